From an optimization exercise on the open Yosys and OpenROAD flow, aimed at small area, a short achievable clock period and few clock cycles per item; shortcuts taken in it are not production practice.
RTL that was checked went through simulation tests only; none was proved equivalent to the original.
Runs are listed by start time; runs that overlapped did not see each other's results, and the first one shown may already differ from the original design.
Not every run is shown, and edits may drop behaviour that the tests do not exercise.
Function not checked in runs 2 to 4: the RTL went through the layout flow alone.
Power and IR drop assume default switching activity.

[design.v]
package cjti_pkg;
  localparam logic [1:0] CMD_LOAD = 2'd0;
  localparam logic [1:0] CMD_RESTART = 2'd1;
  localparam logic [1:0] CMD_STEP = 2'd2;
  localparam logic [2:0] CFG_TAU_STEP = 3'd0;
  localparam logic [2:0] CFG_INV_DURATION = 3'd1;
  localparam logic [2:0] CFG_TIME_STEP = 3'd2;
  localparam logic [2:0] CFG_DURATION = 3'd3;
  localparam logic [2:0] CFG_POINT_COUNT = 3'd4;
  localparam logic [24:0] Q_ONE = 25'h1000000;
endpackage
module cjti_scalar (
  input  logic        clk,
  input  logic        rst,
  input  logic        go_step,      
  input  logic        go_cfg,       
  input  logic [20:0] idx,
  input  logic [24:0] tau_step,
  input  logic [27:0] inv6,
  input  logic [19:0] time_step,
  input  logic [24:0] tau_n,
  output logic        tau_load,     
  output logic [24:0] tau_val,
  output logic        x_load,       
  output logic [27:0] x_val,
  output logic        p_wr,         
  output logic [24:0] s_val,
  output logic [33:0] g_val,
  output logic        run_k0,       
  output logic        running
);
  logic [24:0] sm_a;
  logic [27:0] sm_b;
  logic        r23, r15;
  logic [52:0] cs_s, cs_c;
  logic [52:0] ms, mc;
  logic        mcin;
  logic [52:0] prod;
  logic [5:0]  sq;    
  logic [2:0]  cq;    
  logic [24:0] t2_r, t3_r;
  logic [26:0] s3, s2x, sd;
  cjti_mul_sc u_mul (.a(sm_a), .b(sm_b), .r23(r23), .r15(r15), .rs(ms), .rc(mc), .cin(mcin));
  assign prod = cs_s + cs_c;
  assign running = |sq | |cq;
  wire k0 = go_step | cq[2];
  assign run_k0 = k0;
  always_ff @(posedge clk) begin
    cs_s <= ms;
    cs_c <= mc;
    if (rst) begin
      sq <= '0;
      cq <= '0;
    end else begin
      sq <= {sq[4:0], k0};
      cq <= {cq[1:0], go_cfg};
    end
  end
  always_ff @(posedge clk) begin
    if (go_cfg) begin
      sm_a <= 25'(idx);
      sm_b <= 28'(tau_step);
      r23 <= 1'b0;
      r15 <= 1'b0;
    end else if (cq[0]) begin
      sm_b <= 28'(time_step);
    end else if (k0) begin
      sm_a <= tau_n;
      sm_b <= 28'(tau_n);
      r23 <= 1'b1;
      r15 <= 1'b0;
    end else if (sq[1]) begin
      sm_a <= prod[48:24];
    end else if (sq[3]) begin
      sm_a <= sm_b[24:0] - t2_r;
      sm_b <= inv6;
      r23 <= 1'b0;
      r15 <= 1'b1;
    end
    if (sq[1]) t2_r <= prod[48:24];
    if (sq[3]) t3_r <= prod[48:24];
  end
  assign tau_load = cq[1];
  assign tau_val = (prod > 53'(cjti_pkg::Q_ONE)) ? cjti_pkg::Q_ONE : prod[24:0];
  assign x_load = cq[2];
  assign x_val = (prod >= 53'(1 << 27)) ? 28'(1 << 27) : prod[27:0];
  assign s3 = 27'(t2_r) + 27'({t2_r, 1'b0});
  assign s2x = 27'({t3_r, 1'b0});
  assign sd = s3 - s2x;
  assign p_wr = sq[5];
  assign s_val = (s2x > s3) ? 25'd0 : (sd > 27'(cjti_pkg::Q_ONE)) ? cjti_pkg::Q_ONE : sd[24:0];
  assign g_val = prod[49:16];
endmodule
module cjti_mul_pos (
  input  logic [32:0] d,
  input  logic [31:0] st,
  input  logic [24:0] s,
  output logic [31:0] rs,
  output logic [31:0] rc,
  output logic cin
);
  wire w0 = s[1] & ~(s[0] & 1'b0);
  wire w1 = s[0] ^ 1'b0;
  wire w2 = (s[1] & ~s[0] & ~1'b0) | (~s[1] & s[0] & 1'b0);
  wire w3 = ((w1 & d[0]) | (w2 & 1'b0)) ^ w0;
  wire w4 = ((w1 & d[1]) | (w2 & d[0])) ^ w0;
  wire w5 = ((w1 & d[2]) | (w2 & d[1])) ^ w0;
  wire w6 = ((w1 & d[3]) | (w2 & d[2])) ^ w0;
  wire w7 = ((w1 & d[4]) | (w2 & d[3])) ^ w0;
  wire w8 = ((w1 & d[5]) | (w2 & d[4])) ^ w0;
  wire w9 = ((w1 & d[6]) | (w2 & d[5])) ^ w0;
  wire w10 = ((w1 & d[7]) | (w2 & d[6])) ^ w0;
  wire w11 = ((w1 & d[8]) | (w2 & d[7])) ^ w0;
  wire w12 = ((w1 & d[9]) | (w2 & d[8])) ^ w0;
  wire w13 = ((w1 & d[10]) | (w2 & d[9])) ^ w0;
  wire w14 = ((w1 & d[11]) | (w2 & d[10])) ^ w0;
  wire w15 = ((w1 & d[12]) | (w2 & d[11])) ^ w0;
  wire w16 = ((w1 & d[13]) | (w2 & d[12])) ^ w0;
  wire w17 = ((w1 & d[14]) | (w2 & d[13])) ^ w0;
  wire w18 = ((w1 & d[15]) | (w2 & d[14])) ^ w0;
  wire w19 = ((w1 & d[16]) | (w2 & d[15])) ^ w0;
  wire w20 = ((w1 & d[17]) | (w2 & d[16])) ^ w0;
  wire w21 = ((w1 & d[18]) | (w2 & d[17])) ^ w0;
  wire w22 = ((w1 & d[19]) | (w2 & d[18])) ^ w0;
  wire w23 = ((w1 & d[20]) | (w2 & d[19])) ^ w0;
  wire w24 = ((w1 & d[21]) | (w2 & d[20])) ^ w0;
  wire w25 = ((w1 & d[22]) | (w2 & d[21])) ^ w0;
  wire w26 = ((w1 & d[23]) | (w2 & d[22])) ^ w0;
  wire w27 = ((w1 & d[24]) | (w2 & d[23])) ^ w0;
  wire w28 = ((w1 & d[25]) | (w2 & d[24])) ^ w0;
  wire w29 = ((w1 & d[26]) | (w2 & d[25])) ^ w0;
  wire w30 = ((w1 & d[27]) | (w2 & d[26])) ^ w0;
  wire w31 = ((w1 & d[28]) | (w2 & d[27])) ^ w0;
  wire w32 = ((w1 & d[29]) | (w2 & d[28])) ^ w0;
  wire w33 = ((w1 & d[30]) | (w2 & d[29])) ^ w0;
  wire w34 = ((w1 & d[31]) | (w2 & d[30])) ^ w0;
  wire w35 = ((w1 & d[32]) | (w2 & d[31])) ^ w0;
  wire w36 = ~(((w1 & d[32]) | (w2 & d[32])) ^ w0);
  wire w37 = s[3] & ~(s[2] & s[1]);
  wire w38 = s[2] ^ s[1];
  wire w39 = (s[3] & ~s[2] & ~s[1]) | (~s[3] & s[2] & s[1]);
  wire w40 = ((w38 & d[0]) | (w39 & 1'b0)) ^ w37;
  wire w41 = ((w38 & d[1]) | (w39 & d[0])) ^ w37;
  wire w42 = ((w38 & d[2]) | (w39 & d[1])) ^ w37;
  wire w43 = ((w38 & d[3]) | (w39 & d[2])) ^ w37;
  wire w44 = ((w38 & d[4]) | (w39 & d[3])) ^ w37;
  wire w45 = ((w38 & d[5]) | (w39 & d[4])) ^ w37;
  wire w46 = ((w38 & d[6]) | (w39 & d[5])) ^ w37;
  wire w47 = ((w38 & d[7]) | (w39 & d[6])) ^ w37;
  wire w48 = ((w38 & d[8]) | (w39 & d[7])) ^ w37;
  wire w49 = ((w38 & d[9]) | (w39 & d[8])) ^ w37;
  wire w50 = ((w38 & d[10]) | (w39 & d[9])) ^ w37;
  wire w51 = ((w38 & d[11]) | (w39 & d[10])) ^ w37;
  wire w52 = ((w38 & d[12]) | (w39 & d[11])) ^ w37;
  wire w53 = ((w38 & d[13]) | (w39 & d[12])) ^ w37;
  wire w54 = ((w38 & d[14]) | (w39 & d[13])) ^ w37;
  wire w55 = ((w38 & d[15]) | (w39 & d[14])) ^ w37;
  wire w56 = ((w38 & d[16]) | (w39 & d[15])) ^ w37;
  wire w57 = ((w38 & d[17]) | (w39 & d[16])) ^ w37;
  wire w58 = ((w38 & d[18]) | (w39 & d[17])) ^ w37;
  wire w59 = ((w38 & d[19]) | (w39 & d[18])) ^ w37;
  wire w60 = ((w38 & d[20]) | (w39 & d[19])) ^ w37;
  wire w61 = ((w38 & d[21]) | (w39 & d[20])) ^ w37;
  wire w62 = ((w38 & d[22]) | (w39 & d[21])) ^ w37;
  wire w63 = ((w38 & d[23]) | (w39 & d[22])) ^ w37;
  wire w64 = ((w38 & d[24]) | (w39 & d[23])) ^ w37;
  wire w65 = ((w38 & d[25]) | (w39 & d[24])) ^ w37;
  wire w66 = ((w38 & d[26]) | (w39 & d[25])) ^ w37;
  wire w67 = ((w38 & d[27]) | (w39 & d[26])) ^ w37;
  wire w68 = ((w38 & d[28]) | (w39 & d[27])) ^ w37;
  wire w69 = ((w38 & d[29]) | (w39 & d[28])) ^ w37;
  wire w70 = ((w38 & d[30]) | (w39 & d[29])) ^ w37;
  wire w71 = ((w38 & d[31]) | (w39 & d[30])) ^ w37;
  wire w72 = ((w38 & d[32]) | (w39 & d[31])) ^ w37;
  wire w73 = ~(((w38 & d[32]) | (w39 & d[32])) ^ w37);
  wire w74 = s[5] & ~(s[4] & s[3]);
  wire w75 = s[4] ^ s[3];
  wire w76 = (s[5] & ~s[4] & ~s[3]) | (~s[5] & s[4] & s[3]);
  wire w77 = ((w75 & d[0]) | (w76 & 1'b0)) ^ w74;
  wire w78 = ((w75 & d[1]) | (w76 & d[0])) ^ w74;
  wire w79 = ((w75 & d[2]) | (w76 & d[1])) ^ w74;
  wire w80 = ((w75 & d[3]) | (w76 & d[2])) ^ w74;
  wire w81 = ((w75 & d[4]) | (w76 & d[3])) ^ w74;
  wire w82 = ((w75 & d[5]) | (w76 & d[4])) ^ w74;
  wire w83 = ((w75 & d[6]) | (w76 & d[5])) ^ w74;
  wire w84 = ((w75 & d[7]) | (w76 & d[6])) ^ w74;
  wire w85 = ((w75 & d[8]) | (w76 & d[7])) ^ w74;
  wire w86 = ((w75 & d[9]) | (w76 & d[8])) ^ w74;
  wire w87 = ((w75 & d[10]) | (w76 & d[9])) ^ w74;
  wire w88 = ((w75 & d[11]) | (w76 & d[10])) ^ w74;
  wire w89 = ((w75 & d[12]) | (w76 & d[11])) ^ w74;
  wire w90 = ((w75 & d[13]) | (w76 & d[12])) ^ w74;
  wire w91 = ((w75 & d[14]) | (w76 & d[13])) ^ w74;
  wire w92 = ((w75 & d[15]) | (w76 & d[14])) ^ w74;
  wire w93 = ((w75 & d[16]) | (w76 & d[15])) ^ w74;
  wire w94 = ((w75 & d[17]) | (w76 & d[16])) ^ w74;
  wire w95 = ((w75 & d[18]) | (w76 & d[17])) ^ w74;
  wire w96 = ((w75 & d[19]) | (w76 & d[18])) ^ w74;
  wire w97 = ((w75 & d[20]) | (w76 & d[19])) ^ w74;
  wire w98 = ((w75 & d[21]) | (w76 & d[20])) ^ w74;
  wire w99 = ((w75 & d[22]) | (w76 & d[21])) ^ w74;
  wire w100 = ((w75 & d[23]) | (w76 & d[22])) ^ w74;
  wire w101 = ((w75 & d[24]) | (w76 & d[23])) ^ w74;
  wire w102 = ((w75 & d[25]) | (w76 & d[24])) ^ w74;
  wire w103 = ((w75 & d[26]) | (w76 & d[25])) ^ w74;
  wire w104 = ((w75 & d[27]) | (w76 & d[26])) ^ w74;
  wire w105 = ((w75 & d[28]) | (w76 & d[27])) ^ w74;
  wire w106 = ((w75 & d[29]) | (w76 & d[28])) ^ w74;
  wire w107 = ((w75 & d[30]) | (w76 & d[29])) ^ w74;
  wire w108 = ((w75 & d[31]) | (w76 & d[30])) ^ w74;
  wire w109 = ((w75 & d[32]) | (w76 & d[31])) ^ w74;
  wire w110 = ~(((w75 & d[32]) | (w76 & d[32])) ^ w74);
  wire w111 = s[7] & ~(s[6] & s[5]);
  wire w112 = s[6] ^ s[5];
  wire w113 = (s[7] & ~s[6] & ~s[5]) | (~s[7] & s[6] & s[5]);
  wire w114 = ((w112 & d[0]) | (w113 & 1'b0)) ^ w111;
  wire w115 = ((w112 & d[1]) | (w113 & d[0])) ^ w111;
  wire w116 = ((w112 & d[2]) | (w113 & d[1])) ^ w111;
  wire w117 = ((w112 & d[3]) | (w113 & d[2])) ^ w111;
  wire w118 = ((w112 & d[4]) | (w113 & d[3])) ^ w111;
  wire w119 = ((w112 & d[5]) | (w113 & d[4])) ^ w111;
  wire w120 = ((w112 & d[6]) | (w113 & d[5])) ^ w111;
  wire w121 = ((w112 & d[7]) | (w113 & d[6])) ^ w111;
  wire w122 = ((w112 & d[8]) | (w113 & d[7])) ^ w111;
  wire w123 = ((w112 & d[9]) | (w113 & d[8])) ^ w111;
  wire w124 = ((w112 & d[10]) | (w113 & d[9])) ^ w111;
  wire w125 = ((w112 & d[11]) | (w113 & d[10])) ^ w111;
  wire w126 = ((w112 & d[12]) | (w113 & d[11])) ^ w111;
  wire w127 = ((w112 & d[13]) | (w113 & d[12])) ^ w111;
  wire w128 = ((w112 & d[14]) | (w113 & d[13])) ^ w111;
  wire w129 = ((w112 & d[15]) | (w113 & d[14])) ^ w111;
  wire w130 = ((w112 & d[16]) | (w113 & d[15])) ^ w111;
  wire w131 = ((w112 & d[17]) | (w113 & d[16])) ^ w111;
  wire w132 = ((w112 & d[18]) | (w113 & d[17])) ^ w111;
  wire w133 = ((w112 & d[19]) | (w113 & d[18])) ^ w111;
  wire w134 = ((w112 & d[20]) | (w113 & d[19])) ^ w111;
  wire w135 = ((w112 & d[21]) | (w113 & d[20])) ^ w111;
  wire w136 = ((w112 & d[22]) | (w113 & d[21])) ^ w111;
  wire w137 = ((w112 & d[23]) | (w113 & d[22])) ^ w111;
  wire w138 = ((w112 & d[24]) | (w113 & d[23])) ^ w111;
  wire w139 = ((w112 & d[25]) | (w113 & d[24])) ^ w111;
  wire w140 = ((w112 & d[26]) | (w113 & d[25])) ^ w111;
  wire w141 = ((w112 & d[27]) | (w113 & d[26])) ^ w111;
  wire w142 = ((w112 & d[28]) | (w113 & d[27])) ^ w111;
  wire w143 = ((w112 & d[29]) | (w113 & d[28])) ^ w111;
  wire w144 = ((w112 & d[30]) | (w113 & d[29])) ^ w111;
  wire w145 = ((w112 & d[31]) | (w113 & d[30])) ^ w111;
  wire w146 = ((w112 & d[32]) | (w113 & d[31])) ^ w111;
  wire w147 = ~(((w112 & d[32]) | (w113 & d[32])) ^ w111);
  wire w148 = s[9] & ~(s[8] & s[7]);
  wire w149 = s[8] ^ s[7];
  wire w150 = (s[9] & ~s[8] & ~s[7]) | (~s[9] & s[8] & s[7]);
  wire w151 = ((w149 & d[0]) | (w150 & 1'b0)) ^ w148;
  wire w152 = ((w149 & d[1]) | (w150 & d[0])) ^ w148;
  wire w153 = ((w149 & d[2]) | (w150 & d[1])) ^ w148;
  wire w154 = ((w149 & d[3]) | (w150 & d[2])) ^ w148;
  wire w155 = ((w149 & d[4]) | (w150 & d[3])) ^ w148;
  wire w156 = ((w149 & d[5]) | (w150 & d[4])) ^ w148;
  wire w157 = ((w149 & d[6]) | (w150 & d[5])) ^ w148;
  wire w158 = ((w149 & d[7]) | (w150 & d[6])) ^ w148;
  wire w159 = ((w149 & d[8]) | (w150 & d[7])) ^ w148;
  wire w160 = ((w149 & d[9]) | (w150 & d[8])) ^ w148;
  wire w161 = ((w149 & d[10]) | (w150 & d[9])) ^ w148;
  wire w162 = ((w149 & d[11]) | (w150 & d[10])) ^ w148;
  wire w163 = ((w149 & d[12]) | (w150 & d[11])) ^ w148;
  wire w164 = ((w149 & d[13]) | (w150 & d[12])) ^ w148;
  wire w165 = ((w149 & d[14]) | (w150 & d[13])) ^ w148;
  wire w166 = ((w149 & d[15]) | (w150 & d[14])) ^ w148;
  wire w167 = ((w149 & d[16]) | (w150 & d[15])) ^ w148;
  wire w168 = ((w149 & d[17]) | (w150 & d[16])) ^ w148;
  wire w169 = ((w149 & d[18]) | (w150 & d[17])) ^ w148;
  wire w170 = ((w149 & d[19]) | (w150 & d[18])) ^ w148;
  wire w171 = ((w149 & d[20]) | (w150 & d[19])) ^ w148;
  wire w172 = ((w149 & d[21]) | (w150 & d[20])) ^ w148;
  wire w173 = ((w149 & d[22]) | (w150 & d[21])) ^ w148;
  wire w174 = ((w149 & d[23]) | (w150 & d[22])) ^ w148;
  wire w175 = ((w149 & d[24]) | (w150 & d[23])) ^ w148;
  wire w176 = ((w149 & d[25]) | (w150 & d[24])) ^ w148;
  wire w177 = ((w149 & d[26]) | (w150 & d[25])) ^ w148;
  wire w178 = ((w149 & d[27]) | (w150 & d[26])) ^ w148;
  wire w179 = ((w149 & d[28]) | (w150 & d[27])) ^ w148;
  wire w180 = ((w149 & d[29]) | (w150 & d[28])) ^ w148;
  wire w181 = ((w149 & d[30]) | (w150 & d[29])) ^ w148;
  wire w182 = ((w149 & d[31]) | (w150 & d[30])) ^ w148;
  wire w183 = ((w149 & d[32]) | (w150 & d[31])) ^ w148;
  wire w184 = ~(((w149 & d[32]) | (w150 & d[32])) ^ w148);
  wire w185 = s[11] & ~(s[10] & s[9]);
  wire w186 = s[10] ^ s[9];
  wire w187 = (s[11] & ~s[10] & ~s[9]) | (~s[11] & s[10] & s[9]);
  wire w188 = ((w186 & d[0]) | (w187 & 1'b0)) ^ w185;
  wire w189 = ((w186 & d[1]) | (w187 & d[0])) ^ w185;
  wire w190 = ((w186 & d[2]) | (w187 & d[1])) ^ w185;
  wire w191 = ((w186 & d[3]) | (w187 & d[2])) ^ w185;
  wire w192 = ((w186 & d[4]) | (w187 & d[3])) ^ w185;
  wire w193 = ((w186 & d[5]) | (w187 & d[4])) ^ w185;
  wire w194 = ((w186 & d[6]) | (w187 & d[5])) ^ w185;
  wire w195 = ((w186 & d[7]) | (w187 & d[6])) ^ w185;
  wire w196 = ((w186 & d[8]) | (w187 & d[7])) ^ w185;
  wire w197 = ((w186 & d[9]) | (w187 & d[8])) ^ w185;
  wire w198 = ((w186 & d[10]) | (w187 & d[9])) ^ w185;
  wire w199 = ((w186 & d[11]) | (w187 & d[10])) ^ w185;
  wire w200 = ((w186 & d[12]) | (w187 & d[11])) ^ w185;
  wire w201 = ((w186 & d[13]) | (w187 & d[12])) ^ w185;
  wire w202 = ((w186 & d[14]) | (w187 & d[13])) ^ w185;
  wire w203 = ((w186 & d[15]) | (w187 & d[14])) ^ w185;
  wire w204 = ((w186 & d[16]) | (w187 & d[15])) ^ w185;
  wire w205 = ((w186 & d[17]) | (w187 & d[16])) ^ w185;
  wire w206 = ((w186 & d[18]) | (w187 & d[17])) ^ w185;
  wire w207 = ((w186 & d[19]) | (w187 & d[18])) ^ w185;
  wire w208 = ((w186 & d[20]) | (w187 & d[19])) ^ w185;
  wire w209 = ((w186 & d[21]) | (w187 & d[20])) ^ w185;
  wire w210 = ((w186 & d[22]) | (w187 & d[21])) ^ w185;
  wire w211 = ((w186 & d[23]) | (w187 & d[22])) ^ w185;
  wire w212 = ((w186 & d[24]) | (w187 & d[23])) ^ w185;
  wire w213 = ((w186 & d[25]) | (w187 & d[24])) ^ w185;
  wire w214 = ((w186 & d[26]) | (w187 & d[25])) ^ w185;
  wire w215 = ((w186 & d[27]) | (w187 & d[26])) ^ w185;
  wire w216 = ((w186 & d[28]) | (w187 & d[27])) ^ w185;
  wire w217 = ((w186 & d[29]) | (w187 & d[28])) ^ w185;
  wire w218 = ((w186 & d[30]) | (w187 & d[29])) ^ w185;
  wire w219 = ((w186 & d[31]) | (w187 & d[30])) ^ w185;
  wire w220 = ((w186 & d[32]) | (w187 & d[31])) ^ w185;
  wire w221 = ~(((w186 & d[32]) | (w187 & d[32])) ^ w185);
  wire w222 = s[13] & ~(s[12] & s[11]);
  wire w223 = s[12] ^ s[11];
  wire w224 = (s[13] & ~s[12] & ~s[11]) | (~s[13] & s[12] & s[11]);
  wire w225 = ((w223 & d[0]) | (w224 & 1'b0)) ^ w222;
  wire w226 = ((w223 & d[1]) | (w224 & d[0])) ^ w222;
  wire w227 = ((w223 & d[2]) | (w224 & d[1])) ^ w222;
  wire w228 = ((w223 & d[3]) | (w224 & d[2])) ^ w222;
  wire w229 = ((w223 & d[4]) | (w224 & d[3])) ^ w222;
  wire w230 = ((w223 & d[5]) | (w224 & d[4])) ^ w222;
  wire w231 = ((w223 & d[6]) | (w224 & d[5])) ^ w222;
  wire w232 = ((w223 & d[7]) | (w224 & d[6])) ^ w222;
  wire w233 = ((w223 & d[8]) | (w224 & d[7])) ^ w222;
  wire w234 = ((w223 & d[9]) | (w224 & d[8])) ^ w222;
  wire w235 = ((w223 & d[10]) | (w224 & d[9])) ^ w222;
  wire w236 = ((w223 & d[11]) | (w224 & d[10])) ^ w222;
  wire w237 = ((w223 & d[12]) | (w224 & d[11])) ^ w222;
  wire w238 = ((w223 & d[13]) | (w224 & d[12])) ^ w222;
  wire w239 = ((w223 & d[14]) | (w224 & d[13])) ^ w222;
  wire w240 = ((w223 & d[15]) | (w224 & d[14])) ^ w222;
  wire w241 = ((w223 & d[16]) | (w224 & d[15])) ^ w222;
  wire w242 = ((w223 & d[17]) | (w224 & d[16])) ^ w222;
  wire w243 = ((w223 & d[18]) | (w224 & d[17])) ^ w222;
  wire w244 = ((w223 & d[19]) | (w224 & d[18])) ^ w222;
  wire w245 = ((w223 & d[20]) | (w224 & d[19])) ^ w222;
  wire w246 = ((w223 & d[21]) | (w224 & d[20])) ^ w222;
  wire w247 = ((w223 & d[22]) | (w224 & d[21])) ^ w222;
  wire w248 = ((w223 & d[23]) | (w224 & d[22])) ^ w222;
  wire w249 = ((w223 & d[24]) | (w224 & d[23])) ^ w222;
  wire w250 = ((w223 & d[25]) | (w224 & d[24])) ^ w222;
  wire w251 = ((w223 & d[26]) | (w224 & d[25])) ^ w222;
  wire w252 = ((w223 & d[27]) | (w224 & d[26])) ^ w222;
  wire w253 = ((w223 & d[28]) | (w224 & d[27])) ^ w222;
  wire w254 = ((w223 & d[29]) | (w224 & d[28])) ^ w222;
  wire w255 = ((w223 & d[30]) | (w224 & d[29])) ^ w222;
  wire w256 = ((w223 & d[31]) | (w224 & d[30])) ^ w222;
  wire w257 = ((w223 & d[32]) | (w224 & d[31])) ^ w222;
  wire w258 = ~(((w223 & d[32]) | (w224 & d[32])) ^ w222);
  wire w259 = s[15] & ~(s[14] & s[13]);
  wire w260 = s[14] ^ s[13];
  wire w261 = (s[15] & ~s[14] & ~s[13]) | (~s[15] & s[14] & s[13]);
  wire w262 = ((w260 & d[0]) | (w261 & 1'b0)) ^ w259;
  wire w263 = ((w260 & d[1]) | (w261 & d[0])) ^ w259;
  wire w264 = ((w260 & d[2]) | (w261 & d[1])) ^ w259;
  wire w265 = ((w260 & d[3]) | (w261 & d[2])) ^ w259;
  wire w266 = ((w260 & d[4]) | (w261 & d[3])) ^ w259;
  wire w267 = ((w260 & d[5]) | (w261 & d[4])) ^ w259;
  wire w268 = ((w260 & d[6]) | (w261 & d[5])) ^ w259;
  wire w269 = ((w260 & d[7]) | (w261 & d[6])) ^ w259;
  wire w270 = ((w260 & d[8]) | (w261 & d[7])) ^ w259;
  wire w271 = ((w260 & d[9]) | (w261 & d[8])) ^ w259;
  wire w272 = ((w260 & d[10]) | (w261 & d[9])) ^ w259;
  wire w273 = ((w260 & d[11]) | (w261 & d[10])) ^ w259;
  wire w274 = ((w260 & d[12]) | (w261 & d[11])) ^ w259;
  wire w275 = ((w260 & d[13]) | (w261 & d[12])) ^ w259;
  wire w276 = ((w260 & d[14]) | (w261 & d[13])) ^ w259;
  wire w277 = ((w260 & d[15]) | (w261 & d[14])) ^ w259;
  wire w278 = ((w260 & d[16]) | (w261 & d[15])) ^ w259;
  wire w279 = ((w260 & d[17]) | (w261 & d[16])) ^ w259;
  wire w280 = ((w260 & d[18]) | (w261 & d[17])) ^ w259;
  wire w281 = ((w260 & d[19]) | (w261 & d[18])) ^ w259;
  wire w282 = ((w260 & d[20]) | (w261 & d[19])) ^ w259;
  wire w283 = ((w260 & d[21]) | (w261 & d[20])) ^ w259;
  wire w284 = ((w260 & d[22]) | (w261 & d[21])) ^ w259;
  wire w285 = ((w260 & d[23]) | (w261 & d[22])) ^ w259;
  wire w286 = ((w260 & d[24]) | (w261 & d[23])) ^ w259;
  wire w287 = ((w260 & d[25]) | (w261 & d[24])) ^ w259;
  wire w288 = ((w260 & d[26]) | (w261 & d[25])) ^ w259;
  wire w289 = ((w260 & d[27]) | (w261 & d[26])) ^ w259;
  wire w290 = ((w260 & d[28]) | (w261 & d[27])) ^ w259;
  wire w291 = ((w260 & d[29]) | (w261 & d[28])) ^ w259;
  wire w292 = ((w260 & d[30]) | (w261 & d[29])) ^ w259;
  wire w293 = ((w260 & d[31]) | (w261 & d[30])) ^ w259;
  wire w294 = ((w260 & d[32]) | (w261 & d[31])) ^ w259;
  wire w295 = ~(((w260 & d[32]) | (w261 & d[32])) ^ w259);
  wire w296 = s[17] & ~(s[16] & s[15]);
  wire w297 = s[16] ^ s[15];
  wire w298 = (s[17] & ~s[16] & ~s[15]) | (~s[17] & s[16] & s[15]);
  wire w299 = ((w297 & d[0]) | (w298 & 1'b0)) ^ w296;
  wire w300 = ((w297 & d[1]) | (w298 & d[0])) ^ w296;
  wire w301 = ((w297 & d[2]) | (w298 & d[1])) ^ w296;
  wire w302 = ((w297 & d[3]) | (w298 & d[2])) ^ w296;
  wire w303 = ((w297 & d[4]) | (w298 & d[3])) ^ w296;
  wire w304 = ((w297 & d[5]) | (w298 & d[4])) ^ w296;
  wire w305 = ((w297 & d[6]) | (w298 & d[5])) ^ w296;
  wire w306 = ((w297 & d[7]) | (w298 & d[6])) ^ w296;
  wire w307 = ((w297 & d[8]) | (w298 & d[7])) ^ w296;
  wire w308 = ((w297 & d[9]) | (w298 & d[8])) ^ w296;
  wire w309 = ((w297 & d[10]) | (w298 & d[9])) ^ w296;
  wire w310 = ((w297 & d[11]) | (w298 & d[10])) ^ w296;
  wire w311 = ((w297 & d[12]) | (w298 & d[11])) ^ w296;
  wire w312 = ((w297 & d[13]) | (w298 & d[12])) ^ w296;
  wire w313 = ((w297 & d[14]) | (w298 & d[13])) ^ w296;
  wire w314 = ((w297 & d[15]) | (w298 & d[14])) ^ w296;
  wire w315 = ((w297 & d[16]) | (w298 & d[15])) ^ w296;
  wire w316 = ((w297 & d[17]) | (w298 & d[16])) ^ w296;
  wire w317 = ((w297 & d[18]) | (w298 & d[17])) ^ w296;
  wire w318 = ((w297 & d[19]) | (w298 & d[18])) ^ w296;
  wire w319 = ((w297 & d[20]) | (w298 & d[19])) ^ w296;
  wire w320 = ((w297 & d[21]) | (w298 & d[20])) ^ w296;
  wire w321 = ((w297 & d[22]) | (w298 & d[21])) ^ w296;
  wire w322 = ((w297 & d[23]) | (w298 & d[22])) ^ w296;
  wire w323 = ((w297 & d[24]) | (w298 & d[23])) ^ w296;
  wire w324 = ((w297 & d[25]) | (w298 & d[24])) ^ w296;
  wire w325 = ((w297 & d[26]) | (w298 & d[25])) ^ w296;
  wire w326 = ((w297 & d[27]) | (w298 & d[26])) ^ w296;
  wire w327 = ((w297 & d[28]) | (w298 & d[27])) ^ w296;
  wire w328 = ((w297 & d[29]) | (w298 & d[28])) ^ w296;
  wire w329 = ((w297 & d[30]) | (w298 & d[29])) ^ w296;
  wire w330 = ((w297 & d[31]) | (w298 & d[30])) ^ w296;
  wire w331 = ((w297 & d[32]) | (w298 & d[31])) ^ w296;
  wire w332 = ~(((w297 & d[32]) | (w298 & d[32])) ^ w296);
  wire w333 = s[19] & ~(s[18] & s[17]);
  wire w334 = s[18] ^ s[17];
  wire w335 = (s[19] & ~s[18] & ~s[17]) | (~s[19] & s[18] & s[17]);
  wire w336 = ((w334 & d[0]) | (w335 & 1'b0)) ^ w333;
  wire w337 = ((w334 & d[1]) | (w335 & d[0])) ^ w333;
  wire w338 = ((w334 & d[2]) | (w335 & d[1])) ^ w333;
  wire w339 = ((w334 & d[3]) | (w335 & d[2])) ^ w333;
  wire w340 = ((w334 & d[4]) | (w335 & d[3])) ^ w333;
  wire w341 = ((w334 & d[5]) | (w335 & d[4])) ^ w333;
  wire w342 = ((w334 & d[6]) | (w335 & d[5])) ^ w333;
  wire w343 = ((w334 & d[7]) | (w335 & d[6])) ^ w333;
  wire w344 = ((w334 & d[8]) | (w335 & d[7])) ^ w333;
  wire w345 = ((w334 & d[9]) | (w335 & d[8])) ^ w333;
  wire w346 = ((w334 & d[10]) | (w335 & d[9])) ^ w333;
  wire w347 = ((w334 & d[11]) | (w335 & d[10])) ^ w333;
  wire w348 = ((w334 & d[12]) | (w335 & d[11])) ^ w333;
  wire w349 = ((w334 & d[13]) | (w335 & d[12])) ^ w333;
  wire w350 = ((w334 & d[14]) | (w335 & d[13])) ^ w333;
  wire w351 = ((w334 & d[15]) | (w335 & d[14])) ^ w333;
  wire w352 = ((w334 & d[16]) | (w335 & d[15])) ^ w333;
  wire w353 = ((w334 & d[17]) | (w335 & d[16])) ^ w333;
  wire w354 = ((w334 & d[18]) | (w335 & d[17])) ^ w333;
  wire w355 = ((w334 & d[19]) | (w335 & d[18])) ^ w333;
  wire w356 = ((w334 & d[20]) | (w335 & d[19])) ^ w333;
  wire w357 = ((w334 & d[21]) | (w335 & d[20])) ^ w333;
  wire w358 = ((w334 & d[22]) | (w335 & d[21])) ^ w333;
  wire w359 = ((w334 & d[23]) | (w335 & d[22])) ^ w333;
  wire w360 = ((w334 & d[24]) | (w335 & d[23])) ^ w333;
  wire w361 = ((w334 & d[25]) | (w335 & d[24])) ^ w333;
  wire w362 = ((w334 & d[26]) | (w335 & d[25])) ^ w333;
  wire w363 = ((w334 & d[27]) | (w335 & d[26])) ^ w333;
  wire w364 = ((w334 & d[28]) | (w335 & d[27])) ^ w333;
  wire w365 = ((w334 & d[29]) | (w335 & d[28])) ^ w333;
  wire w366 = ((w334 & d[30]) | (w335 & d[29])) ^ w333;
  wire w367 = ((w334 & d[31]) | (w335 & d[30])) ^ w333;
  wire w368 = ((w334 & d[32]) | (w335 & d[31])) ^ w333;
  wire w369 = ~(((w334 & d[32]) | (w335 & d[32])) ^ w333);
  wire w370 = s[21] & ~(s[20] & s[19]);
  wire w371 = s[20] ^ s[19];
  wire w372 = (s[21] & ~s[20] & ~s[19]) | (~s[21] & s[20] & s[19]);
  wire w373 = ((w371 & d[0]) | (w372 & 1'b0)) ^ w370;
  wire w374 = ((w371 & d[1]) | (w372 & d[0])) ^ w370;
  wire w375 = ((w371 & d[2]) | (w372 & d[1])) ^ w370;
  wire w376 = ((w371 & d[3]) | (w372 & d[2])) ^ w370;
  wire w377 = ((w371 & d[4]) | (w372 & d[3])) ^ w370;
  wire w378 = ((w371 & d[5]) | (w372 & d[4])) ^ w370;
  wire w379 = ((w371 & d[6]) | (w372 & d[5])) ^ w370;
  wire w380 = ((w371 & d[7]) | (w372 & d[6])) ^ w370;
  wire w381 = ((w371 & d[8]) | (w372 & d[7])) ^ w370;
  wire w382 = ((w371 & d[9]) | (w372 & d[8])) ^ w370;
  wire w383 = ((w371 & d[10]) | (w372 & d[9])) ^ w370;
  wire w384 = ((w371 & d[11]) | (w372 & d[10])) ^ w370;
  wire w385 = ((w371 & d[12]) | (w372 & d[11])) ^ w370;
  wire w386 = ((w371 & d[13]) | (w372 & d[12])) ^ w370;
  wire w387 = ((w371 & d[14]) | (w372 & d[13])) ^ w370;
  wire w388 = ((w371 & d[15]) | (w372 & d[14])) ^ w370;
  wire w389 = ((w371 & d[16]) | (w372 & d[15])) ^ w370;
  wire w390 = ((w371 & d[17]) | (w372 & d[16])) ^ w370;
  wire w391 = ((w371 & d[18]) | (w372 & d[17])) ^ w370;
  wire w392 = ((w371 & d[19]) | (w372 & d[18])) ^ w370;
  wire w393 = ((w371 & d[20]) | (w372 & d[19])) ^ w370;
  wire w394 = ((w371 & d[21]) | (w372 & d[20])) ^ w370;
  wire w395 = ((w371 & d[22]) | (w372 & d[21])) ^ w370;
  wire w396 = ((w371 & d[23]) | (w372 & d[22])) ^ w370;
  wire w397 = ((w371 & d[24]) | (w372 & d[23])) ^ w370;
  wire w398 = ((w371 & d[25]) | (w372 & d[24])) ^ w370;
  wire w399 = ((w371 & d[26]) | (w372 & d[25])) ^ w370;
  wire w400 = ((w371 & d[27]) | (w372 & d[26])) ^ w370;
  wire w401 = ((w371 & d[28]) | (w372 & d[27])) ^ w370;
  wire w402 = ((w371 & d[29]) | (w372 & d[28])) ^ w370;
  wire w403 = ((w371 & d[30]) | (w372 & d[29])) ^ w370;
  wire w404 = ((w371 & d[31]) | (w372 & d[30])) ^ w370;
  wire w405 = ((w371 & d[32]) | (w372 & d[31])) ^ w370;
  wire w406 = ~(((w371 & d[32]) | (w372 & d[32])) ^ w370);
  wire w407 = s[23] & ~(s[22] & s[21]);
  wire w408 = s[22] ^ s[21];
  wire w409 = (s[23] & ~s[22] & ~s[21]) | (~s[23] & s[22] & s[21]);
  wire w410 = ((w408 & d[0]) | (w409 & 1'b0)) ^ w407;
  wire w411 = ((w408 & d[1]) | (w409 & d[0])) ^ w407;
  wire w412 = ((w408 & d[2]) | (w409 & d[1])) ^ w407;
  wire w413 = ((w408 & d[3]) | (w409 & d[2])) ^ w407;
  wire w414 = ((w408 & d[4]) | (w409 & d[3])) ^ w407;
  wire w415 = ((w408 & d[5]) | (w409 & d[4])) ^ w407;
  wire w416 = ((w408 & d[6]) | (w409 & d[5])) ^ w407;
  wire w417 = ((w408 & d[7]) | (w409 & d[6])) ^ w407;
  wire w418 = ((w408 & d[8]) | (w409 & d[7])) ^ w407;
  wire w419 = ((w408 & d[9]) | (w409 & d[8])) ^ w407;
  wire w420 = ((w408 & d[10]) | (w409 & d[9])) ^ w407;
  wire w421 = ((w408 & d[11]) | (w409 & d[10])) ^ w407;
  wire w422 = ((w408 & d[12]) | (w409 & d[11])) ^ w407;
  wire w423 = ((w408 & d[13]) | (w409 & d[12])) ^ w407;
  wire w424 = ((w408 & d[14]) | (w409 & d[13])) ^ w407;
  wire w425 = ((w408 & d[15]) | (w409 & d[14])) ^ w407;
  wire w426 = ((w408 & d[16]) | (w409 & d[15])) ^ w407;
  wire w427 = ((w408 & d[17]) | (w409 & d[16])) ^ w407;
  wire w428 = ((w408 & d[18]) | (w409 & d[17])) ^ w407;
  wire w429 = ((w408 & d[19]) | (w409 & d[18])) ^ w407;
  wire w430 = ((w408 & d[20]) | (w409 & d[19])) ^ w407;
  wire w431 = ((w408 & d[21]) | (w409 & d[20])) ^ w407;
  wire w432 = ((w408 & d[22]) | (w409 & d[21])) ^ w407;
  wire w433 = ((w408 & d[23]) | (w409 & d[22])) ^ w407;
  wire w434 = ((w408 & d[24]) | (w409 & d[23])) ^ w407;
  wire w435 = ((w408 & d[25]) | (w409 & d[24])) ^ w407;
  wire w436 = ((w408 & d[26]) | (w409 & d[25])) ^ w407;
  wire w437 = ((w408 & d[27]) | (w409 & d[26])) ^ w407;
  wire w438 = ((w408 & d[28]) | (w409 & d[27])) ^ w407;
  wire w439 = ((w408 & d[29]) | (w409 & d[28])) ^ w407;
  wire w440 = ((w408 & d[30]) | (w409 & d[29])) ^ w407;
  wire w441 = ((w408 & d[31]) | (w409 & d[30])) ^ w407;
  wire w442 = ((w408 & d[32]) | (w409 & d[31])) ^ w407;
  wire w443 = ~(((w408 & d[32]) | (w409 & d[32])) ^ w407);
  wire w444 = 1'b0 & ~(s[24] & s[23]);
  wire w445 = s[24] ^ s[23];
  wire w446 = (1'b0 & ~s[24] & ~s[23]) | (~1'b0 & s[24] & s[23]);
  wire w447 = ((w445 & d[0]) | (w446 & 1'b0)) ^ w444;
  wire w448 = ((w445 & d[1]) | (w446 & d[0])) ^ w444;
  wire w449 = ((w445 & d[2]) | (w446 & d[1])) ^ w444;
  wire w450 = ((w445 & d[3]) | (w446 & d[2])) ^ w444;
  wire w451 = ((w445 & d[4]) | (w446 & d[3])) ^ w444;
  wire w452 = ((w445 & d[5]) | (w446 & d[4])) ^ w444;
  wire w453 = ((w445 & d[6]) | (w446 & d[5])) ^ w444;
  wire w454 = ((w445 & d[7]) | (w446 & d[6])) ^ w444;
  wire w455 = ((w445 & d[8]) | (w446 & d[7])) ^ w444;
  wire w456 = ((w445 & d[9]) | (w446 & d[8])) ^ w444;
  wire w457 = ((w445 & d[10]) | (w446 & d[9])) ^ w444;
  wire w458 = ((w445 & d[11]) | (w446 & d[10])) ^ w444;
  wire w459 = ((w445 & d[12]) | (w446 & d[11])) ^ w444;
  wire w460 = ((w445 & d[13]) | (w446 & d[12])) ^ w444;
  wire w461 = ((w445 & d[14]) | (w446 & d[13])) ^ w444;
  wire w462 = ((w445 & d[15]) | (w446 & d[14])) ^ w444;
  wire w463 = ((w445 & d[16]) | (w446 & d[15])) ^ w444;
  wire w464 = ((w445 & d[17]) | (w446 & d[16])) ^ w444;
  wire w465 = ((w445 & d[18]) | (w446 & d[17])) ^ w444;
  wire w466 = ((w445 & d[19]) | (w446 & d[18])) ^ w444;
  wire w467 = ((w445 & d[20]) | (w446 & d[19])) ^ w444;
  wire w468 = ((w445 & d[21]) | (w446 & d[20])) ^ w444;
  wire w469 = ((w445 & d[22]) | (w446 & d[21])) ^ w444;
  wire w470 = ((w445 & d[23]) | (w446 & d[22])) ^ w444;
  wire w471 = ((w445 & d[24]) | (w446 & d[23])) ^ w444;
  wire w472 = ((w445 & d[25]) | (w446 & d[24])) ^ w444;
  wire w473 = ((w445 & d[26]) | (w446 & d[25])) ^ w444;
  wire w474 = ((w445 & d[27]) | (w446 & d[26])) ^ w444;
  wire w475 = ((w445 & d[28]) | (w446 & d[27])) ^ w444;
  wire w476 = ((w445 & d[29]) | (w446 & d[28])) ^ w444;
  wire w477 = ((w445 & d[30]) | (w446 & d[29])) ^ w444;
  wire w478 = ((w445 & d[31]) | (w446 & d[30])) ^ w444;
  wire w479 = ((w445 & d[32]) | (w446 & d[31])) ^ w444;
  wire w480 = ~(((w445 & d[32]) | (w446 & d[32])) ^ w444);
  wire w481 = ~st[31];
  wire w482 = ~d[32];
  wire w483 = 1'b1 ^ w482 ^ w0;
  wire w484 = (1'b1 & w482) | (1'b1 & w0) | (w482 & w0);
  wire w485 = 1'b1 ^ w4 ^ w484;
  wire w486 = (1'b1 & w4) | (1'b1 & w484) | (w4 & w484);
  wire w487 = 1'b1 ^ w37 ^ w40;
  wire w488 = (1'b1 & w37) | (1'b1 & w40) | (w37 & w40);
  wire w489 = w5 ^ w487 ^ w486;
  wire w490 = (w5 & w487) | (w5 & w486) | (w487 & w486);
  wire w491 = 1'b1 ^ w41 ^ w6;
  wire w492 = (1'b1 & w41) | (1'b1 & w6) | (w41 & w6);
  wire w493 = w488 ^ w491 ^ w490;
  wire w494 = (w488 & w491) | (w488 & w490) | (w491 & w490);
  wire w495 = 1'b1 ^ w74 ^ w42;
  wire w496 = (1'b1 & w74) | (1'b1 & w42) | (w74 & w42);
  wire w497 = w7 ^ w77 ^ w492;
  wire w498 = (w7 & w77) | (w7 & w492) | (w77 & w492);
  wire w499 = w495 ^ w497 ^ w494;
  wire w500 = (w495 & w497) | (w495 & w494) | (w497 & w494);
  wire w501 = 1'b1 ^ w43 ^ w78;
  wire w502 = (1'b1 & w43) | (1'b1 & w78) | (w43 & w78);
  wire w503 = w8 ^ w496 ^ w501;
  wire w504 = (w8 & w496) | (w8 & w501) | (w496 & w501);
  wire w505 = w498 ^ w503 ^ w500;
  wire w506 = (w498 & w503) | (w498 & w500) | (w503 & w500);
  wire w507 = 1'b1 ^ w111 ^ w114;
  wire w508 = (1'b1 & w111) | (1'b1 & w114) | (w111 & w114);
  wire w509 = w44 ^ w79 ^ w9;
  wire w510 = (w44 & w79) | (w44 & w9) | (w79 & w9);
  wire w511 = w502 ^ w507 ^ w509;
  wire w512 = (w502 & w507) | (w502 & w509) | (w507 & w509);
  wire w513 = w504 ^ w511 ^ w506;
  wire w514 = (w504 & w511) | (w504 & w506) | (w511 & w506);
  wire w515 = 1'b1 ^ w10 ^ w115;
  wire w516 = (1'b1 & w10) | (1'b1 & w115) | (w10 & w115);
  wire w517 = w45 ^ w80 ^ w508;
  wire w518 = (w45 & w80) | (w45 & w508) | (w80 & w508);
  wire w519 = w510 ^ w515 ^ w512;
  wire w520 = (w510 & w515) | (w510 & w512) | (w515 & w512);
  wire w521 = w517 ^ w519 ^ w514;
  wire w522 = (w517 & w519) | (w517 & w514) | (w519 & w514);
  wire w523 = 1'b1 ^ w148 ^ w11;
  wire w524 = (1'b1 & w148) | (1'b1 & w11) | (w148 & w11);
  wire w525 = w116 ^ w151 ^ w46;
  wire w526 = (w116 & w151) | (w116 & w46) | (w151 & w46);
  wire w527 = w81 ^ w516 ^ w523;
  wire w528 = (w81 & w516) | (w81 & w523) | (w516 & w523);
  wire w529 = w525 ^ w518 ^ w527;
  wire w530 = (w525 & w518) | (w525 & w527) | (w518 & w527);
  wire w531 = w520 ^ w529 ^ w522;
  wire w532 = (w520 & w529) | (w520 & w522) | (w529 & w522);
  wire w533 = 1'b1 ^ w117 ^ w12;
  wire w534 = (1'b1 & w117) | (1'b1 & w12) | (w117 & w12);
  wire w535 = w152 ^ w47 ^ w82;
  wire w536 = (w152 & w47) | (w152 & w82) | (w47 & w82);
  wire w537 = w524 ^ w526 ^ w533;
  wire w538 = (w524 & w526) | (w524 & w533) | (w526 & w533);
  wire w539 = w535 ^ w528 ^ w537;
  wire w540 = (w535 & w528) | (w535 & w537) | (w528 & w537);
  wire w541 = w530 ^ w539 ^ w532;
  wire w542 = (w530 & w539) | (w530 & w532) | (w539 & w532);
  wire w543 = 1'b1 ^ w185 ^ w118;
  wire w544 = (1'b1 & w185) | (1'b1 & w118) | (w185 & w118);
  wire w545 = w13 ^ w153 ^ w188;
  wire w546 = (w13 & w153) | (w13 & w188) | (w153 & w188);
  wire w547 = w48 ^ w83 ^ w534;
  wire w548 = (w48 & w83) | (w48 & w534) | (w83 & w534);
  wire w549 = w536 ^ w543 ^ w545;
  wire w550 = (w536 & w543) | (w536 & w545) | (w543 & w545);
  wire w551 = w538 ^ w547 ^ w549;
  wire w552 = (w538 & w547) | (w538 & w549) | (w547 & w549);
  wire w553 = w540 ^ w551 ^ w542;
  wire w554 = (w540 & w551) | (w540 & w542) | (w551 & w542);
  wire w555 = 1'b1 ^ w119 ^ w14;
  wire w556 = (1'b1 & w119) | (1'b1 & w14) | (w119 & w14);
  wire w557 = w154 ^ w189 ^ w49;
  wire w558 = (w154 & w189) | (w154 & w49) | (w189 & w49);
  wire w559 = w84 ^ w544 ^ w546;
  wire w560 = (w84 & w544) | (w84 & w546) | (w544 & w546);
  wire w561 = w555 ^ w557 ^ w548;
  wire w562 = (w555 & w557) | (w555 & w548) | (w557 & w548);
  wire w563 = w550 ^ w559 ^ w561;
  wire w564 = (w550 & w559) | (w550 & w561) | (w559 & w561);
  wire w565 = w552 ^ w563 ^ w554;
  wire w566 = (w552 & w563) | (w552 & w554) | (w563 & w554);
  wire w567 = 1'b1 ^ w222 ^ w120;
  wire w568 = (1'b1 & w222) | (1'b1 & w120) | (w222 & w120);
  wire w569 = w15 ^ w155 ^ w190;
  wire w570 = (w15 & w155) | (w15 & w190) | (w155 & w190);
  wire w571 = w225 ^ w50 ^ w85;
  wire w572 = (w225 & w50) | (w225 & w85) | (w50 & w85);
  wire w573 = w556 ^ w558 ^ w567;
  wire w574 = (w556 & w558) | (w556 & w567) | (w558 & w567);
  wire w575 = w569 ^ w571 ^ w560;
  wire w576 = (w569 & w571) | (w569 & w560) | (w571 & w560);
  wire w577 = w573 ^ w562 ^ w575;
  wire w578 = (w573 & w562) | (w573 & w575) | (w562 & w575);
  wire w579 = w564 ^ w577 ^ w566;
  wire w580 = (w564 & w577) | (w564 & w566) | (w577 & w566);
  wire w581 = 1'b1 ^ w121 ^ w156;
  wire w582 = (1'b1 & w121) | (1'b1 & w156) | (w121 & w156);
  wire w583 = w16 ^ w191 ^ w226;
  wire w584 = (w16 & w191) | (w16 & w226) | (w191 & w226);
  wire w585 = w51 ^ w86 ^ w568;
  wire w586 = (w51 & w86) | (w51 & w568) | (w86 & w568);
  wire w587 = w570 ^ w572 ^ w581;
  wire w588 = (w570 & w572) | (w570 & w581) | (w572 & w581);
  wire w589 = w583 ^ w574 ^ w585;
  wire w590 = (w583 & w574) | (w583 & w585) | (w574 & w585);
  wire w591 = w587 ^ w576 ^ w589;
  wire w592 = (w587 & w576) | (w587 & w589) | (w576 & w589);
  wire w593 = w578 ^ w591 ^ w580;
  wire w594 = (w578 & w591) | (w578 & w580) | (w591 & w580);
  wire w595 = 1'b1 ^ w259 ^ w122;
  wire w596 = (1'b1 & w259) | (1'b1 & w122) | (w259 & w122);
  wire w597 = w157 ^ w17 ^ w192;
  wire w598 = (w157 & w17) | (w157 & w192) | (w17 & w192);
  wire w599 = w227 ^ w262 ^ w52;
  wire w600 = (w227 & w262) | (w227 & w52) | (w262 & w52);
  wire w601 = w87 ^ w582 ^ w584;
  wire w602 = (w87 & w582) | (w87 & w584) | (w582 & w584);
  wire w603 = w595 ^ w597 ^ w599;
  wire w604 = (w595 & w597) | (w595 & w599) | (w597 & w599);
  wire w605 = w586 ^ w588 ^ w601;
  wire w606 = (w586 & w588) | (w586 & w601) | (w588 & w601);
  wire w607 = w603 ^ w590 ^ w605;
  wire w608 = (w603 & w590) | (w603 & w605) | (w590 & w605);
  wire w609 = w592 ^ w607 ^ w594;
  wire w610 = (w592 & w607) | (w592 & w594) | (w607 & w594);
  wire w611 = 1'b1 ^ w123 ^ w158;
  wire w612 = (1'b1 & w123) | (1'b1 & w158) | (w123 & w158);
  wire w613 = w18 ^ w193 ^ w228;
  wire w614 = (w18 & w193) | (w18 & w228) | (w193 & w228);
  wire w615 = w263 ^ w53 ^ w88;
  wire w616 = (w263 & w53) | (w263 & w88) | (w53 & w88);
  wire w617 = w596 ^ w598 ^ w600;
  wire w618 = (w596 & w598) | (w596 & w600) | (w598 & w600);
  wire w619 = w611 ^ w613 ^ w615;
  wire w620 = (w611 & w613) | (w611 & w615) | (w613 & w615);
  wire w621 = w602 ^ w604 ^ w617;
  wire w622 = (w602 & w604) | (w602 & w617) | (w604 & w617);
  wire w623 = w619 ^ w606 ^ w621;
  wire w624 = (w619 & w606) | (w619 & w621) | (w606 & w621);
  wire w625 = w608 ^ w623 ^ w610;
  wire w626 = (w608 & w623) | (w608 & w610) | (w623 & w610);
  wire w627 = 1'b1 ^ w296 ^ w124;
  wire w628 = (1'b1 & w296) | (1'b1 & w124) | (w296 & w124);
  wire w629 = w159 ^ w19 ^ w194;
  wire w630 = (w159 & w19) | (w159 & w194) | (w19 & w194);
  wire w631 = w229 ^ w264 ^ w299;
  wire w632 = (w229 & w264) | (w229 & w299) | (w264 & w299);
  wire w633 = w54 ^ w89 ^ w612;
  wire w634 = (w54 & w89) | (w54 & w612) | (w89 & w612);
  wire w635 = w614 ^ w616 ^ w627;
  wire w636 = (w614 & w616) | (w614 & w627) | (w616 & w627);
  wire w637 = w629 ^ w631 ^ w618;
  wire w638 = (w629 & w631) | (w629 & w618) | (w631 & w618);
  wire w639 = w620 ^ w633 ^ w635;
  wire w640 = (w620 & w633) | (w620 & w635) | (w633 & w635);
  wire w641 = w622 ^ w637 ^ w639;
  wire w642 = (w622 & w637) | (w622 & w639) | (w637 & w639);
  wire w643 = w624 ^ w641 ^ w626;
  wire w644 = (w624 & w641) | (w624 & w626) | (w641 & w626);
  wire w645 = 1'b1 ^ w125 ^ w160;
  wire w646 = (1'b1 & w125) | (1'b1 & w160) | (w125 & w160);
  wire w647 = w195 ^ w20 ^ w230;
  wire w648 = (w195 & w20) | (w195 & w230) | (w20 & w230);
  wire w649 = w265 ^ w300 ^ w55;
  wire w650 = (w265 & w300) | (w265 & w55) | (w300 & w55);
  wire w651 = w90 ^ w628 ^ w630;
  wire w652 = (w90 & w628) | (w90 & w630) | (w628 & w630);
  wire w653 = w632 ^ w645 ^ w647;
  wire w654 = (w632 & w645) | (w632 & w647) | (w645 & w647);
  wire w655 = w649 ^ w634 ^ w636;
  wire w656 = (w649 & w634) | (w649 & w636) | (w634 & w636);
  wire w657 = w651 ^ w653 ^ w638;
  wire w658 = (w651 & w653) | (w651 & w638) | (w653 & w638);
  wire w659 = w640 ^ w655 ^ w657;
  wire w660 = (w640 & w655) | (w640 & w657) | (w655 & w657);
  wire w661 = w642 ^ w659 ^ w644;
  wire w662 = (w642 & w659) | (w642 & w644) | (w659 & w644);
  wire w663 = 1'b1 ^ w333 ^ w126;
  wire w664 = (1'b1 & w333) | (1'b1 & w126) | (w333 & w126);
  wire w665 = w161 ^ w196 ^ w21;
  wire w666 = (w161 & w196) | (w161 & w21) | (w196 & w21);
  wire w667 = w231 ^ w266 ^ w301;
  wire w668 = (w231 & w266) | (w231 & w301) | (w266 & w301);
  wire w669 = w336 ^ w56 ^ w91;
  wire w670 = (w336 & w56) | (w336 & w91) | (w56 & w91);
  wire w671 = w646 ^ w648 ^ w650;
  wire w672 = (w646 & w648) | (w646 & w650) | (w648 & w650);
  wire w673 = w663 ^ w665 ^ w667;
  wire w674 = (w663 & w665) | (w663 & w667) | (w665 & w667);
  wire w675 = w669 ^ w652 ^ w654;
  wire w676 = (w669 & w652) | (w669 & w654) | (w652 & w654);
  wire w677 = w671 ^ w673 ^ w656;
  wire w678 = (w671 & w673) | (w671 & w656) | (w673 & w656);
  wire w679 = w675 ^ w658 ^ w677;
  wire w680 = (w675 & w658) | (w675 & w677) | (w658 & w677);
  wire w681 = w660 ^ w679 ^ w662;
  wire w682 = (w660 & w679) | (w660 & w662) | (w679 & w662);
  wire w683 = 1'b1 ^ w127 ^ w162;
  wire w684 = (1'b1 & w127) | (1'b1 & w162) | (w127 & w162);
  wire w685 = w197 ^ w22 ^ w232;
  wire w686 = (w197 & w22) | (w197 & w232) | (w22 & w232);
  wire w687 = w267 ^ w302 ^ w337;
  wire w688 = (w267 & w302) | (w267 & w337) | (w302 & w337);
  wire w689 = w57 ^ w92 ^ w664;
  wire w690 = (w57 & w92) | (w57 & w664) | (w92 & w664);
  wire w691 = w666 ^ w668 ^ w670;
  wire w692 = (w666 & w668) | (w666 & w670) | (w668 & w670);
  wire w693 = w683 ^ w685 ^ w687;
  wire w694 = (w683 & w685) | (w683 & w687) | (w685 & w687);
  wire w695 = w672 ^ w674 ^ w689;
  wire w696 = (w672 & w674) | (w672 & w689) | (w674 & w689);
  wire w697 = w691 ^ w693 ^ w676;
  wire w698 = (w691 & w693) | (w691 & w676) | (w693 & w676);
  wire w699 = w695 ^ w678 ^ w697;
  wire w700 = (w695 & w678) | (w695 & w697) | (w678 & w697);
  wire w701 = w680 ^ w699 ^ w682;
  wire w702 = (w680 & w699) | (w680 & w682) | (w699 & w682);
  wire w703 = 1'b1 ^ w370 ^ w128;
  wire w704 = (1'b1 & w370) | (1'b1 & w128) | (w370 & w128);
  wire w705 = w163 ^ w198 ^ w23;
  wire w706 = (w163 & w198) | (w163 & w23) | (w198 & w23);
  wire w707 = w233 ^ w268 ^ w303;
  wire w708 = (w233 & w268) | (w233 & w303) | (w268 & w303);
  wire w709 = w338 ^ w373 ^ w58;
  wire w710 = (w338 & w373) | (w338 & w58) | (w373 & w58);
  wire w711 = w93 ^ w684 ^ w686;
  wire w712 = (w93 & w684) | (w93 & w686) | (w684 & w686);
  wire w713 = w688 ^ w703 ^ w705;
  wire w714 = (w688 & w703) | (w688 & w705) | (w703 & w705);
  wire w715 = w707 ^ w709 ^ w690;
  wire w716 = (w707 & w709) | (w707 & w690) | (w709 & w690);
  wire w717 = w692 ^ w694 ^ w711;
  wire w718 = (w692 & w694) | (w692 & w711) | (w694 & w711);
  wire w719 = w713 ^ w696 ^ w715;
  wire w720 = (w713 & w696) | (w713 & w715) | (w696 & w715);
  wire w721 = w717 ^ w698 ^ w719;
  wire w722 = (w717 & w698) | (w717 & w719) | (w698 & w719);
  wire w723 = w700 ^ w721 ^ w702;
  wire w724 = (w700 & w721) | (w700 & w702) | (w721 & w702);
  wire w725 = 1'b1 ^ w129 ^ w164;
  wire w726 = (1'b1 & w129) | (1'b1 & w164) | (w129 & w164);
  wire w727 = w199 ^ w234 ^ w24;
  wire w728 = (w199 & w234) | (w199 & w24) | (w234 & w24);
  wire w729 = w269 ^ w304 ^ w339;
  wire w730 = (w269 & w304) | (w269 & w339) | (w304 & w339);
  wire w731 = w374 ^ w59 ^ w94;
  wire w732 = (w374 & w59) | (w374 & w94) | (w59 & w94);
  wire w733 = w704 ^ w706 ^ w708;
  wire w734 = (w704 & w706) | (w704 & w708) | (w706 & w708);
  wire w735 = w710 ^ w725 ^ w727;
  wire w736 = (w710 & w725) | (w710 & w727) | (w725 & w727);
  wire w737 = w729 ^ w731 ^ w712;
  wire w738 = (w729 & w731) | (w729 & w712) | (w731 & w712);
  wire w739 = w714 ^ w733 ^ w735;
  wire w740 = (w714 & w733) | (w714 & w735) | (w733 & w735);
  wire w741 = w716 ^ w718 ^ w737;
  wire w742 = (w716 & w718) | (w716 & w737) | (w718 & w737);
  wire w743 = w739 ^ w720 ^ w741;
  wire w744 = (w739 & w720) | (w739 & w741) | (w720 & w741);
  wire w745 = w722 ^ w743 ^ w724;
  wire w746 = (w722 & w743) | (w722 & w724) | (w743 & w724);
  wire w747 = 1'b1 ^ w407 ^ w130;
  wire w748 = (1'b1 & w407) | (1'b1 & w130) | (w407 & w130);
  wire w749 = w165 ^ w200 ^ w235;
  wire w750 = (w165 & w200) | (w165 & w235) | (w200 & w235);
  wire w751 = w25 ^ w270 ^ w305;
  wire w752 = (w25 & w270) | (w25 & w305) | (w270 & w305);
  wire w753 = w340 ^ w375 ^ w410;
  wire w754 = (w340 & w375) | (w340 & w410) | (w375 & w410);
  wire w755 = w60 ^ w95 ^ w726;
  wire w756 = (w60 & w95) | (w60 & w726) | (w95 & w726);
  wire w757 = w728 ^ w730 ^ w732;
  wire w758 = (w728 & w730) | (w728 & w732) | (w730 & w732);
  wire w759 = w747 ^ w749 ^ w751;
  wire w760 = (w747 & w749) | (w747 & w751) | (w749 & w751);
  wire w761 = w753 ^ w734 ^ w736;
  wire w762 = (w753 & w734) | (w753 & w736) | (w734 & w736);
  wire w763 = w755 ^ w757 ^ w759;
  wire w764 = (w755 & w757) | (w755 & w759) | (w757 & w759);
  wire w765 = w738 ^ w740 ^ w761;
  wire w766 = (w738 & w740) | (w738 & w761) | (w740 & w761);
  wire w767 = w763 ^ w742 ^ w765;
  wire w768 = (w763 & w742) | (w763 & w765) | (w742 & w765);
  wire w769 = w744 ^ w767 ^ w746;
  wire w770 = (w744 & w767) | (w744 & w746) | (w767 & w746);
  wire w771 = w131 ^ w166 ^ w201;
  wire w772 = (w131 & w166) | (w131 & w201) | (w166 & w201);
  wire w773 = w236 ^ w26 ^ w271;
  wire w774 = (w236 & w26) | (w236 & w271) | (w26 & w271);
  wire w775 = w306 ^ w341 ^ w376;
  wire w776 = (w306 & w341) | (w306 & w376) | (w341 & w376);
  wire w777 = w411 ^ w61 ^ w96;
  wire w778 = (w411 & w61) | (w411 & w96) | (w61 & w96);
  wire w779 = w748 ^ w750 ^ w752;
  wire w780 = (w748 & w750) | (w748 & w752) | (w750 & w752);
  wire w781 = w754 ^ w771 ^ w773;
  wire w782 = (w754 & w771) | (w754 & w773) | (w771 & w773);
  wire w783 = w775 ^ w777 ^ w756;
  wire w784 = (w775 & w777) | (w775 & w756) | (w777 & w756);
  wire w785 = w758 ^ w760 ^ w779;
  wire w786 = (w758 & w760) | (w758 & w779) | (w760 & w779);
  wire w787 = w781 ^ w762 ^ w783;
  wire w788 = (w781 & w762) | (w781 & w783) | (w762 & w783);
  wire w789 = w764 ^ w785 ^ w766;
  wire w790 = (w764 & w785) | (w764 & w766) | (w785 & w766);
  wire w791 = w787 ^ w768 ^ w789;
  wire w792 = (w787 & w768) | (w787 & w789) | (w768 & w789);
  wire w793 = st[0] ^ w444 ^ w132;
  wire w794 = (st[0] & w444) | (st[0] & w132) | (w444 & w132);
  wire w795 = w167 ^ w202 ^ w237;
  wire w796 = (w167 & w202) | (w167 & w237) | (w202 & w237);
  wire w797 = w27 ^ w272 ^ w307;
  wire w798 = (w27 & w272) | (w27 & w307) | (w272 & w307);
  wire w799 = w342 ^ w377 ^ w412;
  wire w800 = (w342 & w377) | (w342 & w412) | (w377 & w412);
  wire w801 = w447 ^ w62 ^ w97;
  wire w802 = (w447 & w62) | (w447 & w97) | (w62 & w97);
  wire w803 = w772 ^ w774 ^ w776;
  wire w804 = (w772 & w774) | (w772 & w776) | (w774 & w776);
  wire w805 = w778 ^ w793 ^ w795;
  wire w806 = (w778 & w793) | (w778 & w795) | (w793 & w795);
  wire w807 = w797 ^ w799 ^ w801;
  wire w808 = (w797 & w799) | (w797 & w801) | (w799 & w801);
  wire w809 = w780 ^ w782 ^ w803;
  wire w810 = (w780 & w782) | (w780 & w803) | (w782 & w803);
  wire w811 = w805 ^ w807 ^ w784;
  wire w812 = (w805 & w807) | (w805 & w784) | (w807 & w784);
  wire w813 = w786 ^ w809 ^ w788;
  wire w814 = (w786 & w809) | (w786 & w788) | (w809 & w788);
  wire w815 = w811 ^ w790 ^ w813;
  wire w816 = (w811 & w790) | (w811 & w813) | (w790 & w813);
  wire w817 = st[1] ^ w133 ^ w168;
  wire w818 = (st[1] & w133) | (st[1] & w168) | (w133 & w168);
  wire w819 = w203 ^ w238 ^ w273;
  wire w820 = (w203 & w238) | (w203 & w273) | (w238 & w273);
  wire w821 = w28 ^ w308 ^ w343;
  wire w822 = (w28 & w308) | (w28 & w343) | (w308 & w343);
  wire w823 = w378 ^ w413 ^ w448;
  wire w824 = (w378 & w413) | (w378 & w448) | (w413 & w448);
  wire w825 = w63 ^ w98 ^ w794;
  wire w826 = (w63 & w98) | (w63 & w794) | (w98 & w794);
  wire w827 = w796 ^ w798 ^ w800;
  wire w828 = (w796 & w798) | (w796 & w800) | (w798 & w800);
  wire w829 = w802 ^ w817 ^ w819;
  wire w830 = (w802 & w817) | (w802 & w819) | (w817 & w819);
  wire w831 = w821 ^ w823 ^ w804;
  wire w832 = (w821 & w823) | (w821 & w804) | (w823 & w804);
  wire w833 = w806 ^ w808 ^ w825;
  wire w834 = (w806 & w808) | (w806 & w825) | (w808 & w825);
  wire w835 = w827 ^ w829 ^ w810;
  wire w836 = (w827 & w829) | (w827 & w810) | (w829 & w810);
  wire w837 = w831 ^ w833 ^ w812;
  wire w838 = (w831 & w833) | (w831 & w812) | (w833 & w812);
  wire w839 = w835 ^ w814 ^ w837;
  wire w840 = (w835 & w814) | (w835 & w837) | (w814 & w837);
  wire w841 = st[2] ^ w134 ^ w169;
  wire w842 = (st[2] & w134) | (st[2] & w169) | (w134 & w169);
  wire w843 = w204 ^ w239 ^ w274;
  wire w844 = (w204 & w239) | (w204 & w274) | (w239 & w274);
  wire w845 = w29 ^ w309 ^ w344;
  wire w846 = (w29 & w309) | (w29 & w344) | (w309 & w344);
  wire w847 = w379 ^ w414 ^ w449;
  wire w848 = (w379 & w414) | (w379 & w449) | (w414 & w449);
  wire w849 = w64 ^ w99 ^ w818;
  wire w850 = (w64 & w99) | (w64 & w818) | (w99 & w818);
  wire w851 = w820 ^ w822 ^ w824;
  wire w852 = (w820 & w822) | (w820 & w824) | (w822 & w824);
  wire w853 = w841 ^ w843 ^ w845;
  wire w854 = (w841 & w843) | (w841 & w845) | (w843 & w845);
  wire w855 = w847 ^ w826 ^ w828;
  wire w856 = (w847 & w826) | (w847 & w828) | (w826 & w828);
  wire w857 = w830 ^ w849 ^ w851;
  wire w858 = (w830 & w849) | (w830 & w851) | (w849 & w851);
  wire w859 = w853 ^ w832 ^ w834;
  wire w860 = (w853 & w832) | (w853 & w834) | (w832 & w834);
  wire w861 = w855 ^ w857 ^ w836;
  wire w862 = (w855 & w857) | (w855 & w836) | (w857 & w836);
  wire w863 = w859 ^ w838 ^ w861;
  wire w864 = (w859 & w838) | (w859 & w861) | (w838 & w861);
  wire w865 = st[3] ^ w100 ^ w135;
  wire w866 = (st[3] & w100) | (st[3] & w135) | (w100 & w135);
  wire w867 = w170 ^ w205 ^ w240;
  wire w868 = (w170 & w205) | (w170 & w240) | (w205 & w240);
  wire w869 = w275 ^ w30 ^ w310;
  wire w870 = (w275 & w30) | (w275 & w310) | (w30 & w310);
  wire w871 = w345 ^ w380 ^ w415;
  wire w872 = (w345 & w380) | (w345 & w415) | (w380 & w415);
  wire w873 = w450 ^ w65 ^ w842;
  wire w874 = (w450 & w65) | (w450 & w842) | (w65 & w842);
  wire w875 = w844 ^ w846 ^ w848;
  wire w876 = (w844 & w846) | (w844 & w848) | (w846 & w848);
  wire w877 = w865 ^ w867 ^ w869;
  wire w878 = (w865 & w867) | (w865 & w869) | (w867 & w869);
  wire w879 = w871 ^ w850 ^ w852;
  wire w880 = (w871 & w850) | (w871 & w852) | (w850 & w852);
  wire w881 = w854 ^ w873 ^ w875;
  wire w882 = (w854 & w873) | (w854 & w875) | (w873 & w875);
  wire w883 = w877 ^ w856 ^ w858;
  wire w884 = (w877 & w856) | (w877 & w858) | (w856 & w858);
  wire w885 = w879 ^ w881 ^ w860;
  wire w886 = (w879 & w881) | (w879 & w860) | (w881 & w860);
  wire w887 = w883 ^ w862 ^ w885;
  wire w888 = (w883 & w862) | (w883 & w885) | (w862 & w885);
  wire w889 = st[4] ^ w101 ^ w136;
  wire w890 = (st[4] & w101) | (st[4] & w136) | (w101 & w136);
  wire w891 = w171 ^ w206 ^ w241;
  wire w892 = (w171 & w206) | (w171 & w241) | (w206 & w241);
  wire w893 = w276 ^ w31 ^ w311;
  wire w894 = (w276 & w31) | (w276 & w311) | (w31 & w311);
  wire w895 = w346 ^ w381 ^ w416;
  wire w896 = (w346 & w381) | (w346 & w416) | (w381 & w416);
  wire w897 = w451 ^ w66 ^ w866;
  wire w898 = (w451 & w66) | (w451 & w866) | (w66 & w866);
  wire w899 = w868 ^ w870 ^ w872;
  wire w900 = (w868 & w870) | (w868 & w872) | (w870 & w872);
  wire w901 = w889 ^ w891 ^ w893;
  wire w902 = (w889 & w891) | (w889 & w893) | (w891 & w893);
  wire w903 = w895 ^ w874 ^ w876;
  wire w904 = (w895 & w874) | (w895 & w876) | (w874 & w876);
  wire w905 = w878 ^ w897 ^ w899;
  wire w906 = (w878 & w897) | (w878 & w899) | (w897 & w899);
  wire w907 = w901 ^ w880 ^ w882;
  wire w908 = (w901 & w880) | (w901 & w882) | (w880 & w882);
  wire w909 = w903 ^ w905 ^ w884;
  wire w910 = (w903 & w905) | (w903 & w884) | (w905 & w884);
  wire w911 = w907 ^ w886 ^ w909;
  wire w912 = (w907 & w886) | (w907 & w909) | (w886 & w909);
  wire w913 = st[5] ^ w102 ^ w137;
  wire w914 = (st[5] & w102) | (st[5] & w137) | (w102 & w137);
  wire w915 = w172 ^ w207 ^ w242;
  wire w916 = (w172 & w207) | (w172 & w242) | (w207 & w242);
  wire w917 = w277 ^ w312 ^ w32;
  wire w918 = (w277 & w312) | (w277 & w32) | (w312 & w32);
  wire w919 = w347 ^ w382 ^ w417;
  wire w920 = (w347 & w382) | (w347 & w417) | (w382 & w417);
  wire w921 = w452 ^ w67 ^ w890;
  wire w922 = (w452 & w67) | (w452 & w890) | (w67 & w890);
  wire w923 = w892 ^ w894 ^ w896;
  wire w924 = (w892 & w894) | (w892 & w896) | (w894 & w896);
  wire w925 = w913 ^ w915 ^ w917;
  wire w926 = (w913 & w915) | (w913 & w917) | (w915 & w917);
  wire w927 = w919 ^ w898 ^ w900;
  wire w928 = (w919 & w898) | (w919 & w900) | (w898 & w900);
  wire w929 = w902 ^ w921 ^ w923;
  wire w930 = (w902 & w921) | (w902 & w923) | (w921 & w923);
  wire w931 = w925 ^ w904 ^ w906;
  wire w932 = (w925 & w904) | (w925 & w906) | (w904 & w906);
  wire w933 = w927 ^ w929 ^ w908;
  wire w934 = (w927 & w929) | (w927 & w908) | (w929 & w908);
  wire w935 = w931 ^ w910 ^ w933;
  wire w936 = (w931 & w910) | (w931 & w933) | (w910 & w933);
  wire w937 = st[6] ^ w103 ^ w138;
  wire w938 = (st[6] & w103) | (st[6] & w138) | (w103 & w138);
  wire w939 = w173 ^ w208 ^ w243;
  wire w940 = (w173 & w208) | (w173 & w243) | (w208 & w243);
  wire w941 = w278 ^ w313 ^ w33;
  wire w942 = (w278 & w313) | (w278 & w33) | (w313 & w33);
  wire w943 = w348 ^ w383 ^ w418;
  wire w944 = (w348 & w383) | (w348 & w418) | (w383 & w418);
  wire w945 = w453 ^ w68 ^ w914;
  wire w946 = (w453 & w68) | (w453 & w914) | (w68 & w914);
  wire w947 = w916 ^ w918 ^ w920;
  wire w948 = (w916 & w918) | (w916 & w920) | (w918 & w920);
  wire w949 = w937 ^ w939 ^ w941;
  wire w950 = (w937 & w939) | (w937 & w941) | (w939 & w941);
  wire w951 = w943 ^ w922 ^ w924;
  wire w952 = (w943 & w922) | (w943 & w924) | (w922 & w924);
  wire w953 = w926 ^ w945 ^ w947;
  wire w954 = (w926 & w945) | (w926 & w947) | (w945 & w947);
  wire w955 = w949 ^ w928 ^ w930;
  wire w956 = (w949 & w928) | (w949 & w930) | (w928 & w930);
  wire w957 = w951 ^ w953 ^ w932;
  wire w958 = (w951 & w953) | (w951 & w932) | (w953 & w932);
  wire w959 = w955 ^ w934 ^ w957;
  wire w960 = (w955 & w934) | (w955 & w957) | (w934 & w957);
  wire w961 = st[7] ^ w104 ^ w139;
  wire w962 = (st[7] & w104) | (st[7] & w139) | (w104 & w139);
  wire w963 = w174 ^ w209 ^ w244;
  wire w964 = (w174 & w209) | (w174 & w244) | (w209 & w244);
  wire w965 = w279 ^ w314 ^ w34;
  wire w966 = (w279 & w314) | (w279 & w34) | (w314 & w34);
  wire w967 = w349 ^ w384 ^ w419;
  wire w968 = (w349 & w384) | (w349 & w419) | (w384 & w419);
  wire w969 = w454 ^ w69 ^ w938;
  wire w970 = (w454 & w69) | (w454 & w938) | (w69 & w938);
  wire w971 = w940 ^ w942 ^ w944;
  wire w972 = (w940 & w942) | (w940 & w944) | (w942 & w944);
  wire w973 = w961 ^ w963 ^ w965;
  wire w974 = (w961 & w963) | (w961 & w965) | (w963 & w965);
  wire w975 = w967 ^ w946 ^ w948;
  wire w976 = (w967 & w946) | (w967 & w948) | (w946 & w948);
  wire w977 = w950 ^ w969 ^ w971;
  wire w978 = (w950 & w969) | (w950 & w971) | (w969 & w971);
  wire w979 = w973 ^ w952 ^ w954;
  wire w980 = (w973 & w952) | (w973 & w954) | (w952 & w954);
  wire w981 = w975 ^ w977 ^ w956;
  wire w982 = (w975 & w977) | (w975 & w956) | (w977 & w956);
  wire w983 = w979 ^ w958 ^ w981;
  wire w984 = (w979 & w958) | (w979 & w981) | (w958 & w981);
  wire w985 = st[8] ^ w105 ^ w140;
  wire w986 = (st[8] & w105) | (st[8] & w140) | (w105 & w140);
  wire w987 = w175 ^ w210 ^ w245;
  wire w988 = (w175 & w210) | (w175 & w245) | (w210 & w245);
  wire w989 = w280 ^ w315 ^ w35;
  wire w990 = (w280 & w315) | (w280 & w35) | (w315 & w35);
  wire w991 = w350 ^ w385 ^ w420;
  wire w992 = (w350 & w385) | (w350 & w420) | (w385 & w420);
  wire w993 = w455 ^ w70 ^ w962;
  wire w994 = (w455 & w70) | (w455 & w962) | (w70 & w962);
  wire w995 = w964 ^ w966 ^ w968;
  wire w996 = (w964 & w966) | (w964 & w968) | (w966 & w968);
  wire w997 = w985 ^ w987 ^ w989;
  wire w998 = (w985 & w987) | (w985 & w989) | (w987 & w989);
  wire w999 = w991 ^ w970 ^ w972;
  wire w1000 = (w991 & w970) | (w991 & w972) | (w970 & w972);
  wire w1001 = w974 ^ w993 ^ w995;
  wire w1002 = (w974 & w993) | (w974 & w995) | (w993 & w995);
  wire w1003 = w997 ^ w976 ^ w978;
  wire w1004 = (w997 & w976) | (w997 & w978) | (w976 & w978);
  wire w1005 = w999 ^ w1001 ^ w980;
  wire w1006 = (w999 & w1001) | (w999 & w980) | (w1001 & w980);
  wire w1007 = w1003 ^ w982 ^ w1005;
  wire w1008 = (w1003 & w982) | (w1003 & w1005) | (w982 & w1005);
  wire w1009 = 1'b1 ^ st[9] ^ w106;
  wire w1010 = (1'b1 & st[9]) | (1'b1 & w106) | (st[9] & w106);
  wire w1011 = w141 ^ w176 ^ w211;
  wire w1012 = (w141 & w176) | (w141 & w211) | (w176 & w211);
  wire w1013 = w246 ^ w281 ^ w316;
  wire w1014 = (w246 & w281) | (w246 & w316) | (w281 & w316);
  wire w1015 = w351 ^ w36 ^ w386;
  wire w1016 = (w351 & w36) | (w351 & w386) | (w36 & w386);
  wire w1017 = w421 ^ w456 ^ w71;
  wire w1018 = (w421 & w456) | (w421 & w71) | (w456 & w71);
  wire w1019 = w986 ^ w988 ^ w990;
  wire w1020 = (w986 & w988) | (w986 & w990) | (w988 & w990);
  wire w1021 = w992 ^ w1009 ^ w1011;
  wire w1022 = (w992 & w1009) | (w992 & w1011) | (w1009 & w1011);
  wire w1023 = w1013 ^ w1015 ^ w1017;
  wire w1024 = (w1013 & w1015) | (w1013 & w1017) | (w1015 & w1017);
  wire w1025 = w994 ^ w996 ^ w1019;
  wire w1026 = (w994 & w996) | (w994 & w1019) | (w996 & w1019);
  wire w1027 = w998 ^ w1021 ^ w1023;
  wire w1028 = (w998 & w1021) | (w998 & w1023) | (w1021 & w1023);
  wire w1029 = w1000 ^ w1002 ^ w1025;
  wire w1030 = (w1000 & w1002) | (w1000 & w1025) | (w1002 & w1025);
  wire w1031 = w1027 ^ w1004 ^ w1029;
  wire w1032 = (w1027 & w1004) | (w1027 & w1029) | (w1004 & w1029);
  wire w1033 = w1006 ^ w1031 ^ w1008;
  wire w1034 = (w1006 & w1031) | (w1006 & w1008) | (w1031 & w1008);
  wire w1035 = 1'b1 ^ st[10] ^ w107;
  wire w1036 = (1'b1 & st[10]) | (1'b1 & w107) | (st[10] & w107);
  wire w1037 = w142 ^ w177 ^ w212;
  wire w1038 = (w142 & w177) | (w142 & w212) | (w177 & w212);
  wire w1039 = w247 ^ w282 ^ w317;
  wire w1040 = (w247 & w282) | (w247 & w317) | (w282 & w317);
  wire w1041 = w352 ^ w387 ^ w422;
  wire w1042 = (w352 & w387) | (w352 & w422) | (w387 & w422);
  wire w1043 = w457 ^ w72 ^ w1010;
  wire w1044 = (w457 & w72) | (w457 & w1010) | (w72 & w1010);
  wire w1045 = w1012 ^ w1014 ^ w1016;
  wire w1046 = (w1012 & w1014) | (w1012 & w1016) | (w1014 & w1016);
  wire w1047 = w1018 ^ w1035 ^ w1037;
  wire w1048 = (w1018 & w1035) | (w1018 & w1037) | (w1035 & w1037);
  wire w1049 = w1039 ^ w1041 ^ w1020;
  wire w1050 = (w1039 & w1041) | (w1039 & w1020) | (w1041 & w1020);
  wire w1051 = w1022 ^ w1024 ^ w1043;
  wire w1052 = (w1022 & w1024) | (w1022 & w1043) | (w1024 & w1043);
  wire w1053 = w1045 ^ w1047 ^ w1026;
  wire w1054 = (w1045 & w1047) | (w1045 & w1026) | (w1047 & w1026);
  wire w1055 = w1049 ^ w1028 ^ w1051;
  wire w1056 = (w1049 & w1028) | (w1049 & w1051) | (w1028 & w1051);
  wire w1057 = w1030 ^ w1053 ^ w1055;
  wire w1058 = (w1030 & w1053) | (w1030 & w1055) | (w1053 & w1055);
  wire w1059 = w1032 ^ w1057 ^ w1034;
  wire w1060 = (w1032 & w1057) | (w1032 & w1034) | (w1057 & w1034);
  wire w1061 = st[11] ^ w108 ^ w143;
  wire w1062 = (st[11] & w108) | (st[11] & w143) | (w108 & w143);
  wire w1063 = w178 ^ w213 ^ w248;
  wire w1064 = (w178 & w213) | (w178 & w248) | (w213 & w248);
  wire w1065 = w283 ^ w318 ^ w353;
  wire w1066 = (w283 & w318) | (w283 & w353) | (w318 & w353);
  wire w1067 = w388 ^ w423 ^ w458;
  wire w1068 = (w388 & w423) | (w388 & w458) | (w423 & w458);
  wire w1069 = w73 ^ w1036 ^ w1038;
  wire w1070 = (w73 & w1036) | (w73 & w1038) | (w1036 & w1038);
  wire w1071 = w1040 ^ w1042 ^ w1061;
  wire w1072 = (w1040 & w1042) | (w1040 & w1061) | (w1042 & w1061);
  wire w1073 = w1063 ^ w1065 ^ w1067;
  wire w1074 = (w1063 & w1065) | (w1063 & w1067) | (w1065 & w1067);
  wire w1075 = w1044 ^ w1046 ^ w1048;
  wire w1076 = (w1044 & w1046) | (w1044 & w1048) | (w1046 & w1048);
  wire w1077 = w1069 ^ w1071 ^ w1073;
  wire w1078 = (w1069 & w1071) | (w1069 & w1073) | (w1071 & w1073);
  wire w1079 = w1050 ^ w1052 ^ w1075;
  wire w1080 = (w1050 & w1052) | (w1050 & w1075) | (w1052 & w1075);
  wire w1081 = w1077 ^ w1054 ^ w1056;
  wire w1082 = (w1077 & w1054) | (w1077 & w1056) | (w1054 & w1056);
  wire w1083 = w1079 ^ w1058 ^ w1081;
  wire w1084 = (w1079 & w1058) | (w1079 & w1081) | (w1058 & w1081);
  wire w1085 = 1'b1 ^ st[12] ^ w109;
  wire w1086 = (1'b1 & st[12]) | (1'b1 & w109) | (st[12] & w109);
  wire w1087 = w144 ^ w179 ^ w214;
  wire w1088 = (w144 & w179) | (w144 & w214) | (w179 & w214);
  wire w1089 = w249 ^ w284 ^ w319;
  wire w1090 = (w249 & w284) | (w249 & w319) | (w284 & w319);
  wire w1091 = w354 ^ w389 ^ w424;
  wire w1092 = (w354 & w389) | (w354 & w424) | (w389 & w424);
  wire w1093 = w459 ^ w1062 ^ w1064;
  wire w1094 = (w459 & w1062) | (w459 & w1064) | (w1062 & w1064);
  wire w1095 = w1066 ^ w1068 ^ w1085;
  wire w1096 = (w1066 & w1068) | (w1066 & w1085) | (w1068 & w1085);
  wire w1097 = w1087 ^ w1089 ^ w1091;
  wire w1098 = (w1087 & w1089) | (w1087 & w1091) | (w1089 & w1091);
  wire w1099 = w1070 ^ w1072 ^ w1074;
  wire w1100 = (w1070 & w1072) | (w1070 & w1074) | (w1072 & w1074);
  wire w1101 = w1093 ^ w1095 ^ w1097;
  wire w1102 = (w1093 & w1095) | (w1093 & w1097) | (w1095 & w1097);
  wire w1103 = w1076 ^ w1078 ^ w1099;
  wire w1104 = (w1076 & w1078) | (w1076 & w1099) | (w1078 & w1099);
  wire w1105 = w1101 ^ w1080 ^ w1103;
  wire w1106 = (w1101 & w1080) | (w1101 & w1103) | (w1080 & w1103);
  wire w1107 = w1082 ^ w1105 ^ w1084;
  wire w1108 = (w1082 & w1105) | (w1082 & w1084) | (w1105 & w1084);
  wire w1109 = st[13] ^ w110 ^ w145;
  wire w1110 = (st[13] & w110) | (st[13] & w145) | (w110 & w145);
  wire w1111 = w180 ^ w215 ^ w250;
  wire w1112 = (w180 & w215) | (w180 & w250) | (w215 & w250);
  wire w1113 = w285 ^ w320 ^ w355;
  wire w1114 = (w285 & w320) | (w285 & w355) | (w320 & w355);
  wire w1115 = w390 ^ w425 ^ w460;
  wire w1116 = (w390 & w425) | (w390 & w460) | (w425 & w460);
  wire w1117 = w1086 ^ w1088 ^ w1090;
  wire w1118 = (w1086 & w1088) | (w1086 & w1090) | (w1088 & w1090);
  wire w1119 = w1092 ^ w1109 ^ w1111;
  wire w1120 = (w1092 & w1109) | (w1092 & w1111) | (w1109 & w1111);
  wire w1121 = w1113 ^ w1115 ^ w1094;
  wire w1122 = (w1113 & w1115) | (w1113 & w1094) | (w1115 & w1094);
  wire w1123 = w1096 ^ w1098 ^ w1117;
  wire w1124 = (w1096 & w1098) | (w1096 & w1117) | (w1098 & w1117);
  wire w1125 = w1119 ^ w1100 ^ w1121;
  wire w1126 = (w1119 & w1100) | (w1119 & w1121) | (w1100 & w1121);
  wire w1127 = w1102 ^ w1123 ^ w1104;
  wire w1128 = (w1102 & w1123) | (w1102 & w1104) | (w1123 & w1104);
  wire w1129 = w1125 ^ w1106 ^ w1127;
  wire w1130 = (w1125 & w1106) | (w1125 & w1127) | (w1106 & w1127);
  wire w1131 = 1'b1 ^ st[14] ^ w146;
  wire w1132 = (1'b1 & st[14]) | (1'b1 & w146) | (st[14] & w146);
  wire w1133 = w181 ^ w216 ^ w251;
  wire w1134 = (w181 & w216) | (w181 & w251) | (w216 & w251);
  wire w1135 = w286 ^ w321 ^ w356;
  wire w1136 = (w286 & w321) | (w286 & w356) | (w321 & w356);
  wire w1137 = w391 ^ w426 ^ w461;
  wire w1138 = (w391 & w426) | (w391 & w461) | (w426 & w461);
  wire w1139 = w1110 ^ w1112 ^ w1114;
  wire w1140 = (w1110 & w1112) | (w1110 & w1114) | (w1112 & w1114);
  wire w1141 = w1116 ^ w1131 ^ w1133;
  wire w1142 = (w1116 & w1131) | (w1116 & w1133) | (w1131 & w1133);
  wire w1143 = w1135 ^ w1137 ^ w1118;
  wire w1144 = (w1135 & w1137) | (w1135 & w1118) | (w1137 & w1118);
  wire w1145 = w1120 ^ w1139 ^ w1141;
  wire w1146 = (w1120 & w1139) | (w1120 & w1141) | (w1139 & w1141);
  wire w1147 = w1122 ^ w1124 ^ w1143;
  wire w1148 = (w1122 & w1124) | (w1122 & w1143) | (w1124 & w1143);
  wire w1149 = w1145 ^ w1126 ^ w1147;
  wire w1150 = (w1145 & w1126) | (w1145 & w1147) | (w1126 & w1147);
  wire w1151 = w1128 ^ w1149 ^ w1130;
  wire w1152 = (w1128 & w1149) | (w1128 & w1130) | (w1149 & w1130);
  wire w1153 = st[15] ^ w147 ^ w182;
  wire w1154 = (st[15] & w147) | (st[15] & w182) | (w147 & w182);
  wire w1155 = w217 ^ w252 ^ w287;
  wire w1156 = (w217 & w252) | (w217 & w287) | (w252 & w287);
  wire w1157 = w322 ^ w357 ^ w392;
  wire w1158 = (w322 & w357) | (w322 & w392) | (w357 & w392);
  wire w1159 = w427 ^ w462 ^ w1132;
  wire w1160 = (w427 & w462) | (w427 & w1132) | (w462 & w1132);
  wire w1161 = w1134 ^ w1136 ^ w1138;
  wire w1162 = (w1134 & w1136) | (w1134 & w1138) | (w1136 & w1138);
  wire w1163 = w1153 ^ w1155 ^ w1157;
  wire w1164 = (w1153 & w1155) | (w1153 & w1157) | (w1155 & w1157);
  wire w1165 = w1140 ^ w1142 ^ w1159;
  wire w1166 = (w1140 & w1142) | (w1140 & w1159) | (w1142 & w1159);
  wire w1167 = w1161 ^ w1163 ^ w1144;
  wire w1168 = (w1161 & w1163) | (w1161 & w1144) | (w1163 & w1144);
  wire w1169 = w1146 ^ w1165 ^ w1148;
  wire w1170 = (w1146 & w1165) | (w1146 & w1148) | (w1165 & w1148);
  wire w1171 = w1167 ^ w1150 ^ w1169;
  wire w1172 = (w1167 & w1150) | (w1167 & w1169) | (w1150 & w1169);
  wire w1173 = 1'b1 ^ st[16] ^ w183;
  wire w1174 = (1'b1 & st[16]) | (1'b1 & w183) | (st[16] & w183);
  wire w1175 = w218 ^ w253 ^ w288;
  wire w1176 = (w218 & w253) | (w218 & w288) | (w253 & w288);
  wire w1177 = w323 ^ w358 ^ w393;
  wire w1178 = (w323 & w358) | (w323 & w393) | (w358 & w393);
  wire w1179 = w428 ^ w463 ^ w1154;
  wire w1180 = (w428 & w463) | (w428 & w1154) | (w463 & w1154);
  wire w1181 = w1156 ^ w1158 ^ w1173;
  wire w1182 = (w1156 & w1158) | (w1156 & w1173) | (w1158 & w1173);
  wire w1183 = w1175 ^ w1177 ^ w1160;
  wire w1184 = (w1175 & w1177) | (w1175 & w1160) | (w1177 & w1160);
  wire w1185 = w1162 ^ w1164 ^ w1179;
  wire w1186 = (w1162 & w1164) | (w1162 & w1179) | (w1164 & w1179);
  wire w1187 = w1181 ^ w1166 ^ w1183;
  wire w1188 = (w1181 & w1166) | (w1181 & w1183) | (w1166 & w1183);
  wire w1189 = w1185 ^ w1168 ^ w1187;
  wire w1190 = (w1185 & w1168) | (w1185 & w1187) | (w1168 & w1187);
  wire w1191 = w1170 ^ w1189 ^ w1172;
  wire w1192 = (w1170 & w1189) | (w1170 & w1172) | (w1189 & w1172);
  wire w1193 = st[17] ^ w184 ^ w219;
  wire w1194 = (st[17] & w184) | (st[17] & w219) | (w184 & w219);
  wire w1195 = w254 ^ w289 ^ w324;
  wire w1196 = (w254 & w289) | (w254 & w324) | (w289 & w324);
  wire w1197 = w359 ^ w394 ^ w429;
  wire w1198 = (w359 & w394) | (w359 & w429) | (w394 & w429);
  wire w1199 = w464 ^ w1174 ^ w1176;
  wire w1200 = (w464 & w1174) | (w464 & w1176) | (w1174 & w1176);
  wire w1201 = w1178 ^ w1193 ^ w1195;
  wire w1202 = (w1178 & w1193) | (w1178 & w1195) | (w1193 & w1195);
  wire w1203 = w1197 ^ w1180 ^ w1182;
  wire w1204 = (w1197 & w1180) | (w1197 & w1182) | (w1180 & w1182);
  wire w1205 = w1199 ^ w1201 ^ w1184;
  wire w1206 = (w1199 & w1201) | (w1199 & w1184) | (w1201 & w1184);
  wire w1207 = w1186 ^ w1203 ^ w1188;
  wire w1208 = (w1186 & w1203) | (w1186 & w1188) | (w1203 & w1188);
  wire w1209 = w1205 ^ w1190 ^ w1207;
  wire w1210 = (w1205 & w1190) | (w1205 & w1207) | (w1190 & w1207);
  wire w1211 = 1'b1 ^ st[18] ^ w220;
  wire w1212 = (1'b1 & st[18]) | (1'b1 & w220) | (st[18] & w220);
  wire w1213 = w255 ^ w290 ^ w325;
  wire w1214 = (w255 & w290) | (w255 & w325) | (w290 & w325);
  wire w1215 = w360 ^ w395 ^ w430;
  wire w1216 = (w360 & w395) | (w360 & w430) | (w395 & w430);
  wire w1217 = w465 ^ w1194 ^ w1196;
  wire w1218 = (w465 & w1194) | (w465 & w1196) | (w1194 & w1196);
  wire w1219 = w1198 ^ w1211 ^ w1213;
  wire w1220 = (w1198 & w1211) | (w1198 & w1213) | (w1211 & w1213);
  wire w1221 = w1215 ^ w1200 ^ w1202;
  wire w1222 = (w1215 & w1200) | (w1215 & w1202) | (w1200 & w1202);
  wire w1223 = w1217 ^ w1219 ^ w1204;
  wire w1224 = (w1217 & w1219) | (w1217 & w1204) | (w1219 & w1204);
  wire w1225 = w1221 ^ w1206 ^ w1223;
  wire w1226 = (w1221 & w1206) | (w1221 & w1223) | (w1206 & w1223);
  wire w1227 = w1208 ^ w1225 ^ w1210;
  wire w1228 = (w1208 & w1225) | (w1208 & w1210) | (w1225 & w1210);
  wire w1229 = st[19] ^ w221 ^ w256;
  wire w1230 = (st[19] & w221) | (st[19] & w256) | (w221 & w256);
  wire w1231 = w291 ^ w326 ^ w361;
  wire w1232 = (w291 & w326) | (w291 & w361) | (w326 & w361);
  wire w1233 = w396 ^ w431 ^ w466;
  wire w1234 = (w396 & w431) | (w396 & w466) | (w431 & w466);
  wire w1235 = w1212 ^ w1214 ^ w1216;
  wire w1236 = (w1212 & w1214) | (w1212 & w1216) | (w1214 & w1216);
  wire w1237 = w1229 ^ w1231 ^ w1233;
  wire w1238 = (w1229 & w1231) | (w1229 & w1233) | (w1231 & w1233);
  wire w1239 = w1218 ^ w1220 ^ w1235;
  wire w1240 = (w1218 & w1220) | (w1218 & w1235) | (w1220 & w1235);
  wire w1241 = w1237 ^ w1222 ^ w1239;
  wire w1242 = (w1237 & w1222) | (w1237 & w1239) | (w1222 & w1239);
  wire w1243 = w1224 ^ w1241 ^ w1226;
  wire w1244 = (w1224 & w1241) | (w1224 & w1226) | (w1241 & w1226);
  wire w1245 = 1'b1 ^ st[20] ^ w257;
  wire w1246 = (1'b1 & st[20]) | (1'b1 & w257) | (st[20] & w257);
  wire w1247 = w292 ^ w327 ^ w362;
  wire w1248 = (w292 & w327) | (w292 & w362) | (w327 & w362);
  wire w1249 = w397 ^ w432 ^ w467;
  wire w1250 = (w397 & w432) | (w397 & w467) | (w432 & w467);
  wire w1251 = w1230 ^ w1232 ^ w1234;
  wire w1252 = (w1230 & w1232) | (w1230 & w1234) | (w1232 & w1234);
  wire w1253 = w1245 ^ w1247 ^ w1249;
  wire w1254 = (w1245 & w1247) | (w1245 & w1249) | (w1247 & w1249);
  wire w1255 = w1236 ^ w1238 ^ w1251;
  wire w1256 = (w1236 & w1238) | (w1236 & w1251) | (w1238 & w1251);
  wire w1257 = w1253 ^ w1240 ^ w1255;
  wire w1258 = (w1253 & w1240) | (w1253 & w1255) | (w1240 & w1255);
  wire w1259 = w1242 ^ w1257 ^ w1244;
  wire w1260 = (w1242 & w1257) | (w1242 & w1244) | (w1257 & w1244);
  wire w1261 = st[21] ^ w258 ^ w293;
  wire w1262 = (st[21] & w258) | (st[21] & w293) | (w258 & w293);
  wire w1263 = w328 ^ w363 ^ w398;
  wire w1264 = (w328 & w363) | (w328 & w398) | (w363 & w398);
  wire w1265 = w433 ^ w468 ^ w1246;
  wire w1266 = (w433 & w468) | (w433 & w1246) | (w468 & w1246);
  wire w1267 = w1248 ^ w1250 ^ w1261;
  wire w1268 = (w1248 & w1250) | (w1248 & w1261) | (w1250 & w1261);
  wire w1269 = w1263 ^ w1252 ^ w1254;
  wire w1270 = (w1263 & w1252) | (w1263 & w1254) | (w1252 & w1254);
  wire w1271 = w1265 ^ w1267 ^ w1256;
  wire w1272 = (w1265 & w1267) | (w1265 & w1256) | (w1267 & w1256);
  wire w1273 = w1269 ^ w1258 ^ w1271;
  wire w1274 = (w1269 & w1258) | (w1269 & w1271) | (w1258 & w1271);
  wire w1275 = 1'b1 ^ st[22] ^ w294;
  wire w1276 = (1'b1 & st[22]) | (1'b1 & w294) | (st[22] & w294);
  wire w1277 = w329 ^ w364 ^ w399;
  wire w1278 = (w329 & w364) | (w329 & w399) | (w364 & w399);
  wire w1279 = w434 ^ w469 ^ w1262;
  wire w1280 = (w434 & w469) | (w434 & w1262) | (w469 & w1262);
  wire w1281 = w1264 ^ w1275 ^ w1277;
  wire w1282 = (w1264 & w1275) | (w1264 & w1277) | (w1275 & w1277);
  wire w1283 = w1266 ^ w1268 ^ w1279;
  wire w1284 = (w1266 & w1268) | (w1266 & w1279) | (w1268 & w1279);
  wire w1285 = w1281 ^ w1270 ^ w1283;
  wire w1286 = (w1281 & w1270) | (w1281 & w1283) | (w1270 & w1283);
  wire w1287 = w1272 ^ w1285 ^ w1274;
  wire w1288 = (w1272 & w1285) | (w1272 & w1274) | (w1285 & w1274);
  wire w1289 = st[23] ^ w295 ^ w330;
  wire w1290 = (st[23] & w295) | (st[23] & w330) | (w295 & w330);
  wire w1291 = w365 ^ w400 ^ w435;
  wire w1292 = (w365 & w400) | (w365 & w435) | (w400 & w435);
  wire w1293 = w470 ^ w1276 ^ w1278;
  wire w1294 = (w470 & w1276) | (w470 & w1278) | (w1276 & w1278);
  wire w1295 = w1289 ^ w1291 ^ w1280;
  wire w1296 = (w1289 & w1291) | (w1289 & w1280) | (w1291 & w1280);
  wire w1297 = w1282 ^ w1293 ^ w1284;
  wire w1298 = (w1282 & w1293) | (w1282 & w1284) | (w1293 & w1284);
  wire w1299 = w1295 ^ w1286 ^ w1297;
  wire w1300 = (w1295 & w1286) | (w1295 & w1297) | (w1286 & w1297);
  wire w1301 = 1'b1 ^ st[24] ^ w331;
  wire w1302 = (1'b1 & st[24]) | (1'b1 & w331) | (st[24] & w331);
  wire w1303 = w366 ^ w401 ^ w436;
  wire w1304 = (w366 & w401) | (w366 & w436) | (w401 & w436);
  wire w1305 = w471 ^ w1290 ^ w1292;
  wire w1306 = (w471 & w1290) | (w471 & w1292) | (w1290 & w1292);
  wire w1307 = w1301 ^ w1303 ^ w1294;
  wire w1308 = (w1301 & w1303) | (w1301 & w1294) | (w1303 & w1294);
  wire w1309 = w1305 ^ w1296 ^ w1307;
  wire w1310 = (w1305 & w1296) | (w1305 & w1307) | (w1296 & w1307);
  wire w1311 = w1298 ^ w1309 ^ w1300;
  wire w1312 = (w1298 & w1309) | (w1298 & w1300) | (w1309 & w1300);
  wire w1313 = st[25] ^ w332 ^ w367;
  wire w1314 = (st[25] & w332) | (st[25] & w367) | (w332 & w367);
  wire w1315 = w402 ^ w437 ^ w472;
  wire w1316 = (w402 & w437) | (w402 & w472) | (w437 & w472);
  wire w1317 = w1302 ^ w1304 ^ w1313;
  wire w1318 = (w1302 & w1304) | (w1302 & w1313) | (w1304 & w1313);
  wire w1319 = w1315 ^ w1306 ^ w1317;
  wire w1320 = (w1315 & w1306) | (w1315 & w1317) | (w1306 & w1317);
  wire w1321 = w1308 ^ w1319 ^ w1310;
  wire w1322 = (w1308 & w1319) | (w1308 & w1310) | (w1319 & w1310);
  wire w1323 = 1'b1 ^ st[26] ^ w368;
  wire w1324 = (1'b1 & st[26]) | (1'b1 & w368) | (st[26] & w368);
  wire w1325 = w403 ^ w438 ^ w473;
  wire w1326 = (w403 & w438) | (w403 & w473) | (w438 & w473);
  wire w1327 = w1314 ^ w1316 ^ w1323;
  wire w1328 = (w1314 & w1316) | (w1314 & w1323) | (w1316 & w1323);
  wire w1329 = w1325 ^ w1318 ^ w1327;
  wire w1330 = (w1325 & w1318) | (w1325 & w1327) | (w1318 & w1327);
  wire w1331 = w1320 ^ w1329 ^ w1322;
  wire w1332 = (w1320 & w1329) | (w1320 & w1322) | (w1329 & w1322);
  wire w1333 = st[27] ^ w369 ^ w404;
  wire w1334 = (st[27] & w369) | (st[27] & w404) | (w369 & w404);
  wire w1335 = w439 ^ w474 ^ w1324;
  wire w1336 = (w439 & w474) | (w439 & w1324) | (w474 & w1324);
  wire w1337 = w1326 ^ w1333 ^ w1328;
  wire w1338 = (w1326 & w1333) | (w1326 & w1328) | (w1333 & w1328);
  wire w1339 = w1335 ^ w1330 ^ w1337;
  wire w1340 = (w1335 & w1330) | (w1335 & w1337) | (w1330 & w1337);
  wire w1341 = 1'b1 ^ st[28] ^ w405;
  wire w1342 = (1'b1 & st[28]) | (1'b1 & w405) | (st[28] & w405);
  wire w1343 = w440 ^ w475 ^ w1334;
  wire w1344 = (w440 & w475) | (w440 & w1334) | (w475 & w1334);
  wire w1345 = w1341 ^ w1336 ^ w1343;
  wire w1346 = (w1341 & w1336) | (w1341 & w1343) | (w1336 & w1343);
  wire w1347 = w1338 ^ w1345 ^ w1340;
  wire w1348 = (w1338 & w1345) | (w1338 & w1340) | (w1345 & w1340);
  wire w1349 = st[29] ^ w406 ^ w441;
  wire w1350 = (st[29] & w406) | (st[29] & w441) | (w406 & w441);
  wire w1351 = w476 ^ w1342 ^ w1349;
  wire w1352 = (w476 & w1342) | (w476 & w1349) | (w1342 & w1349);
  wire w1353 = w1344 ^ w1351 ^ w1346;
  wire w1354 = (w1344 & w1351) | (w1344 & w1346) | (w1351 & w1346);
  wire w1355 = 1'b1 ^ st[30] ^ w442;
  wire w1356 = (1'b1 & st[30]) | (1'b1 & w442) | (st[30] & w442);
  wire w1357 = w477 ^ w1350 ^ w1355;
  wire w1358 = (w477 & w1350) | (w477 & w1355) | (w1350 & w1355);
  wire w1359 = w1352 ^ w1357 ^ w1354;
  wire w1360 = (w1352 & w1357) | (w1352 & w1354) | (w1357 & w1354);
  wire w1361 = 1'b1 ^ w481 ^ w443;
  wire w1362 = (1'b1 & w481) | (1'b1 & w443) | (w481 & w443);
  wire w1363 = w478 ^ w1356 ^ w1361;
  wire w1364 = (w478 & w1356) | (w478 & w1361) | (w1356 & w1361);
  wire w1365 = w1358 ^ w1363 ^ w1360;
  wire w1366 = (w1358 & w1363) | (w1358 & w1360) | (w1363 & w1360);
  wire [23:0] la = {w791, w769, w745, w723, w701, w681, w661, w643, w625, w609, w593, w579, w565, w553, w541, w531, w521, w513, w505, w499, w493, w489, w485, w3};
  wire [23:0] lb = {w770, 1'b0, 1'b0, 1'b0, 1'b0, 1'b0, 1'b0, 1'b0, 1'b0, 1'b0, 1'b0, 1'b0, 1'b0, 1'b0, 1'b0, 1'b0, 1'b0, 1'b0, 1'b0, 1'b0, 1'b0, 1'b0, 1'b0, w483};
  wire [24:0] lsum = {1'b0, la} + {1'b0, lb};
  assign cin = lsum[24];
  assign rs = {w1365, w1359, w1353, w1347, w1339, w1331, w1321, w1311, w1299, w1287, w1273, w1259, w1243, w1227, w1209, w1191, w1171, w1151, w1129, w1107, w1083, w1059, w1033, w984, w960, w936, w912, w888, w864, w840, w816, w792};
  assign rc = {1'b0, 1'b0, w1348, 1'b0, w1332, 1'b0, w1312, 1'b0, w1288, 1'b0, w1260, 1'b0, w1228, 1'b0, w1192, 1'b0, w1152, 1'b0, w1108, 1'b0, w1060, 1'b0, 1'b0, w1007, w983, w959, w935, w911, w887, w863, w839, w815};
endmodule
module cjti_mul_vel (
  input  logic [32:0] d,
  input  logic [33:0] g,
  output logic [42:0] rs,
  output logic [42:0] rc,
  output logic cin
);
  wire w0 = g[1] & ~(g[0] & 1'b0);
  wire w1 = g[0] ^ 1'b0;
  wire w2 = (g[1] & ~g[0] & ~1'b0) | (~g[1] & g[0] & 1'b0);
  wire w3 = ((w1 & d[0]) | (w2 & 1'b0)) ^ w0;
  wire w4 = ((w1 & d[1]) | (w2 & d[0])) ^ w0;
  wire w5 = ((w1 & d[2]) | (w2 & d[1])) ^ w0;
  wire w6 = ((w1 & d[3]) | (w2 & d[2])) ^ w0;
  wire w7 = ((w1 & d[4]) | (w2 & d[3])) ^ w0;
  wire w8 = ((w1 & d[5]) | (w2 & d[4])) ^ w0;
  wire w9 = ((w1 & d[6]) | (w2 & d[5])) ^ w0;
  wire w10 = ((w1 & d[7]) | (w2 & d[6])) ^ w0;
  wire w11 = ((w1 & d[8]) | (w2 & d[7])) ^ w0;
  wire w12 = ((w1 & d[9]) | (w2 & d[8])) ^ w0;
  wire w13 = ((w1 & d[10]) | (w2 & d[9])) ^ w0;
  wire w14 = ((w1 & d[11]) | (w2 & d[10])) ^ w0;
  wire w15 = ((w1 & d[12]) | (w2 & d[11])) ^ w0;
  wire w16 = ((w1 & d[13]) | (w2 & d[12])) ^ w0;
  wire w17 = ((w1 & d[14]) | (w2 & d[13])) ^ w0;
  wire w18 = ((w1 & d[15]) | (w2 & d[14])) ^ w0;
  wire w19 = ((w1 & d[16]) | (w2 & d[15])) ^ w0;
  wire w20 = ((w1 & d[17]) | (w2 & d[16])) ^ w0;
  wire w21 = ((w1 & d[18]) | (w2 & d[17])) ^ w0;
  wire w22 = ((w1 & d[19]) | (w2 & d[18])) ^ w0;
  wire w23 = ((w1 & d[20]) | (w2 & d[19])) ^ w0;
  wire w24 = ((w1 & d[21]) | (w2 & d[20])) ^ w0;
  wire w25 = ((w1 & d[22]) | (w2 & d[21])) ^ w0;
  wire w26 = ((w1 & d[23]) | (w2 & d[22])) ^ w0;
  wire w27 = ((w1 & d[24]) | (w2 & d[23])) ^ w0;
  wire w28 = ((w1 & d[25]) | (w2 & d[24])) ^ w0;
  wire w29 = ((w1 & d[26]) | (w2 & d[25])) ^ w0;
  wire w30 = ((w1 & d[27]) | (w2 & d[26])) ^ w0;
  wire w31 = ((w1 & d[28]) | (w2 & d[27])) ^ w0;
  wire w32 = ((w1 & d[29]) | (w2 & d[28])) ^ w0;
  wire w33 = ((w1 & d[30]) | (w2 & d[29])) ^ w0;
  wire w34 = ((w1 & d[31]) | (w2 & d[30])) ^ w0;
  wire w35 = ((w1 & d[32]) | (w2 & d[31])) ^ w0;
  wire w36 = ~(((w1 & d[32]) | (w2 & d[32])) ^ w0);
  wire w37 = g[3] & ~(g[2] & g[1]);
  wire w38 = g[2] ^ g[1];
  wire w39 = (g[3] & ~g[2] & ~g[1]) | (~g[3] & g[2] & g[1]);
  wire w40 = ((w38 & d[0]) | (w39 & 1'b0)) ^ w37;
  wire w41 = ((w38 & d[1]) | (w39 & d[0])) ^ w37;
  wire w42 = ((w38 & d[2]) | (w39 & d[1])) ^ w37;
  wire w43 = ((w38 & d[3]) | (w39 & d[2])) ^ w37;
  wire w44 = ((w38 & d[4]) | (w39 & d[3])) ^ w37;
  wire w45 = ((w38 & d[5]) | (w39 & d[4])) ^ w37;
  wire w46 = ((w38 & d[6]) | (w39 & d[5])) ^ w37;
  wire w47 = ((w38 & d[7]) | (w39 & d[6])) ^ w37;
  wire w48 = ((w38 & d[8]) | (w39 & d[7])) ^ w37;
  wire w49 = ((w38 & d[9]) | (w39 & d[8])) ^ w37;
  wire w50 = ((w38 & d[10]) | (w39 & d[9])) ^ w37;
  wire w51 = ((w38 & d[11]) | (w39 & d[10])) ^ w37;
  wire w52 = ((w38 & d[12]) | (w39 & d[11])) ^ w37;
  wire w53 = ((w38 & d[13]) | (w39 & d[12])) ^ w37;
  wire w54 = ((w38 & d[14]) | (w39 & d[13])) ^ w37;
  wire w55 = ((w38 & d[15]) | (w39 & d[14])) ^ w37;
  wire w56 = ((w38 & d[16]) | (w39 & d[15])) ^ w37;
  wire w57 = ((w38 & d[17]) | (w39 & d[16])) ^ w37;
  wire w58 = ((w38 & d[18]) | (w39 & d[17])) ^ w37;
  wire w59 = ((w38 & d[19]) | (w39 & d[18])) ^ w37;
  wire w60 = ((w38 & d[20]) | (w39 & d[19])) ^ w37;
  wire w61 = ((w38 & d[21]) | (w39 & d[20])) ^ w37;
  wire w62 = ((w38 & d[22]) | (w39 & d[21])) ^ w37;
  wire w63 = ((w38 & d[23]) | (w39 & d[22])) ^ w37;
  wire w64 = ((w38 & d[24]) | (w39 & d[23])) ^ w37;
  wire w65 = ((w38 & d[25]) | (w39 & d[24])) ^ w37;
  wire w66 = ((w38 & d[26]) | (w39 & d[25])) ^ w37;
  wire w67 = ((w38 & d[27]) | (w39 & d[26])) ^ w37;
  wire w68 = ((w38 & d[28]) | (w39 & d[27])) ^ w37;
  wire w69 = ((w38 & d[29]) | (w39 & d[28])) ^ w37;
  wire w70 = ((w38 & d[30]) | (w39 & d[29])) ^ w37;
  wire w71 = ((w38 & d[31]) | (w39 & d[30])) ^ w37;
  wire w72 = ((w38 & d[32]) | (w39 & d[31])) ^ w37;
  wire w73 = ~(((w38 & d[32]) | (w39 & d[32])) ^ w37);
  wire w74 = g[5] & ~(g[4] & g[3]);
  wire w75 = g[4] ^ g[3];
  wire w76 = (g[5] & ~g[4] & ~g[3]) | (~g[5] & g[4] & g[3]);
  wire w77 = ((w75 & d[0]) | (w76 & 1'b0)) ^ w74;
  wire w78 = ((w75 & d[1]) | (w76 & d[0])) ^ w74;
  wire w79 = ((w75 & d[2]) | (w76 & d[1])) ^ w74;
  wire w80 = ((w75 & d[3]) | (w76 & d[2])) ^ w74;
  wire w81 = ((w75 & d[4]) | (w76 & d[3])) ^ w74;
  wire w82 = ((w75 & d[5]) | (w76 & d[4])) ^ w74;
  wire w83 = ((w75 & d[6]) | (w76 & d[5])) ^ w74;
  wire w84 = ((w75 & d[7]) | (w76 & d[6])) ^ w74;
  wire w85 = ((w75 & d[8]) | (w76 & d[7])) ^ w74;
  wire w86 = ((w75 & d[9]) | (w76 & d[8])) ^ w74;
  wire w87 = ((w75 & d[10]) | (w76 & d[9])) ^ w74;
  wire w88 = ((w75 & d[11]) | (w76 & d[10])) ^ w74;
  wire w89 = ((w75 & d[12]) | (w76 & d[11])) ^ w74;
  wire w90 = ((w75 & d[13]) | (w76 & d[12])) ^ w74;
  wire w91 = ((w75 & d[14]) | (w76 & d[13])) ^ w74;
  wire w92 = ((w75 & d[15]) | (w76 & d[14])) ^ w74;
  wire w93 = ((w75 & d[16]) | (w76 & d[15])) ^ w74;
  wire w94 = ((w75 & d[17]) | (w76 & d[16])) ^ w74;
  wire w95 = ((w75 & d[18]) | (w76 & d[17])) ^ w74;
  wire w96 = ((w75 & d[19]) | (w76 & d[18])) ^ w74;
  wire w97 = ((w75 & d[20]) | (w76 & d[19])) ^ w74;
  wire w98 = ((w75 & d[21]) | (w76 & d[20])) ^ w74;
  wire w99 = ((w75 & d[22]) | (w76 & d[21])) ^ w74;
  wire w100 = ((w75 & d[23]) | (w76 & d[22])) ^ w74;
  wire w101 = ((w75 & d[24]) | (w76 & d[23])) ^ w74;
  wire w102 = ((w75 & d[25]) | (w76 & d[24])) ^ w74;
  wire w103 = ((w75 & d[26]) | (w76 & d[25])) ^ w74;
  wire w104 = ((w75 & d[27]) | (w76 & d[26])) ^ w74;
  wire w105 = ((w75 & d[28]) | (w76 & d[27])) ^ w74;
  wire w106 = ((w75 & d[29]) | (w76 & d[28])) ^ w74;
  wire w107 = ((w75 & d[30]) | (w76 & d[29])) ^ w74;
  wire w108 = ((w75 & d[31]) | (w76 & d[30])) ^ w74;
  wire w109 = ((w75 & d[32]) | (w76 & d[31])) ^ w74;
  wire w110 = ~(((w75 & d[32]) | (w76 & d[32])) ^ w74);
  wire w111 = g[7] & ~(g[6] & g[5]);
  wire w112 = g[6] ^ g[5];
  wire w113 = (g[7] & ~g[6] & ~g[5]) | (~g[7] & g[6] & g[5]);
  wire w114 = ((w112 & d[0]) | (w113 & 1'b0)) ^ w111;
  wire w115 = ((w112 & d[1]) | (w113 & d[0])) ^ w111;
  wire w116 = ((w112 & d[2]) | (w113 & d[1])) ^ w111;
  wire w117 = ((w112 & d[3]) | (w113 & d[2])) ^ w111;
  wire w118 = ((w112 & d[4]) | (w113 & d[3])) ^ w111;
  wire w119 = ((w112 & d[5]) | (w113 & d[4])) ^ w111;
  wire w120 = ((w112 & d[6]) | (w113 & d[5])) ^ w111;
  wire w121 = ((w112 & d[7]) | (w113 & d[6])) ^ w111;
  wire w122 = ((w112 & d[8]) | (w113 & d[7])) ^ w111;
  wire w123 = ((w112 & d[9]) | (w113 & d[8])) ^ w111;
  wire w124 = ((w112 & d[10]) | (w113 & d[9])) ^ w111;
  wire w125 = ((w112 & d[11]) | (w113 & d[10])) ^ w111;
  wire w126 = ((w112 & d[12]) | (w113 & d[11])) ^ w111;
  wire w127 = ((w112 & d[13]) | (w113 & d[12])) ^ w111;
  wire w128 = ((w112 & d[14]) | (w113 & d[13])) ^ w111;
  wire w129 = ((w112 & d[15]) | (w113 & d[14])) ^ w111;
  wire w130 = ((w112 & d[16]) | (w113 & d[15])) ^ w111;
  wire w131 = ((w112 & d[17]) | (w113 & d[16])) ^ w111;
  wire w132 = ((w112 & d[18]) | (w113 & d[17])) ^ w111;
  wire w133 = ((w112 & d[19]) | (w113 & d[18])) ^ w111;
  wire w134 = ((w112 & d[20]) | (w113 & d[19])) ^ w111;
  wire w135 = ((w112 & d[21]) | (w113 & d[20])) ^ w111;
  wire w136 = ((w112 & d[22]) | (w113 & d[21])) ^ w111;
  wire w137 = ((w112 & d[23]) | (w113 & d[22])) ^ w111;
  wire w138 = ((w112 & d[24]) | (w113 & d[23])) ^ w111;
  wire w139 = ((w112 & d[25]) | (w113 & d[24])) ^ w111;
  wire w140 = ((w112 & d[26]) | (w113 & d[25])) ^ w111;
  wire w141 = ((w112 & d[27]) | (w113 & d[26])) ^ w111;
  wire w142 = ((w112 & d[28]) | (w113 & d[27])) ^ w111;
  wire w143 = ((w112 & d[29]) | (w113 & d[28])) ^ w111;
  wire w144 = ((w112 & d[30]) | (w113 & d[29])) ^ w111;
  wire w145 = ((w112 & d[31]) | (w113 & d[30])) ^ w111;
  wire w146 = ((w112 & d[32]) | (w113 & d[31])) ^ w111;
  wire w147 = ~(((w112 & d[32]) | (w113 & d[32])) ^ w111);
  wire w148 = g[9] & ~(g[8] & g[7]);
  wire w149 = g[8] ^ g[7];
  wire w150 = (g[9] & ~g[8] & ~g[7]) | (~g[9] & g[8] & g[7]);
  wire w151 = ((w149 & d[0]) | (w150 & 1'b0)) ^ w148;
  wire w152 = ((w149 & d[1]) | (w150 & d[0])) ^ w148;
  wire w153 = ((w149 & d[2]) | (w150 & d[1])) ^ w148;
  wire w154 = ((w149 & d[3]) | (w150 & d[2])) ^ w148;
  wire w155 = ((w149 & d[4]) | (w150 & d[3])) ^ w148;
  wire w156 = ((w149 & d[5]) | (w150 & d[4])) ^ w148;
  wire w157 = ((w149 & d[6]) | (w150 & d[5])) ^ w148;
  wire w158 = ((w149 & d[7]) | (w150 & d[6])) ^ w148;
  wire w159 = ((w149 & d[8]) | (w150 & d[7])) ^ w148;
  wire w160 = ((w149 & d[9]) | (w150 & d[8])) ^ w148;
  wire w161 = ((w149 & d[10]) | (w150 & d[9])) ^ w148;
  wire w162 = ((w149 & d[11]) | (w150 & d[10])) ^ w148;
  wire w163 = ((w149 & d[12]) | (w150 & d[11])) ^ w148;
  wire w164 = ((w149 & d[13]) | (w150 & d[12])) ^ w148;
  wire w165 = ((w149 & d[14]) | (w150 & d[13])) ^ w148;
  wire w166 = ((w149 & d[15]) | (w150 & d[14])) ^ w148;
  wire w167 = ((w149 & d[16]) | (w150 & d[15])) ^ w148;
  wire w168 = ((w149 & d[17]) | (w150 & d[16])) ^ w148;
  wire w169 = ((w149 & d[18]) | (w150 & d[17])) ^ w148;
  wire w170 = ((w149 & d[19]) | (w150 & d[18])) ^ w148;
  wire w171 = ((w149 & d[20]) | (w150 & d[19])) ^ w148;
  wire w172 = ((w149 & d[21]) | (w150 & d[20])) ^ w148;
  wire w173 = ((w149 & d[22]) | (w150 & d[21])) ^ w148;
  wire w174 = ((w149 & d[23]) | (w150 & d[22])) ^ w148;
  wire w175 = ((w149 & d[24]) | (w150 & d[23])) ^ w148;
  wire w176 = ((w149 & d[25]) | (w150 & d[24])) ^ w148;
  wire w177 = ((w149 & d[26]) | (w150 & d[25])) ^ w148;
  wire w178 = ((w149 & d[27]) | (w150 & d[26])) ^ w148;
  wire w179 = ((w149 & d[28]) | (w150 & d[27])) ^ w148;
  wire w180 = ((w149 & d[29]) | (w150 & d[28])) ^ w148;
  wire w181 = ((w149 & d[30]) | (w150 & d[29])) ^ w148;
  wire w182 = ((w149 & d[31]) | (w150 & d[30])) ^ w148;
  wire w183 = ((w149 & d[32]) | (w150 & d[31])) ^ w148;
  wire w184 = ~(((w149 & d[32]) | (w150 & d[32])) ^ w148);
  wire w185 = g[11] & ~(g[10] & g[9]);
  wire w186 = g[10] ^ g[9];
  wire w187 = (g[11] & ~g[10] & ~g[9]) | (~g[11] & g[10] & g[9]);
  wire w188 = ((w186 & d[0]) | (w187 & 1'b0)) ^ w185;
  wire w189 = ((w186 & d[1]) | (w187 & d[0])) ^ w185;
  wire w190 = ((w186 & d[2]) | (w187 & d[1])) ^ w185;
  wire w191 = ((w186 & d[3]) | (w187 & d[2])) ^ w185;
  wire w192 = ((w186 & d[4]) | (w187 & d[3])) ^ w185;
  wire w193 = ((w186 & d[5]) | (w187 & d[4])) ^ w185;
  wire w194 = ((w186 & d[6]) | (w187 & d[5])) ^ w185;
  wire w195 = ((w186 & d[7]) | (w187 & d[6])) ^ w185;
  wire w196 = ((w186 & d[8]) | (w187 & d[7])) ^ w185;
  wire w197 = ((w186 & d[9]) | (w187 & d[8])) ^ w185;
  wire w198 = ((w186 & d[10]) | (w187 & d[9])) ^ w185;
  wire w199 = ((w186 & d[11]) | (w187 & d[10])) ^ w185;
  wire w200 = ((w186 & d[12]) | (w187 & d[11])) ^ w185;
  wire w201 = ((w186 & d[13]) | (w187 & d[12])) ^ w185;
  wire w202 = ((w186 & d[14]) | (w187 & d[13])) ^ w185;
  wire w203 = ((w186 & d[15]) | (w187 & d[14])) ^ w185;
  wire w204 = ((w186 & d[16]) | (w187 & d[15])) ^ w185;
  wire w205 = ((w186 & d[17]) | (w187 & d[16])) ^ w185;
  wire w206 = ((w186 & d[18]) | (w187 & d[17])) ^ w185;
  wire w207 = ((w186 & d[19]) | (w187 & d[18])) ^ w185;
  wire w208 = ((w186 & d[20]) | (w187 & d[19])) ^ w185;
  wire w209 = ((w186 & d[21]) | (w187 & d[20])) ^ w185;
  wire w210 = ((w186 & d[22]) | (w187 & d[21])) ^ w185;
  wire w211 = ((w186 & d[23]) | (w187 & d[22])) ^ w185;
  wire w212 = ((w186 & d[24]) | (w187 & d[23])) ^ w185;
  wire w213 = ((w186 & d[25]) | (w187 & d[24])) ^ w185;
  wire w214 = ((w186 & d[26]) | (w187 & d[25])) ^ w185;
  wire w215 = ((w186 & d[27]) | (w187 & d[26])) ^ w185;
  wire w216 = ((w186 & d[28]) | (w187 & d[27])) ^ w185;
  wire w217 = ((w186 & d[29]) | (w187 & d[28])) ^ w185;
  wire w218 = ((w186 & d[30]) | (w187 & d[29])) ^ w185;
  wire w219 = ((w186 & d[31]) | (w187 & d[30])) ^ w185;
  wire w220 = ((w186 & d[32]) | (w187 & d[31])) ^ w185;
  wire w221 = ~(((w186 & d[32]) | (w187 & d[32])) ^ w185);
  wire w222 = g[13] & ~(g[12] & g[11]);
  wire w223 = g[12] ^ g[11];
  wire w224 = (g[13] & ~g[12] & ~g[11]) | (~g[13] & g[12] & g[11]);
  wire w225 = ((w223 & d[0]) | (w224 & 1'b0)) ^ w222;
  wire w226 = ((w223 & d[1]) | (w224 & d[0])) ^ w222;
  wire w227 = ((w223 & d[2]) | (w224 & d[1])) ^ w222;
  wire w228 = ((w223 & d[3]) | (w224 & d[2])) ^ w222;
  wire w229 = ((w223 & d[4]) | (w224 & d[3])) ^ w222;
  wire w230 = ((w223 & d[5]) | (w224 & d[4])) ^ w222;
  wire w231 = ((w223 & d[6]) | (w224 & d[5])) ^ w222;
  wire w232 = ((w223 & d[7]) | (w224 & d[6])) ^ w222;
  wire w233 = ((w223 & d[8]) | (w224 & d[7])) ^ w222;
  wire w234 = ((w223 & d[9]) | (w224 & d[8])) ^ w222;
  wire w235 = ((w223 & d[10]) | (w224 & d[9])) ^ w222;
  wire w236 = ((w223 & d[11]) | (w224 & d[10])) ^ w222;
  wire w237 = ((w223 & d[12]) | (w224 & d[11])) ^ w222;
  wire w238 = ((w223 & d[13]) | (w224 & d[12])) ^ w222;
  wire w239 = ((w223 & d[14]) | (w224 & d[13])) ^ w222;
  wire w240 = ((w223 & d[15]) | (w224 & d[14])) ^ w222;
  wire w241 = ((w223 & d[16]) | (w224 & d[15])) ^ w222;
  wire w242 = ((w223 & d[17]) | (w224 & d[16])) ^ w222;
  wire w243 = ((w223 & d[18]) | (w224 & d[17])) ^ w222;
  wire w244 = ((w223 & d[19]) | (w224 & d[18])) ^ w222;
  wire w245 = ((w223 & d[20]) | (w224 & d[19])) ^ w222;
  wire w246 = ((w223 & d[21]) | (w224 & d[20])) ^ w222;
  wire w247 = ((w223 & d[22]) | (w224 & d[21])) ^ w222;
  wire w248 = ((w223 & d[23]) | (w224 & d[22])) ^ w222;
  wire w249 = ((w223 & d[24]) | (w224 & d[23])) ^ w222;
  wire w250 = ((w223 & d[25]) | (w224 & d[24])) ^ w222;
  wire w251 = ((w223 & d[26]) | (w224 & d[25])) ^ w222;
  wire w252 = ((w223 & d[27]) | (w224 & d[26])) ^ w222;
  wire w253 = ((w223 & d[28]) | (w224 & d[27])) ^ w222;
  wire w254 = ((w223 & d[29]) | (w224 & d[28])) ^ w222;
  wire w255 = ((w223 & d[30]) | (w224 & d[29])) ^ w222;
  wire w256 = ((w223 & d[31]) | (w224 & d[30])) ^ w222;
  wire w257 = ((w223 & d[32]) | (w224 & d[31])) ^ w222;
  wire w258 = ~(((w223 & d[32]) | (w224 & d[32])) ^ w222);
  wire w259 = g[15] & ~(g[14] & g[13]);
  wire w260 = g[14] ^ g[13];
  wire w261 = (g[15] & ~g[14] & ~g[13]) | (~g[15] & g[14] & g[13]);
  wire w262 = ((w260 & d[0]) | (w261 & 1'b0)) ^ w259;
  wire w263 = ((w260 & d[1]) | (w261 & d[0])) ^ w259;
  wire w264 = ((w260 & d[2]) | (w261 & d[1])) ^ w259;
  wire w265 = ((w260 & d[3]) | (w261 & d[2])) ^ w259;
  wire w266 = ((w260 & d[4]) | (w261 & d[3])) ^ w259;
  wire w267 = ((w260 & d[5]) | (w261 & d[4])) ^ w259;
  wire w268 = ((w260 & d[6]) | (w261 & d[5])) ^ w259;
  wire w269 = ((w260 & d[7]) | (w261 & d[6])) ^ w259;
  wire w270 = ((w260 & d[8]) | (w261 & d[7])) ^ w259;
  wire w271 = ((w260 & d[9]) | (w261 & d[8])) ^ w259;
  wire w272 = ((w260 & d[10]) | (w261 & d[9])) ^ w259;
  wire w273 = ((w260 & d[11]) | (w261 & d[10])) ^ w259;
  wire w274 = ((w260 & d[12]) | (w261 & d[11])) ^ w259;
  wire w275 = ((w260 & d[13]) | (w261 & d[12])) ^ w259;
  wire w276 = ((w260 & d[14]) | (w261 & d[13])) ^ w259;
  wire w277 = ((w260 & d[15]) | (w261 & d[14])) ^ w259;
  wire w278 = ((w260 & d[16]) | (w261 & d[15])) ^ w259;
  wire w279 = ((w260 & d[17]) | (w261 & d[16])) ^ w259;
  wire w280 = ((w260 & d[18]) | (w261 & d[17])) ^ w259;
  wire w281 = ((w260 & d[19]) | (w261 & d[18])) ^ w259;
  wire w282 = ((w260 & d[20]) | (w261 & d[19])) ^ w259;
  wire w283 = ((w260 & d[21]) | (w261 & d[20])) ^ w259;
  wire w284 = ((w260 & d[22]) | (w261 & d[21])) ^ w259;
  wire w285 = ((w260 & d[23]) | (w261 & d[22])) ^ w259;
  wire w286 = ((w260 & d[24]) | (w261 & d[23])) ^ w259;
  wire w287 = ((w260 & d[25]) | (w261 & d[24])) ^ w259;
  wire w288 = ((w260 & d[26]) | (w261 & d[25])) ^ w259;
  wire w289 = ((w260 & d[27]) | (w261 & d[26])) ^ w259;
  wire w290 = ((w260 & d[28]) | (w261 & d[27])) ^ w259;
  wire w291 = ((w260 & d[29]) | (w261 & d[28])) ^ w259;
  wire w292 = ((w260 & d[30]) | (w261 & d[29])) ^ w259;
  wire w293 = ((w260 & d[31]) | (w261 & d[30])) ^ w259;
  wire w294 = ((w260 & d[32]) | (w261 & d[31])) ^ w259;
  wire w295 = ~(((w260 & d[32]) | (w261 & d[32])) ^ w259);
  wire w296 = g[17] & ~(g[16] & g[15]);
  wire w297 = g[16] ^ g[15];
  wire w298 = (g[17] & ~g[16] & ~g[15]) | (~g[17] & g[16] & g[15]);
  wire w299 = ((w297 & d[0]) | (w298 & 1'b0)) ^ w296;
  wire w300 = ((w297 & d[1]) | (w298 & d[0])) ^ w296;
  wire w301 = ((w297 & d[2]) | (w298 & d[1])) ^ w296;
  wire w302 = ((w297 & d[3]) | (w298 & d[2])) ^ w296;
  wire w303 = ((w297 & d[4]) | (w298 & d[3])) ^ w296;
  wire w304 = ((w297 & d[5]) | (w298 & d[4])) ^ w296;
  wire w305 = ((w297 & d[6]) | (w298 & d[5])) ^ w296;
  wire w306 = ((w297 & d[7]) | (w298 & d[6])) ^ w296;
  wire w307 = ((w297 & d[8]) | (w298 & d[7])) ^ w296;
  wire w308 = ((w297 & d[9]) | (w298 & d[8])) ^ w296;
  wire w309 = ((w297 & d[10]) | (w298 & d[9])) ^ w296;
  wire w310 = ((w297 & d[11]) | (w298 & d[10])) ^ w296;
  wire w311 = ((w297 & d[12]) | (w298 & d[11])) ^ w296;
  wire w312 = ((w297 & d[13]) | (w298 & d[12])) ^ w296;
  wire w313 = ((w297 & d[14]) | (w298 & d[13])) ^ w296;
  wire w314 = ((w297 & d[15]) | (w298 & d[14])) ^ w296;
  wire w315 = ((w297 & d[16]) | (w298 & d[15])) ^ w296;
  wire w316 = ((w297 & d[17]) | (w298 & d[16])) ^ w296;
  wire w317 = ((w297 & d[18]) | (w298 & d[17])) ^ w296;
  wire w318 = ((w297 & d[19]) | (w298 & d[18])) ^ w296;
  wire w319 = ((w297 & d[20]) | (w298 & d[19])) ^ w296;
  wire w320 = ((w297 & d[21]) | (w298 & d[20])) ^ w296;
  wire w321 = ((w297 & d[22]) | (w298 & d[21])) ^ w296;
  wire w322 = ((w297 & d[23]) | (w298 & d[22])) ^ w296;
  wire w323 = ((w297 & d[24]) | (w298 & d[23])) ^ w296;
  wire w324 = ((w297 & d[25]) | (w298 & d[24])) ^ w296;
  wire w325 = ((w297 & d[26]) | (w298 & d[25])) ^ w296;
  wire w326 = ((w297 & d[27]) | (w298 & d[26])) ^ w296;
  wire w327 = ((w297 & d[28]) | (w298 & d[27])) ^ w296;
  wire w328 = ((w297 & d[29]) | (w298 & d[28])) ^ w296;
  wire w329 = ((w297 & d[30]) | (w298 & d[29])) ^ w296;
  wire w330 = ((w297 & d[31]) | (w298 & d[30])) ^ w296;
  wire w331 = ((w297 & d[32]) | (w298 & d[31])) ^ w296;
  wire w332 = ~(((w297 & d[32]) | (w298 & d[32])) ^ w296);
  wire w333 = g[19] & ~(g[18] & g[17]);
  wire w334 = g[18] ^ g[17];
  wire w335 = (g[19] & ~g[18] & ~g[17]) | (~g[19] & g[18] & g[17]);
  wire w336 = ((w334 & d[0]) | (w335 & 1'b0)) ^ w333;
  wire w337 = ((w334 & d[1]) | (w335 & d[0])) ^ w333;
  wire w338 = ((w334 & d[2]) | (w335 & d[1])) ^ w333;
  wire w339 = ((w334 & d[3]) | (w335 & d[2])) ^ w333;
  wire w340 = ((w334 & d[4]) | (w335 & d[3])) ^ w333;
  wire w341 = ((w334 & d[5]) | (w335 & d[4])) ^ w333;
  wire w342 = ((w334 & d[6]) | (w335 & d[5])) ^ w333;
  wire w343 = ((w334 & d[7]) | (w335 & d[6])) ^ w333;
  wire w344 = ((w334 & d[8]) | (w335 & d[7])) ^ w333;
  wire w345 = ((w334 & d[9]) | (w335 & d[8])) ^ w333;
  wire w346 = ((w334 & d[10]) | (w335 & d[9])) ^ w333;
  wire w347 = ((w334 & d[11]) | (w335 & d[10])) ^ w333;
  wire w348 = ((w334 & d[12]) | (w335 & d[11])) ^ w333;
  wire w349 = ((w334 & d[13]) | (w335 & d[12])) ^ w333;
  wire w350 = ((w334 & d[14]) | (w335 & d[13])) ^ w333;
  wire w351 = ((w334 & d[15]) | (w335 & d[14])) ^ w333;
  wire w352 = ((w334 & d[16]) | (w335 & d[15])) ^ w333;
  wire w353 = ((w334 & d[17]) | (w335 & d[16])) ^ w333;
  wire w354 = ((w334 & d[18]) | (w335 & d[17])) ^ w333;
  wire w355 = ((w334 & d[19]) | (w335 & d[18])) ^ w333;
  wire w356 = ((w334 & d[20]) | (w335 & d[19])) ^ w333;
  wire w357 = ((w334 & d[21]) | (w335 & d[20])) ^ w333;
  wire w358 = ((w334 & d[22]) | (w335 & d[21])) ^ w333;
  wire w359 = ((w334 & d[23]) | (w335 & d[22])) ^ w333;
  wire w360 = ((w334 & d[24]) | (w335 & d[23])) ^ w333;
  wire w361 = ((w334 & d[25]) | (w335 & d[24])) ^ w333;
  wire w362 = ((w334 & d[26]) | (w335 & d[25])) ^ w333;
  wire w363 = ((w334 & d[27]) | (w335 & d[26])) ^ w333;
  wire w364 = ((w334 & d[28]) | (w335 & d[27])) ^ w333;
  wire w365 = ((w334 & d[29]) | (w335 & d[28])) ^ w333;
  wire w366 = ((w334 & d[30]) | (w335 & d[29])) ^ w333;
  wire w367 = ((w334 & d[31]) | (w335 & d[30])) ^ w333;
  wire w368 = ((w334 & d[32]) | (w335 & d[31])) ^ w333;
  wire w369 = ~(((w334 & d[32]) | (w335 & d[32])) ^ w333);
  wire w370 = g[21] & ~(g[20] & g[19]);
  wire w371 = g[20] ^ g[19];
  wire w372 = (g[21] & ~g[20] & ~g[19]) | (~g[21] & g[20] & g[19]);
  wire w373 = ((w371 & d[0]) | (w372 & 1'b0)) ^ w370;
  wire w374 = ((w371 & d[1]) | (w372 & d[0])) ^ w370;
  wire w375 = ((w371 & d[2]) | (w372 & d[1])) ^ w370;
  wire w376 = ((w371 & d[3]) | (w372 & d[2])) ^ w370;
  wire w377 = ((w371 & d[4]) | (w372 & d[3])) ^ w370;
  wire w378 = ((w371 & d[5]) | (w372 & d[4])) ^ w370;
  wire w379 = ((w371 & d[6]) | (w372 & d[5])) ^ w370;
  wire w380 = ((w371 & d[7]) | (w372 & d[6])) ^ w370;
  wire w381 = ((w371 & d[8]) | (w372 & d[7])) ^ w370;
  wire w382 = ((w371 & d[9]) | (w372 & d[8])) ^ w370;
  wire w383 = ((w371 & d[10]) | (w372 & d[9])) ^ w370;
  wire w384 = ((w371 & d[11]) | (w372 & d[10])) ^ w370;
  wire w385 = ((w371 & d[12]) | (w372 & d[11])) ^ w370;
  wire w386 = ((w371 & d[13]) | (w372 & d[12])) ^ w370;
  wire w387 = ((w371 & d[14]) | (w372 & d[13])) ^ w370;
  wire w388 = ((w371 & d[15]) | (w372 & d[14])) ^ w370;
  wire w389 = ((w371 & d[16]) | (w372 & d[15])) ^ w370;
  wire w390 = ((w371 & d[17]) | (w372 & d[16])) ^ w370;
  wire w391 = ((w371 & d[18]) | (w372 & d[17])) ^ w370;
  wire w392 = ((w371 & d[19]) | (w372 & d[18])) ^ w370;
  wire w393 = ((w371 & d[20]) | (w372 & d[19])) ^ w370;
  wire w394 = ((w371 & d[21]) | (w372 & d[20])) ^ w370;
  wire w395 = ((w371 & d[22]) | (w372 & d[21])) ^ w370;
  wire w396 = ((w371 & d[23]) | (w372 & d[22])) ^ w370;
  wire w397 = ((w371 & d[24]) | (w372 & d[23])) ^ w370;
  wire w398 = ((w371 & d[25]) | (w372 & d[24])) ^ w370;
  wire w399 = ((w371 & d[26]) | (w372 & d[25])) ^ w370;
  wire w400 = ((w371 & d[27]) | (w372 & d[26])) ^ w370;
  wire w401 = ((w371 & d[28]) | (w372 & d[27])) ^ w370;
  wire w402 = ((w371 & d[29]) | (w372 & d[28])) ^ w370;
  wire w403 = ((w371 & d[30]) | (w372 & d[29])) ^ w370;
  wire w404 = ((w371 & d[31]) | (w372 & d[30])) ^ w370;
  wire w405 = ((w371 & d[32]) | (w372 & d[31])) ^ w370;
  wire w406 = ~(((w371 & d[32]) | (w372 & d[32])) ^ w370);
  wire w407 = g[23] & ~(g[22] & g[21]);
  wire w408 = g[22] ^ g[21];
  wire w409 = (g[23] & ~g[22] & ~g[21]) | (~g[23] & g[22] & g[21]);
  wire w410 = ((w408 & d[0]) | (w409 & 1'b0)) ^ w407;
  wire w411 = ((w408 & d[1]) | (w409 & d[0])) ^ w407;
  wire w412 = ((w408 & d[2]) | (w409 & d[1])) ^ w407;
  wire w413 = ((w408 & d[3]) | (w409 & d[2])) ^ w407;
  wire w414 = ((w408 & d[4]) | (w409 & d[3])) ^ w407;
  wire w415 = ((w408 & d[5]) | (w409 & d[4])) ^ w407;
  wire w416 = ((w408 & d[6]) | (w409 & d[5])) ^ w407;
  wire w417 = ((w408 & d[7]) | (w409 & d[6])) ^ w407;
  wire w418 = ((w408 & d[8]) | (w409 & d[7])) ^ w407;
  wire w419 = ((w408 & d[9]) | (w409 & d[8])) ^ w407;
  wire w420 = ((w408 & d[10]) | (w409 & d[9])) ^ w407;
  wire w421 = ((w408 & d[11]) | (w409 & d[10])) ^ w407;
  wire w422 = ((w408 & d[12]) | (w409 & d[11])) ^ w407;
  wire w423 = ((w408 & d[13]) | (w409 & d[12])) ^ w407;
  wire w424 = ((w408 & d[14]) | (w409 & d[13])) ^ w407;
  wire w425 = ((w408 & d[15]) | (w409 & d[14])) ^ w407;
  wire w426 = ((w408 & d[16]) | (w409 & d[15])) ^ w407;
  wire w427 = ((w408 & d[17]) | (w409 & d[16])) ^ w407;
  wire w428 = ((w408 & d[18]) | (w409 & d[17])) ^ w407;
  wire w429 = ((w408 & d[19]) | (w409 & d[18])) ^ w407;
  wire w430 = ((w408 & d[20]) | (w409 & d[19])) ^ w407;
  wire w431 = ((w408 & d[21]) | (w409 & d[20])) ^ w407;
  wire w432 = ((w408 & d[22]) | (w409 & d[21])) ^ w407;
  wire w433 = ((w408 & d[23]) | (w409 & d[22])) ^ w407;
  wire w434 = ((w408 & d[24]) | (w409 & d[23])) ^ w407;
  wire w435 = ((w408 & d[25]) | (w409 & d[24])) ^ w407;
  wire w436 = ((w408 & d[26]) | (w409 & d[25])) ^ w407;
  wire w437 = ((w408 & d[27]) | (w409 & d[26])) ^ w407;
  wire w438 = ((w408 & d[28]) | (w409 & d[27])) ^ w407;
  wire w439 = ((w408 & d[29]) | (w409 & d[28])) ^ w407;
  wire w440 = ((w408 & d[30]) | (w409 & d[29])) ^ w407;
  wire w441 = ((w408 & d[31]) | (w409 & d[30])) ^ w407;
  wire w442 = ((w408 & d[32]) | (w409 & d[31])) ^ w407;
  wire w443 = ~(((w408 & d[32]) | (w409 & d[32])) ^ w407);
  wire w444 = g[25] & ~(g[24] & g[23]);
  wire w445 = g[24] ^ g[23];
  wire w446 = (g[25] & ~g[24] & ~g[23]) | (~g[25] & g[24] & g[23]);
  wire w447 = ((w445 & d[0]) | (w446 & 1'b0)) ^ w444;
  wire w448 = ((w445 & d[1]) | (w446 & d[0])) ^ w444;
  wire w449 = ((w445 & d[2]) | (w446 & d[1])) ^ w444;
  wire w450 = ((w445 & d[3]) | (w446 & d[2])) ^ w444;
  wire w451 = ((w445 & d[4]) | (w446 & d[3])) ^ w444;
  wire w452 = ((w445 & d[5]) | (w446 & d[4])) ^ w444;
  wire w453 = ((w445 & d[6]) | (w446 & d[5])) ^ w444;
  wire w454 = ((w445 & d[7]) | (w446 & d[6])) ^ w444;
  wire w455 = ((w445 & d[8]) | (w446 & d[7])) ^ w444;
  wire w456 = ((w445 & d[9]) | (w446 & d[8])) ^ w444;
  wire w457 = ((w445 & d[10]) | (w446 & d[9])) ^ w444;
  wire w458 = ((w445 & d[11]) | (w446 & d[10])) ^ w444;
  wire w459 = ((w445 & d[12]) | (w446 & d[11])) ^ w444;
  wire w460 = ((w445 & d[13]) | (w446 & d[12])) ^ w444;
  wire w461 = ((w445 & d[14]) | (w446 & d[13])) ^ w444;
  wire w462 = ((w445 & d[15]) | (w446 & d[14])) ^ w444;
  wire w463 = ((w445 & d[16]) | (w446 & d[15])) ^ w444;
  wire w464 = ((w445 & d[17]) | (w446 & d[16])) ^ w444;
  wire w465 = ((w445 & d[18]) | (w446 & d[17])) ^ w444;
  wire w466 = ((w445 & d[19]) | (w446 & d[18])) ^ w444;
  wire w467 = ((w445 & d[20]) | (w446 & d[19])) ^ w444;
  wire w468 = ((w445 & d[21]) | (w446 & d[20])) ^ w444;
  wire w469 = ((w445 & d[22]) | (w446 & d[21])) ^ w444;
  wire w470 = ((w445 & d[23]) | (w446 & d[22])) ^ w444;
  wire w471 = ((w445 & d[24]) | (w446 & d[23])) ^ w444;
  wire w472 = ((w445 & d[25]) | (w446 & d[24])) ^ w444;
  wire w473 = ((w445 & d[26]) | (w446 & d[25])) ^ w444;
  wire w474 = ((w445 & d[27]) | (w446 & d[26])) ^ w444;
  wire w475 = ((w445 & d[28]) | (w446 & d[27])) ^ w444;
  wire w476 = ((w445 & d[29]) | (w446 & d[28])) ^ w444;
  wire w477 = ((w445 & d[30]) | (w446 & d[29])) ^ w444;
  wire w478 = ((w445 & d[31]) | (w446 & d[30])) ^ w444;
  wire w479 = ((w445 & d[32]) | (w446 & d[31])) ^ w444;
  wire w480 = ~(((w445 & d[32]) | (w446 & d[32])) ^ w444);
  wire w481 = g[27] & ~(g[26] & g[25]);
  wire w482 = g[26] ^ g[25];
  wire w483 = (g[27] & ~g[26] & ~g[25]) | (~g[27] & g[26] & g[25]);
  wire w484 = ((w482 & d[0]) | (w483 & 1'b0)) ^ w481;
  wire w485 = ((w482 & d[1]) | (w483 & d[0])) ^ w481;
  wire w486 = ((w482 & d[2]) | (w483 & d[1])) ^ w481;
  wire w487 = ((w482 & d[3]) | (w483 & d[2])) ^ w481;
  wire w488 = ((w482 & d[4]) | (w483 & d[3])) ^ w481;
  wire w489 = ((w482 & d[5]) | (w483 & d[4])) ^ w481;
  wire w490 = ((w482 & d[6]) | (w483 & d[5])) ^ w481;
  wire w491 = ((w482 & d[7]) | (w483 & d[6])) ^ w481;
  wire w492 = ((w482 & d[8]) | (w483 & d[7])) ^ w481;
  wire w493 = ((w482 & d[9]) | (w483 & d[8])) ^ w481;
  wire w494 = ((w482 & d[10]) | (w483 & d[9])) ^ w481;
  wire w495 = ((w482 & d[11]) | (w483 & d[10])) ^ w481;
  wire w496 = ((w482 & d[12]) | (w483 & d[11])) ^ w481;
  wire w497 = ((w482 & d[13]) | (w483 & d[12])) ^ w481;
  wire w498 = ((w482 & d[14]) | (w483 & d[13])) ^ w481;
  wire w499 = ((w482 & d[15]) | (w483 & d[14])) ^ w481;
  wire w500 = ((w482 & d[16]) | (w483 & d[15])) ^ w481;
  wire w501 = ((w482 & d[17]) | (w483 & d[16])) ^ w481;
  wire w502 = ((w482 & d[18]) | (w483 & d[17])) ^ w481;
  wire w503 = ((w482 & d[19]) | (w483 & d[18])) ^ w481;
  wire w504 = ((w482 & d[20]) | (w483 & d[19])) ^ w481;
  wire w505 = ((w482 & d[21]) | (w483 & d[20])) ^ w481;
  wire w506 = ((w482 & d[22]) | (w483 & d[21])) ^ w481;
  wire w507 = ((w482 & d[23]) | (w483 & d[22])) ^ w481;
  wire w508 = ((w482 & d[24]) | (w483 & d[23])) ^ w481;
  wire w509 = ((w482 & d[25]) | (w483 & d[24])) ^ w481;
  wire w510 = ((w482 & d[26]) | (w483 & d[25])) ^ w481;
  wire w511 = ((w482 & d[27]) | (w483 & d[26])) ^ w481;
  wire w512 = ((w482 & d[28]) | (w483 & d[27])) ^ w481;
  wire w513 = ((w482 & d[29]) | (w483 & d[28])) ^ w481;
  wire w514 = ((w482 & d[30]) | (w483 & d[29])) ^ w481;
  wire w515 = ((w482 & d[31]) | (w483 & d[30])) ^ w481;
  wire w516 = ((w482 & d[32]) | (w483 & d[31])) ^ w481;
  wire w517 = ~(((w482 & d[32]) | (w483 & d[32])) ^ w481);
  wire w518 = g[29] & ~(g[28] & g[27]);
  wire w519 = g[28] ^ g[27];
  wire w520 = (g[29] & ~g[28] & ~g[27]) | (~g[29] & g[28] & g[27]);
  wire w521 = ((w519 & d[0]) | (w520 & 1'b0)) ^ w518;
  wire w522 = ((w519 & d[1]) | (w520 & d[0])) ^ w518;
  wire w523 = ((w519 & d[2]) | (w520 & d[1])) ^ w518;
  wire w524 = ((w519 & d[3]) | (w520 & d[2])) ^ w518;
  wire w525 = ((w519 & d[4]) | (w520 & d[3])) ^ w518;
  wire w526 = ((w519 & d[5]) | (w520 & d[4])) ^ w518;
  wire w527 = ((w519 & d[6]) | (w520 & d[5])) ^ w518;
  wire w528 = ((w519 & d[7]) | (w520 & d[6])) ^ w518;
  wire w529 = ((w519 & d[8]) | (w520 & d[7])) ^ w518;
  wire w530 = ((w519 & d[9]) | (w520 & d[8])) ^ w518;
  wire w531 = ((w519 & d[10]) | (w520 & d[9])) ^ w518;
  wire w532 = ((w519 & d[11]) | (w520 & d[10])) ^ w518;
  wire w533 = ((w519 & d[12]) | (w520 & d[11])) ^ w518;
  wire w534 = ((w519 & d[13]) | (w520 & d[12])) ^ w518;
  wire w535 = ((w519 & d[14]) | (w520 & d[13])) ^ w518;
  wire w536 = ((w519 & d[15]) | (w520 & d[14])) ^ w518;
  wire w537 = ((w519 & d[16]) | (w520 & d[15])) ^ w518;
  wire w538 = ((w519 & d[17]) | (w520 & d[16])) ^ w518;
  wire w539 = ((w519 & d[18]) | (w520 & d[17])) ^ w518;
  wire w540 = ((w519 & d[19]) | (w520 & d[18])) ^ w518;
  wire w541 = ((w519 & d[20]) | (w520 & d[19])) ^ w518;
  wire w542 = ((w519 & d[21]) | (w520 & d[20])) ^ w518;
  wire w543 = ((w519 & d[22]) | (w520 & d[21])) ^ w518;
  wire w544 = ((w519 & d[23]) | (w520 & d[22])) ^ w518;
  wire w545 = ((w519 & d[24]) | (w520 & d[23])) ^ w518;
  wire w546 = ((w519 & d[25]) | (w520 & d[24])) ^ w518;
  wire w547 = ((w519 & d[26]) | (w520 & d[25])) ^ w518;
  wire w548 = ((w519 & d[27]) | (w520 & d[26])) ^ w518;
  wire w549 = ((w519 & d[28]) | (w520 & d[27])) ^ w518;
  wire w550 = ((w519 & d[29]) | (w520 & d[28])) ^ w518;
  wire w551 = ((w519 & d[30]) | (w520 & d[29])) ^ w518;
  wire w552 = ((w519 & d[31]) | (w520 & d[30])) ^ w518;
  wire w553 = ((w519 & d[32]) | (w520 & d[31])) ^ w518;
  wire w554 = ~(((w519 & d[32]) | (w520 & d[32])) ^ w518);
  wire w555 = g[31] & ~(g[30] & g[29]);
  wire w556 = g[30] ^ g[29];
  wire w557 = (g[31] & ~g[30] & ~g[29]) | (~g[31] & g[30] & g[29]);
  wire w558 = ((w556 & d[0]) | (w557 & 1'b0)) ^ w555;
  wire w559 = ((w556 & d[1]) | (w557 & d[0])) ^ w555;
  wire w560 = ((w556 & d[2]) | (w557 & d[1])) ^ w555;
  wire w561 = ((w556 & d[3]) | (w557 & d[2])) ^ w555;
  wire w562 = ((w556 & d[4]) | (w557 & d[3])) ^ w555;
  wire w563 = ((w556 & d[5]) | (w557 & d[4])) ^ w555;
  wire w564 = ((w556 & d[6]) | (w557 & d[5])) ^ w555;
  wire w565 = ((w556 & d[7]) | (w557 & d[6])) ^ w555;
  wire w566 = ((w556 & d[8]) | (w557 & d[7])) ^ w555;
  wire w567 = ((w556 & d[9]) | (w557 & d[8])) ^ w555;
  wire w568 = ((w556 & d[10]) | (w557 & d[9])) ^ w555;
  wire w569 = ((w556 & d[11]) | (w557 & d[10])) ^ w555;
  wire w570 = ((w556 & d[12]) | (w557 & d[11])) ^ w555;
  wire w571 = ((w556 & d[13]) | (w557 & d[12])) ^ w555;
  wire w572 = ((w556 & d[14]) | (w557 & d[13])) ^ w555;
  wire w573 = ((w556 & d[15]) | (w557 & d[14])) ^ w555;
  wire w574 = ((w556 & d[16]) | (w557 & d[15])) ^ w555;
  wire w575 = ((w556 & d[17]) | (w557 & d[16])) ^ w555;
  wire w576 = ((w556 & d[18]) | (w557 & d[17])) ^ w555;
  wire w577 = ((w556 & d[19]) | (w557 & d[18])) ^ w555;
  wire w578 = ((w556 & d[20]) | (w557 & d[19])) ^ w555;
  wire w579 = ((w556 & d[21]) | (w557 & d[20])) ^ w555;
  wire w580 = ((w556 & d[22]) | (w557 & d[21])) ^ w555;
  wire w581 = ((w556 & d[23]) | (w557 & d[22])) ^ w555;
  wire w582 = ((w556 & d[24]) | (w557 & d[23])) ^ w555;
  wire w583 = ((w556 & d[25]) | (w557 & d[24])) ^ w555;
  wire w584 = ((w556 & d[26]) | (w557 & d[25])) ^ w555;
  wire w585 = ((w556 & d[27]) | (w557 & d[26])) ^ w555;
  wire w586 = ((w556 & d[28]) | (w557 & d[27])) ^ w555;
  wire w587 = ((w556 & d[29]) | (w557 & d[28])) ^ w555;
  wire w588 = ((w556 & d[30]) | (w557 & d[29])) ^ w555;
  wire w589 = ((w556 & d[31]) | (w557 & d[30])) ^ w555;
  wire w590 = ((w556 & d[32]) | (w557 & d[31])) ^ w555;
  wire w591 = ~(((w556 & d[32]) | (w557 & d[32])) ^ w555);
  wire w592 = g[33] & ~(g[32] & g[31]);
  wire w593 = g[32] ^ g[31];
  wire w594 = (g[33] & ~g[32] & ~g[31]) | (~g[33] & g[32] & g[31]);
  wire w595 = ((w593 & d[0]) | (w594 & 1'b0)) ^ w592;
  wire w596 = ((w593 & d[1]) | (w594 & d[0])) ^ w592;
  wire w597 = ((w593 & d[2]) | (w594 & d[1])) ^ w592;
  wire w598 = ((w593 & d[3]) | (w594 & d[2])) ^ w592;
  wire w599 = ((w593 & d[4]) | (w594 & d[3])) ^ w592;
  wire w600 = ((w593 & d[5]) | (w594 & d[4])) ^ w592;
  wire w601 = ((w593 & d[6]) | (w594 & d[5])) ^ w592;
  wire w602 = ((w593 & d[7]) | (w594 & d[6])) ^ w592;
  wire w603 = ((w593 & d[8]) | (w594 & d[7])) ^ w592;
  wire w604 = ((w593 & d[9]) | (w594 & d[8])) ^ w592;
  wire w605 = ((w593 & d[10]) | (w594 & d[9])) ^ w592;
  wire w606 = ((w593 & d[11]) | (w594 & d[10])) ^ w592;
  wire w607 = ((w593 & d[12]) | (w594 & d[11])) ^ w592;
  wire w608 = ((w593 & d[13]) | (w594 & d[12])) ^ w592;
  wire w609 = ((w593 & d[14]) | (w594 & d[13])) ^ w592;
  wire w610 = ((w593 & d[15]) | (w594 & d[14])) ^ w592;
  wire w611 = ((w593 & d[16]) | (w594 & d[15])) ^ w592;
  wire w612 = ((w593 & d[17]) | (w594 & d[16])) ^ w592;
  wire w613 = ((w593 & d[18]) | (w594 & d[17])) ^ w592;
  wire w614 = ((w593 & d[19]) | (w594 & d[18])) ^ w592;
  wire w615 = ((w593 & d[20]) | (w594 & d[19])) ^ w592;
  wire w616 = ((w593 & d[21]) | (w594 & d[20])) ^ w592;
  wire w617 = ((w593 & d[22]) | (w594 & d[21])) ^ w592;
  wire w618 = ((w593 & d[23]) | (w594 & d[22])) ^ w592;
  wire w619 = ((w593 & d[24]) | (w594 & d[23])) ^ w592;
  wire w620 = ((w593 & d[25]) | (w594 & d[24])) ^ w592;
  wire w621 = ((w593 & d[26]) | (w594 & d[25])) ^ w592;
  wire w622 = ((w593 & d[27]) | (w594 & d[26])) ^ w592;
  wire w623 = ((w593 & d[28]) | (w594 & d[27])) ^ w592;
  wire w624 = ((w593 & d[29]) | (w594 & d[28])) ^ w592;
  wire w625 = ((w593 & d[30]) | (w594 & d[29])) ^ w592;
  wire w626 = ((w593 & d[31]) | (w594 & d[30])) ^ w592;
  wire w627 = ((w593 & d[32]) | (w594 & d[31])) ^ w592;
  wire w628 = ~(((w593 & d[32]) | (w594 & d[32])) ^ w592);
  wire w629 = 1'b0 & ~(1'b0 & g[33]);
  wire w630 = 1'b0 ^ g[33];
  wire w631 = (1'b0 & ~1'b0 & ~g[33]) | (~1'b0 & 1'b0 & g[33]);
  wire w632 = ((w630 & d[0]) | (w631 & 1'b0)) ^ w629;
  wire w633 = ((w630 & d[1]) | (w631 & d[0])) ^ w629;
  wire w634 = ((w630 & d[2]) | (w631 & d[1])) ^ w629;
  wire w635 = ((w630 & d[3]) | (w631 & d[2])) ^ w629;
  wire w636 = ((w630 & d[4]) | (w631 & d[3])) ^ w629;
  wire w637 = ((w630 & d[5]) | (w631 & d[4])) ^ w629;
  wire w638 = ((w630 & d[6]) | (w631 & d[5])) ^ w629;
  wire w639 = ((w630 & d[7]) | (w631 & d[6])) ^ w629;
  wire w640 = ((w630 & d[8]) | (w631 & d[7])) ^ w629;
  wire w641 = ((w630 & d[9]) | (w631 & d[8])) ^ w629;
  wire w642 = ((w630 & d[10]) | (w631 & d[9])) ^ w629;
  wire w643 = ((w630 & d[11]) | (w631 & d[10])) ^ w629;
  wire w644 = ((w630 & d[12]) | (w631 & d[11])) ^ w629;
  wire w645 = ((w630 & d[13]) | (w631 & d[12])) ^ w629;
  wire w646 = ((w630 & d[14]) | (w631 & d[13])) ^ w629;
  wire w647 = ((w630 & d[15]) | (w631 & d[14])) ^ w629;
  wire w648 = ((w630 & d[16]) | (w631 & d[15])) ^ w629;
  wire w649 = ((w630 & d[17]) | (w631 & d[16])) ^ w629;
  wire w650 = ((w630 & d[18]) | (w631 & d[17])) ^ w629;
  wire w651 = ((w630 & d[19]) | (w631 & d[18])) ^ w629;
  wire w652 = ((w630 & d[20]) | (w631 & d[19])) ^ w629;
  wire w653 = ((w630 & d[21]) | (w631 & d[20])) ^ w629;
  wire w654 = ((w630 & d[22]) | (w631 & d[21])) ^ w629;
  wire w655 = ((w630 & d[23]) | (w631 & d[22])) ^ w629;
  wire w656 = ((w630 & d[24]) | (w631 & d[23])) ^ w629;
  wire w657 = ((w630 & d[25]) | (w631 & d[24])) ^ w629;
  wire w658 = ((w630 & d[26]) | (w631 & d[25])) ^ w629;
  wire w659 = ((w630 & d[27]) | (w631 & d[26])) ^ w629;
  wire w660 = ((w630 & d[28]) | (w631 & d[27])) ^ w629;
  wire w661 = ((w630 & d[29]) | (w631 & d[28])) ^ w629;
  wire w662 = ((w630 & d[30]) | (w631 & d[29])) ^ w629;
  wire w663 = ((w630 & d[31]) | (w631 & d[30])) ^ w629;
  wire w664 = ((w630 & d[32]) | (w631 & d[31])) ^ w629;
  wire w665 = ~(((w630 & d[32]) | (w631 & d[32])) ^ w629);
  wire w666 = ~d[32];
  wire w667 = 1'b1 ^ w666 ^ w0;
  wire w668 = (1'b1 & w666) | (1'b1 & w0) | (w666 & w0);
  wire w669 = 1'b1 ^ w4 ^ w668;
  wire w670 = (1'b1 & w4) | (1'b1 & w668) | (w4 & w668);
  wire w671 = 1'b1 ^ w37 ^ w40;
  wire w672 = (1'b1 & w37) | (1'b1 & w40) | (w37 & w40);
  wire w673 = w5 ^ w671 ^ w670;
  wire w674 = (w5 & w671) | (w5 & w670) | (w671 & w670);
  wire w675 = 1'b1 ^ w41 ^ w6;
  wire w676 = (1'b1 & w41) | (1'b1 & w6) | (w41 & w6);
  wire w677 = w672 ^ w675 ^ w674;
  wire w678 = (w672 & w675) | (w672 & w674) | (w675 & w674);
  wire w679 = 1'b1 ^ w74 ^ w42;
  wire w680 = (1'b1 & w74) | (1'b1 & w42) | (w74 & w42);
  wire w681 = w7 ^ w77 ^ w676;
  wire w682 = (w7 & w77) | (w7 & w676) | (w77 & w676);
  wire w683 = w679 ^ w681 ^ w678;
  wire w684 = (w679 & w681) | (w679 & w678) | (w681 & w678);
  wire w685 = 1'b1 ^ w43 ^ w78;
  wire w686 = (1'b1 & w43) | (1'b1 & w78) | (w43 & w78);
  wire w687 = w8 ^ w680 ^ w685;
  wire w688 = (w8 & w680) | (w8 & w685) | (w680 & w685);
  wire w689 = w682 ^ w687 ^ w684;
  wire w690 = (w682 & w687) | (w682 & w684) | (w687 & w684);
  wire w691 = 1'b1 ^ w111 ^ w114;
  wire w692 = (1'b1 & w111) | (1'b1 & w114) | (w111 & w114);
  wire w693 = w44 ^ w79 ^ w9;
  wire w694 = (w44 & w79) | (w44 & w9) | (w79 & w9);
  wire w695 = w686 ^ w691 ^ w693;
  wire w696 = (w686 & w691) | (w686 & w693) | (w691 & w693);
  wire w697 = w688 ^ w695 ^ w690;
  wire w698 = (w688 & w695) | (w688 & w690) | (w695 & w690);
  wire w699 = 1'b1 ^ w10 ^ w115;
  wire w700 = (1'b1 & w10) | (1'b1 & w115) | (w10 & w115);
  wire w701 = w45 ^ w80 ^ w692;
  wire w702 = (w45 & w80) | (w45 & w692) | (w80 & w692);
  wire w703 = w694 ^ w699 ^ w696;
  wire w704 = (w694 & w699) | (w694 & w696) | (w699 & w696);
  wire w705 = w701 ^ w703 ^ w698;
  wire w706 = (w701 & w703) | (w701 & w698) | (w703 & w698);
  wire w707 = 1'b1 ^ w148 ^ w11;
  wire w708 = (1'b1 & w148) | (1'b1 & w11) | (w148 & w11);
  wire w709 = w116 ^ w151 ^ w46;
  wire w710 = (w116 & w151) | (w116 & w46) | (w151 & w46);
  wire w711 = w81 ^ w700 ^ w707;
  wire w712 = (w81 & w700) | (w81 & w707) | (w700 & w707);
  wire w713 = w709 ^ w702 ^ w711;
  wire w714 = (w709 & w702) | (w709 & w711) | (w702 & w711);
  wire w715 = w704 ^ w713 ^ w706;
  wire w716 = (w704 & w713) | (w704 & w706) | (w713 & w706);
  wire w717 = 1'b1 ^ w117 ^ w12;
  wire w718 = (1'b1 & w117) | (1'b1 & w12) | (w117 & w12);
  wire w719 = w152 ^ w47 ^ w82;
  wire w720 = (w152 & w47) | (w152 & w82) | (w47 & w82);
  wire w721 = w708 ^ w710 ^ w717;
  wire w722 = (w708 & w710) | (w708 & w717) | (w710 & w717);
  wire w723 = w719 ^ w712 ^ w721;
  wire w724 = (w719 & w712) | (w719 & w721) | (w712 & w721);
  wire w725 = w714 ^ w723 ^ w716;
  wire w726 = (w714 & w723) | (w714 & w716) | (w723 & w716);
  wire w727 = 1'b1 ^ w185 ^ w118;
  wire w728 = (1'b1 & w185) | (1'b1 & w118) | (w185 & w118);
  wire w729 = w13 ^ w153 ^ w188;
  wire w730 = (w13 & w153) | (w13 & w188) | (w153 & w188);
  wire w731 = w48 ^ w83 ^ w718;
  wire w732 = (w48 & w83) | (w48 & w718) | (w83 & w718);
  wire w733 = w720 ^ w727 ^ w729;
  wire w734 = (w720 & w727) | (w720 & w729) | (w727 & w729);
  wire w735 = w722 ^ w731 ^ w733;
  wire w736 = (w722 & w731) | (w722 & w733) | (w731 & w733);
  wire w737 = w724 ^ w735 ^ w726;
  wire w738 = (w724 & w735) | (w724 & w726) | (w735 & w726);
  wire w739 = 1'b1 ^ w119 ^ w14;
  wire w740 = (1'b1 & w119) | (1'b1 & w14) | (w119 & w14);
  wire w741 = w154 ^ w189 ^ w49;
  wire w742 = (w154 & w189) | (w154 & w49) | (w189 & w49);
  wire w743 = w84 ^ w728 ^ w730;
  wire w744 = (w84 & w728) | (w84 & w730) | (w728 & w730);
  wire w745 = w739 ^ w741 ^ w732;
  wire w746 = (w739 & w741) | (w739 & w732) | (w741 & w732);
  wire w747 = w734 ^ w743 ^ w745;
  wire w748 = (w734 & w743) | (w734 & w745) | (w743 & w745);
  wire w749 = w736 ^ w747 ^ w738;
  wire w750 = (w736 & w747) | (w736 & w738) | (w747 & w738);
  wire w751 = 1'b1 ^ w222 ^ w120;
  wire w752 = (1'b1 & w222) | (1'b1 & w120) | (w222 & w120);
  wire w753 = w15 ^ w155 ^ w190;
  wire w754 = (w15 & w155) | (w15 & w190) | (w155 & w190);
  wire w755 = w225 ^ w50 ^ w85;
  wire w756 = (w225 & w50) | (w225 & w85) | (w50 & w85);
  wire w757 = w740 ^ w742 ^ w751;
  wire w758 = (w740 & w742) | (w740 & w751) | (w742 & w751);
  wire w759 = w753 ^ w755 ^ w744;
  wire w760 = (w753 & w755) | (w753 & w744) | (w755 & w744);
  wire w761 = w757 ^ w746 ^ w759;
  wire w762 = (w757 & w746) | (w757 & w759) | (w746 & w759);
  wire w763 = w748 ^ w761 ^ w750;
  wire w764 = (w748 & w761) | (w748 & w750) | (w761 & w750);
  wire w765 = 1'b1 ^ w121 ^ w156;
  wire w766 = (1'b1 & w121) | (1'b1 & w156) | (w121 & w156);
  wire w767 = w16 ^ w191 ^ w226;
  wire w768 = (w16 & w191) | (w16 & w226) | (w191 & w226);
  wire w769 = w51 ^ w86 ^ w752;
  wire w770 = (w51 & w86) | (w51 & w752) | (w86 & w752);
  wire w771 = w754 ^ w756 ^ w765;
  wire w772 = (w754 & w756) | (w754 & w765) | (w756 & w765);
  wire w773 = w767 ^ w758 ^ w769;
  wire w774 = (w767 & w758) | (w767 & w769) | (w758 & w769);
  wire w775 = w771 ^ w760 ^ w773;
  wire w776 = (w771 & w760) | (w771 & w773) | (w760 & w773);
  wire w777 = w762 ^ w775 ^ w764;
  wire w778 = (w762 & w775) | (w762 & w764) | (w775 & w764);
  wire w779 = 1'b1 ^ w259 ^ w122;
  wire w780 = (1'b1 & w259) | (1'b1 & w122) | (w259 & w122);
  wire w781 = w157 ^ w17 ^ w192;
  wire w782 = (w157 & w17) | (w157 & w192) | (w17 & w192);
  wire w783 = w227 ^ w262 ^ w52;
  wire w784 = (w227 & w262) | (w227 & w52) | (w262 & w52);
  wire w785 = w87 ^ w766 ^ w768;
  wire w786 = (w87 & w766) | (w87 & w768) | (w766 & w768);
  wire w787 = w779 ^ w781 ^ w783;
  wire w788 = (w779 & w781) | (w779 & w783) | (w781 & w783);
  wire w789 = w770 ^ w772 ^ w785;
  wire w790 = (w770 & w772) | (w770 & w785) | (w772 & w785);
  wire w791 = w787 ^ w774 ^ w789;
  wire w792 = (w787 & w774) | (w787 & w789) | (w774 & w789);
  wire w793 = w776 ^ w791 ^ w778;
  wire w794 = (w776 & w791) | (w776 & w778) | (w791 & w778);
  wire w795 = 1'b1 ^ w123 ^ w158;
  wire w796 = (1'b1 & w123) | (1'b1 & w158) | (w123 & w158);
  wire w797 = w18 ^ w193 ^ w228;
  wire w798 = (w18 & w193) | (w18 & w228) | (w193 & w228);
  wire w799 = w263 ^ w53 ^ w88;
  wire w800 = (w263 & w53) | (w263 & w88) | (w53 & w88);
  wire w801 = w780 ^ w782 ^ w784;
  wire w802 = (w780 & w782) | (w780 & w784) | (w782 & w784);
  wire w803 = w795 ^ w797 ^ w799;
  wire w804 = (w795 & w797) | (w795 & w799) | (w797 & w799);
  wire w805 = w786 ^ w788 ^ w801;
  wire w806 = (w786 & w788) | (w786 & w801) | (w788 & w801);
  wire w807 = w803 ^ w790 ^ w805;
  wire w808 = (w803 & w790) | (w803 & w805) | (w790 & w805);
  wire w809 = w792 ^ w807 ^ w794;
  wire w810 = (w792 & w807) | (w792 & w794) | (w807 & w794);
  wire w811 = 1'b1 ^ w296 ^ w124;
  wire w812 = (1'b1 & w296) | (1'b1 & w124) | (w296 & w124);
  wire w813 = w159 ^ w19 ^ w194;
  wire w814 = (w159 & w19) | (w159 & w194) | (w19 & w194);
  wire w815 = w229 ^ w264 ^ w299;
  wire w816 = (w229 & w264) | (w229 & w299) | (w264 & w299);
  wire w817 = w54 ^ w89 ^ w796;
  wire w818 = (w54 & w89) | (w54 & w796) | (w89 & w796);
  wire w819 = w798 ^ w800 ^ w811;
  wire w820 = (w798 & w800) | (w798 & w811) | (w800 & w811);
  wire w821 = w813 ^ w815 ^ w802;
  wire w822 = (w813 & w815) | (w813 & w802) | (w815 & w802);
  wire w823 = w804 ^ w817 ^ w819;
  wire w824 = (w804 & w817) | (w804 & w819) | (w817 & w819);
  wire w825 = w806 ^ w821 ^ w823;
  wire w826 = (w806 & w821) | (w806 & w823) | (w821 & w823);
  wire w827 = w808 ^ w825 ^ w810;
  wire w828 = (w808 & w825) | (w808 & w810) | (w825 & w810);
  wire w829 = 1'b1 ^ w125 ^ w160;
  wire w830 = (1'b1 & w125) | (1'b1 & w160) | (w125 & w160);
  wire w831 = w195 ^ w20 ^ w230;
  wire w832 = (w195 & w20) | (w195 & w230) | (w20 & w230);
  wire w833 = w265 ^ w300 ^ w55;
  wire w834 = (w265 & w300) | (w265 & w55) | (w300 & w55);
  wire w835 = w90 ^ w812 ^ w814;
  wire w836 = (w90 & w812) | (w90 & w814) | (w812 & w814);
  wire w837 = w816 ^ w829 ^ w831;
  wire w838 = (w816 & w829) | (w816 & w831) | (w829 & w831);
  wire w839 = w833 ^ w818 ^ w820;
  wire w840 = (w833 & w818) | (w833 & w820) | (w818 & w820);
  wire w841 = w835 ^ w837 ^ w822;
  wire w842 = (w835 & w837) | (w835 & w822) | (w837 & w822);
  wire w843 = w824 ^ w839 ^ w841;
  wire w844 = (w824 & w839) | (w824 & w841) | (w839 & w841);
  wire w845 = w826 ^ w843 ^ w828;
  wire w846 = (w826 & w843) | (w826 & w828) | (w843 & w828);
  wire w847 = 1'b1 ^ w333 ^ w126;
  wire w848 = (1'b1 & w333) | (1'b1 & w126) | (w333 & w126);
  wire w849 = w161 ^ w196 ^ w21;
  wire w850 = (w161 & w196) | (w161 & w21) | (w196 & w21);
  wire w851 = w231 ^ w266 ^ w301;
  wire w852 = (w231 & w266) | (w231 & w301) | (w266 & w301);
  wire w853 = w336 ^ w56 ^ w91;
  wire w854 = (w336 & w56) | (w336 & w91) | (w56 & w91);
  wire w855 = w830 ^ w832 ^ w834;
  wire w856 = (w830 & w832) | (w830 & w834) | (w832 & w834);
  wire w857 = w847 ^ w849 ^ w851;
  wire w858 = (w847 & w849) | (w847 & w851) | (w849 & w851);
  wire w859 = w853 ^ w836 ^ w838;
  wire w860 = (w853 & w836) | (w853 & w838) | (w836 & w838);
  wire w861 = w855 ^ w857 ^ w840;
  wire w862 = (w855 & w857) | (w855 & w840) | (w857 & w840);
  wire w863 = w859 ^ w842 ^ w861;
  wire w864 = (w859 & w842) | (w859 & w861) | (w842 & w861);
  wire w865 = w844 ^ w863 ^ w846;
  wire w866 = (w844 & w863) | (w844 & w846) | (w863 & w846);
  wire w867 = 1'b1 ^ w127 ^ w162;
  wire w868 = (1'b1 & w127) | (1'b1 & w162) | (w127 & w162);
  wire w869 = w197 ^ w22 ^ w232;
  wire w870 = (w197 & w22) | (w197 & w232) | (w22 & w232);
  wire w871 = w267 ^ w302 ^ w337;
  wire w872 = (w267 & w302) | (w267 & w337) | (w302 & w337);
  wire w873 = w57 ^ w92 ^ w848;
  wire w874 = (w57 & w92) | (w57 & w848) | (w92 & w848);
  wire w875 = w850 ^ w852 ^ w854;
  wire w876 = (w850 & w852) | (w850 & w854) | (w852 & w854);
  wire w877 = w867 ^ w869 ^ w871;
  wire w878 = (w867 & w869) | (w867 & w871) | (w869 & w871);
  wire w879 = w856 ^ w858 ^ w873;
  wire w880 = (w856 & w858) | (w856 & w873) | (w858 & w873);
  wire w881 = w875 ^ w877 ^ w860;
  wire w882 = (w875 & w877) | (w875 & w860) | (w877 & w860);
  wire w883 = w879 ^ w862 ^ w881;
  wire w884 = (w879 & w862) | (w879 & w881) | (w862 & w881);
  wire w885 = w864 ^ w883 ^ w866;
  wire w886 = (w864 & w883) | (w864 & w866) | (w883 & w866);
  wire w887 = 1'b1 ^ w370 ^ w128;
  wire w888 = (1'b1 & w370) | (1'b1 & w128) | (w370 & w128);
  wire w889 = w163 ^ w198 ^ w23;
  wire w890 = (w163 & w198) | (w163 & w23) | (w198 & w23);
  wire w891 = w233 ^ w268 ^ w303;
  wire w892 = (w233 & w268) | (w233 & w303) | (w268 & w303);
  wire w893 = w338 ^ w373 ^ w58;
  wire w894 = (w338 & w373) | (w338 & w58) | (w373 & w58);
  wire w895 = w93 ^ w868 ^ w870;
  wire w896 = (w93 & w868) | (w93 & w870) | (w868 & w870);
  wire w897 = w872 ^ w887 ^ w889;
  wire w898 = (w872 & w887) | (w872 & w889) | (w887 & w889);
  wire w899 = w891 ^ w893 ^ w874;
  wire w900 = (w891 & w893) | (w891 & w874) | (w893 & w874);
  wire w901 = w876 ^ w878 ^ w895;
  wire w902 = (w876 & w878) | (w876 & w895) | (w878 & w895);
  wire w903 = w897 ^ w880 ^ w899;
  wire w904 = (w897 & w880) | (w897 & w899) | (w880 & w899);
  wire w905 = w901 ^ w882 ^ w903;
  wire w906 = (w901 & w882) | (w901 & w903) | (w882 & w903);
  wire w907 = w884 ^ w905 ^ w886;
  wire w908 = (w884 & w905) | (w884 & w886) | (w905 & w886);
  wire w909 = 1'b1 ^ w129 ^ w164;
  wire w910 = (1'b1 & w129) | (1'b1 & w164) | (w129 & w164);
  wire w911 = w199 ^ w234 ^ w24;
  wire w912 = (w199 & w234) | (w199 & w24) | (w234 & w24);
  wire w913 = w269 ^ w304 ^ w339;
  wire w914 = (w269 & w304) | (w269 & w339) | (w304 & w339);
  wire w915 = w374 ^ w59 ^ w94;
  wire w916 = (w374 & w59) | (w374 & w94) | (w59 & w94);
  wire w917 = w888 ^ w890 ^ w892;
  wire w918 = (w888 & w890) | (w888 & w892) | (w890 & w892);
  wire w919 = w894 ^ w909 ^ w911;
  wire w920 = (w894 & w909) | (w894 & w911) | (w909 & w911);
  wire w921 = w913 ^ w915 ^ w896;
  wire w922 = (w913 & w915) | (w913 & w896) | (w915 & w896);
  wire w923 = w898 ^ w917 ^ w919;
  wire w924 = (w898 & w917) | (w898 & w919) | (w917 & w919);
  wire w925 = w900 ^ w902 ^ w921;
  wire w926 = (w900 & w902) | (w900 & w921) | (w902 & w921);
  wire w927 = w923 ^ w904 ^ w925;
  wire w928 = (w923 & w904) | (w923 & w925) | (w904 & w925);
  wire w929 = w906 ^ w927 ^ w908;
  wire w930 = (w906 & w927) | (w906 & w908) | (w927 & w908);
  wire w931 = 1'b1 ^ w407 ^ w130;
  wire w932 = (1'b1 & w407) | (1'b1 & w130) | (w407 & w130);
  wire w933 = w165 ^ w200 ^ w235;
  wire w934 = (w165 & w200) | (w165 & w235) | (w200 & w235);
  wire w935 = w25 ^ w270 ^ w305;
  wire w936 = (w25 & w270) | (w25 & w305) | (w270 & w305);
  wire w937 = w340 ^ w375 ^ w410;
  wire w938 = (w340 & w375) | (w340 & w410) | (w375 & w410);
  wire w939 = w60 ^ w95 ^ w910;
  wire w940 = (w60 & w95) | (w60 & w910) | (w95 & w910);
  wire w941 = w912 ^ w914 ^ w916;
  wire w942 = (w912 & w914) | (w912 & w916) | (w914 & w916);
  wire w943 = w931 ^ w933 ^ w935;
  wire w944 = (w931 & w933) | (w931 & w935) | (w933 & w935);
  wire w945 = w937 ^ w918 ^ w920;
  wire w946 = (w937 & w918) | (w937 & w920) | (w918 & w920);
  wire w947 = w939 ^ w941 ^ w943;
  wire w948 = (w939 & w941) | (w939 & w943) | (w941 & w943);
  wire w949 = w922 ^ w924 ^ w945;
  wire w950 = (w922 & w924) | (w922 & w945) | (w924 & w945);
  wire w951 = w947 ^ w926 ^ w949;
  wire w952 = (w947 & w926) | (w947 & w949) | (w926 & w949);
  wire w953 = w928 ^ w951 ^ w930;
  wire w954 = (w928 & w951) | (w928 & w930) | (w951 & w930);
  wire w955 = w131 ^ w166 ^ w201;
  wire w956 = (w131 & w166) | (w131 & w201) | (w166 & w201);
  wire w957 = w236 ^ w26 ^ w271;
  wire w958 = (w236 & w26) | (w236 & w271) | (w26 & w271);
  wire w959 = w306 ^ w341 ^ w376;
  wire w960 = (w306 & w341) | (w306 & w376) | (w341 & w376);
  wire w961 = w411 ^ w61 ^ w96;
  wire w962 = (w411 & w61) | (w411 & w96) | (w61 & w96);
  wire w963 = w932 ^ w934 ^ w936;
  wire w964 = (w932 & w934) | (w932 & w936) | (w934 & w936);
  wire w965 = w938 ^ w955 ^ w957;
  wire w966 = (w938 & w955) | (w938 & w957) | (w955 & w957);
  wire w967 = w959 ^ w961 ^ w940;
  wire w968 = (w959 & w961) | (w959 & w940) | (w961 & w940);
  wire w969 = w942 ^ w944 ^ w963;
  wire w970 = (w942 & w944) | (w942 & w963) | (w944 & w963);
  wire w971 = w965 ^ w946 ^ w967;
  wire w972 = (w965 & w946) | (w965 & w967) | (w946 & w967);
  wire w973 = w948 ^ w969 ^ w950;
  wire w974 = (w948 & w969) | (w948 & w950) | (w969 & w950);
  wire w975 = w971 ^ w952 ^ w973;
  wire w976 = (w971 & w952) | (w971 & w973) | (w952 & w973);
  wire w977 = w444 ^ w132 ^ w167;
  wire w978 = (w444 & w132) | (w444 & w167) | (w132 & w167);
  wire w979 = w202 ^ w237 ^ w27;
  wire w980 = (w202 & w237) | (w202 & w27) | (w237 & w27);
  wire w981 = w272 ^ w307 ^ w342;
  wire w982 = (w272 & w307) | (w272 & w342) | (w307 & w342);
  wire w983 = w377 ^ w412 ^ w447;
  wire w984 = (w377 & w412) | (w377 & w447) | (w412 & w447);
  wire w985 = w62 ^ w97 ^ w956;
  wire w986 = (w62 & w97) | (w62 & w956) | (w97 & w956);
  wire w987 = w958 ^ w960 ^ w962;
  wire w988 = (w958 & w960) | (w958 & w962) | (w960 & w962);
  wire w989 = w977 ^ w979 ^ w981;
  wire w990 = (w977 & w979) | (w977 & w981) | (w979 & w981);
  wire w991 = w983 ^ w964 ^ w966;
  wire w992 = (w983 & w964) | (w983 & w966) | (w964 & w966);
  wire w993 = w985 ^ w987 ^ w989;
  wire w994 = (w985 & w987) | (w985 & w989) | (w987 & w989);
  wire w995 = w968 ^ w970 ^ w991;
  wire w996 = (w968 & w970) | (w968 & w991) | (w970 & w991);
  wire w997 = w993 ^ w972 ^ w995;
  wire w998 = (w993 & w972) | (w993 & w995) | (w972 & w995);
  wire w999 = w974 ^ w997 ^ w976;
  wire w1000 = (w974 & w997) | (w974 & w976) | (w997 & w976);
  wire w1001 = w133 ^ w168 ^ w203;
  wire w1002 = (w133 & w168) | (w133 & w203) | (w168 & w203);
  wire w1003 = w238 ^ w273 ^ w28;
  wire w1004 = (w238 & w273) | (w238 & w28) | (w273 & w28);
  wire w1005 = w308 ^ w343 ^ w378;
  wire w1006 = (w308 & w343) | (w308 & w378) | (w343 & w378);
  wire w1007 = w413 ^ w448 ^ w63;
  wire w1008 = (w413 & w448) | (w413 & w63) | (w448 & w63);
  wire w1009 = w98 ^ w978 ^ w980;
  wire w1010 = (w98 & w978) | (w98 & w980) | (w978 & w980);
  wire w1011 = w982 ^ w984 ^ w1001;
  wire w1012 = (w982 & w984) | (w982 & w1001) | (w984 & w1001);
  wire w1013 = w1003 ^ w1005 ^ w1007;
  wire w1014 = (w1003 & w1005) | (w1003 & w1007) | (w1005 & w1007);
  wire w1015 = w986 ^ w988 ^ w1009;
  wire w1016 = (w986 & w988) | (w986 & w1009) | (w988 & w1009);
  wire w1017 = w990 ^ w1011 ^ w1013;
  wire w1018 = (w990 & w1011) | (w990 & w1013) | (w1011 & w1013);
  wire w1019 = w992 ^ w1015 ^ w994;
  wire w1020 = (w992 & w1015) | (w992 & w994) | (w1015 & w994);
  wire w1021 = w1017 ^ w996 ^ w1019;
  wire w1022 = (w1017 & w996) | (w1017 & w1019) | (w996 & w1019);
  wire w1023 = w998 ^ w1021 ^ w1000;
  wire w1024 = (w998 & w1021) | (w998 & w1000) | (w1021 & w1000);
  wire w1025 = w481 ^ w134 ^ w169;
  wire w1026 = (w481 & w134) | (w481 & w169) | (w134 & w169);
  wire w1027 = w204 ^ w239 ^ w274;
  wire w1028 = (w204 & w239) | (w204 & w274) | (w239 & w274);
  wire w1029 = w29 ^ w309 ^ w344;
  wire w1030 = (w29 & w309) | (w29 & w344) | (w309 & w344);
  wire w1031 = w379 ^ w414 ^ w449;
  wire w1032 = (w379 & w414) | (w379 & w449) | (w414 & w449);
  wire w1033 = w484 ^ w64 ^ w99;
  wire w1034 = (w484 & w64) | (w484 & w99) | (w64 & w99);
  wire w1035 = w1002 ^ w1004 ^ w1006;
  wire w1036 = (w1002 & w1004) | (w1002 & w1006) | (w1004 & w1006);
  wire w1037 = w1008 ^ w1025 ^ w1027;
  wire w1038 = (w1008 & w1025) | (w1008 & w1027) | (w1025 & w1027);
  wire w1039 = w1029 ^ w1031 ^ w1033;
  wire w1040 = (w1029 & w1031) | (w1029 & w1033) | (w1031 & w1033);
  wire w1041 = w1010 ^ w1012 ^ w1014;
  wire w1042 = (w1010 & w1012) | (w1010 & w1014) | (w1012 & w1014);
  wire w1043 = w1035 ^ w1037 ^ w1039;
  wire w1044 = (w1035 & w1037) | (w1035 & w1039) | (w1037 & w1039);
  wire w1045 = w1016 ^ w1018 ^ w1041;
  wire w1046 = (w1016 & w1018) | (w1016 & w1041) | (w1018 & w1041);
  wire w1047 = w1043 ^ w1020 ^ w1045;
  wire w1048 = (w1043 & w1020) | (w1043 & w1045) | (w1020 & w1045);
  wire w1049 = w1022 ^ w1047 ^ w1024;
  wire w1050 = (w1022 & w1047) | (w1022 & w1024) | (w1047 & w1024);
  wire w1051 = w100 ^ w135 ^ w170;
  wire w1052 = (w100 & w135) | (w100 & w170) | (w135 & w170);
  wire w1053 = w205 ^ w240 ^ w275;
  wire w1054 = (w205 & w240) | (w205 & w275) | (w240 & w275);
  wire w1055 = w30 ^ w310 ^ w345;
  wire w1056 = (w30 & w310) | (w30 & w345) | (w310 & w345);
  wire w1057 = w380 ^ w415 ^ w450;
  wire w1058 = (w380 & w415) | (w380 & w450) | (w415 & w450);
  wire w1059 = w485 ^ w65 ^ w1026;
  wire w1060 = (w485 & w65) | (w485 & w1026) | (w65 & w1026);
  wire w1061 = w1028 ^ w1030 ^ w1032;
  wire w1062 = (w1028 & w1030) | (w1028 & w1032) | (w1030 & w1032);
  wire w1063 = w1034 ^ w1051 ^ w1053;
  wire w1064 = (w1034 & w1051) | (w1034 & w1053) | (w1051 & w1053);
  wire w1065 = w1055 ^ w1057 ^ w1036;
  wire w1066 = (w1055 & w1057) | (w1055 & w1036) | (w1057 & w1036);
  wire w1067 = w1038 ^ w1040 ^ w1059;
  wire w1068 = (w1038 & w1040) | (w1038 & w1059) | (w1040 & w1059);
  wire w1069 = w1061 ^ w1063 ^ w1042;
  wire w1070 = (w1061 & w1063) | (w1061 & w1042) | (w1063 & w1042);
  wire w1071 = w1065 ^ w1044 ^ w1067;
  wire w1072 = (w1065 & w1044) | (w1065 & w1067) | (w1044 & w1067);
  wire w1073 = w1046 ^ w1069 ^ w1071;
  wire w1074 = (w1046 & w1069) | (w1046 & w1071) | (w1069 & w1071);
  wire w1075 = w1048 ^ w1073 ^ w1050;
  wire w1076 = (w1048 & w1073) | (w1048 & w1050) | (w1073 & w1050);
  wire w1077 = w518 ^ w101 ^ w136;
  wire w1078 = (w518 & w101) | (w518 & w136) | (w101 & w136);
  wire w1079 = w171 ^ w206 ^ w241;
  wire w1080 = (w171 & w206) | (w171 & w241) | (w206 & w241);
  wire w1081 = w276 ^ w31 ^ w311;
  wire w1082 = (w276 & w31) | (w276 & w311) | (w31 & w311);
  wire w1083 = w346 ^ w381 ^ w416;
  wire w1084 = (w346 & w381) | (w346 & w416) | (w381 & w416);
  wire w1085 = w451 ^ w486 ^ w521;
  wire w1086 = (w451 & w486) | (w451 & w521) | (w486 & w521);
  wire w1087 = w66 ^ w1052 ^ w1054;
  wire w1088 = (w66 & w1052) | (w66 & w1054) | (w1052 & w1054);
  wire w1089 = w1056 ^ w1058 ^ w1077;
  wire w1090 = (w1056 & w1058) | (w1056 & w1077) | (w1058 & w1077);
  wire w1091 = w1079 ^ w1081 ^ w1083;
  wire w1092 = (w1079 & w1081) | (w1079 & w1083) | (w1081 & w1083);
  wire w1093 = w1085 ^ w1060 ^ w1062;
  wire w1094 = (w1085 & w1060) | (w1085 & w1062) | (w1060 & w1062);
  wire w1095 = w1064 ^ w1087 ^ w1089;
  wire w1096 = (w1064 & w1087) | (w1064 & w1089) | (w1087 & w1089);
  wire w1097 = w1091 ^ w1066 ^ w1068;
  wire w1098 = (w1091 & w1066) | (w1091 & w1068) | (w1066 & w1068);
  wire w1099 = w1093 ^ w1095 ^ w1070;
  wire w1100 = (w1093 & w1095) | (w1093 & w1070) | (w1095 & w1070);
  wire w1101 = w1072 ^ w1097 ^ w1099;
  wire w1102 = (w1072 & w1097) | (w1072 & w1099) | (w1097 & w1099);
  wire w1103 = w1074 ^ w1101 ^ w1076;
  wire w1104 = (w1074 & w1101) | (w1074 & w1076) | (w1101 & w1076);
  wire w1105 = w102 ^ w137 ^ w172;
  wire w1106 = (w102 & w137) | (w102 & w172) | (w137 & w172);
  wire w1107 = w207 ^ w242 ^ w277;
  wire w1108 = (w207 & w242) | (w207 & w277) | (w242 & w277);
  wire w1109 = w312 ^ w32 ^ w347;
  wire w1110 = (w312 & w32) | (w312 & w347) | (w32 & w347);
  wire w1111 = w382 ^ w417 ^ w452;
  wire w1112 = (w382 & w417) | (w382 & w452) | (w417 & w452);
  wire w1113 = w487 ^ w522 ^ w67;
  wire w1114 = (w487 & w522) | (w487 & w67) | (w522 & w67);
  wire w1115 = w1078 ^ w1080 ^ w1082;
  wire w1116 = (w1078 & w1080) | (w1078 & w1082) | (w1080 & w1082);
  wire w1117 = w1084 ^ w1086 ^ w1105;
  wire w1118 = (w1084 & w1086) | (w1084 & w1105) | (w1086 & w1105);
  wire w1119 = w1107 ^ w1109 ^ w1111;
  wire w1120 = (w1107 & w1109) | (w1107 & w1111) | (w1109 & w1111);
  wire w1121 = w1113 ^ w1088 ^ w1090;
  wire w1122 = (w1113 & w1088) | (w1113 & w1090) | (w1088 & w1090);
  wire w1123 = w1092 ^ w1115 ^ w1117;
  wire w1124 = (w1092 & w1115) | (w1092 & w1117) | (w1115 & w1117);
  wire w1125 = w1119 ^ w1094 ^ w1096;
  wire w1126 = (w1119 & w1094) | (w1119 & w1096) | (w1094 & w1096);
  wire w1127 = w1121 ^ w1123 ^ w1098;
  wire w1128 = (w1121 & w1123) | (w1121 & w1098) | (w1123 & w1098);
  wire w1129 = w1125 ^ w1100 ^ w1127;
  wire w1130 = (w1125 & w1100) | (w1125 & w1127) | (w1100 & w1127);
  wire w1131 = w1102 ^ w1129 ^ w1104;
  wire w1132 = (w1102 & w1129) | (w1102 & w1104) | (w1129 & w1104);
  wire w1133 = w555 ^ w103 ^ w138;
  wire w1134 = (w555 & w103) | (w555 & w138) | (w103 & w138);
  wire w1135 = w173 ^ w208 ^ w243;
  wire w1136 = (w173 & w208) | (w173 & w243) | (w208 & w243);
  wire w1137 = w278 ^ w313 ^ w33;
  wire w1138 = (w278 & w313) | (w278 & w33) | (w313 & w33);
  wire w1139 = w348 ^ w383 ^ w418;
  wire w1140 = (w348 & w383) | (w348 & w418) | (w383 & w418);
  wire w1141 = w453 ^ w488 ^ w523;
  wire w1142 = (w453 & w488) | (w453 & w523) | (w488 & w523);
  wire w1143 = w558 ^ w68 ^ w1106;
  wire w1144 = (w558 & w68) | (w558 & w1106) | (w68 & w1106);
  wire w1145 = w1108 ^ w1110 ^ w1112;
  wire w1146 = (w1108 & w1110) | (w1108 & w1112) | (w1110 & w1112);
  wire w1147 = w1114 ^ w1133 ^ w1135;
  wire w1148 = (w1114 & w1133) | (w1114 & w1135) | (w1133 & w1135);
  wire w1149 = w1137 ^ w1139 ^ w1141;
  wire w1150 = (w1137 & w1139) | (w1137 & w1141) | (w1139 & w1141);
  wire w1151 = w1116 ^ w1118 ^ w1120;
  wire w1152 = (w1116 & w1118) | (w1116 & w1120) | (w1118 & w1120);
  wire w1153 = w1143 ^ w1145 ^ w1147;
  wire w1154 = (w1143 & w1145) | (w1143 & w1147) | (w1145 & w1147);
  wire w1155 = w1149 ^ w1122 ^ w1124;
  wire w1156 = (w1149 & w1122) | (w1149 & w1124) | (w1122 & w1124);
  wire w1157 = w1151 ^ w1153 ^ w1126;
  wire w1158 = (w1151 & w1153) | (w1151 & w1126) | (w1153 & w1126);
  wire w1159 = w1155 ^ w1128 ^ w1157;
  wire w1160 = (w1155 & w1128) | (w1155 & w1157) | (w1128 & w1157);
  wire w1161 = w1130 ^ w1159 ^ w1132;
  wire w1162 = (w1130 & w1159) | (w1130 & w1132) | (w1159 & w1132);
  wire w1163 = w104 ^ w139 ^ w174;
  wire w1164 = (w104 & w139) | (w104 & w174) | (w139 & w174);
  wire w1165 = w209 ^ w244 ^ w279;
  wire w1166 = (w209 & w244) | (w209 & w279) | (w244 & w279);
  wire w1167 = w314 ^ w34 ^ w349;
  wire w1168 = (w314 & w34) | (w314 & w349) | (w34 & w349);
  wire w1169 = w384 ^ w419 ^ w454;
  wire w1170 = (w384 & w419) | (w384 & w454) | (w419 & w454);
  wire w1171 = w489 ^ w524 ^ w559;
  wire w1172 = (w489 & w524) | (w489 & w559) | (w524 & w559);
  wire w1173 = w69 ^ w1134 ^ w1136;
  wire w1174 = (w69 & w1134) | (w69 & w1136) | (w1134 & w1136);
  wire w1175 = w1138 ^ w1140 ^ w1142;
  wire w1176 = (w1138 & w1140) | (w1138 & w1142) | (w1140 & w1142);
  wire w1177 = w1163 ^ w1165 ^ w1167;
  wire w1178 = (w1163 & w1165) | (w1163 & w1167) | (w1165 & w1167);
  wire w1179 = w1169 ^ w1171 ^ w1144;
  wire w1180 = (w1169 & w1171) | (w1169 & w1144) | (w1171 & w1144);
  wire w1181 = w1146 ^ w1148 ^ w1150;
  wire w1182 = (w1146 & w1148) | (w1146 & w1150) | (w1148 & w1150);
  wire w1183 = w1173 ^ w1175 ^ w1177;
  wire w1184 = (w1173 & w1175) | (w1173 & w1177) | (w1175 & w1177);
  wire w1185 = w1152 ^ w1179 ^ w1154;
  wire w1186 = (w1152 & w1179) | (w1152 & w1154) | (w1179 & w1154);
  wire w1187 = w1181 ^ w1183 ^ w1156;
  wire w1188 = (w1181 & w1183) | (w1181 & w1156) | (w1183 & w1156);
  wire w1189 = w1185 ^ w1158 ^ w1187;
  wire w1190 = (w1185 & w1158) | (w1185 & w1187) | (w1158 & w1187);
  wire w1191 = w1160 ^ w1189 ^ w1162;
  wire w1192 = (w1160 & w1189) | (w1160 & w1162) | (w1189 & w1162);
  wire w1193 = w592 ^ w105 ^ w140;
  wire w1194 = (w592 & w105) | (w592 & w140) | (w105 & w140);
  wire w1195 = w175 ^ w210 ^ w245;
  wire w1196 = (w175 & w210) | (w175 & w245) | (w210 & w245);
  wire w1197 = w280 ^ w315 ^ w35;
  wire w1198 = (w280 & w315) | (w280 & w35) | (w315 & w35);
  wire w1199 = w350 ^ w385 ^ w420;
  wire w1200 = (w350 & w385) | (w350 & w420) | (w385 & w420);
  wire w1201 = w455 ^ w490 ^ w525;
  wire w1202 = (w455 & w490) | (w455 & w525) | (w490 & w525);
  wire w1203 = w560 ^ w595 ^ w70;
  wire w1204 = (w560 & w595) | (w560 & w70) | (w595 & w70);
  wire w1205 = w1164 ^ w1166 ^ w1168;
  wire w1206 = (w1164 & w1166) | (w1164 & w1168) | (w1166 & w1168);
  wire w1207 = w1170 ^ w1172 ^ w1193;
  wire w1208 = (w1170 & w1172) | (w1170 & w1193) | (w1172 & w1193);
  wire w1209 = w1195 ^ w1197 ^ w1199;
  wire w1210 = (w1195 & w1197) | (w1195 & w1199) | (w1197 & w1199);
  wire w1211 = w1201 ^ w1203 ^ w1174;
  wire w1212 = (w1201 & w1203) | (w1201 & w1174) | (w1203 & w1174);
  wire w1213 = w1176 ^ w1178 ^ w1205;
  wire w1214 = (w1176 & w1178) | (w1176 & w1205) | (w1178 & w1205);
  wire w1215 = w1207 ^ w1209 ^ w1180;
  wire w1216 = (w1207 & w1209) | (w1207 & w1180) | (w1209 & w1180);
  wire w1217 = w1182 ^ w1211 ^ w1184;
  wire w1218 = (w1182 & w1211) | (w1182 & w1184) | (w1211 & w1184);
  wire w1219 = w1213 ^ w1215 ^ w1186;
  wire w1220 = (w1213 & w1215) | (w1213 & w1186) | (w1215 & w1186);
  wire w1221 = w1217 ^ w1188 ^ w1219;
  wire w1222 = (w1217 & w1188) | (w1217 & w1219) | (w1188 & w1219);
  wire w1223 = w1190 ^ w1221 ^ w1192;
  wire w1224 = (w1190 & w1221) | (w1190 & w1192) | (w1221 & w1192);
  wire w1225 = 1'b1 ^ w106 ^ w141;
  wire w1226 = (1'b1 & w106) | (1'b1 & w141) | (w106 & w141);
  wire w1227 = w176 ^ w211 ^ w246;
  wire w1228 = (w176 & w211) | (w176 & w246) | (w211 & w246);
  wire w1229 = w281 ^ w316 ^ w351;
  wire w1230 = (w281 & w316) | (w281 & w351) | (w316 & w351);
  wire w1231 = w36 ^ w386 ^ w421;
  wire w1232 = (w36 & w386) | (w36 & w421) | (w386 & w421);
  wire w1233 = w456 ^ w491 ^ w526;
  wire w1234 = (w456 & w491) | (w456 & w526) | (w491 & w526);
  wire w1235 = w561 ^ w596 ^ w71;
  wire w1236 = (w561 & w596) | (w561 & w71) | (w596 & w71);
  wire w1237 = w1194 ^ w1196 ^ w1198;
  wire w1238 = (w1194 & w1196) | (w1194 & w1198) | (w1196 & w1198);
  wire w1239 = w1200 ^ w1202 ^ w1204;
  wire w1240 = (w1200 & w1202) | (w1200 & w1204) | (w1202 & w1204);
  wire w1241 = w1225 ^ w1227 ^ w1229;
  wire w1242 = (w1225 & w1227) | (w1225 & w1229) | (w1227 & w1229);
  wire w1243 = w1231 ^ w1233 ^ w1235;
  wire w1244 = (w1231 & w1233) | (w1231 & w1235) | (w1233 & w1235);
  wire w1245 = w1206 ^ w1208 ^ w1210;
  wire w1246 = (w1206 & w1208) | (w1206 & w1210) | (w1208 & w1210);
  wire w1247 = w1237 ^ w1239 ^ w1241;
  wire w1248 = (w1237 & w1239) | (w1237 & w1241) | (w1239 & w1241);
  wire w1249 = w1243 ^ w1212 ^ w1214;
  wire w1250 = (w1243 & w1212) | (w1243 & w1214) | (w1212 & w1214);
  wire w1251 = w1245 ^ w1247 ^ w1216;
  wire w1252 = (w1245 & w1247) | (w1245 & w1216) | (w1247 & w1216);
  wire w1253 = w1218 ^ w1249 ^ w1251;
  wire w1254 = (w1218 & w1249) | (w1218 & w1251) | (w1249 & w1251);
  wire w1255 = w1220 ^ w1253 ^ w1222;
  wire w1256 = (w1220 & w1253) | (w1220 & w1222) | (w1253 & w1222);
  wire w1257 = 1'b1 ^ w629 ^ w107;
  wire w1258 = (1'b1 & w629) | (1'b1 & w107) | (w629 & w107);
  wire w1259 = w142 ^ w177 ^ w212;
  wire w1260 = (w142 & w177) | (w142 & w212) | (w177 & w212);
  wire w1261 = w247 ^ w282 ^ w317;
  wire w1262 = (w247 & w282) | (w247 & w317) | (w282 & w317);
  wire w1263 = w352 ^ w387 ^ w422;
  wire w1264 = (w352 & w387) | (w352 & w422) | (w387 & w422);
  wire w1265 = w457 ^ w492 ^ w527;
  wire w1266 = (w457 & w492) | (w457 & w527) | (w492 & w527);
  wire w1267 = w562 ^ w597 ^ w632;
  wire w1268 = (w562 & w597) | (w562 & w632) | (w597 & w632);
  wire w1269 = w72 ^ w1226 ^ w1228;
  wire w1270 = (w72 & w1226) | (w72 & w1228) | (w1226 & w1228);
  wire w1271 = w1230 ^ w1232 ^ w1234;
  wire w1272 = (w1230 & w1232) | (w1230 & w1234) | (w1232 & w1234);
  wire w1273 = w1236 ^ w1257 ^ w1259;
  wire w1274 = (w1236 & w1257) | (w1236 & w1259) | (w1257 & w1259);
  wire w1275 = w1261 ^ w1263 ^ w1265;
  wire w1276 = (w1261 & w1263) | (w1261 & w1265) | (w1263 & w1265);
  wire w1277 = w1267 ^ w1238 ^ w1240;
  wire w1278 = (w1267 & w1238) | (w1267 & w1240) | (w1238 & w1240);
  wire w1279 = w1242 ^ w1244 ^ w1269;
  wire w1280 = (w1242 & w1244) | (w1242 & w1269) | (w1244 & w1269);
  wire w1281 = w1271 ^ w1273 ^ w1275;
  wire w1282 = (w1271 & w1273) | (w1271 & w1275) | (w1273 & w1275);
  wire w1283 = w1246 ^ w1277 ^ w1248;
  wire w1284 = (w1246 & w1277) | (w1246 & w1248) | (w1277 & w1248);
  wire w1285 = w1279 ^ w1281 ^ w1250;
  wire w1286 = (w1279 & w1281) | (w1279 & w1250) | (w1281 & w1250);
  wire w1287 = w1283 ^ w1252 ^ w1285;
  wire w1288 = (w1283 & w1252) | (w1283 & w1285) | (w1252 & w1285);
  wire w1289 = w1254 ^ w1287 ^ w1256;
  wire w1290 = (w1254 & w1287) | (w1254 & w1256) | (w1287 & w1256);
  wire w1291 = w108 ^ w143 ^ w178;
  wire w1292 = (w108 & w143) | (w108 & w178) | (w143 & w178);
  wire w1293 = w213 ^ w248 ^ w283;
  wire w1294 = (w213 & w248) | (w213 & w283) | (w248 & w283);
  wire w1295 = w318 ^ w353 ^ w388;
  wire w1296 = (w318 & w353) | (w318 & w388) | (w353 & w388);
  wire w1297 = w423 ^ w458 ^ w493;
  wire w1298 = (w423 & w458) | (w423 & w493) | (w458 & w493);
  wire w1299 = w528 ^ w563 ^ w598;
  wire w1300 = (w528 & w563) | (w528 & w598) | (w563 & w598);
  wire w1301 = w633 ^ w73 ^ w1258;
  wire w1302 = (w633 & w73) | (w633 & w1258) | (w73 & w1258);
  wire w1303 = w1260 ^ w1262 ^ w1264;
  wire w1304 = (w1260 & w1262) | (w1260 & w1264) | (w1262 & w1264);
  wire w1305 = w1266 ^ w1268 ^ w1291;
  wire w1306 = (w1266 & w1268) | (w1266 & w1291) | (w1268 & w1291);
  wire w1307 = w1293 ^ w1295 ^ w1297;
  wire w1308 = (w1293 & w1295) | (w1293 & w1297) | (w1295 & w1297);
  wire w1309 = w1299 ^ w1270 ^ w1272;
  wire w1310 = (w1299 & w1270) | (w1299 & w1272) | (w1270 & w1272);
  wire w1311 = w1274 ^ w1276 ^ w1301;
  wire w1312 = (w1274 & w1276) | (w1274 & w1301) | (w1276 & w1301);
  wire w1313 = w1303 ^ w1305 ^ w1307;
  wire w1314 = (w1303 & w1305) | (w1303 & w1307) | (w1305 & w1307);
  wire w1315 = w1278 ^ w1280 ^ w1309;
  wire w1316 = (w1278 & w1280) | (w1278 & w1309) | (w1280 & w1309);
  wire w1317 = w1282 ^ w1311 ^ w1313;
  wire w1318 = (w1282 & w1311) | (w1282 & w1313) | (w1311 & w1313);
  wire w1319 = w1284 ^ w1315 ^ w1317;
  wire w1320 = (w1284 & w1315) | (w1284 & w1317) | (w1315 & w1317);
  wire w1321 = w1286 ^ w1319 ^ w1288;
  wire w1322 = (w1286 & w1319) | (w1286 & w1288) | (w1319 & w1288);
  wire w1323 = 1'b1 ^ w109 ^ w144;
  wire w1324 = (1'b1 & w109) | (1'b1 & w144) | (w109 & w144);
  wire w1325 = w179 ^ w214 ^ w249;
  wire w1326 = (w179 & w214) | (w179 & w249) | (w214 & w249);
  wire w1327 = w284 ^ w319 ^ w354;
  wire w1328 = (w284 & w319) | (w284 & w354) | (w319 & w354);
  wire w1329 = w389 ^ w424 ^ w459;
  wire w1330 = (w389 & w424) | (w389 & w459) | (w424 & w459);
  wire w1331 = w494 ^ w529 ^ w564;
  wire w1332 = (w494 & w529) | (w494 & w564) | (w529 & w564);
  wire w1333 = w599 ^ w634 ^ w1292;
  wire w1334 = (w599 & w634) | (w599 & w1292) | (w634 & w1292);
  wire w1335 = w1294 ^ w1296 ^ w1298;
  wire w1336 = (w1294 & w1296) | (w1294 & w1298) | (w1296 & w1298);
  wire w1337 = w1300 ^ w1323 ^ w1325;
  wire w1338 = (w1300 & w1323) | (w1300 & w1325) | (w1323 & w1325);
  wire w1339 = w1327 ^ w1329 ^ w1331;
  wire w1340 = (w1327 & w1329) | (w1327 & w1331) | (w1329 & w1331);
  wire w1341 = w1302 ^ w1304 ^ w1306;
  wire w1342 = (w1302 & w1304) | (w1302 & w1306) | (w1304 & w1306);
  wire w1343 = w1308 ^ w1333 ^ w1335;
  wire w1344 = (w1308 & w1333) | (w1308 & w1335) | (w1333 & w1335);
  wire w1345 = w1337 ^ w1339 ^ w1310;
  wire w1346 = (w1337 & w1339) | (w1337 & w1310) | (w1339 & w1310);
  wire w1347 = w1312 ^ w1314 ^ w1341;
  wire w1348 = (w1312 & w1314) | (w1312 & w1341) | (w1314 & w1341);
  wire w1349 = w1343 ^ w1316 ^ w1345;
  wire w1350 = (w1343 & w1316) | (w1343 & w1345) | (w1316 & w1345);
  wire w1351 = w1318 ^ w1347 ^ w1349;
  wire w1352 = (w1318 & w1347) | (w1318 & w1349) | (w1347 & w1349);
  wire w1353 = w1320 ^ w1351 ^ w1322;
  wire w1354 = (w1320 & w1351) | (w1320 & w1322) | (w1351 & w1322);
  wire w1355 = w110 ^ w145 ^ w180;
  wire w1356 = (w110 & w145) | (w110 & w180) | (w145 & w180);
  wire w1357 = w215 ^ w250 ^ w285;
  wire w1358 = (w215 & w250) | (w215 & w285) | (w250 & w285);
  wire w1359 = w320 ^ w355 ^ w390;
  wire w1360 = (w320 & w355) | (w320 & w390) | (w355 & w390);
  wire w1361 = w425 ^ w460 ^ w495;
  wire w1362 = (w425 & w460) | (w425 & w495) | (w460 & w495);
  wire w1363 = w530 ^ w565 ^ w600;
  wire w1364 = (w530 & w565) | (w530 & w600) | (w565 & w600);
  wire w1365 = w635 ^ w1324 ^ w1326;
  wire w1366 = (w635 & w1324) | (w635 & w1326) | (w1324 & w1326);
  wire w1367 = w1328 ^ w1330 ^ w1332;
  wire w1368 = (w1328 & w1330) | (w1328 & w1332) | (w1330 & w1332);
  wire w1369 = w1355 ^ w1357 ^ w1359;
  wire w1370 = (w1355 & w1357) | (w1355 & w1359) | (w1357 & w1359);
  wire w1371 = w1361 ^ w1363 ^ w1334;
  wire w1372 = (w1361 & w1363) | (w1361 & w1334) | (w1363 & w1334);
  wire w1373 = w1336 ^ w1338 ^ w1340;
  wire w1374 = (w1336 & w1338) | (w1336 & w1340) | (w1338 & w1340);
  wire w1375 = w1365 ^ w1367 ^ w1369;
  wire w1376 = (w1365 & w1367) | (w1365 & w1369) | (w1367 & w1369);
  wire w1377 = w1342 ^ w1344 ^ w1371;
  wire w1378 = (w1342 & w1344) | (w1342 & w1371) | (w1344 & w1371);
  wire w1379 = w1373 ^ w1375 ^ w1346;
  wire w1380 = (w1373 & w1375) | (w1373 & w1346) | (w1375 & w1346);
  wire w1381 = w1348 ^ w1377 ^ w1350;
  wire w1382 = (w1348 & w1377) | (w1348 & w1350) | (w1377 & w1350);
  wire w1383 = w1379 ^ w1352 ^ w1381;
  wire w1384 = (w1379 & w1352) | (w1379 & w1381) | (w1352 & w1381);
  wire w1385 = 1'b1 ^ w146 ^ w181;
  wire w1386 = (1'b1 & w146) | (1'b1 & w181) | (w146 & w181);
  wire w1387 = w216 ^ w251 ^ w286;
  wire w1388 = (w216 & w251) | (w216 & w286) | (w251 & w286);
  wire w1389 = w321 ^ w356 ^ w391;
  wire w1390 = (w321 & w356) | (w321 & w391) | (w356 & w391);
  wire w1391 = w426 ^ w461 ^ w496;
  wire w1392 = (w426 & w461) | (w426 & w496) | (w461 & w496);
  wire w1393 = w531 ^ w566 ^ w601;
  wire w1394 = (w531 & w566) | (w531 & w601) | (w566 & w601);
  wire w1395 = w636 ^ w1356 ^ w1358;
  wire w1396 = (w636 & w1356) | (w636 & w1358) | (w1356 & w1358);
  wire w1397 = w1360 ^ w1362 ^ w1364;
  wire w1398 = (w1360 & w1362) | (w1360 & w1364) | (w1362 & w1364);
  wire w1399 = w1385 ^ w1387 ^ w1389;
  wire w1400 = (w1385 & w1387) | (w1385 & w1389) | (w1387 & w1389);
  wire w1401 = w1391 ^ w1393 ^ w1366;
  wire w1402 = (w1391 & w1393) | (w1391 & w1366) | (w1393 & w1366);
  wire w1403 = w1368 ^ w1370 ^ w1395;
  wire w1404 = (w1368 & w1370) | (w1368 & w1395) | (w1370 & w1395);
  wire w1405 = w1397 ^ w1399 ^ w1372;
  wire w1406 = (w1397 & w1399) | (w1397 & w1372) | (w1399 & w1372);
  wire w1407 = w1374 ^ w1401 ^ w1376;
  wire w1408 = (w1374 & w1401) | (w1374 & w1376) | (w1401 & w1376);
  wire w1409 = w1403 ^ w1378 ^ w1405;
  wire w1410 = (w1403 & w1378) | (w1403 & w1405) | (w1378 & w1405);
  wire w1411 = w1407 ^ w1380 ^ w1409;
  wire w1412 = (w1407 & w1380) | (w1407 & w1409) | (w1380 & w1409);
  wire w1413 = w1382 ^ w1411 ^ w1384;
  wire w1414 = (w1382 & w1411) | (w1382 & w1384) | (w1411 & w1384);
  wire w1415 = w147 ^ w182 ^ w217;
  wire w1416 = (w147 & w182) | (w147 & w217) | (w182 & w217);
  wire w1417 = w252 ^ w287 ^ w322;
  wire w1418 = (w252 & w287) | (w252 & w322) | (w287 & w322);
  wire w1419 = w357 ^ w392 ^ w427;
  wire w1420 = (w357 & w392) | (w357 & w427) | (w392 & w427);
  wire w1421 = w462 ^ w497 ^ w532;
  wire w1422 = (w462 & w497) | (w462 & w532) | (w497 & w532);
  wire w1423 = w567 ^ w602 ^ w637;
  wire w1424 = (w567 & w602) | (w567 & w637) | (w602 & w637);
  wire w1425 = w1386 ^ w1388 ^ w1390;
  wire w1426 = (w1386 & w1388) | (w1386 & w1390) | (w1388 & w1390);
  wire w1427 = w1392 ^ w1394 ^ w1415;
  wire w1428 = (w1392 & w1394) | (w1392 & w1415) | (w1394 & w1415);
  wire w1429 = w1417 ^ w1419 ^ w1421;
  wire w1430 = (w1417 & w1419) | (w1417 & w1421) | (w1419 & w1421);
  wire w1431 = w1423 ^ w1396 ^ w1398;
  wire w1432 = (w1423 & w1396) | (w1423 & w1398) | (w1396 & w1398);
  wire w1433 = w1400 ^ w1425 ^ w1427;
  wire w1434 = (w1400 & w1425) | (w1400 & w1427) | (w1425 & w1427);
  wire w1435 = w1429 ^ w1402 ^ w1404;
  wire w1436 = (w1429 & w1402) | (w1429 & w1404) | (w1402 & w1404);
  wire w1437 = w1431 ^ w1433 ^ w1406;
  wire w1438 = (w1431 & w1433) | (w1431 & w1406) | (w1433 & w1406);
  wire w1439 = w1408 ^ w1435 ^ w1410;
  wire w1440 = (w1408 & w1435) | (w1408 & w1410) | (w1435 & w1410);
  wire w1441 = w1437 ^ w1412 ^ w1439;
  wire w1442 = (w1437 & w1412) | (w1437 & w1439) | (w1412 & w1439);
  wire w1443 = 1'b1 ^ w183 ^ w218;
  wire w1444 = (1'b1 & w183) | (1'b1 & w218) | (w183 & w218);
  wire w1445 = w253 ^ w288 ^ w323;
  wire w1446 = (w253 & w288) | (w253 & w323) | (w288 & w323);
  wire w1447 = w358 ^ w393 ^ w428;
  wire w1448 = (w358 & w393) | (w358 & w428) | (w393 & w428);
  wire w1449 = w463 ^ w498 ^ w533;
  wire w1450 = (w463 & w498) | (w463 & w533) | (w498 & w533);
  wire w1451 = w568 ^ w603 ^ w638;
  wire w1452 = (w568 & w603) | (w568 & w638) | (w603 & w638);
  wire w1453 = w1416 ^ w1418 ^ w1420;
  wire w1454 = (w1416 & w1418) | (w1416 & w1420) | (w1418 & w1420);
  wire w1455 = w1422 ^ w1424 ^ w1443;
  wire w1456 = (w1422 & w1424) | (w1422 & w1443) | (w1424 & w1443);
  wire w1457 = w1445 ^ w1447 ^ w1449;
  wire w1458 = (w1445 & w1447) | (w1445 & w1449) | (w1447 & w1449);
  wire w1459 = w1451 ^ w1426 ^ w1428;
  wire w1460 = (w1451 & w1426) | (w1451 & w1428) | (w1426 & w1428);
  wire w1461 = w1430 ^ w1453 ^ w1455;
  wire w1462 = (w1430 & w1453) | (w1430 & w1455) | (w1453 & w1455);
  wire w1463 = w1457 ^ w1432 ^ w1434;
  wire w1464 = (w1457 & w1432) | (w1457 & w1434) | (w1432 & w1434);
  wire w1465 = w1459 ^ w1461 ^ w1436;
  wire w1466 = (w1459 & w1461) | (w1459 & w1436) | (w1461 & w1436);
  wire w1467 = w1463 ^ w1438 ^ w1465;
  wire w1468 = (w1463 & w1438) | (w1463 & w1465) | (w1438 & w1465);
  wire w1469 = w1440 ^ w1467 ^ w1442;
  wire w1470 = (w1440 & w1467) | (w1440 & w1442) | (w1467 & w1442);
  wire w1471 = w184 ^ w219 ^ w254;
  wire w1472 = (w184 & w219) | (w184 & w254) | (w219 & w254);
  wire w1473 = w289 ^ w324 ^ w359;
  wire w1474 = (w289 & w324) | (w289 & w359) | (w324 & w359);
  wire w1475 = w394 ^ w429 ^ w464;
  wire w1476 = (w394 & w429) | (w394 & w464) | (w429 & w464);
  wire w1477 = w499 ^ w534 ^ w569;
  wire w1478 = (w499 & w534) | (w499 & w569) | (w534 & w569);
  wire w1479 = w604 ^ w639 ^ w1444;
  wire w1480 = (w604 & w639) | (w604 & w1444) | (w639 & w1444);
  wire w1481 = w1446 ^ w1448 ^ w1450;
  wire w1482 = (w1446 & w1448) | (w1446 & w1450) | (w1448 & w1450);
  wire w1483 = w1452 ^ w1471 ^ w1473;
  wire w1484 = (w1452 & w1471) | (w1452 & w1473) | (w1471 & w1473);
  wire w1485 = w1475 ^ w1477 ^ w1454;
  wire w1486 = (w1475 & w1477) | (w1475 & w1454) | (w1477 & w1454);
  wire w1487 = w1456 ^ w1458 ^ w1479;
  wire w1488 = (w1456 & w1458) | (w1456 & w1479) | (w1458 & w1479);
  wire w1489 = w1481 ^ w1483 ^ w1460;
  wire w1490 = (w1481 & w1483) | (w1481 & w1460) | (w1483 & w1460);
  wire w1491 = w1485 ^ w1462 ^ w1487;
  wire w1492 = (w1485 & w1462) | (w1485 & w1487) | (w1462 & w1487);
  wire w1493 = w1464 ^ w1489 ^ w1491;
  wire w1494 = (w1464 & w1489) | (w1464 & w1491) | (w1489 & w1491);
  wire w1495 = w1466 ^ w1493 ^ w1468;
  wire w1496 = (w1466 & w1493) | (w1466 & w1468) | (w1493 & w1468);
  wire w1497 = 1'b1 ^ w220 ^ w255;
  wire w1498 = (1'b1 & w220) | (1'b1 & w255) | (w220 & w255);
  wire w1499 = w290 ^ w325 ^ w360;
  wire w1500 = (w290 & w325) | (w290 & w360) | (w325 & w360);
  wire w1501 = w395 ^ w430 ^ w465;
  wire w1502 = (w395 & w430) | (w395 & w465) | (w430 & w465);
  wire w1503 = w500 ^ w535 ^ w570;
  wire w1504 = (w500 & w535) | (w500 & w570) | (w535 & w570);
  wire w1505 = w605 ^ w640 ^ w1472;
  wire w1506 = (w605 & w640) | (w605 & w1472) | (w640 & w1472);
  wire w1507 = w1474 ^ w1476 ^ w1478;
  wire w1508 = (w1474 & w1476) | (w1474 & w1478) | (w1476 & w1478);
  wire w1509 = w1497 ^ w1499 ^ w1501;
  wire w1510 = (w1497 & w1499) | (w1497 & w1501) | (w1499 & w1501);
  wire w1511 = w1503 ^ w1480 ^ w1482;
  wire w1512 = (w1503 & w1480) | (w1503 & w1482) | (w1480 & w1482);
  wire w1513 = w1484 ^ w1505 ^ w1507;
  wire w1514 = (w1484 & w1505) | (w1484 & w1507) | (w1505 & w1507);
  wire w1515 = w1509 ^ w1486 ^ w1488;
  wire w1516 = (w1509 & w1486) | (w1509 & w1488) | (w1486 & w1488);
  wire w1517 = w1511 ^ w1513 ^ w1490;
  wire w1518 = (w1511 & w1513) | (w1511 & w1490) | (w1513 & w1490);
  wire w1519 = w1492 ^ w1515 ^ w1517;
  wire w1520 = (w1492 & w1515) | (w1492 & w1517) | (w1515 & w1517);
  wire w1521 = w1494 ^ w1519 ^ w1496;
  wire w1522 = (w1494 & w1519) | (w1494 & w1496) | (w1519 & w1496);
  wire w1523 = w221 ^ w256 ^ w291;
  wire w1524 = (w221 & w256) | (w221 & w291) | (w256 & w291);
  wire w1525 = w326 ^ w361 ^ w396;
  wire w1526 = (w326 & w361) | (w326 & w396) | (w361 & w396);
  wire w1527 = w431 ^ w466 ^ w501;
  wire w1528 = (w431 & w466) | (w431 & w501) | (w466 & w501);
  wire w1529 = w536 ^ w571 ^ w606;
  wire w1530 = (w536 & w571) | (w536 & w606) | (w571 & w606);
  wire w1531 = w641 ^ w1498 ^ w1500;
  wire w1532 = (w641 & w1498) | (w641 & w1500) | (w1498 & w1500);
  wire w1533 = w1502 ^ w1504 ^ w1523;
  wire w1534 = (w1502 & w1504) | (w1502 & w1523) | (w1504 & w1523);
  wire w1535 = w1525 ^ w1527 ^ w1529;
  wire w1536 = (w1525 & w1527) | (w1525 & w1529) | (w1527 & w1529);
  wire w1537 = w1506 ^ w1508 ^ w1510;
  wire w1538 = (w1506 & w1508) | (w1506 & w1510) | (w1508 & w1510);
  wire w1539 = w1531 ^ w1533 ^ w1535;
  wire w1540 = (w1531 & w1533) | (w1531 & w1535) | (w1533 & w1535);
  wire w1541 = w1512 ^ w1514 ^ w1537;
  wire w1542 = (w1512 & w1514) | (w1512 & w1537) | (w1514 & w1537);
  wire w1543 = w1539 ^ w1516 ^ w1541;
  wire w1544 = (w1539 & w1516) | (w1539 & w1541) | (w1516 & w1541);
  wire w1545 = w1518 ^ w1543 ^ w1520;
  wire w1546 = (w1518 & w1543) | (w1518 & w1520) | (w1543 & w1520);
  wire w1547 = 1'b1 ^ w257 ^ w292;
  wire w1548 = (1'b1 & w257) | (1'b1 & w292) | (w257 & w292);
  wire w1549 = w327 ^ w362 ^ w397;
  wire w1550 = (w327 & w362) | (w327 & w397) | (w362 & w397);
  wire w1551 = w432 ^ w467 ^ w502;
  wire w1552 = (w432 & w467) | (w432 & w502) | (w467 & w502);
  wire w1553 = w537 ^ w572 ^ w607;
  wire w1554 = (w537 & w572) | (w537 & w607) | (w572 & w607);
  wire w1555 = w642 ^ w1524 ^ w1526;
  wire w1556 = (w642 & w1524) | (w642 & w1526) | (w1524 & w1526);
  wire w1557 = w1528 ^ w1530 ^ w1547;
  wire w1558 = (w1528 & w1530) | (w1528 & w1547) | (w1530 & w1547);
  wire w1559 = w1549 ^ w1551 ^ w1553;
  wire w1560 = (w1549 & w1551) | (w1549 & w1553) | (w1551 & w1553);
  wire w1561 = w1532 ^ w1534 ^ w1536;
  wire w1562 = (w1532 & w1534) | (w1532 & w1536) | (w1534 & w1536);
  wire w1563 = w1555 ^ w1557 ^ w1559;
  wire w1564 = (w1555 & w1557) | (w1555 & w1559) | (w1557 & w1559);
  wire w1565 = w1538 ^ w1540 ^ w1561;
  wire w1566 = (w1538 & w1540) | (w1538 & w1561) | (w1540 & w1561);
  wire w1567 = w1563 ^ w1542 ^ w1565;
  wire w1568 = (w1563 & w1542) | (w1563 & w1565) | (w1542 & w1565);
  wire w1569 = w1544 ^ w1567 ^ w1546;
  wire w1570 = (w1544 & w1567) | (w1544 & w1546) | (w1567 & w1546);
  wire w1571 = w258 ^ w293 ^ w328;
  wire w1572 = (w258 & w293) | (w258 & w328) | (w293 & w328);
  wire w1573 = w363 ^ w398 ^ w433;
  wire w1574 = (w363 & w398) | (w363 & w433) | (w398 & w433);
  wire w1575 = w468 ^ w503 ^ w538;
  wire w1576 = (w468 & w503) | (w468 & w538) | (w503 & w538);
  wire w1577 = w573 ^ w608 ^ w643;
  wire w1578 = (w573 & w608) | (w573 & w643) | (w608 & w643);
  wire w1579 = w1548 ^ w1550 ^ w1552;
  wire w1580 = (w1548 & w1550) | (w1548 & w1552) | (w1550 & w1552);
  wire w1581 = w1554 ^ w1571 ^ w1573;
  wire w1582 = (w1554 & w1571) | (w1554 & w1573) | (w1571 & w1573);
  wire w1583 = w1575 ^ w1577 ^ w1556;
  wire w1584 = (w1575 & w1577) | (w1575 & w1556) | (w1577 & w1556);
  wire w1585 = w1558 ^ w1560 ^ w1579;
  wire w1586 = (w1558 & w1560) | (w1558 & w1579) | (w1560 & w1579);
  wire w1587 = w1581 ^ w1562 ^ w1583;
  wire w1588 = (w1581 & w1562) | (w1581 & w1583) | (w1562 & w1583);
  wire w1589 = w1564 ^ w1585 ^ w1566;
  wire w1590 = (w1564 & w1585) | (w1564 & w1566) | (w1585 & w1566);
  wire w1591 = w1587 ^ w1568 ^ w1589;
  wire w1592 = (w1587 & w1568) | (w1587 & w1589) | (w1568 & w1589);
  wire w1593 = 1'b1 ^ w294 ^ w329;
  wire w1594 = (1'b1 & w294) | (1'b1 & w329) | (w294 & w329);
  wire w1595 = w364 ^ w399 ^ w434;
  wire w1596 = (w364 & w399) | (w364 & w434) | (w399 & w434);
  wire w1597 = w469 ^ w504 ^ w539;
  wire w1598 = (w469 & w504) | (w469 & w539) | (w504 & w539);
  wire w1599 = w574 ^ w609 ^ w644;
  wire w1600 = (w574 & w609) | (w574 & w644) | (w609 & w644);
  wire w1601 = w1572 ^ w1574 ^ w1576;
  wire w1602 = (w1572 & w1574) | (w1572 & w1576) | (w1574 & w1576);
  wire w1603 = w1578 ^ w1593 ^ w1595;
  wire w1604 = (w1578 & w1593) | (w1578 & w1595) | (w1593 & w1595);
  wire w1605 = w1597 ^ w1599 ^ w1580;
  wire w1606 = (w1597 & w1599) | (w1597 & w1580) | (w1599 & w1580);
  wire w1607 = w1582 ^ w1601 ^ w1603;
  wire w1608 = (w1582 & w1601) | (w1582 & w1603) | (w1601 & w1603);
  wire w1609 = w1584 ^ w1586 ^ w1605;
  wire w1610 = (w1584 & w1586) | (w1584 & w1605) | (w1586 & w1605);
  wire w1611 = w1607 ^ w1588 ^ w1609;
  wire w1612 = (w1607 & w1588) | (w1607 & w1609) | (w1588 & w1609);
  wire w1613 = w1590 ^ w1611 ^ w1592;
  wire w1614 = (w1590 & w1611) | (w1590 & w1592) | (w1611 & w1592);
  wire w1615 = w295 ^ w330 ^ w365;
  wire w1616 = (w295 & w330) | (w295 & w365) | (w330 & w365);
  wire w1617 = w400 ^ w435 ^ w470;
  wire w1618 = (w400 & w435) | (w400 & w470) | (w435 & w470);
  wire w1619 = w505 ^ w540 ^ w575;
  wire w1620 = (w505 & w540) | (w505 & w575) | (w540 & w575);
  wire w1621 = w610 ^ w645 ^ w1594;
  wire w1622 = (w610 & w645) | (w610 & w1594) | (w645 & w1594);
  wire w1623 = w1596 ^ w1598 ^ w1600;
  wire w1624 = (w1596 & w1598) | (w1596 & w1600) | (w1598 & w1600);
  wire w1625 = w1615 ^ w1617 ^ w1619;
  wire w1626 = (w1615 & w1617) | (w1615 & w1619) | (w1617 & w1619);
  wire w1627 = w1602 ^ w1604 ^ w1621;
  wire w1628 = (w1602 & w1604) | (w1602 & w1621) | (w1604 & w1621);
  wire w1629 = w1623 ^ w1625 ^ w1606;
  wire w1630 = (w1623 & w1625) | (w1623 & w1606) | (w1625 & w1606);
  wire w1631 = w1608 ^ w1627 ^ w1610;
  wire w1632 = (w1608 & w1627) | (w1608 & w1610) | (w1627 & w1610);
  wire w1633 = w1629 ^ w1612 ^ w1631;
  wire w1634 = (w1629 & w1612) | (w1629 & w1631) | (w1612 & w1631);
  wire w1635 = 1'b1 ^ w331 ^ w366;
  wire w1636 = (1'b1 & w331) | (1'b1 & w366) | (w331 & w366);
  wire w1637 = w401 ^ w436 ^ w471;
  wire w1638 = (w401 & w436) | (w401 & w471) | (w436 & w471);
  wire w1639 = w506 ^ w541 ^ w576;
  wire w1640 = (w506 & w541) | (w506 & w576) | (w541 & w576);
  wire w1641 = w611 ^ w646 ^ w1616;
  wire w1642 = (w611 & w646) | (w611 & w1616) | (w646 & w1616);
  wire w1643 = w1618 ^ w1620 ^ w1635;
  wire w1644 = (w1618 & w1620) | (w1618 & w1635) | (w1620 & w1635);
  wire w1645 = w1637 ^ w1639 ^ w1622;
  wire w1646 = (w1637 & w1639) | (w1637 & w1622) | (w1639 & w1622);
  wire w1647 = w1624 ^ w1626 ^ w1641;
  wire w1648 = (w1624 & w1626) | (w1624 & w1641) | (w1626 & w1641);
  wire w1649 = w1643 ^ w1628 ^ w1645;
  wire w1650 = (w1643 & w1628) | (w1643 & w1645) | (w1628 & w1645);
  wire w1651 = w1647 ^ w1630 ^ w1649;
  wire w1652 = (w1647 & w1630) | (w1647 & w1649) | (w1630 & w1649);
  wire w1653 = w1632 ^ w1651 ^ w1634;
  wire w1654 = (w1632 & w1651) | (w1632 & w1634) | (w1651 & w1634);
  wire w1655 = w332 ^ w367 ^ w402;
  wire w1656 = (w332 & w367) | (w332 & w402) | (w367 & w402);
  wire w1657 = w437 ^ w472 ^ w507;
  wire w1658 = (w437 & w472) | (w437 & w507) | (w472 & w507);
  wire w1659 = w542 ^ w577 ^ w612;
  wire w1660 = (w542 & w577) | (w542 & w612) | (w577 & w612);
  wire w1661 = w647 ^ w1636 ^ w1638;
  wire w1662 = (w647 & w1636) | (w647 & w1638) | (w1636 & w1638);
  wire w1663 = w1640 ^ w1655 ^ w1657;
  wire w1664 = (w1640 & w1655) | (w1640 & w1657) | (w1655 & w1657);
  wire w1665 = w1659 ^ w1642 ^ w1644;
  wire w1666 = (w1659 & w1642) | (w1659 & w1644) | (w1642 & w1644);
  wire w1667 = w1661 ^ w1663 ^ w1646;
  wire w1668 = (w1661 & w1663) | (w1661 & w1646) | (w1663 & w1646);
  wire w1669 = w1648 ^ w1665 ^ w1650;
  wire w1670 = (w1648 & w1665) | (w1648 & w1650) | (w1665 & w1650);
  wire w1671 = w1667 ^ w1652 ^ w1669;
  wire w1672 = (w1667 & w1652) | (w1667 & w1669) | (w1652 & w1669);
  wire w1673 = 1'b1 ^ w368 ^ w403;
  wire w1674 = (1'b1 & w368) | (1'b1 & w403) | (w368 & w403);
  wire w1675 = w438 ^ w473 ^ w508;
  wire w1676 = (w438 & w473) | (w438 & w508) | (w473 & w508);
  wire w1677 = w543 ^ w578 ^ w613;
  wire w1678 = (w543 & w578) | (w543 & w613) | (w578 & w613);
  wire w1679 = w648 ^ w1656 ^ w1658;
  wire w1680 = (w648 & w1656) | (w648 & w1658) | (w1656 & w1658);
  wire w1681 = w1660 ^ w1673 ^ w1675;
  wire w1682 = (w1660 & w1673) | (w1660 & w1675) | (w1673 & w1675);
  wire w1683 = w1677 ^ w1662 ^ w1664;
  wire w1684 = (w1677 & w1662) | (w1677 & w1664) | (w1662 & w1664);
  wire w1685 = w1679 ^ w1681 ^ w1666;
  wire w1686 = (w1679 & w1681) | (w1679 & w1666) | (w1681 & w1666);
  wire w1687 = w1683 ^ w1668 ^ w1685;
  wire w1688 = (w1683 & w1668) | (w1683 & w1685) | (w1668 & w1685);
  wire w1689 = w1670 ^ w1687 ^ w1672;
  wire w1690 = (w1670 & w1687) | (w1670 & w1672) | (w1687 & w1672);
  wire w1691 = w369 ^ w404 ^ w439;
  wire w1692 = (w369 & w404) | (w369 & w439) | (w404 & w439);
  wire w1693 = w474 ^ w509 ^ w544;
  wire w1694 = (w474 & w509) | (w474 & w544) | (w509 & w544);
  wire w1695 = w579 ^ w614 ^ w649;
  wire w1696 = (w579 & w614) | (w579 & w649) | (w614 & w649);
  wire w1697 = w1674 ^ w1676 ^ w1678;
  wire w1698 = (w1674 & w1676) | (w1674 & w1678) | (w1676 & w1678);
  wire w1699 = w1691 ^ w1693 ^ w1695;
  wire w1700 = (w1691 & w1693) | (w1691 & w1695) | (w1693 & w1695);
  wire w1701 = w1680 ^ w1682 ^ w1697;
  wire w1702 = (w1680 & w1682) | (w1680 & w1697) | (w1682 & w1697);
  wire w1703 = w1699 ^ w1684 ^ w1701;
  wire w1704 = (w1699 & w1684) | (w1699 & w1701) | (w1684 & w1701);
  wire w1705 = w1686 ^ w1703 ^ w1688;
  wire w1706 = (w1686 & w1703) | (w1686 & w1688) | (w1703 & w1688);
  wire w1707 = 1'b1 ^ w405 ^ w440;
  wire w1708 = (1'b1 & w405) | (1'b1 & w440) | (w405 & w440);
  wire w1709 = w475 ^ w510 ^ w545;
  wire w1710 = (w475 & w510) | (w475 & w545) | (w510 & w545);
  wire w1711 = w580 ^ w615 ^ w650;
  wire w1712 = (w580 & w615) | (w580 & w650) | (w615 & w650);
  wire w1713 = w1692 ^ w1694 ^ w1696;
  wire w1714 = (w1692 & w1694) | (w1692 & w1696) | (w1694 & w1696);
  wire w1715 = w1707 ^ w1709 ^ w1711;
  wire w1716 = (w1707 & w1709) | (w1707 & w1711) | (w1709 & w1711);
  wire w1717 = w1698 ^ w1700 ^ w1713;
  wire w1718 = (w1698 & w1700) | (w1698 & w1713) | (w1700 & w1713);
  wire w1719 = w1715 ^ w1702 ^ w1717;
  wire w1720 = (w1715 & w1702) | (w1715 & w1717) | (w1702 & w1717);
  wire w1721 = w1704 ^ w1719 ^ w1706;
  wire w1722 = (w1704 & w1719) | (w1704 & w1706) | (w1719 & w1706);
  wire w1723 = w406 ^ w441 ^ w476;
  wire w1724 = (w406 & w441) | (w406 & w476) | (w441 & w476);
  wire w1725 = w511 ^ w546 ^ w581;
  wire w1726 = (w511 & w546) | (w511 & w581) | (w546 & w581);
  wire w1727 = w616 ^ w651 ^ w1708;
  wire w1728 = (w616 & w651) | (w616 & w1708) | (w651 & w1708);
  wire w1729 = w1710 ^ w1712 ^ w1723;
  wire w1730 = (w1710 & w1712) | (w1710 & w1723) | (w1712 & w1723);
  wire w1731 = w1725 ^ w1714 ^ w1716;
  wire w1732 = (w1725 & w1714) | (w1725 & w1716) | (w1714 & w1716);
  wire w1733 = w1727 ^ w1729 ^ w1718;
  wire w1734 = (w1727 & w1729) | (w1727 & w1718) | (w1729 & w1718);
  wire w1735 = w1731 ^ w1720 ^ w1733;
  wire w1736 = (w1731 & w1720) | (w1731 & w1733) | (w1720 & w1733);
  wire w1737 = 1'b1 ^ w442 ^ w477;
  wire w1738 = (1'b1 & w442) | (1'b1 & w477) | (w442 & w477);
  wire w1739 = w512 ^ w547 ^ w582;
  wire w1740 = (w512 & w547) | (w512 & w582) | (w547 & w582);
  wire w1741 = w617 ^ w652 ^ w1724;
  wire w1742 = (w617 & w652) | (w617 & w1724) | (w652 & w1724);
  wire w1743 = w1726 ^ w1737 ^ w1739;
  wire w1744 = (w1726 & w1737) | (w1726 & w1739) | (w1737 & w1739);
  wire w1745 = w1728 ^ w1730 ^ w1741;
  wire w1746 = (w1728 & w1730) | (w1728 & w1741) | (w1730 & w1741);
  wire w1747 = w1743 ^ w1732 ^ w1745;
  wire w1748 = (w1743 & w1732) | (w1743 & w1745) | (w1732 & w1745);
  wire w1749 = w1734 ^ w1747 ^ w1736;
  wire w1750 = (w1734 & w1747) | (w1734 & w1736) | (w1747 & w1736);
  wire w1751 = w443 ^ w478 ^ w513;
  wire w1752 = (w443 & w478) | (w443 & w513) | (w478 & w513);
  wire w1753 = w548 ^ w583 ^ w618;
  wire w1754 = (w548 & w583) | (w548 & w618) | (w583 & w618);
  wire w1755 = w653 ^ w1738 ^ w1740;
  wire w1756 = (w653 & w1738) | (w653 & w1740) | (w1738 & w1740);
  wire w1757 = w1751 ^ w1753 ^ w1742;
  wire w1758 = (w1751 & w1753) | (w1751 & w1742) | (w1753 & w1742);
  wire w1759 = w1744 ^ w1755 ^ w1746;
  wire w1760 = (w1744 & w1755) | (w1744 & w1746) | (w1755 & w1746);
  wire w1761 = w1757 ^ w1748 ^ w1759;
  wire w1762 = (w1757 & w1748) | (w1757 & w1759) | (w1748 & w1759);
  wire w1763 = 1'b1 ^ w479 ^ w514;
  wire w1764 = (1'b1 & w479) | (1'b1 & w514) | (w479 & w514);
  wire w1765 = w549 ^ w584 ^ w619;
  wire w1766 = (w549 & w584) | (w549 & w619) | (w584 & w619);
  wire w1767 = w654 ^ w1752 ^ w1754;
  wire w1768 = (w654 & w1752) | (w654 & w1754) | (w1752 & w1754);
  wire w1769 = w1763 ^ w1765 ^ w1756;
  wire w1770 = (w1763 & w1765) | (w1763 & w1756) | (w1765 & w1756);
  wire w1771 = w1767 ^ w1758 ^ w1769;
  wire w1772 = (w1767 & w1758) | (w1767 & w1769) | (w1758 & w1769);
  wire w1773 = w1760 ^ w1771 ^ w1762;
  wire w1774 = (w1760 & w1771) | (w1760 & w1762) | (w1771 & w1762);
  wire w1775 = w480 ^ w515 ^ w550;
  wire w1776 = (w480 & w515) | (w480 & w550) | (w515 & w550);
  wire w1777 = w585 ^ w620 ^ w655;
  wire w1778 = (w585 & w620) | (w585 & w655) | (w620 & w655);
  wire w1779 = w1764 ^ w1766 ^ w1775;
  wire w1780 = (w1764 & w1766) | (w1764 & w1775) | (w1766 & w1775);
  wire w1781 = w1777 ^ w1768 ^ w1779;
  wire w1782 = (w1777 & w1768) | (w1777 & w1779) | (w1768 & w1779);
  wire w1783 = w1770 ^ w1781 ^ w1772;
  wire w1784 = (w1770 & w1781) | (w1770 & w1772) | (w1781 & w1772);
  wire w1785 = 1'b1 ^ w516 ^ w551;
  wire w1786 = (1'b1 & w516) | (1'b1 & w551) | (w516 & w551);
  wire w1787 = w586 ^ w621 ^ w656;
  wire w1788 = (w586 & w621) | (w586 & w656) | (w621 & w656);
  wire w1789 = w1776 ^ w1778 ^ w1785;
  wire w1790 = (w1776 & w1778) | (w1776 & w1785) | (w1778 & w1785);
  wire w1791 = w1787 ^ w1780 ^ w1789;
  wire w1792 = (w1787 & w1780) | (w1787 & w1789) | (w1780 & w1789);
  wire w1793 = w1782 ^ w1791 ^ w1784;
  wire w1794 = (w1782 & w1791) | (w1782 & w1784) | (w1791 & w1784);
  wire w1795 = w517 ^ w552 ^ w587;
  wire w1796 = (w517 & w552) | (w517 & w587) | (w552 & w587);
  wire w1797 = w622 ^ w657 ^ w1786;
  wire w1798 = (w622 & w657) | (w622 & w1786) | (w657 & w1786);
  wire w1799 = w1788 ^ w1795 ^ w1790;
  wire w1800 = (w1788 & w1795) | (w1788 & w1790) | (w1795 & w1790);
  wire w1801 = w1797 ^ w1792 ^ w1799;
  wire w1802 = (w1797 & w1792) | (w1797 & w1799) | (w1792 & w1799);
  wire w1803 = 1'b1 ^ w553 ^ w588;
  wire w1804 = (1'b1 & w553) | (1'b1 & w588) | (w553 & w588);
  wire w1805 = w623 ^ w658 ^ w1796;
  wire w1806 = (w623 & w658) | (w623 & w1796) | (w658 & w1796);
  wire w1807 = w1803 ^ w1798 ^ w1805;
  wire w1808 = (w1803 & w1798) | (w1803 & w1805) | (w1798 & w1805);
  wire w1809 = w1800 ^ w1807 ^ w1802;
  wire w1810 = (w1800 & w1807) | (w1800 & w1802) | (w1807 & w1802);
  wire w1811 = w554 ^ w589 ^ w624;
  wire w1812 = (w554 & w589) | (w554 & w624) | (w589 & w624);
  wire w1813 = w659 ^ w1804 ^ w1811;
  wire w1814 = (w659 & w1804) | (w659 & w1811) | (w1804 & w1811);
  wire w1815 = w1806 ^ w1813 ^ w1808;
  wire w1816 = (w1806 & w1813) | (w1806 & w1808) | (w1813 & w1808);
  wire w1817 = 1'b1 ^ w590 ^ w625;
  wire w1818 = (1'b1 & w590) | (1'b1 & w625) | (w590 & w625);
  wire w1819 = w660 ^ w1812 ^ w1817;
  wire w1820 = (w660 & w1812) | (w660 & w1817) | (w1812 & w1817);
  wire w1821 = w1814 ^ w1819 ^ w1816;
  wire w1822 = (w1814 & w1819) | (w1814 & w1816) | (w1819 & w1816);
  wire w1823 = w591 ^ w626 ^ w661;
  wire w1824 = (w591 & w626) | (w591 & w661) | (w626 & w661);
  wire w1825 = w1818 ^ w1823 ^ w1820;
  wire w1826 = (w1818 & w1823) | (w1818 & w1820) | (w1823 & w1820);
  wire w1827 = 1'b1 ^ w627 ^ w662;
  wire w1828 = (1'b1 & w627) | (1'b1 & w662) | (w627 & w662);
  wire w1829 = w1824 ^ w1827 ^ w1826;
  wire w1830 = (w1824 & w1827) | (w1824 & w1826) | (w1827 & w1826);
  wire w1831 = w628 ^ w663 ^ w1828;
  wire w1832 = (w628 & w663) | (w628 & w1828) | (w663 & w1828);
  wire w1833 = 1'b1 ^ w664 ^ w1832;
  wire w1834 = (1'b1 & w664) | (1'b1 & w1832) | (w664 & w1832);
  wire [23:0] la = {w975, w953, w929, w907, w885, w865, w845, w827, w809, w793, w777, w763, w749, w737, w725, w715, w705, w697, w689, w683, w677, w673, w669, w3};
  wire [23:0] lb = {w954, 1'b0, 1'b0, 1'b0, 1'b0, 1'b0, 1'b0, 1'b0, 1'b0, 1'b0, 1'b0, 1'b0, 1'b0, 1'b0, 1'b0, 1'b0, 1'b0, 1'b0, 1'b0, 1'b0, 1'b0, 1'b0, 1'b0, w667};
  wire [24:0] lsum = {1'b0, la} + {1'b0, lb};
  assign cin = lsum[24];
  assign rs = {w1833, w1831, w1829, w1825, w1821, w1815, w1809, w1801, w1793, w1783, w1773, w1761, w1749, w1735, w1721, w1705, w1689, w1671, w1653, w1633, w1613, w1591, w1569, w1545, w1521, w1495, w1469, w1441, w1413, w1383, w1353, w1321, w1289, w1255, w1223, w1191, w1161, w1131, w1103, w1075, w1049, w1023, w999};
  assign rc = {1'b0, w1830, 1'b0, w1822, 1'b0, w1810, 1'b0, w1794, 1'b0, w1774, 1'b0, w1750, 1'b0, w1722, 1'b0, w1690, 1'b0, w1654, 1'b0, w1614, 1'b0, w1570, 1'b0, w1522, 1'b0, w1470, 1'b0, w1414, 1'b0, w1354, 1'b0, w1290, 1'b0, w1224, 1'b0, 1'b0, 1'b0, 1'b0, 1'b0, 1'b0, 1'b0, 1'b0, 1'b0};
endmodule
module cjti_mul_sc (
  input  logic [24:0] a,
  input  logic [27:0] b,
  input  logic r23,
  input  logic r15,
  output logic [52:0] rs,
  output logic [52:0] rc,
  output logic cin
);
  wire w0 = a[1] & ~(a[0] & 1'b0);
  wire w1 = a[0] ^ 1'b0;
  wire w2 = (a[1] & ~a[0] & ~1'b0) | (~a[1] & a[0] & 1'b0);
  wire w3 = ((w1 & b[0]) | (w2 & 1'b0)) ^ w0;
  wire w4 = ((w1 & b[1]) | (w2 & b[0])) ^ w0;
  wire w5 = ((w1 & b[2]) | (w2 & b[1])) ^ w0;
  wire w6 = ((w1 & b[3]) | (w2 & b[2])) ^ w0;
  wire w7 = ((w1 & b[4]) | (w2 & b[3])) ^ w0;
  wire w8 = ((w1 & b[5]) | (w2 & b[4])) ^ w0;
  wire w9 = ((w1 & b[6]) | (w2 & b[5])) ^ w0;
  wire w10 = ((w1 & b[7]) | (w2 & b[6])) ^ w0;
  wire w11 = ((w1 & b[8]) | (w2 & b[7])) ^ w0;
  wire w12 = ((w1 & b[9]) | (w2 & b[8])) ^ w0;
  wire w13 = ((w1 & b[10]) | (w2 & b[9])) ^ w0;
  wire w14 = ((w1 & b[11]) | (w2 & b[10])) ^ w0;
  wire w15 = ((w1 & b[12]) | (w2 & b[11])) ^ w0;
  wire w16 = ((w1 & b[13]) | (w2 & b[12])) ^ w0;
  wire w17 = ((w1 & b[14]) | (w2 & b[13])) ^ w0;
  wire w18 = ((w1 & b[15]) | (w2 & b[14])) ^ w0;
  wire w19 = ((w1 & b[16]) | (w2 & b[15])) ^ w0;
  wire w20 = ((w1 & b[17]) | (w2 & b[16])) ^ w0;
  wire w21 = ((w1 & b[18]) | (w2 & b[17])) ^ w0;
  wire w22 = ((w1 & b[19]) | (w2 & b[18])) ^ w0;
  wire w23 = ((w1 & b[20]) | (w2 & b[19])) ^ w0;
  wire w24 = ((w1 & b[21]) | (w2 & b[20])) ^ w0;
  wire w25 = ((w1 & b[22]) | (w2 & b[21])) ^ w0;
  wire w26 = ((w1 & b[23]) | (w2 & b[22])) ^ w0;
  wire w27 = ((w1 & b[24]) | (w2 & b[23])) ^ w0;
  wire w28 = ((w1 & b[25]) | (w2 & b[24])) ^ w0;
  wire w29 = ((w1 & b[26]) | (w2 & b[25])) ^ w0;
  wire w30 = ((w1 & b[27]) | (w2 & b[26])) ^ w0;
  wire w31 = ((w1 & 1'b0) | (w2 & b[27])) ^ w0;
  wire w32 = ~(((w1 & 1'b0) | (w2 & 1'b0)) ^ w0);
  wire w33 = a[3] & ~(a[2] & a[1]);
  wire w34 = a[2] ^ a[1];
  wire w35 = (a[3] & ~a[2] & ~a[1]) | (~a[3] & a[2] & a[1]);
  wire w36 = ((w34 & b[0]) | (w35 & 1'b0)) ^ w33;
  wire w37 = ((w34 & b[1]) | (w35 & b[0])) ^ w33;
  wire w38 = ((w34 & b[2]) | (w35 & b[1])) ^ w33;
  wire w39 = ((w34 & b[3]) | (w35 & b[2])) ^ w33;
  wire w40 = ((w34 & b[4]) | (w35 & b[3])) ^ w33;
  wire w41 = ((w34 & b[5]) | (w35 & b[4])) ^ w33;
  wire w42 = ((w34 & b[6]) | (w35 & b[5])) ^ w33;
  wire w43 = ((w34 & b[7]) | (w35 & b[6])) ^ w33;
  wire w44 = ((w34 & b[8]) | (w35 & b[7])) ^ w33;
  wire w45 = ((w34 & b[9]) | (w35 & b[8])) ^ w33;
  wire w46 = ((w34 & b[10]) | (w35 & b[9])) ^ w33;
  wire w47 = ((w34 & b[11]) | (w35 & b[10])) ^ w33;
  wire w48 = ((w34 & b[12]) | (w35 & b[11])) ^ w33;
  wire w49 = ((w34 & b[13]) | (w35 & b[12])) ^ w33;
  wire w50 = ((w34 & b[14]) | (w35 & b[13])) ^ w33;
  wire w51 = ((w34 & b[15]) | (w35 & b[14])) ^ w33;
  wire w52 = ((w34 & b[16]) | (w35 & b[15])) ^ w33;
  wire w53 = ((w34 & b[17]) | (w35 & b[16])) ^ w33;
  wire w54 = ((w34 & b[18]) | (w35 & b[17])) ^ w33;
  wire w55 = ((w34 & b[19]) | (w35 & b[18])) ^ w33;
  wire w56 = ((w34 & b[20]) | (w35 & b[19])) ^ w33;
  wire w57 = ((w34 & b[21]) | (w35 & b[20])) ^ w33;
  wire w58 = ((w34 & b[22]) | (w35 & b[21])) ^ w33;
  wire w59 = ((w34 & b[23]) | (w35 & b[22])) ^ w33;
  wire w60 = ((w34 & b[24]) | (w35 & b[23])) ^ w33;
  wire w61 = ((w34 & b[25]) | (w35 & b[24])) ^ w33;
  wire w62 = ((w34 & b[26]) | (w35 & b[25])) ^ w33;
  wire w63 = ((w34 & b[27]) | (w35 & b[26])) ^ w33;
  wire w64 = ((w34 & 1'b0) | (w35 & b[27])) ^ w33;
  wire w65 = ~(((w34 & 1'b0) | (w35 & 1'b0)) ^ w33);
  wire w66 = a[5] & ~(a[4] & a[3]);
  wire w67 = a[4] ^ a[3];
  wire w68 = (a[5] & ~a[4] & ~a[3]) | (~a[5] & a[4] & a[3]);
  wire w69 = ((w67 & b[0]) | (w68 & 1'b0)) ^ w66;
  wire w70 = ((w67 & b[1]) | (w68 & b[0])) ^ w66;
  wire w71 = ((w67 & b[2]) | (w68 & b[1])) ^ w66;
  wire w72 = ((w67 & b[3]) | (w68 & b[2])) ^ w66;
  wire w73 = ((w67 & b[4]) | (w68 & b[3])) ^ w66;
  wire w74 = ((w67 & b[5]) | (w68 & b[4])) ^ w66;
  wire w75 = ((w67 & b[6]) | (w68 & b[5])) ^ w66;
  wire w76 = ((w67 & b[7]) | (w68 & b[6])) ^ w66;
  wire w77 = ((w67 & b[8]) | (w68 & b[7])) ^ w66;
  wire w78 = ((w67 & b[9]) | (w68 & b[8])) ^ w66;
  wire w79 = ((w67 & b[10]) | (w68 & b[9])) ^ w66;
  wire w80 = ((w67 & b[11]) | (w68 & b[10])) ^ w66;
  wire w81 = ((w67 & b[12]) | (w68 & b[11])) ^ w66;
  wire w82 = ((w67 & b[13]) | (w68 & b[12])) ^ w66;
  wire w83 = ((w67 & b[14]) | (w68 & b[13])) ^ w66;
  wire w84 = ((w67 & b[15]) | (w68 & b[14])) ^ w66;
  wire w85 = ((w67 & b[16]) | (w68 & b[15])) ^ w66;
  wire w86 = ((w67 & b[17]) | (w68 & b[16])) ^ w66;
  wire w87 = ((w67 & b[18]) | (w68 & b[17])) ^ w66;
  wire w88 = ((w67 & b[19]) | (w68 & b[18])) ^ w66;
  wire w89 = ((w67 & b[20]) | (w68 & b[19])) ^ w66;
  wire w90 = ((w67 & b[21]) | (w68 & b[20])) ^ w66;
  wire w91 = ((w67 & b[22]) | (w68 & b[21])) ^ w66;
  wire w92 = ((w67 & b[23]) | (w68 & b[22])) ^ w66;
  wire w93 = ((w67 & b[24]) | (w68 & b[23])) ^ w66;
  wire w94 = ((w67 & b[25]) | (w68 & b[24])) ^ w66;
  wire w95 = ((w67 & b[26]) | (w68 & b[25])) ^ w66;
  wire w96 = ((w67 & b[27]) | (w68 & b[26])) ^ w66;
  wire w97 = ((w67 & 1'b0) | (w68 & b[27])) ^ w66;
  wire w98 = ~(((w67 & 1'b0) | (w68 & 1'b0)) ^ w66);
  wire w99 = a[7] & ~(a[6] & a[5]);
  wire w100 = a[6] ^ a[5];
  wire w101 = (a[7] & ~a[6] & ~a[5]) | (~a[7] & a[6] & a[5]);
  wire w102 = ((w100 & b[0]) | (w101 & 1'b0)) ^ w99;
  wire w103 = ((w100 & b[1]) | (w101 & b[0])) ^ w99;
  wire w104 = ((w100 & b[2]) | (w101 & b[1])) ^ w99;
  wire w105 = ((w100 & b[3]) | (w101 & b[2])) ^ w99;
  wire w106 = ((w100 & b[4]) | (w101 & b[3])) ^ w99;
  wire w107 = ((w100 & b[5]) | (w101 & b[4])) ^ w99;
  wire w108 = ((w100 & b[6]) | (w101 & b[5])) ^ w99;
  wire w109 = ((w100 & b[7]) | (w101 & b[6])) ^ w99;
  wire w110 = ((w100 & b[8]) | (w101 & b[7])) ^ w99;
  wire w111 = ((w100 & b[9]) | (w101 & b[8])) ^ w99;
  wire w112 = ((w100 & b[10]) | (w101 & b[9])) ^ w99;
  wire w113 = ((w100 & b[11]) | (w101 & b[10])) ^ w99;
  wire w114 = ((w100 & b[12]) | (w101 & b[11])) ^ w99;
  wire w115 = ((w100 & b[13]) | (w101 & b[12])) ^ w99;
  wire w116 = ((w100 & b[14]) | (w101 & b[13])) ^ w99;
  wire w117 = ((w100 & b[15]) | (w101 & b[14])) ^ w99;
  wire w118 = ((w100 & b[16]) | (w101 & b[15])) ^ w99;
  wire w119 = ((w100 & b[17]) | (w101 & b[16])) ^ w99;
  wire w120 = ((w100 & b[18]) | (w101 & b[17])) ^ w99;
  wire w121 = ((w100 & b[19]) | (w101 & b[18])) ^ w99;
  wire w122 = ((w100 & b[20]) | (w101 & b[19])) ^ w99;
  wire w123 = ((w100 & b[21]) | (w101 & b[20])) ^ w99;
  wire w124 = ((w100 & b[22]) | (w101 & b[21])) ^ w99;
  wire w125 = ((w100 & b[23]) | (w101 & b[22])) ^ w99;
  wire w126 = ((w100 & b[24]) | (w101 & b[23])) ^ w99;
  wire w127 = ((w100 & b[25]) | (w101 & b[24])) ^ w99;
  wire w128 = ((w100 & b[26]) | (w101 & b[25])) ^ w99;
  wire w129 = ((w100 & b[27]) | (w101 & b[26])) ^ w99;
  wire w130 = ((w100 & 1'b0) | (w101 & b[27])) ^ w99;
  wire w131 = ~(((w100 & 1'b0) | (w101 & 1'b0)) ^ w99);
  wire w132 = a[9] & ~(a[8] & a[7]);
  wire w133 = a[8] ^ a[7];
  wire w134 = (a[9] & ~a[8] & ~a[7]) | (~a[9] & a[8] & a[7]);
  wire w135 = ((w133 & b[0]) | (w134 & 1'b0)) ^ w132;
  wire w136 = ((w133 & b[1]) | (w134 & b[0])) ^ w132;
  wire w137 = ((w133 & b[2]) | (w134 & b[1])) ^ w132;
  wire w138 = ((w133 & b[3]) | (w134 & b[2])) ^ w132;
  wire w139 = ((w133 & b[4]) | (w134 & b[3])) ^ w132;
  wire w140 = ((w133 & b[5]) | (w134 & b[4])) ^ w132;
  wire w141 = ((w133 & b[6]) | (w134 & b[5])) ^ w132;
  wire w142 = ((w133 & b[7]) | (w134 & b[6])) ^ w132;
  wire w143 = ((w133 & b[8]) | (w134 & b[7])) ^ w132;
  wire w144 = ((w133 & b[9]) | (w134 & b[8])) ^ w132;
  wire w145 = ((w133 & b[10]) | (w134 & b[9])) ^ w132;
  wire w146 = ((w133 & b[11]) | (w134 & b[10])) ^ w132;
  wire w147 = ((w133 & b[12]) | (w134 & b[11])) ^ w132;
  wire w148 = ((w133 & b[13]) | (w134 & b[12])) ^ w132;
  wire w149 = ((w133 & b[14]) | (w134 & b[13])) ^ w132;
  wire w150 = ((w133 & b[15]) | (w134 & b[14])) ^ w132;
  wire w151 = ((w133 & b[16]) | (w134 & b[15])) ^ w132;
  wire w152 = ((w133 & b[17]) | (w134 & b[16])) ^ w132;
  wire w153 = ((w133 & b[18]) | (w134 & b[17])) ^ w132;
  wire w154 = ((w133 & b[19]) | (w134 & b[18])) ^ w132;
  wire w155 = ((w133 & b[20]) | (w134 & b[19])) ^ w132;
  wire w156 = ((w133 & b[21]) | (w134 & b[20])) ^ w132;
  wire w157 = ((w133 & b[22]) | (w134 & b[21])) ^ w132;
  wire w158 = ((w133 & b[23]) | (w134 & b[22])) ^ w132;
  wire w159 = ((w133 & b[24]) | (w134 & b[23])) ^ w132;
  wire w160 = ((w133 & b[25]) | (w134 & b[24])) ^ w132;
  wire w161 = ((w133 & b[26]) | (w134 & b[25])) ^ w132;
  wire w162 = ((w133 & b[27]) | (w134 & b[26])) ^ w132;
  wire w163 = ((w133 & 1'b0) | (w134 & b[27])) ^ w132;
  wire w164 = ~(((w133 & 1'b0) | (w134 & 1'b0)) ^ w132);
  wire w165 = a[11] & ~(a[10] & a[9]);
  wire w166 = a[10] ^ a[9];
  wire w167 = (a[11] & ~a[10] & ~a[9]) | (~a[11] & a[10] & a[9]);
  wire w168 = ((w166 & b[0]) | (w167 & 1'b0)) ^ w165;
  wire w169 = ((w166 & b[1]) | (w167 & b[0])) ^ w165;
  wire w170 = ((w166 & b[2]) | (w167 & b[1])) ^ w165;
  wire w171 = ((w166 & b[3]) | (w167 & b[2])) ^ w165;
  wire w172 = ((w166 & b[4]) | (w167 & b[3])) ^ w165;
  wire w173 = ((w166 & b[5]) | (w167 & b[4])) ^ w165;
  wire w174 = ((w166 & b[6]) | (w167 & b[5])) ^ w165;
  wire w175 = ((w166 & b[7]) | (w167 & b[6])) ^ w165;
  wire w176 = ((w166 & b[8]) | (w167 & b[7])) ^ w165;
  wire w177 = ((w166 & b[9]) | (w167 & b[8])) ^ w165;
  wire w178 = ((w166 & b[10]) | (w167 & b[9])) ^ w165;
  wire w179 = ((w166 & b[11]) | (w167 & b[10])) ^ w165;
  wire w180 = ((w166 & b[12]) | (w167 & b[11])) ^ w165;
  wire w181 = ((w166 & b[13]) | (w167 & b[12])) ^ w165;
  wire w182 = ((w166 & b[14]) | (w167 & b[13])) ^ w165;
  wire w183 = ((w166 & b[15]) | (w167 & b[14])) ^ w165;
  wire w184 = ((w166 & b[16]) | (w167 & b[15])) ^ w165;
  wire w185 = ((w166 & b[17]) | (w167 & b[16])) ^ w165;
  wire w186 = ((w166 & b[18]) | (w167 & b[17])) ^ w165;
  wire w187 = ((w166 & b[19]) | (w167 & b[18])) ^ w165;
  wire w188 = ((w166 & b[20]) | (w167 & b[19])) ^ w165;
  wire w189 = ((w166 & b[21]) | (w167 & b[20])) ^ w165;
  wire w190 = ((w166 & b[22]) | (w167 & b[21])) ^ w165;
  wire w191 = ((w166 & b[23]) | (w167 & b[22])) ^ w165;
  wire w192 = ((w166 & b[24]) | (w167 & b[23])) ^ w165;
  wire w193 = ((w166 & b[25]) | (w167 & b[24])) ^ w165;
  wire w194 = ((w166 & b[26]) | (w167 & b[25])) ^ w165;
  wire w195 = ((w166 & b[27]) | (w167 & b[26])) ^ w165;
  wire w196 = ((w166 & 1'b0) | (w167 & b[27])) ^ w165;
  wire w197 = ~(((w166 & 1'b0) | (w167 & 1'b0)) ^ w165);
  wire w198 = a[13] & ~(a[12] & a[11]);
  wire w199 = a[12] ^ a[11];
  wire w200 = (a[13] & ~a[12] & ~a[11]) | (~a[13] & a[12] & a[11]);
  wire w201 = ((w199 & b[0]) | (w200 & 1'b0)) ^ w198;
  wire w202 = ((w199 & b[1]) | (w200 & b[0])) ^ w198;
  wire w203 = ((w199 & b[2]) | (w200 & b[1])) ^ w198;
  wire w204 = ((w199 & b[3]) | (w200 & b[2])) ^ w198;
  wire w205 = ((w199 & b[4]) | (w200 & b[3])) ^ w198;
  wire w206 = ((w199 & b[5]) | (w200 & b[4])) ^ w198;
  wire w207 = ((w199 & b[6]) | (w200 & b[5])) ^ w198;
  wire w208 = ((w199 & b[7]) | (w200 & b[6])) ^ w198;
  wire w209 = ((w199 & b[8]) | (w200 & b[7])) ^ w198;
  wire w210 = ((w199 & b[9]) | (w200 & b[8])) ^ w198;
  wire w211 = ((w199 & b[10]) | (w200 & b[9])) ^ w198;
  wire w212 = ((w199 & b[11]) | (w200 & b[10])) ^ w198;
  wire w213 = ((w199 & b[12]) | (w200 & b[11])) ^ w198;
  wire w214 = ((w199 & b[13]) | (w200 & b[12])) ^ w198;
  wire w215 = ((w199 & b[14]) | (w200 & b[13])) ^ w198;
  wire w216 = ((w199 & b[15]) | (w200 & b[14])) ^ w198;
  wire w217 = ((w199 & b[16]) | (w200 & b[15])) ^ w198;
  wire w218 = ((w199 & b[17]) | (w200 & b[16])) ^ w198;
  wire w219 = ((w199 & b[18]) | (w200 & b[17])) ^ w198;
  wire w220 = ((w199 & b[19]) | (w200 & b[18])) ^ w198;
  wire w221 = ((w199 & b[20]) | (w200 & b[19])) ^ w198;
  wire w222 = ((w199 & b[21]) | (w200 & b[20])) ^ w198;
  wire w223 = ((w199 & b[22]) | (w200 & b[21])) ^ w198;
  wire w224 = ((w199 & b[23]) | (w200 & b[22])) ^ w198;
  wire w225 = ((w199 & b[24]) | (w200 & b[23])) ^ w198;
  wire w226 = ((w199 & b[25]) | (w200 & b[24])) ^ w198;
  wire w227 = ((w199 & b[26]) | (w200 & b[25])) ^ w198;
  wire w228 = ((w199 & b[27]) | (w200 & b[26])) ^ w198;
  wire w229 = ((w199 & 1'b0) | (w200 & b[27])) ^ w198;
  wire w230 = ~(((w199 & 1'b0) | (w200 & 1'b0)) ^ w198);
  wire w231 = a[15] & ~(a[14] & a[13]);
  wire w232 = a[14] ^ a[13];
  wire w233 = (a[15] & ~a[14] & ~a[13]) | (~a[15] & a[14] & a[13]);
  wire w234 = ((w232 & b[0]) | (w233 & 1'b0)) ^ w231;
  wire w235 = ((w232 & b[1]) | (w233 & b[0])) ^ w231;
  wire w236 = ((w232 & b[2]) | (w233 & b[1])) ^ w231;
  wire w237 = ((w232 & b[3]) | (w233 & b[2])) ^ w231;
  wire w238 = ((w232 & b[4]) | (w233 & b[3])) ^ w231;
  wire w239 = ((w232 & b[5]) | (w233 & b[4])) ^ w231;
  wire w240 = ((w232 & b[6]) | (w233 & b[5])) ^ w231;
  wire w241 = ((w232 & b[7]) | (w233 & b[6])) ^ w231;
  wire w242 = ((w232 & b[8]) | (w233 & b[7])) ^ w231;
  wire w243 = ((w232 & b[9]) | (w233 & b[8])) ^ w231;
  wire w244 = ((w232 & b[10]) | (w233 & b[9])) ^ w231;
  wire w245 = ((w232 & b[11]) | (w233 & b[10])) ^ w231;
  wire w246 = ((w232 & b[12]) | (w233 & b[11])) ^ w231;
  wire w247 = ((w232 & b[13]) | (w233 & b[12])) ^ w231;
  wire w248 = ((w232 & b[14]) | (w233 & b[13])) ^ w231;
  wire w249 = ((w232 & b[15]) | (w233 & b[14])) ^ w231;
  wire w250 = ((w232 & b[16]) | (w233 & b[15])) ^ w231;
  wire w251 = ((w232 & b[17]) | (w233 & b[16])) ^ w231;
  wire w252 = ((w232 & b[18]) | (w233 & b[17])) ^ w231;
  wire w253 = ((w232 & b[19]) | (w233 & b[18])) ^ w231;
  wire w254 = ((w232 & b[20]) | (w233 & b[19])) ^ w231;
  wire w255 = ((w232 & b[21]) | (w233 & b[20])) ^ w231;
  wire w256 = ((w232 & b[22]) | (w233 & b[21])) ^ w231;
  wire w257 = ((w232 & b[23]) | (w233 & b[22])) ^ w231;
  wire w258 = ((w232 & b[24]) | (w233 & b[23])) ^ w231;
  wire w259 = ((w232 & b[25]) | (w233 & b[24])) ^ w231;
  wire w260 = ((w232 & b[26]) | (w233 & b[25])) ^ w231;
  wire w261 = ((w232 & b[27]) | (w233 & b[26])) ^ w231;
  wire w262 = ((w232 & 1'b0) | (w233 & b[27])) ^ w231;
  wire w263 = ~(((w232 & 1'b0) | (w233 & 1'b0)) ^ w231);
  wire w264 = a[17] & ~(a[16] & a[15]);
  wire w265 = a[16] ^ a[15];
  wire w266 = (a[17] & ~a[16] & ~a[15]) | (~a[17] & a[16] & a[15]);
  wire w267 = ((w265 & b[0]) | (w266 & 1'b0)) ^ w264;
  wire w268 = ((w265 & b[1]) | (w266 & b[0])) ^ w264;
  wire w269 = ((w265 & b[2]) | (w266 & b[1])) ^ w264;
  wire w270 = ((w265 & b[3]) | (w266 & b[2])) ^ w264;
  wire w271 = ((w265 & b[4]) | (w266 & b[3])) ^ w264;
  wire w272 = ((w265 & b[5]) | (w266 & b[4])) ^ w264;
  wire w273 = ((w265 & b[6]) | (w266 & b[5])) ^ w264;
  wire w274 = ((w265 & b[7]) | (w266 & b[6])) ^ w264;
  wire w275 = ((w265 & b[8]) | (w266 & b[7])) ^ w264;
  wire w276 = ((w265 & b[9]) | (w266 & b[8])) ^ w264;
  wire w277 = ((w265 & b[10]) | (w266 & b[9])) ^ w264;
  wire w278 = ((w265 & b[11]) | (w266 & b[10])) ^ w264;
  wire w279 = ((w265 & b[12]) | (w266 & b[11])) ^ w264;
  wire w280 = ((w265 & b[13]) | (w266 & b[12])) ^ w264;
  wire w281 = ((w265 & b[14]) | (w266 & b[13])) ^ w264;
  wire w282 = ((w265 & b[15]) | (w266 & b[14])) ^ w264;
  wire w283 = ((w265 & b[16]) | (w266 & b[15])) ^ w264;
  wire w284 = ((w265 & b[17]) | (w266 & b[16])) ^ w264;
  wire w285 = ((w265 & b[18]) | (w266 & b[17])) ^ w264;
  wire w286 = ((w265 & b[19]) | (w266 & b[18])) ^ w264;
  wire w287 = ((w265 & b[20]) | (w266 & b[19])) ^ w264;
  wire w288 = ((w265 & b[21]) | (w266 & b[20])) ^ w264;
  wire w289 = ((w265 & b[22]) | (w266 & b[21])) ^ w264;
  wire w290 = ((w265 & b[23]) | (w266 & b[22])) ^ w264;
  wire w291 = ((w265 & b[24]) | (w266 & b[23])) ^ w264;
  wire w292 = ((w265 & b[25]) | (w266 & b[24])) ^ w264;
  wire w293 = ((w265 & b[26]) | (w266 & b[25])) ^ w264;
  wire w294 = ((w265 & b[27]) | (w266 & b[26])) ^ w264;
  wire w295 = ((w265 & 1'b0) | (w266 & b[27])) ^ w264;
  wire w296 = ~(((w265 & 1'b0) | (w266 & 1'b0)) ^ w264);
  wire w297 = a[19] & ~(a[18] & a[17]);
  wire w298 = a[18] ^ a[17];
  wire w299 = (a[19] & ~a[18] & ~a[17]) | (~a[19] & a[18] & a[17]);
  wire w300 = ((w298 & b[0]) | (w299 & 1'b0)) ^ w297;
  wire w301 = ((w298 & b[1]) | (w299 & b[0])) ^ w297;
  wire w302 = ((w298 & b[2]) | (w299 & b[1])) ^ w297;
  wire w303 = ((w298 & b[3]) | (w299 & b[2])) ^ w297;
  wire w304 = ((w298 & b[4]) | (w299 & b[3])) ^ w297;
  wire w305 = ((w298 & b[5]) | (w299 & b[4])) ^ w297;
  wire w306 = ((w298 & b[6]) | (w299 & b[5])) ^ w297;
  wire w307 = ((w298 & b[7]) | (w299 & b[6])) ^ w297;
  wire w308 = ((w298 & b[8]) | (w299 & b[7])) ^ w297;
  wire w309 = ((w298 & b[9]) | (w299 & b[8])) ^ w297;
  wire w310 = ((w298 & b[10]) | (w299 & b[9])) ^ w297;
  wire w311 = ((w298 & b[11]) | (w299 & b[10])) ^ w297;
  wire w312 = ((w298 & b[12]) | (w299 & b[11])) ^ w297;
  wire w313 = ((w298 & b[13]) | (w299 & b[12])) ^ w297;
  wire w314 = ((w298 & b[14]) | (w299 & b[13])) ^ w297;
  wire w315 = ((w298 & b[15]) | (w299 & b[14])) ^ w297;
  wire w316 = ((w298 & b[16]) | (w299 & b[15])) ^ w297;
  wire w317 = ((w298 & b[17]) | (w299 & b[16])) ^ w297;
  wire w318 = ((w298 & b[18]) | (w299 & b[17])) ^ w297;
  wire w319 = ((w298 & b[19]) | (w299 & b[18])) ^ w297;
  wire w320 = ((w298 & b[20]) | (w299 & b[19])) ^ w297;
  wire w321 = ((w298 & b[21]) | (w299 & b[20])) ^ w297;
  wire w322 = ((w298 & b[22]) | (w299 & b[21])) ^ w297;
  wire w323 = ((w298 & b[23]) | (w299 & b[22])) ^ w297;
  wire w324 = ((w298 & b[24]) | (w299 & b[23])) ^ w297;
  wire w325 = ((w298 & b[25]) | (w299 & b[24])) ^ w297;
  wire w326 = ((w298 & b[26]) | (w299 & b[25])) ^ w297;
  wire w327 = ((w298 & b[27]) | (w299 & b[26])) ^ w297;
  wire w328 = ((w298 & 1'b0) | (w299 & b[27])) ^ w297;
  wire w329 = ~(((w298 & 1'b0) | (w299 & 1'b0)) ^ w297);
  wire w330 = a[21] & ~(a[20] & a[19]);
  wire w331 = a[20] ^ a[19];
  wire w332 = (a[21] & ~a[20] & ~a[19]) | (~a[21] & a[20] & a[19]);
  wire w333 = ((w331 & b[0]) | (w332 & 1'b0)) ^ w330;
  wire w334 = ((w331 & b[1]) | (w332 & b[0])) ^ w330;
  wire w335 = ((w331 & b[2]) | (w332 & b[1])) ^ w330;
  wire w336 = ((w331 & b[3]) | (w332 & b[2])) ^ w330;
  wire w337 = ((w331 & b[4]) | (w332 & b[3])) ^ w330;
  wire w338 = ((w331 & b[5]) | (w332 & b[4])) ^ w330;
  wire w339 = ((w331 & b[6]) | (w332 & b[5])) ^ w330;
  wire w340 = ((w331 & b[7]) | (w332 & b[6])) ^ w330;
  wire w341 = ((w331 & b[8]) | (w332 & b[7])) ^ w330;
  wire w342 = ((w331 & b[9]) | (w332 & b[8])) ^ w330;
  wire w343 = ((w331 & b[10]) | (w332 & b[9])) ^ w330;
  wire w344 = ((w331 & b[11]) | (w332 & b[10])) ^ w330;
  wire w345 = ((w331 & b[12]) | (w332 & b[11])) ^ w330;
  wire w346 = ((w331 & b[13]) | (w332 & b[12])) ^ w330;
  wire w347 = ((w331 & b[14]) | (w332 & b[13])) ^ w330;
  wire w348 = ((w331 & b[15]) | (w332 & b[14])) ^ w330;
  wire w349 = ((w331 & b[16]) | (w332 & b[15])) ^ w330;
  wire w350 = ((w331 & b[17]) | (w332 & b[16])) ^ w330;
  wire w351 = ((w331 & b[18]) | (w332 & b[17])) ^ w330;
  wire w352 = ((w331 & b[19]) | (w332 & b[18])) ^ w330;
  wire w353 = ((w331 & b[20]) | (w332 & b[19])) ^ w330;
  wire w354 = ((w331 & b[21]) | (w332 & b[20])) ^ w330;
  wire w355 = ((w331 & b[22]) | (w332 & b[21])) ^ w330;
  wire w356 = ((w331 & b[23]) | (w332 & b[22])) ^ w330;
  wire w357 = ((w331 & b[24]) | (w332 & b[23])) ^ w330;
  wire w358 = ((w331 & b[25]) | (w332 & b[24])) ^ w330;
  wire w359 = ((w331 & b[26]) | (w332 & b[25])) ^ w330;
  wire w360 = ((w331 & b[27]) | (w332 & b[26])) ^ w330;
  wire w361 = ((w331 & 1'b0) | (w332 & b[27])) ^ w330;
  wire w362 = ~(((w331 & 1'b0) | (w332 & 1'b0)) ^ w330);
  wire w363 = a[23] & ~(a[22] & a[21]);
  wire w364 = a[22] ^ a[21];
  wire w365 = (a[23] & ~a[22] & ~a[21]) | (~a[23] & a[22] & a[21]);
  wire w366 = ((w364 & b[0]) | (w365 & 1'b0)) ^ w363;
  wire w367 = ((w364 & b[1]) | (w365 & b[0])) ^ w363;
  wire w368 = ((w364 & b[2]) | (w365 & b[1])) ^ w363;
  wire w369 = ((w364 & b[3]) | (w365 & b[2])) ^ w363;
  wire w370 = ((w364 & b[4]) | (w365 & b[3])) ^ w363;
  wire w371 = ((w364 & b[5]) | (w365 & b[4])) ^ w363;
  wire w372 = ((w364 & b[6]) | (w365 & b[5])) ^ w363;
  wire w373 = ((w364 & b[7]) | (w365 & b[6])) ^ w363;
  wire w374 = ((w364 & b[8]) | (w365 & b[7])) ^ w363;
  wire w375 = ((w364 & b[9]) | (w365 & b[8])) ^ w363;
  wire w376 = ((w364 & b[10]) | (w365 & b[9])) ^ w363;
  wire w377 = ((w364 & b[11]) | (w365 & b[10])) ^ w363;
  wire w378 = ((w364 & b[12]) | (w365 & b[11])) ^ w363;
  wire w379 = ((w364 & b[13]) | (w365 & b[12])) ^ w363;
  wire w380 = ((w364 & b[14]) | (w365 & b[13])) ^ w363;
  wire w381 = ((w364 & b[15]) | (w365 & b[14])) ^ w363;
  wire w382 = ((w364 & b[16]) | (w365 & b[15])) ^ w363;
  wire w383 = ((w364 & b[17]) | (w365 & b[16])) ^ w363;
  wire w384 = ((w364 & b[18]) | (w365 & b[17])) ^ w363;
  wire w385 = ((w364 & b[19]) | (w365 & b[18])) ^ w363;
  wire w386 = ((w364 & b[20]) | (w365 & b[19])) ^ w363;
  wire w387 = ((w364 & b[21]) | (w365 & b[20])) ^ w363;
  wire w388 = ((w364 & b[22]) | (w365 & b[21])) ^ w363;
  wire w389 = ((w364 & b[23]) | (w365 & b[22])) ^ w363;
  wire w390 = ((w364 & b[24]) | (w365 & b[23])) ^ w363;
  wire w391 = ((w364 & b[25]) | (w365 & b[24])) ^ w363;
  wire w392 = ((w364 & b[26]) | (w365 & b[25])) ^ w363;
  wire w393 = ((w364 & b[27]) | (w365 & b[26])) ^ w363;
  wire w394 = ((w364 & 1'b0) | (w365 & b[27])) ^ w363;
  wire w395 = ~(((w364 & 1'b0) | (w365 & 1'b0)) ^ w363);
  wire w396 = 1'b0 & ~(a[24] & a[23]);
  wire w397 = a[24] ^ a[23];
  wire w398 = (1'b0 & ~a[24] & ~a[23]) | (~1'b0 & a[24] & a[23]);
  wire w399 = ((w397 & b[0]) | (w398 & 1'b0)) ^ w396;
  wire w400 = ((w397 & b[1]) | (w398 & b[0])) ^ w396;
  wire w401 = ((w397 & b[2]) | (w398 & b[1])) ^ w396;
  wire w402 = ((w397 & b[3]) | (w398 & b[2])) ^ w396;
  wire w403 = ((w397 & b[4]) | (w398 & b[3])) ^ w396;
  wire w404 = ((w397 & b[5]) | (w398 & b[4])) ^ w396;
  wire w405 = ((w397 & b[6]) | (w398 & b[5])) ^ w396;
  wire w406 = ((w397 & b[7]) | (w398 & b[6])) ^ w396;
  wire w407 = ((w397 & b[8]) | (w398 & b[7])) ^ w396;
  wire w408 = ((w397 & b[9]) | (w398 & b[8])) ^ w396;
  wire w409 = ((w397 & b[10]) | (w398 & b[9])) ^ w396;
  wire w410 = ((w397 & b[11]) | (w398 & b[10])) ^ w396;
  wire w411 = ((w397 & b[12]) | (w398 & b[11])) ^ w396;
  wire w412 = ((w397 & b[13]) | (w398 & b[12])) ^ w396;
  wire w413 = ((w397 & b[14]) | (w398 & b[13])) ^ w396;
  wire w414 = ((w397 & b[15]) | (w398 & b[14])) ^ w396;
  wire w415 = ((w397 & b[16]) | (w398 & b[15])) ^ w396;
  wire w416 = ((w397 & b[17]) | (w398 & b[16])) ^ w396;
  wire w417 = ((w397 & b[18]) | (w398 & b[17])) ^ w396;
  wire w418 = ((w397 & b[19]) | (w398 & b[18])) ^ w396;
  wire w419 = ((w397 & b[20]) | (w398 & b[19])) ^ w396;
  wire w420 = ((w397 & b[21]) | (w398 & b[20])) ^ w396;
  wire w421 = ((w397 & b[22]) | (w398 & b[21])) ^ w396;
  wire w422 = ((w397 & b[23]) | (w398 & b[22])) ^ w396;
  wire w423 = ((w397 & b[24]) | (w398 & b[23])) ^ w396;
  wire w424 = ((w397 & b[25]) | (w398 & b[24])) ^ w396;
  wire w425 = ((w397 & b[26]) | (w398 & b[25])) ^ w396;
  wire w426 = ((w397 & b[27]) | (w398 & b[26])) ^ w396;
  wire w427 = ((w397 & 1'b0) | (w398 & b[27])) ^ w396;
  wire w428 = ~(((w397 & 1'b0) | (w398 & 1'b0)) ^ w396);
  wire w429 = w33 ^ w36 ^ w5;
  wire w430 = (w33 & w36) | (w33 & w5) | (w36 & w5);
  wire w431 = w37 ^ w6 ^ w430;
  wire w432 = (w37 & w6) | (w37 & w430) | (w6 & w430);
  wire w433 = w66 ^ w38 ^ w69;
  wire w434 = (w66 & w38) | (w66 & w69) | (w38 & w69);
  wire w435 = w7 ^ w433 ^ w432;
  wire w436 = (w7 & w433) | (w7 & w432) | (w433 & w432);
  wire w437 = w39 ^ w70 ^ w8;
  wire w438 = (w39 & w70) | (w39 & w8) | (w70 & w8);
  wire w439 = w434 ^ w437 ^ w436;
  wire w440 = (w434 & w437) | (w434 & w436) | (w437 & w436);
  wire w441 = w99 ^ w102 ^ w40;
  wire w442 = (w99 & w102) | (w99 & w40) | (w102 & w40);
  wire w443 = w71 ^ w9 ^ w438;
  wire w444 = (w71 & w9) | (w71 & w438) | (w9 & w438);
  wire w445 = w441 ^ w443 ^ w440;
  wire w446 = (w441 & w443) | (w441 & w440) | (w443 & w440);
  wire w447 = w10 ^ w103 ^ w41;
  wire w448 = (w10 & w103) | (w10 & w41) | (w103 & w41);
  wire w449 = w72 ^ w442 ^ w447;
  wire w450 = (w72 & w442) | (w72 & w447) | (w442 & w447);
  wire w451 = w444 ^ w449 ^ w446;
  wire w452 = (w444 & w449) | (w444 & w446) | (w449 & w446);
  wire w453 = w132 ^ w104 ^ w11;
  wire w454 = (w132 & w104) | (w132 & w11) | (w104 & w11);
  wire w455 = w135 ^ w42 ^ w73;
  wire w456 = (w135 & w42) | (w135 & w73) | (w42 & w73);
  wire w457 = w448 ^ w453 ^ w455;
  wire w458 = (w448 & w453) | (w448 & w455) | (w453 & w455);
  wire w459 = w450 ^ w457 ^ w452;
  wire w460 = (w450 & w457) | (w450 & w452) | (w457 & w452);
  wire w461 = w105 ^ w12 ^ w136;
  wire w462 = (w105 & w12) | (w105 & w136) | (w12 & w136);
  wire w463 = w43 ^ w74 ^ w454;
  wire w464 = (w43 & w74) | (w43 & w454) | (w74 & w454);
  wire w465 = w456 ^ w461 ^ w458;
  wire w466 = (w456 & w461) | (w456 & w458) | (w461 & w458);
  wire w467 = w463 ^ w465 ^ w460;
  wire w468 = (w463 & w465) | (w463 & w460) | (w465 & w460);
  wire w469 = w165 ^ w106 ^ w13;
  wire w470 = (w165 & w106) | (w165 & w13) | (w106 & w13);
  wire w471 = w137 ^ w168 ^ w44;
  wire w472 = (w137 & w168) | (w137 & w44) | (w168 & w44);
  wire w473 = w75 ^ w462 ^ w469;
  wire w474 = (w75 & w462) | (w75 & w469) | (w462 & w469);
  wire w475 = w471 ^ w464 ^ w473;
  wire w476 = (w471 & w464) | (w471 & w473) | (w464 & w473);
  wire w477 = w466 ^ w475 ^ w468;
  wire w478 = (w466 & w475) | (w466 & w468) | (w475 & w468);
  wire w479 = w107 ^ w138 ^ w14;
  wire w480 = (w107 & w138) | (w107 & w14) | (w138 & w14);
  wire w481 = w169 ^ w45 ^ w76;
  wire w482 = (w169 & w45) | (w169 & w76) | (w45 & w76);
  wire w483 = w470 ^ w472 ^ w479;
  wire w484 = (w470 & w472) | (w470 & w479) | (w472 & w479);
  wire w485 = w481 ^ w474 ^ w483;
  wire w486 = (w481 & w474) | (w481 & w483) | (w474 & w483);
  wire w487 = w476 ^ w485 ^ w478;
  wire w488 = (w476 & w485) | (w476 & w478) | (w485 & w478);
  wire w489 = w198 ^ w108 ^ w139;
  wire w490 = (w198 & w108) | (w198 & w139) | (w108 & w139);
  wire w491 = w15 ^ w170 ^ w201;
  wire w492 = (w15 & w170) | (w15 & w201) | (w170 & w201);
  wire w493 = w46 ^ w77 ^ w480;
  wire w494 = (w46 & w77) | (w46 & w480) | (w77 & w480);
  wire w495 = w482 ^ w489 ^ w491;
  wire w496 = (w482 & w489) | (w482 & w491) | (w489 & w491);
  wire w497 = w484 ^ w493 ^ w495;
  wire w498 = (w484 & w493) | (w484 & w495) | (w493 & w495);
  wire w499 = w486 ^ w497 ^ w488;
  wire w500 = (w486 & w497) | (w486 & w488) | (w497 & w488);
  wire w501 = w109 ^ w140 ^ w16;
  wire w502 = (w109 & w140) | (w109 & w16) | (w140 & w16);
  wire w503 = w171 ^ w202 ^ w47;
  wire w504 = (w171 & w202) | (w171 & w47) | (w202 & w47);
  wire w505 = w78 ^ w490 ^ w492;
  wire w506 = (w78 & w490) | (w78 & w492) | (w490 & w492);
  wire w507 = w501 ^ w503 ^ w494;
  wire w508 = (w501 & w503) | (w501 & w494) | (w503 & w494);
  wire w509 = w496 ^ w505 ^ w507;
  wire w510 = (w496 & w505) | (w496 & w507) | (w505 & w507);
  wire w511 = w498 ^ w509 ^ w500;
  wire w512 = (w498 & w509) | (w498 & w500) | (w509 & w500);
  wire w513 = w231 ^ w110 ^ w141;
  wire w514 = (w231 & w110) | (w231 & w141) | (w110 & w141);
  wire w515 = w17 ^ w172 ^ w203;
  wire w516 = (w17 & w172) | (w17 & w203) | (w172 & w203);
  wire w517 = w234 ^ w48 ^ w79;
  wire w518 = (w234 & w48) | (w234 & w79) | (w48 & w79);
  wire w519 = w502 ^ w504 ^ w513;
  wire w520 = (w502 & w504) | (w502 & w513) | (w504 & w513);
  wire w521 = w515 ^ w517 ^ w506;
  wire w522 = (w515 & w517) | (w515 & w506) | (w517 & w506);
  wire w523 = w519 ^ w508 ^ w521;
  wire w524 = (w519 & w508) | (w519 & w521) | (w508 & w521);
  wire w525 = w510 ^ w523 ^ w512;
  wire w526 = (w510 & w523) | (w510 & w512) | (w523 & w512);
  wire w527 = r15 ^ w111 ^ w142;
  wire w528 = (r15 & w111) | (r15 & w142) | (w111 & w142);
  wire w529 = w173 ^ w18 ^ w204;
  wire w530 = (w173 & w18) | (w173 & w204) | (w18 & w204);
  wire w531 = w235 ^ w49 ^ w80;
  wire w532 = (w235 & w49) | (w235 & w80) | (w49 & w80);
  wire w533 = w514 ^ w516 ^ w518;
  wire w534 = (w514 & w516) | (w514 & w518) | (w516 & w518);
  wire w535 = w527 ^ w529 ^ w531;
  wire w536 = (w527 & w529) | (w527 & w531) | (w529 & w531);
  wire w537 = w520 ^ w533 ^ w535;
  wire w538 = (w520 & w533) | (w520 & w535) | (w533 & w535);
  wire w539 = w522 ^ w537 ^ w524;
  wire w540 = (w522 & w537) | (w522 & w524) | (w537 & w524);
  wire w541 = w264 ^ w112 ^ w143;
  wire w542 = (w264 & w112) | (w264 & w143) | (w112 & w143);
  wire w543 = w174 ^ w19 ^ w205;
  wire w544 = (w174 & w19) | (w174 & w205) | (w19 & w205);
  wire w545 = w236 ^ w267 ^ w50;
  wire w546 = (w236 & w267) | (w236 & w50) | (w267 & w50);
  wire w547 = w81 ^ w528 ^ w530;
  wire w548 = (w81 & w528) | (w81 & w530) | (w528 & w530);
  wire w549 = w532 ^ w541 ^ w543;
  wire w550 = (w532 & w541) | (w532 & w543) | (w541 & w543);
  wire w551 = w545 ^ w534 ^ w536;
  wire w552 = (w545 & w534) | (w545 & w536) | (w534 & w536);
  wire w553 = w547 ^ w549 ^ w538;
  wire w554 = (w547 & w549) | (w547 & w538) | (w549 & w538);
  wire w555 = w551 ^ w553 ^ w540;
  wire w556 = (w551 & w553) | (w551 & w540) | (w553 & w540);
  wire w557 = w113 ^ w144 ^ w175;
  wire w558 = (w113 & w144) | (w113 & w175) | (w144 & w175);
  wire w559 = w20 ^ w206 ^ w237;
  wire w560 = (w20 & w206) | (w20 & w237) | (w206 & w237);
  wire w561 = w268 ^ w51 ^ w82;
  wire w562 = (w268 & w51) | (w268 & w82) | (w51 & w82);
  wire w563 = w542 ^ w544 ^ w546;
  wire w564 = (w542 & w544) | (w542 & w546) | (w544 & w546);
  wire w565 = w557 ^ w559 ^ w561;
  wire w566 = (w557 & w559) | (w557 & w561) | (w559 & w561);
  wire w567 = w548 ^ w550 ^ w563;
  wire w568 = (w548 & w550) | (w548 & w563) | (w550 & w563);
  wire w569 = w565 ^ w552 ^ w567;
  wire w570 = (w565 & w552) | (w565 & w567) | (w552 & w567);
  wire w571 = w554 ^ w569 ^ w556;
  wire w572 = (w554 & w569) | (w554 & w556) | (w569 & w556);
  wire w573 = w297 ^ w114 ^ w145;
  wire w574 = (w297 & w114) | (w297 & w145) | (w114 & w145);
  wire w575 = w176 ^ w207 ^ w21;
  wire w576 = (w176 & w207) | (w176 & w21) | (w207 & w21);
  wire w577 = w238 ^ w269 ^ w300;
  wire w578 = (w238 & w269) | (w238 & w300) | (w269 & w300);
  wire w579 = w52 ^ w83 ^ w558;
  wire w580 = (w52 & w83) | (w52 & w558) | (w83 & w558);
  wire w581 = w560 ^ w562 ^ w573;
  wire w582 = (w560 & w562) | (w560 & w573) | (w562 & w573);
  wire w583 = w575 ^ w577 ^ w564;
  wire w584 = (w575 & w577) | (w575 & w564) | (w577 & w564);
  wire w585 = w566 ^ w579 ^ w581;
  wire w586 = (w566 & w579) | (w566 & w581) | (w579 & w581);
  wire w587 = w568 ^ w583 ^ w585;
  wire w588 = (w568 & w583) | (w568 & w585) | (w583 & w585);
  wire w589 = w570 ^ w587 ^ w572;
  wire w590 = (w570 & w587) | (w570 & w572) | (w587 & w572);
  wire w591 = w115 ^ w146 ^ w177;
  wire w592 = (w115 & w146) | (w115 & w177) | (w146 & w177);
  wire w593 = w208 ^ w22 ^ w239;
  wire w594 = (w208 & w22) | (w208 & w239) | (w22 & w239);
  wire w595 = w270 ^ w301 ^ w53;
  wire w596 = (w270 & w301) | (w270 & w53) | (w301 & w53);
  wire w597 = w84 ^ w574 ^ w576;
  wire w598 = (w84 & w574) | (w84 & w576) | (w574 & w576);
  wire w599 = w578 ^ w591 ^ w593;
  wire w600 = (w578 & w591) | (w578 & w593) | (w591 & w593);
  wire w601 = w595 ^ w580 ^ w582;
  wire w602 = (w595 & w580) | (w595 & w582) | (w580 & w582);
  wire w603 = w597 ^ w599 ^ w584;
  wire w604 = (w597 & w599) | (w597 & w584) | (w599 & w584);
  wire w605 = w586 ^ w601 ^ w603;
  wire w606 = (w586 & w601) | (w586 & w603) | (w601 & w603);
  wire w607 = w588 ^ w605 ^ w590;
  wire w608 = (w588 & w605) | (w588 & w590) | (w605 & w590);
  wire w609 = w330 ^ w116 ^ w147;
  wire w610 = (w330 & w116) | (w330 & w147) | (w116 & w147);
  wire w611 = w178 ^ w209 ^ w23;
  wire w612 = (w178 & w209) | (w178 & w23) | (w209 & w23);
  wire w613 = w240 ^ w271 ^ w302;
  wire w614 = (w240 & w271) | (w240 & w302) | (w271 & w302);
  wire w615 = w333 ^ w54 ^ w85;
  wire w616 = (w333 & w54) | (w333 & w85) | (w54 & w85);
  wire w617 = w592 ^ w594 ^ w596;
  wire w618 = (w592 & w594) | (w592 & w596) | (w594 & w596);
  wire w619 = w609 ^ w611 ^ w613;
  wire w620 = (w609 & w611) | (w609 & w613) | (w611 & w613);
  wire w621 = w615 ^ w598 ^ w600;
  wire w622 = (w615 & w598) | (w615 & w600) | (w598 & w600);
  wire w623 = w617 ^ w619 ^ w602;
  wire w624 = (w617 & w619) | (w617 & w602) | (w619 & w602);
  wire w625 = w621 ^ w604 ^ w623;
  wire w626 = (w621 & w604) | (w621 & w623) | (w604 & w623);
  wire w627 = w606 ^ w625 ^ w608;
  wire w628 = (w606 & w625) | (w606 & w608) | (w625 & w608);
  wire w629 = w117 ^ w148 ^ w179;
  wire w630 = (w117 & w148) | (w117 & w179) | (w148 & w179);
  wire w631 = w210 ^ w24 ^ w241;
  wire w632 = (w210 & w24) | (w210 & w241) | (w24 & w241);
  wire w633 = w272 ^ w303 ^ w334;
  wire w634 = (w272 & w303) | (w272 & w334) | (w303 & w334);
  wire w635 = w55 ^ w86 ^ w610;
  wire w636 = (w55 & w86) | (w55 & w610) | (w86 & w610);
  wire w637 = w612 ^ w614 ^ w616;
  wire w638 = (w612 & w614) | (w612 & w616) | (w614 & w616);
  wire w639 = w629 ^ w631 ^ w633;
  wire w640 = (w629 & w631) | (w629 & w633) | (w631 & w633);
  wire w641 = w618 ^ w620 ^ w635;
  wire w642 = (w618 & w620) | (w618 & w635) | (w620 & w635);
  wire w643 = w637 ^ w639 ^ w622;
  wire w644 = (w637 & w639) | (w637 & w622) | (w639 & w622);
  wire w645 = w641 ^ w624 ^ w643;
  wire w646 = (w641 & w624) | (w641 & w643) | (w624 & w643);
  wire w647 = w626 ^ w645 ^ w628;
  wire w648 = (w626 & w645) | (w626 & w628) | (w645 & w628);
  wire w649 = w363 ^ w118 ^ w149;
  wire w650 = (w363 & w118) | (w363 & w149) | (w118 & w149);
  wire w651 = w180 ^ w211 ^ w242;
  wire w652 = (w180 & w211) | (w180 & w242) | (w211 & w242);
  wire w653 = w25 ^ w273 ^ w304;
  wire w654 = (w25 & w273) | (w25 & w304) | (w273 & w304);
  wire w655 = w335 ^ w366 ^ w56;
  wire w656 = (w335 & w366) | (w335 & w56) | (w366 & w56);
  wire w657 = w87 ^ w630 ^ w632;
  wire w658 = (w87 & w630) | (w87 & w632) | (w630 & w632);
  wire w659 = w634 ^ w649 ^ w651;
  wire w660 = (w634 & w649) | (w634 & w651) | (w649 & w651);
  wire w661 = w653 ^ w655 ^ w636;
  wire w662 = (w653 & w655) | (w653 & w636) | (w655 & w636);
  wire w663 = w638 ^ w640 ^ w657;
  wire w664 = (w638 & w640) | (w638 & w657) | (w640 & w657);
  wire w665 = w659 ^ w642 ^ w661;
  wire w666 = (w659 & w642) | (w659 & w661) | (w642 & w661);
  wire w667 = w663 ^ w644 ^ w665;
  wire w668 = (w663 & w644) | (w663 & w665) | (w644 & w665);
  wire w669 = w646 ^ w667 ^ w648;
  wire w670 = (w646 & w667) | (w646 & w648) | (w667 & w648);
  wire w671 = r23 ^ w119 ^ w150;
  wire w672 = (r23 & w119) | (r23 & w150) | (w119 & w150);
  wire w673 = w181 ^ w212 ^ w243;
  wire w674 = (w181 & w212) | (w181 & w243) | (w212 & w243);
  wire w675 = w26 ^ w274 ^ w305;
  wire w676 = (w26 & w274) | (w26 & w305) | (w274 & w305);
  wire w677 = w336 ^ w367 ^ w57;
  wire w678 = (w336 & w367) | (w336 & w57) | (w367 & w57);
  wire w679 = w88 ^ w650 ^ w652;
  wire w680 = (w88 & w650) | (w88 & w652) | (w650 & w652);
  wire w681 = w654 ^ w656 ^ w671;
  wire w682 = (w654 & w656) | (w654 & w671) | (w656 & w671);
  wire w683 = w673 ^ w675 ^ w677;
  wire w684 = (w673 & w675) | (w673 & w677) | (w675 & w677);
  wire w685 = w658 ^ w660 ^ w679;
  wire w686 = (w658 & w660) | (w658 & w679) | (w660 & w679);
  wire w687 = w681 ^ w683 ^ w662;
  wire w688 = (w681 & w683) | (w681 & w662) | (w683 & w662);
  wire w689 = w664 ^ w685 ^ w666;
  wire w690 = (w664 & w685) | (w664 & w666) | (w685 & w666);
  wire w691 = w687 ^ w668 ^ w689;
  wire w692 = (w687 & w668) | (w687 & w689) | (w668 & w689);
  wire w693 = w396 ^ w120 ^ w151;
  wire w694 = (w396 & w120) | (w396 & w151) | (w120 & w151);
  wire w695 = w182 ^ w213 ^ w244;
  wire w696 = (w182 & w213) | (w182 & w244) | (w213 & w244);
  wire w697 = w27 ^ w275 ^ w306;
  wire w698 = (w27 & w275) | (w27 & w306) | (w275 & w306);
  wire w699 = w337 ^ w368 ^ w399;
  wire w700 = (w337 & w368) | (w337 & w399) | (w368 & w399);
  wire w701 = w58 ^ w89 ^ w672;
  wire w702 = (w58 & w89) | (w58 & w672) | (w89 & w672);
  wire w703 = w674 ^ w676 ^ w678;
  wire w704 = (w674 & w676) | (w674 & w678) | (w676 & w678);
  wire w705 = w693 ^ w695 ^ w697;
  wire w706 = (w693 & w695) | (w693 & w697) | (w695 & w697);
  wire w707 = w699 ^ w680 ^ w682;
  wire w708 = (w699 & w680) | (w699 & w682) | (w680 & w682);
  wire w709 = w684 ^ w701 ^ w703;
  wire w710 = (w684 & w701) | (w684 & w703) | (w701 & w703);
  wire w711 = w705 ^ w686 ^ w707;
  wire w712 = (w705 & w686) | (w705 & w707) | (w686 & w707);
  wire w713 = w709 ^ w688 ^ w711;
  wire w714 = (w709 & w688) | (w709 & w711) | (w688 & w711);
  wire w715 = w690 ^ w713 ^ w692;
  wire w716 = (w690 & w713) | (w690 & w692) | (w713 & w692);
  wire w717 = w121 ^ w152 ^ w183;
  wire w718 = (w121 & w152) | (w121 & w183) | (w152 & w183);
  wire w719 = w214 ^ w245 ^ w276;
  wire w720 = (w214 & w245) | (w214 & w276) | (w245 & w276);
  wire w721 = w28 ^ w307 ^ w338;
  wire w722 = (w28 & w307) | (w28 & w338) | (w307 & w338);
  wire w723 = w369 ^ w400 ^ w59;
  wire w724 = (w369 & w400) | (w369 & w59) | (w400 & w59);
  wire w725 = w90 ^ w694 ^ w696;
  wire w726 = (w90 & w694) | (w90 & w696) | (w694 & w696);
  wire w727 = w698 ^ w700 ^ w717;
  wire w728 = (w698 & w700) | (w698 & w717) | (w700 & w717);
  wire w729 = w719 ^ w721 ^ w723;
  wire w730 = (w719 & w721) | (w719 & w723) | (w721 & w723);
  wire w731 = w702 ^ w704 ^ w706;
  wire w732 = (w702 & w704) | (w702 & w706) | (w704 & w706);
  wire w733 = w725 ^ w727 ^ w729;
  wire w734 = (w725 & w727) | (w725 & w729) | (w727 & w729);
  wire w735 = w708 ^ w710 ^ w731;
  wire w736 = (w708 & w710) | (w708 & w731) | (w710 & w731);
  wire w737 = w733 ^ w712 ^ w735;
  wire w738 = (w733 & w712) | (w733 & w735) | (w712 & w735);
  wire w739 = w714 ^ w737 ^ w716;
  wire w740 = (w714 & w737) | (w714 & w716) | (w737 & w716);
  wire w741 = w122 ^ w153 ^ w184;
  wire w742 = (w122 & w153) | (w122 & w184) | (w153 & w184);
  wire w743 = w215 ^ w246 ^ w277;
  wire w744 = (w215 & w246) | (w215 & w277) | (w246 & w277);
  wire w745 = w29 ^ w308 ^ w339;
  wire w746 = (w29 & w308) | (w29 & w339) | (w308 & w339);
  wire w747 = w370 ^ w401 ^ w60;
  wire w748 = (w370 & w401) | (w370 & w60) | (w401 & w60);
  wire w749 = w91 ^ w718 ^ w720;
  wire w750 = (w91 & w718) | (w91 & w720) | (w718 & w720);
  wire w751 = w722 ^ w724 ^ w741;
  wire w752 = (w722 & w724) | (w722 & w741) | (w724 & w741);
  wire w753 = w743 ^ w745 ^ w747;
  wire w754 = (w743 & w745) | (w743 & w747) | (w745 & w747);
  wire w755 = w726 ^ w728 ^ w730;
  wire w756 = (w726 & w728) | (w726 & w730) | (w728 & w730);
  wire w757 = w749 ^ w751 ^ w753;
  wire w758 = (w749 & w751) | (w749 & w753) | (w751 & w753);
  wire w759 = w732 ^ w734 ^ w755;
  wire w760 = (w732 & w734) | (w732 & w755) | (w734 & w755);
  wire w761 = w757 ^ w736 ^ w759;
  wire w762 = (w757 & w736) | (w757 & w759) | (w736 & w759);
  wire w763 = w738 ^ w761 ^ w740;
  wire w764 = (w738 & w761) | (w738 & w740) | (w761 & w740);
  wire w765 = w123 ^ w154 ^ w185;
  wire w766 = (w123 & w154) | (w123 & w185) | (w154 & w185);
  wire w767 = w216 ^ w247 ^ w278;
  wire w768 = (w216 & w247) | (w216 & w278) | (w247 & w278);
  wire w769 = w30 ^ w309 ^ w340;
  wire w770 = (w30 & w309) | (w30 & w340) | (w309 & w340);
  wire w771 = w371 ^ w402 ^ w61;
  wire w772 = (w371 & w402) | (w371 & w61) | (w402 & w61);
  wire w773 = w92 ^ w742 ^ w744;
  wire w774 = (w92 & w742) | (w92 & w744) | (w742 & w744);
  wire w775 = w746 ^ w748 ^ w765;
  wire w776 = (w746 & w748) | (w746 & w765) | (w748 & w765);
  wire w777 = w767 ^ w769 ^ w771;
  wire w778 = (w767 & w769) | (w767 & w771) | (w769 & w771);
  wire w779 = w750 ^ w752 ^ w754;
  wire w780 = (w750 & w752) | (w750 & w754) | (w752 & w754);
  wire w781 = w773 ^ w775 ^ w777;
  wire w782 = (w773 & w775) | (w773 & w777) | (w775 & w777);
  wire w783 = w756 ^ w758 ^ w779;
  wire w784 = (w756 & w758) | (w756 & w779) | (w758 & w779);
  wire w785 = w781 ^ w760 ^ w783;
  wire w786 = (w781 & w760) | (w781 & w783) | (w760 & w783);
  wire w787 = w762 ^ w785 ^ w764;
  wire w788 = (w762 & w785) | (w762 & w764) | (w785 & w764);
  wire w789 = w124 ^ w155 ^ w186;
  wire w790 = (w124 & w155) | (w124 & w186) | (w155 & w186);
  wire w791 = w217 ^ w248 ^ w279;
  wire w792 = (w217 & w248) | (w217 & w279) | (w248 & w279);
  wire w793 = w31 ^ w310 ^ w341;
  wire w794 = (w31 & w310) | (w31 & w341) | (w310 & w341);
  wire w795 = w372 ^ w403 ^ w62;
  wire w796 = (w372 & w403) | (w372 & w62) | (w403 & w62);
  wire w797 = w93 ^ w766 ^ w768;
  wire w798 = (w93 & w766) | (w93 & w768) | (w766 & w768);
  wire w799 = w770 ^ w772 ^ w789;
  wire w800 = (w770 & w772) | (w770 & w789) | (w772 & w789);
  wire w801 = w791 ^ w793 ^ w795;
  wire w802 = (w791 & w793) | (w791 & w795) | (w793 & w795);
  wire w803 = w774 ^ w776 ^ w778;
  wire w804 = (w774 & w776) | (w774 & w778) | (w776 & w778);
  wire w805 = w797 ^ w799 ^ w801;
  wire w806 = (w797 & w799) | (w797 & w801) | (w799 & w801);
  wire w807 = w780 ^ w782 ^ w803;
  wire w808 = (w780 & w782) | (w780 & w803) | (w782 & w803);
  wire w809 = w805 ^ w784 ^ w807;
  wire w810 = (w805 & w784) | (w805 & w807) | (w784 & w807);
  wire w811 = w786 ^ w809 ^ w788;
  wire w812 = (w786 & w809) | (w786 & w788) | (w809 & w788);
  wire w813 = 1'b1 ^ w125 ^ w156;
  wire w814 = (1'b1 & w125) | (1'b1 & w156) | (w125 & w156);
  wire w815 = w187 ^ w218 ^ w249;
  wire w816 = (w187 & w218) | (w187 & w249) | (w218 & w249);
  wire w817 = w280 ^ w311 ^ w32;
  wire w818 = (w280 & w311) | (w280 & w32) | (w311 & w32);
  wire w819 = w342 ^ w373 ^ w404;
  wire w820 = (w342 & w373) | (w342 & w404) | (w373 & w404);
  wire w821 = w63 ^ w94 ^ w790;
  wire w822 = (w63 & w94) | (w63 & w790) | (w94 & w790);
  wire w823 = w792 ^ w794 ^ w796;
  wire w824 = (w792 & w794) | (w792 & w796) | (w794 & w796);
  wire w825 = w813 ^ w815 ^ w817;
  wire w826 = (w813 & w815) | (w813 & w817) | (w815 & w817);
  wire w827 = w819 ^ w798 ^ w800;
  wire w828 = (w819 & w798) | (w819 & w800) | (w798 & w800);
  wire w829 = w802 ^ w821 ^ w823;
  wire w830 = (w802 & w821) | (w802 & w823) | (w821 & w823);
  wire w831 = w825 ^ w804 ^ w806;
  wire w832 = (w825 & w804) | (w825 & w806) | (w804 & w806);
  wire w833 = w827 ^ w829 ^ w808;
  wire w834 = (w827 & w829) | (w827 & w808) | (w829 & w808);
  wire w835 = w831 ^ w810 ^ w833;
  wire w836 = (w831 & w810) | (w831 & w833) | (w810 & w833);
  wire w837 = 1'b1 ^ w126 ^ w157;
  wire w838 = (1'b1 & w126) | (1'b1 & w157) | (w126 & w157);
  wire w839 = w188 ^ w219 ^ w250;
  wire w840 = (w188 & w219) | (w188 & w250) | (w219 & w250);
  wire w841 = w281 ^ w312 ^ w343;
  wire w842 = (w281 & w312) | (w281 & w343) | (w312 & w343);
  wire w843 = w374 ^ w405 ^ w64;
  wire w844 = (w374 & w405) | (w374 & w64) | (w405 & w64);
  wire w845 = w95 ^ w814 ^ w816;
  wire w846 = (w95 & w814) | (w95 & w816) | (w814 & w816);
  wire w847 = w818 ^ w820 ^ w837;
  wire w848 = (w818 & w820) | (w818 & w837) | (w820 & w837);
  wire w849 = w839 ^ w841 ^ w843;
  wire w850 = (w839 & w841) | (w839 & w843) | (w841 & w843);
  wire w851 = w822 ^ w824 ^ w826;
  wire w852 = (w822 & w824) | (w822 & w826) | (w824 & w826);
  wire w853 = w845 ^ w847 ^ w849;
  wire w854 = (w845 & w847) | (w845 & w849) | (w847 & w849);
  wire w855 = w828 ^ w830 ^ w851;
  wire w856 = (w828 & w830) | (w828 & w851) | (w830 & w851);
  wire w857 = w853 ^ w832 ^ w855;
  wire w858 = (w853 & w832) | (w853 & w855) | (w832 & w855);
  wire w859 = w834 ^ w857 ^ w836;
  wire w860 = (w834 & w857) | (w834 & w836) | (w857 & w836);
  wire w861 = w127 ^ w158 ^ w189;
  wire w862 = (w127 & w158) | (w127 & w189) | (w158 & w189);
  wire w863 = w220 ^ w251 ^ w282;
  wire w864 = (w220 & w251) | (w220 & w282) | (w251 & w282);
  wire w865 = w313 ^ w344 ^ w375;
  wire w866 = (w313 & w344) | (w313 & w375) | (w344 & w375);
  wire w867 = w406 ^ w65 ^ w96;
  wire w868 = (w406 & w65) | (w406 & w96) | (w65 & w96);
  wire w869 = w838 ^ w840 ^ w842;
  wire w870 = (w838 & w840) | (w838 & w842) | (w840 & w842);
  wire w871 = w844 ^ w861 ^ w863;
  wire w872 = (w844 & w861) | (w844 & w863) | (w861 & w863);
  wire w873 = w865 ^ w867 ^ w846;
  wire w874 = (w865 & w867) | (w865 & w846) | (w867 & w846);
  wire w875 = w848 ^ w850 ^ w869;
  wire w876 = (w848 & w850) | (w848 & w869) | (w850 & w869);
  wire w877 = w871 ^ w852 ^ w873;
  wire w878 = (w871 & w852) | (w871 & w873) | (w852 & w873);
  wire w879 = w854 ^ w875 ^ w856;
  wire w880 = (w854 & w875) | (w854 & w856) | (w875 & w856);
  wire w881 = w877 ^ w858 ^ w879;
  wire w882 = (w877 & w858) | (w877 & w879) | (w858 & w879);
  wire w883 = 1'b1 ^ w128 ^ w159;
  wire w884 = (1'b1 & w128) | (1'b1 & w159) | (w128 & w159);
  wire w885 = w190 ^ w221 ^ w252;
  wire w886 = (w190 & w221) | (w190 & w252) | (w221 & w252);
  wire w887 = w283 ^ w314 ^ w345;
  wire w888 = (w283 & w314) | (w283 & w345) | (w314 & w345);
  wire w889 = w376 ^ w407 ^ w97;
  wire w890 = (w376 & w407) | (w376 & w97) | (w407 & w97);
  wire w891 = w862 ^ w864 ^ w866;
  wire w892 = (w862 & w864) | (w862 & w866) | (w864 & w866);
  wire w893 = w868 ^ w883 ^ w885;
  wire w894 = (w868 & w883) | (w868 & w885) | (w883 & w885);
  wire w895 = w887 ^ w889 ^ w870;
  wire w896 = (w887 & w889) | (w887 & w870) | (w889 & w870);
  wire w897 = w872 ^ w891 ^ w893;
  wire w898 = (w872 & w891) | (w872 & w893) | (w891 & w893);
  wire w899 = w874 ^ w876 ^ w895;
  wire w900 = (w874 & w876) | (w874 & w895) | (w876 & w895);
  wire w901 = w897 ^ w878 ^ w899;
  wire w902 = (w897 & w878) | (w897 & w899) | (w878 & w899);
  wire w903 = w880 ^ w901 ^ w882;
  wire w904 = (w880 & w901) | (w880 & w882) | (w901 & w882);
  wire w905 = w129 ^ w160 ^ w191;
  wire w906 = (w129 & w160) | (w129 & w191) | (w160 & w191);
  wire w907 = w222 ^ w253 ^ w284;
  wire w908 = (w222 & w253) | (w222 & w284) | (w253 & w284);
  wire w909 = w315 ^ w346 ^ w377;
  wire w910 = (w315 & w346) | (w315 & w377) | (w346 & w377);
  wire w911 = w408 ^ w98 ^ w884;
  wire w912 = (w408 & w98) | (w408 & w884) | (w98 & w884);
  wire w913 = w886 ^ w888 ^ w890;
  wire w914 = (w886 & w888) | (w886 & w890) | (w888 & w890);
  wire w915 = w905 ^ w907 ^ w909;
  wire w916 = (w905 & w907) | (w905 & w909) | (w907 & w909);
  wire w917 = w892 ^ w894 ^ w911;
  wire w918 = (w892 & w894) | (w892 & w911) | (w894 & w911);
  wire w919 = w913 ^ w915 ^ w896;
  wire w920 = (w913 & w915) | (w913 & w896) | (w915 & w896);
  wire w921 = w898 ^ w917 ^ w900;
  wire w922 = (w898 & w917) | (w898 & w900) | (w917 & w900);
  wire w923 = w919 ^ w902 ^ w921;
  wire w924 = (w919 & w902) | (w919 & w921) | (w902 & w921);
  wire w925 = 1'b1 ^ w130 ^ w161;
  wire w926 = (1'b1 & w130) | (1'b1 & w161) | (w130 & w161);
  wire w927 = w192 ^ w223 ^ w254;
  wire w928 = (w192 & w223) | (w192 & w254) | (w223 & w254);
  wire w929 = w285 ^ w316 ^ w347;
  wire w930 = (w285 & w316) | (w285 & w347) | (w316 & w347);
  wire w931 = w378 ^ w409 ^ w906;
  wire w932 = (w378 & w409) | (w378 & w906) | (w409 & w906);
  wire w933 = w908 ^ w910 ^ w925;
  wire w934 = (w908 & w910) | (w908 & w925) | (w910 & w925);
  wire w935 = w927 ^ w929 ^ w912;
  wire w936 = (w927 & w929) | (w927 & w912) | (w929 & w912);
  wire w937 = w914 ^ w916 ^ w931;
  wire w938 = (w914 & w916) | (w914 & w931) | (w916 & w931);
  wire w939 = w933 ^ w918 ^ w935;
  wire w940 = (w933 & w918) | (w933 & w935) | (w918 & w935);
  wire w941 = w937 ^ w920 ^ w939;
  wire w942 = (w937 & w920) | (w937 & w939) | (w920 & w939);
  wire w943 = w922 ^ w941 ^ w924;
  wire w944 = (w922 & w941) | (w922 & w924) | (w941 & w924);
  wire w945 = w131 ^ w162 ^ w193;
  wire w946 = (w131 & w162) | (w131 & w193) | (w162 & w193);
  wire w947 = w224 ^ w255 ^ w286;
  wire w948 = (w224 & w255) | (w224 & w286) | (w255 & w286);
  wire w949 = w317 ^ w348 ^ w379;
  wire w950 = (w317 & w348) | (w317 & w379) | (w348 & w379);
  wire w951 = w410 ^ w926 ^ w928;
  wire w952 = (w410 & w926) | (w410 & w928) | (w926 & w928);
  wire w953 = w930 ^ w945 ^ w947;
  wire w954 = (w930 & w945) | (w930 & w947) | (w945 & w947);
  wire w955 = w949 ^ w932 ^ w934;
  wire w956 = (w949 & w932) | (w949 & w934) | (w932 & w934);
  wire w957 = w951 ^ w953 ^ w936;
  wire w958 = (w951 & w953) | (w951 & w936) | (w953 & w936);
  wire w959 = w938 ^ w955 ^ w940;
  wire w960 = (w938 & w955) | (w938 & w940) | (w955 & w940);
  wire w961 = w957 ^ w942 ^ w959;
  wire w962 = (w957 & w942) | (w957 & w959) | (w942 & w959);
  wire w963 = 1'b1 ^ w163 ^ w194;
  wire w964 = (1'b1 & w163) | (1'b1 & w194) | (w163 & w194);
  wire w965 = w225 ^ w256 ^ w287;
  wire w966 = (w225 & w256) | (w225 & w287) | (w256 & w287);
  wire w967 = w318 ^ w349 ^ w380;
  wire w968 = (w318 & w349) | (w318 & w380) | (w349 & w380);
  wire w969 = w411 ^ w946 ^ w948;
  wire w970 = (w411 & w946) | (w411 & w948) | (w946 & w948);
  wire w971 = w950 ^ w963 ^ w965;
  wire w972 = (w950 & w963) | (w950 & w965) | (w963 & w965);
  wire w973 = w967 ^ w952 ^ w954;
  wire w974 = (w967 & w952) | (w967 & w954) | (w952 & w954);
  wire w975 = w969 ^ w971 ^ w956;
  wire w976 = (w969 & w971) | (w969 & w956) | (w971 & w956);
  wire w977 = w973 ^ w958 ^ w975;
  wire w978 = (w973 & w958) | (w973 & w975) | (w958 & w975);
  wire w979 = w960 ^ w977 ^ w962;
  wire w980 = (w960 & w977) | (w960 & w962) | (w977 & w962);
  wire w981 = w164 ^ w195 ^ w226;
  wire w982 = (w164 & w195) | (w164 & w226) | (w195 & w226);
  wire w983 = w257 ^ w288 ^ w319;
  wire w984 = (w257 & w288) | (w257 & w319) | (w288 & w319);
  wire w985 = w350 ^ w381 ^ w412;
  wire w986 = (w350 & w381) | (w350 & w412) | (w381 & w412);
  wire w987 = w964 ^ w966 ^ w968;
  wire w988 = (w964 & w966) | (w964 & w968) | (w966 & w968);
  wire w989 = w981 ^ w983 ^ w985;
  wire w990 = (w981 & w983) | (w981 & w985) | (w983 & w985);
  wire w991 = w970 ^ w972 ^ w987;
  wire w992 = (w970 & w972) | (w970 & w987) | (w972 & w987);
  wire w993 = w989 ^ w974 ^ w991;
  wire w994 = (w989 & w974) | (w989 & w991) | (w974 & w991);
  wire w995 = w976 ^ w993 ^ w978;
  wire w996 = (w976 & w993) | (w976 & w978) | (w993 & w978);
  wire w997 = 1'b1 ^ w196 ^ w227;
  wire w998 = (1'b1 & w196) | (1'b1 & w227) | (w196 & w227);
  wire w999 = w258 ^ w289 ^ w320;
  wire w1000 = (w258 & w289) | (w258 & w320) | (w289 & w320);
  wire w1001 = w351 ^ w382 ^ w413;
  wire w1002 = (w351 & w382) | (w351 & w413) | (w382 & w413);
  wire w1003 = w982 ^ w984 ^ w986;
  wire w1004 = (w982 & w984) | (w982 & w986) | (w984 & w986);
  wire w1005 = w1001 ^ w997 ^ w999;
  wire w1006 = (w1001 & w997) | (w1001 & w999) | (w997 & w999);
  wire w1007 = w988 ^ w1003 ^ w990;
  wire w1008 = (w988 & w1003) | (w988 & w990) | (w1003 & w990);
  wire w1009 = w1005 ^ w992 ^ w1007;
  wire w1010 = (w1005 & w992) | (w1005 & w1007) | (w992 & w1007);
  wire w1011 = w994 ^ w1009 ^ w996;
  wire w1012 = (w994 & w1009) | (w994 & w996) | (w1009 & w996);
  wire w1013 = w197 ^ w228 ^ w259;
  wire w1014 = (w197 & w228) | (w197 & w259) | (w228 & w259);
  wire w1015 = w290 ^ w321 ^ w352;
  wire w1016 = (w290 & w321) | (w290 & w352) | (w321 & w352);
  wire w1017 = w383 ^ w414 ^ w1000;
  wire w1018 = (w383 & w414) | (w383 & w1000) | (w414 & w1000);
  wire w1019 = w1002 ^ w998 ^ w1013;
  wire w1020 = (w1002 & w998) | (w1002 & w1013) | (w998 & w1013);
  wire w1021 = w1015 ^ w1004 ^ w1006;
  wire w1022 = (w1015 & w1004) | (w1015 & w1006) | (w1004 & w1006);
  wire w1023 = w1017 ^ w1019 ^ w1008;
  wire w1024 = (w1017 & w1019) | (w1017 & w1008) | (w1019 & w1008);
  wire w1025 = w1021 ^ w1010 ^ w1023;
  wire w1026 = (w1021 & w1010) | (w1021 & w1023) | (w1010 & w1023);
  wire w1027 = 1'b1 ^ w229 ^ w260;
  wire w1028 = (1'b1 & w229) | (1'b1 & w260) | (w229 & w260);
  wire w1029 = w291 ^ w322 ^ w353;
  wire w1030 = (w291 & w322) | (w291 & w353) | (w322 & w353);
  wire w1031 = w384 ^ w415 ^ w1014;
  wire w1032 = (w384 & w415) | (w384 & w1014) | (w415 & w1014);
  wire w1033 = w1016 ^ w1027 ^ w1029;
  wire w1034 = (w1016 & w1027) | (w1016 & w1029) | (w1027 & w1029);
  wire w1035 = w1018 ^ w1020 ^ w1031;
  wire w1036 = (w1018 & w1020) | (w1018 & w1031) | (w1020 & w1031);
  wire w1037 = w1033 ^ w1022 ^ w1035;
  wire w1038 = (w1033 & w1022) | (w1033 & w1035) | (w1022 & w1035);
  wire w1039 = w1024 ^ w1037 ^ w1026;
  wire w1040 = (w1024 & w1037) | (w1024 & w1026) | (w1037 & w1026);
  wire w1041 = w230 ^ w261 ^ w292;
  wire w1042 = (w230 & w261) | (w230 & w292) | (w261 & w292);
  wire w1043 = w323 ^ w354 ^ w385;
  wire w1044 = (w323 & w354) | (w323 & w385) | (w354 & w385);
  wire w1045 = w416 ^ w1028 ^ w1030;
  wire w1046 = (w416 & w1028) | (w416 & w1030) | (w1028 & w1030);
  wire w1047 = w1041 ^ w1043 ^ w1032;
  wire w1048 = (w1041 & w1043) | (w1041 & w1032) | (w1043 & w1032);
  wire w1049 = w1034 ^ w1045 ^ w1036;
  wire w1050 = (w1034 & w1045) | (w1034 & w1036) | (w1045 & w1036);
  wire w1051 = w1047 ^ w1038 ^ w1049;
  wire w1052 = (w1047 & w1038) | (w1047 & w1049) | (w1038 & w1049);
  wire w1053 = 1'b1 ^ w262 ^ w293;
  wire w1054 = (1'b1 & w262) | (1'b1 & w293) | (w262 & w293);
  wire w1055 = w324 ^ w355 ^ w386;
  wire w1056 = (w324 & w355) | (w324 & w386) | (w355 & w386);
  wire w1057 = w417 ^ w1042 ^ w1044;
  wire w1058 = (w417 & w1042) | (w417 & w1044) | (w1042 & w1044);
  wire w1059 = w1053 ^ w1055 ^ w1046;
  wire w1060 = (w1053 & w1055) | (w1053 & w1046) | (w1055 & w1046);
  wire w1061 = w1057 ^ w1048 ^ w1059;
  wire w1062 = (w1057 & w1048) | (w1057 & w1059) | (w1048 & w1059);
  wire w1063 = w1050 ^ w1061 ^ w1052;
  wire w1064 = (w1050 & w1061) | (w1050 & w1052) | (w1061 & w1052);
  wire w1065 = w263 ^ w294 ^ w325;
  wire w1066 = (w263 & w294) | (w263 & w325) | (w294 & w325);
  wire w1067 = w356 ^ w387 ^ w418;
  wire w1068 = (w356 & w387) | (w356 & w418) | (w387 & w418);
  wire w1069 = w1054 ^ w1056 ^ w1065;
  wire w1070 = (w1054 & w1056) | (w1054 & w1065) | (w1056 & w1065);
  wire w1071 = w1067 ^ w1058 ^ w1069;
  wire w1072 = (w1067 & w1058) | (w1067 & w1069) | (w1058 & w1069);
  wire w1073 = w1060 ^ w1071 ^ w1062;
  wire w1074 = (w1060 & w1071) | (w1060 & w1062) | (w1071 & w1062);
  wire w1075 = 1'b1 ^ w295 ^ w326;
  wire w1076 = (1'b1 & w295) | (1'b1 & w326) | (w295 & w326);
  wire w1077 = w357 ^ w388 ^ w419;
  wire w1078 = (w357 & w388) | (w357 & w419) | (w388 & w419);
  wire w1079 = w1066 ^ w1068 ^ w1075;
  wire w1080 = (w1066 & w1068) | (w1066 & w1075) | (w1068 & w1075);
  wire w1081 = w1077 ^ w1070 ^ w1079;
  wire w1082 = (w1077 & w1070) | (w1077 & w1079) | (w1070 & w1079);
  wire w1083 = w1072 ^ w1081 ^ w1074;
  wire w1084 = (w1072 & w1081) | (w1072 & w1074) | (w1081 & w1074);
  wire w1085 = w296 ^ w327 ^ w358;
  wire w1086 = (w296 & w327) | (w296 & w358) | (w327 & w358);
  wire w1087 = w389 ^ w420 ^ w1076;
  wire w1088 = (w389 & w420) | (w389 & w1076) | (w420 & w1076);
  wire w1089 = w1078 ^ w1085 ^ w1080;
  wire w1090 = (w1078 & w1085) | (w1078 & w1080) | (w1085 & w1080);
  wire w1091 = w1087 ^ w1082 ^ w1089;
  wire w1092 = (w1087 & w1082) | (w1087 & w1089) | (w1082 & w1089);
  wire w1093 = 1'b1 ^ w328 ^ w359;
  wire w1094 = (1'b1 & w328) | (1'b1 & w359) | (w328 & w359);
  wire w1095 = w390 ^ w421 ^ w1086;
  wire w1096 = (w390 & w421) | (w390 & w1086) | (w421 & w1086);
  wire w1097 = w1093 ^ w1088 ^ w1095;
  wire w1098 = (w1093 & w1088) | (w1093 & w1095) | (w1088 & w1095);
  wire w1099 = w1090 ^ w1097 ^ w1092;
  wire w1100 = (w1090 & w1097) | (w1090 & w1092) | (w1097 & w1092);
  wire w1101 = w329 ^ w360 ^ w391;
  wire w1102 = (w329 & w360) | (w329 & w391) | (w360 & w391);
  wire w1103 = w422 ^ w1094 ^ w1101;
  wire w1104 = (w422 & w1094) | (w422 & w1101) | (w1094 & w1101);
  wire w1105 = w1096 ^ w1103 ^ w1098;
  wire w1106 = (w1096 & w1103) | (w1096 & w1098) | (w1103 & w1098);
  wire w1107 = 1'b1 ^ w361 ^ w392;
  wire w1108 = (1'b1 & w361) | (1'b1 & w392) | (w361 & w392);
  wire w1109 = w423 ^ w1102 ^ w1107;
  wire w1110 = (w423 & w1102) | (w423 & w1107) | (w1102 & w1107);
  wire w1111 = w1104 ^ w1109 ^ w1106;
  wire w1112 = (w1104 & w1109) | (w1104 & w1106) | (w1109 & w1106);
  wire w1113 = w362 ^ w393 ^ w424;
  wire w1114 = (w362 & w393) | (w362 & w424) | (w393 & w424);
  wire w1115 = w1108 ^ w1113 ^ w1110;
  wire w1116 = (w1108 & w1113) | (w1108 & w1110) | (w1113 & w1110);
  wire w1117 = 1'b1 ^ w394 ^ w425;
  wire w1118 = (1'b1 & w394) | (1'b1 & w425) | (w394 & w425);
  wire w1119 = w1114 ^ w1117 ^ w1116;
  wire w1120 = (w1114 & w1117) | (w1114 & w1116) | (w1117 & w1116);
  wire w1121 = w395 ^ w426 ^ w1118;
  wire w1122 = (w395 & w426) | (w395 & w1118) | (w426 & w1118);
  wire w1123 = 1'b1 ^ w427 ^ w1122;
  wire w1124 = (1'b1 & w427) | (1'b1 & w1122) | (w427 & w1122);
  assign cin = 1'b0;
  assign rs = {w1123, w1121, w1119, w1115, w1111, w1105, w1099, w1091, w1083, w1073, w1063, w1051, w1039, w1025, w1011, w995, w979, w961, w943, w923, w903, w881, w859, w835, w811, w787, w763, w739, w715, w691, w669, w647, w627, w607, w589, w571, w555, w539, w525, w511, w499, w487, w477, w467, w459, w451, w445, w439, w435, w431, w429, w4, w0};
  assign rc = {1'b0, w1120, 1'b0, w1112, 1'b0, w1100, 1'b0, w1084, 1'b0, w1064, 1'b0, w1040, 1'b0, w1012, 1'b0, w980, 1'b0, w944, 1'b0, w904, 1'b0, w860, 1'b0, w812, 1'b0, 1'b0, 1'b0, 1'b0, 1'b0, w670, 1'b0, 1'b0, 1'b0, 1'b0, 1'b0, 1'b0, 1'b0, w526, 1'b0, 1'b0, 1'b0, 1'b0, 1'b0, 1'b0, 1'b0, 1'b0, 1'b0, 1'b0, 1'b0, 1'b0, 1'b0, 1'b0, w3};
endmodule
module cubic_joint_trajectory_interpolator (
  input  logic         clk,
  input  logic         rst,
  input  logic         start,
  output logic         busy,
  input  logic [1:0]   item_command,
  input  logic [2:0]   item_joint_select,
  input  logic [31:0]  item_start_position,
  input  logic [31:0]  item_goal_position,
  output logic [2:0]   result_joint_index,
  output logic [26:0]  result_sample_time_us,
  output logic [31:0]  result_position,
  output logic [31:0]  result_velocity,
  output logic [30:0]  result_peak_speed,
  output logic         result_last_joint,
  output logic         result_final_sample,
  output logic         result_valid,
  input  logic         cfg_valid,
  output logic         cfg_ready,
  input  logic [2:0]   cfg_index,
  input  logic [26:0]  cfg_data
);
  logic        busy_r, cfg_ready_r;
  logic [2:0]  bcnt;
  logic        cfg_run;
  logic        acc_step, acc_restart, ld_v;
  logic [2:0]  ld_sel;
  logic [31:0] ld_st, ld_gl;
  logic        cw_v, cw_v2;
  logic [2:0]  cw_idx;
  logic [26:0] cw_data;
  assign busy = busy_r;
  assign cfg_ready = cfg_ready_r;
  wire accept = start & ~busy_r;
  wire acc_step_now = accept & (item_command == cjti_pkg::CMD_STEP);
  wire cfg_acc_now = cfg_valid & cfg_ready_r;
  logic        p_wr;
  logic [2:0]  bcnt_n;
  logic        cfg_run_n;
  assign bcnt_n = acc_step_now ? 3'd5 : (bcnt != 3'd0) ? bcnt - 3'd1 : 3'd0;
  assign cfg_run_n = cfg_acc_now | (cfg_run & ~(p_wr & ~cw_v));
  always_ff @(posedge clk) begin
    ld_sel <= item_joint_select;
    ld_st <= item_start_position;
    ld_gl <= item_goal_position;
    cw_idx <= cfg_index;
    cw_data <= cfg_data;
    if (rst) begin
      acc_step <= 1'b0;
      acc_restart <= 1'b0;
      ld_v <= 1'b0;
      cw_v <= 1'b0;
      cw_v2 <= 1'b0;
      bcnt <= 3'd0;
      cfg_run <= 1'b0;
      busy_r <= 1'b0;
      cfg_ready_r <= 1'b1;
    end else begin
      acc_step <= acc_step_now;
      acc_restart <= accept & (item_command == cjti_pkg::CMD_RESTART);
      ld_v <= accept & (item_command == cjti_pkg::CMD_LOAD) & (item_joint_select < 3'd6);
      cw_v <= cfg_acc_now;
      cw_v2 <= cw_v;
      bcnt <= bcnt_n;
      cfg_run <= cfg_run_n;
      busy_r <= (bcnt_n != 3'd0) | cfg_run_n;
      cfg_ready_r <= ~cfg_run_n;
    end
  end
  logic [24:0] tau_step;
  logic [27:0] inv6;         
  logic [19:0] time_step;
  logic [26:0] duration;
  logic [20:0] point_count;
  always_ff @(posedge clk) begin
    if (rst) begin
      tau_step <= 25'd16777;
      inv6 <= 28'd393216;
      time_step <= 20'd1000;
      duration <= 27'd1000000;
      point_count <= 21'd1001;
    end else if (cw_v) begin
      case (cw_idx)
        cjti_pkg::CFG_TAU_STEP:     tau_step <= cw_data[24:0];
        cjti_pkg::CFG_INV_DURATION: inv6 <= 28'({cw_data[24:0], 2'b00}) + 28'({cw_data[24:0], 1'b0});
        cjti_pkg::CFG_TIME_STEP:    time_step <= cw_data[19:0];
        cjti_pkg::CFG_DURATION:     duration <= cw_data;
        cjti_pkg::CFG_POINT_COUNT:  point_count <= cw_data[20:0];
        default: ;
      endcase
    end
  end
  logic [31:0] tab_st [6];
  logic [32:0] tab_d [6];
  logic [5:0]  tab_v;        
  wire  [32:0] ld_d = {ld_gl[31], ld_gl} - {ld_st[31], ld_st};
  always_ff @(posedge clk) begin
    if (ld_v) begin
      tab_st[ld_sel] <= ld_st;
      tab_d[ld_sel] <= ld_d;
    end
    if (rst) tab_v <= '0;
    else if (ld_v) tab_v[ld_sel] <= 1'b1;
  end
  logic [20:0] idx;
  logic [24:0] tau_n;        
  logic [27:0] x_cur;        
  logic [24:0] p_s;          
  logic [33:0] p_g;          
  logic [26:0] step_tus;
  logic        step_fin;
  logic        pk_clr;       
  wire act = idx < point_count;
  wire go = acc_step & act;
  logic        run_k0, tau_load, x_load, running;
  logic [24:0] tau_val, s_val;
  logic [27:0] x_val;
  logic [33:0] g_val;
  cjti_scalar u_sc (
    .clk(clk), .rst(rst), .go_step(go), .go_cfg(cw_v2), .idx(idx), .tau_step(tau_step),
    .inv6(inv6), .time_step(time_step), .tau_n(tau_n), .tau_load(tau_load), .tau_val(tau_val),
    .x_load(x_load), .x_val(x_val), .p_wr(p_wr), .s_val(s_val), .g_val(g_val),
    .run_k0(run_k0), .running(running)
  );
  wire [25:0] tau_sum = 26'(tau_n) + 26'(tau_step);
  wire [27:0] x_sum = x_cur + 28'(time_step);
  always_ff @(posedge clk) begin
    if (rst) begin
      idx <= '0;
      tau_n <= 25'd16777;
      x_cur <= '0;
      p_s <= '0;
      p_g <= '0;
      pk_clr <= 1'b1;
    end else begin
      if (acc_restart) begin
        idx <= '0;
        tau_n <= (tau_step > cjti_pkg::Q_ONE) ? cjti_pkg::Q_ONE : tau_step;
        x_cur <= '0;
        p_s <= '0;
        p_g <= '0;
        pk_clr <= 1'b1;
      end else begin
        if (go) begin
          idx <= idx + 21'd1;
          x_cur <= (x_sum > 28'(1 << 27)) ? 28'(1 << 27) : x_sum;
          pk_clr <= 1'b0;
        end
        if (x_load) x_cur <= x_val;
        if (tau_load) tau_n <= tau_val;
        else if (run_k0) tau_n <= (tau_sum > 26'(cjti_pkg::Q_ONE)) ? cjti_pkg::Q_ONE : tau_sum[24:0];
        if (p_wr) begin
          p_s <= s_val;
          p_g <= g_val;
        end
      end
    end
  end
  always_ff @(posedge clk) begin
    if (go) begin
      step_tus <= (x_cur > 28'(duration)) ? duration : x_cur[26:0];
      step_fin <= ({1'b0, idx} + 22'd1) == {1'b0, point_count};
    end
  end
  logic        feeding;
  logic [2:0]  fcnt;
  logic        op_v, op_clr;
  logic [2:0]  op_j;
  logic [32:0] op_d;
  logic [31:0] op_st;
  always_ff @(posedge clk) begin
    op_j <= fcnt;
    op_clr <= go & pk_clr;
    op_d <= tab_v[fcnt] ? tab_d[fcnt] : 33'd0;
    op_st <= tab_v[fcnt] ? tab_st[fcnt] : 32'd0;
    if (rst) begin
      feeding <= 1'b0;
      fcnt <= 3'd0;
      op_v <= 1'b0;
    end else begin
      op_v <= go | feeding;
      if (go | feeding) begin
        fcnt <= (fcnt == 3'd5) ? 3'd0 : fcnt + 3'd1;
        feeding <= (fcnt != 3'd5);
      end
    end
  end
  logic [31:0] mp_s, mp_c;
  logic        mp_ci;
  logic [42:0] mv_s, mv_c;
  logic        mv_ci;
  cjti_mul_pos u_mp (.d(op_d), .st(op_st), .s(p_s), .rs(mp_s), .rc(mp_c), .cin(mp_ci));
  cjti_mul_vel u_mv (.d(op_d), .g(p_g), .rs(mv_s), .rc(mv_c), .cin(mv_ci));
  logic        f1_v, f1_clr;
  logic [2:0]  f1_j;
  logic [31:0] f1p_s, f1p_c;
  logic        f1p_ci;
  logic [42:0] f1v_s, f1v_c;
  logic        f1v_ci;
  always_ff @(posedge clk) begin
    f1_j <= op_j;
    f1_clr <= op_clr;
    f1p_s <= mp_s;
    f1p_c <= mp_c;
    f1p_ci <= mp_ci;
    f1v_s <= mv_s;
    f1v_c <= mv_c;
    f1v_ci <= mv_ci;
    if (rst) f1_v <= 1'b0;
    else f1_v <= op_v;
  end
  wire [31:0] pos = f1p_s + f1p_c + 32'(f1p_ci);
  wire [42:0] x = f1v_s + f1v_c + 43'(f1v_ci);
  wire ovp = ~x[42] & (|x[41:31]);
  wire ovn = x[42] & ~(&x[41:31]);
  wire [31:0] vel = ovp ? 32'h7FFF_FFFF : ovn ? 32'h8000_0000 : x[31:0];
  wire spd_sat = ovp | ovn | (x[42] & (x[30:0] == 31'd0));
  wire [30:0] spd = spd_sat ? 31'h7FFF_FFFF : x[42] ? (~x[30:0] + 31'd1) : x[30:0];
  wire [30:0] pk_base = f1_clr ? 31'd0 : result_peak_speed;
  wire [30:0] pk_next = (spd > pk_base) ? spd : pk_base;
  always_ff @(posedge clk) begin
    if (f1_v) begin
      result_joint_index <= f1_j;
      result_position <= pos;
      result_velocity <= vel;
      result_peak_speed <= pk_next;
      result_last_joint <= (f1_j == 3'd5);
      if (f1_j == 3'd0) begin
        result_sample_time_us <= step_tus;
        result_final_sample <= step_fin;
      end
    end
    if (rst) result_valid <= 1'b0;
    else result_valid <= f1_v;
  end
endmodule
[run.sh]
#!/bin/bash
# synth_recipe.tcl (not shown) runs the flow's synth.tcl, then flattens the netlist and writes it again
# the make line also repeats each setting of config.mk as NAME=value (left out here)
make -C /OpenROAD-flow-scripts/flow DESIGN_CONFIG=/design/flow/config.mk WORK_HOME=/design/flow/orfs CLKGATE_MAP_FILE= SYNTH_SCRIPT=/design/flow/synth_recipe.tcl finish
[config.mk]
export PLATFORM = sky130hd
export DESIGN_NAME = cubic_joint_trajectory_interpolator
export DESIGN_NICKNAME = cubic_joint_trajectory_interpolator
export VERILOG_FILES = /design/flow/design.v
export SDC_FILE = /design/flow/constraint.sdc
export NUM_CORES = 4
export LEC_CHECK = 0
export CAP_MARGIN = 20
export CORE_MARGIN = 2
export CORE_UTILIZATION = 40
export SLEW_MARGIN = 20
[constraint.sdc]
create_clock -name core_clock -period 12.5 [get_ports {clk}]
set_input_delay 2.5000 -clock core_clock [delete_from_list [all_inputs] [get_ports {clk}]]
set_output_delay 2.5000 -clock core_clock [all_outputs]
set_load 0.01 [all_outputs]
==> results of run 1 <==
==> where the power goes <==
part	switching [mW]	internal [mW]
Sequential	0.236	5.02
Combinational	7.22	4.53
Clock	1.89	2.59
Total	9.35	12.1
==> flip-flops by register name (all words and copies together) (netlist names), 28 cells and up <==
name               flops
tab_st               192
tab_d                198
result_position       32
ld_st                 32
result_peak_speed     31
u_sc.cs_s             53
p_g                   34
u_sc.sm_b             28
f1v_s                 43
op_st                 32
ld_gl                 32
op_d                  33
x_cur                 28
result_velocity       32
f1p_s                 32
==> metrics by stage <==
stage,area [um^2],power [mW],setup WS [ps]
global route,130000,22.8,1690
finish,130000,21.5,2100
CTS,130000,21.5,2140
floorplan,119000,12.1,2600
detailed placement,125000,17.0,2180
global placement,125000,16.8,2250
==> kinds of logic (layout without fill, tap and decap cells) <==
| family | Yosys count | after routing | share of synthesized area (%) |
|---|---|---|---|
| mux | 235 | 235 | 2.70 |
| buf+inv | 2549 | 2386 | 8.10 |
| other cells | 0 | 6 | 0 |
| fa+ha+maj | 1730 | 1730 | 26.3 |
| simple gates | 2036 | 2036 | 8.17 |
| xor+xnor | 1611 | 1611 | 11.9 |
| compound gates | 2730 | 2730 | 15.7 |
| flops | 1288 | 1288 | 27.1 |
==> final timing paths <==
kind | slack, ps | depth (start not counted) | endpoint
worst max-delay path | 2100 | 32 | f1p_ci
worst min-delay path | 320 | 0 | f1_clr
worst min register to register | 320 | 0 | f1_clr
worst max register to register | 2100 | 32 | f1p_ci
==> synthesized netlist by cell type, types with 66 or more instances <==
library cell  instances
inv_1              1549
fa_1               1286
a22oi_1            1208
xnor2_1            1168
clkbuf_1            819
nand2_1             766
dfxtp_1             647
edfxtp_1            641
a21oi_1             491
ha_1                443
xor2_1              443
nor2_1              434
o21ai_0             292
buf_1               143
nor3_1              143
mux2i_1             141
nand3_1             113
a211oi_1            112
nor2b_1             104
a21o_1               92
a31oi_1              72
nand2b_1             70
mux4_2               66
==> final cells by class <==
| class | instances | area [um^2] | share of cell area (%) |
|---|---|---|---|
| inverter | 1572 | 5900 | 4.53 |
| tap | 3939 | 4930 | 3.78 |
| sequential | 1288 | 32300 | 24.8 |
| multi-input combinational | 8342 | 77500 | 59.5 |
| clock buffer | 206 | 4310 | 3.31 |
| antenna | 6 | 15.0 | 0.0115 |
| timing repair buffer | 546 | 4710 | 3.62 |
| clock inverter | 62 | 606 | 0.465 |
==> routing by layer <==
layer,vias up,wire [um],track usage (%)
li1,40600,-,-
met1,45700,162000,35.1
met2,4937,177000,40.3
met3,1122,42600,6.06
met4,12,20500,11.7
met5,-,84,0
==> impl_metrics.env, run 1 <==
export IMPL_outcome="complete, no violations"
export IMPL_worstPathMaxFanout=25
export IMPL_worstHoldStart="op_clr"
export IMPL_dr_pass1_iters=7
export IMPL_die_h_um=549
export IMPL_gp_congestion=0.946
export IMPL_ctsHoldBuffers=0
export IMPL_ios=233
export IMPL_max_stage_delay_ps=580
export IMPL_synth_seq_area_share_pct=27.1
export IMPL_drtIter0Drc=10600
export IMPL_required_ps=13250
export IMPL_slew_violations=0
export IMPL_critical_path_slowest_cell="inv_2"
export IMPL_die_area_um2=301000
export IMPL_final_common_cell="inv_1"
export IMPL_start_util_pct=40.1
export IMPL_synth_fp_nets=14000
export IMPL_synthArstFlopShare_pct=0
export IMPL_grt_pass1_wl_um=598000
export IMPL_cts_setup_buffers=0
export IMPL_synth_area_um2=119000
export IMPL_ant_nets=0
export IMPL_utilization_pct=44.0
export IMPL_critPathCaptureType="flop"
export IMPL_clock_skew_ps=116
export IMPL_cts_sinks=1288
export IMPL_min_period_ps=10400
export IMPL_area_delta_synth_final_pct=9.59
export IMPL_hold_violations=0
export IMPL_clock_root_buffer="clkbuf_16"
export IMPL_synth_edf_count=641
export IMPL_row_count=200
export IMPL_yosys_area_top_type="fa_1"
export IMPL_finalSetupViolations=0
export IMPL_worstHoldPathType="reg2reg"
export IMPL_die_w_um=549
export IMPL_nNetsFinal=13700
export IMPL_whs_ps=320
export IMPL_synthDistinctLibCells=102
export IMPL_crit_path_frequent_cell="fa_1"
export IMPL_portBuffers=232
export IMPL_htree_levels=4
export IMPL_drive_above_1_share_pct=7.17
export IMPL_fin_setup_tns_ps=0
export IMPL_fin_crit_sh_pct=83.2
export IMPL_cts_tree="done"
export IMPL_clock_latency_ps=850
export IMPL_dp_hpwl_um=275000
export IMPL_criticalPathCategory="reg2reg"
export IMPL_worst_slew_margin_rel_pct=13.0
export IMPL_syn_inst=12200
export IMPL_setup_worst_path_start="p_s[3]"
export IMPL_rsz0062_at_grt="no"
export IMPL_synth_top_cell_area_share_pct=21.7
export IMPL_power_density_nw_per_um2=165
export IMPL_wirelength_um=402000
export IMPL_dp_cells=15700
export IMPL_cp_start_kind="flop"
export IMPL_drt_vias_per_instance=5.79
export IMPL_grt_use_total_pct=26.2
export IMPL_core_region_area_um2=296000
export IMPL_ctsResizeCount=0
export IMPL_grt_start_max_net_pins=95
export IMPL_num_fill_cells=28500
export IMPL_ys_ff_latch=1288
export IMPL_antenna_found_initial=19
export IMPL_p_leak_nw=49.5
export IMPL_numCtsBuffers=152
export IMPL_overflow=0
export IMPL_avgSynthCellArea_um2=9.76
export IMPL_drv_cap=0
export IMPL_cp_top_family="adder cells"
export IMPL_vias=92400
export IMPL_fmax_ghz=0.0962
export IMPL_synth_area_leaders="fa_1, edfxtp_1, dfxtp_1"
export IMPL_clk_pin_slew_ps=60
export IMPL_cts_buffer_depth=4
export IMPL_yosysWarnings=2
export IMPL_ys_flop_type="dfxtp_1"
export IMPL_stdcell_count=16000
export IMPL_wl_per_cell_um=25.2
export IMPL_max_vdd_ir_drop_mv=0.487
export IMPL_r2r_start="p_s[3]"
export IMPL_worstPathArrival_ps=11150
export IMPL_worstMarginPinSlew_ps=1290
export IMPL_layout_common_cells="inv_1, fa_1, a22oi_1, xnor2_1, nand2_1"
export IMPL_drcViolationCount=0
export IMPL_grt_pass1_vias=91600
export IMPL_critPathBufInv=5
Testbench counts, summed over its fixed seeds: cycles 4,014, items 3,750.
==> run 2: too many edits to list; what changed since run 1 <==
design.v: 4698 -> 4794 lines; modules unchanged: 1
  cjti_mul_pos: edited, 1382 -> 1429 lines, not shown
  cjti_mul_vel: edited, 1849 -> 1896 lines, shown in part
  cjti_mul_sc: edited, 1138 -> 1138 lines, not shown
  cubic_joint_trajectory_interpolator: edited, 236 -> 238 lines
==> module cjti_mul_vel as of run 2, first 41 of 1896 lines <==
module cjti_mul_vel (
  input  logic [32:0] d,
  input  logic [33:0] g,
  output logic [42:0] rs,
  output logic [42:0] rc,
  output logic cin
);
  wire w0 = g[1] & ~(g[0] & 1'b0);
  wire w1 = g[0] ^ 1'b0;
  wire w2 = (g[1] & ~g[0] & ~1'b0) | (~g[1] & g[0] & 1'b0);
  wire w3 = ((w1 & d[0]) | (w2 & 1'b0)) ^ w0;
  wire w4 = ((w1 & d[1]) | (w2 & d[0])) ^ w0;
  wire w5 = ((w1 & d[2]) | (w2 & d[1])) ^ w0;
  wire w6 = ((w1 & d[3]) | (w2 & d[2])) ^ w0;
  wire w7 = ((w1 & d[4]) | (w2 & d[3])) ^ w0;
  wire w8 = ((w1 & d[5]) | (w2 & d[4])) ^ w0;
  wire w9 = ((w1 & d[6]) | (w2 & d[5])) ^ w0;
  wire w10 = ((w1 & d[7]) | (w2 & d[6])) ^ w0;
  wire w11 = ((w1 & d[8]) | (w2 & d[7])) ^ w0;
  wire w12 = ((w1 & d[9]) | (w2 & d[8])) ^ w0;
  wire w13 = ((w1 & d[10]) | (w2 & d[9])) ^ w0;
  wire w14 = ((w1 & d[11]) | (w2 & d[10])) ^ w0;
  wire w15 = ((w1 & d[12]) | (w2 & d[11])) ^ w0;
  wire w16 = ((w1 & d[13]) | (w2 & d[12])) ^ w0;
  wire w17 = ((w1 & d[14]) | (w2 & d[13])) ^ w0;
  wire w18 = ((w1 & d[15]) | (w2 & d[14])) ^ w0;
  wire w19 = ((w1 & d[16]) | (w2 & d[15])) ^ w0;
  wire w20 = ((w1 & d[17]) | (w2 & d[16])) ^ w0;
  wire w21 = ((w1 & d[18]) | (w2 & d[17])) ^ w0;
  wire w22 = ((w1 & d[19]) | (w2 & d[18])) ^ w0;
  wire w23 = ((w1 & d[20]) | (w2 & d[19])) ^ w0;
  wire w24 = ((w1 & d[21]) | (w2 & d[20])) ^ w0;
  wire w25 = ((w1 & d[22]) | (w2 & d[21])) ^ w0;
  wire w26 = ((w1 & d[23]) | (w2 & d[22])) ^ w0;
  wire w27 = ((w1 & d[24]) | (w2 & d[23])) ^ w0;
  wire w28 = ((w1 & d[25]) | (w2 & d[24])) ^ w0;
  wire w29 = ((w1 & d[26]) | (w2 & d[25])) ^ w0;
  wire w30 = ((w1 & d[27]) | (w2 & d[26])) ^ w0;
  wire w31 = ((w1 & d[28]) | (w2 & d[27])) ^ w0;
  wire w32 = ((w1 & d[29]) | (w2 & d[28])) ^ w0;
  wire w33 = ((w1 & d[30]) | (w2 & d[29])) ^ w0;
==> module cubic_joint_trajectory_interpolator, changes in run 2 <==
@@ -210,6 +210,8 @@
     else f1_v <= op_v;
   end
-  wire [31:0] pos = f1p_s + f1p_c + 32'(f1p_ci);
-  wire [42:0] x = f1v_s + f1v_c + 43'(f1v_ci);
+  wire [32:0] pos_w = {f1p_s, 1'b1} + {f1p_c, f1p_ci};
+  wire [43:0] x_w = {f1v_s, 1'b1} + {f1v_c, f1v_ci};
+  wire [31:0] pos = pos_w[32:1];
+  wire [42:0] x = x_w[43:1];
   wire ovp = ~x[42] & (|x[41:31]);
   wire ovn = x[42] & ~(&x[41:31]);
--- a/config.mk
+++ b/config.mk
@@ -6,4 +6,5 @@
 export NUM_CORES = 4
 export LEC_CHECK = 0
+export ABC_CLOCK_PERIOD_IN_PS = 4000
 export CAP_MARGIN = 20
 export CORE_MARGIN = 2
==> run 2 against run 1 <==
  * Clock power up about 10%
  * Sequential share of layout area rose by 0.23 points
  * Count of clock-buffer cells in the layout rose by 5
  * Critical path type unchanged
  * Largest cell class unchanged
  * Synthesized area is 3.7% higher
  * First-iteration DRC count grew 1.4%
  * Total power decreased by 6.0%
==> impl_metrics.env, run 2 <==
export IMPL_outcome="complete, no violations"
export IMPL_syn_inst=12800
export IMPL_wl_per_cell_um=25.2
export IMPL_ys_top_cells_by_count="inv_1, xnor2_1, fa_1, a22oi_1, clkbuf_1"
export IMPL_required_ps=13040
export IMPL_synthDistinctLibCells=98
export IMPL_critPathCaptureType="flop"
export IMPL_rsz0062_at_grt="no"
export IMPL_clock_root_buffer="clkbuf_16"
export IMPL_gp_congestion=0.942
export IMPL_crit_path_frequent_cell="o21a_1"
export IMPL_ant_nets=0
export IMPL_hold_violations=0
export IMPL_largest_reg_flops=198
export IMPL_portBuffers=232
export IMPL_clock_skew_ps=81.2
export IMPL_min_period_ps=7350
export IMPL_row_count=203
export IMPL_ys_flop_type="dfxtp_1"
export IMPL_critPathBufInv=2
export IMPL_yosys_area_top_type="fa_1"
export IMPL_wirelength_um=420000
export IMPL_synthArstFlopShare_pct=0
export IMPL_die_w_um=559
export IMPL_top_regs="tab_d (198), tab_st (192), u_sc.cs_s (53)"
export IMPL_cts_tree="done"
export IMPL_worstPathMaxFanout=33
export IMPL_layout_common_cells="inv_1, xnor2_1, fa_1, a22oi_1, nand2_1"
export IMPL_drv_cap=0
export IMPL_fin_crit_sh_pct=58.8
export IMPL_drtIter0Drc=10700
export IMPL_ctsHoldBuffers=0
export IMPL_grt_pass1_wl_um=630000
export IMPL_vias=97500
export IMPL_regMostFlops="tab_d"
export IMPL_synth_area_um2=123000
export IMPL_criticalPathCategory="reg2reg"
export IMPL_final_cell_area_um2=135000
export IMPL_max_vdd_ir_drop_mv=0.311
export IMPL_max_stage_delay_ps=700
export IMPL_finalSetupViolations=0
export IMPL_die_area_um2=313000
export IMPL_start_util_pct=40.2
export IMPL_clk_pin_slew_ps=60
export IMPL_worstMarginPinSlew_ps=1320
export IMPL_slew_violations=0
export IMPL_cp_start_kind="flop"
export IMPL_cts_buffer_depth=4
export IMPL_antenna_found_initial=13
export IMPL_grt_pass1_vias=98100
export IMPL_power_density_nw_per_um2=150
export IMPL_grt_start_max_net_pins=74
export IMPL_worstPathArrival_ps=7890
export IMPL_ys_ff_latch=1364
export IMPL_dr_pass1_iters=9
export IMPL_cts_sinks=1364
export IMPL_drt_vias_per_instance=5.84
export IMPL_synth_area_leaders="fa_1, edfxtp_1, dfxtp_1"
export IMPL_overflow=0
export IMPL_numCtsBuffers=163
export IMPL_synth_most_common_cell="inv_1"
export IMPL_worst_slew_margin_rel_pct=10.8
export IMPL_ctsResizeCount=0
export IMPL_dp_hpwl_um=282000
export IMPL_fin_setup_tns_ps=0
export IMPL_p_leak_nw=52.6
export IMPL_die_h_um=559
export IMPL_avgSynthCellArea_um2=9.64
export IMPL_grt_use_total_pct=26.3
export IMPL_worstHoldPathType="reg2reg"
export IMPL_yosysWarnings=2
export IMPL_cp_top_family="compound AO/OA/AOI/OAI gates"
export IMPL_drcViolationCount=0
export IMPL_synth_fp_nets=14600
export IMPL_htree_levels=4
export IMPL_whs_ps=332
export IMPL_final_common_cell="inv_1"
export IMPL_nNetsFinal=14300
export IMPL_synth_top_cell_area_share_pct=19.4
export IMPL_synth_seq_area_share_pct=27.4
export IMPL_critical_path_slowest_cell="a211oi_1"
export IMPL_dpl_cell_area_um2=130000
export IMPL_ios=233
export IMPL_num_fill_cells=29500
export IMPL_drive_above_1_share_pct=6.86
export IMPL_fmax_ghz=0.136
export IMPL_synth_edf_count=641
export IMPL_core_region_area_um2=306000
export IMPL_clock_latency_ps=870
export IMPL_area_delta_synth_final_pct=9.59
export IMPL_cts_setup_buffers=0
run 2: final timing paths:
kind / from / end / slack, ps / cells past startpoint
max reg2reg: f1v_s[7] / result_peak_speed[18] / 5150 / 26
min: op_clr / f1_clr / 330 / 0
min reg2reg: op_clr / f1_clr / 330 / 0
max: f1v_s[7] / result_peak_speed[18] / 5150 / 26
run 2: kinds of logic after synthesis:
family | count (synthesis) | share of synthesized area (%)
muxes | 258 | 2.80
AOI/OAI and AO/OA | 2955 | 16.5
adders and majority gates | 1776 | 25.3
buffers and inverters | 2657 | 8.12
DFF | 1364 | 27.4
and+or+nand+nor | 2152 | 8.46
xor gates and xnor gates | 1622 | 11.5
run 2: per-layer routing:
metal,vias up,share of wire [%],track usage [%]
li1,42800,-,-
met1,48300,41,34.6
met2,5181,44,41.3
met3,1305,9.9,5.72
met4,12,5.2,11.7
met5,-,0.047,0.305
run 2: final cells by class:
cell class / instances / area (um^2) / share of cell area, %
diodes: 1 / 2.50 / 0.00185
clock buffers: 211 / 4640 / 3.43
clock inverters: 79 / 847 / 0.627
inverters: 1655 / 6210 / 4.60
multi-input cells: 8763 / 80000 / 59.2
flip-flops and latches: 1364 / 33800 / 25.0
well taps: 4100 / 5130 / 3.80
repair buffers: 520 / 4500 / 3.33
run 2: power by group:
part	internal [mW]	switching (mW)
logic	3.49	6.32
clock network	2.92	2.02
registers	5.28	0.170
total	11.7	8.52
run 2: metrics by stage:
stage	cells	setup slack (ps)	total power [mW]	util [%]
2_1_floorplan	12800	6070	11.5	-
4_1_cts	16700	4890	20.1	44.1
6_report	16700	5150	20.2	44.1
3_5_place_dp	16400	4940	15.0	42.3
5_1_grt	16700	4530	21.4	44.1
3_3_place_gp	16400	4940	15.0	42.3
run 2: worst register-to-register path, cell delays in order (launching register included):
cell	delay, ps
dfxtp_1	300
ha_1	480
and3_1	250
and3_1	160
o211ai_1	210
a211oi_1	700
nor3_1	130
xnor2_1	230
nor4_1	690
nand4_1	290
or4_1	590
a21o_1	200
buf_4	210
and2_1	200
inv_1	60
ha_1	230
nor2b_1	130
o21a_1	160
o21a_1	160
o21a_1	160
o21a_1	160
o21a_1	190
o21ai_0	190
nand3_1	100
a21oi_1	200
a31o_4	530
mux2i_1	200
==> run 3: changes to the inputs <==
==> flow/run.sh (new file) <==
#!/bin/bash
# Standard synthesis and layout (standard.sh), with timing repair aimed at a
# setup margin of MARGIN ns below the design's clock period. Full make output goes to
# flow_make.log in the work folder; ORFS's per-step logs stay under orfs/logs/.
set -euo pipefail
MARGIN=$(cat flow/margin.txt)
bash standard.sh SETUP_SLACK_MARGIN="$MARGIN" finish > flow_make.log 2>&1
==> flow/margin.txt (new file) <==
8
==> standard.sh (new file) <==
#!/bin/bash
# synth_recipe.tcl (not shown) runs the flow's synth.tcl, then flattens the netlist and writes it again
# the make line also repeats each setting of config.mk as NAME=value (left out here)
make -C /OpenROAD-flow-scripts/flow DESIGN_CONFIG=/design/flow/config.mk WORK_HOME=/design/flow/orfs CLKGATE_MAP_FILE= SYNTH_SCRIPT=/design/flow/synth_recipe.tcl "${@:-finish}"
removed: run.sh
==> run 3 against run 2 <==
  * Sequential power about the same
  * Still clean on timing, DRC and antenna
  * Combinational power is 12% higher
  * Setup slack better by 1300 ps
  * Highest routed layer unchanged
  * Synthesized area stayed put
  * Critical endpoint is now result_peak_speed[23]
  * Routed wire length rose by 6.3%
  * Count of clock-buffer cells in the layout fell by 4
  * Final cell count is 2.8% higher
  * Final area increased by 8.1%
  * Sequential share of layout area down 1.7 points
  * Largest cell class unchanged
  * Non-clock buffer count is 458 higher
==> impl_metrics.env, run 3 <==
export IMPL_ys_ff_latch=1364
export IMPL_clock_latency_ps=860
export IMPL_drtIter0Drc=12600
export IMPL_dp_hpwl_um=280000
export IMPL_cts_buffer_depth=4
export IMPL_nNetsFinal=14800
export IMPL_synth_most_common_cell="inv_1"
export IMPL_cts_tree="done"
export IMPL_overflow=0
export IMPL_rsz0062_at_grt="yes"
export IMPL_yosys_area_top_type="fa_1"
export IMPL_multi_input_area_um2=83300
export IMPL_cp_top_family="compound AO/OA/AOI/OAI gates"
export IMPL_synth_seq_area_share_pct=27.4
export IMPL_drt_vias_per_instance=5.88
export IMPL_grt_use_met1_pct=35.8
export IMPL_slew_violations=0
export IMPL_gp_congestion=0.923
export IMPL_vias=101000
export IMPL_criticalPathCategory="reg2reg"
export IMPL_worstMarginPinSlew_ps=1160
export IMPL_final_common_cell="inv_1"
export IMPL_grt_pass1_wl_um=652000
export IMPL_top_regs="tab_d (198), tab_st (192), u_sc.cs_s (53)"
export IMPL_critPathCaptureType="flop"
export IMPL_wirelength_um=447000
export IMPL_synth_fp_nets=14600
export IMPL_worstPathArrival_ps=6640
export IMPL_synth_area_um2=123000
export IMPL_grt_busiest_layer="met2"
export IMPL_cp_start_kind="flop"
export IMPL_row_count=203
export IMPL_synth_top_cell_area_share_pct=19.4
export IMPL_die_w_um=559
export IMPL_detailedPlace_worstSlack_ps=4950
export IMPL_synth_edf_count=641
export IMPL_antenna_found_initial=23
export IMPL_wl_per_cell_um=26.0
export IMPL_grt_start_max_net_pins=113
export IMPL_clock_root_buffer="clkbuf_16"
export IMPL_finalSetupViolations=0
export IMPL_power_density_nw_per_um2=146
export IMPL_r2r_slack_ps=6490
export IMPL_regMostFlops="tab_d"
export IMPL_clk_pin_slew_ps=60
export IMPL_fin_crit_sh_pct=48.1
export IMPL_grtUsageMet2_pct=41.7
export IMPL_yosysWarnings=2
export IMPL_drv_cap=0
export IMPL_worstHoldPathType="reg2reg"
export IMPL_p_leak_nw=56.7
export IMPL_hold_depth=0
export IMPL_avgSynthCellArea_um2=9.64
export IMPL_max_vdd_ir_drop_mv=0.194
export IMPL_cp_depth=29
export IMPL_cts_sinks=1364
export IMPL_met3_usage_pct=7.40
export IMPL_grt_pass1_vias=99700
export IMPL_critical_path_slowest_cell="or4_4"
export IMPL_start_util_pct=40.2
export IMPL_core_region_area_um2=306000
export IMPL_synthDistinctLibCells=98
export IMPL_rr_worst_depth=29
export IMPL_dr_pass1_iters=7
export IMPL_numCtsBuffers=158
export IMPL_largest_reg_flops=198
export IMPL_clock_skew_ps=107
export IMPL_fin_setup_tns_ps=0
export IMPL_ff_latch_area_um2=34000
export IMPL_max_stage_delay_ps=540
export IMPL_synth_area_leaders="fa_1, edfxtp_1, dfxtp_1"
export IMPL_drive_above_1_share_pct=14.5
export IMPL_crit_path_frequent_cell="o21a_1"
export IMPL_num_fill_cells=28300
export IMPL_htree_levels=4
export IMPL_ios=233
export IMPL_required_ps=13130
export IMPL_outcome="complete, no violations"
export IMPL_utilization_pct=47.7
export IMPL_ctsHoldBuffers=0
export IMPL_ys_top_cells_by_count="inv_1, xnor2_1, fa_1, a22oi_1, clkbuf_1"
export IMPL_syn_inst=12800
export IMPL_worst_slew_margin_rel_pct=22.7
export IMPL_min_period_ps=6010
export IMPL_ant_nets=0
export IMPL_worstPathMaxFanout=7
export IMPL_area_delta_synth_final_pct=18.4
export IMPL_portBuffers=232
export IMPL_layout_common_cells="inv_1, xnor2_1, fa_1, a22oi_1, nand2_1"
export IMPL_fmax_ghz=0.166
export IMPL_grt_use_total_pct=27.4
export IMPL_critPathBufInv=5
export IMPL_die_h_um=559
export IMPL_die_area_um2=313000
export IMPL_drcViolationCount=0
export IMPL_ys_flop_type="dfxtp_1"
export IMPL_synthArstFlopShare_pct=0
export IMPL_setup_slack_ps=6490
export IMPL_hold_violations=0
-- run 3: kinds of logic (layout without fill, tap and decap cells) --
| group | after synthesis | count (layout) | share of synthesized area [%] |
|---|---|---|---|
| AO/OA/AOI/OAI | 2955 | 2962 | 16.5 |
| XOR/XNOR | 1622 | 1622 | 11.5 |
| adder cells (fa/ha/maj) | 1776 | 1776 | 25.3 |
| buffers and inverters | 2657 | 2923 | 8.12 |
| flip-flops | 1364 | 1364 | 27.4 |
| multiplexers | 258 | 258 | 2.80 |
| other | 0 | 8 | 0 |
| AND/OR/NAND/NOR | 2152 | 2153 | 8.46 |
-- run 3: path summary, 6_finish.rpt --
path                                from                    end
worst max-delay path            f1v_s[0]  result_peak_speed[23]
worst min-delay path             op_j[0]                f1_j[0]
worst max register to register  f1v_s[0]  result_peak_speed[23]
worst min register to register   op_j[0]                f1_j[0]
-- run 3: per-stage QoR --
step	power [mW]	hold slack (ps)	cell area [um^2]	cells
after floorplan	11.5	310	124000	12800
after CTS	20.7	332	143000	17000
after global routing	22.4	334	146000	17200
final	21.2	330	146000	17200
after global placement	15.4	312	130000	16400
after detailed placement	15.5	315	130000	16400
-- run 3: area by class of cell --
class	instances	area share, %
Tap cell	4100	3.51
Inverter	1655	4.33
Antenna cell	8	0.0137
Timing Repair Buffer	978	8.16
Clock inverter	82	0.634
Timing Repair inverter	1	0.00600
Multi-Input combinational cell	8771	57.1
Sequential cell	1364	23.3
Clock buffer	207	3.00
-- run 3: timing repair --
action / 4_1_cts / 5_1_grt
pin swaps: 184 / 259
gates cloned: 62 / 17
hold endpoints to repair: 0 / 0
gates resized for setup: 836 / 455
setup buffers: 253 / 132
endpoints found under the setup margin: 293 / 240
-- run 3: metal layers --
layer	part of all wire, %	vias up
met1	39	49500
met3	12	1524
met2	43	6113
met4	6.0	10
li1	-	43800
met5	0.015	-
-- run 3: report_power, final --
part / total [mW] / internal [mW] / switching [mW] / leakage [nW]
combinational: 11.0 / 4.12 / 6.90 / 42.4
clock: 4.78 / 2.77 / 2.01 / 2.58
sequential: 5.44 / 5.27 / 0.172 / 11.8
total: 21.2 / 12.2 / 9.09 / 56.7
==> run 4: changes to the inputs <==
--- a/design.v
+++ b/design.v
@@ -39,5 +39,5 @@
   logic [5:0]  sq;    
   logic [2:0]  cq;    
-  logic [24:0] t2_r, t3_r;
+  logic [24:0] t2_r, t3_r, s_tmp, s_new;
   logic [26:0] s3, s2x, sd;
   cjti_mul_sc u_mul (.a(sm_a), .b(sm_b), .r23(r23), .r15(r15), .rs(ms), .rc(mc), .cin(mcin));
@@ -80,14 +80,16 @@
     if (sq[1]) t2_r <= prod[48:24];
     if (sq[3]) t3_r <= prod[48:24];
+    if (sq[4]) s_tmp <= s_new;
   end
   assign tau_load = cq[1];
-  assign tau_val = (prod > 53'(cjti_pkg::Q_ONE)) ? cjti_pkg::Q_ONE : prod[24:0];
+  assign tau_val = ((|prod[52:25]) | (prod[24] & (|prod[23:0]))) ? cjti_pkg::Q_ONE : prod[24:0];
   assign x_load = cq[2];
-  assign x_val = (prod >= 53'(1 << 27)) ? 28'(1 << 27) : prod[27:0];
+  assign x_val = (|prod[52:27]) ? 28'(1 << 27) : prod[27:0];
   assign s3 = 27'(t2_r) + 27'({t2_r, 1'b0});
   assign s2x = 27'({t3_r, 1'b0});
   assign sd = s3 - s2x;
   assign p_wr = sq[5];
-  assign s_val = (s2x > s3) ? 25'd0 : (sd > 27'(cjti_pkg::Q_ONE)) ? cjti_pkg::Q_ONE : sd[24:0];
+  assign s_new = (s2x > s3) ? 25'd0 : (sd > 27'(cjti_pkg::Q_ONE)) ? cjti_pkg::Q_ONE : sd[24:0];
+  assign s_val = s_tmp;
   assign g_val = prod[49:16];
 endmodule
@@ -4700,10 +4702,10 @@
         if (go) begin
           idx <= idx + 21'd1;
-          x_cur <= (x_sum > 28'(1 << 27)) ? 28'(1 << 27) : x_sum;
+          x_cur <= (x_sum[27] & (|x_sum[26:0])) ? 28'(1 << 27) : x_sum;
           pk_clr <= 1'b0;
         end
         if (x_load) x_cur <= x_val;
         if (tau_load) tau_n <= tau_val;
-        else if (run_k0) tau_n <= (tau_sum > 26'(cjti_pkg::Q_ONE)) ? cjti_pkg::Q_ONE : tau_sum[24:0];
+        else if (run_k0) tau_n <= (tau_sum[25] | (tau_sum[24] & (|tau_sum[23:0]))) ? cjti_pkg::Q_ONE : tau_sum[24:0];
         if (p_wr) begin
           p_s <= s_val;
@@ -4775,14 +4777,27 @@
   wire spd_sat = ovp | ovn | (x[42] & (x[30:0] == 31'd0));
   wire [30:0] spd = spd_sat ? 31'h7FFF_FFFF : x[42] ? (~x[30:0] + 31'd1) : x[30:0];
-  wire [30:0] pk_base = f1_clr ? 31'd0 : result_peak_speed;
-  wire [30:0] pk_next = (spd > pk_base) ? spd : pk_base;
+  logic        f2_v, f2_clr;
+  logic [2:0]  f2_j;
+  logic [31:0] f2_pos, f2_vel;
+  logic [30:0] f2_spd;
   always_ff @(posedge clk) begin
-    if (f1_v) begin
-      result_joint_index <= f1_j;
-      result_position <= pos;
-      result_velocity <= vel;
+    f2_j <= f1_j;
+    f2_clr <= f1_clr;
+    f2_pos <= pos;
+    f2_vel <= vel;
+    f2_spd <= spd;
+    if (rst) f2_v <= 1'b0;
+    else f2_v <= f1_v;
+  end
+  wire [30:0] pk_base = f2_clr ? 31'd0 : result_peak_speed;
+  wire [30:0] pk_next = (f2_spd > pk_base) ? f2_spd : pk_base;
+  always_ff @(posedge clk) begin
+    result_joint_index <= f2_j;
+    result_position <= f2_pos;
+    result_velocity <= f2_vel;
+    result_last_joint <= (f2_j == 3'd5);
+    if (f2_v) begin
       result_peak_speed <= pk_next;
-      result_last_joint <= (f1_j == 3'd5);
-      if (f1_j == 3'd0) begin
+      if (f2_j == 3'd0) begin
         result_sample_time_us <= step_tus;
         result_final_sample <= step_fin;
@@ -4790,5 +4805,5 @@
     end
     if (rst) result_valid <= 1'b0;
-    else result_valid <= f1_v;
+    else result_valid <= f2_v;
   end
 endmodule
==> run 4 against run 3 <==
  * Clock skew shrank 12 ps
  * Still clean
  * Core utilization shrank 0.22 points
  * Hold slack lost 5.5 ps
  * Critical path type unchanged
  * Sequential power grew 8.8%
  * Count of clock-buffer cells in the layout grew 13
  * Largest cell class unchanged
  * First-iteration DRC count grew 8.4%
  * Maximum frequency grew 13%
  * Critical path depth shrank 9
  * Critical endpoint is now u_sc.s_tmp[8]
  * Combinational power shrank 5%
==> impl_metrics.env, run 4 <==
export IMPL_ys_top_cells_by_count="inv_1, xnor2_1, fa_1, a22oi_1, dfxtp_1"
export IMPL_synth_edf_count=598
export IMPL_clock_root_buffer="clkbuf_16"
export IMPL_wl_per_cell_um=27.1
export IMPL_ant_nets=0
export IMPL_htree_levels=4
export IMPL_row_count=205
export IMPL_cp_endpoint="u_sc.s_tmp[8]"
export IMPL_whs_ps=324
export IMPL_worstHoldPathType="reg2reg"
export IMPL_power_density_nw_per_um2=147
export IMPL_finalSetupViolations=0
export IMPL_drt_vias_per_instance=5.98
export IMPL_min_period_ps=5340
export IMPL_synth_area_um2=125000
export IMPL_num_fill_cells=28600
export IMPL_regMostFlops="tab_d"
export IMPL_swShare_pct=41.5
export IMPL_required_ps=13200
export IMPL_synthArstFlopShare_pct=0
export IMPL_drv_cap=0
export IMPL_synthDistinctLibCells=93
export IMPL_drtIter0Drc=13700
export IMPL_power_net_switching_mw=9.05
export IMPL_vias=103000
export IMPL_criticalPathCategory="reg2reg"
export IMPL_rr_worst_depth=20
export IMPL_grt_start_max_net_pins=98
export IMPL_dr_pass1_iters=14
export IMPL_r2r_slack_ps=7160
export IMPL_power_frac_seq_pct=27.2
export IMPL_drive_above_1_share_pct=13.4
export IMPL_clk_pin_slew_ps=60
export IMPL_ios=233
export IMPL_yosysWarnings=2
export IMPL_outcome="complete, no violations"
export IMPL_p_int_mw=12.8
export IMPL_core_region_area_um2=312000
export IMPL_multi_input_area_um2=82200
export IMPL_wirelength_um=467000
export IMPL_slew_violations=0
export IMPL_gp_congestion=0.925
export IMPL_synth_top_cell_area_share_pct=19.1
export IMPL_cts_buffer_depth=4
export IMPL_overflow=0
export IMPL_layout_common_cells="inv_1, xnor2_1, fa_1, a22oi_1, dfxtp_1"
export IMPL_fmax_ghz=0.187
export IMPL_synth_seq_area_share_pct=28.6
export IMPL_ys_flop_type="dfxtp_1"
export IMPL_worstPathMaxFanout=6
export IMPL_fin_crit_sh_pct=42.7
export IMPL_largest_reg_flops=198
export IMPL_rsz0062_at_grt="yes"
export IMPL_cp_start_kind="flop"
export IMPL_yosys_area_top_type="fa_1"
export IMPL_antenna_found_initial=27
export IMPL_dp_hpwl_um=280000
export IMPL_ys_ff_latch=1489
export IMPL_worstMarginPinSlew_ps=1150
export IMPL_grt_use_total_pct=28.2
export IMPL_ff_latch_area_um2=36000
export IMPL_worstPathArrival_ps=6040
export IMPL_p_leak_nw=58.3
export IMPL_final_common_cell="inv_1"
export IMPL_hold_violations=0
export IMPL_portBuffers=232
export IMPL_p_comb_share_pct=48.1
export IMPL_start_util_pct=40.2
export IMPL_ctsHoldBuffers=0
export IMPL_critPathCaptureType="flop"
export IMPL_synth_fp_nets=14700
export IMPL_die_area_um2=317000
export IMPL_pwr_share_clk_pct=24.7
export IMPL_setup_worst_path_start="u_sc.t2_r[2]"
export IMPL_clock_latency_ps=880
export IMPL_nNetsFinal=14800
export IMPL_synth_area_leaders="fa_1, edfxtp_1, dfxtp_1"
export IMPL_cts_tree="done"
export IMPL_r2r_start="u_sc.t2_r[2]"
export IMPL_drcViolationCount=0
export IMPL_avgSynthCellArea_um2=9.75
export IMPL_die_w_um=563
export IMPL_die_h_um=563
export IMPL_synth_most_common_cell="inv_1"
export IMPL_worstReg2RegEnd="u_sc.s_tmp[8]"
export IMPL_syn_inst=12800
export IMPL_numCtsBuffers=174
export IMPL_worst_slew_margin_rel_pct=23.0
export IMPL_grt_pass1_wl_um=670000
export IMPL_cts_sinks=1489
export IMPL_grt_pass1_vias=100000
export IMPL_clock_skew_ps=95.7
export IMPL_area_delta_synth_final_pct=18.1
export IMPL_fin_setup_tns_ps=0
export IMPL_top_regs="tab_d (198), tab_st (192), u_sc.cs_s (53)"
export IMPL_max_vdd_ir_drop_mv=0.238
## run 4: cell count changes in the layout (fill, tap and decap cells not counted), sizes merged, moves of 35 or more
cell and change:
a21oi -35, buf -44, dfxtp +168, edfxtp -43, inv -36, mux2i +38, xnor2 +57, xor2 -67
## run 4: cell type report
cell class	instances	share of cell area (%)
tap	4140	3.50
multi-input combinational	8730	55.6
timing repair buffer	953	8.15
clock inverter	103	0.808
sequential	1489	24.4
antenna	11	0.0186
inverter	1617	4.25
clock buffer	220	3.29
timing repair inverter	4	0.0288
## run 4: power groups by stage
| stage | Clock, mW | Combinational, mW | Sequential, mW |
|---|---|---|---|
| 2_1_floorplan | 0 | 5.91 | 5.95 |
| 4_1_cts | 5.49 | 10.2 | 5.93 |
| 6_report | 5.39 | 10.5 | 5.92 |
| 3_3_place_gp | 0 | 9.77 | 6.03 |
| 5_1_grt | 5.68 | 11.3 | 5.95 |
| 3_5_place_dp | 0 | 9.84 | 6.04 |
## run 4: logic make-up (layout without fill, tap and decap cells)
family                   after synthesis  in the layout  share of synthesized area, %
adder cells (fa/ha/maj)             1772           1772                          24.9
flip-flops                          1489           1489                          28.6
AO/OA/AOI/OAI                       2908           2910                          16.1
XOR/XNOR                            1612           1612                          11.3
other                                  0             11                             0
AND/OR/NAND/NOR                     2119           2123                          8.06
multiplexers                         313            313                          3.21
buffers and inverters               2620           2897                          7.87
## run 4: how the worst min path moves through the flow
| stage | cells after the start | slack [ps] | from | to |
|---|---|---|---|---|
| 3_3_place_gp | 0 | 310 | f2_pos[8] | result_position[8] |
| 2_1_floorplan | 0 | 310 | op_clr | f1_clr |
| 3_5_place_dp | 0 | 310 | f2_pos[18] | result_position[18] |
| 5_1_grt | 0 | 330 | f2_pos[24] | result_position[24] |
| 6_report | 0 | 320 | f2_pos[11] | result_position[11] |
| 4_1_cts | 0 | 330 | f2_pos[21] | result_position[21] |
## run 4: worst max-delay path, stage by stage, from the launching register on
cell	delay [ps]
edfxtp_1	430
ha_1	320
a21o_1	190
a21oi_2	200
o21ai_2	90
a41o_1	280
a2111oi_4	410
nor2_2	100
xnor2_1	140
ha_1	320
nand3_2	90
or4b_4	490
a211o_1	350
a311oi_2	310
o211ai_1	140
a21bo_2	230
a311oi_2	190
o21bai_1	90
mux2_4	300
or2_4	270
and3b_1	210
## run 4: repair_timing
| action | 4_1_cts | 5_1_grt |
|---|---|---|
| setup endpoints to repair | 313 | 263 |
| gates cloned | 73 | 19 |
| pin swaps | 113 | 183 |
| setup buffers | 240 | 116 |
| resized for setup | 645 | 399 |
## run 4: metrics by stage
stage / cell area (um^2) / utilization [%] / setup WS, ps / instances / power, mW
floorplan: 126000 / - / 6960 / 12800 / 11.9
global placement: 132000 / 42.3 / 6590 / 16500 / 15.8
finish: 148000 / 47.4 / 7160 / 17300 / 21.8
global route: 148000 / 47.4 / 6850 / 17300 / 23.0
CTS: 145000 / 46.5 / 7180 / 17100 / 21.6
detailed placement: 132000 / 42.3 / 6560 / 16500 / 15.9
## run 4: per-layer routing
| layer | up-vias | track usage, % | wire, um |
|---|---|---|---|
| met1 | 50400 | 36.7 | 179000 |
| met2 | 6868 | 42.0 | 197000 |
| met4 | 20 | 15.6 | 32600 |
| li1 | 44000 | - | - |
| met3 | 1981 | 8.14 | 57600 |
| met5 | - | 0.196 | 190 |
==> run 5: changes to the inputs <==
--- a/design.v
+++ b/design.v
@@ -40,5 +40,6 @@
   logic [2:0]  cq;    
   logic [24:0] t2_r, t3_r, s_tmp, s_new;
-  logic [26:0] s3, s2x, sd;
+  logic [26:0] t2x3;
+  logic [27:0] sd;
   cjti_mul_sc u_mul (.a(sm_a), .b(sm_b), .r23(r23), .r15(r15), .rs(ms), .rc(mc), .cin(mcin));
   assign prod = cs_s + cs_c;
@@ -80,4 +81,5 @@
     if (sq[1]) t2_r <= prod[48:24];
     if (sq[3]) t3_r <= prod[48:24];
+    if (sq[2]) t2x3 <= 27'(t2_r) + 27'({t2_r, 1'b0});
     if (sq[4]) s_tmp <= s_new;
   end
@@ -86,9 +88,8 @@
   assign x_load = cq[2];
   assign x_val = (|prod[52:27]) ? 28'(1 << 27) : prod[27:0];
-  assign s3 = 27'(t2_r) + 27'({t2_r, 1'b0});
-  assign s2x = 27'({t3_r, 1'b0});
-  assign sd = s3 - s2x;
+  assign sd = {1'b0, t2x3} - {t3_r, 1'b0};
+  assign s_new = sd[27] ? 25'd0 :
+                 ((|sd[26:25]) | (sd[24] & (|sd[23:0]))) ? cjti_pkg::Q_ONE : sd[24:0];
   assign p_wr = sq[5];
-  assign s_new = (s2x > s3) ? 25'd0 : (sd > 27'(cjti_pkg::Q_ONE)) ? cjti_pkg::Q_ONE : sd[24:0];
   assign s_val = s_tmp;
   assign g_val = prod[49:16];
@@ -98,7 +99,8 @@
   input  logic [31:0] st,
   input  logic [24:0] s,
-  output logic [31:0] rs,
-  output logic [31:0] rc,
-  output logic cin
+  output logic [39:0] rs,
+  output logic [39:0] rc,
+  output logic cin,
+  output logic [39:0] rt
 );
   wire w0 = s[1] & ~(s[0] & 1'b0);
@@ -1391,86 +1393,86 @@
   wire w1287 = w1174 ^ w991 ^ w1175;
   wire w1288 = (w1174 & w991) | (w1174 & w1175) | (w991 & w1175);
-  wire w1289 = w1176 ^ w995 ^ w1177;
-  wire w1290 = (w1176 & w995) | (w1176 & w1177) | (w995 & w1177);
-  wire w1291 = w999 ^ w1178 ^ w1179;
-  wire w1292 = (w999 & w1178) | (w999 & w1179) | (w1178 & w1179);
-  wire w1293 = w1003 ^ w1180 ^ w1181;
-  wire w1294 = (w1003 & w1180) | (w1003 & w1181) | (w1180 & w1181);
-  wire w1295 = w1007 ^ w1182 ^ w1183;
-  wire w1296 = (w1007 & w1182) | (w1007 & w1183) | (w1182 & w1183);
-  wire w1297 = w1011 ^ w1184 ^ w1185;
-  wire w1298 = (w1011 & w1184) | (w1011 & w1185) | (w1184 & w1185);
-  wire w1299 = w1015 ^ w1186 ^ w1187;
-  wire w1300 = (w1015 & w1186) | (w1015 & w1187) | (w1186 & w1187);
-  wire w1301 = w1019 ^ w1188 ^ w1189;
-  wire w1302 = (w1019 & w1188) | (w1019 & w1189) | (w1188 & w1189);
-  wire w1303 = w1023 ^ w1190 ^ w1191;
-  wire w1304 = (w1023 & w1190) | (w1023 & w1191) | (w1190 & w1191);
-  wire w1305 = w1027 ^ w1192 ^ w1193;
-  wire w1306 = (w1027 & w1192) | (w1027 & w1193) | (w1192 & w1193);
-  wire w1307 = w1194 ^ w1031 ^ w1195;
-  wire w1308 = (w1194 & w1031) | (w1194 & w1195) | (w1031 & w1195);
-  wire w1309 = w1196 ^ w1035 ^ w1197;
-  wire w1310 = (w1196 & w1035) | (w1196 & w1197) | (w1035 & w1197);
-  wire w1311 = w1039 ^ w1198 ^ w1199;
-  wire w1312 = (w1039 & w1198) | (w1039 & w1199) | (w1198 & w1199);
-  wire w1313 = w1043 ^ w1200 ^ w1201;
-  wire w1314 = (w1043 & w1200) | (w1043 & w1201) | (w1200 & w1201);
-  wire w1315 = w1047 ^ w1202 ^ w1203;
-  wire w1316 = (w1047 & w1202) | (w1047 & w1203) | (w1202 & w1203);
-  wire w1317 = w1051 ^ w1204 ^ w1205;
-  wire w1318 = (w1051 & w1204) | (w1051 & w1205) | (w1204 & w1205);
-  wire w1319 = w1055 ^ w1206 ^ w1207;
-  wire w1320 = (w1055 & w1206) | (w1055 & w1207) | (w1206 & w1207);
-  wire w1321 = w1059 ^ w1208 ^ w1209;
-  wire w1322 = (w1059 & w1208) | (w1059 & w1209) | (w1208 & w1209);
-  wire w1323 = w1063 ^ w1210 ^ w1211;
-  wire w1324 = (w1063 & w1210) | (w1063 & w1211) | (w1210 & w1211);
-  wire w1325 = w1067 ^ w1212 ^ w1213;
-  wire w1326 = (w1067 & w1212) | (w1067 & w1213) | (w1212 & w1213);
-  wire w1327 = w1071 ^ w1214 ^ w1215;
-  wire w1328 = (w1071 & w1214) | (w1071 & w1215) | (w1214 & w1215);
-  wire w1329 = w1075 ^ w1216 ^ w1217;
-  wire w1330 = (w1075 & w1216) | (w1075 & w1217) | (w1216 & w1217);
-  wire w1331 = w1079 ^ w1218 ^ w1219;
-  wire w1332 = (w1079 & w1218) | (w1079 & w1219) | (w1218 & w1219);
-  wire w1333 = w1080 ^ w1221 ^ w1220;
-  wire w1334 = (w1080 & w1221) | (w1080 & w1220) | (w1221 & w1220);
-  wire w1335 = w1087 ^ w1222 ^ w1223;
-  wire w1336 = (w1087 & w1222) | (w1087 & w1223) | (w1222 & w1223);
-  wire w1337 = w1091 ^ w1224 ^ w1225;
-  wire w1338 = (w1091 & w1224) | (w1091 & w1225) | (w1224 & w1225);
-  wire w1339 = w1095 ^ w1226 ^ w1227;
-  wire w1340 = (w1095 & w1226) | (w1095 & w1227) | (w1226 & w1227);
-  wire w1341 = w1099 ^ w1228 ^ w1229;
-  wire w1342 = (w1099 & w1228) | (w1099 & w1229) | (w1228 & w1229);
-  wire w1343 = w1103 ^ w1230 ^ w1231;
-  wire w1344 = (w1103 & w1230) | (w1103 & w1231) | (w1230 & w1231);
-  wire w1345 = w1107 ^ w1232 ^ w1233;
-  wire w1346 = (w1107 & w1232) | (w1107 & w1233) | (w1232 & w1233);
-  wire w1347 = w1111 ^ w1234 ^ w1235;
-  wire w1348 = (w1111 & w1234) | (w1111 & w1235) | (w1234 & w1235);
-  wire w1349 = w1112 ^ w1237 ^ w1236;
-  wire w1350 = (w1112 & w1237) | (w1112 & w1236) | (w1237 & w1236);
-  wire w1351 = w1119 ^ w1238 ^ w1239;
-  wire w1352 = (w1119 & w1238) | (w1119 & w1239) | (w1238 & w1239);
-  wire w1353 = w1123 ^ w1240 ^ w1241;
-  wire w1354 = (w1123 & w1240) | (w1123 & w1241) | (w1240 & w1241);
-  wire w1355 = w1127 ^ w1242 ^ w1243;
-  wire w1356 = (w1127 & w1242) | (w1127 & w1243) | (w1242 & w1243);
-  wire w1357 = w1131 ^ w1244 ^ w1245;
-  wire w1358 = (w1131 & w1244) | (w1131 & w1245) | (w1244 & w1245);
-  wire w1359 = w1132 ^ w1247 ^ w1246;
-  wire w1360 = (w1132 & w1247) | (w1132 & w1246) | (w1247 & w1246);
-  wire w1361 = w1137 ^ w1248 ^ w1249;
-  wire w1362 = (w1137 & w1248) | (w1137 & w1249) | (w1248 & w1249);
-  wire w1363 = w1141 ^ w1250 ^ w1251;
-  wire w1364 = (w1141 & w1250) | (w1141 & w1251) | (w1250 & w1251);
-  wire w1365 = w1142 ^ w1253 ^ w1252;
-  wire w1366 = (w1142 & w1253) | (w1142 & w1252) | (w1253 & w1252);
-  wire w1367 = w478 ^ w1254 ^ w1255;
-  wire w1368 = (w478 & w1254) | (w478 & w1255) | (w1254 & w1255);
-  wire [23:0] la = {w1302, w1300, w1298, w1296, w1294, w1292, w1290, w1288, w1286, w1284, w1282, w1280, w1278, w1276, w1274, w1272, w1270, w1268, w1266, w1264, w1262, w1260, w1258, w3};
-  wire [23:0] lb = {w1303, w1301, w1299, w1297, w1295, w1293, w1291, w1289, w1287, w1285, w1283, w1281, w1279, w1277, w1275, w1273, w1271, w1269, w1267, w1265, w1263, w1261, w1259, w1257};
+  wire w1289 = w1176 ^ w995;
+  wire w1290 = w1176 & w995;
+  wire w1291 = w999 ^ w1178;
+  wire w1292 = w999 & w1178;
+  wire w1293 = w1003 ^ w1180;
+  wire w1294 = w1003 & w1180;
+  wire w1295 = w1007 ^ w1182;
+  wire w1296 = w1007 & w1182;
+  wire w1297 = w1011 ^ w1184;
+  wire w1298 = w1011 & w1184;
+  wire w1299 = w1015 ^ w1186;
+  wire w1300 = w1015 & w1186;
+  wire w1301 = w1019 ^ w1188;
+  wire w1302 = w1019 & w1188;
+  wire w1303 = w1023 ^ w1190;
+  wire w1304 = w1023 & w1190;
+  wire w1305 = w1027 ^ w1192;
+  wire w1306 = w1027 & w1192;
+  wire w1307 = w1194 ^ w1031;
+  wire w1308 = w1194 & w1031;
+  wire w1309 = w1196 ^ w1035;
+  wire w1310 = w1196 & w1035;
+  wire w1311 = w1039 ^ w1198;
+  wire w1312 = w1039 & w1198;
+  wire w1313 = w1043 ^ w1200;
+  wire w1314 = w1043 & w1200;
+  wire w1315 = w1047 ^ w1202;
+  wire w1316 = w1047 & w1202;
+  wire w1317 = w1051 ^ w1204;
+  wire w1318 = w1051 & w1204;
+  wire w1319 = w1055 ^ w1206;
+  wire w1320 = w1055 & w1206;
+  wire w1321 = w1059 ^ w1208;
+  wire w1322 = w1059 & w1208;
+  wire w1323 = w1063 ^ w1210;
+  wire w1324 = w1063 & w1210;
+  wire w1325 = w1067 ^ w1212;
+  wire w1326 = w1067 & w1212;
+  wire w1327 = w1071 ^ w1214;
+  wire w1328 = w1071 & w1214;
+  wire w1329 = w1075 ^ w1216;
+  wire w1330 = w1075 & w1216;
+  wire w1331 = w1079 ^ w1218;
+  wire w1332 = w1079 & w1218;
+  wire w1333 = w1080 ^ w1221;
+  wire w1334 = w1080 & w1221;
+  wire w1335 = w1087 ^ w1222;
+  wire w1336 = w1087 & w1222;
+  wire w1337 = w1091 ^ w1224;
+  wire w1338 = w1091 & w1224;
+  wire w1339 = w1095 ^ w1226;
+  wire w1340 = w1095 & w1226;
+  wire w1341 = w1099 ^ w1228;
+  wire w1342 = w1099 & w1228;
+  wire w1343 = w1103 ^ w1230;
+  wire w1344 = w1103 & w1230;
+  wire w1345 = w1107 ^ w1232;
+  wire w1346 = w1107 & w1232;
+  wire w1347 = w1111 ^ w1234;
+  wire w1348 = w1111 & w1234;
+  wire w1349 = w1112 ^ w1237;
+  wire w1350 = w1112 & w1237;
+  wire w1351 = w1119 ^ w1238;
+  wire w1352 = w1119 & w1238;
+  wire w1353 = w1123 ^ w1240;
+  wire w1354 = w1123 & w1240;
+  wire w1355 = w1127 ^ w1242;
+  wire w1356 = w1127 & w1242;
+  wire w1357 = w1131 ^ w1244;
+  wire w1358 = w1131 & w1244;
+  wire w1359 = w1132 ^ w1247;
+  wire w1360 = w1132 & w1247;
+  wire w1361 = w1137 ^ w1248;
+  wire w1362 = w1137 & w1248;
+  wire w1363 = w1141 ^ w1250;
+  wire w1364 = w1141 & w1250;
+  wire w1365 = w1142 ^ w1253;
+  wire w1366 = w1142 & w1253;
+  wire w1367 = w478 ^ w1254;
+  wire w1368 = w478 & w1254;
+  wire [15:0] la = {w1286, w1284, w1282, w1280, w1278, w1276, w1274, w1272, w1270, w1268, w1266, w1264, w1262, w1260, w1258, w3};
+  wire [15:0] lb = {w1287, w1285, w1283, w1281, w1279, w1277, w1275, w1273, w1271, w1269, w1267, w1265, w1263, w1261, w1259, w1257};
   wire lg0 = (la[1] & lb[1]) | ((la[1] | lb[1]) & (la[0] & lb[0]));
   wire lp0 = (la[1] | lb[1]) & (la[0] | lb[0]);
@@ -1489,44 +1491,30 @@
   wire lg7 = (la[15] & lb[15]) | ((la[15] | lb[15]) & (la[14] & lb[14]));
   wire lp7 = (la[15] | lb[15]) & (la[14] | lb[14]);
-  wire lg8 = (la[17] & lb[17]) | ((la[17] | lb[17]) & (la[16] & lb[16]));
-  wire lp8 = (la[17] | lb[17]) & (la[16] | lb[16]);
-  wire lg9 = (la[19] & lb[19]) | ((la[19] | lb[19]) & (la[18] & lb[18]));
-  wire lp9 = (la[19] | lb[19]) & (la[18] | lb[18]);
-  wire lg10 = (la[21] & lb[21]) | ((la[21] | lb[21]) & (la[20] & lb[20]));
-  wire lp10 = (la[21] | lb[21]) & (la[20] | lb[20]);
-  wire lg11 = (la[23] & lb[23]) | ((la[23] | lb[23]) & (la[22] & lb[22]));
-  wire lp11 = (la[23] | lb[23]) & (la[22] | lb[22]);
-  wire lg12 = lg1 | (lp1 & lg0);
-  wire lp12 = lp1 & lp0;
-  wire lg13 = lg3 | (lp3 & lg2);
-  wire lp13 = lp3 & lp2;
-  wire lg14 = lg5 | (lp5 & lg4);
-  wire lp14 = lp5 & lp4;
-  wire lg15 = lg7 | (lp7 & lg6);
-  wire lp15 = lp7 & lp6;
-  wire lg16 = lg9 | (lp9 & lg8);
-  wire lp16 = lp9 & lp8;
-  wire lg17 = lg11 | (lp11 & lg10);
-  wire lp17 = lp11 & lp10;
-  wire lg18 = lg13 | (lp13 & lg12);
-  wire lp18 = lp13 & lp12;
-  wire lg19 = lg15 | (lp15 & lg14);
-  wire lp19 = lp15 & lp14;
-  wire lg20 = lg17 | (lp17 & lg16);
-  wire lp20 = lp17 & lp16;
-  wire lg21 = lg19 | (lp19 & lg18);
-  wire lp21 = lp19 & lp18;
-  wire lg22 = lg20 | (lp20 & lg21);
-  wire lp22 = lp20 & lp21;
-  assign cin = lg22;
-  assign rs = {w1367, w1364, w1362, w1361, w1358, w1356, w1354, w1352, w1351, w1348, w1346, w1344, w1342, w1340, w1338, w1336, w1335, w1332, w1330, w1328, w1326, w1324, w1322, w1320, w1318, w1316, w1314, w1312, w1310, w1308, w1306, w1304};
-  assign rc = {w1366, w1365, w1363, w1360, w1359, w1357, w1355, w1353, w1350, w1349, w1347, w1345, w1343, w1341, w1339, w1337, w1334, w1333, w1331, w1329, w1327, w1325, w1323, w1321, w1319, w1317, w1315, w1313, w1311, w1309, w1307, w1305};
+  wire lg8 = lg1 | (lp1 & lg0);
+  wire lp8 = lp1 & lp0;
+  wire lg9 = lg3 | (lp3 & lg2);
+  wire lp9 = lp3 & lp2;
+  wire lg10 = lg5 | (lp5 & lg4);
+  wire lp10 = lp5 & lp4;
+  wire lg11 = lg7 | (lp7 & lg6);
+  wire lp11 = lp7 & lp6;
+  wire lg12 = lg9 | (lp9 & lg8);
+  wire lp12 = lp9 & lp8;
+  wire lg13 = lg11 | (lp11 & lg10);
+  wire lp13 = lp11 & lp10;
+  wire lg14 = lg13 | (lp13 & lg12);
+  wire lp14 = lp13 & lp12;
+  assign cin = lg14;
+  assign rt = {w1367, w1364, w1363, w1361, w1358, w1357, w1355, w1352, w1350, w1348, w1347, w1345, w1343, w1341, w1339, w1336, w1334, w1332, w1331, w1329, w1327, w1325, w1323, w1321, w1319, w1317, w1315, w1313, w1311, w1197, w1307, w1305, w1303, w1301, w1299, w1297, w1295, w1293, w1291, w1288};
+  assign rs = {w1255, w1252, w1251, w1249, w1246, w1245, w1243, w1241, w1239, w1236, w1235, w1233, w1231, w1229, w1227, w1225, w1223, w1220, w1219, w1217, w1215, w1213, w1211, w1209, w1207, w1205, w1203, w1201, w1310, w1308, w1195, w1193, w1191, w1189, w1187, w1185, w1183, w1292, w1290, w1177};
+  assign rc = {w1366, w1365, w1362, w1360, w1359, w1356, w1354, w1353, w1351, w1349, w1346, w1344, w1342, w1340, w1338, w1337, w1335, w1333, w1330, w1328, w1326, w1324, w1322, w1320, w1318, w1316, w1314, w1312, w1199, w1309, w1306, w1304, w1302, w1300, w1298, w1296, w1294, w1181, w1179, w1289};
 endmodule
 module cjti_mul_vel (
   input  logic [32:0] d,
   input  logic [33:0] g,
-  output logic [42:0] rs,
-  output logic [42:0] rc,
-  output logic cin
+  output logic [50:0] rs,
+  output logic [50:0] rc,
+  output logic cin,
+  output logic [50:0] rt
 );
   wire w0 = g[1] & ~(g[0] & 1'b0);
@@ -3265,108 +3253,106 @@
   wire w1733 = w1602 ^ w1389 ^ w1603;
   wire w1734 = (w1602 & w1389) | (w1602 & w1603) | (w1389 & w1603);
-  wire w1735 = w1604 ^ w1393 ^ w1605;
-  wire w1736 = (w1604 & w1393) | (w1604 & w1605) | (w1393 & w1605);
-  wire w1737 = w1397 ^ w1606 ^ w1607;
-  wire w1738 = (w1397 & w1606) | (w1397 & w1607) | (w1606 & w1607);
-  wire w1739 = w1401 ^ w1608 ^ w1609;
-  wire w1740 = (w1401 & w1608) | (w1401 & w1609) | (w1608 & w1609);
-  wire w1741 = w1405 ^ w1610 ^ w1611;
-  wire w1742 = (w1405 & w1610) | (w1405 & w1611) | (w1610 & w1611);
-  wire w1743 = w1409 ^ w1612 ^ w1613;
-  wire w1744 = (w1409 & w1612) | (w1409 & w1613) | (w1612 & w1613);
-  wire w1745 = w1413 ^ w1614 ^ w1615;
-  wire w1746 = (w1413 & w1614) | (w1413 & w1615) | (w1614 & w1615);
-  wire w1747 = w1417 ^ w1616 ^ w1617;
-  wire w1748 = (w1417 & w1616) | (w1417 & w1617) | (w1616 & w1617);
-  wire w1749 = w1421 ^ w1618 ^ w1619;
-  wire w1750 = (w1421 & w1618) | (w1421 & w1619) | (w1618 & w1619);
-  wire w1751 = w1425 ^ w1620 ^ w1621;
-  wire w1752 = (w1425 & w1620) | (w1425 & w1621) | (w1620 & w1621);
-  wire w1753 = w1429 ^ w1622 ^ w1623;
-  wire w1754 = (w1429 & w1622) | (w1429 & w1623) | (w1622 & w1623);
-  wire w1755 = w1433 ^ w1624 ^ w1625;
-  wire w1756 = (w1433 & w1624) | (w1433 & w1625) | (w1624 & w1625);
-  wire w1757 = w1437 ^ w1626 ^ w1627;
-  wire w1758 = (w1437 & w1626) | (w1437 & w1627) | (w1626 & w1627);
-  wire w1759 = w1441 ^ w1628 ^ w1629;
-  wire w1760 = (w1441 & w1628) | (w1441 & w1629) | (w1628 & w1629);
-  wire w1761 = w1445 ^ w1630 ^ w1631;
-  wire w1762 = (w1445 & w1630) | (w1445 & w1631) | (w1630 & w1631);
-  wire w1763 = w1449 ^ w1632 ^ w1633;
-  wire w1764 = (w1449 & w1632) | (w1449 & w1633) | (w1632 & w1633);
-  wire w1765 = w1453 ^ w1634 ^ w1635;
-  wire w1766 = (w1453 & w1634) | (w1453 & w1635) | (w1634 & w1635);
-  wire w1767 = w1457 ^ w1636 ^ w1637;
-  wire w1768 = (w1457 & w1636) | (w1457 & w1637) | (w1636 & w1637);
-  wire w1769 = w1461 ^ w1638 ^ w1639;
-  wire w1770 = (w1461 & w1638) | (w1461 & w1639) | (w1638 & w1639);
-  wire w1771 = w1465 ^ w1640 ^ w1641;
-  wire w1772 = (w1465 & w1640) | (w1465 & w1641) | (w1640 & w1641);
-  wire w1773 = w1469 ^ w1642 ^ w1643;
-  wire w1774 = (w1469 & w1642) | (w1469 & w1643) | (w1642 & w1643);
-  wire w1775 = w1473 ^ w1644 ^ w1645;
-  wire w1776 = (w1473 & w1644) | (w1473 & w1645) | (w1644 & w1645);
-  wire w1777 = w1477 ^ w1646 ^ w1647;
-  wire w1778 = (w1477 & w1646) | (w1477 & w1647) | (w1646 & w1647);
-  wire w1779 = w1481 ^ w1648 ^ w1649;
-  wire w1780 = (w1481 & w1648) | (w1481 & w1649) | (w1648 & w1649);
-  wire w1781 = w1485 ^ w1650 ^ w1651;
-  wire w1782 = (w1485 & w1650) | (w1485 & w1651) | (w1650 & w1651);
-  wire w1783 = w1489 ^ w1652 ^ w1653;
-  wire w1784 = (w1489 & w1652) | (w1489 & w1653) | (w1652 & w1653);
-  wire w1785 = w1493 ^ w1654 ^ w1655;
-  wire w1786 = (w1493 & w1654) | (w1493 & w1655) | (w1654 & w1655);
-  wire w1787 = w1497 ^ w1656 ^ w1657;
-  wire w1788 = (w1497 & w1656) | (w1497 & w1657) | (w1656 & w1657);
-  wire w1789 = w1501 ^ w1658 ^ w1659;
-  wire w1790 = (w1501 & w1658) | (w1501 & w1659) | (w1658 & w1659);
-  wire w1791 = w1505 ^ w1660 ^ w1661;
-  wire w1792 = (w1505 & w1660) | (w1505 & w1661) | (w1660 & w1661);
-  wire w1793 = w1509 ^ w1662 ^ w1663;
-  wire w1794 = (w1509 & w1662) | (w1509 & w1663) | (w1662 & w1663);
-  wire w1795 = w1513 ^ w1664 ^ w1665;
-  wire w1796 = (w1513 & w1664) | (w1513 & w1665) | (w1664 & w1665);
-  wire w1797 = w1517 ^ w1666 ^ w1667;
-  wire w1798 = (w1517 & w1666) | (w1517 & w1667) | (w1666 & w1667);
-  wire w1799 = w1521 ^ w1668 ^ w1669;
-  wire w1800 = (w1521 & w1668) | (w1521 & w1669) | (w1668 & w1669);
-  wire w1801 = w1525 ^ w1670 ^ w1671;
-  wire w1802 = (w1525 & w1670) | (w1525 & w1671) | (w1670 & w1671);
-  wire w1803 = w1529 ^ w1672 ^ w1673;
-  wire w1804 = (w1529 & w1672) | (w1529 & w1673) | (w1672 & w1673);
-  wire w1805 = w1533 ^ w1674 ^ w1675;
-  wire w1806 = (w1533 & w1674) | (w1533 & w1675) | (w1674 & w1675);
-  wire w1807 = w1537 ^ w1676 ^ w1677;
-  wire w1808 = (w1537 & w1676) | (w1537 & w1677) | (w1676 & w1677);
-  wire w1809 = w1541 ^ w1678 ^ w1679;
-  wire w1810 = (w1541 & w1678) | (w1541 & w1679) | (w1678 & w1679);
-  wire w1811 = w1542 ^ w1681 ^ w1680;
-  wire w1812 = (w1542 & w1681) | (w1542 & w1680) | (w1681 & w1680);
-  wire w1813 = w1549 ^ w1682 ^ w1683;
-  wire w1814 = (w1549 & w1682) | (w1549 & w1683) | (w1682 & w1683);
-  wire w1815 = w1553 ^ w1684 ^ w1685;
-  wire w1816 = (w1553 & w1684) | (w1553 & w1685) | (w1684 & w1685);
-  wire w1817 = w1557 ^ w1686 ^ w1687;
-  wire w1818 = (w1557 & w1686) | (w1557 & w1687) | (w1686 & w1687);
-  wire w1819 = w1561 ^ w1688 ^ w1689;
-  wire w1820 = (w1561 & w1688) | (w1561 & w1689) | (w1688 & w1689);
-  wire w1821 = w1562 ^ w1691 ^ w1690;
-  wire w1822 = (w1562 & w1691) | (w1562 & w1690) | (w1691 & w1690);
-  wire w1823 = w1566 ^ w1693 ^ w1692;
-  wire w1824 = (w1566 & w1693) | (w1566 & w1692) | (w1693 & w1692);
-  wire w1825 = w1571 ^ w1694 ^ w1695;
-  wire w1826 = (w1571 & w1694) | (w1571 & w1695) | (w1694 & w1695);
-  wire w1827 = w1572 ^ w1696 ^ w1697;
-  wire w1828 = (w1572 & w1696) | (w1572 & w1697) | (w1696 & w1697);
-  wire w1829 = w1574 ^ w1699 ^ w1698;
-  wire w1830 = (w1574 & w1699) | (w1574 & w1698) | (w1699 & w1698);
-  wire w1831 = w662 ^ w1701 ^ w1700;
-  wire w1832 = (w662 & w1701) | (w662 & w1700) | (w1701 & w1700);
-  wire w1833 = w628 ^ w663 ^ w1702;
-  wire w1834 = (w628 & w663) | (w628 & w1702) | (w663 & w1702);
-  wire w1835 = 1'b1 ^ w664;
-  wire w1836 = 1'b1 & w664;
-  wire [23:0] la = {w1748, w1746, w1744, w1742, w1740, w1738, w1736, w1734, w1732, w1730, w1728, w1726, w1724, w1722, w1720, w1718, w1716, w1714, w1712, w1710, w1708, w1706, w1704, w3};
-  wire [23:0] lb = {w1749, w1747, w1745, w1743, w1741, w1739, w1737, w1735, w1733, w1731, w1729, w1727, w1725, w1723, w1721, w1719, w1717, w1715, w1713, w1711, w1709, w1707, w1705, w1703};
+  wire w1735 = w1604 ^ w1393;
+  wire w1736 = w1604 & w1393;
+  wire w1737 = w1397 ^ w1606;
+  wire w1738 = w1397 & w1606;
+  wire w1739 = w1401 ^ w1608;
+  wire w1740 = w1401 & w1608;
+  wire w1741 = w1405 ^ w1610;
+  wire w1742 = w1405 & w1610;
+  wire w1743 = w1409 ^ w1612;
+  wire w1744 = w1409 & w1612;
+  wire w1745 = w1413 ^ w1614;
+  wire w1746 = w1413 & w1614;
+  wire w1747 = w1417 ^ w1616;
+  wire w1748 = w1417 & w1616;
+  wire w1749 = w1421 ^ w1618;
+  wire w1750 = w1421 & w1618;
+  wire w1751 = w1425 ^ w1620;
+  wire w1752 = w1425 & w1620;
+  wire w1753 = w1429 ^ w1622;
+  wire w1754 = w1429 & w1622;
+  wire w1755 = w1433 ^ w1624;
+  wire w1756 = w1433 & w1624;
+  wire w1757 = w1437 ^ w1626;
+  wire w1758 = w1437 & w1626;
+  wire w1759 = w1441 ^ w1628;
+  wire w1760 = w1441 & w1628;
+  wire w1761 = w1445 ^ w1630;
+  wire w1762 = w1445 & w1630;
+  wire w1763 = w1449 ^ w1632;
+  wire w1764 = w1449 & w1632;
+  wire w1765 = w1453 ^ w1634;
+  wire w1766 = w1453 & w1634;
+  wire w1767 = w1457 ^ w1636;
+  wire w1768 = w1457 & w1636;
+  wire w1769 = w1461 ^ w1638;
+  wire w1770 = w1461 & w1638;
+  wire w1771 = w1465 ^ w1640;
+  wire w1772 = w1465 & w1640;
+  wire w1773 = w1469 ^ w1642;
+  wire w1774 = w1469 & w1642;
+  wire w1775 = w1473 ^ w1644;
+  wire w1776 = w1473 & w1644;
+  wire w1777 = w1477 ^ w1646;
+  wire w1778 = w1477 & w1646;
+  wire w1779 = w1481 ^ w1648;
+  wire w1780 = w1481 & w1648;
+  wire w1781 = w1485 ^ w1650;
+  wire w1782 = w1485 & w1650;
+  wire w1783 = w1489 ^ w1652;
+  wire w1784 = w1489 & w1652;
+  wire w1785 = w1493 ^ w1654;
+  wire w1786 = w1493 & w1654;
+  wire w1787 = w1497 ^ w1656;
+  wire w1788 = w1497 & w1656;
+  wire w1789 = w1501 ^ w1658;
+  wire w1790 = w1501 & w1658;
+  wire w1791 = w1505 ^ w1660;
+  wire w1792 = w1505 & w1660;
+  wire w1793 = w1509 ^ w1662;
+  wire w1794 = w1509 & w1662;
+  wire w1795 = w1513 ^ w1664;
+  wire w1796 = w1513 & w1664;
+  wire w1797 = w1517 ^ w1666;
+  wire w1798 = w1517 & w1666;
+  wire w1799 = w1521 ^ w1668;
+  wire w1800 = w1521 & w1668;
+  wire w1801 = w1525 ^ w1670;
+  wire w1802 = w1525 & w1670;
+  wire w1803 = w1529 ^ w1672;
+  wire w1804 = w1529 & w1672;
+  wire w1805 = w1533 ^ w1674;
+  wire w1806 = w1533 & w1674;
+  wire w1807 = w1537 ^ w1676;
+  wire w1808 = w1537 & w1676;
+  wire w1809 = w1541 ^ w1678;
+  wire w1810 = w1541 & w1678;
+  wire w1811 = w1542 ^ w1681;
+  wire w1812 = w1542 & w1681;
+  wire w1813 = w1549 ^ w1682;
+  wire w1814 = w1549 & w1682;
+  wire w1815 = w1553 ^ w1684;
+  wire w1816 = w1553 & w1684;
+  wire w1817 = w1557 ^ w1686;
+  wire w1818 = w1557 & w1686;
+  wire w1819 = w1561 ^ w1688;
+  wire w1820 = w1561 & w1688;
+  wire w1821 = w1562 ^ w1691;
+  wire w1822 = w1562 & w1691;
+  wire w1823 = w1566 ^ w1693;
+  wire w1824 = w1566 & w1693;
+  wire w1825 = w1571 ^ w1694;
+  wire w1826 = w1571 & w1694;
+  wire w1827 = w1572 ^ w1696;
+  wire w1828 = w1572 & w1696;
+  wire w1829 = w1574 ^ w1699;
+  wire w1830 = w1574 & w1699;
+  wire w1831 = w662 ^ w1701;
+  wire w1832 = w662 & w1701;
+  wire w1833 = w628 ^ w663;
+  wire w1834 = w628 & w663;
+  wire [15:0] la = {w1732, w1730, w1728, w1726, w1724, w1722, w1720, w1718, w1716, w1714, w1712, w1710, w1708, w1706, w1704, w3};
+  wire [15:0] lb = {w1733, w1731, w1729, w1727, w1725, w1723, w1721, w1719, w1717, w1715, w1713, w1711, w1709, w1707, w1705, w1703};
   wire lg0 = (la[1] & lb[1]) | ((la[1] | lb[1]) & (la[0] & lb[0]));
   wire lp0 = (la[1] | lb[1]) & (la[0] | lb[0]);
@@ -3385,37 +3371,22 @@
   wire lg7 = (la[15] & lb[15]) | ((la[15] | lb[15]) & (la[14] & lb[14]));
   wire lp7 = (la[15] | lb[15]) & (la[14] | lb[14]);
-  wire lg8 = (la[17] & lb[17]) | ((la[17] | lb[17]) & (la[16] & lb[16]));
-  wire lp8 = (la[17] | lb[17]) & (la[16] | lb[16]);
-  wire lg9 = (la[19] & lb[19]) | ((la[19] | lb[19]) & (la[18] & lb[18]));
-  wire lp9 = (la[19] | lb[19]) & (la[18] | lb[18]);
-  wire lg10 = (la[21] & lb[21]) | ((la[21] | lb[21]) & (la[20] & lb[20]));
-  wire lp10 = (la[21] | lb[21]) & (la[20] | lb[20]);
-  wire lg11 = (la[23] & lb[23]) | ((la[23] | lb[23]) & (la[22] & lb[22]));
-  wire lp11 = (la[23] | lb[23]) & (la[22] | lb[22]);
-  wire lg12 = lg1 | (lp1 & lg0);
-  wire lp12 = lp1 & lp0;
-  wire lg13 = lg3 | (lp3 & lg2);
-  wire lp13 = lp3 & lp2;
-  wire lg14 = lg5 | (lp5 & lg4);
-  wire lp14 = lp5 & lp4;
-  wire lg15 = lg7 | (lp7 & lg6);
-  wire lp15 = lp7 & lp6;
-  wire lg16 = lg9 | (lp9 & lg8);
-  wire lp16 = lp9 & lp8;
-  wire lg17 = lg11 | (lp11 & lg10);
-  wire lp17 = lp11 & lp10;
-  wire lg18 = lg13 | (lp13 & lg12);
-  wire lp18 = lp13 & lp12;
-  wire lg19 = lg15 | (lp15 & lg14);
-  wire lp19 = lp15 & lp14;
-  wire lg20 = lg17 | (lp17 & lg16);
-  wire lp20 = lp17 & lp16;
-  wire lg21 = lg19 | (lp19 & lg18);
-  wire lp21 = lp19 & lp18;
-  wire lg22 = lg20 | (lp20 & lg21);
-  wire lp22 = lp20 & lp21;
-  assign cin = lg22;
-  assign rs = {w1835, w1833, w1831, w1828, w1826, w1825, w1823, w1820, w1818, w1816, w1814, w1813, w1810, w1808, w1806, w1804, w1802, w1800, w1798, w1796, w1794, w1792, w1790, w1788, w1786, w1784, w1782, w1780, w1778, w1776, w1774, w1772, w1770, w1768, w1766, w1764, w1762, w1760, w1758, w1756, w1754, w1752, w1750};
-  assign rc = {w1834, w1832, w1830, w1829, w1827, w1824, w1822, w1821, w1819, w1817, w1815, w1812, w1811, w1809, w1807, w1805, w1803, w1801, w1799, w1797, w1795, w1793, w1791, w1789, w1787, w1785, w1783, w1781, w1779, w1777, w1775, w1773, w1771, w1769, w1767, w1765, w1763, w1761, w1759, w1757, w1755, w1753, w1751};
+  wire lg8 = lg1 | (lp1 & lg0);
+  wire lp8 = lp1 & lp0;
+  wire lg9 = lg3 | (lp3 & lg2);
+  wire lp9 = lp3 & lp2;
+  wire lg10 = lg5 | (lp5 & lg4);
+  wire lp10 = lp5 & lp4;
+  wire lg11 = lg7 | (lp7 & lg6);
+  wire lp11 = lp7 & lp6;
+  wire lg12 = lg9 | (lp9 & lg8);
+  wire lp12 = lp9 & lp8;
+  wire lg13 = lg11 | (lp11 & lg10);
+  wire lp13 = lp11 & lp10;
+  wire lg14 = lg13 | (lp13 & lg12);
+  wire lp14 = lp13 & lp12;
+  assign cin = lg14;
+  assign rt = {w1834, w1832, w1830, w1828, w1827, w1825, w1822, w1821, w1819, w1816, w1814, w1812, w1810, w1809, w1807, w1805, w1803, w1800, w1798, w1796, w1795, w1793, w1790, w1789, w1787, w1785, w1783, w1781, w1779, w1777, w1775, w1773, w1771, w1769, w1767, w1765, w1763, w1761, w1759, w1757, w1625, w1753, w1751, w1749, w1747, w1745, w1743, w1741, w1739, w1737, w1734};
+  assign rs = {1'b1, w1702, w1700, w1698, w1697, w1695, w1692, w1690, w1689, w1687, w1685, w1683, w1680, w1679, w1677, w1675, w1673, w1671, w1669, w1667, w1665, w1663, w1661, w1659, w1657, w1655, w1653, w1651, w1649, w1647, w1645, w1643, w1641, w1639, w1637, w1635, w1633, w1760, w1758, w1756, w1754, w1623, w1621, w1619, w1617, w1615, w1613, w1611, w1738, w1736, w1605};
+  assign rc = {w664, w1833, w1831, w1829, w1826, w1824, w1823, w1820, w1818, w1817, w1815, w1813, w1811, w1808, w1806, w1804, w1802, w1801, w1799, w1797, w1794, w1792, w1791, w1788, w1786, w1784, w1782, w1780, w1778, w1776, w1774, w1772, w1770, w1768, w1766, w1764, w1762, w1631, w1629, w1627, w1755, w1752, w1750, w1748, w1746, w1744, w1742, w1740, w1609, w1607, w1735};
 endmodule
 module cjti_mul_sc (
@@ -4744,15 +4715,15 @@
     end
   end
-  logic [31:0] mp_s, mp_c;
+  logic [39:0] mp_s, mp_c, mp_t;
   logic        mp_ci;
-  logic [42:0] mv_s, mv_c;
+  logic [50:0] mv_s, mv_c, mv_t;
   logic        mv_ci;
-  cjti_mul_pos u_mp (.d(op_d), .st(op_st), .s(p_s), .rs(mp_s), .rc(mp_c), .cin(mp_ci));
-  cjti_mul_vel u_mv (.d(op_d), .g(p_g), .rs(mv_s), .rc(mv_c), .cin(mv_ci));
+  cjti_mul_pos u_mp (.d(op_d), .st(op_st), .s(p_s), .rs(mp_s), .rc(mp_c), .rt(mp_t), .cin(mp_ci));
+  cjti_mul_vel u_mv (.d(op_d), .g(p_g), .rs(mv_s), .rc(mv_c), .rt(mv_t), .cin(mv_ci));
   logic        f1_v, f1_clr;
   logic [2:0]  f1_j;
-  logic [31:0] f1p_s, f1p_c;
+  logic [39:0] f1p_s, f1p_c, f1p_t;
   logic        f1p_ci;
-  logic [42:0] f1v_s, f1v_c;
+  logic [50:0] f1v_s, f1v_c, f1v_t;
   logic        f1v_ci;
   always_ff @(posedge clk) begin
@@ -4761,24 +4732,29 @@
     f1p_s <= mp_s;
     f1p_c <= mp_c;
+    f1p_t <= mp_t;
     f1p_ci <= mp_ci;
     f1v_s <= mv_s;
     f1v_c <= mv_c;
+    f1v_t <= mv_t;
     f1v_ci <= mv_ci;
     if (rst) f1_v <= 1'b0;
     else f1_v <= op_v;
   end
-  wire [32:0] pos_w = {f1p_s, 1'b1} + {f1p_c, f1p_ci};
-  wire [43:0] x_w = {f1v_s, 1'b1} + {f1v_c, f1v_ci};
-  wire [31:0] pos = pos_w[32:1];
-  wire [42:0] x = x_w[43:1];
+  wire [39:0] pf_s = f1p_s ^ f1p_c ^ f1p_t;
+  wire [39:0] pf_c = (f1p_s & f1p_c) | (f1p_s & f1p_t) | (f1p_c & f1p_t);
+  wire [50:0] vf_s = f1v_s ^ f1v_c ^ f1v_t;
+  wire [50:0] vf_c = (f1v_s & f1v_c) | (f1v_s & f1v_t) | (f1v_c & f1v_t);
+  wire [40:0] pos_w = {pf_s, 1'b1} + {pf_c[38:0], 1'b0, f1p_ci};
+  wire [51:0] x_w = {vf_s, 1'b1} + {vf_c[49:0], 1'b0, f1v_ci};
+  wire [31:0] pos = pos_w[40:9];
+  wire [42:0] x = x_w[51:9];
   wire ovp = ~x[42] & (|x[41:31]);
   wire ovn = x[42] & ~(&x[41:31]);
   wire [31:0] vel = ovp ? 32'h7FFF_FFFF : ovn ? 32'h8000_0000 : x[31:0];
   wire spd_sat = ovp | ovn | (x[42] & (x[30:0] == 31'd0));
-  wire [30:0] spd = spd_sat ? 31'h7FFF_FFFF : x[42] ? (~x[30:0] + 31'd1) : x[30:0];
-  logic        f2_v, f2_clr;
+  logic        f2_v, f2_clr, f2_sat, f2_inc;
   logic [2:0]  f2_j;
   logic [31:0] f2_pos, f2_vel;
-  logic [30:0] f2_spd;
+  logic [30:0] f2_raw;
   always_ff @(posedge clk) begin
     f2_j <= f1_j;
@@ -4786,8 +4762,11 @@
     f2_pos <= pos;
     f2_vel <= vel;
-    f2_spd <= spd;
+    f2_raw <= x[42] ? ~x[30:0] : x[30:0];
+    f2_inc <= x[42];
+    f2_sat <= spd_sat;
     if (rst) f2_v <= 1'b0;
     else f2_v <= f1_v;
   end
+  wire [30:0] f2_spd = f2_sat ? 31'h7FFF_FFFF : f2_raw + 31'(f2_inc);
   wire [30:0] pk_base = f2_clr ? 31'd0 : result_peak_speed;
   wire [30:0] pk_next = (f2_spd > pk_base) ? f2_spd : pk_base;
--- a/config.mk
+++ b/config.mk
@@ -9,4 +9,4 @@
 export CAP_MARGIN = 20
 export CORE_MARGIN = 2
-export CORE_UTILIZATION = 40
+export CORE_UTILIZATION = 50
 export SLEW_MARGIN = 20
==> run 5 against run 4 <==
  * Still clean on timing, DRC and antenna
  * Die area is 18% lower
  * Hold slack worse by 7.8 ps
  * Count of clock-buffer cells in the layout is 34 higher
  * Non-clock buffer count is 267 lower
  * Critical path type unchanged
  * Highest routed layer unchanged
==> impl_metrics.env, run 5 <==
export IMPL_outcome="complete, no violations"
export IMPL_synthArstFlopShare_pct=0
export IMPL_grt_start_max_net_pins=105
export IMPL_multi_input_area_um2=81400
export IMPL_gp_congestion=0.946
export IMPL_final_cell_area_um2=145000
export IMPL_start_util_pct=50.3
export IMPL_drv_cap=0
export IMPL_antenna_found_initial=12
export IMPL_rr_worst_depth=18
export IMPL_clk_pin_slew_ps=60
export IMPL_synthDistinctLibCells=100
export IMPL_hold_depth=0
export IMPL_power_frac_seq_pct=27.9
export IMPL_synth_area_um2=128000
export IMPL_rsz0062_at_grt="yes"
export IMPL_finalSetupViolations=0
export IMPL_synth_top_cell_area_share_pct=18.7
export IMPL_synth_seq_area_share_pct=30.6
export IMPL_grt_pass1_wl_um=648000
export IMPL_dp_hpwl_um=290000
export IMPL_fin_crit_sh_pct=37.0
export IMPL_yosys_area_top_type="fa_1"
export IMPL_layout_common_cells="inv_1, a22oi_1, xnor2_1, fa_1, dfxtp_1"
export IMPL_largest_reg_flops=198
export IMPL_min_period_ps=4630
export IMPL_drtIter0Drc=11400
export IMPL_clock_skew_ps=118
export IMPL_pwr_share_clk_pct=24.7
export IMPL_ys_flop_type="dfxtp_1"
export IMPL_fin_setup_tns_ps=0
export IMPL_portBuffers=232
export IMPL_cts_tree="done"
export IMPL_max_stage_delay_ps=540
export IMPL_yosysWarnings=2
export IMPL_cp_start_kind="flop"
export IMPL_synth_edf_count=625
export IMPL_cp_top_family="compound AO/OA/AOI/OAI gates"
export IMPL_worstPathMaxFanout=5
export IMPL_cts_sinks=1640
export IMPL_ant_nets=0
export IMPL_grt_use_total_pct=33.2
export IMPL_worstMarginPinSlew_ps=1090
export IMPL_power_net_switching_mw=9.50
export IMPL_clock_root_buffer="clkbuf_16"
export IMPL_drt_vias_per_instance=6.19
export IMPL_p_leak_nw=56.4
export IMPL_regMostFlops="tab_d"
export IMPL_core_region_area_um2=254000
export IMPL_critical_path_slowest_cell="fa_1"
export IMPL_worstPathCellList="inv_2 > fa_1 > inv_2 > ha_4 > o211ai_1 > buf_4 > a2111oi_4 > a21boi_2 > o211a_4 > o21ai_4 > a211oi_2 > nor2_2 > o21bai_1 > xor2_1 > or3b_4 > or4_4 > or4_4 > a22oi_2"
export IMPL_grt_pass1_vias=102000
export IMPL_slew_violations=0
export IMPL_nNetsFinal=14600
export IMPL_worstPathArrival_ps=5380
export IMPL_dpl_cell_area_um2=133000
export IMPL_worst_slew_margin_rel_pct=26.8
export IMPL_num_fill_cells=21700
export IMPL_synth_most_common_cell="inv_1"
export IMPL_worstHoldPathType="reg2reg"
export IMPL_worstReg2RegEnd="f2_vel[30]"
export IMPL_dr_pass1_iters=8
export IMPL_hold_violations=0
export IMPL_r2r_start="f1v_s[10]"
export IMPL_htree_levels=4
export IMPL_r2r_slack_ps=7870
export IMPL_overflow=0
export IMPL_drive_above_1_share_pct=10.3
export IMPL_hold_path_end="result_velocity[8]"
export IMPL_ys_top_cells_by_count="inv_1, a22oi_1, xnor2_1, fa_1, dfxtp_1"
export IMPL_numCtsBuffers=180
export IMPL_critPathCaptureType="flop"
export IMPL_setup_slack_ps=7870
export IMPL_row_count=185
export IMPL_p_comb_share_pct=47.4
export IMPL_worstHoldStart="f2_vel[8]"
export IMPL_wirelength_um=443000
export IMPL_ios=233
export IMPL_detailedPlace_worstSlack_ps=6640
export IMPL_vias=99800
export IMPL_area_delta_synth_final_pct=13.2
export IMPL_synth_area_leaders="fa_1, dfxtp_1, edfxtp_1"
export IMPL_max_vdd_ir_drop_mv=0.213
export IMPL_p_int_mw=13.8
export IMPL_avgSynthCellArea_um2=10.1
export IMPL_power_density_nw_per_um2=161
export IMPL_drcViolationCount=0
export IMPL_top_regs="tab_d (198), tab_st (192), u_sc.cs_s (53)"
export IMPL_required_ps=13250
export IMPL_ys_ff_latch=1640
export IMPL_synth_fp_nets=14700
export IMPL_syn_inst=12700
export IMPL_die_area_um2=259000
export IMPL_swShare_pct=40.8
export IMPL_fmax_ghz=0.216
export IMPL_final_common_cell="inv_1"
export IMPL_die_h_um=509
export IMPL_criticalPathCategory="reg2reg"
export IMPL_clock_latency_ps=900
export IMPL_ff_latch_area_um2=39200
export IMPL_critPathBufInv=3
export IMPL_die_w_um=509
export IMPL_wl_per_cell_um=27.5
export IMPL_cts_buffer_depth=3
## run 5: layout make-up
| type | count | share of cell area, % |
|---|---|---|
| clock inverters | 86 | 0.882 |
| repair inverters | 1 | 0.00606 |
| well taps | 3366 | 2.91 |
| inverters | 1473 | 3.90 |
| diodes | 7 | 0.0121 |
| repair buffers | 686 | 5.15 |
| clock buffers | 254 | 3.65 |
| multi-input cells | 8605 | 56.3 |
| flip-flops and latches | 1640 | 27.2 |
## run 5: logic make-up after synthesis
kind of cell | count (synthesis) | synth area share [%]
muxes | 278 | 2.86
xor gates and xnor gates | 1678 | 11.5
and+or+nand+nor | 1986 | 7.54
buffers and inverters | 2446 | 7.23
adders and majority gates | 1878 | 25.4
AOI/OAI and AO/OA | 2778 | 14.8
DFF | 1640 | 30.6
## run 5: stage by stage
stage               power, mW  hold slack (ps)  utilization [%]  cells
finish                   23.3              317             56.9  16100
CTS                      23.0              310             55.8  16000
detailed placement       16.8              312             52.4  15600
floorplan                12.5              310                -  12700
global route             24.5              323             56.9  16100
global placement         16.7              312             52.4  15600
## run 5: how the worst max path moves through the flow
stage                         start          end  slack, ps  cells past startpoint
after floorplan           ld_sel[1]  tab_d[0][0]       6960                      3
after global placement    f1v_s[13]   f2_raw[20]       6700                     17
after detailed placement  f1v_s[13]   f2_vel[22]       6640                     17
after CTS                 f1v_s[10]   f2_vel[30]       7870                     18
after global routing      f1v_s[11]   f2_vel[11]       7690                     18
final                     f1v_s[10]   f2_vel[30]       7870                     18
## run 5: power by group through the flow
stage | clock network [mW] | registers [mW] | logic (mW)
after floorplan | 0 | 6.55 | 5.91
after global placement | 0 | 6.60 | 10.1
after detailed placement | 0 | 6.61 | 10.2
after CTS | 5.84 | 6.50 | 10.6
after global routing | 6.05 | 6.54 | 11.9
final | 5.74 | 6.50 | 11.0
## run 5: repair_timing
action / CTS / global route
cloned: 16 / 23
endpoints found under the setup margin: 301 / 267
setup buffers: 52 / 97
hold buffers: 0 / 0
pin swaps: 38 / 72
gates resized for setup: 289 / 379
## run 5: routing by layer
metal	GRT usage, %	share of wire, %	vias to the layer above	wire (um)
li1	-	-	42800	-
met3	7.11	10	1438	45400
met4	16.4	5.8	8	25900
met2	52.3	45	5798	199000
met5	0	0.025	-	112
met1	43.3	39	49700	173000
Testbench counts for the RTL of run 5, summed over its fixed seeds: cycles 4,038, items 3,750.
==> run 6: changes to the inputs <==
--- a/design.v
+++ b/design.v
@@ -38,5 +38,7 @@
   logic [52:0] prod;
   logic [5:0]  sq;    
-  logic [2:0]  cq;    
+  logic [3:0]  cq;    
+  logic [27:0] cf_lo;   
+  logic        cf_s24, cf_s27;
   logic [24:0] t2_r, t3_r, s_tmp, s_new;
   logic [26:0] t2x3;
@@ -45,8 +47,11 @@
   assign prod = cs_s + cs_c;
   assign running = |sq | |cq;
-  wire k0 = go_step | cq[2];
+  wire k0 = go_step | cq[3];
   assign run_k0 = k0;
   always_ff @(posedge clk) begin
     cs_s <= ms;
+    cf_lo <= prod[27:0];
+    cf_s24 <= (|prod[52:25]) | (prod[24] & (|prod[23:0]));
+    cf_s27 <= |prod[52:27];
     cs_c <= mc;
     if (rst) begin
@@ -55,5 +60,5 @@
     end else begin
       sq <= {sq[4:0], k0};
-      cq <= {cq[1:0], go_cfg};
+      cq <= {cq[2:0], go_cfg};
     end
   end
@@ -84,8 +89,8 @@
     if (sq[4]) s_tmp <= s_new;
   end
-  assign tau_load = cq[1];
-  assign tau_val = ((|prod[52:25]) | (prod[24] & (|prod[23:0]))) ? cjti_pkg::Q_ONE : prod[24:0];
-  assign x_load = cq[2];
-  assign x_val = (|prod[52:27]) ? 28'(1 << 27) : prod[27:0];
+  assign tau_load = cq[2];
+  assign tau_val = cf_s24 ? cjti_pkg::Q_ONE : cf_lo[24:0];
+  assign x_load = cq[3];
+  assign x_val = cf_s27 ? 28'(1 << 27) : cf_lo;
   assign sd = {1'b0, t2x3} - {t3_r, 1'b0};
   assign s_new = sd[27] ? 25'd0 :
@@ -4749,26 +4754,25 @@
   wire [31:0] pos = pos_w[40:9];
   wire [42:0] x = x_w[51:9];
-  wire ovp = ~x[42] & (|x[41:31]);
-  wire ovn = x[42] & ~(&x[41:31]);
-  wire [31:0] vel = ovp ? 32'h7FFF_FFFF : ovn ? 32'h8000_0000 : x[31:0];
-  wire spd_sat = ovp | ovn | (x[42] & (x[30:0] == 31'd0));
-  logic        f2_v, f2_clr, f2_sat, f2_inc;
+  logic        f2_v, f2_clr;
   logic [2:0]  f2_j;
-  logic [31:0] f2_pos, f2_vel;
-  logic [30:0] f2_raw;
+  logic [31:0] f2_pos;
+  logic [42:0] f2_x;
   always_ff @(posedge clk) begin
     f2_j <= f1_j;
     f2_clr <= f1_clr;
     f2_pos <= pos;
-    f2_vel <= vel;
-    f2_raw <= x[42] ? ~x[30:0] : x[30:0];
-    f2_inc <= x[42];
-    f2_sat <= spd_sat;
+    f2_x <= x;
     if (rst) f2_v <= 1'b0;
     else f2_v <= f1_v;
   end
-  wire [30:0] f2_spd = f2_sat ? 31'h7FFF_FFFF : f2_raw + 31'(f2_inc);
+  wire ovp = ~f2_x[42] & (|f2_x[41:31]);
+  wire ovn = f2_x[42] & ~(&f2_x[41:31]);
+  wire [31:0] f2_vel = ovp ? 32'h7FFF_FFFF : ovn ? 32'h8000_0000 : f2_x[31:0];
+  wire spd_sat = ovp | ovn | (f2_x[42] & (f2_x[30:0] == 31'd0));
+  wire [30:0] spd_raw = f2_x[42] ? ~f2_x[30:0] : f2_x[30:0];
   wire [30:0] pk_base = f2_clr ? 31'd0 : result_peak_speed;
-  wire [30:0] pk_next = (f2_spd > pk_base) ? f2_spd : pk_base;
+  wire        pk_gt = f2_x[42] ? ~(pk_base > spd_raw) : (spd_raw > pk_base);
+  wire [30:0] spd_val = spd_raw + 31'(f2_x[42]);
+  wire [30:0] pk_next = spd_sat ? 31'h7FFF_FFFF : pk_gt ? spd_val : pk_base;
   always_ff @(posedge clk) begin
     result_joint_index <= f2_j;
==> run 6 against run 5 <==
  * Still clean on timing, DRC and antenna
  * First-iteration DRC count decreased by 11%
  * Critical path depth decreased by 7
  * Setup slack improved by 120 ps
  * Global-route usage decreased by 0.64 points
  * Clock skew decreased by 31 ps
  * Sequential share of layout area increased by 0.85 points
  * Via count decreased by 2.6%
  * Critical path type unchanged
  * Largest cell class unchanged
==> impl_metrics.env, run 6 <==
export IMPL_outcome="complete, no violations"
export IMPL_drtIter0Drc=10200
export IMPL_criticalPathCategory="reg2reg"
export IMPL_synth_top_cell_area_share_pct=18.9
export IMPL_regMostFlops="tab_d"
export IMPL_ys_ff_latch=1649
export IMPL_min_period_ps=4520
export IMPL_portBuffers=232
export IMPL_synth_fp_nets=14500
export IMPL_total_power_mw=21.6
export IMPL_synth_most_common_cell="inv_1"
export IMPL_synthArstFlopShare_pct=0
export IMPL_cts_tree="done"
export IMPL_area_delta_synth_final_pct=11.2
export IMPL_overflow=0
export IMPL_ant_nets=0
export IMPL_worstPathMaxFanout=36
export IMPL_detailedPlace_worstSlack_ps=6260
export IMPL_row_count=184
export IMPL_die_area_um2=257000
export IMPL_grt_start_max_net_pins=136
export IMPL_critPathCaptureType="flop"
export IMPL_drive_above_1_share_pct=8.55
export IMPL_die_h_um=507
export IMPL_drcViolationCount=0
export IMPL_ys_top_cells_by_count="inv_1, fa_1, a22oi_1, xnor2_1, dfxtp_1"
export IMPL_ctsHoldBuffers=0
export IMPL_avgSynthCellArea_um2=10.1
export IMPL_grt_pass1_vias=100000
export IMPL_synth_edf_count=625
export IMPL_start_util_pct=50.3
export IMPL_worst_slew_margin_rel_pct=14.5
export IMPL_worstMarginPinSlew_ps=1270
export IMPL_clock_root_buffer="clkbuf_16"
export IMPL_layout_common_cells="inv_1, fa_1, a22oi_1, xnor2_1, dfxtp_1"
export IMPL_power_density_nw_per_um2=154
export IMPL_dpl_cell_area_um2=132000
export IMPL_worstHoldPathType="reg2reg"
export IMPL_top_regs="tab_d (198), tab_st (192), u_sc.cs_s (53)"
export IMPL_core_region_area_um2=252000
export IMPL_die_w_um=507
export IMPL_clk_pin_slew_ps=60
export IMPL_gp_congestion=0.920
export IMPL_clock_latency_ps=880
export IMPL_nNetsFinal=14200
export IMPL_ys_flop_type="dfxtp_1"
export IMPL_worstPathArrival_ps=5300
export IMPL_vias=97200
export IMPL_clock_skew_ps=86.8
export IMPL_htree_levels=4
export IMPL_grt_pass1_wl_um=634000
export IMPL_stdcell_count=15800
export IMPL_dp_cells=15400
export IMPL_dr_pass1_iters=9
export IMPL_synthDistinctLibCells=102
export IMPL_yosysWarnings=2
export IMPL_yosys_area_top_type="fa_1"
export IMPL_final_cell_area_um2=141000
export IMPL_slew_violations=0
export IMPL_required_ps=13290
export IMPL_final_common_cell="inv_1"
export IMPL_dp_hpwl_um=280000
export IMPL_rsz0062_at_grt="yes"
export IMPL_utilization_pct=55.9
export IMPL_finalSetupViolations=0
export IMPL_drt_vias_per_instance=6.15
export IMPL_synth_area_um2=127000
export IMPL_fin_setup_tns_ps=0
export IMPL_wirelength_um=427000
export IMPL_fin_crit_sh_pct=36.1
export IMPL_cts_buffer_depth=3
export IMPL_whs_ps=302
export IMPL_max_vdd_ir_drop_mv=0.206
export IMPL_numCtsBuffers=183
export IMPL_synth_seq_area_share_pct=31.0
export IMPL_ios=233
export IMPL_p_leak_nw=54.0
export IMPL_drv_cap=0
export IMPL_setup_slack_ps=7980
export IMPL_fmax_ghz=0.221
export IMPL_grt_use_total_pct=32.5
export IMPL_largest_reg_flops=198
export IMPL_hold_violations=0
export IMPL_syn_inst=12500
export IMPL_wl_per_cell_um=27.0
export IMPL_cp_start_kind="flop"
export IMPL_antenna_found_initial=11
export IMPL_cts_sinks=1649
export IMPL_synth_area_leaders="fa_1, dfxtp_1, edfxtp_1"
run 6: cell count changes after synthesis, moves of 29 or more:
cell and change:
xnor2_1 -47, mux2i_1 -35, a22oi_1 -46, nor2_1 +54, nand2b_1 +29, inv_1 -120, a21oi_1 -40, nor3b_1 -33
nand4_1 -40, a21o_1 +33
run 6: report_power, final:
| group | leakage, nW | switching [mW] | internal [mW] | total, mW |
|---|---|---|---|---|
| clock | 3.09 | 2.40 | 3.25 | 5.65 |
| combinational | 36.9 | 5.80 | 3.55 | 9.35 |
| sequential | 14.0 | 0.332 | 6.29 | 6.62 |
run 6: critical path: stages, from the launching register on:
cell and delay [ps]:
dfxtp_4 690, buf_6 500, xnor2_1 120, a21oi_1 310, fa_1 510, fa_1 460, fa_1 500, fa_1 530
o22ai_1 90, a2111oi_0 410, nand3_1 130, o22ai_1 190
run 6: cell type report:
class                      count  area, um^2
clock buffer                 254        5260
fill                       21700      111000
sequential                  1649       39400
inverter                    1349        5110
timing repair buffer         560        5730
antenna                       22        55.1
multi-input combinational   8521       79800
tap                         3348        4190
clock inverter                91        1140
run 6: final timing paths:
check	startpoint	endpoint	slack (ps)	cells past startpoint
setup / recovery	op_d[14]	f1p_ci	7980	11
hold / removal	f2_pos[6]	result_position[6]	300	0
setup reg to reg	op_d[14]	f1p_ci	7980	11
hold reg to reg	f2_pos[6]	result_position[6]	300	0
run 6: cells by family after synthesis:
family,count (synthesis),share of synthesized area (%)
buffers and inverters,2327,6.91
flip-flops,1649,31.0
AO/OA/AOI/OAI,2772,15.1
adder cells (fa/ha/maj),1866,25.5
XOR/XNOR,1658,11.5
AND/OR/NAND/NOR,1984,7.44
multiplexers,239,2.57
run 6: timing repair:
action                                  4_1_cts  5_1_grt
gates resized for setup                     142      238
setup buffers                                14       47
cloned                                        1        4
endpoints found under the hold margin         0        0
pin swaps                                     8       35
endpoints found under the setup margin      251      167
run 6: metal layers:
metal | global-route usage [%] | wire, um | vias up
li1 | - | - | 42000
met1 | 41.6 | 166000 | 48400
met2 | 52.6 | 196000 | 5416
met3 | 7.10 | 41300 | 1382
met4 | 15.4 | 23300 | 6
met5 | 0 | 35 | -
Testbench counts for the RTL of run 6, summed over its fixed seeds: cycles 4,038, items 3,750.
==> run 7: changes to the inputs <==
--- a/design.v
+++ b/design.v
@@ -104,8 +104,8 @@
   input  logic [31:0] st,
   input  logic [24:0] s,
-  output logic [39:0] rs,
-  output logic [39:0] rc,
+  output logic [43:0] rs,
+  output logic [43:0] rc,
   output logic cin,
-  output logic [39:0] rt
+  output logic [43:0] rt
 );
   wire w0 = s[1] & ~(s[0] & 1'b0);
@@ -1390,12 +1390,12 @@
   wire w1279 = w975 ^ w1166 ^ w1167;
   wire w1280 = (w975 & w1166) | (w975 & w1167) | (w1166 & w1167);
-  wire w1281 = w979 ^ w1168 ^ w1169;
-  wire w1282 = (w979 & w1168) | (w979 & w1169) | (w1168 & w1169);
-  wire w1283 = w983 ^ w1170 ^ w1171;
-  wire w1284 = (w983 & w1170) | (w983 & w1171) | (w1170 & w1171);
-  wire w1285 = w987 ^ w1172 ^ w1173;
-  wire w1286 = (w987 & w1172) | (w987 & w1173) | (w1172 & w1173);
-  wire w1287 = w1174 ^ w991 ^ w1175;
-  wire w1288 = (w1174 & w991) | (w1174 & w1175) | (w991 & w1175);
+  wire w1281 = w979 ^ w1168;
+  wire w1282 = w979 & w1168;
+  wire w1283 = w983 ^ w1170;
+  wire w1284 = w983 & w1170;
+  wire w1285 = w987 ^ w1172;
+  wire w1286 = w987 & w1172;
+  wire w1287 = w1174 ^ w991;
+  wire w1288 = w1174 & w991;
   wire w1289 = w1176 ^ w995;
   wire w1290 = w1176 & w995;
@@ -1478,6 +1478,6 @@
   wire w1367 = w478 ^ w1254;
   wire w1368 = w478 & w1254;
-  wire [15:0] la = {w1286, w1284, w1282, w1280, w1278, w1276, w1274, w1272, w1270, w1268, w1266, w1264, w1262, w1260, w1258, w3};
-  wire [15:0] lb = {w1287, w1285, w1283, w1281, w1279, w1277, w1275, w1273, w1271, w1269, w1267, w1265, w1263, w1261, w1259, w1257};
+  wire [11:0] la = {w1278, w1276, w1274, w1272, w1270, w1268, w1266, w1264, w1262, w1260, w1258, w3};
+  wire [11:0] lb = {w1279, w1277, w1275, w1273, w1271, w1269, w1267, w1265, w1263, w1261, w1259, w1257};
   wire lg0 = (la[1] & lb[1]) | ((la[1] | lb[1]) & (la[0] & lb[0]));
   wire lp0 = (la[1] | lb[1]) & (la[0] | lb[0]);
@@ -1492,34 +1492,26 @@
   wire lg5 = (la[11] & lb[11]) | ((la[11] | lb[11]) & (la[10] & lb[10]));
   wire lp5 = (la[11] | lb[11]) & (la[10] | lb[10]);
-  wire lg6 = (la[13] & lb[13]) | ((la[13] | lb[13]) & (la[12] & lb[12]));
-  wire lp6 = (la[13] | lb[13]) & (la[12] | lb[12]);
-  wire lg7 = (la[15] & lb[15]) | ((la[15] | lb[15]) & (la[14] & lb[14]));
-  wire lp7 = (la[15] | lb[15]) & (la[14] | lb[14]);
-  wire lg8 = lg1 | (lp1 & lg0);
-  wire lp8 = lp1 & lp0;
-  wire lg9 = lg3 | (lp3 & lg2);
-  wire lp9 = lp3 & lp2;
-  wire lg10 = lg5 | (lp5 & lg4);
-  wire lp10 = lp5 & lp4;
-  wire lg11 = lg7 | (lp7 & lg6);
-  wire lp11 = lp7 & lp6;
-  wire lg12 = lg9 | (lp9 & lg8);
-  wire lp12 = lp9 & lp8;
-  wire lg13 = lg11 | (lp11 & lg10);
-  wire lp13 = lp11 & lp10;
-  wire lg14 = lg13 | (lp13 & lg12);
-  wire lp14 = lp13 & lp12;
-  assign cin = lg14;
-  assign rt = {w1367, w1364, w1363, w1361, w1358, w1357, w1355, w1352, w1350, w1348, w1347, w1345, w1343, w1341, w1339, w1336, w1334, w1332, w1331, w1329, w1327, w1325, w1323, w1321, w1319, w1317, w1315, w1313, w1311, w1197, w1307, w1305, w1303, w1301, w1299, w1297, w1295, w1293, w1291, w1288};
-  assign rs = {w1255, w1252, w1251, w1249, w1246, w1245, w1243, w1241, w1239, w1236, w1235, w1233, w1231, w1229, w1227, w1225, w1223, w1220, w1219, w1217, w1215, w1213, w1211, w1209, w1207, w1205, w1203, w1201, w1310, w1308, w1195, w1193, w1191, w1189, w1187, w1185, w1183, w1292, w1290, w1177};
-  assign rc = {w1366, w1365, w1362, w1360, w1359, w1356, w1354, w1353, w1351, w1349, w1346, w1344, w1342, w1340, w1338, w1337, w1335, w1333, w1330, w1328, w1326, w1324, w1322, w1320, w1318, w1316, w1314, w1312, w1199, w1309, w1306, w1304, w1302, w1300, w1298, w1296, w1294, w1181, w1179, w1289};
+  wire lg6 = lg1 | (lp1 & lg0);
+  wire lp6 = lp1 & lp0;
+  wire lg7 = lg3 | (lp3 & lg2);
+  wire lp7 = lp3 & lp2;
+  wire lg8 = lg5 | (lp5 & lg4);
+  wire lp8 = lp5 & lp4;
+  wire lg9 = lg7 | (lp7 & lg6);
+  wire lp9 = lp7 & lp6;
+  wire lg10 = lg8 | (lp8 & lg9);
+  wire lp10 = lp8 & lp9;
+  assign cin = lg10;
+  assign rt = {w1367, w1364, w1363, w1361, w1358, w1357, w1355, w1352, w1350, w1348, w1347, w1345, w1343, w1341, w1339, w1336, w1334, w1332, w1331, w1329, w1327, w1325, w1323, w1321, w1319, w1317, w1315, w1313, w1311, w1197, w1307, w1305, w1303, w1301, w1299, w1297, w1295, w1293, w1291, w1289, w1287, w1285, w1283, w1280};
+  assign rs = {w1255, w1252, w1251, w1249, w1246, w1245, w1243, w1241, w1239, w1236, w1235, w1233, w1231, w1229, w1227, w1225, w1223, w1220, w1219, w1217, w1215, w1213, w1211, w1209, w1207, w1205, w1203, w1201, w1310, w1308, w1195, w1193, w1191, w1189, w1187, w1185, w1183, w1292, w1290, w1288, w1175, w1173, w1171, w1169};
+  assign rc = {w1366, w1365, w1362, w1360, w1359, w1356, w1354, w1353, w1351, w1349, w1346, w1344, w1342, w1340, w1338, w1337, w1335, w1333, w1330, w1328, w1326, w1324, w1322, w1320, w1318, w1316, w1314, w1312, w1199, w1309, w1306, w1304, w1302, w1300, w1298, w1296, w1294, w1181, w1179, w1177, w1286, w1284, w1282, w1281};
 endmodule
 module cjti_mul_vel (
   input  logic [32:0] d,
   input  logic [33:0] g,
-  output logic [50:0] rs,
-  output logic [50:0] rc,
+  output logic [54:0] rs,
+  output logic [54:0] rc,
   output logic cin,
-  output logic [50:0] rt
+  output logic [54:0] rt
 );
   wire w0 = g[1] & ~(g[0] & 1'b0);
@@ -3250,12 +3242,12 @@
   wire w1725 = w1373 ^ w1594 ^ w1595;
   wire w1726 = (w1373 & w1594) | (w1373 & w1595) | (w1594 & w1595);
-  wire w1727 = w1377 ^ w1596 ^ w1597;
-  wire w1728 = (w1377 & w1596) | (w1377 & w1597) | (w1596 & w1597);
-  wire w1729 = w1381 ^ w1598 ^ w1599;
-  wire w1730 = (w1381 & w1598) | (w1381 & w1599) | (w1598 & w1599);
-  wire w1731 = w1385 ^ w1600 ^ w1601;
-  wire w1732 = (w1385 & w1600) | (w1385 & w1601) | (w1600 & w1601);
-  wire w1733 = w1602 ^ w1389 ^ w1603;
-  wire w1734 = (w1602 & w1389) | (w1602 & w1603) | (w1389 & w1603);
+  wire w1727 = w1377 ^ w1596;
+  wire w1728 = w1377 & w1596;
+  wire w1729 = w1381 ^ w1598;
+  wire w1730 = w1381 & w1598;
+  wire w1731 = w1385 ^ w1600;
+  wire w1732 = w1385 & w1600;
+  wire w1733 = w1602 ^ w1389;
+  wire w1734 = w1602 & w1389;
   wire w1735 = w1604 ^ w1393;
   wire w1736 = w1604 & w1393;
@@ -3358,6 +3350,6 @@
   wire w1833 = w628 ^ w663;
   wire w1834 = w628 & w663;
-  wire [15:0] la = {w1732, w1730, w1728, w1726, w1724, w1722, w1720, w1718, w1716, w1714, w1712, w1710, w1708, w1706, w1704, w3};
-  wire [15:0] lb = {w1733, w1731, w1729, w1727, w1725, w1723, w1721, w1719, w1717, w1715, w1713, w1711, w1709, w1707, w1705, w1703};
+  wire [11:0] la = {w1724, w1722, w1720, w1718, w1716, w1714, w1712, w1710, w1708, w1706, w1704, w3};
+  wire [11:0] lb = {w1725, w1723, w1721, w1719, w1717, w1715, w1713, w1711, w1709, w1707, w1705, w1703};
   wire lg0 = (la[1] & lb[1]) | ((la[1] | lb[1]) & (la[0] & lb[0]));
   wire lp0 = (la[1] | lb[1]) & (la[0] | lb[0]);
@@ -3372,26 +3364,18 @@
   wire lg5 = (la[11] & lb[11]) | ((la[11] | lb[11]) & (la[10] & lb[10]));
   wire lp5 = (la[11] | lb[11]) & (la[10] | lb[10]);
-  wire lg6 = (la[13] & lb[13]) | ((la[13] | lb[13]) & (la[12] & lb[12]));
-  wire lp6 = (la[13] | lb[13]) & (la[12] | lb[12]);
-  wire lg7 = (la[15] & lb[15]) | ((la[15] | lb[15]) & (la[14] & lb[14]));
-  wire lp7 = (la[15] | lb[15]) & (la[14] | lb[14]);
-  wire lg8 = lg1 | (lp1 & lg0);
-  wire lp8 = lp1 & lp0;
-  wire lg9 = lg3 | (lp3 & lg2);
-  wire lp9 = lp3 & lp2;
-  wire lg10 = lg5 | (lp5 & lg4);
-  wire lp10 = lp5 & lp4;
-  wire lg11 = lg7 | (lp7 & lg6);
-  wire lp11 = lp7 & lp6;
-  wire lg12 = lg9 | (lp9 & lg8);
-  wire lp12 = lp9 & lp8;
-  wire lg13 = lg11 | (lp11 & lg10);
-  wire lp13 = lp11 & lp10;
-  wire lg14 = lg13 | (lp13 & lg12);
-  wire lp14 = lp13 & lp12;
-  assign cin = lg14;
-  assign rt = {w1834, w1832, w1830, w1828, w1827, w1825, w1822, w1821, w1819, w1816, w1814, w1812, w1810, w1809, w1807, w1805, w1803, w1800, w1798, w1796, w1795, w1793, w1790, w1789, w1787, w1785, w1783, w1781, w1779, w1777, w1775, w1773, w1771, w1769, w1767, w1765, w1763, w1761, w1759, w1757, w1625, w1753, w1751, w1749, w1747, w1745, w1743, w1741, w1739, w1737, w1734};
-  assign rs = {1'b1, w1702, w1700, w1698, w1697, w1695, w1692, w1690, w1689, w1687, w1685, w1683, w1680, w1679, w1677, w1675, w1673, w1671, w1669, w1667, w1665, w1663, w1661, w1659, w1657, w1655, w1653, w1651, w1649, w1647, w1645, w1643, w1641, w1639, w1637, w1635, w1633, w1760, w1758, w1756, w1754, w1623, w1621, w1619, w1617, w1615, w1613, w1611, w1738, w1736, w1605};
-  assign rc = {w664, w1833, w1831, w1829, w1826, w1824, w1823, w1820, w1818, w1817, w1815, w1813, w1811, w1808, w1806, w1804, w1802, w1801, w1799, w1797, w1794, w1792, w1791, w1788, w1786, w1784, w1782, w1780, w1778, w1776, w1774, w1772, w1770, w1768, w1766, w1764, w1762, w1631, w1629, w1627, w1755, w1752, w1750, w1748, w1746, w1744, w1742, w1740, w1609, w1607, w1735};
+  wire lg6 = lg1 | (lp1 & lg0);
+  wire lp6 = lp1 & lp0;
+  wire lg7 = lg3 | (lp3 & lg2);
+  wire lp7 = lp3 & lp2;
+  wire lg8 = lg5 | (lp5 & lg4);
+  wire lp8 = lp5 & lp4;
+  wire lg9 = lg7 | (lp7 & lg6);
+  wire lp9 = lp7 & lp6;
+  wire lg10 = lg8 | (lp8 & lg9);
+  wire lp10 = lp8 & lp9;
+  assign cin = lg10;
+  assign rt = {w1834, w1832, w1830, w1828, w1827, w1825, w1822, w1821, w1819, w1816, w1814, w1812, w1810, w1809, w1807, w1805, w1803, w1800, w1798, w1796, w1795, w1793, w1790, w1789, w1787, w1785, w1783, w1781, w1779, w1777, w1775, w1773, w1771, w1769, w1767, w1765, w1763, w1761, w1759, w1757, w1625, w1753, w1751, w1749, w1747, w1745, w1743, w1741, w1739, w1737, w1735, w1733, w1731, w1729, w1726};
+  assign rs = {1'b1, w1702, w1700, w1698, w1697, w1695, w1692, w1690, w1689, w1687, w1685, w1683, w1680, w1679, w1677, w1675, w1673, w1671, w1669, w1667, w1665, w1663, w1661, w1659, w1657, w1655, w1653, w1651, w1649, w1647, w1645, w1643, w1641, w1639, w1637, w1635, w1633, w1760, w1758, w1756, w1754, w1623, w1621, w1619, w1617, w1615, w1613, w1611, w1738, w1736, w1734, w1603, w1601, w1599, w1597};
+  assign rc = {w664, w1833, w1831, w1829, w1826, w1824, w1823, w1820, w1818, w1817, w1815, w1813, w1811, w1808, w1806, w1804, w1802, w1801, w1799, w1797, w1794, w1792, w1791, w1788, w1786, w1784, w1782, w1780, w1778, w1776, w1774, w1772, w1770, w1768, w1766, w1764, w1762, w1631, w1629, w1627, w1755, w1752, w1750, w1748, w1746, w1744, w1742, w1740, w1609, w1607, w1605, w1732, w1730, w1728, w1727};
 endmodule
 module cjti_mul_sc (
@@ -4720,7 +4704,7 @@
     end
   end
-  logic [39:0] mp_s, mp_c, mp_t;
+  logic [43:0] mp_s, mp_c, mp_t;
   logic        mp_ci;
-  logic [50:0] mv_s, mv_c, mv_t;
+  logic [54:0] mv_s, mv_c, mv_t;
   logic        mv_ci;
   cjti_mul_pos u_mp (.d(op_d), .st(op_st), .s(p_s), .rs(mp_s), .rc(mp_c), .rt(mp_t), .cin(mp_ci));
@@ -4728,7 +4712,7 @@
   logic        f1_v, f1_clr;
   logic [2:0]  f1_j;
-  logic [39:0] f1p_s, f1p_c, f1p_t;
+  logic [43:0] f1p_s, f1p_c, f1p_t;
   logic        f1p_ci;
-  logic [50:0] f1v_s, f1v_c, f1v_t;
+  logic [54:0] f1v_s, f1v_c, f1v_t;
   logic        f1v_ci;
   always_ff @(posedge clk) begin
@@ -4746,12 +4730,12 @@
     else f1_v <= op_v;
   end
-  wire [39:0] pf_s = f1p_s ^ f1p_c ^ f1p_t;
-  wire [39:0] pf_c = (f1p_s & f1p_c) | (f1p_s & f1p_t) | (f1p_c & f1p_t);
-  wire [50:0] vf_s = f1v_s ^ f1v_c ^ f1v_t;
-  wire [50:0] vf_c = (f1v_s & f1v_c) | (f1v_s & f1v_t) | (f1v_c & f1v_t);
-  wire [40:0] pos_w = {pf_s, 1'b1} + {pf_c[38:0], 1'b0, f1p_ci};
-  wire [51:0] x_w = {vf_s, 1'b1} + {vf_c[49:0], 1'b0, f1v_ci};
-  wire [31:0] pos = pos_w[40:9];
-  wire [42:0] x = x_w[51:9];
+  wire [43:0] pf_s = f1p_s ^ f1p_c ^ f1p_t;
+  wire [43:0] pf_c = (f1p_s & f1p_c) | (f1p_s & f1p_t) | (f1p_c & f1p_t);
+  wire [54:0] vf_s = f1v_s ^ f1v_c ^ f1v_t;
+  wire [54:0] vf_c = (f1v_s & f1v_c) | (f1v_s & f1v_t) | (f1v_c & f1v_t);
+  wire [44:0] pos_w = {pf_s, 1'b1} + {pf_c[42:0], 1'b0, f1p_ci};
+  wire [55:0] x_w = {vf_s, 1'b1} + {vf_c[53:0], 1'b0, f1v_ci};
+  wire [31:0] pos = pos_w[44:13];
+  wire [42:0] x = x_w[55:13];
   logic        f2_v, f2_clr;
   logic [2:0]  f2_j;
==> run 7 against run 6 <==
  * Still clean
  * Critical endpoint unchanged
  * Hold slack gained 22 ps
  * Synthesized cell count up 0.77%
  * Flip-flop and latch count is 24 higher
  * Non-clock buffer count grew 38
  * Critical path type unchanged
  * Routed wire length up 0.96%
  * Count of clock-buffer cells in the layout is 1 lower
==> impl_metrics.env, run 7 <==
export IMPL_largest_reg_flops=198
export IMPL_start_util_pct=50.2
export IMPL_power_density_nw_per_um2=157
export IMPL_max_vdd_ir_drop_mv=0.270
export IMPL_wirelength_um=431000
export IMPL_ctsHoldBuffers=0
export IMPL_finalSetupViolations=0
export IMPL_clock_skew_ps=140
export IMPL_power_net_switching_mw=8.88
export IMPL_synthArstFlopShare_pct=0
export IMPL_dp_hpwl_um=282000
export IMPL_power_frac_seq_pct=30.3
export IMPL_ant_nets=0
export IMPL_min_period_ps=4650
export IMPL_drtIter0Drc=11300
export IMPL_outcome="complete, no violations"
export IMPL_worst_slew_margin_rel_pct=14.6
export IMPL_drt_vias_per_instance=6.14
export IMPL_grt_pass1_vias=100000
export IMPL_cts_sinks=1673
export IMPL_synth_most_common_cell="inv_1"
export IMPL_synth_edf_count=625
export IMPL_clock_latency_ps=940
export IMPL_area_delta_synth_final_pct=11.3
export IMPL_synth_area_leaders="fa_1, dfxtp_1, edfxtp_1"
export IMPL_nNetsFinal=14400
export IMPL_cts_buffer_depth=3
export IMPL_synth_fp_nets=14600
export IMPL_wl_per_cell_um=27.1
export IMPL_yosysWarnings=2
export IMPL_antenna_found_initial=13
export IMPL_synth_seq_area_share_pct=31.2
export IMPL_drive_above_1_share_pct=8.34
export IMPL_fin_setup_tns_ps=0
export IMPL_swShare_pct=39.9
export IMPL_overflow=0
export IMPL_numCtsBuffers=185
export IMPL_grt_pass1_wl_um=639000
export IMPL_p_int_mw=13.3
export IMPL_clock_root_buffer="clkbuf_16"
export IMPL_dp_cells=15500
export IMPL_gp_congestion=0.952
export IMPL_worstHoldPathType="reg2reg"
export IMPL_synth_top_cell_area_share_pct=18.8
export IMPL_clk_pin_slew_ps=70
export IMPL_htree_levels=4
export IMPL_p_comb_share_pct=43.7
export IMPL_core_region_area_um2=254000
export IMPL_slew_violations=0
export IMPL_synth_area_um2=127000
export IMPL_rsz0062_at_grt="yes"
export IMPL_top_regs="tab_d (198), tab_st (192)"
export IMPL_worstPathMaxFanout=50
export IMPL_pwr_share_clk_pct=26.1
export IMPL_drcViolationCount=0
export IMPL_row_count=185
export IMPL_synthDistinctLibCells=94
export IMPL_critPathCaptureType="flop"
export IMPL_drv_cap=0
export IMPL_hold_violations=0
export IMPL_avgSynthCellArea_um2=10.1
export IMPL_final_common_cell="inv_1"
export IMPL_die_area_um2=259000
export IMPL_ios=233
export IMPL_ys_flop_type="dfxtp_1"
export IMPL_layout_common_cells="inv_1, a22oi_1, fa_1, xnor2_1, dfxtp_1"
export IMPL_criticalPathCategory="reg2reg"
export IMPL_ys_ff_latch=1673
export IMPL_grt_start_max_net_pins=77
export IMPL_stdcell_count=15900
export IMPL_regMostFlops="tab_d"
export IMPL_syn_inst=12600
export IMPL_worstMarginPinSlew_ps=1270
export IMPL_die_w_um=509
export IMPL_worstPathArrival_ps=5410
export IMPL_required_ps=13260
export IMPL_cp_start_kind="flop"
export IMPL_fin_crit_sh_pct=37.2
export IMPL_ys_top_cells_by_count="inv_1, a22oi_1, fa_1, xnor2_1, dfxtp_1"
export IMPL_die_h_um=509
export IMPL_p_leak_nw=55.6
export IMPL_yosys_area_top_type="fa_1"
export IMPL_fmax_ghz=0.215
export IMPL_portBuffers=232
export IMPL_cts_tree="done"
export IMPL_grt_use_total_pct=32.8
export IMPL_dr_pass1_iters=9
export IMPL_vias=97800
run 7: changes by cell type after synthesis, sizes merged, moves of 18 or more:
cell    before   now
a221oi      36    14
a22oi     1190  1217
buf        163   145
inv       1341  1434
nor3       113    77
xnor2     1171  1133
xor2       487   533
a21o       159   177
nand2b     132    98
clkbuf     815   841
dfxtp     1024  1048
run 7: path summary, 6_finish.rpt:
| path | slack [ps] | cells past startpoint | from | endpoint |
|---|---|---|---|---|
| hold reg to reg | 320 | 0 | f2_pos[20] | result_position[20] |
| setup / recovery | 7850 | 15 | op_d[0] | f1p_ci |
| hold / removal | 320 | 0 | f2_pos[20] | result_position[20] |
| setup reg to reg | 7850 | 15 | op_d[0] | f1p_ci |
run 7: cell type report:
class                           instances  area [um^2]
Fill cell                           22100       112000
Multi-Input combinational cell       8494        79600
Sequential cell                      1673        39900
Timing Repair Buffer                  598         6160
Inverter                             1440         5490
Clock buffer                          253         5250
Tap cell                             3366         4210
Clock inverter                         96         1320
Timing Repair inverter                  1         16.3
Antenna cell                            5         12.5
run 7: worst max-delay path: stages, from the launching register on:
cell      delay, ps
dfxtp_2         610
buf_12          340
nand2_1         110
xnor2_1         150
fa_1            490
inv_1            50
fa_1            550
inv_1            70
a221o_1         320
o2111a_1        150
a211o_1         240
maj3_2          300
maj3_2          290
maj3_2          290
maj3_2          300
maj3_2          300
run 7: logic make-up (layout without fill, tap and decap cells):
kind of cell | after synthesis | count (layout) | synth area share (%)
multiplexers | 239 | 239 | 2.55
other | 0 | 5 | 0
AND/OR/NAND/NOR | 1889 | 1890 | 6.97
buffers and inverters | 2426 | 2388 | 7.17
adder cells (fa/ha/maj) | 1890 | 1890 | 25.6
XOR/XNOR | 1666 | 1666 | 11.4
AO/OA/AOI/OAI | 2808 | 2809 | 15.1
flip-flops | 1673 | 1673 | 31.2
run 7: repair_timing:
action,4_1_cts,5_1_grt
setup buffers,52,22
gates cloned,11,1
gates resized for setup,136,157
pin swaps,14,9
endpoints found under the setup margin,152,116
run 7: per-layer routing:
metal | vias to the layer above | routed length [um] | share of wire, % | GRT usage, %
met1 | 48500 | 171000 | 40 | 43.6
met3 | 1441 | 44200 | 10 | 7.24
li1 | 42300 | - | - | -
met2 | 5619 | 190000 | 44 | 50.7
met5 | - | 101 | 0.023 | 0
met4 | 10 | 25200 | 5.8 | 16.1
run 7: per-stage QoR:
step	power (mW)	util [%]	worst slack, ps	cell area (um^2)	hold WS [ps]
5_1_grt	23.6	55.9	7690	142000	326
4_1_cts	22.2	55.6	7840	141000	314
2_1_floorplan	12.5	-	6960	128000	310
3_5_place_dp	16.4	52.5	6710	133000	312
3_3_place_gp	16.0	52.5	6710	133000	310
6_report	22.2	55.9	7850	142000	324
run 7: power by group through the flow:
stage                     Combinational [mW]  Clock, mW  Sequential (mW)
final                                   9.71       5.79             6.73
after global placement                  9.20          0             6.84
after floorplan                         5.81          0             6.68
after detailed placement                9.52          0             6.84
after CTS                               9.60       5.91             6.72
after global routing                    10.7       6.11             6.75
Testbench counts for the RTL of run 7, summed over its fixed seeds: cycles 4,038, items 3,750.
==> run 8: changes to the inputs <==
==> design.v: back to that of run 6 <==
==> flow/margin.txt (replaced) <==
8.2
==> run 8 against run 7 <==
  * Still clean on timing, DRC and antenna
  * First-iteration DRC count decreased by 3.4%
  * Total power decreased by 1.3%
  * Core utilization increased by 1.6 points
  * Hold slack got worse by 21 ps
  * Clock skew decreased by 43 ps
  * Final cell count increased by 0.32%
  * Non-clock buffer count increased by 162
  * Maximum frequency increased by 5.4%
  * Routed wire length increased by 2.5%
  * Clock power decreased by 2%
  * Synthesized area decreased by 0.72%
  * Combinational power decreased by 0.7%
==> impl_metrics.env, run 8 <==
export IMPL_synth_seq_area_share_pct=31.0
export IMPL_num_fill_cells=21400
export IMPL_worstPathArrival_ps=5060
export IMPL_criticalPathCategory="reg2reg"
export IMPL_r2r_start="u_sc.cs_s[2]"
export IMPL_yosysWarnings=2
export IMPL_worst_slew_margin_rel_pct=13.6
export IMPL_htree_levels=4
export IMPL_avgSynthCellArea_um2=10.1
export IMPL_worstHoldPathType="reg2reg"
export IMPL_numCtsBuffers=180
export IMPL_synthArstFlopShare_pct=0
export IMPL_clock_skew_ps=97.8
export IMPL_required_ps=13150
export IMPL_rsz0062_at_grt="yes"
export IMPL_clock_root_buffer="clkbuf_16"
export IMPL_clock_latency_ps=910
export IMPL_min_period_ps=4420
export IMPL_synth_area_um2=127000
export IMPL_dpl_cell_area_um2=132000
export IMPL_top_regs="tab_d (198), tab_st (192), u_sc.cs_s (53)"
export IMPL_wl_per_cell_um=27.6
export IMPL_max_vdd_ir_drop_mv=0.200
export IMPL_core_region_area_um2=252000
export IMPL_nNetsFinal=14400
export IMPL_synth_fp_nets=14500
export IMPL_outcome="complete, no violations"
export IMPL_hold_violations=0
export IMPL_row_count=184
export IMPL_drive_above_1_share_pct=11.0
export IMPL_drt_vias_per_instance=6.19
export IMPL_final_common_cell="inv_1"
export IMPL_dp_cells=15400
export IMPL_fmax_ghz=0.226
export IMPL_ys_top_cells_by_count="inv_1, fa_1, a22oi_1, xnor2_1, dfxtp_1"
export IMPL_regMostFlops="tab_d"
export IMPL_synthDistinctLibCells=102
export IMPL_grt_pass1_vias=101000
export IMPL_finalSetupViolations=0
export IMPL_final_cell_area_um2=145000
export IMPL_rr_worst_depth=16
export IMPL_ant_nets=0
export IMPL_fin_setup_tns_ps=0
export IMPL_dp_hpwl_um=281000
export IMPL_ys_ff_latch=1649
export IMPL_synth_top_cell_area_share_pct=18.9
export IMPL_drtIter0Drc=10900
export IMPL_synth_fa_ha_area_share_pct=25.5
export IMPL_antenna_found_initial=13
export IMPL_cts_tree="done"
export IMPL_cp_endpoint="u_sc.sm_a[11]"
export IMPL_syn_inst=12500
export IMPL_die_h_um=507
export IMPL_cp_start_kind="flop"
export IMPL_worstHoldStart="f2_pos[6]"
export IMPL_synthMuxAreaShare_pct=2.57
export IMPL_gp_congestion=0.916
export IMPL_setup_worst_path_start="u_sc.cs_s[2]"
export IMPL_crit_path_frequent_cell="buf_4"
export IMPL_ys_flop_type="dfxtp_1"
export IMPL_start_util_pct=50.3
export IMPL_synth_area_leaders="fa_1, dfxtp_1, edfxtp_1"
export IMPL_critPathCaptureType="flop"
export IMPL_cts_sinks=1649
export IMPL_largest_reg_flops=198
export IMPL_portBuffers=232
export IMPL_synth_most_common_cell="inv_1"
export IMPL_drcViolationCount=0
export IMPL_clk_pin_slew_ps=70
export IMPL_area_delta_synth_final_pct=14.4
export IMPL_slew_violations=0
export IMPL_max_stage_delay_ps=440
export IMPL_grt_use_total_pct=33.0
export IMPL_dr_pass1_iters=7
export IMPL_wirelength_um=442000
export IMPL_stdcell_count=16000
export IMPL_synth_edf_count=625
export IMPL_worstMarginPinSlew_ps=1280
export IMPL_die_w_um=507
export IMPL_grt_start_max_net_pins=81
export IMPL_overflow=0
export IMPL_worstPathMaxFanout=4
export IMPL_hold_depth=0
export IMPL_r2r_slack_ps=8080
export IMPL_synth_compound_area_share_pct=15.1
export IMPL_synth_xor_area_share_pct=11.5
export IMPL_ios=233
export IMPL_worstPathCellList="ha_4 > a31oi_4 > o211a_1 > nor3b_4 > buf_4 > a41oi_4 > a21boi_4 > a41oi_4 > o31ai_4 > buf_4 > xor2_1 > buf_4 > nand2_1 > o211ai_1 > o21ai_0 > o21ai_1"
export IMPL_vias=98900
export IMPL_grt_pass1_wl_um=641000
export IMPL_layout_common_cells="inv_1, fa_1, a22oi_1, xnor2_1, dfxtp_1"
export IMPL_synth_comb_area_leader="adder cells"
export IMPL_p_leak_nw=56.0
export IMPL_power_density_nw_per_um2=152
export IMPL_setup_slack_ps=8080
export IMPL_ctsHoldBuffers=0
export IMPL_utilization_pct=57.5
export IMPL_yosys_area_top_type="fa_1"
export IMPL_worstReg2RegEnd="u_sc.sm_a[11]"
export IMPL_synth_simple_gate_area_share_pct=7.44
export IMPL_die_area_um2=257000
export IMPL_fin_crit_sh_pct=35.3
export IMPL_critical_path_slowest_cell="o31ai_4"
export IMPL_cts_buffer_depth=3
export IMPL_drv_cap=0
export IMPL_detailedPlace_worstSlack_ps=5990
run 8: report_power, final:
part	internal (mW)	leakage, nW	switching, mW
combinational	3.74	38.8	5.90
clock	3.26	3.11	2.39
sequential	6.29	14.1	0.348
total	13.3	56.0	8.63
run 8: metrics by stage:
stage | hold slack, ps | power, mW
after CTS | 292 | 21.6
after floorplan | 310 | 12.1
after global routing | 298 | 23.2
after detailed placement | 312 | 15.7
after global placement | 311 | 15.5
final | 303 | 21.9
run 8: kinds of logic (layout without fill, tap and decap cells):
kind of cell,Yosys count,count (layout)
adders and majority gates,1866,1866
other,0,6
muxes,239,239
buffers and inverters,2327,2448
and+or+nand+nor,1984,1988
DFF,1649,1649
AOI/OAI and AO/OA,2772,2775
xor gates and xnor gates,1658,1658
run 8: final cells by class:
type / instances / area (um^2) / share of cell area [%]
Antenna cell: 6 / 15.0 / 0.0104
Multi-Input combinational cell: 8526 / 80700 / 55.8
Inverter: 1349 / 5150 / 3.56
Sequential cell: 1649 / 39500 / 27.3
Clock buffer: 263 / 5380 / 3.72
Clock inverter: 76 / 1060 / 0.730
Timing Repair Buffer: 760 / 8730 / 6.03
Tap cell: 3348 / 4190 / 2.89
run 8: repair_timing:
item,CTS,global route
resized for setup,445,405
pin swaps,36,96
setup endpoints to repair,436,241
setup buffers,65,167
cloned,16,23
run 8: worst min path at each step:
| stage | slack, ps | end |
|---|---|---|
| 2_1_floorplan | 310 | f1_clr |
| 3_3_place_gp | 310 | f1_j[0] |
| 3_5_place_dp | 310 | f2_j[0] |
| 4_1_cts | 290 | result_position[6] |
| 5_1_grt | 300 | result_position[6] |
| 6_report | 300 | result_position[6] |
run 8: critical path, delay by kind of cell (launching register included):
family,cells,cell delay [ps]
adders and majority gates,1,290
AOI/OAI and AO/OA,9,2530
and+or+nand+nor,2,320
xor gates and xnor gates,1,140
buffers and inverters,3,550
DFF,1,350
run 8: metal layers:
metal | GRT usage (%) | wire length, um | vias to the layer above | share of wire [%]
li1 | - | - | 42400 | -
met1 | 42.3 | 170000 | 49200 | 39
met2 | 52.7 | 201000 | 5651 | 45
met3 | 7.42 | 44700 | 1573 | 10
met4 | 16.6 | 26300 | 6 | 5.9
met5 | 0 | 42 | - | 0.0095
Testbench counts for the RTL of run 8, summed over its fixed seeds: cycles 4,038, items 3,750.

static timing again, ports no longer ideal:
How much do the figures lean on ideal ports? The routed layouts below were timed once more, with nothing changed but the port constraints.
Step 1, drivers: a clkbuf_16 drives clk and a buf_2 each remaining input, both assumed.
Step 2, shift: input delay + t, output delay - t, t = (earliest + latest rising clock arrival at the registers) / 2. This alone moves slack from input paths to output paths.
a / b / c = ideal / step 1 / step 2; a / b = the first two.
run | t (ns) | setup WS [ns] | worst setup path at the end | pins driven straight from the clock port
run 1 | 0.884 | 2.103 / 2.103 / 2.103 | register to register | 1
run 2 | 0.926 | 5.147 / 5.147 / 5.147 | register to register | 1
run 3 | 0.912 | 6.489 / 6.489 / 6.489 | register to register | 1
run 4 | 0.948 | 7.159 / 7.159 / 7.159 | register to register | 1
run 5 | 0.931 | 7.869 / 7.869 / 7.751 | input to register | 1
run 6 | 0.935 | 7.985 / 7.985 / 7.259 | input to register | 1
run 7 | 0.960 | 7.848 / 7.848 / 7.704 | input to register | 1
run 8 | 0.952 | 8.085 / 8.085 / 7.367 | input to register | 1
After both steps setup and hold are still met in every run listed. The setup slack of run 6, which loses most, moves by 0.000 ns with the drivers and by -0.726 ns with both steps.
